Context: an optimization exercise on an open-source flow, tuned for small area, a short achievable clock period and few clock cycles. The choices shown serve that exercise and are no tape-out recipe.
At most, simulation tests tie the RTL to the original design; equivalence was not proved.
Runs are listed by start time; runs that overlapped did not see each other's results, and the first one shown may already differ from the original design.
The series may have gaps, and a smaller design here may also do less where the tests do not look.
Only the layout flow was run in runs 7, 12 to 17, 21 and 22; the RTL was not checked for function there.
The clock port is modelled as an ideal driver; clocking choices that lean on that would not hold on a real chip.

`flow/config.mk`:
```
export PLATFORM = sky130hd
export DESIGN_NAME = axis_cmult
export DESIGN_NICKNAME = axis_cmult
export VERILOG_FILES = /design/flow/design.v
export SDC_FILE = /design/flow/constraint.sdc
export NUM_CORES = 4
export LEC_CHECK = 0
export CAP_MARGIN = 20
export CORE_MARGIN = 2
export CORE_UTILIZATION = 40
export SLEW_MARGIN = 20
```
`flow/constraint.sdc`:
```
create_clock -name core_clock -period 8.5 [get_ports {aclk}]
set_input_delay 1.7000 -clock core_clock [delete_from_list [all_inputs] [get_ports {aclk}]]
set_output_delay 1.7000 -clock core_clock [all_outputs]
set_load 0.01 [all_outputs]
```
`flow/design.v`:
```
package axis_cmult_pkg;
  function automatic integer prod_w(input integer in_width);
    prod_w = 2 * in_width;
  endfunction
  function automatic integer sum_w(input integer in_width);
    sum_w = 2 * in_width + 1;
  endfunction
  function automatic logic signed [63:0] round_const(input integer shift, input integer round);
    round_const = (round != 0 && shift > 0) ? (64'sd1 <<< (shift - 1)) : 64'sd0;
  endfunction
  function automatic logic signed [63:0] sat_max(input integer out_width);
    sat_max = (64'sd1 <<< (out_width - 1)) - 64'sd1;
  endfunction
  function automatic logic signed [63:0] sat_min(input integer out_width);
    sat_min = -(64'sd1 <<< (out_width - 1));
  endfunction
endpackage
module cmult_round_sat
#(
  parameter int SUM_W     = 33,
  parameter int OUT_WIDTH = 16,
  parameter int SHIFT     = 15,
  parameter int ROUND     = 1
) (
  input  logic signed [SUM_W-1:0]     sum,
  output logic        [OUT_WIDTH-1:0] dout,
  output logic                        ovf
);
  localparam int WIDE = SUM_W + OUT_WIDTH + 1;
  localparam logic signed [WIDE-1:0] RC   = WIDE'(axis_cmult_pkg::round_const(SHIFT, ROUND));
  localparam logic signed [WIDE-1:0] MAXV = WIDE'(axis_cmult_pkg::sat_max(OUT_WIDTH));
  localparam logic signed [WIDE-1:0] MINV = WIDE'(axis_cmult_pkg::sat_min(OUT_WIDTH));
  logic signed [WIDE-1:0] ext;
  logic signed [WIDE-1:0] shifted;
  always_comb begin
    ext     = WIDE'(sum) + RC;
    shifted = ext >>> SHIFT;
    dout    = shifted[OUT_WIDTH-1:0];
    ovf     = 1'b0;
    if (shifted > MAXV) begin
      dout = MAXV[OUT_WIDTH-1:0];
      ovf  = 1'b1;
    end else if (shifted < MINV) begin
      dout = MINV[OUT_WIDTH-1:0];
      ovf  = 1'b1;
    end
  end
endmodule
module axis_cmult
#(
  parameter int IN_WIDTH  = 16,
  parameter int OUT_WIDTH = 16,
  parameter int SHIFT     = 15,
  parameter int ROUND     = 1
) (
  input  logic                     aclk,
  input  logic                     areset,
  input  logic [2*IN_WIDTH-1:0]    s_axis_a_tdata,
  input  logic                     s_axis_a_tvalid,
  output logic                     s_axis_a_tready,
  input  logic                     s_axis_a_tlast,
  input  logic [2*IN_WIDTH-1:0]    s_axis_b_tdata,
  input  logic                     s_axis_b_tvalid,
  output logic                     s_axis_b_tready,
  input  logic                     conj_b,
  output logic [2*OUT_WIDTH-1:0]   m_axis_tdata,
  output logic                     m_axis_tvalid,
  input  logic                     m_axis_tready,
  output logic                     m_axis_tlast,
  output logic                     ovf_sticky,
  input  logic                     ovf_clr
);
  localparam int PROD_W = axis_cmult_pkg::prod_w(IN_WIDTH);
  localparam int SUM_W  = axis_cmult_pkg::sum_w(IN_WIDTH);
  logic v1, v2, v3;
  logic adv1, adv2, accept, take;
  assign adv2   = !v3 || m_axis_tready;
  assign adv1   = !v2 || adv2;
  assign accept = !v1 || adv1;
  assign s_axis_a_tready = !areset && s_axis_b_tvalid && accept;
  assign s_axis_b_tready = !areset && s_axis_a_tvalid && accept;
  assign take            = s_axis_a_tvalid && s_axis_b_tvalid && accept;
  logic signed [IN_WIDTH-1:0] ar, ai, br, bi;
  assign ar = s_axis_a_tdata[IN_WIDTH-1:0];
  assign ai = s_axis_a_tdata[2*IN_WIDTH-1:IN_WIDTH];
  assign br = s_axis_b_tdata[IN_WIDTH-1:0];
  assign bi = s_axis_b_tdata[2*IN_WIDTH-1:IN_WIDTH];
  (* use_dsp = "yes" *) logic signed [PROD_W-1:0] p_rr;
  (* use_dsp = "yes" *) logic signed [PROD_W-1:0] p_ii;
  (* use_dsp = "yes" *) logic signed [PROD_W-1:0] p_ri;
  (* use_dsp = "yes" *) logic signed [PROD_W-1:0] p_ir;
  logic c1, l1;
  always_ff @(posedge aclk or posedge areset) begin
    if (areset) begin
      v1   <= 1'b0;
      c1   <= 1'b0;
      l1   <= 1'b0;
      p_rr <= '0;
      p_ii <= '0;
      p_ri <= '0;
      p_ir <= '0;
    end else if (accept) begin
      v1   <= take;
      c1   <= conj_b;
      l1   <= s_axis_a_tlast;
      p_rr <= PROD_W'(ar) * PROD_W'(br);
      p_ii <= PROD_W'(ai) * PROD_W'(bi);
      p_ri <= PROD_W'(ar) * PROD_W'(bi);
      p_ir <= PROD_W'(ai) * PROD_W'(br);
    end
  end
  logic signed [SUM_W-1:0] re2, im2;
  logic l2;
  always_ff @(posedge aclk or posedge areset) begin
    if (areset) begin
      v2  <= 1'b0;
      l2  <= 1'b0;
      re2 <= '0;
      im2 <= '0;
    end else if (adv1) begin
      v2 <= v1;
      l2 <= l1;
      if (c1) begin
        re2 <= SUM_W'(p_rr) + SUM_W'(p_ii);
        im2 <= SUM_W'(p_ir) - SUM_W'(p_ri);
      end else begin
        re2 <= SUM_W'(p_rr) - SUM_W'(p_ii);
        im2 <= SUM_W'(p_ri) + SUM_W'(p_ir);
      end
    end
  end
  logic [OUT_WIDTH-1:0] re_q, im_q;
  logic ovf_re, ovf_im;
  cmult_round_sat #(
    .SUM_W(SUM_W), .OUT_WIDTH(OUT_WIDTH), .SHIFT(SHIFT), .ROUND(ROUND)
  ) u_rs_re (
    .sum(re2), .dout(re_q), .ovf(ovf_re)
  );
  cmult_round_sat #(
    .SUM_W(SUM_W), .OUT_WIDTH(OUT_WIDTH), .SHIFT(SHIFT), .ROUND(ROUND)
  ) u_rs_im (
    .sum(im2), .dout(im_q), .ovf(ovf_im)
  );
  logic [2*OUT_WIDTH-1:0] d3;
  logic l3, ovf_q;
  always_ff @(posedge aclk or posedge areset) begin
    if (areset) begin
      v3 <= 1'b0;
      l3 <= 1'b0;
      d3 <= '0;
    end else if (adv2) begin
      v3 <= v2;
      l3 <= l2;
      d3 <= {im_q, re_q};
    end
  end
  always_ff @(posedge aclk or posedge areset) begin
    if (areset) begin
      ovf_q <= 1'b0;
    end else if (adv2 && v2 && (ovf_re || ovf_im)) begin
      ovf_q <= 1'b1;
    end else if (ovf_clr) begin
      ovf_q <= 1'b0;
    end
  end
  assign m_axis_tdata  = d3;
  assign m_axis_tvalid = v3;
  assign m_axis_tlast  = l3;
  assign ovf_sticky    = ovf_q;
endmodule
```
`flow/run.sh`:
```
#!/bin/bash
# synth_recipe.tcl (not shown) runs the flow's synth.tcl, then flattens the netlist and writes it again
# the make line also repeats each setting of config.mk as NAME=value (left out here)
make -C /OpenROAD-flow-scripts/flow DESIGN_CONFIG=/design/flow/config.mk WORK_HOME=/design/flow/orfs CLKGATE_MAP_FILE= SYNTH_SCRIPT=/design/flow/synth_recipe.tcl finish
```
==> results of run 1 <==
metal layers:
metal	track usage (%)	routed length (um)	up-vias
met2	35.3	64500	1040
met3	3.17	8950	121
met5	0	48	-
met4	4.59	3060	8
li1	-	-	17300
met1	30.6	61300	19300
worst max-delay path, cell delays in order:
cell and delay, ns:
sky130_fd_sc_hd__clkdlybuf4s50_1 0.51, sky130_fd_sc_hd__buf_12 0.17, sky130_fd_sc_hd__buf_4 0.30, sky130_fd_sc_hd__and2_1 0.20, sky130_fd_sc_hd__fa_1 0.41, sky130_fd_sc_hd__inv_1 0.08
sky130_fd_sc_hd__fa_1 0.43, sky130_fd_sc_hd__fa_1 0.51, sky130_fd_sc_hd__inv_1 0.05, sky130_fd_sc_hd__fa_1 0.53, sky130_fd_sc_hd__fa_1 0.50, sky130_fd_sc_hd__inv_1 0.05
sky130_fd_sc_hd__fa_1 0.47, sky130_fd_sc_hd__inv_1 0.04, sky130_fd_sc_hd__ha_1 0.32, sky130_fd_sc_hd__a21o_1 0.18, sky130_fd_sc_hd__a21o_1 0.17, sky130_fd_sc_hd__a21oi_1 0.13
sky130_fd_sc_hd__o21ai_1 0.12, sky130_fd_sc_hd__o211ai_1 0.44, sky130_fd_sc_hd__nand3b_1 0.19, sky130_fd_sc_hd__a21o_1 0.21, sky130_fd_sc_hd__a21oi_1 0.16, sky130_fd_sc_hd__xor2_1 0.43
sky130_fd_sc_hd__o21ai_1 0.09
cell families (layout without fill, tap and decap cells):
| family | Yosys count | count (layout) | synth area share (%) |
|---|---|---|---|
| AO/OA/AOI/OAI | 630 | 630 | 7.70 |
| adder cells (fa/ha/maj) | 1442 | 1442 | 50.9 |
| multiplexers | 2 | 2 | 0.0418 |
| XOR/XNOR | 238 | 238 | 4.10 |
| flip-flops | 206 | 206 | 10.1 |
| AND/OR/NAND/NOR | 1702 | 1702 | 16.4 |
| other | 0 | 1 | 0 |
| buffers and inverters | 1454 | 1526 | 10.7 |
path summary, 6_finish.rpt:
kind / from / to / slack (ns) / cells after the start
min in group asynchronous: areset / p_ii[19] / 1.72 / 2
worst max register to register: p_ii[2] / re2[30] / 3.41 / 18
worst max-delay path: s_axis_b_tdata[21] / p_ii[25] / 0.54 / 25
worst min-delay path: l1 / l2 / 0.43 / 2
worst min register to register: l1 / l2 / 0.43 / 2
max in group asynchronous: areset / c1 / 5.49 / 3
Yosys cell counts, types with 24 or more instances:
cell	count	area [um2]
sky130_fd_sc_hd__ha_1	394	4930
sky130_fd_sc_hd__nor3_1	51	255
sky130_fd_sc_hd__dfrtp_1	206	5150
sky130_fd_sc_hd__o21ai_0	62	310
sky130_fd_sc_hd__a21o_1	70	526
sky130_fd_sc_hd__xnor2_1	158	1380
sky130_fd_sc_hd__clkbuf_1	243	912
sky130_fd_sc_hd__nor2_1	219	822
sky130_fd_sc_hd__nand2b_1	40	250
sky130_fd_sc_hd__fa_1	1048	21000
sky130_fd_sc_hd__nand3_1	58	290
sky130_fd_sc_hd__nand2_1	688	2580
sky130_fd_sc_hd__and2_1	512	3200
sky130_fd_sc_hd__o21a_1	38	285
sky130_fd_sc_hd__xor2_1	80	701
sky130_fd_sc_hd__a21oi_1	218	1090
sky130_fd_sc_hd__a31oi_1	35	219
sky130_fd_sc_hd__o211ai_1	24	180
sky130_fd_sc_hd__o21ai_1	72	360
sky130_fd_sc_hd__inv_1	1200	4500
flip-flops by register name, summed over array words and instances (netlist names), 19 cells and up:
name  count
d3       32
im2      19
p_ii     32
p_ir     32
p_ri     32
p_rr     32
re2      19
metrics by stage:
step	cell area (um2)	setup slack [ns]	hold slack (ns)	utilization, %
after floorplan	50900	0.150	0.439	-
after global placement	55100	0.101	0.451	43.8
after detailed placement	55100	0.0384	0.457	43.8
after CTS	55900	0.635	0.438	44.4
after global routing	55900	0.230	0.503	44.4
final	55900	0.536	0.434	44.4
placed cells by master (no fill, tap or decap), drive strengths merged, types with 18 or more instances in the layout:
cell type	Yosys	routed
a21o	70	70
buf	10	175
nor3	52	52
or3	24	24
nand3	58	58
and3	23	23
o21a	38	38
inv	1201	1202
and2	512	512
a31oi	35	35
o211ai	24	24
o21ai	134	134
o21bai	18	18
xor2	80	80
clkbuf	243	37
ha	394	394
nand2	688	688
o31ai	22	22
a21oi	218	218
nor2	219	219
dfrtp	206	206
xnor2	158	158
fa	1048	1048
clkdlybuf4s50	0	108
nand2b	40	40
cell type report:
class / count / area, um2
fill: 12300 / 70000
multi-input combinational: 4014 / 40300
sequential: 206 / 5160
inverter: 1201 / 4520
timing repair buffer: 283 / 3050
tap: 1650 / 2060
clock buffer: 37 / 741
clock inverter: 5 / 60.1
antenna: 1 / 2.50
==> run notes, run 1 <==
* Pre-Repair DR Iteration Count: 8
- CTS built an H-tree with a depth of 1.
- Max-slew violation count: 0
* Clock root buffer: sky130_fd_sc_hd__clkbuf_16
- After synthesis, flip-flops and latches occupy 10.1% of the total area.
- Across every metal layer, demand over resource in global routing totals 21.7%.
* Setup Skew: 0.0446 ns
* Inst Count DP: 7354
* Largest net degree at the start of global routing: 103
* Detailed-route DRC error count: 0
- The later pin in the worst-skew pair is clocked with a latency of 0.57 ns.
- Syn-to-layout area delta: 9.81%
- The synthesized design contains 206 register bits.
- Actual slew at the worst max-slew pin: 0.985 ns
* Crit path arrival time: 8.39 ns
* Count of routing violations after the opening detailed-route iteration: 2600
- Total gr overflow: 0
* Detailed Route WL: 138 mm
* Reported max-cap violation count: 0
* Global-route wire length before repair: 222 mm
- Mean instance size in the synthesized netlist: 8.97 um2
* Number of synthesized flops with an enable pin: 0
* Maximum net fanout on the critical path: 18
- Proportion of synthesized flip-flops having asynchronous set or reset: 100%
- Number of antenna-violating nets in the routed design: 0
- For this configuration, the core starts out at a cell density of 40.4%.
- The flow ran to the end and the layout has no timing, DRC or antenna violations.
* CTS sink cnt: 206
- Standard-cell rows: 130
- Synthesis Warnings: 2
- After clock tree synthesis, the clock-pin slew on the worst setup and hold paths is 0.06 ns.
- Final Net Count: 7245
* Kind of end point of the critical path: flop
- Worst setup path class: input pin to flop
- Number of hold violations in the final report: 0
- The number of clock buffers added by TritonCTS is 25.
- The tightest min-delay check is of the flop to flop type.
- From bottom edge to top edge, the die measures 361 um.
- Clock tree from TritonCTS: built
- The clock passes through at most 3 buffers.
- The core region is 126000 um2.
- Last weighted congestion value of the routability-driven placer: 0.915
- For this design the top-level I/O count stands at 109.
- Measured along the x axis, the die boundary spans 361 um.
- The most used flip-flop cell after synthesis is sky130_fd_sc_hd__dfrtp_1.
* Count of different cell masters after synthesis: 75
- The floorplan step defined a die boundary enclosing 130000 um2.
* Crit path required time: 8.93 ns
* Post-Synthesis Cells: 5674
- Highest achievable clock rate: 0.126 GHz
- The final critical path takes up 93.7% of the cycle.
- The number of antenna violations at the first check in global routing came to 5.
- In this run, post-CTS hold repair placed 0 buffers.
* Final setup TNS: 0 ns
- The count of buffers added on input and output ports is 108.
- Once layout is complete, the cells apart from fillers number 7397.
- Of the cells placed in the final design, the portion with a size suffix greater than 1 is 3.99%.
* PostCTS Resize Cnt: 0
- Setup violations remaining at the end of the flow were counted as 0.
* Setup repair after global routing missed its margin: no
- Relative slew slack: 33.9%
* Vias after detailed routing: 37800
- The synthesized netlist occupies a cell area of 50900 um2.
* Period minus WS final: 7.96 ns
- Via count of the first global-routing pass: 39300
- Setup bufs post-CTS: 0
* Post-DR vias/cell: 5.11
- Detailed placement finished with a half-perimeter wire length of 113 mm.
- CP startpoint kind: input pin
- Dividing the detail-routed wire length by the instance count gives 18.6 um.
Testbench counts, summed over its fixed seeds: cycles 24,024.
Power of run 1 is left out: the tool's default activity adds up to more than one toggle a clock period on the data nets, which glitch-free logic cannot reach.
==> run 2: too many edits to list; what changed since run 1 <==
flow/design.v: 170 -> 3645 lines; modules unchanged: 0
  cmult_round_sat: edited, 31 -> 10 lines
  axis_cmult: edited, 122 -> 3618 lines, shown in part
==> module cmult_round_sat as of run 2 <==
module cmult_round_sat (
  input  logic [17:0] top,
  output logic [15:0] dout,
  output logic        ovf
);
  always_comb begin
    ovf  = (top[17] != top[16]) || (top[16] != top[15]);
    dout = ovf ? {top[17], {15{~top[17]}}} : top[15:0];
  end
endmodule
==> module axis_cmult, changes in run 2, first 45 of 3673 lines <==
@@ -23,96 +23,3592 @@
   input  logic                     ovf_clr
 );
-  localparam int PROD_W = axis_cmult_pkg::prod_w(IN_WIDTH);
-  localparam int SUM_W  = axis_cmult_pkg::sum_w(IN_WIDTH);
-  logic v1, v2, v3;
-  logic adv1, adv2, accept, take;
-  assign adv2   = !v3 || m_axis_tready;
-  assign adv1   = !v2 || adv2;
-  assign accept = !v1 || adv1;
-  assign s_axis_a_tready = !areset && s_axis_b_tvalid && accept;
-  assign s_axis_b_tready = !areset && s_axis_a_tvalid && accept;
-  assign take            = s_axis_a_tvalid && s_axis_b_tvalid && accept;
-  logic signed [IN_WIDTH-1:0] ar, ai, br, bi;
-  assign ar = s_axis_a_tdata[IN_WIDTH-1:0];
-  assign ai = s_axis_a_tdata[2*IN_WIDTH-1:IN_WIDTH];
-  assign br = s_axis_b_tdata[IN_WIDTH-1:0];
-  assign bi = s_axis_b_tdata[2*IN_WIDTH-1:IN_WIDTH];
-  (* use_dsp = "yes" *) logic signed [PROD_W-1:0] p_rr;
-  (* use_dsp = "yes" *) logic signed [PROD_W-1:0] p_ii;
-  (* use_dsp = "yes" *) logic signed [PROD_W-1:0] p_ri;
-  (* use_dsp = "yes" *) logic signed [PROD_W-1:0] p_ir;
-  logic c1, l1;
+  logic v1, v2, v3, go, take;
+  assign go   = !v3 || m_axis_tready;
+  assign take = s_axis_a_tvalid && s_axis_b_tvalid && go;
+  assign s_axis_a_tready = !areset && s_axis_b_tvalid && go;
+  assign s_axis_b_tready = !areset && s_axis_a_tvalid && go;
   always_ff @(posedge aclk or posedge areset) begin
     if (areset) begin
-      v1   <= 1'b0;
-      c1   <= 1'b0;
-      l1   <= 1'b0;
-      p_rr <= '0;
-      p_ii <= '0;
-      p_ri <= '0;
-      p_ir <= '0;
-    end else if (accept) begin
-      v1   <= take;
-      c1   <= conj_b;
-      l1   <= s_axis_a_tlast;
-      p_rr <= PROD_W'(ar) * PROD_W'(br);
-      p_ii <= PROD_W'(ai) * PROD_W'(bi);
-      p_ri <= PROD_W'(ar) * PROD_W'(bi);
-      p_ir <= PROD_W'(ai) * PROD_W'(br);
==> run notes, run 2 <==
- Result of the run: complete, no violations
- Post-synthesis sequential element count: 255 (+24%)
- Post-route clock period utilization: 61.5% (-32 points)
- The count of antenna-violating nets left after detailed routing was 0 (unchanged).
- CTS H-Tree Depth: 1 (unchanged)
- Estimated wirelength of the detail-placed design: 61.9 mm (-45%)
* Most used cells in the layout excluding fill and tap cells: sky130_fd_sc_hd__a22oi_1 (482), sky130_fd_sc_hd__xor2_1 (441), sky130_fd_sc_hd__fa_1 (440)
* Clock latency of the later-clocked register in the worst-skew pair: 0.61 ns (+0.04 ns)
- Synthesis Warnings: 2 (unchanged)
- The post-detailed-route DRC marker count was 0 (unchanged).
- The final routed wirelength across all metal layers came to 93.1 mm (-32%).
- Setup repair after global routing missed its margin: no
- Final setup TNS: 0 ns (unchanged)
- The first-pass GRT wire length is 148 mm (-33%).
- The critical path in this run is classified as input pin to output port.
- Post-Synthesis Cells: 2942 (-48%)
* Initial antenna violation count: 1 (-4)
- CTS max path bufs: 3 (unchanged)
- The overall track demand over capacity in global routing is 23.1% (+1.5 points).
* Top cells by count, synth: sky130_fd_sc_hd__a22oi_1 (482), sky130_fd_sc_hd__xor2_1 (441), sky130_fd_sc_hd__fa_1 (440)
- The area of the core came to 78600 um2 (-38%).
- Traced cell by cell, the critical path runs through clkdlybuf4s50_1 -> nand2b_4 -> and3_1 -> clkdlybuf4s50_1.
* Count of routing violations after the opening detailed-route iteration: 2124 (-18%)
- The number of endpoints with negative hold slack in the final report is 0 (unchanged).
* Relative slew slack: 27.4% (-6.5 points)
- The buffering stage count on the worst path with inverters included is 2 (-5).
- The data required time at the worst endpoint came to 6.80 ns (-2.13 ns).
- Share of Yosys cell area claimed by the top area cell type: 27.9% (-13 points)
* Buffers on Ports: 108 (unchanged)
- Setup bufs post-CTS: 0 (unchanged)
- Clock tree from TritonCTS: built
- Top reg by flops: d3
* Via count of the first global-routing pass: 25200 (-36%)
- Max reg flops: 32
- By instance count, the leading cell after synthesis is sky130_fd_sc_hd__a22oi_1.
* Post-DR vias/cell: 5.79 (+13%)
- Actual slew at the worst max-slew pin: 1.09 ns (+0.104 ns)
- The final setup skew is 0.0165 ns (-0.0281 ns).
- Cell with the most instances on the worst path: sky130_fd_sc_hd__clkdlybuf4s50_1
* Reported max-cap violation count: 0 (unchanged)
* Count of different cell masters after synthesis: 65 (-13%)
- The fraction of layout instances using a drive strength above 1 was 5.77% (+1.8 points).
- Maximum net fanout on the critical path: 57 (+39)
- PostCTS Resize Cnt: 0 (unchanged)
- The largest registers in the layout are d3: 32 flops, ai: 16 flops, ar: 16 flops.
- CTS sink cnt: 255 (+24%)
- Sequential cell area fraction in the yosys report: 24.2% (+14 points)
- The number of enable-type register cells in the synthesized netlist is 251 (+251).
- Largest net degree at the start of global routing: 76 (-26%)
- Commonest register cell after synthesis: sky130_fd_sc_hd__edfxtp_1
* Routed length per placed instance: 23.5 um (+26%)
- The quantity of hold-fixing buffers added after cts came to 0 (unchanged).
- The area growth from synthesis to layout is 9.49%.
* Clock root buffer: sky130_fd_sc_hd__clkbuf_16
- HP Class: flop to flop
- Crit path arrival time: 3.53 ns (-4.86 ns)
- Area of the mapped netlist: 31600 um2 (-38%)
- Clock slew seen by the registers of the worst setup and hold paths: 0.06 ns (about the same)
- Top-level port count: 109 (unchanged)
- Max-slew violation count: 0 (unchanged)
- The library cell used most frequently in the layout, excluding fill and tap cells, is sky130_fd_sc_hd__a22oi_1.
* Starting utilization of the core area: 40.2% (-0.25 points)
* Setup violation total in the final timing report: 0 (unchanged)
- Of all cell types, the one taking the most synthesized area is sky130_fd_sc_hd__fa_1.
- The largest incremental delay on the critical path came to 0.59 ns (+0.06 ns).
* Kind of cell adding the most delay to the critical path: buffers and inverters
- After synthesis, the cell types taking the most area are sky130_fd_sc_hd__fa_1 (28%), sky130_fd_sc_hd__edfxtp_1 (24%), sky130_fd_sc_hd__xor2_1 (12%).
* Die footprint: 81200 um2 (-38%)
- The share of synthesized flip-flops with an asynchronous set or reset was 1.57% (-98 points).
* Pre-Repair DR Iteration Count: 6 (-2)
- CP startpoint kind: input pin
- Mean instance size in the synthesized netlist: 10.7 um2 (+20%)
- The time the worst path needs with I/O delays and setup is 5.23 ns (-2.74 ns).
- Final Net Count: 3509 (-52%)
- Kind of end point of the critical path: output port
- Highest achievable clock rate: 0.191 GHz (+52%)
- Total gr overflow: 0 (unchanged)
- The number of inserted diodes came to 0 (-1).
- Last weighted congestion value of the routability-driven placer: 0.882 (-3.6%)
- The number of buffers created by CTS is 30 (+20%).
* Slowest library cell on the worst path: sky130_fd_sc_hd__nand2b_4
* Die height: 285 um (-21%)
* Die width: 285 um (-21%)
- Vias after detailed routing: 22900 (-39%)
* Standard-cell rows: 103 (-21%)
## run 2: changes by cell type after synthesis, sizes merged, moves of 178 or more
| cell | previous run | this run |
|---|---|---|
| edfxtp | 0 | 251 |
| dfrtp | 206 | 4 |
| nor2 | 219 | 32 |
| ha | 394 | 108 |
| nand2 | 688 | 49 |
| inv | 1201 | 364 |
| a22oi | 0 | 482 |
| a21oi | 218 | 40 |
| and2 | 512 | 8 |
| xor2 | 80 | 441 |
| fa | 1048 | 440 |
## run 2: cells by family after synthesis
group                    Yosys count  share of synthesized area [%]
AO/OA/AOI/OAI                    701                           15.9
buffers and inverters            646                           7.77
XOR/XNOR                         589                           16.3
adder cells (fa/ha/maj)          548                           32.2
flip-flops                       255                           24.2
AND/OR/NAND/NOR                  188                           3.10
multiplexers                      15                          0.503
## run 2: per-layer routing
metal | GRT usage, % | vias up | wire length [um]
met5 | 0 | - | 0
met4 | 9.12 | 0 | 3460
met3 | 4.15 | 292 | 8140
met2 | 39.0 | 1240 | 44600
met1 | 29.6 | 11600 | 36900
li1 | - | 9821 | -
## run 2: worst reg2reg max path, cell delays in order (launching register included)
cell and delay, ns:
sky130_fd_sc_hd__edfxtp_1 0.92, sky130_fd_sc_hd__buf_4 0.47, sky130_fd_sc_hd__xor2_1 0.22, sky130_fd_sc_hd__fa_1 0.47, sky130_fd_sc_hd__fa_1 0.53, sky130_fd_sc_hd__fa_1 0.59
sky130_fd_sc_hd__inv_1 0.08, sky130_fd_sc_hd__fa_1 0.45, sky130_fd_sc_hd__fa_1 0.54, sky130_fd_sc_hd__inv_1 0.06, sky130_fd_sc_hd__fa_1 0.55, sky130_fd_sc_hd__inv_1 0.04
## run 2: per-stage QoR
| stage | cells | util (%) | cell area [um2] | hold slack [ns] | setup slack, ns |
|---|---|---|---|---|---|
| 2_1_floorplan | 2942 | - | 31600 | 0.400 | 1.28 |
| 3_3_place_gp | 3907 | 42.7 | 33600 | 0.403 | 3.26 |
| 3_5_place_dp | 3907 | 42.7 | 33600 | 0.411 | 3.24 |
| 4_1_cts | 3963 | 44.0 | 34600 | 0.424 | 3.24 |
| 5_1_grt | 3963 | 44.0 | 34600 | 0.433 | 3.17 |
| 6_report | 3963 | 44.0 | 34600 | 0.422 | 3.27 |
## run 2: area by class of cell
cell class	count	area [um2]
clock buffers	37	828
clock inverters	19	186
well taps	1050	1310
inverters	364	1370
flip-flops and latches	255	7640
multi-input cells	2041	21500
repair buffers	197	1750
fillers	7390	44000
## run 2: path summary, 6_finish.rpt
path,start,end,slack [ns],depth (start not counted)
min in group asynchronous,areset,ovf_q,1.29,2
setup reg to reg,br_neg[5],re_q15_1,3.35,11
max in group asynchronous,areset,v3,7.04,2
hold / removal,l1,l2,0.42,0
hold reg to reg,l1,l2,0.42,0
setup / recovery,m_axis_tready,s_axis_a_tready,3.27,4
Testbench counts for the RTL of run 2, summed over its fixed seeds: cycles 24,024.
Power of run 2 is left out for the same reason.
## Run 3: large edit since run 2, in outline
flow/design.v: 3645 -> 3440 lines; modules unchanged: 1
  axis_cmult: edited, 3618 -> 3413 lines, shown in part
==> module axis_cmult, changes in run 3, first 48 of 4171 lines <==
@@ -23,43 +23,31 @@
   input  logic                     ovf_clr
 );
-  logic v1, v2, v3, go, take;
-  assign go   = !v3 || m_axis_tready;
-  assign take = s_axis_a_tvalid && s_axis_b_tvalid && go;
-  assign s_axis_a_tready = !areset && s_axis_b_tvalid && go;
-  assign s_axis_b_tready = !areset && s_axis_a_tvalid && go;
-  always_ff @(posedge aclk or posedge areset) begin
-    if (areset) begin
-      v1 <= 1'b0;
-      v2 <= 1'b0;
-      v3 <= 1'b0;
-    end else if (go) begin
-      v1 <= take;
-      v2 <= v1;
-      v3 <= v2;
-    end
-  end
+  logic v, accept, take;
+  assign accept = !v || m_axis_tready;
+  assign s_axis_a_tready = !areset && s_axis_b_tvalid && accept;
+  assign s_axis_b_tready = !areset && s_axis_a_tvalid && accept;
+  assign take            = s_axis_a_tvalid && s_axis_b_tvalid && accept;
+  logic [15:0] ar, ai, br, bi;
+  assign ar = s_axis_a_tdata[15:0];
+  assign ai = s_axis_a_tdata[31:16];
+  assign br = s_axis_b_tdata[15:0];
+  assign bi = s_axis_b_tdata[31:16];
+  logic nre;
+  assign nre = !conj_b;
+  logic [7:0] ebr_one, ebr_two, ebr_neg, ebi_one, ebi_two, ebi_neg;
   logic [16:0] brx, bix;
-  assign brx = {s_axis_b_tdata[15:0], 1'b0};
-  assign bix = {s_axis_b_tdata[31:16], 1'b0};
-  logic [15:0] ar, ai;
-  logic [7:0] br_one, br_two, br_neg, bi_one, bi_two, bi_nre, bi_nim;
-  logic l1, l2, l3;
-  always_ff @(posedge aclk) begin
-    if (go) begin
-      ar <= s_axis_a_tdata[15:0];
-      ai <= s_axis_a_tdata[31:16];
-      l1 <= s_axis_a_tlast;
-      for (int k = 0; k < 8; k++) begin
-        br_one[k] <= brx[2*k+1] ^ brx[2*k];
-        br_two[k] <= (brx[2*k+2] & ~brx[2*k+1] & ~brx[2*k]) | (~brx[2*k+2] & brx[2*k+1] & brx[2*k]);
-        br_neg[k] <= brx[2*k+2];
-        bi_one[k] <= bix[2*k+1] ^ bix[2*k];
==> run notes, run 3 <==
- Result of the run: complete, no violations
- CTS sink cnt: 35 (-86%)
* Detailed Route WL: 118 mm (+27%)
- The fraction of post-synthesis cell area in the top cell type by area is 29.3% (+1.5 points).
* Die height: 278 um (-2.5%)
- Clock slew seen by the registers of the worst setup and hold paths: 0.06 ns (about the same)
* Area of the mapped netlist: 30000 um2 (-4.9%)
- Top reg by flops: d
- Sorting the synthesized cells by area gives the leading types as sky130_fd_sc_hd__fa_1 (29%), sky130_fd_sc_hd__a22oi_1 (7.7%), sky130_fd_sc_hd__xnor2_1 (6.9%).
* Global-route wire length before repair: 178 mm (+20%)
- The floorplan die area is 77300 um2 (-4.9%).
- CP startpoint kind: input pin
- By instance count, the leading cell after synthesis is sky130_fd_sc_hd__inv_1.
- The source-to-sink clock delay at the later pin of the worst-skew pair is 0.29 ns (-0.32 ns).
* Syn-to-layout area delta: 20.8%
* Proportion of synthesized flip-flops having asynchronous set or reset: 5.71% (+4.1 points)
* Largest net degree at the start of global routing: 75 (-1.3%)
- The synthesized instance count was 3994 (+36%).
- Leading cell type in the layout, fill and taps excluded: sky130_fd_sc_hd__inv_1
- For this design, the slowest cell found on the critical path is sky130_fd_sc_hd__fa_1.
* Highest achievable clock rate: 0.121 GHz (-37%)
- The net count of the finished layout came to 4865 (+39%).
* Commonest register cell after synthesis: sky130_fd_sc_hd__edfxtp_1
- The count of maximum capacitance violations came to 0 (unchanged).
* Core area: 74300 um2 (-5.5%)
- Buffers on Ports: 108 (unchanged)
- Standard-cell rows: 100 (-2.9%)
* Cell taking the most area after synthesis: sky130_fd_sc_hd__fa_1
* Crit path arrival time: 8.32 ns (+4.79 ns)
- Fraction of final layout cells with drive strength greater than 1: 18.6% (+13 points)
* Starting utilization of the core area: 40.4% (+0.22 points)
- The total number of yosys warnings was 2 (unchanged).
- The normalized max-slew margin is 34.3% (+6.9 points).
- The die boundary width came to 278 um (-2.5%).
* Clock root buffer: sky130_fd_sc_hd__clkbuf_16
- Pre-Repair DR Iteration Count: 7 (+1)
- The final weighted congestion in routability-driven placement was 1.02 (+16%).
* Maximum net fanout on the critical path: 8 (-86%)
- Among the stages of the critical path, the cell type that occurs most often is sky130_fd_sc_hd__fa_1.
* Number of antenna-violating nets in the routed design: 0 (unchanged)
- Count of different cell masters after synthesis: 80 (+23%)
- The filler cell count came to 7347 (-0.58%).
- The routed via count divided by cell count came to 5.78 (-0.12%).
- The synthesized flop and latch total came to 35 (-86%).
- Crit path largest cell delay: 0.56 ns (-0.03 ns)
* Overall routing resource usage: 29.9% (+6.8 points)
* Initial antenna violation count: 3 (+2)
- The average wire per cell in the routed design was 22.6 um (-3.7%).
- Setup violation total in the final timing report: 0 (unchanged)
* Inst Count DP: 5196 (+33%)
- HP Class: flop to flop
- Top cells by count, synth: sky130_fd_sc_hd__inv_1 (537), sky130_fd_sc_hd__fa_1 (440), sky130_fd_sc_hd__nand2_1 (429)
- The time the worst path needs with I/O delays and setup is 8.28 ns (+3.05 ns).
- Max reg flops: 32 (unchanged)
* Crit path required time: 8.54 ns (+1.74 ns)
- Clock tree from TritonCTS: built
* Top-level port count: 109 (unchanged)
- Actual slew at the worst max-slew pin: 0.983 ns (-0.106 ns)
* Total gr overflow: 0 (unchanged)
- Detailed-route DRC error count: 0 (unchanged)
* Count of routing violations after the opening detailed-route iteration: 3156 (+49%)
* Vias after detailed routing: 30200 (+32%)
- The final max-slew violation count is 0 (unchanged).
- The number of buffers created by CTS came to 5 (-83%).
- The number of global-route vias before repair came to 28900 (+15%).
- Worst setup path class: input pin to flop
* Kind of end point of the critical path: flop
* Most used cells in the layout excluding fill and tap cells: sky130_fd_sc_hd__inv_1 (522), sky130_fd_sc_hd__buf_4 (518), sky130_fd_sc_hd__nand2_1 (426)
- Number of synthesized flops with an enable pin: 33 (-87%)
- The placed wire-length estimate after detailed placement is 94.9 mm (+53%).
- The maximum count of clock buffers along a single path is 2 (-1).
- The mean instance size in the synthesized netlist is 7.52 um2 (-30%).
- Number of hold violations in the final report: 0 (unchanged)
- The post-route fraction of the period consumed by the critical path came to 97.4% (+36 points).
* Setup Skew: 0.00660 ns (-0.00993 ns)
- The share of synthesized area occupied by flip-flops and latches is 3.47% (-21 points).
* CTS H-Tree Depth: 2 (+1)
- The final cell count without fillers is 5218 (+32%).
## run 3: cell count changes in the layout (fill, tap and decap cells not counted), moves of 65 or more
cell,previous run,this run
sky130_fd_sc_hd__a21oi_1,38,251
sky130_fd_sc_hd__a221oi_1,1,82
sky130_fd_sc_hd__a22oi_1,482,306
sky130_fd_sc_hd__buf_4,89,518
sky130_fd_sc_hd__edfxtp_1,251,33
sky130_fd_sc_hd__inv_1,364,522
sky130_fd_sc_hd__maj3_1,0,65
sky130_fd_sc_hd__nand2_1,49,426
sky130_fd_sc_hd__nor2_1,32,270
sky130_fd_sc_hd__o21ai_0,75,224
sky130_fd_sc_hd__xnor2_1,148,232
sky130_fd_sc_hd__xor2_1,441,80
## run 3: layout make-up
cell class                      count  area (um2)  share of cell area, %
Multi-Input combinational cell   2987       26000                   71.8
Timing Repair Buffer              676        5740                   15.8
Inverter                          540        2030                   5.60
Tap cell                          969        1210                   3.34
Sequential cell                    35        1040                   2.87
Clock buffer                        5         125                  0.345
Clock inverter                      3        67.6                  0.186
Antenna cell                        3        7.51                 0.0207
## run 3: kinds of logic after synthesis
logic type / Yosys count / share of synthesized area, %
flip-flops: 35 / 3.47
adder cells (fa/ha/maj): 613 / 36.0
AO/OA/AOI/OAI: 1075 / 23.3
buffers and inverters: 974 / 12.3
AND/OR/NAND/NOR: 894 / 12.7
XOR/XNOR: 332 / 9.69
multiplexers: 71 / 2.42
## run 3: repair_timing
| item | 4_1_cts | 5_1_grt |
|---|---|---|
| resized for setup | 43 | 111 |
| endpoints found under the setup margin | 31 | 31 |
| gates cloned | 1 | 1 |
| pin swaps | 11 | 41 |
| setup buffers | 4 | 5 |
| hold buffers | 0 | 0 |
## run 3: layer usage
metal | routed length, um | GRT usage, %
met1 | 48800 | 41.1
met2 | 51600 | 46.0
met3 | 12400 | 6.56
met4 | 5130 | 11.4
met5 | 93 | 0
## run 3: critical path, delay by kind of cell
family	cells	cell delay, ns
adder cells (fa/ha/maj)	7	2.99
buffers and inverters	11	1.48
AND/OR/NAND/NOR	4	1.01
AO/OA/AOI/OAI	6	0.87
XOR/XNOR	1	0.15
multiplexers	1	0.08
## run 3: path summary, 6_finish.rpt
path                                    from     to  slack, ns  depth (start not counted)
setup / recovery           s_axis_b_tdata[7]  d[27]       0.22                         30
hold / removal                             v      v       0.54                          2
setup reg to reg                           v  ovf_q       6.55                          5
hold reg to reg                            v      v       0.54                          2
max in group asynchronous             areset  ovf_q       6.77                          2
min in group asynchronous             areset      v       1.59                          2
## run 3: metrics by stage
stage	hold slack (ns)	cell area, um2	worst slack (ns)	util, %	TNS (ns)
after floorplan	0.551	30100	0.00203	-	0
after global placement	0.507	35500	-0.526	47.7	-13.40
after detailed placement	0.520	35500	-0.583	47.7	-15.95
after CTS	0.538	35800	0.00185	48.2	0
after global routing	0.608	36300	-0.00573	48.8	-0.00603
final	0.539	36300	0.224	48.8	0
Testbench counts for the RTL of run 3, summed over its fixed seeds: cycles 24,008.
Power of run 3 is left out for the same reason.
==> run 4: changes to the inputs <==
==> flow/design.v: back to that of run 2 <==
--- a/flow/config.mk
+++ b/flow/config.mk
@@ -9,3 +9,4 @@
 export CORE_MARGIN = 2
 export CORE_UTILIZATION = 40
+export SETUP_SLACK_MARGIN = 4.5
 export SLEW_MARGIN = 20
==> run notes, run 4 <==
* Registers with the most flip-flops: d3: 32 flops, ai: 16 flops, ar: 16 flops
- The mean instance size in the synthesized netlist was 10.7 um2 (+43%).
- The post-synthesis share of cell area spent on and, or, nand and nor gates was 3.10% (-9.6 points).
- The maximum count of clock buffers along a single path came to 3 (+1).
- Detailed Route WL: 102 mm (-13%)
- Initial antenna violation count: 1 (-2)
* Reported max-cap violation count: 0 (unchanged)
- Period minus WS final: 4.33 ns (-3.95 ns)
- The number of sinks driven by the clock tree came to 255 (+630%).
* Synthesis Warnings: 2 (unchanged)
* Estimated wirelength of the detail-placed design: 60.9 mm (-36%)
- The worst path arrival time was 4.68 ns (-3.64 ns).
- Top-level port count: 109 (unchanged)
* Relative slew slack: 37.4% (+3.1 points)
- Cell taking the most area after synthesis: sky130_fd_sc_hd__fa_1
- The synthesized-area fraction occupied by xor and xnor cells came to 16.3% (+6.6 points).
- Ranked by total cell area, the synthesized netlist is headed by sky130_fd_sc_hd__fa_1 (28%), sky130_fd_sc_hd__edfxtp_1 (24%), sky130_fd_sc_hd__xor2_1 (12%).
* Global-route wire length before repair: 158 mm (-11%)
* Number of antenna-violating nets in the routed design: 0 (unchanged)
- Fraction of met1 tracks used by global routing: 31.7% (-9.4 points)
- Met2 layer usage reported by global route: 41.3% (-4.7 points)
* Highest achievable clock rate: 0.231 GHz (+91%)
- Commonest register cell after synthesis: sky130_fd_sc_hd__edfxtp_1
- The number of buffers created by CTS was 29 (+24).
- Standard cell area after detailed placement: 33800 um2 (-4.7%)
- Post-Synthesis Cells: 2942 (-26%)
- The final sum of negative setup slack was 0 ns (unchanged).
- HP Class: flop to flop
- Leading cell type in the layout, fill and taps excluded: sky130_fd_sc_hd__xor2_1
- Overall routing resource usage: 25.0% (-4.9 points)
- The count of buffers inserted at the top-level ports was 108 (unchanged).
* Detailed-route DRC error count: 0 (unchanged)
- Post-route clock period utilization: 50.9% (-46 points)
* Actual slew at the worst max-slew pin: 0.939 ns (-0.0447 ns)
- Fraction of final layout cells with drive strength greater than 1: 19.9% (+1.4 points)
- Die width: 285 um (+2.5%)
- The filler cell count came to 7062 (-3.9%).
- sky130_fd_sc_hd__a22oi_1 is the most common cell in the netlist.
- The maximum number of pins on one net before global-route repair is 71 (-5.3%).
- Maximum net fanout on the critical path: 32 (+24)
- The mux contribution to synthesized area came to 0.503% (-1.9 points).
- The routed via count divided by cell count is 5.89 (+1.9%).
- Die footprint: 81200 um2 (+5.1%)
- The adder and majority gate portion of the synthesized area came to 32.2% (-3.8 points).
- Die height: 285 um (+2.5%)
* Sequential cell area fraction in the yosys report: 24.2% (+21 points)
* Worst setup path class: flop to flop
- Core area: 78600 um2 (+5.8%)
* Count of different cell masters after synthesis: 65 (-19%)
- Final Net Count: 3647 (-25%)
- Share of Yosys cell area claimed by the top area cell type: 27.9% (-1.5 points)
* Result of the run: complete, no violations
- Syn-to-layout area delta: 20.1%
* Last weighted congestion value of the routability-driven placer: 0.860 (-16%)
- Most used cells in the layout excluding fill and tap cells: sky130_fd_sc_hd__xor2_1 (425), sky130_fd_sc_hd__a22oi_1 (354), sky130_fd_sc_hd__inv_1 (324)
- The met3 routing resource usage after global routing came to 4.84% (-1.7 points).
- The number of flip-flops in the largest register came to 32 (unchanged).
- Setup Skew: 0.0423 ns (+0.0357 ns)
* CP startpoint kind: flop
- The number of iterations in the first detailed-routing pass came to 6 (-1).
- Layer with the highest usage after global routing: met2
- The core utilization of the finished layout came to 48.2% (-0.56 points).
- Area of the mapped netlist: 31600 um2 (+5.2%)
- The total grt overflow came to 0 (unchanged).
- Kind of end point of the critical path: flop
- Number of synthesized flops with an enable pin: 251 (+660%)
* Post-synthesis sequential element count: 255 (+630%)
- The data required time at the worst endpoint came to 8.85 ns (+0.31 ns).
- The fraction of the mapped netlist area in compound gates was 15.9% (-7.4 points).
- The initial cell density of the core came to 40.2% (-0.22 points).
* Max-slew violation count: 0 (unchanged)
* Setup repair after global routing missed its margin: yes
- CTS H-Tree Depth: 1 (-1)
- Standard-cell rows: 103 (+3.0%)
- Dominant combinational cell family by area after synthesis: adder cells
- The average wire per cell in the routed design was 24.9 um (+10%).
- Inserted Diodes: 0 (-3)
- The number of endpoints with negative hold slack in the final report is 0 (unchanged).
- Proportion of synthesized flip-flops having asynchronous set or reset: 1.57% (-4.1 points)
- The final design area excluding fillers came to 37900 um2 (+4.6%).
- By count the netlist is led by sky130_fd_sc_hd__a22oi_1 (482), sky130_fd_sc_hd__xor2_1 (441), sky130_fd_sc_hd__fa_1 (440).
- Via count of the first global-routing pass: 26400 (-8.8%)
* Top reg by flops: d3
- Vias after detailed routing: 24200 (-20%)
- Clock tree synthesis selected as its root buffer the cell sky130_fd_sc_hd__clkbuf_16.
* Clock tree from TritonCTS: built
- Count of routing violations after the opening detailed-route iteration: 2491 (-21%)
- Setup violation total in the final timing report: 0 (unchanged)
- Clock latency of the later-clocked register in the worst-skew pair: 0.61 ns (+0.32 ns)
- Clock slew seen by the registers of the worst setup and hold paths: 0.06 ns (about the same)
run 4: cell types whose count changed after synthesis, moves of 65 or more:
cell,previous run,this run
sky130_fd_sc_hd__o21ai_0,231,75
sky130_fd_sc_hd__nand2_1,429,49
sky130_fd_sc_hd__xor2_1,95,441
sky130_fd_sc_hd__maj3_1,65,0
sky130_fd_sc_hd__edfxtp_1,33,251
sky130_fd_sc_hd__clkbuf_1,366,245
sky130_fd_sc_hd__a21oi_1,259,38
sky130_fd_sc_hd__inv_1,537,364
sky130_fd_sc_hd__a22oi_1,308,482
sky130_fd_sc_hd__nor2_1,279,32
sky130_fd_sc_hd__xnor2_1,237,148
sky130_fd_sc_hd__a221oi_1,94,1
run 4: worst paths after layout:
path / depth (start not counted) / startpoint / slack [ns] / end
max in group asynchronous: 4 / areset / 7.15 / ovf_q
worst min-delay path: 0 / l2 / 0.43 / l3
min in group asynchronous: 4 / areset / 1.25 / v3
worst max register to register: 12 / br_two[0] / 4.17 / im_q17_1
worst min register to register: 0 / l2 / 0.43 / l3
worst max-delay path: 12 / br_two[0] / 4.17 / im_q17_1
run 4: layout make-up:
type	count	area (um2)	share of cell area (%)
multi-input combinational	2043	22600	59.6
inverter	364	1370	3.60
sequential	255	7640	20.1
clock inverter	20	145	0.383
tap	1050	1310	3.46
timing repair buffer	334	4100	10.8
clock buffer	34	744	1.96
run 4: cell families after synthesis:
family	after synthesis
AO/OA/AOI/OAI	701
buffers and inverters	646
XOR/XNOR	589
adder cells (fa/ha/maj)	548
flip-flops	255
AND/OR/NAND/NOR	188
multiplexers	15
run 4: through the flow:
| step | worst slack (ns) | hold slack, ns | instances |
|---|---|---|---|
| 2_1_floorplan | 3.95 | 0.400 | 2942 |
| 3_3_place_gp | 3.08 | 0.405 | 3907 |
| 3_5_place_dp | 3.03 | 0.413 | 3907 |
| 4_1_cts | 4.23 | 0.431 | 4080 |
| 5_1_grt | 4.03 | 0.449 | 4100 |
| 6_report | 4.17 | 0.426 | 4100 |
run 4: repair_timing:
| action | in CTS | in global routing |
|---|---|---|
| setup endpoints to repair | 139 | 67 |
| gates cloned | 21 | 4 |
| resized for setup | 280 | 168 |
| hold buffers | 0 | 0 |
| pin swaps | 102 | 122 |
| setup buffers | 98 | 16 |
run 4: critical path: stages (launching register included):
cell                       delay [ns]
sky130_fd_sc_hd__edfxtp_1        0.36
sky130_fd_sc_hd__buf_8           0.26
sky130_fd_sc_hd__o21ai_1         0.14
sky130_fd_sc_hd__xnor2_1         0.38
sky130_fd_sc_hd__fa_1            0.52
sky130_fd_sc_hd__fa_2            0.49
sky130_fd_sc_hd__fa_1            0.50
sky130_fd_sc_hd__inv_1           0.05
sky130_fd_sc_hd__fa_1            0.38
sky130_fd_sc_hd__inv_1           0.10
sky130_fd_sc_hd__fa_1            0.41
sky130_fd_sc_hd__inv_1           0.08
sky130_fd_sc_hd__fa_1            0.41
run 4: layer usage:
metal  part of all wire, %  wire length (um)
met1                    39             39900
met5                     0                 0
met3                   8.8              8970
met4                   4.5              4640
met2                    48             48700
Testbench counts for the RTL of run 4, summed over its fixed seeds: cycles 24,024.
Power of run 4 is left out for the same reason.
==> run 5: too many edits to list; what changed since run 4 <==
flow/design.v: 3645 -> 3141 lines; modules unchanged: 1
  axis_cmult: edited, 3618 -> 3106 lines, shown in part
  cmult_fa: new, 4 lines
  cmult_ha: new, 4 lines
==> module axis_cmult as of run 5, first 51 of 3106 lines <==
module axis_cmult
#(
  parameter int IN_WIDTH  = 16,
  parameter int OUT_WIDTH = 16,
  parameter int SHIFT     = 15,
  parameter int ROUND     = 1
) (
  input  logic                     aclk,
  input  logic                     areset,
  input  logic [2*IN_WIDTH-1:0]    s_axis_a_tdata,
  input  logic                     s_axis_a_tvalid,
  output logic                     s_axis_a_tready,
  input  logic                     s_axis_a_tlast,
  input  logic [2*IN_WIDTH-1:0]    s_axis_b_tdata,
  input  logic                     s_axis_b_tvalid,
  output logic                     s_axis_b_tready,
  input  logic                     conj_b,
  output logic [2*OUT_WIDTH-1:0]   m_axis_tdata,
  output logic                     m_axis_tvalid,
  input  logic                     m_axis_tready,
  output logic                     m_axis_tlast,
  output logic                     ovf_sticky,
  input  logic                     ovf_clr
);
  logic v1, v2, v3, go, take;
  assign go   = !v3 || m_axis_tready;
  assign take = s_axis_a_tvalid && s_axis_b_tvalid && go;
  assign s_axis_a_tready = !areset && s_axis_b_tvalid && go;
  assign s_axis_b_tready = !areset && s_axis_a_tvalid && go;
  always_ff @(posedge aclk or posedge areset) begin
    if (areset) begin
      v1 <= 1'b0;
      v2 <= 1'b0;
      v3 <= 1'b0;
    end else if (go) begin
      v1 <= take;
      v2 <= v1;
      v3 <= v2;
    end
  end
  logic [16:0] brx, bix;
  assign brx = {s_axis_b_tdata[15:0], 1'b0};
  assign bix = {s_axis_b_tdata[31:16], 1'b0};
  logic [15:0] ar, ai;
  logic [7:0] br_one, br_two, br_neg, bi_one, bi_two, bi_nre, bi_nim;
  logic l1, l2, l3;
  always_ff @(posedge aclk) begin
    if (go) begin
      ar <= s_axis_a_tdata[15:0];
      ai <= s_axis_a_tdata[31:16];
      l1 <= s_axis_a_tlast;
==> module cmult_fa as of run 5 <==
module cmult_fa (input logic a, b, c, output logic s, co);
  assign s  = a ^ b ^ c;
  assign co = (a & b) | (c & (a ^ b));
endmodule
==> module cmult_ha as of run 5 <==
module cmult_ha (input logic a, b, output logic s, co);
  assign s  = a ^ b;
  assign co = a & b;
endmodule
--- a/flow/config.mk
+++ b/flow/config.mk
@@ -6,4 +6,5 @@
 export NUM_CORES = 4
 export LEC_CHECK = 0
+export ABC_CLOCK_PERIOD_IN_PS = 4000
 export CAP_MARGIN = 20
 export CORE_MARGIN = 2
@@ -11,2 +12,3 @@
 export SETUP_SLACK_MARGIN = 4.5
 export SLEW_MARGIN = 20
+export SYNTH_HIERARCHICAL = 1
==> run notes, run 5 <==
- The flow ran to the end and the layout has no timing, DRC or antenna violations.
- Last weighted congestion value of the routability-driven placer: 0.883 (+2.7%)
* Top-level port count: 109 (unchanged)
- The number of antenna violations at the first check in global routing is 0 (-1).
* Clock tree from TritonCTS: built
- STA classifies the critical path endpoint as a flop.
- CP startpoint kind: flop
- The number of iterations in the first detailed-routing pass came to 8 (+2).
* Uppermost layer routed: met4
- The number of enable-type register cells in the synthesized netlist was 251 (unchanged).
- Number of antenna-violating nets in the routed design: 0 (unchanged)
* Setup Skew: 0.0238 ns (-0.0185 ns)
- Post-layout util: 48.8% (+0.58 points)
* Wire length on met2: 47.1 mm (-3.2%)
- Core area: 76200 um2 (-3.1%)
- The number of failing setup endpoints in the final timing report is 0 (unchanged).
- The final routed wirelength across all metal layers is 106 mm (+4.1%).
* Most used cells in the layout excluding fill and tap cells: sky130_fd_sc_hd__xnor2_1 (509), sky130_fd_sc_hd__fa_1 (410), sky130_fd_sc_hd__a22oi_1 (384)
- The final max-slew violation count is 0 (unchanged).
- Number of non-filler instances in the completed layout: 3790 (-7.6%)
- Clock root buffer: sky130_fd_sc_hd__clkbuf_16
* Final setup TNS: 0 ns (unchanged)
* Die width: 282 um (-1.2%)
* Clock slew seen by the registers of the worst setup and hold paths: 0.06 ns (about the same)
* CTS max path bufs: 3 (unchanged)
* HP Class: flop to flop
- The largest registers in the layout are d3: 32 flops, ai: 16 flops, ar: 16 flops.
- The routed length on met1 was 40.6 mm (+1.6%).
- Top reg by flops: d3
- Relative slew slack: 37.8% (+0.38 points)
- Synth top area cells: sky130_fd_sc_hd__fa_1 (30%), sky130_fd_sc_hd__edfxtp_1 (24%), sky130_fd_sc_hd__xnor2_1 (15%)
* Met3 WL post-DR: 13.4 mm (+49%)
- Area of the mapped netlist: 30900 um2 (-2.3%)
* CTS H-Tree Depth: 2 (+1)
- Setup repair after global routing missed its margin: yes
* Share of Yosys cell area claimed by the top area cell type: 30.2% (+2.3 points)
- By count the netlist is led by sky130_fd_sc_hd__xnor2_1 (528), sky130_fd_sc_hd__a22oi_1 (480), sky130_fd_sc_hd__fa_1 (466).
* Clock latency of the later-clocked register in the worst-skew pair: 0.56 ns (-0.05 ns)
* Sequential cell area fraction in the yosys report: 24.8% (+0.57 points)
- The number of flip-flops in the largest register came to 32 (unchanged).
- Count of routing violations after the opening detailed-route iteration: 3245 (+30%)
- Starting utilization of the core area: 40.5% (+0.31 points)
- The synthesized design spends more area on one cell type than any other, namely sky130_fd_sc_hd__fa_1.
- Vias after detailed routing: 23700 (-2.0%)
- The total grt overflow is 0 (unchanged).
* Final worst-path setup slack: 4.39 ns (+0.216 ns)
- Mean instance size in the synthesized netlist: 11.6 um2 (+8.5%)
- Number of hold violations in the final report: 0 (unchanged)
- The total number of yosys warnings is 8 (+6).
* Kind of cell adding the most delay to the critical path: adder cells
- The number of global-route vias before repair was 25100 (-4.7%).
- The number of cells in the design after placement is 3607 (-7.7%).
- Fraction of final layout cells with drive strength greater than 1: 17.0% (-2.9 points)
* Estimated wirelength of the detail-placed design: 60.5 mm (-0.60%)
- The count of maximum capacitance violations was 0 (unchanged).
- Crit path arrival time: 4.41 ns (-0.27 ns)
- The count of cell types in the netlist is 64 (-1.5%).
- The number of sinks driven by the clock tree was 255 (unchanged).
- Post-Place Setup Slack: 3.49 ns (+0.464 ns)
- Post-route clock period utilization: 48.4% (-2.5 points)
- Period minus WS final: 4.11 ns (-0.216 ns)
- The slew at the pin closest to its max-slew limit came to 0.933 ns (-0.00566 ns).
* Proportion of synthesized flip-flops having asynchronous set or reset: 1.57% (unchanged)
- The post-detailed-route DRC marker count came to 0 (unchanged).
* Final Net Count: 3381 (-7.3%)
- The data required time at the worst endpoint came to 8.80 ns (-0.05 ns).
- The library cell used most frequently in the layout, excluding fill and tap cells, is sky130_fd_sc_hd__xnor2_1.
- Buffers on Ports: 108 (unchanged)
* Highest achievable clock rate: 0.243 GHz (+5.3%)
* Post-cts hold buffer count: 0 (unchanged)
* Critical path cell sequence: buf_12 -> a22oi_2 -> xnor2_1 -> fa_1 -> fa_2 -> fa_1 -> fa_2 -> fa_2 -> fa_1
- Top-count cell post-synth: sky130_fd_sc_hd__xnor2_1
- Routed length per placed instance: 28.1 um (+13%)
- Number of buffers and inverters on the critical path: 1 (-3)
* Standard-cell rows: 101 (-1.9%)
* Largest net degree at the start of global routing: 79 (+11%)
* Die height: 282 um (-1.2%)
- Slowest library cell on the worst path: sky130_fd_sc_hd__fa_2
* Syn-to-layout area delta: 20.6%
- Overall routing resource usage: 26.6% (+1.6 points)
- The maximum fanout encountered on the critical timing path was 17 (-47%).
- Die footprint: 79400 um2 (-2.3%)
- Post-Synthesis Cells: 2649 (-10%)
* Post-DR vias/cell: 6.25 (+6.0%)
* Crit path largest cell delay: 0.57 ns (+0.05 ns)
- The synthesized flop and latch total is 255 (unchanged).
- The most used flip-flop cell after synthesis is sky130_fd_sc_hd__edfxtp_1.
- Num CTS Buffers: 34 (+17%)
- The first-pass GRT wire length is 157 mm (-0.38%).
- The critical path is of the flop to flop type.
## run 5: cell count changes after synthesis, moves of 9 or more
cell                       previous run  this run
sky130_fd_sc_hd__o21ai_0             75        61
sky130_fd_sc_hd__inv_1              364        28
sky130_fd_sc_hd__a21o_1              40        18
sky130_fd_sc_hd__fa_1               440       466
sky130_fd_sc_hd__o22ai_1              0        31
sky130_fd_sc_hd__clkbuf_1           245       254
sky130_fd_sc_hd__xnor2_1            148       528
sky130_fd_sc_hd__nand2_1             49        58
sky130_fd_sc_hd__xor2_1             441        65
sky130_fd_sc_hd__a21boi_1             0        30
sky130_fd_sc_hd__nor2_1              32        51
## run 5: routing by layer
layer  GRT usage [%]  vias to the layer above
met1            35.2                    12000
met4            11.8                        0
met3            7.84                      364
met2            40.4                     1729
met5          0.0611                        -
li1                -                     9577
## run 5: repair_timing
| item | CTS | global route |
|---|---|---|
| resized for setup | 205 | 172 |
| setup buffers | 56 | 32 |
| cloned | 28 | 6 |
| endpoints found under the setup margin | 133 | 152 |
| pin swaps | 26 | 69 |
## run 5: layout make-up
cell class                      instances  area [um2]
Antenna cell                            1        2.50
Timing Repair Buffer                  324        4220
Sequential cell                       255        7640
Clock buffer                           41         941
Tap cell                             1030        1290
Inverter                               28         109
Fill cell                            6660       39000
Clock inverter                         19         154
Multi-Input combinational cell       2092       22900
## run 5: final timing paths
| kind | start | slack (ns) | cells after the start | to |
|---|---|---|---|---|
| setup / recovery | br_one[1] | 4.39 | 9 | re_q18_1 |
| hold / removal | l2 | 0.42 | 0 | l3 |
| setup reg to reg | br_one[1] | 4.39 | 9 | re_q18_1 |
| hold reg to reg | l2 | 0.42 | 0 | l3 |
| max in group asynchronous | areset | 7.13 | 3 | v1 |
| min in group asynchronous | areset | 1.28 | 3 | v3 |
## run 5: kinds of logic after synthesis
group | after synthesis | share of synthesized area (%)
adder cells (fa/ha/maj) | 574 | 34.6
AND/OR/NAND/NOR | 191 | 3.08
AO/OA/AOI/OAI | 716 | 16.7
buffers and inverters | 319 | 4.02
flip-flops | 255 | 24.8
other | 1 | 0.0122
XOR/XNOR | 593 | 16.8
## run 5: through the flow
| stage | instance area [um2] | hold WS [ns] |
|---|---|---|
| 6_report | 37200 | 0.419 |
| 5_1_grt | 37200 | 0.438 |
| 4_1_cts | 36100 | 0.419 |
| 3_5_place_dp | 32900 | 0.405 |
| 3_3_place_gp | 32900 | 0.402 |
| 2_1_floorplan | 31000 | 0.400 |
## run 5: modules after synthesis (local to each module, per instance)
| module | flops+latches | cells | copies in the design |
|---|---|---|---|
| cmult_fa | 0 | 1 | 466 |
| cmult_ha | 0 | 1 | 46 |
| cmult_round_sat | 0 | 57 | 2 |
| axis_cmult | 255 | 2023 | 1 |
Testbench counts for the RTL of run 5, summed over its fixed seeds: cycles 24,024.
Power of run 5 is not shown: the default activity estimate is doubtful for this run.
==> run 6: changes to the inputs <==
--- a/flow/config.mk
+++ b/flow/config.mk
@@ -6,8 +6,7 @@
 export NUM_CORES = 4
 export LEC_CHECK = 0
-export ABC_CLOCK_PERIOD_IN_PS = 4000
 export CAP_MARGIN = 20
 export CORE_MARGIN = 2
-export CORE_UTILIZATION = 40
+export CORE_UTILIZATION = 65
 export SETUP_SLACK_MARGIN = 4.5
 export SLEW_MARGIN = 20
==> run notes, run 6 <==
- Clock root buffer: sky130_fd_sc_hd__clkbuf_16
- The number of antenna violations at the first check in global routing came to 4 (+4).
- Top-count cell post-synth: sky130_fd_sc_hd__xnor2_1
* Count of routing violations after the opening detailed-route iteration: 4706 (+45%)
* Final worst-path setup slack: 4.16 ns (-0.225 ns)
- The die boundary width came to 222 um (-21%).
* Post-Synthesis Cells: 2649 (unchanged)
* Actual slew at the worst max-slew pin: 1.08 ns (+0.147 ns)
- The routed via count divided by cell count is 7.52 (+20%).
* Area of the mapped netlist: 30900 um2 (unchanged)
* Standard-cell rows: 79 (-22%)
* Fill cell count: 2687 (-60%)
* Registers with the most flip-flops: d3: 32 flops, ai: 16 flops, ar: 16 flops
- The floorplan die area came to 49200 um2 (-38%).
* Final std cell area, no fill: 37200 um2 (about the same)
* Kind of end point of the critical path: flop
- Post-Route Hold Slack: 0.418 ns (-0.000391 ns)
* Leading cell type in the layout, fill and taps excluded: sky130_fd_sc_hd__xnor2_1
* Max-slew violation count: 0 (unchanged)
* CP startpoint kind: flop
- Syn-to-layout area delta: 20.6% (about the same)
- After synthesis, the cell types taking the most area are sky130_fd_sc_hd__fa_1 (30%), sky130_fd_sc_hd__edfxtp_1 (24%), sky130_fd_sc_hd__xnor2_1 (15%).
* Final setup TNS: 0 ns (unchanged)
- The fraction of post-synthesis cell area in the top cell type by area was 30.2% (unchanged).
- The count of cell types in the netlist came to 64 (unchanged).
- The source-to-sink clock delay at the later pin of the worst-skew pair was 0.62 ns (+0.06 ns).
* HP Class: flop to flop
* Commonest register cell after synthesis: sky130_fd_sc_hd__edfxtp_1
* Number of antenna-violating nets in the routed design: 0 (unchanged)
* Post-cts hold buffer count: 0 (unchanged)
* Synthesis Warnings: 8 (unchanged)
- The first-pass GRT wire length is 156 mm (-0.57%).
- Slowest library cell on the worst path: sky130_fd_sc_hd__fa_2
* Number of synthesized flops with an enable pin: 251 (unchanged)
- Post-synthesis sequential element count: 255 (unchanged)
- The initial cell density of the core was 66.1% (+26 points).
- Setup Skew: 0.0664 ns (+0.0426 ns)
* Mean instance size in the synthesized netlist: 11.6 um2 (unchanged)
- The normalized max-slew margin came to 28.0% (-9.8 points).
- The share of synthesized area occupied by flip-flops and latches was 24.8% (unchanged).
- Core area: 46700 um2 (-39%)
- By instance count, the cell type seen most on the critical path is sky130_fd_sc_hd__fa_2.
* Most used cells in the layout excluding fill and tap cells: sky130_fd_sc_hd__xnor2_1 (500), sky130_fd_sc_hd__fa_1 (376), sky130_fd_sc_hd__a22oi_1 (363)
- Standard cell area after detailed placement: 32400 um2 (-1.6%)
- The placed wire-length estimate after detailed placement came to 58.9 mm (-2.6%).
* Highest achievable clock rate: 0.231 GHz (-5.2%)
- The average wire per cell in the routed design is 32.8 um (+17%).
- Die height: 222 um (-21%)
- The worst path arrival time was 4.70 ns (+0.29 ns).
* Clock tree from TritonCTS: built
- The worst setup path is of the flop to flop kind.
* CTS H-Tree Depth: 1 (-1)
- Period minus WS final: 4.34 ns (+0.225 ns)
* Number of hold violations in the final report: 0 (unchanged)
- The final weighted congestion in routability-driven placement is 0.879 (-0.44%).
- Setup repair after global routing could not meet its margin everywhere.
- Proportion of synthesized flip-flops having asynchronous set or reset: 1.57% (unchanged)
* Cell taking the most area after synthesis: sky130_fd_sc_hd__fa_1
* Top cells by count, synth: sky130_fd_sc_hd__xnor2_1 (528), sky130_fd_sc_hd__a22oi_1 (480), sky130_fd_sc_hd__fa_1 (466)
- The largest incremental delay on the critical path came to 0.58 ns (about the same).
* Pre-Repair DR Iteration Count: 13 (+5)
- The flow ran to the end and the layout has no timing, DRC or antenna violations.
- Overall routing resource usage: 42.6% (+16 points)
- Top-level port count: 109 (unchanged)
- The count of buffers inserted at the top-level ports was 108 (unchanged).
- The number of flip-flops in the largest register came to 32 (unchanged).
- Fraction of final layout cells with drive strength greater than 1: 20.3% (+3.3 points)
- The maximum fanout encountered on the critical timing path was 9 (-8).
- CTS max path bufs: 3 (unchanged)
* Total gr overflow: 0 (unchanged)
* Num CTS Buffers: 28 (-18%)
- The data required time at the worst endpoint was 8.86 ns (+0.06 ns).
* Detailed Route WL: 111 mm (+4.7%)
* Detailed-route DRC error count: 0 (unchanged)
* Setup violation total in the final timing report: 0 (unchanged)
* Top reg by flops: d3
- The number of global-route vias before repair came to 26000 (+3.4%).
- CTS sink cnt: 255 (unchanged)
- Largest net degree at the start of global routing: 87 (+10%)
- Vias after detailed routing: 25500 (+7.9%)
* Post-route clock period utilization: 51.0% (+2.6 points)
- Reported max-cap violation count: 0 (unchanged)
- The net count of the finished layout is 3414 (+0.98%).
- The critical path goes through buf_4 -> a22oi_1 -> xnor2_1 -> fa_2 -> fa_2 -> fa_1 -> fa_2 -> fa_2 -> fa_1.
- Clock slew seen by the registers of the worst setup and hold paths: 0.07 ns (about the same)
* Post-Place Setup Slack: 3.35 ns (-0.142 ns)
## run 6: worst paths after layout
kind,startpoint,end,slack [ns],cells past startpoint
worst max-delay path,br_two[4],re_q20_1,4.16,9
max in group asynchronous,areset,v2,7.14,3
worst min-delay path,l2,l3,0.42,0
min in group asynchronous,areset,ovf_q,1.26,3
worst min register to register,l2,l3,0.42,0
worst max register to register,br_two[4],re_q20_1,4.16,9
## run 6: per-module statistics from Yosys (local to each module, per instance)
| module | cells inside | area [um2] | flip-flops and latches | copies in the design |
|---|---|---|---|---|
| cmult_fa | 1 | 20.0 | 0 | 466 |
| cmult_round_sat | 57 | 333 | 0 | 2 |
| axis_cmult | 2023 | 20300 | 255 | 1 |
| cmult_ha | 1 | 12.5 | 0 | 46 |
## run 6: what timing repair did
item	in CTS	in global routing
setup buffers	82	46
endpoints found under the setup margin	141	77
gates cloned	31	4
resized for setup	228	229
pin swaps	32	132
## run 6: cells by family after synthesis
family / count (synthesis) / share of synthesized area [%]
AOI/OAI and AO/OA: 716 / 16.7
xor gates and xnor gates: 593 / 16.8
adders and majority gates: 574 / 34.6
buffers and inverters: 319 / 4.02
DFF: 255 / 24.8
and+or+nand+nor: 191 / 3.08
other: 1 / 0.0122
## run 6: through the flow
stage	std cells	utilization [%]
finish	3399	79.8
floorplan	2666	-
global route	3396	79.8
detailed placement	3181	69.4
CTS	3345	76.7
global placement	3178	69.3
## run 6: layout make-up
cell class	instances	area (um2)	area share [%]
tap	607	759	2.04
sequential	255	7640	20.5
inverter	28	113	0.303
clock inverter	18	150	0.403
antenna	3	7.51	0.0202
timing repair buffer	362	4660	12.5
multi-input combinational	2092	23100	62.2
clock buffer	33	741	1.99
timing repair inverter	1	5.00	0.0134
## run 6: worst max-delay path: cells and delay by family, from the launching register on
kind,cells,cell delay [ns]
xor gates and xnor gates,1,0.21
adders and majority gates,6,2.81
buffers and inverters,1,0.24
DFF,1,0.51
AOI/OAI and AO/OA,1,0.31
## run 6: layer usage
metal	up-vias	track usage, %	routed length [um]
met2	2588	60.1	45700
met1	12400	54.2	36700
li1	9635	-	-
met5	-	2.05	178
met3	949	16.9	18000
met4	6	28.4	11000
Power of run 6 is not shown: default switching activity piles up to over one toggle a cycle in this logic, so the estimate is an artifact.
==> run 7: changes to the inputs <==
--- a/flow/design.v
+++ b/flow/design.v
@@ -872,4 +872,5 @@
   logic re_s783;
   logic re_c784;
+  logic [9:0] re_lo;
   logic im_p785;
   logic im_p786;
@@ -1656,4 +1657,5 @@
   logic im_s1567;
   logic im_c1568;
+  logic [9:0] im_lo;
   assign re_p1 = (br_one[0] & ar[0]) ^ br_neg[0];
   assign re_p2 = ((br_one[0] & ar[1]) | (br_two[0] & ar[0])) ^ br_neg[0];
@@ -2184,4 +2186,5 @@
   cmult_fa u_re_s781 (.a(re_c660), .b(re_s719), .c(re_c718), .s(re_s781), .co(re_c782));
   cmult_fa u_re_s783 (.a(~re_p272), .b(re_s721), .c(re_c720), .s(re_s783), .co(re_c784));
+  assign re_lo = {1'b0, {re_c738, re_c736, re_c734, re_c732, re_c730, re_c728, re_c726, re_c724, re_s723}} + {1'b0, {re_s739, re_s737, re_s735, re_s733, re_s731, re_s729, re_s727, re_s725, re_s663}};
   assign im_p785 = (br_one[0] & ai[0]) ^ br_neg[0];
   assign im_p786 = ((br_one[0] & ai[1]) | (br_two[0] & ai[0])) ^ br_neg[0];
@@ -2712,22 +2715,6 @@
   cmult_fa u_im_s1565 (.a(im_c1444), .b(im_s1503), .c(im_c1502), .s(im_s1565), .co(im_c1566));
   cmult_fa u_im_s1567 (.a(~im_p1056), .b(im_s1505), .c(im_c1504), .s(im_s1567), .co(im_c1568));
-  logic re_q0_0;
-  logic re_q0_1;
-  logic re_q1_0;
-  logic re_q1_1;
-  logic re_q2_0;
-  logic re_q2_1;
-  logic re_q3_0;
-  logic re_q3_1;
-  logic re_q4_0;
-  logic re_q4_1;
-  logic re_q5_0;
-  logic re_q5_1;
-  logic re_q6_0;
-  logic re_q6_1;
-  logic re_q7_0;
-  logic re_q7_1;
-  logic re_q8_0;
-  logic re_q8_1;
+  assign im_lo = {1'b0, {im_c1522, im_c1520, im_c1518, im_c1516, im_c1514, im_c1512, im_c1510, im_c1508, im_s1507}} + {1'b0, {im_s1523, im_s1521, im_s1519, im_s1517, im_s1515, im_s1513, im_s1511, im_s1509, im_s1447}};
+  logic re_cin;
   logic re_q9_0;
   logic re_q9_1;
@@ -2776,22 +2763,5 @@
   logic re_q31_0;
   logic re_q31_1;
-  logic im_q0_0;
-  logic im_q0_1;
-  logic im_q1_0;
-  logic im_q1_1;
-  logic im_q2_0;
-  logic im_q2_1;
-  logic im_q3_0;
-  logic im_q3_1;
-  logic im_q4_0;
-  logic im_q4_1;
-  logic im_q5_0;
-  logic im_q5_1;
-  logic im_q6_0;
-  logic im_q6_1;
-  logic im_q7_0;
-  logic im_q7_1;
-  logic im_q8_0;
-  logic im_q8_1;
+  logic im_cin;
   logic im_q9_0;
   logic im_q9_1;
@@ -2843,22 +2813,5 @@
     if (go) begin
       l2 <= l1;
-      re_q0_0 <= re_s723;
-      re_q0_1 <= re_s663;
-      re_q1_0 <= re_c724;
-      re_q1_1 <= re_s725;
-      re_q2_0 <= re_c726;
-      re_q2_1 <= re_s727;
-      re_q3_0 <= re_c728;
-      re_q3_1 <= re_s729;
-      re_q4_0 <= re_c730;
-      re_q4_1 <= re_s731;
-      re_q5_0 <= re_c732;
-      re_q5_1 <= re_s733;
-      re_q6_0 <= re_c734;
-      re_q6_1 <= re_s735;
-      re_q7_0 <= re_c736;
-      re_q7_1 <= re_s737;
-      re_q8_0 <= re_c738;
-      re_q8_1 <= re_s739;
+      re_cin <= re_lo[9];
       re_q9_0 <= re_c740;
       re_q9_1 <= re_s741;
@@ -2907,22 +2860,5 @@
       re_q31_0 <= re_c784;
       re_q31_1 <= re_c722;
-      im_q0_0 <= im_s1507;
-      im_q0_1 <= im_s1447;
-      im_q1_0 <= im_c1508;
-      im_q1_1 <= im_s1509;
-      im_q2_0 <= im_c1510;
-      im_q2_1 <= im_s1511;
-      im_q3_0 <= im_c1512;
-      im_q3_1 <= im_s1513;
-      im_q4_0 <= im_c1514;
-      im_q4_1 <= im_s1515;
-      im_q5_0 <= im_c1516;
-      im_q5_1 <= im_s1517;
-      im_q6_0 <= im_c1518;
-      im_q6_1 <= im_s1519;
-      im_q7_0 <= im_c1520;
-      im_q7_1 <= im_s1521;
-      im_q8_0 <= im_c1522;
-      im_q8_1 <= im_s1523;
+      im_cin <= im_lo[9];
       im_q9_0 <= im_c1524;
       im_q9_1 <= im_s1525;
@@ -2973,24 +2909,10 @@
     end
   end
-  logic [32:0] re_x, re_y;
-  logic [32:0] im_x, im_y;
-  assign re_x[0] = re_q0_0;
-  assign re_y[0] = re_q0_1;
-  assign re_x[1] = re_q1_0;
-  assign re_y[1] = re_q1_1;
-  assign re_x[2] = re_q2_0;
-  assign re_y[2] = re_q2_1;
-  assign re_x[3] = re_q3_0;
-  assign re_y[3] = re_q3_1;
-  assign re_x[4] = re_q4_0;
-  assign re_y[4] = re_q4_1;
-  assign re_x[5] = re_q5_0;
-  assign re_y[5] = re_q5_1;
-  assign re_x[6] = re_q6_0;
-  assign re_y[6] = re_q6_1;
-  assign re_x[7] = re_q7_0;
-  assign re_y[7] = re_q7_1;
-  assign re_x[8] = re_q8_0;
-  assign re_y[8] = re_q8_1;
+  logic [32:9] re_x, re_y;
+  logic [23:0] re_sum;
+  logic [17:0] re_top;
+  logic [32:9] im_x, im_y;
+  logic [23:0] im_sum;
+  logic [17:0] im_top;
   assign re_x[9] = re_q9_0;
   assign re_y[9] = re_q9_1;
@@ -3041,22 +2963,6 @@
   assign re_x[32] = 1'b1;
   assign re_y[32] = 1'b0;
-  assign im_x[0] = im_q0_0;
-  assign im_y[0] = im_q0_1;
-  assign im_x[1] = im_q1_0;
-  assign im_y[1] = im_q1_1;
-  assign im_x[2] = im_q2_0;
-  assign im_y[2] = im_q2_1;
-  assign im_x[3] = im_q3_0;
-  assign im_y[3] = im_q3_1;
-  assign im_x[4] = im_q4_0;
-  assign im_y[4] = im_q4_1;
-  assign im_x[5] = im_q5_0;
-  assign im_y[5] = im_q5_1;
-  assign im_x[6] = im_q6_0;
-  assign im_y[6] = im_q6_1;
-  assign im_x[7] = im_q7_0;
-  assign im_y[7] = im_q7_1;
-  assign im_x[8] = im_q8_0;
-  assign im_y[8] = im_q8_1;
+  assign re_sum = re_x + re_y + re_cin;
+  assign re_top = re_sum[23:6];
   assign im_x[9] = im_q9_0;
   assign im_y[9] = im_q9_1;
@@ -3107,11 +3013,10 @@
   assign im_x[32] = 1'b1;
   assign im_y[32] = 1'b0;
-  logic [32:0] re_sum, im_sum;
-  assign re_sum = re_x + re_y;
-  assign im_sum = im_x + im_y;
+  assign im_sum = im_x + im_y + im_cin;
+  assign im_top = im_sum[23:6];
   logic [15:0] re_q, im_q;
   logic ovf_re, ovf_im;
-  cmult_round_sat u_rs_re (.top(re_sum[32:15]), .dout(re_q), .ovf(ovf_re));
-  cmult_round_sat u_rs_im (.top(im_sum[32:15]), .dout(im_q), .ovf(ovf_im));
+  cmult_round_sat u_rs_re (.top(re_top), .dout(re_q), .ovf(ovf_re));
+  cmult_round_sat u_rs_im (.top(im_top), .dout(im_q), .ovf(ovf_im));
   logic [31:0] d3;
   logic ovf_q;
--- a/flow/config.mk
+++ b/flow/config.mk
@@ -8,5 +8,5 @@
 export CAP_MARGIN = 20
 export CORE_MARGIN = 2
-export CORE_UTILIZATION = 65
+export CORE_UTILIZATION = 40
 export SETUP_SLACK_MARGIN = 4.5
 export SLEW_MARGIN = 20
==> run notes, run 7 <==
- The time the worst path needs with I/O delays and setup was 4.27 ns (-0.0720 ns).
* Number of synthesized flops with an enable pin: 217 (-14%)
- CTS H-Tree Depth: 1 (unchanged)
- Post-synthesis sequential element count: 221 (-13%)
* Buffers on Ports: 108 (unchanged)
* Relative slew slack: 39.1% (+11 points)
- Die height: 275 um (+24%)
- The maximum number of pins on one net before global-route repair came to 74 (-15%).
- The most common cell in the synthesized netlist is sky130_fd_sc_hd__xnor2_1.
* Startpoint of the worst-slack reg-to-reg timing path: br_two[1]
- Mean instance size in the synthesized netlist: 11.5 um2 (-1.1%)
- Registers with the most flip-flops: d3: 32 flops, ai: 16 flops, ar: 16 flops
- Detailed Route WL: 112 mm (+0.64%)
- The data required time at the worst endpoint was 8.80 ns (-0.06 ns).
- The I/O pin count is 109 (unchanged).
* Last weighted congestion value of the routability-driven placer: 0.919 (+4.5%)
* Clock tree from TritonCTS: built
- The synthesized instance count was 2555 (-3.5%).
- The post-detailed-route DRC marker count was 0 (unchanged).
- Register-to-Register Setup Slack: 4.23 ns (+0.07 ns)
- The count of antenna-violating nets left after detailed routing came to 0 (unchanged).
* Fraction of final layout cells with drive strength greater than 1: 23.6% (+3.3 points)
- Max reg flops: 32 (unchanged)
- The slew at the pin closest to its max-slew limit is 0.913 ns (-0.166 ns).
- Num CTS Buffers: 28 (unchanged)
- Clock slew seen by the registers of the worst setup and hold paths: 0.06 ns (about the same)
* Leading cell type in the layout, fill and taps excluded: sky130_fd_sc_hd__xnor2_1
- Yosys attributes the largest share of cell area to sky130_fd_sc_hd__fa_1 (32%), sky130_fd_sc_hd__edfxtp_1 (22%), sky130_fd_sc_hd__xnor2_1 (16%).
* Synthesis Warnings: 8 (unchanged)
- Inserted Diodes: 0 (-3)
- The run finished with no timing, DRC or antenna violations.
- CP endpoint: re_q16_1
- Reported max-cap violation count: 0 (unchanged)
* Final setup TNS: 0 ns (unchanged)
* Routed length per placed instance: 30.6 um (-6.8%)
* Die width: 275 um (+24%)
- Most used cells in the layout excluding fill and tap cells: sky130_fd_sc_hd__xnor2_1 (504), sky130_fd_sc_hd__a22oi_1 (352), sky130_fd_sc_hd__fa_1 (332)
- Standard-cell rows: 99 (+25%)
- Die footprint: 75700 um2 (+54%)
* Core area: 72800 um2 (+56%)
- Setup Skew: 0.0699 ns (+0.00353 ns)
- The most used flip-flop cell after synthesis is sky130_fd_sc_hd__edfxtp_1.
* Max-slew violation count: 0 (unchanged)
* Maximum net fanout on the critical path: 16 (+7)
- Proportion of synthesized flip-flops having asynchronous set or reset: 1.81% (+0.24 points)
* Via count of the first global-routing pass: 25300 (-2.6%)
- The first-pass GRT wire length came to 164 mm (+4.6%).
- The maximum count of clock buffers along a single path is 3 (unchanged).
- Cell taking the most area after synthesis: sky130_fd_sc_hd__fa_1
* Kind of end point of the critical path: flop
* Clock latency of the later-clocked register in the worst-skew pair: 0.62 ns (about the same)
* CP startpoint kind: flop
- The total grt overflow is 0 (unchanged).
* Count of routing violations after the opening detailed-route iteration: 3079 (-35%)
- Estimated wirelength of the detail-placed design: 58.9 mm (about the same)
- The routed via count divided by cell count is 6.43 (-14%).
- The via count came to 23600 (-7.5%).
* Final Net Count: 3338 (-2.2%)
- The post-route fraction of the period consumed by the critical path is 50.2% (-0.85 points).
* Worst Setup SP: br_two[1]
- Top cells by count, synth: sky130_fd_sc_hd__xnor2_1 (530), sky130_fd_sc_hd__a22oi_1 (480), sky130_fd_sc_hd__fa_1 (466)
* Highest achievable clock rate: 0.234 GHz (+1.7%)
- Worst setup path class: flop to flop
- The min-delay analysis places its worst path in the category flop to flop.
* CTS sink cnt: 221 (-13%)
- Setup violation total in the final timing report: 0 (unchanged)
* Clock root buffer: sky130_fd_sc_hd__clkbuf_16
* Crit path arrival time: 4.56 ns (-0.14 ns)
* Starting utilization of the core area: 40.4% (-26 points)
- The number of iterations in the first detailed-routing pass is 8 (-5).
- The share of synthesized area occupied by flip-flops and latches is 22.5% (-2.3 points).
- Syn-to-layout area delta: 25.4%
- The post-synth design cell area is 29400 um2 (-4.6%).
* Count of different cell masters after synthesis: 51 (-20%)
- Share of Yosys cell area claimed by the top area cell type: 31.7% (+1.5 points)
- Top reg by flops: d3
* Overall routing resource usage: 29.3% (-13 points)
* Setup repair after global routing missed its margin: yes
- The endpoint identified for the worst register-to-register timing path is re_q16_1.
- The number of antenna violations at the first check in global routing came to 1 (-3).
* Number of hold violations in the final report: 0 (unchanged)
- The logic depth of the worst register-to-register path is 9 (unchanged).
[run 7: area by class of cell]
cell class | count | area, um2
clock buffer | 35 | 727
fill | 6177 | 36000
tap | 959 | 1200
multi-input combinational | 2046 | 23100
timing repair inverter | 1 | 5.00
clock inverter | 16 | 206
inverter | 18 | 71.3
timing repair buffer | 376 | 4990
sequential | 221 | 6620
[run 7: how the worst min path moves through the flow]
stage,from,endpoint,slack (ns),cells past startpoint
5_1_grt,l2,l3,0.44,0
6_report,l2,l3,0.42,0
2_1_floorplan,l1,l2,0.40,0
3_3_place_gp,l2,l3,0.40,0
3_5_place_dp,l1,l2,0.41,0
4_1_cts,l1,l2,0.42,0
[run 7: through the flow]
stage | utilization (%) | setup slack, ns | instances | instance area, um2 | hold slack (ns)
after global placement | 43.0 | 2.99 | 3438 | 31300 | 0.403
after floorplan | - | 1.51 | 2572 | 29600 | 0.400
after global routing | 50.6 | 4.23 | 3672 | 36900 | 0.440
final | 50.6 | 4.23 | 3672 | 36900 | 0.418
after detailed placement | 43.1 | 2.93 | 3440 | 31400 | 0.407
after CTS | 49.1 | 4.32 | 3646 | 35700 | 0.421
[run 7: metal layers]
layer / wire length, um / GRT usage [%] / share of wire, % / vias up
met1: 39200 / 36.3 / 35 / 11800
met3: 16900 / 10.4 / 15 / 576
li1: - / - / - / 9286
met4: 8110 / 17.6 / 7.2 / 2
met5: 15 / 0 / 0.013 / -
met2: 47900 / 43.9 / 43 / 1992
[run 7: kinds of logic after synthesis]
family          share of synthesized area (%)
compound gates                           16.5
xor+xnor                                 17.7
fa+ha+maj                                36.3
buf+inv                                  4.06
flops                                    22.5
simple gates                             2.90
other cells                            0.0127
[run 7: per-module statistics from Yosys (local to each module, per instance)]
module / cells / flip-flops and latches / times used
axis_cmult: 1929 / 221 / 1
cmult_round_sat: 57 / 0 / 2
cmult_fa: 1 / 0 / 466
cmult_ha: 1 / 0 / 46
[run 7: worst max-delay path, cell delays in order, from the launching register on]
cell,delay [ns]
sky130_fd_sc_hd__edfxtp_1,0.44
sky130_fd_sc_hd__buf_12,0.20
sky130_fd_sc_hd__a22oi_2,0.20
sky130_fd_sc_hd__xnor2_1,0.22
sky130_fd_sc_hd__fa_2,0.51
sky130_fd_sc_hd__fa_1,0.52
sky130_fd_sc_hd__fa_1,0.46
sky130_fd_sc_hd__fa_2,0.41
sky130_fd_sc_hd__fa_1,0.54
sky130_fd_sc_hd__fa_2,0.44
[run 7: what timing repair did]
action,4_1_cts,5_1_grt
setup buffers,115,18
hold buffers,0,0
cloned,40,8
pin swaps,81,122
gates resized for setup,344,200
setup endpoints to repair,135,80
Power of run 7 is left out for the same reason.
==> run 8: changes to the inputs <==
==> flow/design.v: back to that of run 5 <==
--- a/flow/config.mk
+++ b/flow/config.mk
@@ -9,5 +9,5 @@
 export CORE_MARGIN = 2
 export CORE_UTILIZATION = 40
-export SETUP_SLACK_MARGIN = 4.5
+export SETUP_SLACK_MARGIN = 4.0
 export SLEW_MARGIN = 20
 export SYNTH_HIERARCHICAL = 1
==> run notes, run 8 <==
* Largest net degree at the start of global routing: 157 (+110%)
* Worst setup path class: input pin to output port
- Top reg by flops: d3
- Count of routing violations after the opening detailed-route iteration: 2800 (-9.1%)
- Commonest register cell after synthesis: sky130_fd_sc_hd__edfxtp_1
* Hold Crit Depth: 0 (unchanged)
- Clock root buffer: sky130_fd_sc_hd__clkbuf_16
* Detailed-route DRC error count: 0 (unchanged)
- The number of sinks driven by the clock tree was 255 (+15%).
- The maximum fanout encountered on the critical timing path came to 6 (-10).
- CTS max path bufs: 3 (unchanged)
* Initial antenna violation count: 0 (-1)
- TritonCTS built the clock tree.
- The time the worst path needs with I/O delays and setup came to 4.43 ns (+0.159 ns).
- The routed via count divided by cell count came to 6.19 (-3.8%).
- The normalized max-slew margin is 34.8% (-4.3 points).
- The overall track demand over capacity in global routing was 24.1% (-5.1 points).
* Number of hold violations in the final report: 0 (unchanged)
* Global-route wire length before repair: 146 mm (-11%)
- Kind of end point of the critical path: output port
* CTS H-Tree Depth: 1 (unchanged)
* Share of Yosys cell area claimed by the top area cell type: 30.2% (-1.5 points)
- Cell taking the most area after synthesis: sky130_fd_sc_hd__fa_1
- Post-Synthesis Cells: 2649 (+3.7%)
- Registers with the most flip-flops: d3: 32 flops, ai: 16 flops, ar: 16 flops
- Final Net Count: 3266 (-2.2%)
- Setup Skew: 0.0166 ns (-0.0533 ns)
* Result of the run: complete, no violations
- Setup violation total in the final timing report: 0 (unchanged)
- Sequential cell area fraction in the yosys report: 24.8% (+2.3 points)
* Vias after detailed routing: 22700 (-3.8%)
- The final routed wirelength across all metal layers is 95.8 mm (-15%).
- Synthesis Warnings: 8 (unchanged)
- The logic depth of the worst register-to-register path came to 9 (unchanged).
- The filler cell count was 6987 (+13%).
* Total gr overflow: 0 (unchanged)
- The worst path arrival time is 2.73 ns (-1.83 ns).
* Max reg flops: 32 (unchanged)
* HP Class: flop to flop
- Top cells by count, synth: sky130_fd_sc_hd__xnor2_1 (528), sky130_fd_sc_hd__a22oi_1 (480), sky130_fd_sc_hd__fa_1 (466)
- The post-route fraction of the period consumed by the critical path came to 52.1% (+1.9 points).
- The number of inserted diodes was 0 (unchanged).
* Most used cells in the layout excluding fill and tap cells: sky130_fd_sc_hd__xnor2_1 (527), sky130_fd_sc_hd__a22oi_1 (480), sky130_fd_sc_hd__fa_1 (466)
- The floorplan die area came to 79400 um2 (+4.8%).
- The quantity of hold-fixing buffers added after cts was 0 (unchanged).
* Final setup TNS: 0 ns (unchanged)
* CP startpoint kind: input pin
- Die width: 282 um (+2.4%)
* Num CTS Buffers: 31 (+11%)
- Die height: 282 um (+2.4%)
* Count of different cell masters after synthesis: 64 (+25%)
- The slew at the pin closest to its max-slew limit is 0.978 ns (+0.0646 ns).
* Number of non-filler instances in the completed layout: 3674 (+0.054%)
- Fraction of final layout cells with drive strength greater than 1: 6.39% (-17 points)
- Yosys instantiated no cell more often than sky130_fd_sc_hd__xnor2_1.
- The final max-slew violation count is 0 (unchanged).
- After synthesis, the cell types taking the most area are sky130_fd_sc_hd__fa_1 (30%), sky130_fd_sc_hd__edfxtp_1 (24%), sky130_fd_sc_hd__xnor2_1 (15%).
* Syn-to-layout area delta: 10.2%
- Post-synthesis sequential element count: 255 (+15%)
* Number of antenna-violating nets in the routed design: 0 (unchanged)
- Estimated wirelength of the detail-placed design: 60.4 mm (+2.4%)
- The standard-cell row count was 101 (+2.0%).
* Buffers on Ports: 108 (unchanged)
- The data required time at the worst endpoint was 6.80 ns (-2.00 ns).
- The I/O pin count is 109 (unchanged).
- The source-to-sink clock delay at the later pin of the worst-skew pair came to 0.61 ns (about the same).
- Area of the mapped netlist: 30900 um2 (+4.9%)
* Leading cell type in the layout, fill and taps excluded: sky130_fd_sc_hd__xnor2_1
* Number of synthesized flops with an enable pin: 251 (+16%)
- The number of global-route vias before repair is 24800 (-2.1%).
* Proportion of synthesized flip-flops having asynchronous set or reset: 1.57% (-0.24 points)
* Pre-Repair DR Iteration Count: 6 (-2)
- The area of the core was 76200 um2 (+4.6%).
- Reported max-cap violation count: 0 (unchanged)
* Setup repair after global routing missed its margin: no
- Mean instance size in the synthesized netlist: 11.6 um2 (+1.1%)
- The clock slew at the register clock pins of the worst setup and hold paths is 0.06 ns (about the same).
- The average wire per cell in the routed design is 26.1 um (-15%).
- The number of cells in the design after placement came to 3604 (+4.8%).
- Starting utilization of the core area: 40.5% (+0.090 points)
* Last weighted congestion value of the routability-driven placer: 0.830 (-9.7%)
- The fmax came to 0.226 GHz (-3.6%).
==> run 8: cell count changes after synthesis, moves of 4 or more <==
cell	delta
sky130_fd_sc_hd__inv_1	+10
sky130_fd_sc_hd__edfxtp_1	+34
sky130_fd_sc_hd__nand3_1	+6
sky130_fd_sc_hd__o21ai_1	+5
sky130_fd_sc_hd__a21oi_1	+13
sky130_fd_sc_hd__nand4_1	+4
sky130_fd_sc_hd__nand2_1	+6
sky130_fd_sc_hd__o21a_1	-5
==> run 8: per-module statistics from Yosys, one instance, submodules excluded <==
module           flops+latches  cell area, um2  cells inside  times used
cmult_ha                     0            12.5             1          46
cmult_fa                     0            20.0             1         466
cmult_round_sat              0             333            57           2
axis_cmult                 255           20300          2023           1
==> run 8: worst max-delay path, cell delays in order <==
cell and delay (ns):
sky130_fd_sc_hd__clkdlybuf4s50_1 0.46, sky130_fd_sc_hd__inv_1 0.10, sky130_fd_sc_hd__and3_1 0.18, sky130_fd_sc_hd__dlygate4sd2_1 0.28
==> run 8: timing repair <==
item | 4_1_cts | 5_1_grt
resized for setup | 3 | 0
cloned | 1 | 0
setup endpoints to repair | 26 | 7
setup buffers | 8 | 3
==> run 8: stage by stage <==
stage	hold slack (ns)	instance area, um2	setup WS, ns	util [%]
floorplan	0.400	30900	1.03	-
global placement	0.404	32900	3.17	43.1
detailed placement	0.405	32900	3.10	43.2
CTS	0.419	33900	4.07	44.6
global route	0.431	34000	4.01	44.6
finish	0.419	34000	4.07	44.6
==> run 8: cell families after synthesis <==
family | count (synthesis) | share of synthesized area (%)
AO/OA/AOI/OAI | 716 | 16.7
XOR/XNOR | 593 | 16.8
adder cells (fa/ha/maj) | 574 | 34.6
buffers and inverters | 319 | 4.02
flip-flops | 255 | 24.8
other | 1 | 0.0122
AND/OR/NAND/NOR | 191 | 3.08
==> run 8: per-layer routing <==
layer | track usage [%] | vias to the layer above | share of wire, %
met5 | 0 | - | 0
met4 | 11.9 | 0 | 5.2
met3 | 5.75 | 356 | 11
met2 | 37.4 | 1556 | 45
met1 | 31.7 | 11500 | 39
li1 | - | 9310 | -
==> run 8: path summary, 6_finish.rpt <==
kind                              from         endpoint  slack (ns)
worst min-delay path                l2               l3        0.42
max in group asynchronous       areset               v3        7.02
worst min register to register      l2               l3        0.42
worst max-delay path            areset  s_axis_a_tready        4.07
worst max register to register   ai[4]         im_q16_1        4.10
min in group asynchronous       areset               v1        1.31
==> run 8: cell type report <==
cell class,instances,area (um2),area share [%]
multi-input combinational,2092,22100,64.9
sequential,255,7640,22.5
timing repair buffer,211,1880,5.53
tap,1030,1290,3.79
clock buffer,35,791,2.33
clock inverter,22,210,0.618
inverter,28,109,0.320
timing repair inverter,1,5.00,0.0147
Testbench counts for the RTL of run 8, summed over its fixed seeds: cycles 24,024.
Power of run 8 is left out for the same reason.
==> run 9: changes to the inputs <==
--- a/flow/config.mk
+++ b/flow/config.mk
@@ -9,5 +9,5 @@
 export CORE_MARGIN = 2
 export CORE_UTILIZATION = 40
-export SETUP_SLACK_MARGIN = 4.0
+export SETUP_SLACK_MARGIN = 4.5
 export SLEW_MARGIN = 20
 export SYNTH_HIERARCHICAL = 1
==> run notes, run 9 <==
- The die height was 282 um (unchanged).
- Worst setup path class: flop to flop
- The mean instance size in the synthesized netlist came to 11.6 um2 (unchanged).
- Post-Place Setup Slack: 3.49 ns (+0.387 ns)
* Proportion of synthesized flip-flops having asynchronous set or reset: 1.57% (unchanged)
* Relative slew slack: 37.8% (+3.0 points)
- CTS max path bufs: 3 (unchanged)
* Global-route wire length before repair: 157 mm (+8.0%)
* Highest achievable clock rate: 0.243 GHz (+7.6%)
- Max reg flops: 32 (unchanged)
- The placed wire-length estimate after detailed placement came to 60.5 mm (+0.24%).
- Reported max-cap violation count: 0 (unchanged)
- The clock slew at the register clock pins of the worst setup and hold paths came to 0.06 ns (about the same).
- Final Net Count: 3381 (+3.5%)
* Routed length per placed instance: 28.1 um (+7.6%)
- Post-route clock period utilization: 48.4% (-3.7 points)
- The most used flip-flop cell after synthesis is sky130_fd_sc_hd__edfxtp_1.
- The maximum fanout encountered on the critical timing path is 17 (+11).
- The share of synthesized area occupied by flip-flops and latches was 24.8% (unchanged).
- Clock root buffer: sky130_fd_sc_hd__clkbuf_16
- The total number of yosys warnings was 8 (unchanged).
- The worst path arrival time was 4.41 ns (+1.68 ns).
* Top-count cell post-synth: sky130_fd_sc_hd__xnor2_1
- In this run the worst hold path is classified as flop to flop.
- The number of cells in the design after placement came to 3607 (+0.083%).
- The maximum number of pins on one net before global-route repair is 79 (-50%).
* Core area: 76200 um2 (unchanged)
- Sorting the synthesized cells by how often they occur yields sky130_fd_sc_hd__xnor2_1 (528), sky130_fd_sc_hd__a22oi_1 (480), sky130_fd_sc_hd__fa_1 (466).
- The floorplan die area was 79400 um2 (unchanged).
- Clock latency of the later-clocked register in the worst-skew pair: 0.56 ns (-0.05 ns)
- Summed over all instances, the cell type with the most area after synthesis is sky130_fd_sc_hd__fa_1.
- Setup repair after global routing could not meet its margin everywhere.
* Number of hold violations in the final report: 0 (unchanged)
* Detailed Route WL: 106 mm (+11%)
- Fraction of final layout cells with drive strength greater than 1: 17.0% (+11 points)
- The I/O pin count was 109 (unchanged).
* Standard-cell rows: 101 (unchanged)
- Num CTS Buffers: 34 (+9.7%)
* Detailed-route DRC error count: 0 (unchanged)
- The filler cell count is 6660 (-4.7%).
* Syn-to-layout area delta: 20.6%
- The worst hold path cell count was 0 (unchanged).
* Setup violation total in the final timing report: 0 (unchanged)
* Count of routing violations after the opening detailed-route iteration: 3245 (+16%)
- The count of buffers inserted at the top-level ports was 108 (unchanged).
- Count of different cell masters after synthesis: 64 (unchanged)
* Die width: 282 um (unchanged)
- The run finished with no timing, DRC or antenna violations.
* Pre-Repair DR Iteration Count: 8 (+2)
- Number of antenna-violating nets in the routed design: 0 (unchanged)
* Via count of the first global-routing pass: 25100 (+1.5%)
- Total gr overflow: 0 (unchanged)
* Top reg by flops: d3
* Vias after detailed routing: 23700 (+4.2%)
- The number of sinks driven by the clock tree was 255 (unchanged).
* Registers with the most flip-flops: d3: 32 flops, ai: 16 flops, ar: 16 flops
* Most used cells in the layout excluding fill and tap cells: sky130_fd_sc_hd__xnor2_1 (509), sky130_fd_sc_hd__fa_1 (410), sky130_fd_sc_hd__a22oi_1 (384)
- CP startpoint kind: flop
* Post-cts hold buffer count: 0 (unchanged)
* CTS H-Tree Depth: 2 (+1)
* Post-DR vias/cell: 6.25 (+0.99%)
- The logic depth of the worst register-to-register path is 9 (unchanged).
- Last weighted congestion value of the routability-driven placer: 0.883 (+6.4%)
- The worst setup path is captured at a flop.
- The final setup skew was 0.0238 ns (+0.00723 ns).
- The final sum of negative setup slack was 0 ns (unchanged).
* Share of Yosys cell area claimed by the top area cell type: 30.2% (unchanged)
* Synth top area cells: sky130_fd_sc_hd__fa_1 (30%), sky130_fd_sc_hd__edfxtp_1 (24%), sky130_fd_sc_hd__xnor2_1 (15%)
* Area of the mapped netlist: 30900 um2 (unchanged)
- The initial cell density of the core came to 40.5% (unchanged).
- The synthesized instance count came to 2649 (unchanged).
- The post-layout worst setup margin is 4.39 ns (+0.312 ns).
- The data required time at the worst endpoint came to 8.80 ns (+2.00 ns).
- Post-synthesis sequential element count: 255 (unchanged)
- The library cell used most frequently in the layout, excluding fill and tap cells, is sky130_fd_sc_hd__xnor2_1.
- Initial antenna violation count: 0 (unchanged)
- The number of enable-type register cells in the synthesized netlist was 251 (unchanged).
- Overall routing resource usage: 26.6% (+2.5 points)
- The final cell count without fillers is 3790 (+3.2%).
- The final max-slew violation count was 0 (unchanged).
- Actual slew at the worst max-slew pin: 0.933 ns (-0.0451 ns)
- Clock tree from TritonCTS: built
* Period minus WS final: 4.11 ns (-0.312 ns)
-- run 9: cell counts after synthesis --
Identical to the previous run, type by type.
-- run 9: path summary, 6_finish.rpt --
check	slack [ns]	from	endpoint
min in group asynchronous	1.28	areset	v3
hold reg to reg	0.42	l2	l3
setup reg to reg	4.39	br_one[1]	re_q18_1
max in group asynchronous	7.13	areset	v1
setup / recovery	4.39	br_one[1]	re_q18_1
hold / removal	0.42	l2	l3
-- run 9: repair_timing --
| action | 4_1_cts | 5_1_grt |
|---|---|---|
| pin swaps | 26 | 69 |
| setup endpoints to repair | 133 | 152 |
| setup buffers | 56 | 32 |
| gates resized for setup | 205 | 172 |
| cloned | 28 | 6 |
-- run 9: layer usage --
metal  vias to the layer above  global-route usage (%)  part of all wire, %
met2                      1729                    40.4                   44
met5                         -                  0.0611                    0
met4                         0                    11.8                  5.0
met1                     12000                    35.2                   38
li1                       9577                       -                    -
met3                       364                    7.84                   13
-- run 9: worst max-delay path: stages, from the launching register on --
cell and delay, ns:
sky130_fd_sc_hd__edfxtp_1 0.43, sky130_fd_sc_hd__buf_12 0.20, sky130_fd_sc_hd__a22oi_2 0.20, sky130_fd_sc_hd__xnor2_1 0.21, sky130_fd_sc_hd__fa_1 0.49, sky130_fd_sc_hd__fa_2 0.57, sky130_fd_sc_hd__fa_1 0.43, sky130_fd_sc_hd__fa_2 0.37
sky130_fd_sc_hd__fa_2 0.54, sky130_fd_sc_hd__fa_1 0.40
-- run 9: area by class of cell --
type,count,area [um2],area share [%]
Tap cell,1030,1290,3.46
Clock buffer,41,941,2.53
Clock inverter,19,154,0.414
Timing Repair Buffer,324,4220,11.3
Antenna cell,1,2.50,0.00673
Multi-Input combinational cell,2092,22900,61.4
Sequential cell,255,7640,20.5
Inverter,28,109,0.293
-- run 9: per-stage QoR --
| stage | util [%] | hold slack [ns] | instance area [um2] |
|---|---|---|---|
| 3_5_place_dp | 43.2 | 0.405 | 32900 |
| 2_1_floorplan | - | 0.400 | 31000 |
| 4_1_cts | 47.4 | 0.419 | 36100 |
| 3_3_place_gp | 43.2 | 0.402 | 32900 |
| 6_report | 48.8 | 0.419 | 37200 |
| 5_1_grt | 48.8 | 0.438 | 37200 |
-- run 9: per-module statistics from Yosys, one instance, submodules excluded --
| module | copies in the design | cell area (um2) | flops+latches |
|---|---|---|---|
| axis_cmult | 1 | 20300 | 255 |
| cmult_round_sat | 2 | 333 | 0 |
| cmult_fa | 466 | 20.0 | 0 |
| cmult_ha | 46 | 12.5 | 0 |
-- run 9: cells by family (layout without fill, tap and decap cells) --
logic type	Yosys count	after routing	share of synthesized area, %
and+or+nand+nor	191	191	3.08
DFF	255	255	24.8
xor gates and xnor gates	593	593	16.8
AOI/OAI and AO/OA	716	716	16.7
adders and majority gates	574	574	34.6
other	1	19	0.0122
buffers and inverters	319	412	4.02
Power of run 9 is not shown: the default activity estimate is doubtful for this run.
==> run 10: changes to the inputs <==
==> flow/flow/run.sh (new file) <==
#!/bin/bash
# Own layout flow: the standard ORFS flow (standard.sh, standard synthesis unchanged)
# with extra ORFS make variables appended to its make command line.
set -euo pipefail
EXTRA=$(cat flow/extra_vars.txt)
sed "s|\"\${@:-finish}\"|$EXTRA \"\${@:-finish}\"|" standard.sh > my_standard.sh
bash my_standard.sh > flow_make.log 2>&1
==> flow/flow/extra_vars.txt (new file) <==
BUFFER_PORTS_ARGS="-buffer_cell sky130_fd_sc_hd__buf_1"
==> flow/standard.sh (new file) <==
#!/bin/bash
# synth_recipe.tcl (not shown) runs the flow's synth.tcl, then flattens the netlist and writes it again
# the make line also repeats each setting of config.mk as NAME=value (left out here)
make -C /OpenROAD-flow-scripts/flow DESIGN_CONFIG=/design/flow/config.mk WORK_HOME=/design/flow/orfs CLKGATE_MAP_FILE= SYNTH_SCRIPT=/design/flow/synth_recipe.tcl "${@:-finish}"
--- a/flow/config.mk
+++ b/flow/config.mk
@@ -9,5 +9,5 @@
 export CORE_MARGIN = 2
 export CORE_UTILIZATION = 40
-export SETUP_SLACK_MARGIN = 4.5
+export SETUP_SLACK_MARGIN = 4.0
 export SLEW_MARGIN = 20
 export SYNTH_HIERARCHICAL = 1
removed: flow/run.sh
==> run notes, run 10 <==
* Result of the run: complete, no violations
- The quantity of hold-fixing buffers added after cts came to 0 (unchanged).
- Largest net degree at the start of global routing: 77 (-2.5%)
- CTS H-Tree Depth: 2 (unchanged)
- The largest registers in the layout are d3: 32 flops, ai: 16 flops, ar: 16 flops.
- Inserted Diodes: 0 (-1)
- Crit path required time: 8.79 ns (about the same)
- The final setup skew is 0.0285 ns (+0.00475 ns).
* Post-Synthesis Cells: 2649 (unchanged)
- Total gr overflow: 0 (unchanged)
- Post-DR vias/cell: 6.15 (-1.6%)
- The filler cell count was 6985 (+4.9%).
* Worst setup path class: flop to flop
- The net count of the finished layout was 3274 (-3.2%).
* Pre-Repair DR Iteration Count: 6 (-2)
* Vias after detailed routing: 22600 (-4.4%)
* Commonest register cell after synthesis: sky130_fd_sc_hd__edfxtp_1
- The number of sinks driven by the clock tree was 255 (unchanged).
- Summed over all instances, the cell type with the most area after synthesis is sky130_fd_sc_hd__fa_1.
- The share of synthesized flip-flops with an asynchronous set or reset came to 1.57% (unchanged).
- Buffers on Ports: 108 (unchanged)
* Setup repair after global routing missed its margin: no
- Setup violation total in the final timing report: 0 (unchanged)
* Core area: 76200 um2 (unchanged)
* Number of synthesized flops with an enable pin: 251 (unchanged)
- Detailed-route DRC error count: 0 (unchanged)
- Post-route clock period utilization: 51.6% (+3.2 points)
- Overall routing resource usage: 24.4% (-2.2 points)
- The count of maximum capacitance violations came to 0 (unchanged).
- Number of antenna-violating nets in the routed design: 0 (unchanged)
- Kind of end point of the critical path: flop
- The mean instance size in the synthesized netlist is 11.6 um2 (unchanged).
- The clock slew at the register clock pins of the worst setup and hold paths is 0.06 ns (about the same).
- The fmax came to 0.228 GHz (-6.2%).
* Estimated wirelength of the detail-placed design: 61.2 mm (+1.2%)
- Clock root buffer: sky130_fd_sc_hd__clkbuf_16
- Starting utilization of the core area: 40.5% (unchanged)
* Maximum net fanout on the critical path: 36 (+19)
- The source-to-sink clock delay at the later pin of the worst-skew pair came to 0.57 ns (about the same).
- The total number of yosys warnings was 8 (unchanged).
- The violation count after the first detailed-route iteration is 2672 (-18%).
- Syn-to-layout area delta: 8.74%
- CP startpoint kind: flop
- The average wire per cell in the routed design came to 26.2 um (-6.8%).
- HP Class: flop to flop
- The register with the most flip-flops in the final layout is d3.
- Die footprint: 79400 um2 (unchanged)
* Sequential cell area fraction in the yosys report: 24.8% (unchanged)
- Ranked by total cell area, the synthesized netlist is headed by sky130_fd_sc_hd__fa_1 (30%), sky130_fd_sc_hd__edfxtp_1 (24%), sky130_fd_sc_hd__xnor2_1 (15%).
* Area of the mapped netlist: 30900 um2 (unchanged)
- Among all cell types in the netlist, the one instantiated most often is sky130_fd_sc_hd__xnor2_1.
* Final setup TNS: 0 ns (unchanged)
* Crit path arrival time: 4.68 ns (+0.27 ns)
* Post-synthesis sequential element count: 255 (unchanged)
- The first-pass GRT wire length came to 147 mm (-6.5%).
- Max-slew violation count: 0 (unchanged)
- Number of hold violations in the final report: 0 (unchanged)
* Clock tree from TritonCTS: built
- Last weighted congestion value of the routability-driven placer: 0.858 (-2.8%)
- The number of flip-flops in the largest register was 32 (unchanged).
* CTS max path bufs: 3 (unchanged)
- Top-level port count: 109 (unchanged)
- The number of buffers created by CTS came to 34 (unchanged).
* Count of different cell masters after synthesis: 64 (unchanged)
- Most used cells in the layout excluding fill and tap cells: sky130_fd_sc_hd__xnor2_1 (527), sky130_fd_sc_hd__a22oi_1 (480), sky130_fd_sc_hd__fa_1 (466)
* Die height: 282 um (unchanged)
* Period minus WS final: 4.39 ns (+0.274 ns)
- Leading cell type in the layout, fill and taps excluded: sky130_fd_sc_hd__xnor2_1
- Top cells by count, synth: sky130_fd_sc_hd__xnor2_1 (528), sky130_fd_sc_hd__a22oi_1 (480), sky130_fd_sc_hd__fa_1 (466)
* Fraction of final layout cells with drive strength greater than 1: 6.67% (-10 points)
- The die boundary width is 282 um (unchanged).
* Standard-cell rows: 101 (unchanged)
* Initial antenna violation count: 0 (unchanged)
- The slew at the pin closest to its max-slew limit is 0.984 ns (+0.0508 ns).
* Relative slew slack: 34.4% (-3.4 points)
* Via count of the first global-routing pass: 24800 (-1.1%)
- Detailed Route WL: 96.4 mm (-9.4%)
- The fraction of post-synthesis cell area in the top cell type by area was 30.2% (unchanged).
==> run 10: cell counts after synthesis <==
No cell type changed its count.
==> run 10: what timing repair did <==
| item | in CTS | in global routing |
|---|---|---|
| gates cloned | 2 | 0 |
| gates resized for setup | 0 | 1 |
| setup endpoints to repair | 24 | 15 |
| pin swaps | 0 | 0 |
| setup buffers | 6 | 6 |
| endpoints found under the hold margin | 0 | 0 |
==> run 10: final timing paths <==
kind                       startpoint       end  slack [ns]  cells past startpoint
max                         br_neg[3]  im_q17_1        4.11                      8
min                                l2        l3        0.42                      0
max reg2reg                 br_neg[3]  im_q17_1        4.11                      8
min reg2reg                        l2        l3        0.42                      0
max in group asynchronous      areset        v2        7.33                      2
min in group asynchronous      areset        v1        1.01                      2
==> run 10: cells by family (layout without fill, tap and decap cells) <==
kind of cell,after synthesis,count (layout),synth area share [%]
adder cells (fa/ha/maj),574,574,34.6
buffers and inverters,319,307,4.02
AO/OA/AOI/OAI,716,716,16.7
AND/OR/NAND/NOR,191,191,3.08
other,1,18,0.0122
XOR/XNOR,593,593,16.8
flip-flops,255,255,24.8
==> run 10: per-layer routing <==
metal | global-route usage, % | vias up | share of wire [%] | wire length (um)
met3 | 5.78 | 304 | 10 | 9860
met1 | 32.3 | 11500 | 40 | 38200
met4 | 12.1 | 0 | 5.1 | 4930
met2 | 37.6 | 1476 | 45 | 43400
met5 | 0 | - | 0 | 0
li1 | - | 9334 | - | -
==> run 10: per-module statistics from Yosys (local to each module, per instance) <==
module | flip-flops and latches | cells | area (um2) | copies in the design
axis_cmult | 255 | 2023 | 20300 | 1
cmult_round_sat | 0 | 57 | 333 | 2
cmult_ha | 0 | 1 | 12.5 | 46
cmult_fa | 0 | 1 | 20.0 | 466
==> run 10: layout make-up <==
| cell class | count | area (um2) | area share, % |
|---|---|---|---|
| clock buffer | 43 | 906 | 2.70 |
| clock inverter | 19 | 244 | 0.727 |
| inverter | 28 | 109 | 0.324 |
| multi-input combinational | 2092 | 22100 | 65.8 |
| sequential | 255 | 7640 | 22.8 |
| tap | 1030 | 1290 | 3.84 |
| timing repair buffer | 215 | 1280 | 3.82 |
| timing repair inverter | 2 | 12.5 | 0.0373 |
==> run 10: critical path: stages, from the launching register on <==
cell	delay [ns]
sky130_fd_sc_hd__edfxtp_1	0.32
sky130_fd_sc_hd__buf_4	0.62
sky130_fd_sc_hd__xnor2_1	0.23
sky130_fd_sc_hd__fa_1	0.64
sky130_fd_sc_hd__fa_1	0.44
sky130_fd_sc_hd__fa_1	0.47
sky130_fd_sc_hd__fa_1	0.42
sky130_fd_sc_hd__fa_1	0.52
sky130_fd_sc_hd__fa_1	0.41
==> run 10: through the flow <==
step	setup slack (ns)	utilization (%)	std cells	hold WS, ns	instance area, um2
after floorplan	1.03	-	2666	0.400	30900
after global placement	3.44	42.2	3602	0.402	32200
after detailed placement	3.34	42.3	3606	0.405	32200
after CTS	4.05	43.9	3676	0.419	33500
after global routing	4.02	44.0	3684	0.420	33500
final	4.11	44.0	3684	0.417	33500
Power of run 10 is not shown: default switching activity piles up to over one toggle a cycle in this logic, so the estimate is an artifact.
==> run 11: changes to the inputs <==
==> flow/run.sh (new file) <==
#!/bin/bash
# synth_recipe.tcl (not shown) runs the flow's synth.tcl, then flattens the netlist and writes it again
# the make line also repeats each setting of config.mk as NAME=value (left out here)
make -C /OpenROAD-flow-scripts/flow DESIGN_CONFIG=/design/flow/config.mk WORK_HOME=/design/flow/orfs CLKGATE_MAP_FILE= SYNTH_SCRIPT=/design/flow/synth_recipe.tcl finish
--- a/flow/config.mk
+++ b/flow/config.mk
@@ -9,4 +9,5 @@
 export CORE_MARGIN = 2
 export CORE_UTILIZATION = 40
+export CTS_BUF_LIST = sky130_fd_sc_hd__clkbuf_4 sky130_fd_sc_hd__clkbuf_8
 export SETUP_SLACK_MARGIN = 4.0
 export SLEW_MARGIN = 20
removed: flow/flow/run.sh
removed: flow/flow/extra_vars.txt
removed: flow/standard.sh
==> run notes, run 11 <==
* Vias after detailed routing: 22800 (+0.78%)
- Number of antenna-violating nets in the routed design: 0 (unchanged)
- The register with the most flip-flops in the final layout is d3.
- In this run the most critical hold path is launched from l1.
* Share of synthesized cell area in and, or, nand and nor gates: 3.08% (unchanged)
- Die height: 282 um (unchanged)
- The area of the core came to 76200 um2 (unchanged).
* Standard cell area after detailed placement: 32900 um2 (+2.0%)
* Post-synthesis sequential element count: 255 (unchanged)
* Setup violation total in the final timing report: 0 (unchanged)
* Total gr overflow: 0 (unchanged)
* Registers with the most flip-flops: d3: 32 flops, ai: 16 flops, ar: 16 flops
- Leading cell type in the layout, fill and taps excluded: sky130_fd_sc_hd__xnor2_1
- Hold Crit Depth: 0 (unchanged)
- The routed via count divided by cell count is 6.17 (+0.40%).
- The number of sinks driven by the clock tree was 255 (unchanged).
* Most used cells in the layout excluding fill and tap cells: sky130_fd_sc_hd__xnor2_1 (527), sky130_fd_sc_hd__a22oi_1 (480), sky130_fd_sc_hd__fa_1 (466)
- Top cells by count, synth: sky130_fd_sc_hd__xnor2_1 (528), sky130_fd_sc_hd__a22oi_1 (480), sky130_fd_sc_hd__fa_1 (466)
- Buffers on Ports: 108 (unchanged)
- Syn-to-layout area delta: 9.94%
- Clock latency of the later-clocked register in the worst-skew pair: 0.67 ns (+0.10 ns)
- The data required time at the worst endpoint was 8.87 ns (+0.08 ns).
- The endpoint identified for the worst register-to-register timing path is im_q16_1.
* Post-cts hold buffer count: 0 (unchanged)
- The fraction of post-synthesis cell area in the top cell type by area came to 30.2% (unchanged).
- The synthesized instance count is 2649 (unchanged).
- Top-level port count: 109 (unchanged)
- Standard-cell rows: 101 (unchanged)
* Highest achievable clock rate: 0.225 GHz (-1.4%)
- The time the worst path needs with I/O delays and setup is 4.45 ns (+0.0625 ns).
* Final std cell area, no fill: 33900 um2 (+1.1%)
* Clock slew seen by the registers of the worst setup and hold paths: 0.06 ns (about the same)
- Via count of the first global-routing pass: 25000 (+0.48%)
- Among all flip-flop cells after synthesis, the most frequent one is sky130_fd_sc_hd__edfxtp_1.
- The adder and majority gate portion of the synthesized area is 34.6% (unchanged).
- Detailed Route WL: 96.1 mm (-0.37%)
- In this run the clock root is driven by a sky130_fd_sc_hd__clkbuf_8.
- Fraction of final layout cells with drive strength greater than 1: 7.35% (+0.68 points)
* Starting utilization of the core area: 40.5% (unchanged)
* Startpoint of the worst-slack reg-to-reg timing path: ai[4]
* Pre-Repair DR Iteration Count: 9 (+3)
- Largest net degree at the start of global routing: 157 (+100%)
- Routed length per placed instance: 26.0 um (-0.75%)
* Kind of end point of the critical path: flop
- Clock tree from TritonCTS: built
- Overall routing resource usage: 24.3% (-0.12 points)
- Crit path arrival time: 4.82 ns (+0.14 ns)
- CTS max path bufs: 3 (unchanged)
- Xor/xnor cell area share of the yosys netlist: 16.8% (unchanged)
- The final setup skew is 0.0407 ns (+0.0121 ns).
- The final max-slew violation count was 0 (unchanged).
- CP startpoint kind: flop
* Worst setup path class: flop to flop
- Die width: 282 um (unchanged)
* Initial antenna violation count: 1 (+1)
- The share of synthesized area occupied by flip-flops and latches came to 24.8% (unchanged).
* Top-count cell post-synth: sky130_fd_sc_hd__xnor2_1
- For hold timing, the worst endpoint is l2.
* Register-to-Register Setup Slack: 4.05 ns (-0.06 ns)
- The final weighted congestion in routability-driven placement is 0.830 (-3.3%).
* Max reg flops: 32 (unchanged)
* Post-synthesis compound-gate area fraction: 16.7% (unchanged)
* Mux share of post-synthesis cell area: 0% (unchanged)
- Setup repair after global routing left no endpoint under its margin.
- The run finished with no timing, DRC or antenna violations.
- Reported max-cap violation count: 0 (unchanged)
- Die footprint: 79400 um2 (unchanged)
- The post-synth design cell area came to 30900 um2 (unchanged).
- The logic depth of the worst register-to-register path is 9 (+1).
- Synthesis Warnings: 8 (unchanged)
- The post-layout worst setup margin is 4.05 ns (-0.0625 ns).
- The final sum of negative setup slack is 0 ns (unchanged).
- The mean instance size in the synthesized netlist came to 11.6 um2 (unchanged).
- The share of synthesized flip-flops with an asynchronous set or reset was 1.57% (unchanged).
- The slew at the pin closest to its max-slew limit is 0.979 ns (-0.00519 ns).
- Sorting the synthesized cells by area gives the leading types as sky130_fd_sc_hd__fa_1 (30%), sky130_fd_sc_hd__edfxtp_1 (24%), sky130_fd_sc_hd__xnor2_1 (15%).
- Maximum net fanout on the critical path: 32 (-11%)
* Count of different cell masters after synthesis: 64 (unchanged)
* Dominant combinational cell family by area after synthesis: adder cells
- Cell taking the most area after synthesis: sky130_fd_sc_hd__fa_1
* Post-route clock period utilization: 52.4% (+0.74 points)
- Relative slew slack: 34.8% (+0.35 points)
- HP Class: flop to flop
- The placed wire-length estimate after detailed placement was 60.4 mm (-1.4%).
- Final Net Count: 3282 (+0.24%)
- The number of enable-type register cells in the synthesized netlist is 251 (unchanged).
- CTS H-Tree Depth: 2 (unchanged)
- Count of routing violations after the opening detailed-route iteration: 2656 (-0.60%)
- Detailed-route DRC error count: 0 (unchanged)
- The number of endpoints with negative hold slack in the final report came to 0 (unchanged).
- The number of buffers created by CTS came to 47 (+38%).
* Global-route wire length before repair: 146 mm (-0.76%)
* Post-Place Setup Slack: 3.10 ns (-0.237 ns)
-- run 11: how the worst max path moves through the flow --
stage | start | endpoint | depth (start not counted) | slack [ns]
after CTS | bi_nre[0] | re_q16_1 | 7 | 4.07
after global routing | areset | s_axis_b_tready | 4 | 4.01
final | ai[4] | im_q16_1 | 9 | 4.05
after floorplan | m_axis_tready | s_axis_a_tready | 3 | 1.03
after detailed placement | m_axis_tready | s_axis_a_tready | 5 | 3.10
after global placement | m_axis_tready | s_axis_b_tready | 5 | 3.17
-- run 11: what timing repair did --
item	CTS	global route
setup buffers	8	3
gates cloned	1	0
resized for setup	3	0
endpoints found under the setup margin	27	8
-- run 11: cells by family (layout without fill, tap and decap cells) --
kind of cell | Yosys count | in the layout
other | 1 | 19
XOR/XNOR | 593 | 593
adder cells (fa/ha/maj) | 574 | 574
AO/OA/AOI/OAI | 716 | 716
AND/OR/NAND/NOR | 191 | 191
flip-flops | 255 | 255
buffers and inverters | 319 | 320
-- run 11: per-module statistics from Yosys (local to each module, per instance) --
module,cells inside,flip-flops and latches,area [um2]
cmult_ha,1,0,12.5
cmult_fa,1,0,20.0
cmult_round_sat,57,0,333
axis_cmult,2023,255,20300
-- run 11: through the flow --
stage	hold slack, ns	utilization (%)	instances
after floorplan	0.400	-	2666
after global placement	0.404	43.1	3603
after detailed placement	0.405	43.2	3604
after CTS	0.421	44.5	3693
after global routing	0.436	44.5	3698
final	0.418	44.5	3698
-- run 11: area by class of cell --
class	instances	area, um2
repair buffers	211	1880
clock inverters	21	194
fillers	6994	42300
repair inverters	1	5.00
multi-input cells	2092	22100
clock buffers	59	737
diodes	1	2.50
inverters	28	109
flip-flops and latches	255	7640
well taps	1030	1290
-- run 11: layer usage --
metal / part of all wire (%) / vias up / track usage, %
li1: - / 9344 / -
met1: 39 / 11600 / 31.8
met2: 45 / 1528 / 37.5
met3: 11 / 345 / 6.04
met4: 5.0 / 0 / 12.2
met5: 0 / - / 0
-- run 11: critical path, cell delays in order, from the launching register on --
cell and delay, ns:
sky130_fd_sc_hd__edfxtp_1 0.40, sky130_fd_sc_hd__buf_4 0.49, sky130_fd_sc_hd__a22oi_1 0.21, sky130_fd_sc_hd__xnor2_1 0.23
sky130_fd_sc_hd__fa_1 0.49, sky130_fd_sc_hd__fa_1 0.52, sky130_fd_sc_hd__fa_1 0.43, sky130_fd_sc_hd__fa_1 0.42
sky130_fd_sc_hd__fa_1 0.51, sky130_fd_sc_hd__fa_1 0.42
Power of run 11 is left out for the same reason.
==> run 12: changes to the inputs <==
==> flow/design.v: back to that of run 7 <==
--- a/flow/config.mk
+++ b/flow/config.mk
@@ -9,5 +9,4 @@
 export CORE_MARGIN = 2
 export CORE_UTILIZATION = 40
-export CTS_BUF_LIST = sky130_fd_sc_hd__clkbuf_4 sky130_fd_sc_hd__clkbuf_8
 export SETUP_SLACK_MARGIN = 4.0
 export SLEW_MARGIN = 20
==> run notes, run 12 <==
* Crit path required time: 8.82 ns (-0.05 ns)
* Area of the mapped netlist: 29400 um2 (-4.6%)
* Result of the run: complete, no violations
- Share of Yosys cell area claimed by the top area cell type: 31.7% (+1.5 points)
- Number of antenna-violating nets in the routed design: 0 (unchanged)
- Num CTS Buffers: 30 (-36%)
- Via count of the first global-routing pass: 23600 (-5.7%)
* Die footprint: 75700 um2 (-4.6%)
* Count of routing violations after the opening detailed-route iteration: 2374 (-11%)
- Kind of cell adding the most delay to the critical path: adder cells
- The count of maximum capacitance violations came to 0 (unchanged).
- Synthesis Warnings: 8 (unchanged)
- The standard-cell row count is 99 (-2.0%).
* Initial antenna violation count: 1 (unchanged)
* Crit path arrival time: 4.77 ns (-0.05 ns)
* Setup violation total in the final timing report: 0 (unchanged)
- The post-detailed-route DRC marker count was 0 (unchanged).
- Fill cell count: 6662 (-4.7%)
- The final weighted congestion in routability-driven placement was 0.872 (+5.0%).
* Largest net degree at the start of global routing: 77 (-51%)
- Number of synthesized flops with an enable pin: 217 (-14%)
* Clock latency of the later-clocked register in the worst-skew pair: 0.61 ns (-0.06 ns)
* Registers with the most flip-flops: d3: 32 flops, ai: 16 flops, ar: 16 flops
- HP Class: flop to flop
- Leading cell type in the layout, fill and taps excluded: sky130_fd_sc_hd__xnor2_1
- More flip-flops sit in one register than any other, and that register is d3.
- Post-DR vias/cell: 6.18 (+0.20%)
- Most used cells in the layout excluding fill and tap cells: sky130_fd_sc_hd__xnor2_1 (530), sky130_fd_sc_hd__a22oi_1 (480), sky130_fd_sc_hd__fa_1 (466)
* Number of hold violations in the final report: 0 (unchanged)
* Maximum net fanout on the critical path: 36 (+13%)
- Clock root buffer: sky130_fd_sc_hd__clkbuf_16
* Count of different cell masters after synthesis: 51 (-20%)
* Top-count cell post-synth: sky130_fd_sc_hd__xnor2_1
- Post-route clock period utilization: 52.3% (-0.058 points)
- The count of buffers inserted at the top-level ports is 108 (unchanged).
- The worst setup path is captured at a flop.
- The synthesized flop and latch total is 221 (-13%).
- Number of buffers and inverters on the critical path: 1 (unchanged)
* Max reg flops: 32 (unchanged)
* Setup repair after global routing missed its margin: yes
- The fmax is 0.225 GHz (+0.11%).
- Proportion of synthesized flip-flops having asynchronous set or reset: 1.81% (+0.24 points)
* Die width: 275 um (-2.3%)
- Top-level port count: 109 (unchanged)
* Clock slew seen by the registers of the worst setup and hold paths: 0.06 ns (about the same)
- The time the worst path needs with I/O delays and setup is 4.44 ns (-0.00496 ns).
* Crit path largest cell delay: 0.62 ns (+0.10 ns)
- Cell taking the most area after synthesis: sky130_fd_sc_hd__fa_1
* Die height: 275 um (-2.3%)
- By startpoint and endpoint, the worst setup path is classified as flop to flop.
* Synth top area cells: sky130_fd_sc_hd__fa_1 (32%), sky130_fd_sc_hd__edfxtp_1 (22%), sky130_fd_sc_hd__xnor2_1 (16%)
- Inserted Diodes: 0 (-1)
- The share of synthesized area occupied by flip-flops and latches is 22.5% (-2.3 points).
* Setup Skew: 0.0202 ns (-0.0205 ns)
- The average wire per cell in the routed design came to 27.0 um (+3.8%).
* Critical path cell sequence: buf_4 -> xnor2_1 -> fa_1 -> fa_1 -> fa_1 -> fa_1 -> fa_1 -> fa_1
- The total grt overflow was 0 (unchanged).
- The first-pass GRT wire length was 143 mm (-1.7%).
* Slowest library cell on the worst path: sky130_fd_sc_hd__fa_1
- Estimated wirelength of the detail-placed design: 59.4 mm (-1.6%)
* Starting utilization of the core area: 40.4% (-0.090 points)
- Final setup TNS: 0 ns (unchanged)
* Clock tree from TritonCTS: built
- Detailed Route WL: 94.5 mm (-1.6%)
- Mean instance size in the synthesized netlist: 11.5 um2 (-1.1%)
- Core area: 72800 um2 (-4.4%)
* CTS sink cnt: 221 (-13%)
* Post-Synthesis Cells: 2555 (-3.5%)
* Max-slew violation count: 0 (unchanged)
* Overall routing resource usage: 25.0% (+0.75 points)
- In this design, the critical path's most frequently occurring cell is sky130_fd_sc_hd__fa_1.
* Syn-to-layout area delta: 10.3%
- Actual slew at the worst max-slew pin: 0.983 ns (+0.00418 ns)
- The fraction of layout instances using a drive strength above 1 came to 6.36% (-0.99 points).
- The number of H-tree levels came to 1 (-1).
- By count the netlist is led by sky130_fd_sc_hd__xnor2_1 (530), sky130_fd_sc_hd__a22oi_1 (480), sky130_fd_sc_hd__fa_1 (466).
- Relative slew slack: 34.5% (-0.28 points)
* Vias after detailed routing: 21700 (-5.0%)
- Final Net Count: 3170 (-3.4%)
* Pre-Repair DR Iteration Count: 6 (-3)
* Commonest register cell after synthesis: sky130_fd_sc_hd__edfxtp_1
- The maximum count of clock buffers along a single path is 3 (unchanged).
- The worst setup path is launched from a flop.
==> run 12: cell count changes in the layout (fill, tap and decap cells not counted), sizes merged, moves of 6 or more <==
cell and change:
nand2 -7, a21oi -13, edfxtp -34, inv -11, nand3 -6, clkbuf -26
==> run 12: worst register-to-register path, stage by stage (launching register included) <==
cell	delay (ns)
sky130_fd_sc_hd__edfxtp_1	0.33
sky130_fd_sc_hd__buf_4	0.61
sky130_fd_sc_hd__xnor2_1	0.25
sky130_fd_sc_hd__fa_1	0.58
sky130_fd_sc_hd__fa_1	0.62
sky130_fd_sc_hd__fa_1	0.46
sky130_fd_sc_hd__fa_1	0.42
sky130_fd_sc_hd__fa_1	0.47
sky130_fd_sc_hd__fa_1	0.45
==> run 12: metal layers <==
| metal | GRT usage (%) | vias up | share of wire (%) | routed length, um |
|---|---|---|---|---|
| met5 | 0 | - | 0 | 0 |
| met4 | 12.2 | 0 | 4.9 | 4640 |
| met3 | 5.99 | 312 | 11 | 10100 |
| met2 | 39.6 | 1350 | 46 | 43200 |
| met1 | 32.4 | 11100 | 39 | 36600 |
| li1 | - | 8912 | - | - |
==> run 12: modules after synthesis (local to each module, per instance) <==
module	times used	area, um2	cells
cmult_ha	46	12.5	1
axis_cmult	1	18900	1929
cmult_round_sat	2	333	57
cmult_fa	466	20.0	1
==> run 12: layout make-up <==
class                      instances  area [um2]  share of cell area, %
inverter                          18        71.3                  0.220
sequential                       221        6620                   20.4
multi-input combinational       2044       21700                   66.9
clock inverter                    22         134                  0.413
timing repair inverter             1        5.00                 0.0154
clock buffer                      33         783                   2.41
tap                              959        1200                   3.70
timing repair buffer             208        1920                   5.91
==> run 12: cells by family (layout without fill, tap and decap cells) <==
logic type	count (synthesis)	count (layout)	synth area share (%)
adder cells (fa/ha/maj)	574	574	36.3
buffers and inverters	307	282	4.06
XOR/XNOR	596	596	17.7
flip-flops	221	221	22.5
other	1	18	0.0127
AND/OR/NAND/NOR	176	176	2.90
AO/OA/AOI/OAI	680	680	16.5
==> run 12: through the flow <==
stage          instances  worst slack, ns  util (%)  cell area [um2]  hold WS [ns]
6_report            3506             4.06      44.6            32400         0.417
2_1_floorplan       2572             1.51         -            29500         0.400
3_5_place_dp        3438             3.28      43.1            31400         0.407
4_1_cts             3502             4.06      44.4            32300         0.419
3_3_place_gp        3436             3.34      43.0            31300         0.402
5_1_grt             3506             3.99      44.6            32400         0.437
==> run 12: what timing repair did <==
action,CTS,global route
pin swaps,0,0
endpoints found under the hold margin,0,0
setup buffers,8,0
hold buffers,0,0
resized for setup,3,6
setup endpoints to repair,25,8
cloned,1,0
==> run 12: final timing paths <==
check | slack (ns) | from | depth (start not counted) | endpoint
setup / recovery | 4.06 | br_neg[6] | 8 | im_q19_0
hold / removal | 0.42 | l2 | 0 | l3
setup reg to reg | 4.06 | br_neg[6] | 8 | im_q19_0
hold reg to reg | 0.42 | l2 | 0 | l3
max in group asynchronous | 7.10 | areset | 2 | v3
min in group asynchronous | 1.28 | areset | 2 | v2
Power of run 12 is left out for the same reason.
==> run 13: changes to the inputs <==
==> flow/flow/run.sh (new file) <==
#!/bin/bash
# Own layout flow: the standard ORFS flow (standard.sh, standard synthesis unchanged)
# with extra ORFS make variables appended to its make command line.
set -euo pipefail
EXTRA=$(cat flow/extra_vars.txt)
sed "s|\"\${@:-finish}\"|$EXTRA \"\${@:-finish}\"|" standard.sh > my_standard.sh
bash my_standard.sh > flow_make.log 2>&1
==> flow/flow/extra_vars.txt (new file) <==
BUFFER_PORTS_ARGS="-buffer_cell sky130_fd_sc_hd__buf_1"
==> flow/standard.sh (new file) <==
#!/bin/bash
# synth_recipe.tcl (not shown) runs the flow's synth.tcl, then flattens the netlist and writes it again
# the make line also repeats each setting of config.mk as NAME=value (left out here)
make -C /OpenROAD-flow-scripts/flow DESIGN_CONFIG=/design/flow/config.mk WORK_HOME=/design/flow/orfs CLKGATE_MAP_FILE= SYNTH_SCRIPT=/design/flow/synth_recipe.tcl "${@:-finish}"
--- a/flow/config.mk
+++ b/flow/config.mk
@@ -9,5 +9,5 @@
 export CORE_MARGIN = 2
 export CORE_UTILIZATION = 40
-export SETUP_SLACK_MARGIN = 4.0
+export SETUP_SLACK_MARGIN = 4.25
 export SLEW_MARGIN = 20
 export SYNTH_HIERARCHICAL = 1
removed: flow/run.sh
==> run notes, run 13 <==
- Setup repair after global routing left no endpoint under its margin.
- The number of global-route vias before repair is 23800 (+0.96%).
- Post-Synthesis Cells: 2555 (unchanged)
- Relative slew slack: 29.3% (-5.2 points)
- The final setup skew is 0.0375 ns (+0.0173 ns).
- The synthesized-area fraction occupied by xor and xnor cells was 17.7% (unchanged).
* Share of synthesized cell area in and, or, nand and nor gates: 2.90% (unchanged)
- The worst path arrival time was 4.51 ns (-0.26 ns).
* Overall routing resource usage: 25.5% (+0.49 points)
- The worst register-to-register path ends at im_q19_1.
* Cell with the most instances on the worst path: sky130_fd_sc_hd__fa_1
* Inst Count DP: 3437 (-0.029%)
- The share of synthesized area occupied by flip-flops and latches is 22.5% (unchanged).
- Number of antenna-violating nets in the routed design: 0 (unchanged)
- Detailed Route WL: 96.1 mm (+1.7%)
- Hold Crit Depth: 0 (unchanged)
* Die width: 275 um (unchanged)
* Post-synthesis sequential element count: 221 (unchanged)
* Top-level port count: 109 (unchanged)
- Count of routing violations after the opening detailed-route iteration: 2739 (+15%)
* Clock latency of the later-clocked register in the worst-skew pair: 0.61 ns (about the same)
* Mean instance size in the synthesized netlist: 11.5 um2 (unchanged)
* Total stage count of the critical path: 9 (+1)
* Kind of cell adding the most delay to the critical path: adder cells
* Destination of the worst hold path: l3
- Mux share of post-synthesis cell area: 0% (unchanged)
- Setup violation total in the final timing report: 0 (unchanged)
- Dominant combinational cell family by area after synthesis: adder cells
- Final setup TNS: 0 ns (unchanged)
- The maximum count of clock buffers along a single path came to 3 (unchanged).
* Vias after detailed routing: 21900 (+1.2%)
* Critical hold path startpoint: l2
- Die height: 275 um (unchanged)
* Standard-cell rows: 99 (unchanged)
* Die footprint: 75700 um2 (unchanged)
- The critical path goes through buf_8 -> a22oi_1 -> xnor2_1 -> fa_1 -> fa_1 -> fa_1 -> fa_1 -> fa_1 -> fa_1.
- More flip-flops sit in one register than any other, and that register is d3.
- Number of hold violations in the final report: 0 (unchanged)
* Leading cell type in the layout, fill and taps excluded: sky130_fd_sc_hd__xnor2_1
* Starting utilization of the core area: 40.4% (unchanged)
- The final max-slew violation count is 0 (unchanged).
- Clock tree from TritonCTS: built
* Most used cells in the layout excluding fill and tap cells: sky130_fd_sc_hd__xnor2_1 (529), sky130_fd_sc_hd__a22oi_1 (470), sky130_fd_sc_hd__fa_1 (462)
- The number of inserted diodes is 0 (unchanged).
* Core area: 72800 um2 (unchanged)
* Proportion of synthesized flip-flops having asynchronous set or reset: 1.81% (unchanged)
* Commonest register cell after synthesis: sky130_fd_sc_hd__edfxtp_1
- Register-to-Register Setup Slack: 4.31 ns (+0.25 ns)
- The number of buffers created by CTS came to 30 (unchanged).
- The post-detailed-route DRC marker count came to 0 (unchanged).
* Synthesis Warnings: 8 (unchanged)
- Slowest library cell on the worst path: sky130_fd_sc_hd__fa_1
- The number of H-tree levels came to 1 (unchanged).
- Pre-Repair DR Iteration Count: 6 (unchanged)
- CP startpoint kind: flop
- The fraction of post-synthesis cell area in the top cell type by area came to 31.7% (unchanged).
* Cell taking the most area after synthesis: sky130_fd_sc_hd__fa_1
- The average wire per cell in the routed design was 27.2 um (+0.93%).
* Number of synthesized flops with an enable pin: 217 (unchanged)
- Relative to the synthesized area, the layout overhead comes to 10.5%.
- The worst setup path is captured at a flop.
* Max reg flops: 32 (unchanged)
- The quantity of hold-fixing buffers added after cts is 0 (unchanged).
- The maximum number of pins on one net before global-route repair came to 77 (unchanged).
- The final cell count without fillers is 3531 (+0.71%).
- By count the netlist is led by sky130_fd_sc_hd__xnor2_1 (530), sky130_fd_sc_hd__a22oi_1 (480), sky130_fd_sc_hd__fa_1 (466).
- Global-route wire length before repair: 146 mm (+2.0%)
- The maximum fanout encountered on the critical timing path is 32 (-11%).
- The most common cell in the synthesized netlist is sky130_fd_sc_hd__xnor2_1.
- The count of buffers inserted at the top-level ports was 108 (unchanged).
* Actual slew at the worst max-slew pin: 1.06 ns (+0.0784 ns)
- The net count of the finished layout is 3195 (+0.79%).
- Fill cell count: 6695 (+0.50%)
* Synth top area cells: sky130_fd_sc_hd__fa_1 (32%), sky130_fd_sc_hd__edfxtp_1 (22%), sky130_fd_sc_hd__xnor2_1 (16%)
- Post-synthesis compound-gate area fraction: 16.5% (unchanged)
- Number of buffers and inverters on the critical path: 1 (unchanged)
- The fmax came to 0.239 GHz (+6.0%).
- Initial antenna violation count: 1 (unchanged)
- Period minus WS final: 4.19 ns (-0.252 ns)
- The placed wire-length estimate after detailed placement is 60.7 mm (+2.3%).
- Post-Route Hold Slack: 0.418 ns (+0.000175 ns)
- Post-DR vias/cell: 6.21 (+0.49%)
* CTS sink cnt: 221 (unchanged)
- Area of the mapped netlist: 29400 um2 (unchanged)
- The tightest min-delay check is of the flop to flop type.
* Share of synthesized cell area in full adder, half adder and majority cells: 36.3% (unchanged)
- Clock root buffer: sky130_fd_sc_hd__clkbuf_16
- The final weighted congestion in routability-driven placement was 0.951 (+9.1%).
- The largest registers in the layout are d3: 32 flops, ai: 16 flops, ar: 16 flops.
- Crit path required time: 8.82 ns (about the same)
* Worst setup path class: flop to flop
- The count of maximum capacitance violations is 0 (unchanged).
- Startpoint of the worst-slack reg-to-reg timing path: br_two[3]
* Total gr overflow: 0 (unchanged)
- The post-route fraction of the period consumed by the critical path was 49.3% (-3.0 points).
- The flow ran to the end and the layout has no timing, DRC or antenna violations.
- The logic depth of the worst register-to-register path came to 9 (+1).
- Clock slew seen by the registers of the worst setup and hold paths: 0.06 ns (about the same)
- Count of different cell masters after synthesis: 51 (unchanged)
- The largest incremental delay on the critical path was 0.57 ns (-0.05 ns).
* Fraction of final layout cells with drive strength greater than 1: 7.89% (+1.5 points)
run 13: cell types whose count changed in the layout (fill, tap and decap cells not counted), sizes merged:
cell           previous run  this run
buf                     100       226
clkbuf                   33        42
clkdlybuf4s50           105         0
bufinv                    0         4
clkinv                   18        14
clkinvlp                  4         3
inv                      19        18
dlygate4sd2               3         0
run 13: layout make-up:
| type | count | area [um2] | area share [%] |
|---|---|---|---|
| clock inverters | 20 | 225 | 0.693 |
| inverters | 18 | 71.3 | 0.219 |
| clock buffers | 35 | 791 | 2.43 |
| flip-flops and latches | 221 | 6620 | 20.4 |
| repair inverters | 1 | 5.00 | 0.0154 |
| repair buffers | 233 | 1800 | 5.55 |
| multi-input cells | 2044 | 21800 | 67.0 |
| well taps | 959 | 1200 | 3.69 |
run 13: what timing repair did:
| action | 4_1_cts | 5_1_grt |
|---|---|---|
| cloned | 1 | 1 |
| gates resized for setup | 37 | 92 |
| setup buffers | 22 | 12 |
| setup endpoints to repair | 64 | 38 |
| pin swaps | 0 | 2 |
run 13: cell families after synthesis:
kind of cell,after synthesis
compound gates,680
xor+xnor,596
simple gates,176
buf+inv,307
flops,221
fa+ha+maj,574
other cells,1
run 13: Yosys stat by module, one instance, submodules excluded:
module / times used / cells
axis_cmult: 1 / 1929
cmult_round_sat: 2 / 57
cmult_fa: 466 / 1
cmult_ha: 46 / 1
run 13: worst max-delay path by stage:
stage,start,slack (ns),to
after floorplan,m_axis_tready,1.51,s_axis_a_tready
after global placement,m_axis_tready,3.73,s_axis_b_tready
after detailed placement,m_axis_tready,3.64,s_axis_b_tready
after CTS,ar[2],4.25,re_q17_1
after global routing,ar[13],4.24,re_q16_1
final,br_two[3],4.31,im_q19_1
run 13: layer usage:
metal	global-route usage [%]	routed length (um)
met1	33.6	37700
met2	39.5	43100
met5	0	0
met4	11.8	4350
met3	6.57	10900
run 13: metrics by stage:
stage,setup slack (ns),utilization [%],area [um2]
2_1_floorplan,1.51,-,29500
3_3_place_gp,3.73,42.0,30600
3_5_place_dp,3.64,42.1,30700
4_1_cts,4.25,44.0,32100
5_1_grt,4.24,44.6,32500
6_report,4.31,44.6,32500
Power of run 13 is left out for the same reason.
==> run 14: changes to the inputs <==
--- a/flow/config.mk
+++ b/flow/config.mk
@@ -9,5 +9,5 @@
 export CORE_MARGIN = 2
 export CORE_UTILIZATION = 40
-export SETUP_SLACK_MARGIN = 4.25
+export SETUP_SLACK_MARGIN = 4.0
 export SLEW_MARGIN = 20
 export SYNTH_HIERARCHICAL = 1
==> run notes, run 14 <==
- The flow ran to the end and the layout has no timing, DRC or antenna violations.
- The most used flip-flop cell after synthesis is sky130_fd_sc_hd__edfxtp_1.
- The number of antenna violations at the first check in global routing was 0 (-1).
* Cell taking the most area after synthesis: sky130_fd_sc_hd__fa_1
* Highest achievable clock rate: 0.224 GHz (-6.0%)
* Top reg by flops: d3
- Final worst-path setup slack: 4.04 ns (-0.266 ns)
- The die height was 275 um (unchanged).
* Post-Place Setup Slack: 3.69 ns (+0.0458 ns)
- The total grt overflow came to 0 (unchanged).
- The post-route fraction of the period consumed by the critical path is 52.5% (+3.1 points).
- The number of iterations in the first detailed-routing pass was 6 (unchanged).
- Post-Synthesis Cells: 2555 (unchanged)
- The source-to-sink clock delay at the later pin of the worst-skew pair came to 0.61 ns (about the same).
- HP Class: flop to flop
- Syn-to-layout area delta: 8.07%
* Synthesis Warnings: 8 (unchanged)
- The maximum fanout encountered on the critical timing path was 32 (unchanged).
* Die width: 275 um (unchanged)
- Number of hold violations in the final report: 0 (unchanged)
- The count of buffers inserted at the top-level ports is 108 (unchanged).
- Registers with the most flip-flops: d3: 32 flops, ai: 16 flops, ar: 16 flops
* Top-level port count: 109 (unchanged)
- Worst setup path class: flop to flop
- The average wire per cell in the routed design was 27.9 um (+2.5%).
* Largest net degree at the start of global routing: 149 (+94%)
- Relative slew slack: 28.5% (-0.74 points)
- CP startpoint kind: flop
- The via count is 22100 (+0.68%).
* Crit path required time: 8.79 ns (-0.03 ns)
- Estimated wirelength of the detail-placed design: 60.0 mm (-1.2%)
- Leading cell type in the layout, fill and taps excluded: sky130_fd_sc_hd__xnor2_1
* Clock slew seen by the registers of the worst setup and hold paths: 0.06 ns (about the same)
* CTS sink cnt: 221 (unchanged)
- The worst path arrival time came to 4.75 ns (+0.24 ns).
- The standard-cell row count is 99 (unchanged).
- Top cells by count, synth: sky130_fd_sc_hd__xnor2_1 (530), sky130_fd_sc_hd__a22oi_1 (480), sky130_fd_sc_hd__fa_1 (466)
* Area of the mapped netlist: 29400 um2 (unchanged)
- The final routed wirelength across all metal layers was 97.8 mm (+1.8%).
- The number of H-tree levels was 1 (unchanged).
- Post-DR vias/cell: 6.30 (+1.4%)
- The final weighted congestion in routability-driven placement came to 0.898 (-5.5%).
- Number of antenna-violating nets in the routed design: 0 (unchanged)
* Num CTS Buffers: 29 (-3.3%)
- Setup Skew: 0.0587 ns (+0.0212 ns)
- Die footprint: 75700 um2 (unchanged)
- Number of non-filler instances in the completed layout: 3507 (-0.68%)
- Starting utilization of the core area: 40.4% (unchanged)
- Leaving out fill and tap cells, the most frequent cells in the layout are sky130_fd_sc_hd__xnor2_1 (530), sky130_fd_sc_hd__a22oi_1 (480), sky130_fd_sc_hd__fa_1 (466).
- The count of cell types in the netlist was 51 (unchanged).
* Setup violation total in the final timing report: 0 (unchanged)
- Post-synthesis sequential element count: 221 (unchanged)
- Count of routing violations after the opening detailed-route iteration: 2533 (-7.5%)
- The overall track demand over capacity in global routing is 25.8% (+0.24 points).
- The fraction of layout instances using a drive strength above 1 is 6.13% (-1.8 points).
- The share of synthesized area occupied by flip-flops and latches is 22.5% (unchanged).
- Ranked by total cell area, the synthesized netlist is headed by sky130_fd_sc_hd__fa_1 (32%), sky130_fd_sc_hd__edfxtp_1 (22%), sky130_fd_sc_hd__xnor2_1 (16%).
* Reported max-cap violation count: 0 (unchanged)
- Share of Yosys cell area claimed by the top area cell type: 31.7% (unchanged)
- Global-route wire length before repair: 147 mm (+0.46%)
- Final Net Count: 3169 (-0.81%)
* Number of synthesized flops with an enable pin: 217 (unchanged)
- The maximum count of clock buffers along a single path came to 3 (unchanged).
* Top-count cell post-synth: sky130_fd_sc_hd__xnor2_1
- The number of cells in the design after placement came to 3441 (+0.12%).
- Clock tree from TritonCTS: built
- The worst setup path is captured at a flop.
- Mean instance size in the synthesized netlist: 11.5 um2 (unchanged)
* Final setup TNS: 0 ns (unchanged)
- Via count of the first global-routing pass: 23900 (+0.61%)
- The slew at the pin closest to its max-slew limit came to 1.06 ns (-0.000175 ns).
- Proportion of synthesized flip-flops having asynchronous set or reset: 1.81% (unchanged)
- Detailed-route DRC error count: 0 (unchanged)
- Setup repair after global routing missed its margin: no
* Clock root buffer: sky130_fd_sc_hd__clkbuf_16
- The number of flip-flops in the largest register came to 32 (unchanged).
* Core area: 72800 um2 (unchanged)
- The final max-slew violation count was 0 (unchanged).
- The time the worst path needs with I/O delays and setup came to 4.46 ns (+0.266 ns).
- Post-cts hold buffer count: 0 (unchanged)
[run 14: cell counts after synthesis]
Identical to the previous run, type by type.
[run 14: per-stage QoR]
stage / utilization, % / hold slack [ns] / area (um2)
4_1_cts: 43.5 / 0.418 / 31700
3_3_place_gp: 42.1 / 0.402 / 30700
3_5_place_dp: 42.1 / 0.405 / 30700
6_report: 43.7 / 0.418 / 31800
5_1_grt: 43.6 / 0.421 / 31800
2_1_floorplan: - / 0.400 / 29500
[run 14: cell type report]
| class | count | area [um2] |
|---|---|---|
| Multi-Input combinational cell | 2044 | 21700 |
| Tap cell | 959 | 1200 |
| Clock buffer | 37 | 756 |
| Clock inverter | 17 | 185 |
| Sequential cell | 221 | 6620 |
| Timing Repair Buffer | 209 | 1240 |
| Inverter | 18 | 71.3 |
| Antenna cell | 2 | 5.00 |
| Fill cell | 6728 | 41000 |
[run 14: what timing repair did]
| item | in CTS | in global routing |
|---|---|---|
| gates resized for setup | 3 | 7 |
| setup buffers | 4 | 6 |
| cloned | 0 | 0 |
| setup endpoints to repair | 26 | 9 |
[run 14: critical path, stage by stage (launching register included)]
cell and delay (ns):
sky130_fd_sc_hd__edfxtp_1 0.32, sky130_fd_sc_hd__buf_4 0.50, sky130_fd_sc_hd__a22oi_1 0.20, sky130_fd_sc_hd__xnor2_1 0.21, sky130_fd_sc_hd__fa_1 0.56, sky130_fd_sc_hd__fa_1 0.59
sky130_fd_sc_hd__fa_1 0.43, sky130_fd_sc_hd__fa_1 0.40, sky130_fd_sc_hd__fa_1 0.51, sky130_fd_sc_hd__fa_1 0.41
[run 14: per-module statistics from Yosys, one instance, submodules excluded]
module           area [um2]  cells inside  flip-flops and latches  times used
axis_cmult            18900          1929                     221           1
cmult_fa               20.0             1                       0         466
cmult_ha               12.5             1                       0          46
cmult_round_sat         333            57                       0           2
[run 14: kinds of logic (layout without fill, tap and decap cells)]
logic type               after synthesis  in the layout  share of synthesized area (%)
AO/OA/AOI/OAI                        680            680                           16.5
XOR/XNOR                             596            596                           17.7
adder cells (fa/ha/maj)              574            574                           36.3
buffers and inverters                307            281                           4.06
flip-flops                           221            221                           22.5
other                                  1             20                         0.0127
AND/OR/NAND/NOR                      176            176                           2.90
[run 14: path summary, 6_finish.rpt]
path / from / endpoint / slack (ns) / cells after the start
max reg2reg: ar[1] / re_q18_1 / 4.04 / 9
max: ar[1] / re_q18_1 / 4.04 / 9
min reg2reg: l2 / l3 / 0.42 / 0
min in group asynchronous: areset / v3 / 1.00 / 2
min: l2 / l3 / 0.42 / 0
max in group asynchronous: areset / v1 / 7.33 / 2
[run 14: per-layer routing]
metal | global-route usage, % | part of all wire (%) | routed length, um
met5 | 0 | 0 | 0
met4 | 11.9 | 4.7 | 4630
met3 | 6.37 | 13 | 12200
met2 | 40.2 | 45 | 44000
met1 | 33.8 | 38 | 37000
Power of run 14 is left out for the same reason.
==> run 15: changes to the inputs <==
--- a/flow/config.mk
+++ b/flow/config.mk
@@ -9,5 +9,5 @@
 export CORE_MARGIN = 2
 export CORE_UTILIZATION = 40
-export SETUP_SLACK_MARGIN = 4.0
+export SETUP_SLACK_MARGIN = 4.5
 export SLEW_MARGIN = 20
 export SYNTH_HIERARCHICAL = 1
==> run notes, run 15 <==
- Result of the run: complete, no violations
- Starting utilization of the core area: 40.4% (unchanged)
- The final setup skew is 0.0206 ns (-0.0381 ns).
- The global routing stage identified its most utilized layer as met2.
- Register-to-Register Setup Slack: 4.36 ns (+0.32 ns)
- CTS max path bufs: 3 (unchanged)
- Worst Setup SP: br_one[5]
- Met3 capacity usage during global routing: 7.86% (+1.5 points)
* Top cells by count, synth: sky130_fd_sc_hd__xnor2_1 (530), sky130_fd_sc_hd__a22oi_1 (480), sky130_fd_sc_hd__fa_1 (466)
* Die height: 275 um (unchanged)
- The cell sitting at the root of the clock tree is a sky130_fd_sc_hd__clkbuf_16.
- Clock slew seen by the registers of the worst setup and hold paths: 0.06 ns (about the same)
- The fmax came to 0.242 GHz (+7.7%).
- Largest net degree at the start of global routing: 71 (-52%)
- The instance count on the critical path is 9 (unchanged).
- Actual slew at the worst max-slew pin: 0.931 ns (-0.130 ns)
- The number of H-tree levels came to 1 (unchanged).
- Cell with the most instances on the worst path: sky130_fd_sc_hd__fa_2
- By area the synthesized netlist is led by sky130_fd_sc_hd__fa_1 (32%), sky130_fd_sc_hd__edfxtp_1 (22%), sky130_fd_sc_hd__xnor2_1 (16%).
- Crit path largest cell delay: 0.55 ns (-0.04 ns)
* Count of routing violations after the opening detailed-route iteration: 2898 (+14%)
* Global-route wire length before repair: 155 mm (+5.8%)
* Synthesis Warnings: 8 (unchanged)
* Setup violation total in the final timing report: 0 (unchanged)
- Reported max-cap violation count: 0 (unchanged)
* Area occupied by multi-input gates: 22600 um2 (+4.2%)
- Final setup TNS: 0 ns (unchanged)
- The buffering stage count on the worst path with inverters included was 1 (unchanged).
- HP Class: flop to flop
- The share of synthesized area occupied by flip-flops and latches was 22.5% (unchanged).
- The mean instance size in the synthesized netlist came to 11.5 um2 (unchanged).
- The post-route fraction of the period consumed by the critical path is 48.7% (-3.8 points).
- Max-slew violation count: 0 (unchanged)
- The synthesized instance count was 2555 (unchanged).
- By startpoint and endpoint, the worst setup path is classified as flop to flop.
- The source-to-sink clock delay at the later pin of the worst-skew pair was 0.61 ns (about the same).
- Die footprint: 75700 um2 (unchanged)
- Period minus WS final: 4.14 ns (-0.320 ns)
* Detailed-route DRC error count: 0 (unchanged)
- Max reg flops: 32 (unchanged)
- Cell taking the most area after synthesis: sky130_fd_sc_hd__fa_1
- In this run the critical register-to-register path is launched from br_one[5].
* CP endpoint: re_q15_1
- The standard-cell row count was 99 (unchanged).
- STA classifies the critical path endpoint as a flop.
- The number of sinks driven by the clock tree was 221 (unchanged).
- Top-level port count: 109 (unchanged)
- Num CTS Buffers: 28 (-3.4%)
* Worst R2R End: re_q15_1
- Final Net Count: 3263 (+3.0%)
- Top-count cell post-synth: sky130_fd_sc_hd__xnor2_1
- The library cell used most frequently in the layout, excluding fill and tap cells, is sky130_fd_sc_hd__xnor2_1.
* Syn-to-layout area delta: 18.0%
* Die width: 275 um (unchanged)
* Post-cts hold buffer count: 0 (unchanged)
- The worst path arrival time was 4.48 ns (-0.27 ns).
- d3 holds more flip-flops than any other register.
- The number of enable-type register cells in the synthesized netlist came to 217 (unchanged).
- Critical path cell sequence: buf_6 -> a22oi_2 -> xnor2_2 -> fa_1 -> fa_2 -> fa_2 -> fa_2 -> fa_2 -> fa_1
- Setup repair after global routing missed its margin: yes
- The average wire per cell in the routed design is 29.7 um (+6.4%).
- The number of iterations in the first detailed-routing pass was 6 (unchanged).
- The overall track demand over capacity in global routing was 27.5% (+1.8 points).
- Count of different cell masters after synthesis: 51 (unchanged)
- The number of endpoints with negative hold slack in the final report came to 0 (unchanged).
- The final weighted congestion in routability-driven placement came to 0.895 (-0.40%).
* FF/Latch Area: 6620 um2 (unchanged)
- The met2 layer usage reported by global route was 42.9% (+2.7 points).
* Detailed Route WL: 107 mm (+9.2%)
* Kind of cell adding the most delay to the critical path: adder cells
* Area of the mapped netlist: 29400 um2 (unchanged)
- The placed wire-length estimate after detailed placement came to 61.6 mm (+2.7%).
* Total gr overflow: 0 (unchanged)
- The fraction of post-synthesis cell area in the top cell type by area is 31.7% (unchanged).
- The maximum fanout encountered on the critical timing path came to 8 (-75%).
* Clock tree from TritonCTS: built
- R2r worst-path depth: 9 (unchanged)
- Fraction of met1 tracks used by global routing: 35.5% (+1.7 points)
- Post-DR vias/cell: 6.39 (+1.5%)
- Vias after detailed routing: 23000 (+4.2%)
- Core area: 72800 um2 (unchanged)
* Fill cell count: 6539 (-2.8%)
- Fraction of final layout cells with drive strength greater than 1: 17.8% (+12 points)
- Among all flip-flop cells after synthesis, the most frequent one is sky130_fd_sc_hd__edfxtp_1.
- The count of antenna-violating nets left after detailed routing was 0 (unchanged).
- Relative slew slack: 37.6% (+9.1 points)
* Slowest library cell on the worst path: sky130_fd_sc_hd__fa_2
- The largest registers in the layout are d3: 32 flops, ai: 16 flops, ar: 16 flops.
- Crit path required time: 8.84 ns (+0.05 ns)
- CP startpoint kind: flop
* Post-synthesis sequential element count: 221 (unchanged)
* Via count of the first global-routing pass: 24100 (+0.75%)
* Buffers on Ports: 108 (unchanged)
* Proportion of synthesized flip-flops having asynchronous set or reset: 1.81% (unchanged)
- Most used cells in the layout excluding fill and tap cells: sky130_fd_sc_hd__xnor2_1 (509), sky130_fd_sc_hd__a22oi_1 (397), sky130_fd_sc_hd__fa_1 (371)
- Initial antenna violation count: 4 (+4)
-- run 15: cell families (layout without fill, tap and decap cells) --
group                    after synthesis  count (layout)  synth area share, %
AO/OA/AOI/OAI                        680             681                 16.5
buffers and inverters                307             373                 4.06
other                                  1              20               0.0127
adder cells (fa/ha/maj)              574             574                 36.3
AND/OR/NAND/NOR                      176             176                 2.90
flip-flops                           221             221                 22.5
XOR/XNOR                             596             596                 17.7
-- run 15: worst min-delay path by stage --
stage,depth (start not counted),start,slack [ns],to
5_1_grt,0,l2,0.44,l3
2_1_floorplan,0,l1,0.40,l2
6_report,0,l1,0.42,l2
4_1_cts,0,l1,0.42,l2
3_3_place_gp,0,l1,0.40,l2
3_5_place_dp,0,l1,0.41,l2
-- run 15: stage by stage --
step / hold slack, ns / area, um2 / utilization, % / std cells / setup slack, ns
after floorplan: 0.400 / 29600 / - / 2572 / 1.51
after global placement: 0.401 / 30600 / 42.0 / 3431 / 3.64
after detailed placement: 0.405 / 30800 / 42.2 / 3439 / 3.56
after CTS: 0.420 / 33500 / 46.0 / 3560 / 4.38
after global routing: 0.438 / 34700 / 47.7 / 3599 / 4.28
final: 0.418 / 34700 / 47.7 / 3600 / 4.36
-- run 15: metal layers --
layer	routed length [um]	share of wire (%)	vias up
met5	12	0.011	-
met1	39100	37	11700
met4	6180	5.8	2
li1	-	-	9124
met2	47400	44	1786
met3	14100	13	431
-- run 15: Yosys stat by module (local to each module, per instance) --
module / cells / area (um2)
axis_cmult: 1929 / 18900
cmult_round_sat: 57 / 333
cmult_fa: 1 / 20.0
cmult_ha: 1 / 12.5
-- run 15: timing repair --
action	in CTS	in global routing
resized for setup	216	196
cloned	15	9
pin swaps	41	110
setup buffers	54	29
endpoints found under the setup margin	87	66
-- run 15: worst reg2reg max path, delay by kind of cell (launching register included) --
family                   cells  cell delay [ns]
buffers and inverters        1             0.22
adder cells (fa/ha/maj)      6             2.83
flip-flops                   1             0.51
AO/OA/AOI/OAI                1             0.20
XOR/XNOR                     1             0.14
-- run 15: cell type report --
type / instances / area share (%)
repair buffers: 301 / 9.24
well taps: 959 / 3.46
diodes: 2 / 0.0144
clock buffers: 29 / 2.03
repair inverters: 2 / 0.0288
inverters: 18 / 0.205
clock inverters: 23 / 0.771
flip-flops and latches: 221 / 19.1
multi-input cells: 2045 / 65.2
Power of run 15 is left out for the same reason.
==> run 16: changes to the inputs <==
--- a/flow/design.v
+++ b/flow/design.v
@@ -53,6 +53,7 @@
   assign go   = !v3 || m_axis_tready;
   assign take = s_axis_a_tvalid && s_axis_b_tvalid && go;
-  assign s_axis_a_tready = !areset && s_axis_b_tvalid && go;
-  assign s_axis_b_tready = !areset && s_axis_a_tvalid && go;
+  logic v3n;
+  assign s_axis_a_tready = !areset && s_axis_b_tvalid && (v3n || m_axis_tready);
+  assign s_axis_b_tready = !areset && s_axis_a_tvalid && (v3n || m_axis_tready);
   always_ff @(posedge aclk or posedge areset) begin
     if (areset) begin
@@ -66,4 +67,8 @@
     end
   end
+  always_ff @(posedge aclk or posedge areset) begin
+    if (areset) v3n <= 1'b1;
+    else if (go) v3n <= !v2;
+  end
   logic [16:0] brx, bix;
   assign brx = {s_axis_b_tdata[15:0], 1'b0};
==> run notes, run 16 <==
- The run finished with no timing, DRC or antenna violations.
- The count of antenna-violating nets left after detailed routing was 0 (unchanged).
- Commonest register cell after synthesis: sky130_fd_sc_hd__edfxtp_1
* Proportion of synthesized flip-flops having asynchronous set or reset: 2.25% (+0.44 points)
* Syn-to-layout area delta: 20.4%
* Die footprint: 77100 um2 (+1.8%)
- Count of routing violations after the opening detailed-route iteration: 3167 (+9.3%)
- The I/O pin count came to 109 (unchanged).
- Mean instance size in the synthesized netlist: 11.4 um2 (-1.0%)
* Top reg by flops: d3
* Most used cells in the layout excluding fill and tap cells: sky130_fd_sc_hd__xnor2_1 (503), sky130_fd_sc_hd__a22oi_1 (362), sky130_fd_sc_hd__fa_1 (347)
- Setup Skew: 0.0505 ns (+0.0299 ns)
- The logic depth of the worst register-to-register path was 10 (+1).
* CTS H-Tree Depth: 1 (unchanged)
- The die height came to 278 um (+0.89%).
- Vias after detailed routing: 24100 (+4.8%)
- Fill cell count: 6533 (-0.092%)
* Global-route wire length before repair: 166 mm (+6.5%)
* Routed length per placed instance: 30.4 um (+2.4%)
- The number of failing setup endpoints in the final timing report is 0 (unchanged).
- The count of buffers inserted at the top-level ports was 108 (unchanged).
- Setup repair after global routing missed its margin: yes
- Initial antenna violation count: 3 (-1)
* Synthesis Warnings: 8 (unchanged)
- The overall track demand over capacity in global routing was 28.7% (+1.2 points).
* Clock slew seen by the registers of the worst setup and hold paths: 0.06 ns (about the same)
* Detailed Route WL: 113 mm (+5.5%)
* Reported max-cap violation count: 0 (unchanged)
- The tree is rooted in a sky130_fd_sc_hd__clkbuf_16.
* Hold Crit Depth: 0 (unchanged)
- Yosys instantiated no cell more often than sky130_fd_sc_hd__xnor2_1.
* Count of different cell masters after synthesis: 69 (+35%)
- Final std cell area, no fill: 36100 um2 (+3.8%)
- The worst hold path belongs to the class flop to flop.
* Via count of the first global-routing pass: 25500 (+5.7%)
- The share of synthesized area occupied by flip-flops and latches came to 22.2% (-0.31 points).
- The worst path arrival time is 4.53 ns (+0.05 ns).
- CTS sink cnt: 222 (+0.45%)
- Worst R2R End: re_q18_1
* Total gr overflow: 0 (unchanged)
* Post-route clock period utilization: 49.4% (+0.72 points)
- The data required time at the worst endpoint is 8.83 ns (about the same).
- On the critical path, the stage with the largest delay is an instance of sky130_fd_sc_hd__fa_2.
- The worst setup path is captured at a flop.
* Detailed-route DRC error count: 0 (unchanged)
- The routed via count divided by cell count is 6.50 (+1.7%).
- Cell taking the most area after synthesis: sky130_fd_sc_hd__fa_1
- Max-slew violation count: 0 (unchanged)
- The final sum of negative setup slack came to 0 ns (unchanged).
- Largest net degree at the start of global routing: 150 (+110%)
* Last weighted congestion value of the routability-driven placer: 0.892 (-0.29%)
- The worst hold path terminates at l3.
- Relative slew slack: 32.2% (-5.4 points)
* CP startpoint kind: flop
- The die boundary width was 278 um (+0.89%).
- The number of flip-flops in the largest register is 32 (unchanged).
* Pre-Repair DR Iteration Count: 8 (+2)
- TritonCTS built the clock tree.
* Num CTS Buffers: 31 (+11%)
- By area the synthesized netlist is led by sky130_fd_sc_hd__fa_1 (31%), sky130_fd_sc_hd__edfxtp_1 (22%), sky130_fd_sc_hd__xnor2_1 (16%).
- In the synthesized netlist, the cells that appear most often are sky130_fd_sc_hd__xnor2_1 (533), sky130_fd_sc_hd__a22oi_1 (480), sky130_fd_sc_hd__fa_1 (466).
* CTS max path bufs: 3 (unchanged)
- Critical hold path startpoint: l2
- Estimated wirelength of the detail-placed design: 61.8 mm (+0.31%)
- The post-synth design cell area was 30000 um2 (+1.8%).
- Final Net Count: 3360 (+3.0%)
- Clock latency of the later-clocked register in the worst-skew pair: 0.64 ns (+0.03 ns)
- FF/Latch Area: 6640 um2 (+0.40%)
- Registers with the most flip-flops: d3: 32 flops, ai: 16 flops, ar: 16 flops
- Crit path largest cell delay: 0.55 ns (about the same)
* Leading cell type in the layout, fill and taps excluded: sky130_fd_sc_hd__xnor2_1
- The worst setup path is of the flop to flop kind.
- Number of hold violations in the final report: 0 (unchanged)
- The area of the core came to 74300 um2 (+2.0%).
- Standard cell area after detailed placement: 31200 um2 (+1.5%)
- Number of synthesized flops with an enable pin: 217 (unchanged)
- Area occupied by multi-input gates: 23300 um2 (+3.0%)
* Post-Synthesis Cells: 2628 (+2.9%)
- Among the stages of the critical path, the cell type that occurs most often is sky130_fd_sc_hd__fa_1.
- Starting utilization of the core area: 40.3% (-0.092 points)
- Walking the worst path, the cells encountered are buf_4 -> buf_12 -> a22oi_1 -> xnor2_1 -> fa_1 -> fa_1 -> fa_1 -> fa_2 -> fa_2 -> fa_1.
- Period minus WS final: 4.20 ns (+0.0610 ns)
- Standard-cell rows: 100 (+1.0%)
- The fraction of layout instances using a drive strength above 1 is 20.8% (+3.0 points).
- The worst-case register-to-register setup slack is 4.30 ns (-0.06 ns).
* Post-synthesis sequential element count: 222 (+0.45%)
* Maximum net fanout on the critical path: 7 (-1)
- The slew at the pin closest to its max-slew limit came to 1.02 ns (+0.0862 ns).
- The fmax was 0.238 GHz (-1.5%).
- The fraction of post-synthesis cell area in the top cell type by area is 31.1% (-0.56 points).
- Startpoint of the worst-slack reg-to-reg timing path: br_two[5]
-- run 16: cell count changes after synthesis, moves of 4 or more --
cell / previous run / this run
sky130_fd_sc_hd__xor2_1: 66 / 62
sky130_fd_sc_hd__a21o_1: 15 / 25
sky130_fd_sc_hd__o211ai_1: 0 / 6
sky130_fd_sc_hd__a211oi_1: 3 / 8
sky130_fd_sc_hd__nor3_1: 7 / 11
sky130_fd_sc_hd__nand3_1: 5 / 13
sky130_fd_sc_hd__nand2_1: 52 / 59
sky130_fd_sc_hd__inv_1: 18 / 23
-- run 16: per-layer routing --
metal	global-route usage (%)	vias to the layer above	wire, um
met5	0.250	-	26
met4	18.1	4	8040
met3	8.68	547	15200
met2	42.7	1922	48000
met1	36.4	12200	41500
li1	-	9499	-
-- run 16: per-stage QoR --
| stage | worst slack (ns) | hold slack, ns | cells | utilization (%) |
|---|---|---|---|---|
| after floorplan | 2.97 | 0.400 | 2645 | - |
| after global placement | 4.08 | 0.401 | 3520 | 42.0 |
| after detailed placement | 4.06 | 0.405 | 3520 | 42.0 |
| after CTS | 4.38 | 0.418 | 3684 | 47.0 |
| after global routing | 4.23 | 0.438 | 3708 | 48.5 |
| final | 4.30 | 0.416 | 3710 | 48.5 |
-- run 16: timing repair --
action	CTS	global route
setup endpoints to repair	62	64
resized for setup	276	213
endpoints found under the hold margin	0	0
gates cloned	29	4
hold buffers	0	0
setup buffers	77	20
pin swaps	70	102
-- run 16: final cells by class --
type	instances	area share (%)
Clock inverter	26	0.937
Multi-Input combinational cell	2107	64.7
Antenna cell	2	0.0139
Clock buffer	32	2.16
Inverter	23	0.250
Sequential cell	222	18.4
Tap cell	969	3.36
Timing Repair Buffer	329	10.2
-- run 16: worst max-delay path by stage --
stage / startpoint / depth (start not counted) / endpoint
CTS: br_one[6] / 9 / im_q15_1
floorplan: m_axis_tready / 2 / ai[0]
finish: br_two[5] / 10 / re_q18_1
detailed placement: ai[9] / 9 / im_q15_1
global route: br_two[5] / 10 / im_q15_1
global placement: ai[9] / 9 / im_q15_1
-- run 16: modules after synthesis (local to each module, per instance) --
| module | cells inside | flip-flops and latches |
|---|---|---|
| cmult_ha | 1 | 0 |
| cmult_round_sat | 57 | 0 |
| axis_cmult | 2002 | 222 |
| cmult_fa | 1 | 0 |
-- run 16: cells by family (layout without fill, tap and decap cells) --
family,after synthesis,in the layout,synth area share [%]
compound gates,719,719,17.4
flops,222,222,22.2
xor+xnor,595,595,17.4
mux,1,1,0.0334
buf+inv,316,410,4.14
fa+ha+maj,574,574,35.7
other cells,1,20,0.0125
simple gates,200,200,3.22
-- run 16: worst max-delay path: cells and delay by family (launching register included) --
kind | cells | cell delay [ns]
compound gates | 1 | 0.20
xor+xnor | 1 | 0.17
flops | 1 | 0.40
fa+ha+maj | 6 | 2.80
buf+inv | 2 | 0.32
Power of run 16 is left out for the same reason.
## Run 17: large edit since run 16, in outline
flow/design.v: 3051 -> 3163 lines; modules unchanged: 3
  axis_cmult: edited, 3016 -> 3125 lines, shown in part
  cmult_pp: new, 3 lines
==> module axis_cmult, changes in run 17, first 34 of 2776 lines <==
@@ -44,10 +44,45 @@
     else if (go) v3n <= !v2;
   end
-  logic [16:0] brx, bix;
-  assign brx = {s_axis_b_tdata[15:0], 1'b0};
-  assign bix = {s_axis_b_tdata[31:16], 1'b0};
   logic [15:0] ar, ai;
-  logic [7:0] br_one, br_two, br_neg, bi_one, bi_two, bi_nre, bi_nim;
+  logic [6:0] cbr_m1, cbr_p1, cbr_p2, cb2_m1, cb2_p1, cb2_p2, cb4_m1, cb4_p1, cb4_p2;
+  logic cbr_one7, cbr_two7, cbr_neg7, cb2_one7, cb2_two7, cb2_neg7, cb4_one7, cb4_two7, cb4_neg7;
   logic l1, l2, l3;
+  logic [15:0] rbr, rb2, rb4;
+  logic [7:0] cbr_c, cb2_c, cb4_c;
+  logic [6:0] nbr_m1, nbr_p1, nbr_p2, nb2_m1, nb2_p1, nb2_p2, nb4_m1, nb4_p1, nb4_p2;
+  logic nbr_one7, nbr_two7, nbr_neg7, nb2_one7, nb2_two7, nb2_neg7, nb4_one7, nb4_two7, nb4_neg7;
+  assign rbr = s_axis_b_tdata[15:0];
+  assign rb2 = s_axis_b_tdata[31:16] ^ {16{!conj_b}};
+  assign rb4 = s_axis_b_tdata[31:16] ^ {16{conj_b}};
+  assign cbr_c[0] = 1'b0;
+  assign cb2_c[0] = !conj_b;
+  assign cb4_c[0] = conj_b;
+  always_comb begin
+    for (int k = 0; k < 7; k++) begin
+      cbr_c[k+1] = rbr[2*k+1] & (rbr[2*k] | cbr_c[k]);
+      cb2_c[k+1] = rb2[2*k+1] & (rb2[2*k] | cb2_c[k]);
+      cb4_c[k+1] = rb4[2*k+1] & (rb4[2*k] | cb4_c[k]);
+    end
+    for (int k = 0; k < 7; k++) begin
+      nbr_m1[k] = cbr_c[k] ? (rbr[2*k+1] & ~rbr[2*k]) : (rbr[2*k+1] & rbr[2*k]);
+      nbr_p1[k] = cbr_c[k] ? (~rbr[2*k+1] & ~rbr[2*k]) : (~rbr[2*k+1] & rbr[2*k]);
+      nbr_p2[k] = cbr_c[k] ? (~rbr[2*k+1] & rbr[2*k]) : (rbr[2*k+1] & ~rbr[2*k]);
+      nb2_m1[k] = cb2_c[k] ? (rb2[2*k+1] & ~rb2[2*k]) : (rb2[2*k+1] & rb2[2*k]);
+      nb2_p1[k] = cb2_c[k] ? (~rb2[2*k+1] & ~rb2[2*k]) : (~rb2[2*k+1] & rb2[2*k]);
+      nb2_p2[k] = cb2_c[k] ? (~rb2[2*k+1] & rb2[2*k]) : (rb2[2*k+1] & ~rb2[2*k]);
==> module cmult_pp as of run 17 <==
module cmult_pp (input logic m1, a, p1, na, p2, na1, output logic y);
  assign y = ~((m1 & a) | (p1 & na) | (p2 & na1));
endmodule
--- a/flow/config.mk
+++ b/flow/config.mk
@@ -9,5 +9,5 @@
 export CORE_MARGIN = 2
 export CORE_UTILIZATION = 40
-export SETUP_SLACK_MARGIN = 4.5
+export SETUP_SLACK_MARGIN = 4.25
 export SLEW_MARGIN = 20
 export SYNTH_HIERARCHICAL = 1
==> run notes, run 17 <==
* Crit path required time: 8.84 ns (about the same)
- The number of endpoints with negative hold slack in the final report came to 0 (unchanged).
- Last weighted congestion value of the routability-driven placer: 0.910 (+2.1%)
* Core area: 68800 um2 (-7.4%)
* CTS H-Tree Depth: 1 (unchanged)
- The instance count on the critical path was 9 (-1).
- The die height was 268 um (-3.4%).
* Cell taking the most area after synthesis: sky130_fd_sc_hd__fa_1
- Routed length per placed instance: 33.0 um (+8.4%)
- The critical path is of the flop to flop type.
- In the layout the commonest cells are sky130_fd_sc_hd__a222oi_1 (476), sky130_fd_sc_hd__fa_1 (376), sky130_fd_sc_hd__edfxtp_1 (233).
- Highest achievable clock rate: 0.223 GHz (-6.2%)
* Clock root buffer: sky130_fd_sc_hd__clkbuf_16
* Synthesis Warnings: 8 (unchanged)
* Via count of the first global-routing pass: 25900 (+1.8%)
- Max reg flops: 32 (unchanged)
- Estimated wirelength of the detail-placed design: 71.1 mm (+15%)
* Pre-Repair DR Iteration Count: 17 (+9)
- Leaving out fill and tap cells, the most frequent cell in the layout is sky130_fd_sc_hd__a222oi_1.
- The synthesized instance count is 2211 (-16%).
- The maximum count of clock buffers along a single path came to 3 (unchanged).
* Share of Yosys cell area claimed by the top area cell type: 32.5% (+1.4 points)
- The logic depth of the worst register-to-register path came to 9 (-1).
- The overall track demand over capacity in global routing is 32.1% (+3.4 points).
- Standard-cell rows: 96 (-4.0%)
- Period minus WS final: 4.48 ns (+0.280 ns)
- Top cells by count, synth: sky130_fd_sc_hd__a222oi_1 (476), sky130_fd_sc_hd__fa_1 (454), sky130_fd_sc_hd__edfxtp_1 (233)
- Post-Route Hold Slack: 0.427 ns (+0.0102 ns)
- Final worst-path setup slack: 4.02 ns (-0.280 ns)
* Crit path largest cell delay: 0.57 ns (+0.02 ns)
- Maximum net fanout on the critical path: 5 (-2)
* Post-synthesis sequential element count: 238 (+7.2%)
- Kind of end point of the critical path: flop
- Detailed Route WL: 117 mm (+3.4%)
- By instance count, the leading cell after synthesis is sky130_fd_sc_hd__a222oi_1.
* Initial antenna violation count: 1 (-2)
* Final Net Count: 3225 (-4.0%)
- Setup repair after global routing could not meet its margin everywhere.
- The total grt overflow came to 0 (unchanged).
* Final setup TNS: 0 ns (unchanged)
* Actual slew at the worst max-slew pin: 1.15 ns (+0.131 ns)
- Vias after detailed routing: 25600 (+6.1%)
- Clock latency of the later-clocked register in the worst-skew pair: 0.60 ns (-0.04 ns)
- Post-route clock period utilization: 52.7% (+3.3 points)
- The worst hold path cell count is 0 (unchanged).
* Area of the mapped netlist: 27900 um2 (-6.7%)
- The die boundary width was 268 um (-3.4%).
* Global-route wire length before repair: 171 mm (+3.2%)
* Post-cts hold buffer count: 0 (unchanged)
* Post-DR vias/cell: 7.24 (+11%)
* Starting utilization of the core area: 40.6% (+0.29 points)
* Number of synthesized flops with an enable pin: 233 (+7.4%)
* Largest net degree at the start of global routing: 147 (-2.0%)
* Crit path arrival time: 4.82 ns (+0.29 ns)
- The signal on the critical path passes through clkinvlp_4 -> buf_6 -> a222oi_1 -> fa_1 -> fa_2 -> fa_2 -> fa_2 -> fa_2 -> fa_2.
- Cell with the most instances on the worst path: sky130_fd_sc_hd__fa_2
- The flow ran to the end and the layout has no timing, DRC or antenna violations.
- The core utilization of the finished layout is 48.5% (about the same).
* Count of different cell masters after synthesis: 72 (+4.3%)
* Syn-to-layout area delta: 19.4%
- Synth top area cells: sky130_fd_sc_hd__fa_1 (33%), sky130_fd_sc_hd__edfxtp_1 (25%), sky130_fd_sc_hd__a222oi_1 (17%)
- HP Class: flop to flop
- The count of maximum capacitance violations is 0 (unchanged).
- TritonCTS built the clock tree.
- Num CTS Buffers: 30 (-3.2%)
* Number of antenna-violating nets in the routed design: 0 (unchanged)
- Post-Place Setup Slack: 2.73 ns (-1.33 ns)
* Mean instance size in the synthesized netlist: 12.6 um2 (+11%)
- Count of routing violations after the opening detailed-route iteration: 6133 (+94%)
* Setup violation total in the final timing report: 0 (unchanged)
* Slowest library cell on the worst path: sky130_fd_sc_hd__fa_2
- The share of synthesized flip-flops with an asynchronous set or reset came to 2.10% (-0.15 points).
- Relative slew slack: 23.5% (-8.7 points)
* Inserted Diodes: 0 (-2)
* Top reg by flops: d3
- The post-detailed-route DRC marker count is 0 (unchanged).
- Commonest register cell after synthesis: sky130_fd_sc_hd__edfxtp_1
- The share of synthesized area occupied by flip-flops and latches came to 25.5% (+3.3 points).
* Number of buffers and inverters on the critical path: 2 (unchanged)
- Die footprint: 72000 um2 (-6.6%)
- The number of sinks driven by the clock tree came to 238 (+7.2%).
- The I/O pin count came to 109 (unchanged).
* Max-slew violation count: 0 (unchanged)
- CP startpoint kind: flop
- The fraction of layout instances using a drive strength above 1 was 17.2% (-3.6 points).
- Kind of cell adding the most delay to the critical path: adder cells
- Registers with the most flip-flops: d3: 32 flops, ai: 16 flops, ar: 16 flops
- Clock slew seen by the registers of the worst setup and hold paths: 0.06 ns (about the same)
* Buffers on Ports: 108 (unchanged)
- Setup Skew: 0.0202 ns (-0.0303 ns)
[run 17: changes by cell type in the layout (fill, tap and decap cells not counted), sizes merged, moves of 50 or more]
cell | before | now
a222oi | 0 | 476
a22oi | 480 | 62
buf | 302 | 352
inv | 24 | 111
nor2 | 56 | 112
xnor2 | 533 | 97
[run 17: kinds of logic after synthesis]
| logic type | synth area share (%) |
|---|---|
| flip-flops | 25.5 |
| multiplexers | 0.788 |
| AND/OR/NAND/NOR | 4.33 |
| adder cells (fa/ha/maj) | 37.7 |
| XOR/XNOR | 3.70 |
| AO/OA/AOI/OAI | 25.2 |
| buffers and inverters | 2.80 |
| other | 0.0134 |
[run 17: area by class of cell]
class                   instances  area, um2
fillers                      6157      35500
multi-input cells            1809      20400
flip-flops and latches        238       7120
repair buffers                358       3030
well taps                     931       1160
clock buffers                  36        795
inverters                     130        591
clock inverters                19        146
repair inverters               16        115
[run 17: final timing paths]
check                       start  endpoint  slack (ns)
max                         ar[7]  re_q18_1        4.02
min                            l2        l3        0.43
min reg2reg                    l2        l3        0.43
min in group asynchronous  areset     ovf_q        0.96
max reg2reg                 ar[7]  re_q18_1        4.02
max in group asynchronous  areset       v3n        7.29
[run 17: worst register-to-register path, stage by stage, from the launching register on]
cell	delay, ns
sky130_fd_sc_hd__edfxtp_1	0.54
sky130_fd_sc_hd__clkinvlp_4	0.31
sky130_fd_sc_hd__buf_6	0.19
sky130_fd_sc_hd__a222oi_1	0.30
sky130_fd_sc_hd__fa_1	0.55
sky130_fd_sc_hd__fa_2	0.57
sky130_fd_sc_hd__fa_2	0.44
sky130_fd_sc_hd__fa_2	0.36
sky130_fd_sc_hd__fa_2	0.54
sky130_fd_sc_hd__fa_2	0.42
[run 17: per-module statistics from Yosys (local to each module, per instance)]
module           cells  flip-flops and latches
axis_cmult        1127                     238
cmult_round_sat     57                       0
cmult_fa             1                       0
cmult_ha             1                       0
cmult_pp             1                       0
[run 17: what timing repair did]
action | in CTS | in global routing
resized for setup | 113 | 32
gates cloned | 19 | 2
setup buffers | 120 | 50
pin swaps | 42 | 51
hold endpoints to repair | 0 | 0
setup endpoints to repair | 89 | 43
[run 17: metrics by stage]
step | instances | area, um2
floorplan | 2238 | 28200
CTS | 3485 | 32700
finish | 3537 | 33400
detailed placement | 3291 | 30200
global route | 3537 | 33400
global placement | 3289 | 30100
[run 17: metal layers]
metal | wire [um] | global-route usage, % | up-vias
met3 | 15900 | 9.36 | 471
met2 | 51800 | 49.2 | 2239
met4 | 6180 | 14.7 | 4
met5 | 67 | 0.608 | -
met1 | 42600 | 41.9 | 12800
li1 | - | - | 10100
Power of run 17 is not shown: the default activity estimate is doubtful for this run.
--- run 18: outline of the changes from run 17 ---
flow/design.v: 3163 -> 3069 lines; modules unchanged: 3
  axis_cmult: edited, 3125 -> 3034 lines, shown in part
  removed: cmult_pp
==> module axis_cmult, changes in run 18, first 34 of 2794 lines <==
@@ -44,45 +44,10 @@
     else if (go) v3n <= !v2;
   end
+  logic [16:0] brx, bix;
+  assign brx = {s_axis_b_tdata[15:0], 1'b0};
+  assign bix = {s_axis_b_tdata[31:16], 1'b0};
   logic [15:0] ar, ai;
-  logic [6:0] cbr_m1, cbr_p1, cbr_p2, cb2_m1, cb2_p1, cb2_p2, cb4_m1, cb4_p1, cb4_p2;
-  logic cbr_one7, cbr_two7, cbr_neg7, cb2_one7, cb2_two7, cb2_neg7, cb4_one7, cb4_two7, cb4_neg7;
+  logic [7:0] br_one, br_two, br_neg, bi_one, bi_two, bi_nre, bi_nim;
   logic l1, l2, l3;
-  logic [15:0] rbr, rb2, rb4;
-  logic [7:0] cbr_c, cb2_c, cb4_c;
-  logic [6:0] nbr_m1, nbr_p1, nbr_p2, nb2_m1, nb2_p1, nb2_p2, nb4_m1, nb4_p1, nb4_p2;
-  logic nbr_one7, nbr_two7, nbr_neg7, nb2_one7, nb2_two7, nb2_neg7, nb4_one7, nb4_two7, nb4_neg7;
-  assign rbr = s_axis_b_tdata[15:0];
-  assign rb2 = s_axis_b_tdata[31:16] ^ {16{!conj_b}};
-  assign rb4 = s_axis_b_tdata[31:16] ^ {16{conj_b}};
-  assign cbr_c[0] = 1'b0;
-  assign cb2_c[0] = !conj_b;
-  assign cb4_c[0] = conj_b;
-  always_comb begin
-    for (int k = 0; k < 7; k++) begin
-      cbr_c[k+1] = rbr[2*k+1] & (rbr[2*k] | cbr_c[k]);
-      cb2_c[k+1] = rb2[2*k+1] & (rb2[2*k] | cb2_c[k]);
-      cb4_c[k+1] = rb4[2*k+1] & (rb4[2*k] | cb4_c[k]);
-    end
-    for (int k = 0; k < 7; k++) begin
-      nbr_m1[k] = cbr_c[k] ? (rbr[2*k+1] & ~rbr[2*k]) : (rbr[2*k+1] & rbr[2*k]);
-      nbr_p1[k] = cbr_c[k] ? (~rbr[2*k+1] & ~rbr[2*k]) : (~rbr[2*k+1] & rbr[2*k]);
-      nbr_p2[k] = cbr_c[k] ? (~rbr[2*k+1] & rbr[2*k]) : (rbr[2*k+1] & ~rbr[2*k]);
-      nb2_m1[k] = cb2_c[k] ? (rb2[2*k+1] & ~rb2[2*k]) : (rb2[2*k+1] & rb2[2*k]);
-      nb2_p1[k] = cb2_c[k] ? (~rb2[2*k+1] & ~rb2[2*k]) : (~rb2[2*k+1] & rb2[2*k]);
-      nb2_p2[k] = cb2_c[k] ? (~rb2[2*k+1] & rb2[2*k]) : (rb2[2*k+1] & ~rb2[2*k]);
==> run notes, run 18 <==
* Global-route wire length before repair: 145 mm (-15%)
- The normalized max-slew margin is 32.9% (+9.4 points).
* Pre-Repair DR Iteration Count: 7 (-10)
- In the post-synthesis netlist, the biggest area contributors are sky130_fd_sc_hd__fa_1 (31%), sky130_fd_sc_hd__edfxtp_1 (22%), sky130_fd_sc_hd__xnor2_1 (15%).
- Cell taking the most area after synthesis: sky130_fd_sc_hd__fa_1
- Kind of end point of the critical path: flop
- Proportion of synthesized flip-flops having asynchronous set or reset: 2.25% (+0.15 points)
* Die height: 277 um (+3.1%)
- Count of different cell masters after synthesis: 61 (-15%)
- Crit path arrival time: 4.50 ns (-0.32 ns)
- The post-route fraction of the period consumed by the critical path is 49.2% (-3.5 points).
- The overall track demand over capacity in global routing is 24.4% (-7.7 points).
- The instance count on the critical path came to 9 (unchanged).
* Max-slew violation count: 0 (unchanged)
- The area growth from synthesis to layout is 8.61%.
- The number of enable-type register cells in the synthesized netlist was 217 (-6.9%).
- Initial antenna violation count: 2 (+1)
- Die width: 277 um (+3.1%)
- Setup repair after global routing could not meet its margin everywhere.
- Kind of cell adding the most delay to the critical path: adder cells
- The source-to-sink clock delay at the later pin of the worst-skew pair was 0.60 ns (about the same).
- The filler cell count came to 6794 (+10%).
- Die footprint: 76500 um2 (+6.3%)
* Count of routing violations after the opening detailed-route iteration: 2519 (-59%)
- Routed length per placed instance: 26.6 um (-19%)
- Via count of the first global-routing pass: 23700 (-8.7%)
* Crit path largest cell delay: 0.53 ns (-0.04 ns)
- The routed via count divided by cell count came to 6.27 (-13%).
* Highest achievable clock rate: 0.239 GHz (+7.1%)
* Final Net Count: 3208 (-0.53%)
- Mean instance size in the synthesized netlist: 11.3 um2 (-10%)
- Worst R2R End: im_q16_1
* Clock tree from TritonCTS: built
* Sequential cell area fraction in the yosys report: 22.3% (-3.2 points)
* CTS max path bufs: 3 (unchanged)
* Cell with the most instances on the worst path: sky130_fd_sc_hd__fa_1
* Post-Synthesis Cells: 2628 (+19%)
- The maximum number of pins on one net before global-route repair came to 76 (-48%).
- For this run, the leading register cell type out of synthesis is sky130_fd_sc_hd__edfxtp_1.
* Crit path required time: 8.82 ns (-0.02 ns)
* Critical path cell sequence: clkbuf_8 -> a22oi_2 -> xnor2_1 -> fa_1 -> fa_1 -> fa_1 -> fa_1 -> fa_1 -> fa_1
- Worst Setup SP: ai[9]
- Leading cell type in the layout, fill and taps excluded: sky130_fd_sc_hd__xnor2_1
- Fraction of final layout cells with drive strength greater than 1: 7.00% (-10 points)
- The post-detailed-route DRC marker count was 0 (unchanged).
- HP Class: flop to flop
- Top cells by count, synth: sky130_fd_sc_hd__xnor2_1 (526), sky130_fd_sc_hd__a22oi_1 (480), sky130_fd_sc_hd__fa_1 (454)
* Actual slew at the worst max-slew pin: 1.01 ns (-0.141 ns)
- Slowest library cell on the worst path: sky130_fd_sc_hd__fa_1
- The number of buffers created by CTS is 27 (-10%).
- CP endpoint: im_q16_1
* Maximum net fanout on the critical path: 32 (+27)
* Number of hold violations in the final report: 0 (unchanged)
- The final weighted congestion in routability-driven placement was 0.892 (-2.0%).
- The number of failing setup endpoints in the final timing report is 0 (unchanged).
* Most used cells in the layout excluding fill and tap cells: sky130_fd_sc_hd__xnor2_1 (525), sky130_fd_sc_hd__a22oi_1 (465), sky130_fd_sc_hd__fa_1 (449)
- The placed wire-length estimate after detailed placement was 59.7 mm (-16%).
* Worst setup path class: flop to flop
- The largest registers in the layout are d3: 32 flops, ai: 16 flops, ar: 16 flops.
* Number of antenna-violating nets in the routed design: 0 (unchanged)
- Standard-cell rows: 99 (+3.1%)
- CP startpoint kind: flop
- The I/O pin count is 109 (unchanged).
- R2r worst-path depth: 9 (unchanged)
- Ranked by flip-flop count, first place goes to d3.
- The via count was 22200 (-13%).
- Synthesis Warnings: 8 (unchanged)
- The number of flip-flops in the largest register was 32 (unchanged).
* Reported max-cap violation count: 0 (unchanged)
- The quantity of hold-fixing buffers added after cts came to 0 (unchanged).
* Clock root buffer: sky130_fd_sc_hd__clkbuf_16
- Share of Yosys cell area claimed by the top area cell type: 30.6% (-2.0 points)
- The worst-case register-to-register setup slack was 4.32 ns (+0.30 ns).
- Post-synthesis sequential element count: 222 (-6.7%)
* Hold Crit Depth: 0 (unchanged)
- CTS sink cnt: 222 (-6.7%)
- The initial cell density of the core is 40.6% (about the same).
- Clock slew seen by the registers of the worst setup and hold paths: 0.06 ns (about the same)
- Top-count cell post-synth: sky130_fd_sc_hd__xnor2_1
- Total gr overflow: 0 (unchanged)
- Detailed Route WL: 94.5 mm (-19%)
- The final sum of negative setup slack was 0 ns (unchanged).
- Area of the mapped netlist: 29700 um2 (+6.4%)
- Period minus WS final: 4.18 ns (-0.297 ns)
- Result of the run: complete, no violations
* Buffers on Ports: 108 (unchanged)
- The worst register-to-register path begins at ai[9].
* Number of buffers and inverters on the critical path: 1 (-1)
- Setup Skew: 0.0161 ns (-0.00411 ns)
- The area of the core came to 73300 um2 (+6.5%).
- CTS H-Tree Depth: 1 (unchanged)
==> run 18: layout make-up <==
type / count / area (um2) / share of cell area, %
Inverter: 59 / 221 / 0.686
Multi-Input combinational cell: 2051 / 21800 / 67.6
Clock buffer: 30 / 687 / 2.13
Sequential cell: 222 / 6640 / 20.6
Antenna cell: 2 / 5.00 / 0.0155
Timing Repair Buffer: 207 / 1490 / 4.62
Clock inverter: 16 / 224 / 0.693
Tap cell: 959 / 1200 / 3.72
==> run 18: routing by layer <==
layer,up-vias,GRT usage [%],part of all wire (%)
li1,9122,-,-
met1,11500,32.8,41
met2,1335,38.6,46
met3,246,4.60,9.3
met4,0,10.2,4.0
met5,-,0,0
==> run 18: what timing repair did <==
item	in CTS	in global routing
pin swaps	0	2
resized for setup	21	103
cloned	0	1
setup buffers	3	1
setup endpoints to repair	30	32
==> run 18: Yosys stat by module, one instance, submodules excluded <==
module,cells,area (um2),flip-flops and latches,times used
axis_cmult,2020,19500,222,1
cmult_fa,1,20.0,0,454
cmult_ha,1,12.5,0,40
cmult_round_sat,57,333,0,2
==> run 18: stage by stage <==
stage	hold slack [ns]	utilization, %	area, um2	std cells	setup WS, ns
after CTS	0.424	43.5	31900	3540	4.22
final	0.422	44.0	32300	3546	4.32
after global routing	0.448	44.0	32300	3546	4.24
after global placement	0.406	42.1	30900	3491	4.06
after detailed placement	0.408	42.1	30900	3491	3.95
after floorplan	0.400	-	29800	2628	4.22
==> run 18: cell families after synthesis <==
logic type / count (synthesis) / share of synthesized area (%)
fa+ha+maj: 568 / 35.4
simple gates: 186 / 3.05
buf+inv: 355 / 4.72
compound gates: 702 / 17.0
flops: 222 / 22.3
xor+xnor: 593 / 17.5
mux: 2 / 0.0715
==> run 18: worst register-to-register path, cell delays in order (launching register included) <==
cell and delay (ns):
sky130_fd_sc_hd__edfxtp_1 0.37, sky130_fd_sc_hd__clkbuf_8 0.27, sky130_fd_sc_hd__a22oi_2 0.29, sky130_fd_sc_hd__xnor2_1 0.12
sky130_fd_sc_hd__fa_1 0.53, sky130_fd_sc_hd__fa_1 0.45, sky130_fd_sc_hd__fa_1 0.51, sky130_fd_sc_hd__fa_1 0.40
sky130_fd_sc_hd__fa_1 0.53, sky130_fd_sc_hd__fa_1 0.44
==> run 18: worst min-delay path by stage <==
stage	to	start	slack [ns]
after floorplan	l2	l1	0.40
after global placement	l2	l1	0.41
after detailed placement	l2	l1	0.41
after CTS	l3	l2	0.42
after global routing	l3	l2	0.45
final	l3	l2	0.42
Testbench counts for the RTL of run 18, summed over its fixed seeds: cycles 24,024.
Power of run 18 is left out: the tool's default activity adds up to more than one toggle a clock period on the data nets, which glitch-free logic cannot reach.
==> run 19: changes to the inputs <==
--- a/flow/config.mk
+++ b/flow/config.mk
@@ -9,5 +9,5 @@
 export CORE_MARGIN = 2
 export CORE_UTILIZATION = 40
-export SETUP_SLACK_MARGIN = 4.25
+export SETUP_SLACK_MARGIN = 4.15
 export SLEW_MARGIN = 20
 export SYNTH_HIERARCHICAL = 1
==> run notes, run 19 <==
- Largest net degree at the start of global routing: 77 (+1.3%)
* Count of different cell masters after synthesis: 61 (unchanged)
- Relative slew slack: 22.6% (-10 points)
* Reported max-cap violation count: 0 (unchanged)
* Global-route wire length before repair: 146 mm (+0.96%)
- Overall routing resource usage: 24.5% (+0.096 points)
* Post-Synthesis Cells: 2628 (unchanged)
- Among all cell types in the netlist, the one instantiated most often is sky130_fd_sc_hd__xnor2_1.
- The buffering stage count on the worst path with inverters included was 1 (unchanged).
- The largest total area in the synthesized netlist belongs to sky130_fd_sc_hd__fa_1.
- The routed via count divided by cell count came to 6.26 (-0.12%).
- Die height: 277 um (unchanged)
- The placed wire-length estimate after detailed placement came to 59.1 mm (-0.89%).
- The slew at the pin closest to its max-slew limit came to 1.16 ns (+0.154 ns).
- d3 holds more flip-flops than any other register.
* Total gr overflow: 0 (unchanged)
* Initial antenna violation count: 1 (-1)
- The via count is 22200 (-0.14%).
- Pre-Repair DR Iteration Count: 6 (-1)
- Area of the mapped netlist: 29700 um2 (unchanged)
- The average wire per cell in the routed design came to 26.5 um (-0.49%).
- The standard-cell row count was 99 (unchanged).
- Clock latency of the later-clocked register in the worst-skew pair: 0.60 ns (about the same)
- The data required time at the worst endpoint is 8.84 ns (+0.02 ns).
- Walking the worst path, the cells encountered are buf_4 -> a22oi_1 -> xnor2_1 -> fa_1 -> fa_1 -> fa_1 -> fa_1 -> fa_1 -> fa_1.
* Final setup TNS: 0 ns (unchanged)
- The final max-slew violation count was 0 (unchanged).
- Setup repair after global routing left no endpoint under its margin.
- Fraction of final layout cells with drive strength greater than 1: 6.11% (-0.89 points)
- Worst setup path class: flop to flop
* Crit path arrival time: 4.63 ns (+0.13 ns)
- The cell that appears most often on the critical path is sky130_fd_sc_hd__fa_1.
* Result of the run: complete, no violations
- The library cell used most frequently in the layout, excluding fill and tap cells, is sky130_fd_sc_hd__xnor2_1.
* HP Class: flop to flop
- Die footprint: 76500 um2 (unchanged)
* Setup Skew: 0.0188 ns (+0.00270 ns)
* Maximum net fanout on the critical path: 32 (unchanged)
- Mean instance size in the synthesized netlist: 11.3 um2 (unchanged)
- The number of H-tree levels came to 1 (unchanged).
* Clock root buffer: sky130_fd_sc_hd__clkbuf_16
* Sequential cell area fraction in the yosys report: 22.3% (unchanged)
- The post-detailed-route DRC marker count came to 0 (unchanged).
* Post-synthesis sequential element count: 222 (unchanged)
- Synthesis Warnings: 8 (unchanged)
- The count of buffers inserted at the top-level ports came to 108 (unchanged).
- The share of synthesized flip-flops with an asynchronous set or reset came to 2.25% (unchanged).
- The met2 layer usage reported by global route is 39.0% (+0.37 points).
- The slowest stage of the critical path is the sky130_fd_sc_hd__fa_1 cell.
- Via count of the first global-routing pass: 23900 (+0.93%)
- The initial cell density of the core is 40.6% (unchanged).
* Setup violation total in the final timing report: 0 (unchanged)
- Compared with the post-synthesis result, the final layout area differs by 7.62%.
- The number of flip-flops in the largest register came to 32 (unchanged).
* Layer with the highest usage after global routing: met2
- Final Net Count: 3208 (unchanged)
- The met3 routing resource usage after global routing came to 4.83% (+0.23 points).
* Count of routing violations after the opening detailed-route iteration: 2660 (+5.6%)
- The post-route fraction of the period consumed by the critical path came to 50.4% (+1.2 points).
* Most used cells in the layout excluding fill and tap cells: sky130_fd_sc_hd__xnor2_1 (525), sky130_fd_sc_hd__a22oi_1 (480), sky130_fd_sc_hd__fa_1 (454)
* Period minus WS final: 4.29 ns (+0.104 ns)
- Kind of cell adding the most delay to the critical path: adder cells
- Kind of end point of the critical path: flop
* Share of Yosys cell area claimed by the top area cell type: 30.6% (unchanged)
- The global-route track usage on met1 came to 32.8% (+0.051 points).
* CTS sink cnt: 222 (unchanged)
- Number of hold violations in the final report: 0 (unchanged)
- The fmax was 0.233 GHz (-2.4%).
- Top-level port count: 109 (unchanged)
- Crit path largest cell delay: 0.53 ns (about the same)
- The final cell count without fillers came to 3545 (-0.028%).
- TritonCTS built the clock tree.
* Number of synthesized flops with an enable pin: 217 (unchanged)
* Fill cell count: 6821 (+0.40%)
* Clock slew seen by the registers of the worst setup and hold paths: 0.06 ns (about the same)
* Top cells by count, synth: sky130_fd_sc_hd__xnor2_1 (526), sky130_fd_sc_hd__a22oi_1 (480), sky130_fd_sc_hd__fa_1 (454)
- Commonest register cell after synthesis: sky130_fd_sc_hd__edfxtp_1
- The area of the core is 73300 um2 (unchanged).
* Last weighted congestion value of the routability-driven placer: 0.904 (+1.3%)
* Registers with the most flip-flops: d3: 32 flops, ai: 16 flops, ar: 16 flops
* CTS max path bufs: 3 (unchanged)
- The die boundary width came to 277 um (unchanged).
- Number of antenna-violating nets in the routed design: 0 (unchanged)
- The number of cells in the design after placement was 3489 (-0.057%).
- The worst setup path is launched from a flop.
- Sorting the synthesized cells by area gives the leading types as sky130_fd_sc_hd__fa_1 (31%), sky130_fd_sc_hd__edfxtp_1 (22%), sky130_fd_sc_hd__xnor2_1 (15%).
* Num CTS Buffers: 28 (+3.7%)
- The final routed wirelength across all metal layers came to 94.0 mm (-0.52%).
- Post-cts hold buffer count: 0 (unchanged)
-- run 19: cell counts after synthesis --
Identical to the previous run, type by type.
-- run 19: what timing repair did --
item / CTS / global route
setup buffers: 7 / 0
endpoints found under the hold margin: 0 / 0
resized for setup: 1 / 46
setup endpoints to repair: 17 / 23
-- run 19: worst paths after layout --
kind,from,to,slack (ns),cells after the start
max,ar[6],re_q18_1,4.21,9
min,l1,l2,0.42,0
max reg2reg,ar[6],re_q18_1,4.21,9
min reg2reg,l1,l2,0.42,0
max in group asynchronous,areset,v3n,7.29,2
min in group asynchronous,areset,v1,0.97,2
-- run 19: final cells by class --
class,instances,area (um2),area share [%]
multi-input combinational,2051,21700,68.0
sequential,222,6640,20.8
timing repair buffer,206,1320,4.12
inverter,59,221,0.692
tap,959,1200,3.75
clock buffer,33,719,2.25
antenna,1,2.50,0.00782
clock inverter,14,153,0.477
-- run 19: kinds of logic (layout without fill, tap and decap cells) --
group | count (synthesis) | in the layout | synth area share, %
AOI/OAI and AO/OA | 702 | 702 | 17.0
xor gates and xnor gates | 593 | 593 | 17.5
adders and majority gates | 568 | 568 | 35.4
buffers and inverters | 355 | 312 | 4.72
DFF | 222 | 222 | 22.3
muxes | 2 | 2 | 0.0715
other | 0 | 1 | 0
and+or+nand+nor | 186 | 186 | 3.05
-- run 19: metrics by stage --
step	setup WS [ns]	hold WS, ns	utilization, %	area, um2
final	4.21	0.423	43.6	32000
after global routing	4.14	0.440	43.6	32000
after CTS	4.19	0.428	43.4	31800
after detailed placement	3.88	0.408	42.1	30900
after global placement	3.92	0.410	42.1	30900
after floorplan	4.17	0.400	-	29700
-- run 19: worst register-to-register path, delay by kind of cell, from the launching register on --
family | cells | cell delay [ns]
AOI/OAI and AO/OA | 1 | 0.22
xor gates and xnor gates | 1 | 0.23
adders and majority gates | 6 | 2.84
buffers and inverters | 1 | 0.45
DFF | 1 | 0.32
-- run 19: per-module statistics from Yosys (local to each module, per instance) --
module,copies in the design,cells,area [um2]
axis_cmult,1,2020,19500
cmult_fa,454,1,20.0
cmult_round_sat,2,57,333
cmult_ha,40,1,12.5
-- run 19: per-layer routing --
layer | part of all wire [%] | up-vias
met4 | 4.4 | 0
met3 | 9.5 | 283
met5 | 0 | -
li1 | - | 9119
met1 | 40 | 11400
met2 | 46 | 1435
Power of run 19 is left out for the same reason.
==> run 20: changes to the inputs <==
--- a/flow/config.mk
+++ b/flow/config.mk
@@ -9,5 +9,5 @@
 export CORE_MARGIN = 2
 export CORE_UTILIZATION = 40
-export SETUP_SLACK_MARGIN = 4.15
+export SETUP_SLACK_MARGIN = 4.35
 export SLEW_MARGIN = 20
 export SYNTH_HIERARCHICAL = 1
==> run notes, run 20 <==
- The share of synthesized flip-flops with an asynchronous set or reset came to 2.25% (unchanged).
- Setup repair after global routing missed its margin: yes
- Top-level port count: 109 (unchanged)
- The die boundary width is 277 um (unchanged).
* Register-to-Register Setup Slack: 4.32 ns (+0.11 ns)
- The worst path arrival time is 4.51 ns (-0.12 ns).
* Synthesis Warnings: 8 (unchanged)
- Synth top area cells: sky130_fd_sc_hd__fa_1 (31%), sky130_fd_sc_hd__edfxtp_1 (22%), sky130_fd_sc_hd__xnor2_1 (15%)
* Commonest register cell after synthesis: sky130_fd_sc_hd__edfxtp_1
* Kind of end point of the critical path: flop
* Max-slew violation count: 0 (unchanged)
- Ranked by instance count, the synthesized netlist is headed by sky130_fd_sc_hd__xnor2_1 (526), sky130_fd_sc_hd__a22oi_1 (480), sky130_fd_sc_hd__fa_1 (454).
- The worst register-to-register path begins at ar[5].
- The number of global-route vias before repair is 24000 (+0.28%).
- Leaving out fill and tap cells, the most frequent cells in the layout are sky130_fd_sc_hd__xnor2_1 (520), sky130_fd_sc_hd__a22oi_1 (450), sky130_fd_sc_hd__fa_1 (439).
- Post-DR vias/cell: 6.28 (+0.26%)
- HP Class: flop to flop
- The worst hold path cell count was 0 (unchanged).
- The placed wire-length estimate after detailed placement is 60.0 mm (+1.4%).
- Largest net degree at the start of global routing: 76 (-1.3%)
- The number of iterations in the first detailed-routing pass came to 6 (unchanged).
- The maximum fanout encountered on the critical timing path was 32 (unchanged).
- The count of maximum capacitance violations came to 0 (unchanged).
- Share of Yosys cell area claimed by the top area cell type: 30.6% (unchanged)
* Cell taking the most area after synthesis: sky130_fd_sc_hd__fa_1
- On the critical path, the stage with the largest delay is an instance of sky130_fd_sc_hd__fa_2.
- Post-route clock period utilization: 49.2% (-1.3 points)
- Detailed-route DRC error count: 0 (unchanged)
- On the critical path the largest part of the delay comes from adder cells.
- CTS sink cnt: 222 (unchanged)
* Total stage count of the critical path: 9 (unchanged)
- Number of non-filler instances in the completed layout: 3570 (+0.71%)
- Fill cell count: 6754 (-0.98%)
- Sequential cell area fraction in the yosys report: 22.3% (unchanged)
- Starting utilization of the core area: 40.6% (unchanged)
- Vias after detailed routing: 22400 (+0.96%)
- The time the worst path needs with I/O delays and setup came to 4.18 ns (-0.109 ns).
- Last weighted congestion value of the routability-driven placer: 0.880 (-2.6%)
- Actual slew at the worst max-slew pin: 0.969 ns (-0.192 ns)
* Top-count cell post-synth: sky130_fd_sc_hd__xnor2_1
* Total gr overflow: 0 (unchanged)
- The number of buffers created by CTS was 27 (-3.6%).
- The net count of the finished layout was 3233 (+0.78%).
- Count of different cell masters after synthesis: 61 (unchanged)
- The standard-cell row count was 99 (unchanged).
- Detailed Route WL: 96.5 mm (+2.7%)
* Clock slew seen by the registers of the worst setup and hold paths: 0.06 ns (about the same)
* Top reg by flops: d3
* Count of routing violations after the opening detailed-route iteration: 2646 (-0.53%)
* Destination of the worst hold path: l2
- The run finished with no timing, DRC or antenna violations.
- Routed length per placed instance: 27.0 um (+2.0%)
- Leading cell type in the layout, fill and taps excluded: sky130_fd_sc_hd__xnor2_1
- Area occupied by multi-input gates: 22000 um2 (+1.1%)
* Post-synthesis sequential element count: 222 (unchanged)
* Clock latency of the later-clocked register in the worst-skew pair: 0.59 ns (about the same)
* Mean instance size in the synthesized netlist: 11.3 um2 (unchanged)
* Crit path required time: 8.83 ns (about the same)
- The number of failing setup endpoints in the final timing report came to 0 (unchanged).
- Crit path largest cell delay: 0.55 ns (+0.02 ns)
- The quantity of hold-fixing buffers added after cts came to 0 (unchanged).
- Post-layout util: 44.9% (+1.2 points)
- Worst setup path class: flop to flop
- The number of flip-flops in the largest register is 32 (unchanged).
- The register cell area after layout came to 6640 um2 (unchanged).
- Post-Synthesis Cells: 2628 (unchanged)
* Relative slew slack: 35.4% (+13 points)
* R2r worst-path depth: 9 (unchanged)
- The final setup skew came to 0.0212 ns (+0.00241 ns).
* Worst R2R End: re_q16_1
* Critical hold path startpoint: l1
- Fraction of final layout cells with drive strength greater than 1: 9.12% (+3.0 points)
* Clock tree from TritonCTS: built
- Initial antenna violation count: 1 (unchanged)
- From synthesis to final layout, the design area changed by 10.7%.
- The worst-case hold slack came to 0.418 ns (-0.00506 ns).
- Die footprint: 76500 um2 (unchanged)
- CTS max path bufs: 3 (unchanged)
* Inserted Diodes: 0 (-1)
- CP startpoint kind: flop
- The die height came to 277 um (unchanged).
- Area of the mapped netlist: 29700 um2 (unchanged)
* Final setup TNS: 0 ns (unchanged)
- The number of cells in the design after placement was 3491 (+0.057%).
- The largest registers in the layout are d3: 32 flops, ai: 16 flops, ar: 16 flops.
- The overall track demand over capacity in global routing came to 24.7% (+0.25 points).
* CTS H-Tree Depth: 1 (unchanged)
- The number of endpoints with negative hold slack in the final report was 0 (unchanged).
- Number of synthesized flops with an enable pin: 217 (unchanged)
- The count of buffers inserted at the top-level ports is 108 (unchanged).
* Clock root buffer: sky130_fd_sc_hd__clkbuf_16
- Highest achievable clock rate: 0.239 GHz (+2.6%)
* Number of antenna-violating nets in the routed design: 0 (unchanged)
- Traced cell by cell, the critical path runs through buf_8 -> a22oi_1 -> xnor2_1 -> fa_1 -> fa_2 -> fa_1 -> fa_2 -> fa_2 -> fa_1.
- The first-pass GRT wire length is 147 mm (+0.40%).
- The area of the core was 73300 um2 (unchanged).
- Number of buffers and inverters on the critical path: 1 (unchanged)
-- run 20: repair_timing --
| item | 4_1_cts | 5_1_grt |
|---|---|---|
| setup buffers | 18 | 6 |
| setup endpoints to repair | 48 | 34 |
| gates cloned | 3 | 5 |
| gates resized for setup | 91 | 115 |
| pin swaps | 3 | 9 |
-- run 20: worst max path at each step --
stage,slack [ns],endpoint,start
finish,4.32,re_q16_1,ar[5]
global route,4.27,im_q17_1,ar[11]
CTS,4.32,im_q17_1,ai[7]
detailed placement,3.98,im_q17_1,br_two[4]
global placement,4.02,im_q16_1,ar[13]
floorplan,4.35,re_q20_1,br_neg[5]
-- run 20: per-stage QoR --
step | setup slack (ns) | instance area, um2
floorplan | 4.35 | 29800
global placement | 4.02 | 30900
detailed placement | 3.98 | 30900
CTS | 4.32 | 32300
global route | 4.27 | 32900
finish | 4.32 | 32900
-- run 20: routing by layer --
metal	vias to the layer above	global-route usage, %	part of all wire (%)
met5	-	0	0
met4	0	10.5	4.6
met3	259	5.02	10
met2	1442	39.1	46
met1	11500	33.0	40
li1	9164	-	-
-- run 20: modules after synthesis, one instance, submodules excluded --
module / cell area [um2] / flops+latches / cells / times used
cmult_ha: 12.5 / 0 / 1 / 40
cmult_round_sat: 333 / 0 / 57 / 2
axis_cmult: 19500 / 222 / 2020 / 1
cmult_fa: 20.0 / 0 / 1 / 454
-- run 20: logic make-up after synthesis --
| kind of cell | share of synthesized area, % |
|---|---|
| mux | 0.0715 |
| simple gates | 3.05 |
| fa+ha+maj | 35.4 |
| xor+xnor | 17.5 |
| buf+inv | 4.72 |
| flops | 22.3 |
| compound gates | 17.0 |
-- run 20: area by class of cell --
class | count | share of cell area (%)
multi-input cells | 2051 | 66.8
flip-flops and latches | 222 | 20.2
repair buffers | 232 | 6.16
well taps | 959 | 3.64
clock buffers | 38 | 2.30
inverters | 59 | 0.673
clock inverters | 9 | 0.277
Power of run 20 is left out for the same reason.
==> run 21: changes to the inputs <==
--- a/flow/design.v
+++ b/flow/design.v
@@ -877,5 +877,5 @@
   logic re_s783;
   logic re_c784;
-  logic [9:0] re_lo;
+  logic [11:0] re_lo;
   logic im_p785;
   logic im_p786;
@@ -1662,5 +1662,5 @@
   logic im_s1567;
   logic im_c1568;
-  logic [9:0] im_lo;
+  logic [11:0] im_lo;
   assign re_p1 = (br_one[0] & ar[0]) ^ br_neg[0];
   assign re_p2 = ((br_one[0] & ar[1]) | (br_two[0] & ar[0])) ^ br_neg[0];
@@ -2200,5 +2200,5 @@
   cmult_fa u_re_s781 (.a(re_c660), .b(re_s719), .c(re_c718), .s(re_s781), .co(re_c782));
   cmult_fa u_re_s783 (.a(~re_p272), .b(re_s721), .c(re_c720), .s(re_s783), .co(re_c784));
-  assign re_lo = {1'b0, {re_c738, re_c736, re_c734, re_c732, re_c730, re_c728, re_c726, re_c724, re_s723}} + {1'b0, {re_s739, re_s737, re_s735, re_s733, re_s731, re_s729, re_s727, re_s725, re_s663}};
+  assign re_lo = {1'b0, {re_c742, re_c740, re_c738, re_c736, re_c734, re_c732, re_c730, re_c728, re_c726, re_c724, re_s723}} + {1'b0, {re_s743, re_s741, re_s739, re_s737, re_s735, re_s733, re_s731, re_s729, re_s727, re_s725, re_s663}};
   assign im_p785 = (br_one[0] & ai[0]) ^ br_neg[0];
   assign im_p786 = ((br_one[0] & ai[1]) | (br_two[0] & ai[0])) ^ br_neg[0];
@@ -2738,10 +2738,6 @@
   cmult_fa u_im_s1565 (.a(im_c1444), .b(im_s1503), .c(im_c1502), .s(im_s1565), .co(im_c1566));
   cmult_fa u_im_s1567 (.a(~im_p1056), .b(im_s1505), .c(im_c1504), .s(im_s1567), .co(im_c1568));
-  assign im_lo = {1'b0, {im_c1522, im_c1520, im_c1518, im_c1516, im_c1514, im_c1512, im_c1510, im_c1508, im_s1507}} + {1'b0, {im_s1523, im_s1521, im_s1519, im_s1517, im_s1515, im_s1513, im_s1511, im_s1509, im_s1447}};
+  assign im_lo = {1'b0, {im_c1526, im_c1524, im_c1522, im_c1520, im_c1518, im_c1516, im_c1514, im_c1512, im_c1510, im_c1508, im_s1507}} + {1'b0, {im_s1527, im_s1525, im_s1523, im_s1521, im_s1519, im_s1517, im_s1515, im_s1513, im_s1511, im_s1509, im_s1447}};
   logic re_cin;
-  logic re_q9_0;
-  logic re_q9_1;
-  logic re_q10_0;
-  logic re_q10_1;
   logic re_q11_0;
   logic re_q11_1;
@@ -2787,8 +2783,4 @@
   logic re_q31_1;
   logic im_cin;
-  logic im_q9_0;
-  logic im_q9_1;
-  logic im_q10_0;
-  logic im_q10_1;
   logic im_q11_0;
   logic im_q11_1;
@@ -2836,9 +2828,5 @@
     if (go) begin
       l2 <= l1;
-      re_cin <= re_lo[9];
-      re_q9_0 <= re_c740;
-      re_q9_1 <= re_s741;
-      re_q10_0 <= re_c742;
-      re_q10_1 <= re_s743;
+      re_cin <= re_lo[11];
       re_q11_0 <= re_c744;
       re_q11_1 <= re_s745;
@@ -2883,9 +2871,5 @@
       re_q31_0 <= re_c784;
       re_q31_1 <= re_c722;
-      im_cin <= im_lo[9];
-      im_q9_0 <= im_c1524;
-      im_q9_1 <= im_s1525;
-      im_q10_0 <= im_c1526;
-      im_q10_1 <= im_s1527;
+      im_cin <= im_lo[11];
       im_q11_0 <= im_c1528;
       im_q11_1 <= im_s1529;
@@ -2932,14 +2916,10 @@
     end
   end
-  logic [32:9] re_x, re_y;
-  logic [23:0] re_sum;
+  logic [32:11] re_x, re_y;
+  logic [21:0] re_sum;
   logic [17:0] re_top;
-  logic [32:9] im_x, im_y;
-  logic [23:0] im_sum;
+  logic [32:11] im_x, im_y;
+  logic [21:0] im_sum;
   logic [17:0] im_top;
-  assign re_x[9] = re_q9_0;
-  assign re_y[9] = re_q9_1;
-  assign re_x[10] = re_q10_0;
-  assign re_y[10] = re_q10_1;
   assign re_x[11] = re_q11_0;
   assign re_y[11] = re_q11_1;
@@ -2987,9 +2967,5 @@
   assign re_y[32] = 1'b0;
   assign re_sum = re_x + re_y + re_cin;
-  assign re_top = re_sum[23:6];
-  assign im_x[9] = im_q9_0;
-  assign im_y[9] = im_q9_1;
-  assign im_x[10] = im_q10_0;
-  assign im_y[10] = im_q10_1;
+  assign re_top = re_sum[21:4];
   assign im_x[11] = im_q11_0;
   assign im_y[11] = im_q11_1;
@@ -3037,5 +3013,5 @@
   assign im_y[32] = 1'b0;
   assign im_sum = im_x + im_y + im_cin;
-  assign im_top = im_sum[23:6];
+  assign im_top = im_sum[21:4];
   logic [15:0] re_q, im_q;
   logic ovf_re, ovf_im;
--- a/flow/config.mk
+++ b/flow/config.mk
@@ -9,5 +9,5 @@
 export CORE_MARGIN = 2
 export CORE_UTILIZATION = 40
-export SETUP_SLACK_MARGIN = 4.35
+export SETUP_SLACK_MARGIN = 4.25
 export SLEW_MARGIN = 20
 export SYNTH_HIERARCHICAL = 1
==> run notes, run 21 <==
- Xor/xnor cell area share of the yosys netlist: 17.8% (+0.35 points)
* Cell taking the most area after synthesis: sky130_fd_sc_hd__fa_1
- Leaving out fill and tap cells, the most frequent cell in the layout is sky130_fd_sc_hd__xnor2_1.
- Synthesis Warnings: 8 (unchanged)
- The source-to-sink clock delay at the later pin of the worst-skew pair is 0.63 ns (+0.04 ns).
* Count of routing violations after the opening detailed-route iteration: 2552 (-3.6%)
* Post-Synthesis Cells: 2604 (-0.91%)
* Mean instance size in the synthesized netlist: 11.3 um2 (-0.23%)
* Proportion of synthesized flip-flops having asynchronous set or reset: 2.34% (+0.084 points)
- The number of inserted diodes was 0 (unchanged).
- Reported max-cap violation count: 0 (unchanged)
- After synthesis, the cell types taking the most area are sky130_fd_sc_hd__fa_1 (31%), sky130_fd_sc_hd__edfxtp_1 (21%), sky130_fd_sc_hd__xnor2_1 (16%).
- Kind of cell adding the most delay to the critical path: adder cells
- The fmax was 0.228 GHz (-4.6%).
* Layer with the highest usage after global routing: met2
* Detailed-route DRC error count: 0 (unchanged)
- In the post-synthesis netlist, the cell with the most instances is sky130_fd_sc_hd__xnor2_1.
* Final Net Count: 3231 (-0.062%)
- The largest incremental delay on the critical path is 0.54 ns (about the same).
* Registers with the most flip-flops: d3: 32 flops, ai: 16 flops, ar: 16 flops
- Standard-cell rows: 99 (unchanged)
- Pre-Repair DR Iteration Count: 8 (+2)
- The number of enable-type register cells in the synthesized netlist came to 209 (-3.7%).
- Commonest register cell after synthesis: sky130_fd_sc_hd__edfxtp_1
- Period minus WS final: 4.38 ns (+0.203 ns)
* Clock root buffer: sky130_fd_sc_hd__clkbuf_16
- The worst register-to-register path begins at ar[8].
- Post-route clock period utilization: 51.6% (+2.4 points)
* Routed length per placed instance: 26.3 um (-2.9%)
* Estimated wirelength of the detail-placed design: 60.9 mm (+1.5%)
- Setup Skew: 0.0283 ns (+0.00712 ns)
- The register with the most flip-flops in the final layout is d3.
- Largest net degree at the start of global routing: 79 (+3.9%)
- Area of the mapped netlist: 29400 um2 (-1.1%)
* Met3 capacity usage during global routing: 4.99% (-0.027 points)
- Setup violation total in the final timing report: 0 (unchanged)
- Post-synthesis sequential element count: 214 (-3.6%)
* Count of different cell masters after synthesis: 53 (-13%)
- The post-synthesis share of cell area spent on and, or, nand and nor gates came to 2.82% (-0.22 points).
* Result of the run: complete, no violations
- The worst hold path begins at l1.
- The normalized max-slew margin was 41.5% (+6.1 points).
- Crit path arrival time: 4.76 ns (+0.25 ns)
* Cell with the most instances on the worst path: sky130_fd_sc_hd__fa_1
- The number of endpoints with negative hold slack in the final report is 0 (unchanged).
- The number of buffers created by CTS is 30 (+11%).
- CTS max path bufs: 3 (unchanged)
- CTS sink cnt: 214 (-3.6%)
- The critical path in this run is classified as flop to flop.
- The count of buffers inserted at the top-level ports came to 108 (unchanged).
* Die height: 275 um (-0.57%)
* Share of synthesized cell area in full adder, half adder and majority cells: 35.8% (+0.41 points)
- The routed via count divided by cell count came to 6.15 (-2.0%).
* Starting utilization of the core area: 40.4% (-0.19 points)
- Number of antenna-violating nets in the routed design: 0 (unchanged)
- The worst hold path belongs to the class flop to flop.
- The most critical setup path has its startpoint at ar[8].
* Overall routing resource usage: 24.8% (+0.057 points)
- The number of global-route vias before repair came to 23200 (-3.2%).
- Clock slew seen by the registers of the worst setup and hold paths: 0.08 ns (+0.02 ns)
- Core area: 72800 um2 (-0.68%)
* Fraction of met1 tracks used by global routing: 32.7% (-0.29 points)
- After synthesis, the largest family of logic cells by area is adder cells.
* Die width: 275 um (-0.57%)
- Fraction of final layout cells with drive strength greater than 1: 12.2% (+3.0 points)
* Final setup TNS: 0 ns (unchanged)
- Clock tree from TritonCTS: built
- Most used cells in the layout excluding fill and tap cells: sky130_fd_sc_hd__xnor2_1 (515), sky130_fd_sc_hd__a22oi_1 (446), sky130_fd_sc_hd__fa_1 (402)
* Crit path required time: 8.88 ns (+0.05 ns)
- Maximum net fanout on the critical path: 17 (-47%)
- Setup repair after global routing could not meet its margin everywhere.
- The met2 layer usage reported by global route is 39.2% (+0.11 points).
- Last weighted congestion value of the routability-driven placer: 0.885 (+0.58%)
* Total gr overflow: 0 (unchanged)
- CP startpoint kind: flop
* Global-route wire length before repair: 143 mm (-2.6%)
* Actual slew at the worst max-slew pin: 0.878 ns (-0.0914 ns)
- CTS H-Tree Depth: 1 (unchanged)
- Syn-to-layout area delta: 12.1%
- Top cells by count, synth: sky130_fd_sc_hd__xnor2_1 (527), sky130_fd_sc_hd__a22oi_1 (480), sky130_fd_sc_hd__fa_1 (454)
- The number of flip-flops in the largest register came to 32 (unchanged).
- The final max-slew violation count came to 0 (unchanged).
- Vias after detailed routing: 22000 (-1.9%)
- The fraction of post-synthesis cell area in the top cell type by area is 30.9% (+0.35 points).
- The share of synthesized area occupied by flip-flops and latches came to 21.8% (-0.56 points).
- Mux share of post-synthesis cell area: 0% (-0.072 points)
- Critical path cell sequence: buf_12 -> a22oi_2 -> xnor2_1 -> fa_1 -> fa_1 -> fa_2 -> fa_1 -> fa_1 -> ha_4 -> a21o_1 -> a21oi_2 -> o21ai_0 -> and2_1
- Die footprint: 75700 um2 (-1.1%)
- Initial antenna violation count: 1 (unchanged)
- Detailed Route WL: 93.9 mm (-2.8%)
- The buffering stage count on the worst path with inverters included was 1 (unchanged).
* Kind of end point of the critical path: flop
- Post-synthesis compound-gate area fraction: 17.1% (+0.12 points)
- Among all stages on the critical path, the largest delay is contributed by sky130_fd_sc_hd__fa_1.
- The I/O pin count came to 109 (unchanged).
## run 21: cell count changes in the layout (fill, tap and decap cells not counted), sizes merged, moves of 7 or more
cell    change
edfxtp      -8
clkbuf      -9
buf        +26
nand2      +10
inv         -7
nor2       -12
## run 21: worst paths after layout
kind / end / slack [ns] / cells past startpoint
setup / recovery: re_cin / 4.12 / 13
hold / removal: l2 / 0.42 / 0
min in group asynchronous: v2 / 0.95 / 2
max in group asynchronous: v3n / 7.31 / 2
hold reg to reg: l2 / 0.42 / 0
setup reg to reg: re_cin / 4.12 / 13
## run 21: Yosys stat by module (local to each module, per instance)
| module | area [um2] | cells inside | flip-flops and latches | copies in the design |
|---|---|---|---|---|
| axis_cmult | 19100 | 1996 | 214 | 1 |
| cmult_round_sat | 333 | 57 | 0 | 2 |
| cmult_fa | 20.0 | 1 | 0 | 454 |
| cmult_ha | 12.5 | 1 | 0 | 40 |
## run 21: cell families (layout without fill, tap and decap cells)
| kind of cell | count (synthesis) | count (layout) |
|---|---|---|
| XOR/XNOR | 598 | 598 |
| flip-flops | 214 | 214 |
| adder cells (fa/ha/maj) | 568 | 568 |
| AO/OA/AOI/OAI | 701 | 701 |
| buffers and inverters | 348 | 359 |
| AND/OR/NAND/NOR | 175 | 175 |
## run 21: cell type report
type,count,area [um2]
timing repair buffer,251,1900
tap,959,1200
clock inverter,23,335
multi-input combinational,2042,22100
inverter,52,199
fill,6692,39900
clock buffer,33,762
sequential,214,6400
## run 21: per-stage QoR
| step | std cells | utilization (%) | cell area [um2] | hold slack (ns) | setup slack, ns |
|---|---|---|---|---|---|
| 2_1_floorplan | 2604 | - | 29600 | 0.400 | 3.09 |
| 3_3_place_gp | 3462 | 41.9 | 30600 | 0.401 | 3.51 |
| 6_report | 3574 | 45.2 | 32900 | 0.422 | 4.12 |
| 5_1_grt | 3574 | 45.2 | 32900 | 0.427 | 3.99 |
| 4_1_cts | 3564 | 44.3 | 32300 | 0.420 | 4.05 |
| 3_5_place_dp | 3463 | 42.0 | 30600 | 0.406 | 3.45 |
## run 21: timing repair
| action | in CTS | in global routing |
|---|---|---|
| resized for setup | 53 | 139 |
| endpoints found under the setup margin | 53 | 33 |
| gates cloned | 0 | 1 |
| setup buffers | 45 | 7 |
| pin swaps | 18 | 56 |
| hold buffers | 0 | 0 |
## run 21: layer usage
metal | up-vias | part of all wire [%]
met2 | 1405 | 46
met5 | - | 0
met4 | 0 | 5.2
met3 | 276 | 9.5
li1 | 9120 | -
met1 | 11200 | 40
Power of run 21 is left out for the same reason.
==> run 22: changes to the inputs <==
--- a/flow/design.v
+++ b/flow/design.v
@@ -877,5 +877,5 @@
   logic re_s783;
   logic re_c784;
-  logic [11:0] re_lo;
+  logic [13:0] re_lo;
   logic im_p785;
   logic im_p786;
@@ -1662,5 +1662,5 @@
   logic im_s1567;
   logic im_c1568;
-  logic [11:0] im_lo;
+  logic [13:0] im_lo;
   assign re_p1 = (br_one[0] & ar[0]) ^ br_neg[0];
   assign re_p2 = ((br_one[0] & ar[1]) | (br_two[0] & ar[0])) ^ br_neg[0];
@@ -2200,5 +2200,5 @@
   cmult_fa u_re_s781 (.a(re_c660), .b(re_s719), .c(re_c718), .s(re_s781), .co(re_c782));
   cmult_fa u_re_s783 (.a(~re_p272), .b(re_s721), .c(re_c720), .s(re_s783), .co(re_c784));
-  assign re_lo = {1'b0, {re_c742, re_c740, re_c738, re_c736, re_c734, re_c732, re_c730, re_c728, re_c726, re_c724, re_s723}} + {1'b0, {re_s743, re_s741, re_s739, re_s737, re_s735, re_s733, re_s731, re_s729, re_s727, re_s725, re_s663}};
+  assign re_lo = {1'b0, {re_c746, re_c744, re_c742, re_c740, re_c738, re_c736, re_c734, re_c732, re_c730, re_c728, re_c726, re_c724, re_s723}} + {1'b0, {re_s747, re_s745, re_s743, re_s741, re_s739, re_s737, re_s735, re_s733, re_s731, re_s729, re_s727, re_s725, re_s663}};
   assign im_p785 = (br_one[0] & ai[0]) ^ br_neg[0];
   assign im_p786 = ((br_one[0] & ai[1]) | (br_two[0] & ai[0])) ^ br_neg[0];
@@ -2738,10 +2738,6 @@
   cmult_fa u_im_s1565 (.a(im_c1444), .b(im_s1503), .c(im_c1502), .s(im_s1565), .co(im_c1566));
   cmult_fa u_im_s1567 (.a(~im_p1056), .b(im_s1505), .c(im_c1504), .s(im_s1567), .co(im_c1568));
-  assign im_lo = {1'b0, {im_c1526, im_c1524, im_c1522, im_c1520, im_c1518, im_c1516, im_c1514, im_c1512, im_c1510, im_c1508, im_s1507}} + {1'b0, {im_s1527, im_s1525, im_s1523, im_s1521, im_s1519, im_s1517, im_s1515, im_s1513, im_s1511, im_s1509, im_s1447}};
+  assign im_lo = {1'b0, {im_c1530, im_c1528, im_c1526, im_c1524, im_c1522, im_c1520, im_c1518, im_c1516, im_c1514, im_c1512, im_c1510, im_c1508, im_s1507}} + {1'b0, {im_s1531, im_s1529, im_s1527, im_s1525, im_s1523, im_s1521, im_s1519, im_s1517, im_s1515, im_s1513, im_s1511, im_s1509, im_s1447}};
   logic re_cin;
-  logic re_q11_0;
-  logic re_q11_1;
-  logic re_q12_0;
-  logic re_q12_1;
   logic re_q13_0;
   logic re_q13_1;
@@ -2783,8 +2779,4 @@
   logic re_q31_1;
   logic im_cin;
-  logic im_q11_0;
-  logic im_q11_1;
-  logic im_q12_0;
-  logic im_q12_1;
   logic im_q13_0;
   logic im_q13_1;
@@ -2828,9 +2820,5 @@
     if (go) begin
       l2 <= l1;
-      re_cin <= re_lo[11];
-      re_q11_0 <= re_c744;
-      re_q11_1 <= re_s745;
-      re_q12_0 <= re_c746;
-      re_q12_1 <= re_s747;
+      re_cin <= re_lo[13];
       re_q13_0 <= re_c748;
       re_q13_1 <= re_s749;
@@ -2871,9 +2859,5 @@
       re_q31_0 <= re_c784;
       re_q31_1 <= re_c722;
-      im_cin <= im_lo[11];
-      im_q11_0 <= im_c1528;
-      im_q11_1 <= im_s1529;
-      im_q12_0 <= im_c1530;
-      im_q12_1 <= im_s1531;
+      im_cin <= im_lo[13];
       im_q13_0 <= im_c1532;
       im_q13_1 <= im_s1533;
@@ -2916,14 +2900,10 @@
     end
   end
-  logic [32:11] re_x, re_y;
-  logic [21:0] re_sum;
+  logic [32:13] re_x, re_y;
+  logic [19:0] re_sum;
   logic [17:0] re_top;
-  logic [32:11] im_x, im_y;
-  logic [21:0] im_sum;
+  logic [32:13] im_x, im_y;
+  logic [19:0] im_sum;
   logic [17:0] im_top;
-  assign re_x[11] = re_q11_0;
-  assign re_y[11] = re_q11_1;
-  assign re_x[12] = re_q12_0;
-  assign re_y[12] = re_q12_1;
   assign re_x[13] = re_q13_0;
   assign re_y[13] = re_q13_1;
@@ -2967,9 +2947,5 @@
   assign re_y[32] = 1'b0;
   assign re_sum = re_x + re_y + re_cin;
-  assign re_top = re_sum[21:4];
-  assign im_x[11] = im_q11_0;
-  assign im_y[11] = im_q11_1;
-  assign im_x[12] = im_q12_0;
-  assign im_y[12] = im_q12_1;
+  assign re_top = re_sum[19:2];
   assign im_x[13] = im_q13_0;
   assign im_y[13] = im_q13_1;
@@ -3013,5 +2989,5 @@
   assign im_y[32] = 1'b0;
   assign im_sum = im_x + im_y + im_cin;
-  assign im_top = im_sum[21:4];
+  assign im_top = im_sum[19:2];
   logic [15:0] re_q, im_q;
   logic ovf_re, ovf_im;
==> run notes, run 22 <==
* Final setup TNS: 0 ns (unchanged)
* Cell taking the most area after synthesis: sky130_fd_sc_hd__fa_1
- Proportion of synthesized flip-flops having asynchronous set or reset: 2.43% (+0.091 points)
- Clock tree from TritonCTS: built
* Top-count cell post-synth: sky130_fd_sc_hd__xnor2_1
- The maximum fanout encountered on the critical timing path came to 32 (+15).
* R2r worst-path depth: 13 (unchanged)
* Via count of the first global-routing pass: 23400 (+1.0%)
- Most used cells in the layout excluding fill and tap cells: sky130_fd_sc_hd__xnor2_1 (519), sky130_fd_sc_hd__a22oi_1 (452), sky130_fd_sc_hd__fa_1 (419)
* Crit path arrival time: 4.89 ns (+0.13 ns)
* Post-Synthesis Cells: 2566 (-1.5%)
- The worst setup path is of the flop to flop kind.
* Starting utilization of the core area: 40.5% (+0.17 points)
- Synth top area cells: sky130_fd_sc_hd__fa_1 (31%), sky130_fd_sc_hd__edfxtp_1 (21%), sky130_fd_sc_hd__xnor2_1 (16%)
* CTS max path bufs: 3 (unchanged)
- The placed wire-length estimate after detailed placement is 57.5 mm (-5.6%).
* Commonest register cell after synthesis: sky130_fd_sc_hd__edfxtp_1
- The number of enable-type register cells in the synthesized netlist is 201 (-3.8%).
* Setup repair after global routing missed its margin: yes
- The worst hold path cell count is 0 (unchanged).
* Crit path required time: 8.84 ns (-0.04 ns)
- Max-slew violation count: 0 (unchanged)
* Critical path cell sequence: clkbuf_8 -> a22oi_2 -> xnor2_1 -> fa_1 -> fa_1 -> fa_2 -> fa_1 -> fa_1 -> ha_1 -> nand2_1 -> nor2_1 -> a2111oi_0 -> o21ai_0
* Final Net Count: 3193 (-1.2%)
* Die height: 273 um (-0.63%)
- The fraction of layout instances using a drive strength above 1 is 11.0% (-1.1 points).
- Initial antenna violation count: 0 (-1)
- Setup violation total in the final timing report: 0 (unchanged)
* Top cells by count, synth: sky130_fd_sc_hd__xnor2_1 (529), sky130_fd_sc_hd__a22oi_1 (480), sky130_fd_sc_hd__fa_1 (454)
- The library cell used most frequently in the layout, excluding fill and tap cells, is sky130_fd_sc_hd__xnor2_1.
- Num CTS Buffers: 28 (-6.7%)
- Largest net degree at the start of global routing: 113 (+43%)
* HP Class: flop to flop
- Count of routing violations after the opening detailed-route iteration: 2329 (-8.7%)
* Registers with the most flip-flops: d3: 32 flops, ai: 16 flops, ar: 16 flops
- Compared with the post-synthesis result, the final layout area differs by 11.0%.
- The final setup skew was 0.0200 ns (-0.00833 ns).
- The post-layout worst setup margin came to 3.95 ns (-0.170 ns).
- Relative slew slack: 32.1% (-9.4 points)
- The die boundary width was 273 um (-0.63%).
- Reported max-cap violation count: 0 (unchanged)
- Fill cell count: 6577 (-1.7%)
- Number of antenna-violating nets in the routed design: 0 (unchanged)
- The root buffer cell chosen for the clock tree is sky130_fd_sc_hd__clkbuf_16.
- Detailed-route DRC error count: 0 (unchanged)
- Buffers on Ports: 108 (unchanged)
- Area occupied by multi-input gates: 21800 um2 (-1.3%)
- The quantity of hold-fixing buffers added after cts was 0 (unchanged).
* Post-DR vias/cell: 6.10 (-0.82%)
- Period minus WS final: 4.55 ns (+0.170 ns)
* Inserted Diodes: 0 (unchanged)
- Synthesis Warnings: 8 (unchanged)
- The number of H-tree levels is 1 (unchanged).
- The setup slack after placement is 3.35 ns (-0.101 ns).
- Final std cell area, no fill: 32200 um2 (-2.2%)
- The standard-cell row count is 98 (-1.0%).
- Top reg by flops: d3
- The number of iterations in the first detailed-routing pass was 6 (-2).
- The run finished with no timing, DRC or antenna violations.
- The I/O pin count came to 109 (unchanged).
- Count of different cell masters after synthesis: 53 (unchanged)
- CTS sink cnt: 206 (-3.7%)
- The final weighted congestion in routability-driven placement is 0.876 (-1.1%).
* Crit path largest cell delay: 0.52 ns (-0.02 ns)
- The fmax came to 0.220 GHz (-3.7%).
* Share of Yosys cell area claimed by the top area cell type: 31.3% (+0.40 points)
- Overall routing resource usage: 24.2% (-0.55 points)
- The first-pass GRT wire length is 140 mm (-2.4%).
* Mean instance size in the synthesized netlist: 11.3 um2 (+0.18%)
* Area of the mapped netlist: 29000 um2 (-1.3%)
* Die footprint: 74700 um2 (-1.3%)
* Post-route clock period utilization: 53.6% (+2.0 points)
- STA classifies the critical path startpoint as a flop.
- Max reg flops: 32 (unchanged)
* Detailed Route WL: 90.5 mm (-3.7%)
* Sequential cell area fraction in the yosys report: 21.2% (-0.55 points)
- Kind of end point of the critical path: flop
- The total grt overflow came to 0 (unchanged).
- The source-to-sink clock delay at the later pin of the worst-skew pair was 0.60 ns (-0.03 ns).
- FF/Latch Area: 6160 um2 (-3.8%)
- Standard cell area after detailed placement: 30200 um2 (-1.1%)
- Core area: 71600 um2 (-1.7%)
* Routed length per placed instance: 25.7 um (-2.3%)
- Vias after detailed routing: 21500 (-2.2%)
- Cell with the most instances on the worst path: sky130_fd_sc_hd__fa_1
- Post-synthesis sequential element count: 206 (-3.7%)
* Actual slew at the worst max-slew pin: 1.02 ns (+0.140 ns)
* Clock slew seen by the registers of the worst setup and hold paths: 0.07 ns (about the same)
* Slowest library cell on the worst path: sky130_fd_sc_hd__fa_1
- Number of hold violations in the final report: 0 (unchanged)
[run 22: kinds of logic (layout without fill, tap and decap cells)]
logic type / Yosys count / count (layout) / share of synthesized area [%]
xor gates and xnor gates: 597 / 597 / 18.0
DFF: 206 / 206 / 21.2
buffers and inverters: 345 / 353 / 4.77
AOI/OAI and AO/OA: 686 / 686 / 17.1
and+or+nand+nor: 164 / 164 / 2.64
adders and majority gates: 568 / 568 / 36.2
[run 22: final timing paths]
check / startpoint / to / slack, ns
worst max-delay path: ai[9] / im_cin / 3.95
worst max register to register: ai[9] / im_cin / 3.95
max in group asynchronous: areset / v3n / 7.28
worst min-delay path: l1 / l2 / 0.42
min in group asynchronous: areset / v1 / 0.97
worst min register to register: l1 / l2 / 0.42
[run 22: per-layer routing]
metal	vias to the layer above	routed length, um	GRT usage [%]
li1	8957	-	-
met2	1283	41900	38.4
met5	-	0	0
met1	11000	36100	31.7
met3	260	9130	5.96
met4	0	3310	10.2
[run 22: per-stage QoR]
stage | hold slack, ns | util, % | cells
floorplan | 0.400 | - | 2566
global placement | 0.412 | 42.2 | 3423
detailed placement | 0.414 | 42.2 | 3424
CTS | 0.431 | 44.4 | 3517
global route | 0.442 | 45.0 | 3524
finish | 0.424 | 45.0 | 3524
[run 22: layout make-up]
class / instances / area share [%]
Clock buffer: 32 / 2.22
Clock inverter: 19 / 0.723
Inverter: 56 / 0.664
Multi-Input combinational cell: 2015 / 67.8
Sequential cell: 206 / 19.1
Tap cell: 950 / 3.69
Timing Repair Buffer: 246 / 5.74
[run 22: critical path: cells and delay by family, from the launching register on]
family / cells / cell delay (ns)
adder cells (fa/ha/maj): 6 / 2.60
AO/OA/AOI/OAI: 3 / 0.71
flip-flops: 1 / 0.37
buffers and inverters: 1 / 0.29
XOR/XNOR: 1 / 0.16
AND/OR/NAND/NOR: 2 / 0.15
[run 22: Yosys stat by module, one instance, submodules excluded]
module / flip-flops and latches / area (um2)
axis_cmult: 206 / 18800
cmult_fa: 0 / 20.0
cmult_ha: 0 / 12.5
cmult_round_sat: 0 / 333
[run 22: what timing repair did]
item                       4_1_cts  5_1_grt
setup endpoints to repair       50       33
gates cloned                     2        0
setup buffers                   40        6
pin swaps                        7       32
resized for setup               56       92
Power of run 22 is left out for the same reason.
==> run 23: changes to the inputs <==
==> flow/design.v: back to that of run 18 <==
--- a/flow/config.mk
+++ b/flow/config.mk
@@ -9,4 +9,5 @@
 export CORE_MARGIN = 2
 export CORE_UTILIZATION = 40
+export PLACE_DENSITY = 0.5
 export SETUP_SLACK_MARGIN = 4.25
 export SLEW_MARGIN = 20
==> run notes, run 23 <==
- Fill cell count: 6837 (+4.0%)
- Hold Crit Depth: 0 (unchanged)
* Top-level port count: 109 (unchanged)
- The quantity of hold-fixing buffers added after cts is 0 (unchanged).
* Die width: 277 um (+1.2%)
- The fraction of post-synthesis cell area in the top cell type by area came to 30.6% (-0.75 points).
- Detailed Route WL: 98.5 mm (+8.9%)
- Most used cells in the layout excluding fill and tap cells: sky130_fd_sc_hd__xnor2_1 (524), sky130_fd_sc_hd__a22oi_1 (465), sky130_fd_sc_hd__fa_1 (451)
- The number of flip-flops in the largest register is 32 (unchanged).
- Crit path required time: 8.84 ns (about the same)
- The worst setup path is of the flop to flop kind.
- Mean instance size in the synthesized netlist: 11.3 um2 (about the same)
- Largest net degree at the start of global routing: 76 (-33%)
- The maximum count of clock buffers along a single path came to 3 (unchanged).
- TritonCTS built the clock tree.
- Count of routing violations after the opening detailed-route iteration: 2088 (-10%)
- The number of sinks driven by the clock tree is 222 (+7.8%).
* Top-count cell post-synth: sky130_fd_sc_hd__xnor2_1
* Number of synthesized flops with an enable pin: 217 (+8.0%)
- Die height: 277 um (+1.2%)
- The worst path arrival time was 4.55 ns (-0.34 ns).
* Post-Synthesis Cells: 2628 (+2.4%)
* Top cells by count, synth: sky130_fd_sc_hd__xnor2_1 (526), sky130_fd_sc_hd__a22oi_1 (480), sky130_fd_sc_hd__fa_1 (454)
- Post-route clock period utilization: 49.5% (-4.1 points)
* Setup repair after global routing missed its margin: yes
- Top reg by flops: d3
- The slowest stage of the critical path is the sky130_fd_sc_hd__fa_1 cell.
- The count of antenna-violating nets left after detailed routing was 0 (unchanged).
- Registers with the most flip-flops: d3: 32 flops, ai: 16 flops, ar: 16 flops
- The number of endpoints with negative hold slack in the final report was 0 (unchanged).
- Buffers on Ports: 108 (unchanged)
- For hold timing, the worst endpoint is l3.
* Synth top area cells: sky130_fd_sc_hd__fa_1 (31%), sky130_fd_sc_hd__edfxtp_1 (22%), sky130_fd_sc_hd__xnor2_1 (15%)
* Core area: 73300 um2 (+2.4%)
- Overall routing resource usage: 25.2% (+1.0 points)
* CTS H-Tree Depth: 1 (unchanged)
- Result of the run: complete, no violations
- Standard-cell rows: 99 (+1.0%)
* Area of the mapped netlist: 29700 um2 (+2.5%)
- Leading cell type in the layout, fill and taps excluded: sky130_fd_sc_hd__xnor2_1
* Routed length per placed instance: 27.7 um (+7.7%)
- The number of global-route vias before repair was 23300 (-0.77%).
- In this run the critical register-to-register path is launched from ar[12].
- HP Class: flop to flop
- The routed via count divided by cell count is 6.12 (+0.28%).
- Synthesis Warnings: 8 (unchanged)
- Critical path cell sequence: buf_12 -> a22oi_1 -> xnor2_1 -> fa_1 -> fa_1 -> fa_1 -> fa_1 -> fa_1 -> fa_1
* Clock latency of the later-clocked register in the worst-skew pair: 0.61 ns (about the same)
* Die footprint: 76500 um2 (+2.4%)
* Setup Skew: 0.0123 ns (-0.00763 ns)
- The count of maximum capacitance violations was 0 (unchanged).
- The worst hold path begins at l2.
* Max-slew violation count: 0 (unchanged)
* Setup violation total in the final timing report: 0 (unchanged)
- Fraction of final layout cells with drive strength greater than 1: 7.76% (-3.3 points)
- Vias after detailed routing: 21800 (+1.4%)
- Kind of end point of the critical path: flop
- Last weighted congestion value of the routability-driven placer: 0.869 (-0.71%)
- Counting stages on the worst path, the most repeated cell is sky130_fd_sc_hd__fa_1.
* Final Net Count: 3222 (+0.91%)
* Sequential cell area fraction in the yosys report: 22.3% (+1.1 points)
* CP startpoint kind: flop
- The worst register-to-register path ends at re_q16_1.
- The fmax is 0.238 GHz (+8.2%).
- The clock slew at the register clock pins of the worst setup and hold paths is 0.06 ns (about the same).
- Total gr overflow: 0 (unchanged)
- The post-detailed-route DRC marker count is 0 (unchanged).
* R2r worst-path depth: 9 (-4)
* Maximum net fanout on the critical path: 16 (-50%)
- The number of inserted diodes came to 0 (unchanged).
* Post-Place Setup Slack: 3.93 ns (+0.584 ns)
- Count of different cell masters after synthesis: 61 (+15%)
* Final setup TNS: 0 ns (unchanged)
* Num CTS Buffers: 28 (unchanged)
* Proportion of synthesized flip-flops having asynchronous set or reset: 2.25% (-0.17 points)
- Tracing the worst setup path back leads to its startpoint at ar[12].
- The synthesized flop and latch total came to 222 (+7.8%).
- Period minus WS final: 4.21 ns (-0.344 ns)
- The tree is rooted in a sky130_fd_sc_hd__clkbuf_16.
* Global-route wire length before repair: 148 mm (+6.3%)
- Commonest register cell after synthesis: sky130_fd_sc_hd__edfxtp_1
- Register-to-Register Setup Slack: 4.29 ns (+0.34 ns)
- Estimated wirelength of the detail-placed design: 60.9 mm (+5.9%)
- Final worst-path setup slack: 4.29 ns (+0.344 ns)
- Starting utilization of the core area: 40.6% (about the same)
- Cell taking the most area after synthesis: sky130_fd_sc_hd__fa_1
* Initial antenna violation count: 0 (unchanged)
- The number of iterations in the first detailed-routing pass is 6 (unchanged).
* Actual slew at the worst max-slew pin: 1.01 ns (-0.00968 ns)
* Relative slew slack: 32.8% (+0.72 points)
* Crit path largest cell delay: 0.55 ns (+0.03 ns)
- Syn-to-layout area delta: 9.71%
[run 23: changes by cell type after synthesis, moves of 4 or more]
cell / previous run / this run
sky130_fd_sc_hd__nor2_1: 54 / 58
sky130_fd_sc_hd__nand3_1: 3 / 7
sky130_fd_sc_hd__a21o_1: 9 / 14
sky130_fd_sc_hd__o211ai_1: 0 / 6
sky130_fd_sc_hd__nor4_1: 1 / 5
sky130_fd_sc_hd__and3_1: 3 / 7
sky130_fd_sc_hd__buf_2: 42 / 23
sky130_fd_sc_hd__buf_1: 5 / 17
sky130_fd_sc_hd__edfxtp_1: 201 / 217
sky130_fd_sc_hd__o21ai_0: 62 / 66
sky130_fd_sc_hd__clkbuf_1: 232 / 245
sky130_fd_sc_hd__a31oi_1: 2 / 7
[run 23: worst max path at each step]
stage / endpoint / slack (ns) / depth (start not counted)
finish: re_q16_1 / 4.29 / 9
detailed placement: re_q16_1 / 3.93 / 9
CTS: re_q16_1 / 4.25 / 9
global placement: re_q16_1 / 3.98 / 9
global route: re_q17_1 / 4.23 / 9
floorplan: im_q17_1 / 4.22 / 9
[run 23: worst max-delay path, delay by kind of cell, from the launching register on]
family | cells | cell delay (ns)
compound gates | 1 | 0.17
xor+xnor | 1 | 0.18
fa+ha+maj | 6 | 2.87
buf+inv | 1 | 0.21
flops | 1 | 0.50
[run 23: repair_timing]
action | in CTS | in global routing
setup buffers | 7 | 8
setup endpoints to repair | 32 | 27
resized for setup | 47 | 130
gates cloned | 0 | 4
pin swaps | 0 | 10
[run 23: cells by family (layout without fill, tap and decap cells)]
kind of cell | Yosys count | in the layout | synth area share (%)
compound gates | 702 | 702 | 17.0
buf+inv | 355 | 331 | 4.72
mux | 2 | 2 | 0.0715
fa+ha+maj | 568 | 568 | 35.4
xor+xnor | 593 | 593 | 17.5
flops | 222 | 222 | 22.3
simple gates | 186 | 186 | 3.05
[run 23: layer usage]
layer,vias to the layer above,share of wire [%],GRT usage [%]
met5,-,0,0
met4,0,4.1,9.35
met3,194,7.9,4.09
met2,1123,46,40.6
met1,11300,42,34.4
li1,9141,-,-
[run 23: Yosys stat by module, one instance, submodules excluded]
module	flip-flops and latches	cells	area [um2]
cmult_fa	0	1	20.0
cmult_round_sat	0	57	333
axis_cmult	222	2020	19500
cmult_ha	0	1	12.5
[run 23: layout make-up]
cell class,count,area [um2],area share [%]
Clock buffer,29,704,2.16
Clock inverter,23,249,0.763
Inverter,59,221,0.679
Multi-Input combinational cell,2051,21800,66.9
Sequential cell,222,6640,20.4
Tap cell,959,1200,3.68
Timing Repair Buffer,220,1790,5.50
[run 23: stage by stage]
step / cells / util [%] / hold WS (ns) / cell area [um2]
5_1_grt: 3563 / 44.5 / 0.443 / 32600
3_5_place_dp: 3492 / 42.1 / 0.405 / 30900
6_report: 3563 / 44.5 / 0.417 / 32600
3_3_place_gp: 3492 / 42.1 / 0.400 / 30900
2_1_floorplan: 2628 / - / 0.400 / 29800
4_1_cts: 3551 / 43.7 / 0.418 / 32100
Testbench counts for the RTL of run 23, summed over its fixed seeds: cycles 24,024.
Power of run 23 is left out for the same reason.
==> run 24: changes to the inputs <==
--- a/flow/config.mk
+++ b/flow/config.mk
@@ -9,5 +9,5 @@
 export CORE_MARGIN = 2
 export CORE_UTILIZATION = 40
-export PLACE_DENSITY = 0.5
+export PLACE_DENSITY = 0.7
 export SETUP_SLACK_MARGIN = 4.25
 export SLEW_MARGIN = 20
==> run notes, run 24 <==
- The cell area after placement came to 30900 um2 (-0.11%).
- The post-route fraction of the period consumed by the critical path was 49.7% (+0.16 points).
- The final design area excluding fillers is 32200 um2 (-1.2%).
- The standard-cell row count was 99 (unchanged).
* Largest net degree at the start of global routing: 117 (+54%)
* Setup violation total in the final timing report: 0 (unchanged)
* Kind of end point of the critical path: flop
* Routed length per placed instance: 23.8 um (-14%)
- The count of cell types in the netlist was 61 (unchanged).
* Initial antenna violation count: 0 (unchanged)
- Period minus WS final: 4.22 ns (+0.0132 ns)
- The synthesized flop and latch total came to 222 (unchanged).
- Layer with the highest usage after global routing: met2
- Proportion of synthesized flip-flops having asynchronous set or reset: 2.25% (unchanged)
* Leading cell type in the layout, fill and taps excluded: sky130_fd_sc_hd__xnor2_1
- The final max-slew violation count came to 0 (unchanged).
* Mean instance size in the synthesized netlist: 11.3 um2 (unchanged)
* Reported max-cap violation count: 0 (unchanged)
* Slowest library cell on the worst path: sky130_fd_sc_hd__fa_1
- Cell with the most instances on the worst path: sky130_fd_sc_hd__fa_1
* CP startpoint kind: flop
- The number of sinks driven by the clock tree was 222 (unchanged).
- Inst Count DP: 3486 (-0.17%)
- The number of enable-type register cells in the synthesized netlist was 217 (unchanged).
* Core area: 73300 um2 (unchanged)
- The I/O pin count was 109 (unchanged).
- The number of flip-flops in the largest register was 32 (unchanged).
* Via count of the first global-routing pass: 23300 (+0.065%)
- The synthesized instance count came to 2628 (unchanged).
- The largest registers in the layout are d3: 32 flops, ai: 16 flops, ar: 16 flops.
- TritonCTS built the clock tree.
* Worst setup path class: flop to flop
- Sequential cell area fraction in the yosys report: 22.3% (unchanged)
- Top cells by count, synth: sky130_fd_sc_hd__xnor2_1 (526), sky130_fd_sc_hd__a22oi_1 (480), sky130_fd_sc_hd__fa_1 (454)
- Number of buffers and inverters on the critical path: 1 (unchanged)
- Die width: 277 um (unchanged)
- Met2 layer usage reported by global route: 34.3% (-6.3 points)
- The die height is 277 um (unchanged).
- Post-Place Setup Slack: 3.84 ns (-0.0850 ns)
* Vias after detailed routing: 22000 (+1.0%)
- Post-DR vias/cell: 6.19 (+1.1%)
* Crit path largest cell delay: 0.54 ns (about the same)
- Final worst-path setup slack: 4.28 ns (-0.0132 ns)
* Crit path required time: 8.83 ns (about the same)
* Fraction of met1 tracks used by global routing: 28.0% (-6.3 points)
- The normalized max-slew margin came to 22.8% (-10 points).
- The source-to-sink clock delay at the later pin of the worst-skew pair was 0.62 ns (about the same).
- The worst path arrival time is 4.55 ns (about the same).
- In the post-synthesis netlist, the biggest area contributors are sky130_fd_sc_hd__fa_1 (31%), sky130_fd_sc_hd__edfxtp_1 (22%), sky130_fd_sc_hd__xnor2_1 (15%).
* Synthesis Warnings: 8 (unchanged)
- Syn-to-layout area delta: 8.44%
- The final routed wirelength across all metal layers is 84.7 mm (-14%).
- Count of routing violations after the opening detailed-route iteration: 2906 (+39%)
* Actual slew at the worst max-slew pin: 1.16 ns (+0.151 ns)
- The count of antenna-violating nets left after detailed routing came to 0 (unchanged).
* Detailed-route DRC error count: 0 (unchanged)
- Commonest register cell after synthesis: sky130_fd_sc_hd__edfxtp_1
* Top reg by flops: d3
* Setup repair after global routing missed its margin: yes
* Buffers on Ports: 108 (unchanged)
- Critical path cell sequence: buf_6 -> a22oi_1 -> xnor2_1 -> fa_1 -> fa_1 -> fa_1 -> fa_1 -> fa_1 -> fa_1
* Setup Skew: 0.0395 ns (+0.0271 ns)
* Number of hold violations in the final report: 0 (unchanged)
- The maximum count of clock buffers along a single path came to 3 (unchanged).
* Overall routing resource usage: 21.7% (-3.5 points)
- The number of buffers created by CTS came to 30 (+7.1%).
* Final setup TNS: 0 ns (unchanged)
- Pre-Repair DR Iteration Count: 9 (+3)
- The total grt overflow is 0 (unchanged).
- Starting utilization of the core area: 40.6% (unchanged)
- The met3 routing resource usage after global routing was 4.74% (+0.65 points).
- The flow ran to the end and the layout has no timing, DRC or antenna violations.
- The fraction of post-synthesis cell area in the top cell type by area was 30.6% (unchanged).
- The first-pass GRT wire length was 131 mm (-12%).
* HP Class: flop to flop
- The net count of the finished layout is 3217 (-0.16%).
- Area of the mapped netlist: 29700 um2 (unchanged)
* Maximum net fanout on the critical path: 32 (+16)
- The floorplan die area came to 76500 um2 (unchanged).
* Clock slew seen by the registers of the worst setup and hold paths: 0.06 ns (about the same)
- Among cell families on the critical path, the largest total delay comes from adder cells.
- The final weighted congestion in routability-driven placement was 0.859 (-1.2%).
- Highest achievable clock rate: 0.237 GHz (-0.31%)
* Cell taking the most area after synthesis: sky130_fd_sc_hd__fa_1
- Number of non-filler instances in the completed layout: 3560 (-0.084%)
- The tree is rooted in a sky130_fd_sc_hd__clkbuf_16.
* Estimated wirelength of the detail-placed design: 53.9 mm (-11%)
- The top cell types in the final layout, fill and taps aside, are sky130_fd_sc_hd__xnor2_1 (524), sky130_fd_sc_hd__a22oi_1 (475), sky130_fd_sc_hd__fa_1 (454).
- The number of H-tree levels came to 1 (unchanged).
- Fraction of final layout cells with drive strength greater than 1: 6.88% (-0.87 points)
- Top-count cell post-synth: sky130_fd_sc_hd__xnor2_1
run 24: cell count changes in the layout (fill, tap and decap cells not counted), sizes merged:
cell	change
bufinv	-2
a21oi	+1
clkbuf	+2
buf	-3
diode	+1
clkinvlp	+1
clkinv	-4
inv	+1
run 24: worst paths after layout:
check | from | to | cells past startpoint | slack [ns]
max in group asynchronous | areset | v3n | 2 | 7.30
hold reg to reg | l1 | l2 | 0 | 0.42
setup reg to reg | ar[5] | re_q17_1 | 9 | 4.28
hold / removal | l1 | l2 | 0 | 0.42
min in group asynchronous | areset | ovf_q | 2 | 0.96
setup / recovery | ar[5] | re_q17_1 | 9 | 4.28
run 24: kinds of logic (layout without fill, tap and decap cells):
logic type	count (synthesis)	in the layout	share of synthesized area, %
simple gates	186	186	3.05
flops	222	222	22.3
other cells	0	1	0
fa+ha+maj	568	568	35.4
compound gates	702	703	17.0
xor+xnor	593	593	17.5
mux	2	2	0.0715
buf+inv	355	326	4.72
run 24: what timing repair did:
item	in CTS	in global routing
endpoints found under the setup margin	44	23
hold buffers	0	0
resized for setup	7	73
pin swaps	0	1
cloned	0	1
setup buffers	15	1
hold endpoints to repair	0	0
run 24: layer usage:
layer  wire [um]  part of all wire (%)
met1       31800                    38
met2       38700                    46
met3        9470                    11
met4        4750                   5.6
met5           0                     0
run 24: area by class of cell:
class	instances	area [um2]
Multi-Input combinational cell	2052	21800
Sequential cell	222	6640
Inverter	59	221
Tap cell	959	1200
Antenna cell	1	2.50
Clock buffer	36	773
Clock inverter	19	171
Timing Repair Buffer	212	1460
Fill cell	6794	41100
run 24: modules after synthesis, one instance, submodules excluded:
module / area (um2) / copies in the design / flops+latches / cells
cmult_fa: 20.0 / 454 / 0 / 1
axis_cmult: 19500 / 1 / 222 / 2020
cmult_round_sat: 333 / 2 / 0 / 57
cmult_ha: 12.5 / 40 / 0 / 1
run 24: metrics by stage:
| step | util, % | hold slack (ns) |
|---|---|---|
| 2_1_floorplan | - | 0.400 |
| 3_3_place_gp | 42.1 | 0.403 |
| 3_5_place_dp | 42.1 | 0.407 |
| 4_1_cts | 43.6 | 0.416 |
| 5_1_grt | 44.0 | 0.432 |
| 6_report | 44.0 | 0.418 |
Power of run 24 is left out for the same reason.
==> run 25: changes to the inputs <==
--- a/flow/config.mk
+++ b/flow/config.mk
@@ -6,8 +6,8 @@
 export NUM_CORES = 4
 export LEC_CHECK = 0
+export ABC_AREA = 1
 export CAP_MARGIN = 20
 export CORE_MARGIN = 2
 export CORE_UTILIZATION = 40
-export PLACE_DENSITY = 0.7
 export SETUP_SLACK_MARGIN = 4.25
 export SLEW_MARGIN = 20
==> run notes, run 25 <==
- The run finished with no timing, DRC or antenna violations.
- The maximum number of pins on one net before global-route repair was 149 (+27%).
* Xor/xnor cell area share of the yosys netlist: 16.7% (-0.74 points)
- The post-synth design cell area came to 29900 um2 (+0.54%).
- The final routed wirelength across all metal layers was 102 mm (+21%).
* Commonest register cell after synthesis: sky130_fd_sc_hd__edfxtp_1
* Hold Crit Depth: 0 (unchanged)
- Clock root buffer: sky130_fd_sc_hd__clkbuf_16
- The clock slew at the register clock pins of the worst setup and hold paths came to 0.08 ns (+0.02 ns).
- The number of enable-type register cells in the synthesized netlist came to 217 (unchanged).
* Top-level port count: 109 (unchanged)
* Actual slew at the worst max-slew pin: 1.14 ns (-0.0171 ns)
- Kind of end point of the critical path: flop
* Period minus WS final: 4.29 ns (+0.0672 ns)
- Buffers on Ports: 108 (unchanged)
- Fraction of final layout cells with drive strength greater than 1: 11.6% (+4.7 points)
* Share of Yosys cell area claimed by the top area cell type: 30.4% (-0.16 points)
- Yosys instantiated no cell more often than sky130_fd_sc_hd__xor2_1.
* CTS max path bufs: 3 (unchanged)
* Share of synthesized cell area in full adder, half adder and majority cells: 35.2% (-0.19 points)
* R2r worst-path depth: 12 (+3)
* Clock latency of the later-clocked register in the worst-skew pair: 0.59 ns (-0.03 ns)
* Top cells by count, synth: sky130_fd_sc_hd__xor2_1 (554), sky130_fd_sc_hd__o22ai_1 (480), sky130_fd_sc_hd__fa_1 (454)
- The area growth from synthesis to layout is 12.8%.
- The placed wire-length estimate after detailed placement was 68.2 mm (+26%).
- The average wire per cell in the routed design was 25.6 um (+7.7%).
- The number of flip-flops in the largest register is 32 (unchanged).
- The final max-slew violation count was 0 (unchanged).
- In the final layout, the registers with the most flip-flops are d3: 32 flops, ai: 16 flops, ar: 16 flops.
- The violation count after the first detailed-route iteration came to 3388 (+17%).
- Vias after detailed routing: 24200 (+9.9%)
- The synthesized instance count was 2923 (+11%).
- The mean instance size in the synthesized netlist was 10.2 um2 (-9.6%).
* Total gr overflow: 0 (unchanged)
- The final weighted congestion in routability-driven placement came to 0.924 (+7.6%).
- Top reg by flops: d3
- The post-detailed-route DRC marker count came to 0 (unchanged).
- Final setup TNS: 0 ns (unchanged)
- The first-pass GRT wire length was 152 mm (+16%).
- Setup repair after global routing could not meet its margin everywhere.
* Post-synthesis compound-gate area fraction: 13.1% (-3.9 points)
* CTS H-Tree Depth: 1 (unchanged)
- The synthesized flop and latch total is 222 (unchanged).
- Standard-cell rows: 100 (+1.0%)
- After synthesis, the largest family of logic cells by area is adder cells.
- Worst setup path class: flop to flop
- Mux share of post-synthesis cell area: 0.527% (+0.46 points)
* Clock tree from TritonCTS: built
- CP startpoint kind: flop
* Via count of the first global-routing pass: 24000 (+3.4%)
* Die height: 277 um (+0.27%)
- Post-route clock period utilization: 50.4% (+0.79 points)
- The floorplan die area came to 77000 um2 (+0.53%).
- The count of cell types in the netlist came to 40 (-34%).
* Number of antenna-violating nets in the routed design: 0 (unchanged)
- Crit path arrival time: 4.61 ns (+0.06 ns)
* Synthesis Warnings: 8 (unchanged)
- The overall track demand over capacity in global routing is 26.0% (+4.2 points).
- Most used cells in the layout excluding fill and tap cells: sky130_fd_sc_hd__xor2_1 (549), sky130_fd_sc_hd__o22ai_1 (465), sky130_fd_sc_hd__fa_1 (436)
- The fmax was 0.233 GHz (-1.6%).
- Initial antenna violation count: 3 (+3)
* Setup violation total in the final timing report: 0 (unchanged)
- Reported max-cap violation count: 0 (unchanged)
- The data required time at the worst endpoint came to 8.82 ns (about the same).
* Num CTS Buffers: 27 (-10%)
* Core area: 74200 um2 (+1.2%)
- Post-DR vias/cell: 6.07 (-2.0%)
- The normalized max-slew margin was 23.1% (+0.34 points).
- Starting utilization of the core area: 40.3% (-0.26 points)
* Maximum net fanout on the critical path: 12 (-63%)
* HP Class: flop to flop
* Setup Skew: 0.0236 ns (-0.0158 ns)
- The net count of the finished layout is 3638 (+13%).
* Leading cell type in the layout, fill and taps excluded: sky130_fd_sc_hd__xor2_1
- Number of hold violations in the final report: 0 (unchanged)
- Proportion of synthesized flip-flops having asynchronous set or reset: 2.25% (unchanged)
* CTS sink cnt: 222 (unchanged)
- The share of synthesized area occupied by flip-flops and latches came to 22.2% (-0.12 points).
- The post-synthesis share of cell area spent on and, or, nand and nor gates came to 5.69% (+2.6 points).
* Cell taking the most area after synthesis: sky130_fd_sc_hd__fa_1
- The number of iterations in the first detailed-routing pass was 8 (-1).
- The worst-case hold slack is 0.418 ns (+0.000258 ns).
* Synth top area cells: sky130_fd_sc_hd__fa_1 (30%), sky130_fd_sc_hd__edfxtp_1 (22%), sky130_fd_sc_hd__xor2_1 (16%)
- Die width: 277 um (+0.27%)
run 25: cell families (layout without fill, tap and decap cells):
| group | count (synthesis) | in the layout |
|---|---|---|
| xor gates and xnor gates | 571 | 571 |
| and+or+nand+nor | 409 | 409 |
| DFF | 222 | 222 |
| muxes | 14 | 14 |
| buffers and inverters | 491 | 587 |
| other | 0 | 2 |
| AOI/OAI and AO/OA | 648 | 648 |
| adders and majority gates | 568 | 568 |
run 25: area by class of cell:
| cell class | instances | area, um2 |
|---|---|---|
| fillers | 6949 | 40500 |
| multi-input cells | 2210 | 21500 |
| flip-flops and latches | 222 | 6640 |
| repair buffers | 295 | 2390 |
| well taps | 969 | 1210 |
| inverters | 235 | 982 |
| clock buffers | 31 | 691 |
| clock inverters | 19 | 251 |
| repair inverters | 7 | 52.6 |
| diodes | 2 | 5.00 |
run 25: path summary, 6_finish.rpt:
check / startpoint / end / slack, ns
min: l2 / l3 / 0.42
max: ai[15] / im_q19_1 / 4.21
min in group asynchronous: areset / v2 / 1.00
max reg2reg: ai[15] / im_q19_1 / 4.21
min reg2reg: l2 / l3 / 0.42
max in group asynchronous: areset / v3n / 7.24
run 25: per-stage QoR:
stage | util [%] | cell area [um2] | cells | worst slack, ns
2_1_floorplan | - | 29900 | 2923 | 3.02
3_3_place_gp | 41.9 | 31100 | 3824 | 3.71
3_5_place_dp | 41.9 | 31100 | 3824 | 3.66
4_1_cts | 44.2 | 32800 | 3946 | 4.21
5_1_grt | 45.4 | 33700 | 3988 | 4.16
6_report | 45.4 | 33700 | 3990 | 4.21
run 25: worst max-delay path: stages (launching register included):
cell and delay, ns:
sky130_fd_sc_hd__edfxtp_1 0.37, sky130_fd_sc_hd__buf_4 0.18, sky130_fd_sc_hd__buf_4 0.16, sky130_fd_sc_hd__buf_4 0.19, sky130_fd_sc_hd__o21ai_0 0.12, sky130_fd_sc_hd__xor2_1 0.40, sky130_fd_sc_hd__ha_1 0.31, sky130_fd_sc_hd__inv_1 0.09
sky130_fd_sc_hd__fa_1 0.43, sky130_fd_sc_hd__fa_1 0.47, sky130_fd_sc_hd__fa_2 0.37, sky130_fd_sc_hd__fa_1 0.51, sky130_fd_sc_hd__fa_1 0.40
run 25: layer usage:
| metal | vias to the layer above | GRT usage [%] | wire length (um) |
|---|---|---|---|
| li1 | 10100 | - | - |
| met1 | 11900 | 36.7 | 40900 |
| met2 | 1805 | 38.3 | 43400 |
| met3 | 349 | 7.12 | 13300 |
| met4 | 2 | 9.07 | 4620 |
| met5 | - | 0 | 13 |
run 25: repair_timing:
item	4_1_cts	5_1_grt
hold buffers	0	0
resized for setup	79	119
cloned	7	5
setup buffers	65	36
setup endpoints to repair	73	47
pin swaps	1	21
run 25: Yosys stat by module, one instance, submodules excluded:
module | times used | flops+latches | area (um2) | cells
cmult_ha | 40 | 0 | 12.5 | 1
axis_cmult | 1 | 222 | 19900 | 2355
cmult_round_sat | 2 | 0 | 200 | 37
cmult_fa | 454 | 0 | 20.0 | 1
Power of run 25 is left out for the same reason.
==> run 26: changes to the inputs <==
==> flow/flow/extra_vars.txt (replaced) <==
BUFFER_PORTS_ARGS="-buffer_cell sky130_fd_sc_hd__buf_1" MATCH_CELL_FOOTPRINT=0
--- a/flow/config.mk
+++ b/flow/config.mk
@@ -6,5 +6,4 @@
 export NUM_CORES = 4
 export LEC_CHECK = 0
-export ABC_AREA = 1
 export CAP_MARGIN = 20
 export CORE_MARGIN = 2
==> run notes, run 26 <==
* Result of the run: complete, no violations
- Global-route wire length before repair: 144 mm (-5.3%)
- The final cell count without fillers came to 3559 (-11%).
* Die height: 277 um (-0.26%)
- The number of flip-flops in the largest register came to 32 (unchanged).
* Pre-Repair DR Iteration Count: 6 (-2)
- The most common cell in the synthesized netlist is sky130_fd_sc_hd__xnor2_1.
- Clock tree from TritonCTS: built
- Vias after detailed routing: 22100 (-8.7%)
- Number of buffers and inverters on the critical path: 1 (-3)
* Kind of cell adding the most delay to the critical path: adder cells
- Worst setup path class: flop to flop
- The maximum number of pins on one net before global-route repair came to 79 (-47%).
- The fraction of post-synthesis cell area in the top cell type by area was 30.6% (+0.16 points).
* Synth top area cells: sky130_fd_sc_hd__fa_1 (31%), sky130_fd_sc_hd__edfxtp_1 (22%), sky130_fd_sc_hd__xnor2_1 (15%)
* Slowest library cell on the worst path: sky130_fd_sc_hd__fa_2
* Top reg by flops: d3
* CTS max path bufs: 3 (unchanged)
- The data required time at the worst endpoint was 8.84 ns (+0.02 ns).
- The number of sinks driven by the clock tree is 222 (unchanged).
- The fmax was 0.239 GHz (+2.4%).
* Registers with the most flip-flops: d3: 32 flops, ai: 16 flops, ar: 16 flops
- The die boundary width came to 277 um (-0.26%).
* Standard cell area after detailed placement: 30900 um2 (-0.66%)
- Post-layout util: 44.2% (-1.2 points)
- The number of global-route vias before repair is 23800 (-0.92%).
- The placed wire-length estimate after detailed placement came to 59.4 mm (-13%).
- The worst path arrival time came to 4.53 ns (-0.08 ns).
- Maximum net fanout on the critical path: 32 (+20)
- The count of antenna-violating nets left after detailed routing came to 0 (unchanged).
* Relative slew slack: 31.1% (+8.0 points)
- Post-route clock period utilization: 49.3% (-1.2 points)
- Cell with the most instances on the worst path: sky130_fd_sc_hd__fa_1
* Post-Synthesis Cells: 2628 (-10%)
- The share of synthesized area occupied by flip-flops and latches is 22.3% (+0.12 points).
* Number of hold violations in the final report: 0 (unchanged)
- Overall routing resource usage: 24.1% (-1.9 points)
- Fill cell count: 6797 (-2.2%)
* CTS H-Tree Depth: 1 (unchanged)
- Post-DR vias/cell: 6.21 (+2.4%)
- The final setup skew was 0.0331 ns (+0.00949 ns).
- Clock root buffer: sky130_fd_sc_hd__clkbuf_16
- STA classifies the critical path endpoint as a flop.
- The violation count after the first detailed-route iteration was 2582 (-24%).
* Starting utilization of the core area: 40.6% (+0.26 points)
- Detailed-route DRC error count: 0 (unchanged)
- Top-level port count: 109 (unchanged)
- The time the worst path needs with I/O delays and setup is 4.19 ns (-0.0998 ns).
- The number of cells in the design after placement was 3489 (-8.8%).
* Crit path largest cell delay: 0.62 ns (+0.11 ns)
- Critical path cell sequence: buf_8 -> a22oi_1 -> xnor2_1 -> fa_1 -> fa_2 -> fa_1 -> fa_1 -> fa_1 -> fa_1
- Mean instance size in the synthesized netlist: 11.3 um2 (+11%)
- Proportion of synthesized flip-flops having asynchronous set or reset: 2.25% (unchanged)
* Core area: 73300 um2 (-1.2%)
* Cell taking the most area after synthesis: sky130_fd_sc_hd__fa_1
* Last weighted congestion value of the routability-driven placer: 0.880 (-4.7%)
- The clock slew at the register clock pins of the worst setup and hold paths came to 0.06 ns (-0.02 ns).
- Setup violation total in the final timing report: 0 (unchanged)
- Commonest register cell after synthesis: sky130_fd_sc_hd__edfxtp_1
- The count of buffers inserted at the top-level ports is 108 (unchanged).
* Clock latency of the later-clocked register in the worst-skew pair: 0.62 ns (+0.03 ns)
* Initial antenna violation count: 1 (-2)
* Most used cells in the layout excluding fill and tap cells: sky130_fd_sc_hd__xnor2_1 (525), sky130_fd_sc_hd__a22oi_1 (471), sky130_fd_sc_hd__fa_1 (450)
- Area of the mapped netlist: 29700 um2 (-0.54%)
- The total number of yosys warnings came to 8 (unchanged).
- Syn-to-layout area delta: 9.04%
- The worst setup path is launched from a flop.
- The count of maximum capacitance violations is 0 (unchanged).
* Final Net Count: 3216 (-12%)
- The final routed wirelength across all metal layers is 92.6 mm (-9.4%).
- The fraction of layout instances using a drive strength above 1 came to 7.31% (-4.3 points).
- Top cells by count, synth: sky130_fd_sc_hd__xnor2_1 (526), sky130_fd_sc_hd__a22oi_1 (480), sky130_fd_sc_hd__fa_1 (454)
- Setup repair after global routing missed its margin: yes
- Die footprint: 76500 um2 (-0.53%)
- The count of cell types in the netlist is 61 (+53%).
* Routed length per placed instance: 26.0 um (+1.6%)
* Leading cell type in the layout, fill and taps excluded: sky130_fd_sc_hd__xnor2_1
* Final std cell area, no fill: 32400 um2 (-3.8%)
- The path class of the tightest hold or removal check is flop to flop.
* Max-slew violation count: 0 (unchanged)
- The final sum of negative setup slack came to 0 ns (unchanged).
- The number of enable-type register cells in the synthesized netlist is 217 (unchanged).
- Num CTS Buffers: 29 (+7.4%)
- Actual slew at the worst max-slew pin: 1.03 ns (-0.108 ns)
- Total gr overflow: 0 (unchanged)
- Post-synthesis sequential element count: 222 (unchanged)
- The standard-cell row count is 99 (-1.0%).
==> run 26: changes by cell type after synthesis, sizes merged, moves of 67 or more <==
cell	previous run	this run
a21oi	99	32
a22oi	0	480
inv	232	59
nand2	244	49
o22ai	480	30
xnor2	17	526
xor2	554	67
==> run 26: per-stage QoR <==
step / setup WS [ns] / hold slack [ns]
6_report: 4.31 / 0.420
5_1_grt: 4.22 / 0.439
4_1_cts: 4.24 / 0.422
3_5_place_dp: 4.06 / 0.416
3_3_place_gp: 4.08 / 0.405
2_1_floorplan: 4.22 / 0.400
==> run 26: cells by family (layout without fill, tap and decap cells) <==
family / Yosys count / in the layout / share of synthesized area [%]
buffers and inverters: 355 / 326 / 4.72
AOI/OAI and AO/OA: 702 / 702 / 17.0
adders and majority gates: 568 / 568 / 35.4
other: 0 / 1 / 0
xor gates and xnor gates: 593 / 593 / 17.5
muxes: 2 / 2 / 0.0715
and+or+nand+nor: 186 / 186 / 3.05
DFF: 222 / 222 / 22.3
==> run 26: layer usage <==
| layer | part of all wire, % | wire (um) | track usage [%] | up-vias |
|---|---|---|---|---|
| li1 | - | - | - | 9131 |
| met1 | 41 | 38000 | 32.5 | 11400 |
| met2 | 46 | 42200 | 37.7 | 1281 |
| met3 | 8.9 | 8270 | 4.84 | 252 |
| met4 | 4.5 | 4140 | 10.5 | 0 |
| met5 | 0 | 0 | 0 | - |
==> run 26: area by class of cell <==
cell class                      count  area (um2)  share of cell area, %
Multi-Input combinational cell   2051       21800                   67.2
Sequential cell                   222        6640                   20.5
Timing Repair Buffer              213        1550                   4.77
Tap cell                          959        1200                   3.70
Clock buffer                       30         729                   2.25
Clock inverter                     24         277                  0.853
Inverter                           59         221                  0.683
Antenna cell                        1        2.50                0.00772
==> run 26: per-module statistics from Yosys (local to each module, per instance) <==
| module | cells inside | copies in the design | flops+latches | cell area [um2] |
|---|---|---|---|---|
| cmult_round_sat | 57 | 2 | 0 | 333 |
| cmult_ha | 1 | 40 | 0 | 12.5 |
| axis_cmult | 2020 | 1 | 222 | 19500 |
| cmult_fa | 1 | 454 | 0 | 20.0 |
==> run 26: what timing repair did <==
item | 4_1_cts | 5_1_grt
hold buffers | 0 | 0
gates resized for setup | 25 | 94
setup endpoints to repair | 23 | 30
setup buffers | 9 | 5
pin swaps | 0 | 4
cloned | 0 | 0
==> run 26: worst paths after layout <==
path                       startpoint        to  slack (ns)  depth (start not counted)
max                         br_two[6]  re_q18_1        4.31                          9
min                                l2        l3        0.42                          0
max reg2reg                 br_two[6]  re_q18_1        4.31                          9
min reg2reg                        l2        l3        0.42                          0
max in group asynchronous      areset       v3n        7.29                          2
min in group asynchronous      areset     ovf_q        0.96                          2
Power of run 26 is left out for the same reason.
==> run 27: changes to the inputs <==
==> flow/flow/extra_vars.txt (replaced) <==
BUFFER_PORTS_ARGS="-buffer_cell sky130_fd_sc_hd__buf_1"
--- a/flow/config.mk
+++ b/flow/config.mk
@@ -12,2 +12,3 @@
 export SLEW_MARGIN = 20
 export SYNTH_HIERARCHICAL = 1
+export TNS_END_PERCENT = 10
==> run notes, run 27 <==
* Initial antenna violation count: 1 (unchanged)
* Max reg flops: 32 (unchanged)
- Setup repair after global routing could not meet its margin everywhere.
- Registers with the most flip-flops: d3: 32 flops, ai: 16 flops, ar: 16 flops
* Relative slew slack: 33.8% (+2.7 points)
* Starting utilization of the core area: 40.6% (unchanged)
- Mean instance size in the synthesized netlist: 11.3 um2 (unchanged)
* Reported max-cap violation count: 0 (unchanged)
- The floorplan die area came to 76500 um2 (unchanged).
* Setup violation total in the final timing report: 0 (unchanged)
* Most used cells in the layout excluding fill and tap cells: sky130_fd_sc_hd__xnor2_1 (525), sky130_fd_sc_hd__a22oi_1 (472), sky130_fd_sc_hd__fa_1 (449)
* Top-level port count: 109 (unchanged)
- Inserted Diodes: 0 (-1)
* Detailed-route DRC error count: 0 (unchanged)
- Cell taking the most area after synthesis: sky130_fd_sc_hd__fa_1
* Die width: 277 um (unchanged)
* FF/Latch Area: 6640 um2 (unchanged)
- The total grt overflow came to 0 (unchanged).
- The worst hold path cell count is 0 (unchanged).
- The worst path arrival time is 4.52 ns (about the same).
- CP startpoint kind: flop
- The share of synthesized flip-flops with an asynchronous set or reset came to 2.25% (unchanged).
- Fraction of final layout cells with drive strength greater than 1: 6.90% (-0.41 points)
- Post-route clock period utilization: 49.2% (about the same)
* Crit path required time: 8.84 ns (about the same)
- Last weighted congestion value of the routability-driven placer: 0.904 (+2.7%)
* Area of the mapped netlist: 29700 um2 (unchanged)
- Max-slew violation count: 0 (unchanged)
- The time the worst path needs with I/O delays and setup was 4.18 ns (-0.00386 ns).
- In the post-synthesis netlist, the biggest area contributors are sky130_fd_sc_hd__fa_1 (31%), sky130_fd_sc_hd__edfxtp_1 (22%), sky130_fd_sc_hd__xnor2_1 (15%).
* Vias after detailed routing: 22200 (+0.62%)
- The number of global-route vias before repair was 24000 (+0.56%).
* Top reg by flops: d3
- Number of hold violations in the final report: 0 (unchanged)
- The library cell used most frequently in the layout, excluding fill and tap cells, is sky130_fd_sc_hd__xnor2_1.
* Die height: 277 um (unchanged)
- The routed via count divided by cell count came to 6.26 (+0.82%).
- Clock root buffer: sky130_fd_sc_hd__clkbuf_16
* Largest net degree at the start of global routing: 77 (-2.5%)
* Buffers on Ports: 108 (unchanged)
- Routed length per placed instance: 26.6 um (+2.1%)
- For this run, the leading register cell type out of synthesis is sky130_fd_sc_hd__edfxtp_1.
- Number of synthesized flops with an enable pin: 217 (unchanged)
- The total number of yosys warnings came to 8 (unchanged).
- Pre-Repair DR Iteration Count: 6 (unchanged)
- Core area: 73300 um2 (unchanged)
- Top cells by count, synth: sky130_fd_sc_hd__xnor2_1 (526), sky130_fd_sc_hd__a22oi_1 (480), sky130_fd_sc_hd__fa_1 (454)
* Kind of end point of the critical path: flop
- The overall track demand over capacity in global routing came to 24.5% (+0.37 points).
* R2r worst-path depth: 9 (unchanged)
- Post-cts hold buffer count: 0 (unchanged)
- Post-Synthesis Cells: 2628 (unchanged)
- Highest achievable clock rate: 0.239 GHz (about the same)
- Estimated wirelength of the detail-placed design: 59.1 mm (-0.44%)
- Number of antenna-violating nets in the routed design: 0 (unchanged)
- The maximum fanout encountered on the critical timing path is 32 (unchanged).
- The run finished with no timing, DRC or antenna violations.
* Final Net Count: 3216 (unchanged)
* Setup Skew: 0.0199 ns (-0.0132 ns)
- Count of routing violations after the opening detailed-route iteration: 2603 (+0.81%)
- The count of cell types in the netlist is 61 (unchanged).
- The synthesized flop and latch total is 222 (unchanged).
- Global-route wire length before repair: 146 mm (+1.3%)
- The setup path with the least slack is of type flop to flop.
- From synthesis to final layout, the design area changed by 8.49%.
- Share of Yosys cell area claimed by the top area cell type: 30.6% (unchanged)
- Clock latency of the later-clocked register in the worst-skew pair: 0.61 ns (about the same)
- The min-delay analysis places its worst path in the category flop to flop.
- Sequential cell area fraction in the yosys report: 22.3% (unchanged)
* Area occupied by multi-input gates: 21800 um2 (about the same)
- Detailed Route WL: 94.4 mm (+1.9%)
- TritonCTS built the clock tree.
- The slew at the pin closest to its max-slew limit came to 0.993 ns (-0.0408 ns).
- Top-count cell post-synth: sky130_fd_sc_hd__xnor2_1
- The final sum of negative setup slack came to 0 ns (unchanged).
- Fill cell count: 6801 (+0.059%)
- The clock slew at the register clock pins of the worst setup and hold paths was 0.06 ns (about the same).
* Standard-cell rows: 99 (unchanged)
- The number of buffers created by CTS was 28 (-3.4%).
- The number of H-tree levels came to 1 (unchanged).
* CTS max path bufs: 3 (unchanged)
- The number of sinks driven by the clock tree came to 222 (unchanged).
[run 27: cell counts after synthesis]
Identical to the previous run, type by type.
[run 27: metal layers]
metal  share of wire [%]  vias to the layer above  global-route usage [%]  wire, um
li1                    -                     9130                       -         -
met1                  40                    11400                    32.8     37900
met2                  46                     1389                    39.0     43100
met3                 9.7                      278                    4.78      9130
met4                 4.4                        0                    9.92      4140
met5                   0                        -                       0         0
[run 27: Yosys stat by module, one instance, submodules excluded]
| module | copies in the design | flip-flops and latches | cells |
|---|---|---|---|
| cmult_round_sat | 2 | 0 | 57 |
| cmult_fa | 454 | 0 | 1 |
| cmult_ha | 40 | 0 | 1 |
| axis_cmult | 1 | 222 | 2020 |
[run 27: cell families (layout without fill, tap and decap cells)]
group / after synthesis / count (layout) / share of synthesized area (%)
buffers and inverters: 355 / 320 / 4.72
adder cells (fa/ha/maj): 568 / 568 / 35.4
multiplexers: 2 / 2 / 0.0715
AO/OA/AOI/OAI: 702 / 702 / 17.0
AND/OR/NAND/NOR: 186 / 186 / 3.05
XOR/XNOR: 593 / 593 / 17.5
flip-flops: 222 / 222 / 22.3
[run 27: repair_timing]
action / 4_1_cts / 5_1_grt
gates cloned: 0 / 1
endpoints found under the hold margin: 0 / 0
setup endpoints to repair: 31 / 31
setup buffers: 7 / 7
gates resized for setup: 23 / 83
pin swaps: 0 / 1
[run 27: area by class of cell]
cell class	count	area share [%]
well taps	959	3.72
multi-input cells	2051	67.6
inverters	59	0.686
repair buffers	214	4.72
clock buffers	33	2.23
flip-flops and latches	222	20.6
clock inverters	14	0.473
[run 27: worst max-delay path, cell delays in order, from the launching register on]
cell	delay (ns)
sky130_fd_sc_hd__edfxtp_1	0.31
sky130_fd_sc_hd__buf_4	0.43
sky130_fd_sc_hd__o21ai_0	0.17
sky130_fd_sc_hd__xor2_1	0.18
sky130_fd_sc_hd__fa_1	0.45
sky130_fd_sc_hd__fa_1	0.59
sky130_fd_sc_hd__fa_1	0.44
sky130_fd_sc_hd__fa_1	0.42
sky130_fd_sc_hd__fa_1	0.52
sky130_fd_sc_hd__fa_1	0.40
[run 27: final timing paths]
kind                           start        to  slack, ns
max                        bi_two[0]  im_q18_1       4.32
min                               l1        l2       0.42
max reg2reg                bi_two[0]  im_q18_1       4.32
min reg2reg                       l1        l2       0.42
max in group asynchronous     areset       v3n       7.30
min in group asynchronous     areset        v1       0.96
[run 27: through the flow]
step	instances	setup slack [ns]	utilization [%]	area, um2	hold slack [ns]
floorplan	2628	4.17	-	29700	0.400
global placement	3489	3.92	42.1	30900	0.410
detailed placement	3489	3.88	42.1	30900	0.408
CTS	3543	4.25	43.5	31900	0.428
global route	3552	4.23	44.0	32300	0.440
finish	3552	4.32	44.0	32300	0.423
Power of run 27 is left out for the same reason.
==> run 28: changes to the inputs <==
==> flow/flow/extra_vars.txt (replaced) <==
BUFFER_PORTS_ARGS="-buffer_cell sky130_fd_sc_hd__buf_1" MATCH_CELL_FOOTPRINT=0
--- a/flow/config.mk
+++ b/flow/config.mk
@@ -9,6 +9,5 @@
 export CORE_MARGIN = 2
 export CORE_UTILIZATION = 40
-export SETUP_SLACK_MARGIN = 4.25
+export SETUP_SLACK_MARGIN = 4.45
 export SLEW_MARGIN = 20
 export SYNTH_HIERARCHICAL = 1
-export TNS_END_PERCENT = 10
==> run notes, run 28 <==
- Global-route wire length before repair: 157 mm (+7.3%)
- Commonest register cell after synthesis: sky130_fd_sc_hd__edfxtp_1
- Critical hold path startpoint: l1
- The count of antenna-violating nets left after detailed routing is 0 (unchanged).
- Setup repair after global routing missed its margin: yes
- The final sum of negative setup slack is 0 ns (unchanged).
- Actual slew at the worst max-slew pin: 1.02 ns (+0.0235 ns)
- Total gr overflow: 0 (unchanged)
- Initial antenna violation count: 0 (-1)
- The filler cell count came to 6587 (-3.1%).
- Overall routing resource usage: 26.9% (+2.4 points)
* Mean instance size in the synthesized netlist: 11.3 um2 (unchanged)
- The violation count after the first detailed-route iteration came to 3103 (+19%).
* Largest net degree at the start of global routing: 79 (+2.6%)
- The largest registers in the layout are d3: 32 flops, ai: 16 flops, ar: 16 flops.
* Cell taking the most area after synthesis: sky130_fd_sc_hd__fa_1
* Post-DR vias/cell: 6.43 (+2.7%)
- Most used cells in the layout excluding fill and tap cells: sky130_fd_sc_hd__xnor2_1 (509), sky130_fd_sc_hd__a22oi_1 (404), sky130_fd_sc_hd__fa_1 (404)
- The tree is rooted in a sky130_fd_sc_hd__clkbuf_16.
- The initial cell density of the core was 40.6% (unchanged).
* Core area: 73300 um2 (unchanged)
- Top reg by flops: d3
- The startpoint identified for the worst register-to-register timing path is ai[8].
- Max reg flops: 32 (unchanged)
- The fraction of layout instances using a drive strength above 1 is 15.3% (+8.4 points).
- The standard-cell row count came to 99 (unchanged).
- Die height: 277 um (unchanged)
* Hold Crit Depth: 0 (unchanged)
- Area of the mapped netlist: 29700 um2 (unchanged)
- The total number of yosys warnings is 8 (unchanged).
- The final routed wirelength across all metal layers is 106 mm (+12%).
- Number of hold violations in the final report: 0 (unchanged)
- The synthesized flop and latch total was 222 (unchanged).
- The number of global-route vias before repair was 24600 (+2.6%).
- R2r worst-path depth: 9 (unchanged)
- Detailed-route DRC error count: 0 (unchanged)
* Destination of the worst hold path: l2
* Routed length per placed instance: 29.1 um (+9.5%)
- Post-route clock period utilization: 48.8% (-0.43 points)
- Vias after detailed routing: 23500 (+5.5%)
* Estimated wirelength of the detail-placed design: 59.8 mm (+1.1%)
- The source-to-sink clock delay at the later pin of the worst-skew pair is 0.63 ns (+0.02 ns).
* Setup Skew: 0.0329 ns (+0.0130 ns)
- Count of different cell masters after synthesis: 61 (unchanged)
- The data required time at the worst endpoint came to 8.84 ns (about the same).
* Inserted Diodes: 0 (unchanged)
- Relative slew slack: 32.2% (-1.6 points)
- CTS sink cnt: 222 (unchanged)
- The worst setup path is captured at a flop.
- Num CTS Buffers: 28 (unchanged)
* Highest achievable clock rate: 0.241 GHz (+0.88%)
* Buffers on Ports: 108 (unchanged)
- The share of synthesized flip-flops with an asynchronous set or reset was 2.25% (unchanged).
- Leading cell type in the layout, fill and taps excluded: sky130_fd_sc_hd__xnor2_1
* Clock tree from TritonCTS: built
- Top-level port count: 109 (unchanged)
- By count the netlist is led by sky130_fd_sc_hd__xnor2_1 (526), sky130_fd_sc_hd__a22oi_1 (480), sky130_fd_sc_hd__fa_1 (454).
* Synth top area cells: sky130_fd_sc_hd__fa_1 (31%), sky130_fd_sc_hd__edfxtp_1 (22%), sky130_fd_sc_hd__xnor2_1 (15%)
- Die footprint: 76500 um2 (unchanged)
- The number of iterations in the first detailed-routing pass is 7 (+1).
- The flow ran to the end and the layout has no timing, DRC or antenna violations.
- Worst R2R End: im_q18_1
* Setup violation total in the final timing report: 0 (unchanged)
* Final Net Count: 3310 (+2.9%)
- Maximum net fanout on the critical path: 16 (-50%)
- CTS max path bufs: 3 (unchanged)
- The quantity of hold-fixing buffers added after cts was 0 (unchanged).
* Max-slew violation count: 0 (unchanged)
- HP Class: flop to flop
* Die width: 277 um (unchanged)
* Register-to-Register Setup Slack: 4.35 ns (+0.04 ns)
* Sequential cell area fraction in the yosys report: 22.3% (unchanged)
- Clock slew seen by the registers of the worst setup and hold paths: 0.06 ns (about the same)
- The number of enable-type register cells in the synthesized netlist was 217 (unchanged).
* CTS H-Tree Depth: 1 (unchanged)
- The fraction of post-synthesis cell area in the top cell type by area came to 30.6% (unchanged).
- The final weighted congestion in routability-driven placement came to 0.879 (-2.8%).
- The count of maximum capacitance violations came to 0 (unchanged).
* Post-Synthesis Cells: 2628 (unchanged)
* Worst setup path class: flop to flop
- Syn-to-layout area delta: 16.3%
- The time the worst path needs with I/O delays and setup was 4.15 ns (-0.0367 ns).
- Crit path arrival time: 4.48 ns (-0.04 ns)
- Top-count cell post-synth: sky130_fd_sc_hd__xnor2_1
- CP startpoint kind: flop
## run 28: cell count changes in the layout (fill, tap and decap cells not counted), sizes merged
| cell | change |
|---|---|
| clkbuf | +32 |
| clkinv | +1 |
| bufinv | +2 |
| inv | -1 |
| clkinvlp | -2 |
| buf | +63 |
## run 28: layout make-up
class                           count  area [um2]  share of cell area, %
Multi-Input combinational cell   2051       22400                   64.8
Sequential cell                   222        6640                   19.2
Timing Repair Buffer              308        3200                   9.24
Tap cell                          959        1200                   3.47
Clock buffer                       34         723                   2.09
Inverter                           59         221                  0.641
Clock inverter                     14         200                  0.579
## run 28: how the worst max path moves through the flow
| stage | cells after the start | to | startpoint | slack, ns |
|---|---|---|---|---|
| 4_1_cts | 9 | im_q15_1 | ai[9] | 4.41 |
| 2_1_floorplan | 9 | re_q15_1 | br_neg[5] | 4.42 |
| 6_report | 9 | im_q18_1 | ai[8] | 4.35 |
| 5_1_grt | 9 | im_q18_1 | br_two[6] | 4.30 |
| 3_5_place_dp | 9 | im_q15_1 | br_two[4] | 3.89 |
| 3_3_place_gp | 9 | im_q16_1 | ar[13] | 4.01 |
## run 28: critical path, stage by stage, from the launching register on
cell                       delay (ns)
sky130_fd_sc_hd__edfxtp_1        0.43
sky130_fd_sc_hd__buf_12          0.20
sky130_fd_sc_hd__a22oi_1         0.22
sky130_fd_sc_hd__xnor2_1         0.17
sky130_fd_sc_hd__fa_2            0.49
sky130_fd_sc_hd__fa_1            0.52
sky130_fd_sc_hd__fa_2            0.45
sky130_fd_sc_hd__fa_1            0.42
sky130_fd_sc_hd__fa_2            0.55
sky130_fd_sc_hd__fa_1            0.41
## run 28: what timing repair did
action / CTS / global route
pin swaps: 27 / 39
endpoints found under the setup margin: 55 / 58
setup buffers: 51 / 26
cloned: 24 / 8
gates resized for setup: 200 / 154
## run 28: cell families after synthesis
group / share of synthesized area (%)
flops: 22.3
compound gates: 17.0
xor+xnor: 17.5
mux: 0.0715
simple gates: 3.05
fa+ha+maj: 35.4
buf+inv: 4.72
## run 28: metal layers
metal  global-route usage (%)  vias to the layer above  wire length, um
met4                     13.5                        0             5950
met5                        0                        -                0
met3                     7.22                      414            13200
met2                     40.9                     1803            46900
met1                     35.4                    11900            40000
li1                         -                     9326                -
## run 28: Yosys stat by module, one instance, submodules excluded
module           flip-flops and latches  cells  area (um2)
axis_cmult                          222   2020       19500
cmult_round_sat                       0     57         333
cmult_fa                              0      1        20.0
cmult_ha                              0      1        12.5
## run 28: through the flow
step	util [%]	hold slack (ns)	std cells	area, um2	setup slack (ns)
floorplan	-	0.400	2628	29800	4.42
global placement	42.1	0.403	3490	30900	4.01
detailed placement	42.1	0.408	3490	30900	3.89
CTS	45.7	0.422	3613	33500	4.41
global route	47.2	0.440	3647	34600	4.30
finish	47.2	0.423	3647	34600	4.35
Power of run 28 is left out for the same reason.
==> run 29: changes to the inputs <==
==> flow/flow/run.sh (replaced) <==
#!/bin/bash
set -euo pipefail
EXTRA=$(cat flow/extra_vars.txt)
sed "s|\"\${@:-finish}\"|$EXTRA \"\${@:-finish}\"|" standard.sh > my_standard.sh
bash my_standard.sh cts > flow_make_cts.log 2>&1
export SKEW_RES=$PWD/orfs/results/sky130hd/axis_cmult/base
openroad -no_init -exit flow/skew.tcl > flow_skew.log 2>&1
bash my_standard.sh > flow_make.log 2>&1
==> flow/flow/extra_vars.txt (replaced) <==
BUFFER_PORTS_ARGS="-buffer_cell sky130_fd_sc_hd__buf_1"
==> flow/flow/skew.tcl (new file) <==
# Insert one clock buffer in front of the clock pins of the stage-2 (carry-save) registers.
set res $::env(SKEW_RES)
set plat $::env(FLOW_HOME)/platforms/sky130hd
read_liberty $plat/lib/sky130_fd_sc_hd__tt_025C_1v80.lib
read_db $res/4_cts.odb
read_sdc $res/4_cts.sdc
source $plat/setRC.tcl
set block [ord::get_db_block]
set groups [dict create]
foreach inst [$block getInsts] {
  set n [$inst getName]
  if {[string match "re_q*" $n] || [string match "im_q*" $n] || [string match "re_cin*" $n] || [string match "im_cin*" $n]} {
    set it [$inst findITerm CLK]
    set net [$it getNet]
    dict lappend groups [$net getName] $n
  }
}
set i 0
dict for {netname insts} $groups {
  set pins {}
  set sx 0; set sy 0
  foreach n $insts {
    lappend pins [get_pins -of_objects [get_cells $n] -filter "name == CLK"]
    set loc [[$block findInst $n] getLocation]
    set sx [expr {$sx + [lindex $loc 0]}]
    set sy [expr {$sy + [lindex $loc 1]}]
  }
  set k [llength $insts]
  set dbu [$block getDbUnitsPerMicron]
  set x [expr {double($sx) / $k / $dbu}]
  set y [expr {double($sy) / $k / $dbu}]
  puts "net $netname: $k sinks -> skewbuf_$i at $x $y"
  insert_buffer -buffer_cell sky130_fd_sc_hd__clkbuf_4 -net [get_nets $netname] -load_pins $pins \
    -location [list $x $y] -buffer_name skewbuf_$i -net_name skewnet_$i
  incr i
}
puts "inserted $i clock buffers"
global_connect
detailed_placement
check_placement -verbose
set_propagated_clock [all_clocks]
estimate_parasitics -placement
report_worst_slack -max
report_worst_slack -min
write_db $res/4_cts.odb
--- a/flow/config.mk
+++ b/flow/config.mk
@@ -9,5 +9,5 @@
 export CORE_MARGIN = 2
 export CORE_UTILIZATION = 40
-export SETUP_SLACK_MARGIN = 4.45
+export SETUP_SLACK_MARGIN = 4.4
 export SLEW_MARGIN = 20
 export SYNTH_HIERARCHICAL = 1
==> run notes, run 29 <==
* HP Class: flop to flop
- The die boundary width was 277 um (unchanged).
- Core area: 73300 um2 (unchanged)
- The number of flip-flops in the largest register came to 32 (unchanged).
- The final max-slew violation count was 0 (unchanged).
- The library cell used most frequently in the layout, excluding fill and tap cells, is sky130_fd_sc_hd__xnor2_1.
- Setup Skew: 0.208 ns (+0.175 ns)
- Crit path arrival time: 4.51 ns (+0.03 ns)
- The share of synthesized flip-flops with an asynchronous set or reset is 2.25% (unchanged).
* Die footprint: 76500 um2 (unchanged)
- The time the worst path needs with I/O delays and setup was 4.02 ns (-0.132 ns).
- Post-synthesis sequential element count: 222 (unchanged)
- The net count of the finished layout is 3250 (-1.8%).
- The mean instance size in the synthesized netlist came to 11.3 um2 (unchanged).
- Buffers on Ports: 108 (unchanged)
* Vias after detailed routing: 22400 (-4.5%)
- The most used flip-flop cell after synthesis is sky130_fd_sc_hd__edfxtp_1.
- Kind of end point of the critical path: flop
- Number of hold violations in the final report: 0 (unchanged)
* Setup repair after global routing missed its margin: yes
- The maximum count of clock buffers along a single path came to 3 (unchanged).
* Overall routing resource usage: 25.0% (-1.9 points)
- The most critical setup path has its startpoint at ai[5].
* Clock slew seen by the registers of the worst setup and hold paths: 0.06 ns (about the same)
* Registers with the most flip-flops: d3: 32 flops, ai: 16 flops, ar: 16 flops
- The normalized max-slew margin is 35.5% (+3.3 points).
* Actual slew at the worst max-slew pin: 0.967 ns (-0.0492 ns)
- The final sum of negative setup slack came to 0 ns (unchanged).
- Most used cells in the layout excluding fill and tap cells: sky130_fd_sc_hd__xnor2_1 (525), sky130_fd_sc_hd__a22oi_1 (473), sky130_fd_sc_hd__fa_1 (443)
* Starting utilization of the core area: 40.6% (unchanged)
* Top-count cell post-synth: sky130_fd_sc_hd__xnor2_1
- The startpoint identified for the worst hold timing path is l2.
- The post-synth design cell area was 29700 um2 (unchanged).
- Count of different cell masters after synthesis: 61 (unchanged)
* Post-Synthesis Cells: 2628 (unchanged)
* Fill cell count: 6727 (+2.1%)
- Total gr overflow: 0 (unchanged)
- The average wire per cell in the routed design is 26.8 um (-7.7%).
- The die height is 277 um (unchanged).
- After detailed routing, no signal wire sits above met5.
- Standard-cell rows: 99 (unchanged)
* Count of routing violations after the opening detailed-route iteration: 2490 (-20%)
* Syn-to-layout area delta: 10.4%
* Result of the run: complete, no violations
- The data required time at the worst endpoint is 9.00 ns (+0.16 ns).
* Detailed Route WL: 96.4 mm (-9.1%)
* Pre-Repair DR Iteration Count: 6 (-1)
- The quantity of hold-fixing buffers added after cts came to 0 (unchanged).
- Sequential cell area fraction in the yosys report: 22.3% (unchanged)
- The register cell area after layout was 6640 um2 (unchanged).
- The multi-input gate area in the final layout is 21800 um2 (-2.6%).
- Initial antenna violation count: 2 (+2)
* Post-DR vias/cell: 6.24 (-3.0%)
- Clock latency of the later-clocked register in the worst-skew pair: 0.77 ns (+0.14 ns)
- CP startpoint kind: flop
- The post-detailed-route DRC marker count was 0 (unchanged).
* CTS H-Tree Depth: 1 (unchanged)
- Num CTS Buffers: 28 (unchanged)
- Wire length on met2: 43.8 mm (-6.8%)
- The maximum fanout encountered on the critical timing path came to 32 (+16).
- The number of global-route vias before repair is 23900 (-2.7%).
* CTS sink cnt: 222 (unchanged)
* Global-route wire length before repair: 148 mm (-5.4%)
- The tree is rooted in a sky130_fd_sc_hd__clkbuf_16.
- Counting instances in the post-synthesis netlist gives the leading cell types as sky130_fd_sc_hd__xnor2_1 (526), sky130_fd_sc_hd__a22oi_1 (480), sky130_fd_sc_hd__fa_1 (454).
- The final weighted congestion in routability-driven placement was 0.879 (about the same).
- Synth top area cells: sky130_fd_sc_hd__fa_1 (31%), sky130_fd_sc_hd__edfxtp_1 (22%), sky130_fd_sc_hd__xnor2_1 (15%)
- Cell taking the most area after synthesis: sky130_fd_sc_hd__fa_1
- The count of antenna-violating nets left after detailed routing is 0 (unchanged).
- The post-route fraction of the period consumed by the critical path is 47.2% (-1.6 points).
- Setup violation total in the final timing report: 0 (unchanged)
* Top-level port count: 109 (unchanged)
* Number of synthesized flops with an enable pin: 217 (unchanged)
* Synthesis Warnings: 8 (unchanged)
- Startpoint of the worst-slack reg-to-reg timing path: ai[5]
* Fraction of final layout cells with drive strength greater than 1: 8.48% (-6.8 points)
* Reported max-cap violation count: 0 (unchanged)
- Largest net degree at the start of global routing: 78 (-1.3%)
- Met3 WL post-DR: 9.64 mm (-27%)
- Highest achievable clock rate: 0.249 GHz (+3.3%)
* Share of Yosys cell area claimed by the top area cell type: 30.6% (unchanged)
* Clock tree from TritonCTS: built
- Worst setup path class: flop to flop
- Met1 Routed Length: 38.4 mm (-3.8%)
* Register-to-Register Setup Slack: 4.48 ns (+0.13 ns)
- The placed wire-length estimate after detailed placement came to 59.7 mm (-0.17%).
- Top reg by flops: d3
[run 29: final cells by class]
type / count / area share (%)
Antenna cell: 1 / 0.00762
Clock buffer: 54 / 2.69
Clock inverter: 13 / 0.522
Inverter: 59 / 0.675
Multi-Input combinational cell: 2051 / 66.5
Sequential cell: 222 / 20.2
Tap cell: 959 / 3.66
Timing Repair Buffer: 231 / 5.75
[run 29: metrics by stage]
step	worst slack (ns)	cell area, um2	hold slack [ns]	util [%]	instances
floorplan	4.39	29800	0.400	-	2628
global placement	4.00	30900	0.402	42.1	3490
detailed placement	3.95	30900	0.408	42.1	3490
CTS	4.37	32600	0.423	44.5	3572
global route	4.40	32800	0.435	44.8	3590
finish	4.48	32800	0.414	44.8	3590
[run 29: what timing repair did]
item,4_1_cts,5_1_grt
cloned,7,0
resized for setup,107,7
pin swaps,12,0
setup buffers,25,0
setup endpoints to repair,47,21
[run 29: per-layer routing]
layer	GRT usage [%]	up-vias
met5	0	-
met4	11.1	2
met3	5.42	247
met2	38.6	1427
met1	33.8	11500
li1	-	9205
[run 29: final timing paths]
| path | to | depth (start not counted) |
|---|---|---|
| setup reg to reg | im_q15_1 | 9 |
| max in group asynchronous | v3n | 2 |
| setup / recovery | im_q15_1 | 9 |
| min in group asynchronous | ovf_q | 2 |
| hold reg to reg | l3 | 0 |
| hold / removal | l3 | 0 |
[run 29: Yosys stat by module (local to each module, per instance)]
module	copies in the design	cells	cell area, um2
cmult_ha	40	1	12.5
cmult_fa	454	1	20.0
cmult_round_sat	2	57	333
axis_cmult	1	2020	19500
[run 29: cell families after synthesis]
family	synth area share, %
AOI/OAI and AO/OA	17.0
xor gates and xnor gates	17.5
adders and majority gates	35.4
buffers and inverters	4.72
DFF	22.3
muxes	0.0715
and+or+nand+nor	3.05
[run 29: critical path, cell delays in order, from the launching register on]
cell and delay [ns]:
sky130_fd_sc_hd__edfxtp_1 0.36, sky130_fd_sc_hd__buf_6 0.36, sky130_fd_sc_hd__a22oi_1 0.18, sky130_fd_sc_hd__xnor2_1 0.22
sky130_fd_sc_hd__fa_1 0.48, sky130_fd_sc_hd__fa_1 0.54, sky130_fd_sc_hd__fa_1 0.45, sky130_fd_sc_hd__fa_1 0.40
sky130_fd_sc_hd__fa_1 0.51, sky130_fd_sc_hd__fa_1 0.40
Power of run 29 is left out for the same reason.
==> run 30: changes to the inputs <==
--- a/flow/flow/skew.tcl
+++ b/flow/flow/skew.tcl
@@ -31,5 +31,5 @@
   set y [expr {double($sy) / $k / $dbu}]
   puts "net $netname: $k sinks -> skewbuf_$i at $x $y"
-  insert_buffer -buffer_cell sky130_fd_sc_hd__clkbuf_4 -net [get_nets $netname] -load_pins $pins \
+  insert_buffer -buffer_cell sky130_fd_sc_hd__clkbuf_8 -net [get_nets $netname] -load_pins $pins \
     -location [list $x $y] -buffer_name skewbuf_$i -net_name skewnet_$i
   incr i
==> run notes, run 30 <==
* Result of the run: complete, no violations
* Core area: 73300 um2 (unchanged)
- The final weighted congestion in routability-driven placement is 0.879 (unchanged).
* Post-route clock period utilization: 47.2% (about the same)
- The logic depth of the worst register-to-register path is 9 (unchanged).
- Hold Crit Depth: 0 (unchanged)
* Num CTS Buffers: 28 (unchanged)
- Reported max-cap violation count: 0 (unchanged)
- The number of sinks driven by the clock tree was 222 (unchanged).
- Destination of the worst hold path: l3
- Max-slew violation count: 0 (unchanged)
- In this run the critical register-to-register path is launched from ai[3].
- CTS max path bufs: 3 (unchanged)
- The commonest cells after synthesis are sky130_fd_sc_hd__xnor2_1 (526), sky130_fd_sc_hd__a22oi_1 (480), sky130_fd_sc_hd__fa_1 (454).
- The floorplan die area is 76500 um2 (unchanged).
- The initial cell density of the core was 40.6% (unchanged).
* Registers with the most flip-flops: d3: 32 flops, ai: 16 flops, ar: 16 flops
- The number of global-route vias before repair is 23900 (+0.046%).
- Number of hold violations in the final report: 0 (unchanged)
- Die height: 277 um (unchanged)
- The mean instance size in the synthesized netlist was 11.3 um2 (unchanged).
* Fraction of final layout cells with drive strength greater than 1: 8.89% (+0.41 points)
* Max reg flops: 32 (unchanged)
* HP Class: flop to flop
* Crit path arrival time: 4.49 ns (-0.02 ns)
- The count of buffers inserted at the top-level ports came to 108 (unchanged).
- Detailed Route WL: 96.4 mm (about the same)
- The routed via count divided by cell count was 6.25 (+0.14%).
* Synth top area cells: sky130_fd_sc_hd__fa_1 (31%), sky130_fd_sc_hd__edfxtp_1 (22%), sky130_fd_sc_hd__xnor2_1 (15%)
- The post-synth design cell area was 29700 um2 (unchanged).
- The net count of the finished layout came to 3251 (+0.031%).
* Standard-cell rows: 99 (unchanged)
- STA classifies the critical path endpoint as a flop.
* Highest achievable clock rate: 0.249 GHz (about the same)
- The number of antenna violations at the first check in global routing was 2 (unchanged).
* Worst R2R End: im_q20_1
- Largest net degree at the start of global routing: 78 (unchanged)
* Top-level port count: 109 (unchanged)
* Leading cell type in the layout, fill and taps excluded: sky130_fd_sc_hd__xnor2_1
- Final setup TNS: 0 ns (unchanged)
- Post-synthesis sequential element count: 222 (unchanged)
- The source-to-sink clock delay at the later pin of the worst-skew pair came to 0.73 ns (-0.04 ns).
* Vias after detailed routing: 22400 (+0.17%)
- The biggest area contributor in the post-synthesis netlist is sky130_fd_sc_hd__fa_1.
- Register-to-Register Setup Slack: 4.49 ns (about the same)
- Detailed-route DRC error count: 0 (unchanged)
- Maximum net fanout on the critical path: 32 (unchanged)
- The first-pass GRT wire length is 148 mm (about the same).
- Post-Synthesis Cells: 2628 (unchanged)
- The data required time at the worst endpoint came to 8.97 ns (-0.03 ns).
* Post-Route Hold Slack: 0.414 ns (-0.000607 ns)
- The share of synthesized flip-flops with an asynchronous set or reset is 2.25% (unchanged).
- The time the worst path needs with I/O delays and setup came to 4.01 ns (-0.00235 ns).
- Standard cell area after detailed placement: 30900 um2 (unchanged)
* Setup Skew: 0.170 ns (-0.0382 ns)
- Top-count cell post-synth: sky130_fd_sc_hd__xnor2_1
* Routed length per placed instance: 26.8 um (about the same)
- CTS H-Tree Depth: 1 (unchanged)
- Syn-to-layout area delta: 11.0%
* Clock root buffer: sky130_fd_sc_hd__clkbuf_16
* Estimated wirelength of the detail-placed design: 59.7 mm (unchanged)
* Overall routing resource usage: 25.0% (about the same)
- The setup path with the least slack is of type flop to flop.
* CP startpoint kind: flop
- Die width: 277 um (unchanged)
- Actual slew at the worst max-slew pin: 0.978 ns (+0.0106 ns)
- Count of different cell masters after synthesis: 61 (unchanged)
* Setup violation total in the final timing report: 0 (unchanged)
- The violation count after the first detailed-route iteration was 2465 (-1.0%).
- The share of synthesized area occupied by flip-flops and latches came to 22.3% (unchanged).
* Relative slew slack: 34.8% (-0.71 points)
- The total grt overflow came to 0 (unchanged).
- The clock slew at the register clock pins of the worst setup and hold paths came to 0.06 ns (about the same).
- The number of enable-type register cells in the synthesized netlist is 217 (unchanged).
* Setup repair after global routing missed its margin: yes
- The startpoint identified for the worst hold timing path is l2.
* Synthesis Warnings: 8 (unchanged)
- Commonest register cell after synthesis: sky130_fd_sc_hd__edfxtp_1
- Number of antenna-violating nets in the routed design: 0 (unchanged)
- Pre-Repair DR Iteration Count: 6 (unchanged)
- Top reg by flops: d3
- The filler cell count came to 6698 (-0.43%).
- Most used cells in the layout excluding fill and tap cells: sky130_fd_sc_hd__xnor2_1 (524), sky130_fd_sc_hd__a22oi_1 (468), sky130_fd_sc_hd__fa_1 (439)
- Clock tree from TritonCTS: built
- The final design area excluding fillers is 33000 um2 (+0.57%).
- The fraction of post-synthesis cell area in the top cell type by area came to 30.6% (unchanged).
run 30: cell counts after synthesis:
Identical to the previous run, type by type.
run 30: area by class of cell:
cell class	instances	area (um2)	area share, %
repair buffers	232	1930	5.83
multi-input cells	2051	21900	66.2
diodes	1	2.50	0.00758
flip-flops and latches	222	6640	20.1
clock inverters	13	171	0.519
well taps	959	1200	3.64
inverters	59	221	0.671
clock buffers	54	988	2.99
run 30: critical path, cell delays in order (launching register included):
cell and delay [ns]:
sky130_fd_sc_hd__edfxtp_1 0.33, sky130_fd_sc_hd__buf_6 0.32, sky130_fd_sc_hd__a22oi_1 0.17, sky130_fd_sc_hd__xnor2_1 0.18, sky130_fd_sc_hd__fa_1 0.53, sky130_fd_sc_hd__fa_1 0.48, sky130_fd_sc_hd__fa_1 0.46, sky130_fd_sc_hd__fa_1 0.45
sky130_fd_sc_hd__fa_1 0.53, sky130_fd_sc_hd__fa_1 0.42
run 30: kinds of logic after synthesis:
group	after synthesis	share of synthesized area [%]
buffers and inverters	355	4.72
xor gates and xnor gates	593	17.5
adders and majority gates	568	35.4
muxes	2	0.0715
AOI/OAI and AO/OA	702	17.0
and+or+nand+nor	186	3.05
DFF	222	22.3
run 30: worst max path at each step:
stage                    from       end  slack, ns  cells past startpoint
detailed placement  bi_two[0]  re_q16_1       3.95                      9
global route            ar[6]  im_q14_1       4.37                     10
CTS                 br_two[3]  re_q16_1       4.37                      9
floorplan           br_neg[2]  im_q15_1       4.39                      9
finish                  ai[3]  im_q20_1       4.49                      9
global placement       ar[13]  im_q16_1       4.00                      9
run 30: routing by layer:
layer | routed length (um) | GRT usage, %
met1 | 38500 | 33.7
met2 | 43800 | 38.7
met3 | 9480 | 5.48
met4 | 4630 | 11.1
met5 | 26 | 0
run 30: what timing repair did:
action | in CTS | in global routing
pin swaps | 12 | 4
gates cloned | 7 | 0
hold endpoints to repair | 0 | 0
resized for setup | 107 | 30
hold buffers | 0 | 0
setup buffers | 25 | 1
endpoints found under the setup margin | 47 | 29
run 30: Yosys stat by module, one instance, submodules excluded:
module / flip-flops and latches / copies in the design / cells / cell area (um2)
axis_cmult: 222 / 1 / 2020 / 19500
cmult_round_sat: 0 / 2 / 57 / 333
cmult_fa: 0 / 454 / 1 / 20.0
cmult_ha: 0 / 40 / 1 / 12.5
run 30: stage by stage:
step / setup slack, ns / utilization (%) / std cells
final: 4.49 / 45.0 / 3591
after global routing: 4.37 / 45.0 / 3591
after detailed placement: 3.95 / 42.1 / 3490
after global placement: 4.00 / 42.1 / 3490
after floorplan: 4.39 / - / 2628
after CTS: 4.37 / 44.5 / 3572
Power of run 30 is left out for the same reason.
==> run 31: changes to the inputs <==
--- a/flow/config.mk
+++ b/flow/config.mk
@@ -9,5 +9,5 @@
 export CORE_MARGIN = 2
 export CORE_UTILIZATION = 40
-export SETUP_SLACK_MARGIN = 4.4
+export SETUP_SLACK_MARGIN = 4.5
 export SLEW_MARGIN = 20
 export SYNTH_HIERARCHICAL = 1
==> run notes, run 31 <==
- Detailed-route DRC error count: 0 (unchanged)
* HP Class: flop to flop
- The routed length on met3 came to 12.5 mm (+32%).
- Cell taking the most area after synthesis: sky130_fd_sc_hd__fa_1
* Overall routing resource usage: 27.1% (+2.1 points)
- Die footprint: 76500 um2 (unchanged)
- The die height came to 277 um (unchanged).
- Clock root buffer: sky130_fd_sc_hd__clkbuf_16
- The largest registers in the layout are d3: 32 flops, ai: 16 flops, ar: 16 flops.
* Setup violation total in the final timing report: 0 (unchanged)
- The flow ran to the end and the layout has no timing, DRC or antenna violations.
* Share of Yosys cell area claimed by the top area cell type: 30.6% (unchanged)
* Last weighted congestion value of the routability-driven placer: 0.898 (+2.2%)
- The normalized max-slew margin was 30.7% (-4.1 points).
- Syn-to-layout area delta: 17.7%
- The count of buffers inserted at the top-level ports is 108 (unchanged).
- Wire length on met2: 46.9 mm (+7.0%)
- Post-Synthesis Cells: 2628 (unchanged)
- The final routed wirelength across all metal layers came to 105 mm (+9.4%).
* Kind of end point of the critical path: flop
- Num CTS Buffers: 29 (+3.6%)
* Maximum net fanout on the critical path: 4 (-88%)
* Actual slew at the worst max-slew pin: 1.04 ns (+0.0613 ns)
- The initial cell density of the core came to 40.6% (unchanged).
- The total grt overflow is 0 (unchanged).
- The net count of the finished layout came to 3350 (+3.0%).
* Uppermost layer routed: met4
- The routed length on met1 is 40.4 mm (+4.9%).
- Highest achievable clock rate: 0.250 GHz (+0.32%)
* Post-route clock period utilization: 47.1% (-0.15 points)
- CTS sink cnt: 222 (unchanged)
* Top reg by flops: d3
* Synth top area cells: sky130_fd_sc_hd__fa_1 (31%), sky130_fd_sc_hd__edfxtp_1 (22%), sky130_fd_sc_hd__xnor2_1 (15%)
* Setup repair after global routing missed its margin: yes
* Post-Place Setup Slack: 3.99 ns (+0.0396 ns)
- CP startpoint kind: flop
- The average wire per cell in the routed design was 28.6 um (+6.4%).
- CTS H-Tree Depth: 1 (unchanged)
* Largest net degree at the start of global routing: 77 (-1.3%)
* Inserted Diodes: 0 (-1)
- Proportion of synthesized flip-flops having asynchronous set or reset: 2.25% (unchanged)
- The first-pass GRT wire length was 158 mm (+6.6%).
- Die width: 277 um (unchanged)
- Reported max-cap violation count: 0 (unchanged)
* Standard-cell rows: 99 (unchanged)
* Standard cell area after detailed placement: 30900 um2 (about the same)
- The area of the core was 73300 um2 (unchanged).
- The filler cell count is 6525 (-2.6%).
- TritonCTS built the clock tree.
* Count of different cell masters after synthesis: 61 (unchanged)
- The violation count after the first detailed-route iteration is 3457 (+40%).
- The share of synthesized area occupied by flip-flops and latches is 22.3% (unchanged).
- Post-synthesis sequential element count: 222 (unchanged)
* Number of synthesized flops with an enable pin: 217 (unchanged)
* Register-to-Register Setup Slack: 4.50 ns (about the same)
- Number of antenna-violating nets in the routed design: 0 (unchanged)
- Estimated wirelength of the detail-placed design: 60.2 mm (+0.80%)
- The number of iterations in the first detailed-routing pass came to 6 (unchanged).
- The final setup skew was 0.161 ns (-0.00875 ns).
* Crit path required time: 8.99 ns (+0.02 ns)
- Top cells by count, synth: sky130_fd_sc_hd__xnor2_1 (526), sky130_fd_sc_hd__a22oi_1 (480), sky130_fd_sc_hd__fa_1 (454)
- The number of flip-flops in the largest register was 32 (unchanged).
* Number of hold violations in the final report: 0 (unchanged)
* Final std cell area, no fill: 35000 um2 (+6.1%)
- Leading cell type in the layout, fill and taps excluded: sky130_fd_sc_hd__xnor2_1
- Clock slew seen by the registers of the worst setup and hold paths: 0.07 ns (about the same)
* Final setup TNS: 0 ns (unchanged)
- The mean instance size in the synthesized netlist was 11.3 um2 (unchanged).
* Vias after detailed routing: 23600 (+4.9%)
* Initial antenna violation count: 1 (-1)
- The routed via count divided by cell count is 6.38 (+2.0%).
* Most used cells in the layout excluding fill and tap cells: sky130_fd_sc_hd__xnor2_1 (518), sky130_fd_sc_hd__a22oi_1 (423), sky130_fd_sc_hd__fa_1 (417)
- Top-level port count: 109 (unchanged)
- Crit path arrival time: 4.49 ns (about the same)
* Worst setup path class: flop to flop
* Final worst-path setup slack: 4.50 ns (+0.0129 ns)
- Among all flip-flop cells after synthesis, the most frequent one is sky130_fd_sc_hd__edfxtp_1.
- CTS max path bufs: 3 (unchanged)
- Area of the mapped netlist: 29700 um2 (unchanged)
- Fraction of final layout cells with drive strength greater than 1: 15.2% (+6.3 points)
* Top-count cell post-synth: sky130_fd_sc_hd__xnor2_1
- Synthesis Warnings: 8 (unchanged)
- Max-slew violation count: 0 (unchanged)
- Clock latency of the later-clocked register in the worst-skew pair: 0.75 ns (+0.02 ns)
- The number of global-route vias before repair is 24800 (+3.8%).
- Period minus WS final: 4.00 ns (-0.0129 ns)
-- run 31: cell counts after synthesis --
No cell type changed its count.
-- run 31: kinds of logic (layout without fill, tap and decap cells) --
family | after synthesis | count (layout) | synth area share (%)
AOI/OAI and AO/OA | 702 | 703 | 17.0
xor gates and xnor gates | 593 | 593 | 17.5
adders and majority gates | 568 | 568 | 35.4
buffers and inverters | 355 | 459 | 4.72
DFF | 222 | 222 | 22.3
muxes | 2 | 2 | 0.0715
and+or+nand+nor | 186 | 186 | 3.05
-- run 31: area by class of cell --
cell class	instances	area (um2)	area share, %
clock inverter	24	254	0.726
multi-input combinational	2052	22200	63.5
inverter	59	221	0.633
clock buffer	46	950	2.71
timing repair buffer	330	3520	10.1
tap	959	1200	3.43
sequential	222	6640	19.0
-- run 31: through the flow --
stage               utilization [%]  hold slack (ns)  cells
floorplan                         -            0.400   2628
global placement               42.1            0.402   3491
detailed placement             42.1            0.406   3491
CTS                            46.8            0.420   3660
global route                   47.7            0.437   3692
finish                         47.7            0.422   3692
-- run 31: per-layer routing --
| layer | vias up | track usage (%) |
|---|---|---|
| li1 | 9431 | - |
| met5 | - | 0 |
| met4 | 0 | 13.3 |
| met3 | 363 | 7.31 |
| met2 | 1755 | 41.4 |
| met1 | 12000 | 35.8 |
-- run 31: worst paths after layout --
check                            start       end  cells after the start
worst min register to register      l2        l3                      0
worst max register to register  ar[13]  re_q17_1                      9
min in group asynchronous       areset        v3                      3
worst min-delay path                l2        l3                      0
worst max-delay path            ar[13]  re_q17_1                      9
max in group asynchronous       areset       v3n                      3
-- run 31: repair_timing --
item	4_1_cts	5_1_grt
gates cloned	27	2
setup buffers	88	14
resized for setup	216	56
hold buffers	0	0
pin swaps	46	28
endpoints found under the setup margin	62	48
-- run 31: modules after synthesis (local to each module, per instance) --
module           cells  flops+latches
axis_cmult        2020            222
cmult_ha             1              0
cmult_round_sat     57              0
cmult_fa             1              0
-- run 31: critical path: stages (launching register included) --
cell                       delay, ns
sky130_fd_sc_hd__edfxtp_1       0.55
sky130_fd_sc_hd__buf_6          0.21
sky130_fd_sc_hd__a22oi_1        0.20
sky130_fd_sc_hd__xnor2_1        0.16
sky130_fd_sc_hd__fa_1           0.49
sky130_fd_sc_hd__fa_1           0.46
sky130_fd_sc_hd__fa_1           0.52
sky130_fd_sc_hd__fa_2           0.36
sky130_fd_sc_hd__fa_1           0.51
sky130_fd_sc_hd__fa_1           0.42
Power of run 31 is left out for the same reason.
==> run 32: changes to the inputs <==
--- a/flow/config.mk
+++ b/flow/config.mk
@@ -9,5 +9,5 @@
 export CORE_MARGIN = 2
 export CORE_UTILIZATION = 40
-export SETUP_SLACK_MARGIN = 4.5
+export SETUP_SLACK_MARGIN = 4.35
 export SLEW_MARGIN = 20
 export SYNTH_HIERARCHICAL = 1
==> run notes, run 32 <==
* Slowest library cell on the worst path: sky130_fd_sc_hd__fa_1
- The count of maximum capacitance violations came to 0 (unchanged).
- The final setup skew came to 0.153 ns (-0.00817 ns).
- The largest incremental delay on the critical path is 0.53 ns (-0.02 ns).
* Worst R2R End: im_q17_1
- Number of hold violations in the final report: 0 (unchanged)
* Detailed-route DRC error count: 0 (unchanged)
- Counting stages on the worst path, the most repeated cell is sky130_fd_sc_hd__fa_1.
- HP Class: flop to flop
- The fraction of layout instances using a drive strength above 1 came to 7.61% (-7.6 points).
- Setup repair after global routing missed its margin: no
- CTS sink cnt: 222 (unchanged)
- The number of inserted diodes was 0 (unchanged).
- Among all flip-flop cells after synthesis, the most frequent one is sky130_fd_sc_hd__edfxtp_1.
- STA classifies the critical path startpoint as a flop.
* Post-DR vias/cell: 6.26 (-1.9%)
* Count of routing violations after the opening detailed-route iteration: 2347 (-32%)
* Kind of cell adding the most delay to the critical path: adder cells
- The via count was 22400 (-5.0%).
* Post-Route Hold Slack: 0.418 ns (-0.00452 ns)
- The area of the core came to 73300 um2 (unchanged).
- In the layout the commonest cells are sky130_fd_sc_hd__xnor2_1 (525), sky130_fd_sc_hd__a22oi_1 (477), sky130_fd_sc_hd__fa_1 (449).
* Proportion of synthesized flip-flops having asynchronous set or reset: 2.25% (unchanged)
- Top reg by flops: d3
- Syn-to-layout area delta: 9.51%
- The die boundary width is 277 um (unchanged).
- CTS H-Tree Depth: 1 (unchanged)
- The die height is 277 um (unchanged).
- Starting utilization of the core area: 40.6% (unchanged)
- The standard-cell row count came to 99 (unchanged).
- By instance count, the leading cell after synthesis is sky130_fd_sc_hd__xnor2_1.
- Post-Synthesis Cells: 2628 (unchanged)
- The worst path arrival time was 4.51 ns (+0.02 ns).
- Num CTS Buffers: 27 (-6.9%)
- Largest net degree at the start of global routing: 76 (-1.3%)
- Buffers on Ports: 108 (unchanged)
* Final setup TNS: 0 ns (unchanged)
- Overall routing resource usage: 24.8% (-2.4 points)
- The number of enable-type register cells in the synthesized netlist is 217 (unchanged).
- Register-to-Register Setup Slack: 4.44 ns (-0.06 ns)
* Critical hold path startpoint: l1
* Area of the mapped netlist: 29700 um2 (unchanged)
- Top cells by count, synth: sky130_fd_sc_hd__xnor2_1 (526), sky130_fd_sc_hd__a22oi_1 (480), sky130_fd_sc_hd__fa_1 (454)
- Pre-Repair DR Iteration Count: 6 (unchanged)
- The first-pass GRT wire length was 147 mm (-7.0%).
- Leading cell type in the layout, fill and taps excluded: sky130_fd_sc_hd__xnor2_1
- The mean instance size in the synthesized netlist is 11.3 um2 (unchanged).
* Number of buffers and inverters on the critical path: 1 (unchanged)
- The net count of the finished layout was 3237 (-3.4%).
- Actual slew at the worst max-slew pin: 0.943 ns (-0.0960 ns)
* Post-synthesis sequential element count: 222 (unchanged)
* Critical path cell sequence: buf_6 -> a22oi_1 -> xnor2_1 -> fa_1 -> fa_1 -> fa_1 -> fa_1 -> fa_1 -> fa_1
- Period minus WS final: 4.06 ns (+0.0623 ns)
- Worst setup path class: flop to flop
* Kind of end point of the critical path: flop
* Post-route clock period utilization: 47.8% (+0.73 points)
* Post-cts hold buffer count: 0 (unchanged)
* Routed length per placed instance: 26.7 um (-6.4%)
- Startpoint of the worst-slack reg-to-reg timing path: ai[8]
- TritonCTS built the clock tree.
- The count of cell types in the netlist is 61 (unchanged).
- In the final layout, the registers with the most flip-flops are d3: 32 flops, ai: 16 flops, ar: 16 flops.
- Synth top area cells: sky130_fd_sc_hd__fa_1 (31%), sky130_fd_sc_hd__edfxtp_1 (22%), sky130_fd_sc_hd__xnor2_1 (15%)
- Total gr overflow: 0 (unchanged)
- The flow ran to the end and the layout has no timing, DRC or antenna violations.
- Summed over all instances, the cell type with the most area after synthesis is sky130_fd_sc_hd__fa_1.
* Clock root buffer: sky130_fd_sc_hd__clkbuf_16
* Highest achievable clock rate: 0.246 GHz (-1.5%)
- Via count of the first global-routing pass: 24100 (-3.2%)
* Fill cell count: 6785 (+4.0%)
- The share of synthesized area occupied by flip-flops and latches was 22.3% (unchanged).
* Clock latency of the later-clocked register in the worst-skew pair: 0.72 ns (-0.03 ns)
* Detailed Route WL: 95.5 mm (-9.4%)
- The clock slew at the register clock pins of the worst setup and hold paths was 0.06 ns (about the same).
- Hold Crit Depth: 0 (unchanged)
- R2r worst-path depth: 9 (unchanged)
- The normalized max-slew margin is 37.1% (+6.4 points).
- Max-slew violation count: 0 (unchanged)
* Die footprint: 76500 um2 (unchanged)
- Top-level port count: 109 (unchanged)
- Post-layout util: 44.4% (-3.3 points)
- The total number of yosys warnings is 8 (unchanged).
* Maximum net fanout on the critical path: 32 (+28)
* Crit path required time: 8.95 ns (-0.04 ns)
- The count of antenna-violating nets left after detailed routing came to 0 (unchanged).
* Destination of the worst hold path: l2
- Estimated wirelength of the detail-placed design: 60.0 mm (-0.36%)
- Share of Yosys cell area claimed by the top area cell type: 30.6% (unchanged)
- The number of flip-flops in the largest register came to 32 (unchanged).
- The number of antenna violations at the first check in global routing was 1 (unchanged).
- The maximum count of clock buffers along a single path was 3 (unchanged).
- The final weighted congestion in routability-driven placement was 0.880 (-2.0%).
- The number of failing setup endpoints in the final timing report was 0 (unchanged).
[run 32: cell counts after synthesis]
No cell type changed its count.
[run 32: how the worst max path moves through the flow]
stage	to	startpoint	slack, ns	cells after the start
floorplan	re_q20_1	br_neg[5]	4.35	9
global placement	im_q16_1	ar[13]	4.02	9
detailed placement	im_q17_1	br_two[4]	3.98	9
CTS	im_q17_1	ai[7]	4.32	9
global route	im_q15_1	ai[9]	4.35	9
finish	im_q17_1	ai[8]	4.44	9
[run 32: logic make-up (layout without fill, tap and decap cells)]
kind of cell / count (synthesis) / in the layout / synth area share, %
adders and majority gates: 568 / 568 / 35.4
buffers and inverters: 355 / 342 / 4.72
xor gates and xnor gates: 593 / 593 / 17.5
muxes: 2 / 2 / 0.0715
AOI/OAI and AO/OA: 702 / 702 / 17.0
and+or+nand+nor: 186 / 186 / 3.05
DFF: 222 / 222 / 22.3
[run 32: through the flow]
| stage | std cells | cell area, um2 | worst slack (ns) |
|---|---|---|---|
| 3_5_place_dp | 3491 | 30900 | 3.98 |
| 5_1_grt | 3574 | 32600 | 4.35 |
| 3_3_place_gp | 3491 | 30900 | 4.02 |
| 6_report | 3574 | 32600 | 4.44 |
| 4_1_cts | 3559 | 32300 | 4.32 |
| 2_1_floorplan | 2628 | 29800 | 4.35 |
[run 32: area by class of cell]
class / instances / area [um2] / area share (%)
tap: 959 / 1200 / 3.68
clock buffer: 53 / 963 / 2.96
sequential: 222 / 6640 / 20.4
timing repair buffer: 221 / 1670 / 5.13
inverter: 59 / 221 / 0.680
multi-input combinational: 2051 / 21800 / 66.9
clock inverter: 9 / 91.3 / 0.280
[run 32: modules after synthesis (local to each module, per instance)]
module	area [um2]	times used	cells
axis_cmult	19500	1	2020
cmult_fa	20.0	454	1
cmult_ha	12.5	40	1
cmult_round_sat	333	2	57
[run 32: routing by layer]
layer	global-route usage, %	routed length [um]	part of all wire, %
met2	39.3	43700	46
met4	10.5	4390	4.6
met1	33.1	38100	40
met3	5.09	9340	9.8
met5	0	0	0
[run 32: repair_timing]
item,CTS,global route
cloned,3,0
setup buffers,18,0
pin swaps,3,1
resized for setup,91,7
setup endpoints to repair,48,20
Power of run 32 is left out for the same reason.
==> run 33: changes to the inputs <==
--- a/flow/config.mk
+++ b/flow/config.mk
@@ -9,5 +9,5 @@
 export CORE_MARGIN = 2
 export CORE_UTILIZATION = 40
-export SETUP_SLACK_MARGIN = 4.35
+export SETUP_SLACK_MARGIN = 4.3
 export SLEW_MARGIN = 20
 export SYNTH_HIERARCHICAL = 1
==> run notes, run 33 <==
* Critical hold path startpoint: l1
* Startpoint of the worst-slack reg-to-reg timing path: ar[10]
* Proportion of synthesized flip-flops having asynchronous set or reset: 2.25% (unchanged)
- Number of synthesized flops with an enable pin: 217 (unchanged)
- The violation count after the first detailed-route iteration came to 2622 (+12%).
* Clock tree from TritonCTS: built
- Result of the run: complete, no violations
- Reported max-cap violation count: 0 (unchanged)
- Post-synthesis sequential element count: 222 (unchanged)
* Post-layout util: 44.3% (-0.077 points)
- FF/Latch Area: 6640 um2 (unchanged)
* Max-slew violation count: 0 (unchanged)
- The worst path arrival time was 4.56 ns (+0.05 ns).
* Clock slew seen by the registers of the worst setup and hold paths: 0.08 ns (+0.02 ns)
* Final Net Count: 3229 (-0.25%)
- Maximum net fanout on the critical path: 32 (unchanged)
- Most used cells in the layout excluding fill and tap cells: sky130_fd_sc_hd__xnor2_1 (525), sky130_fd_sc_hd__a22oi_1 (479), sky130_fd_sc_hd__fa_1 (454)
* Fill cell count: 6741 (-0.65%)
- Global-route wire length before repair: 145 mm (-1.8%)
- The standard-cell row count is 99 (unchanged).
- Worst setup path class: flop to flop
- Last weighted congestion value of the routability-driven placer: 0.901 (+2.4%)
* Actual slew at the worst max-slew pin: 1.15 ns (+0.203 ns)
- CP startpoint kind: flop
* Buffers on Ports: 108 (unchanged)
- The synthesized instance count came to 2628 (unchanged).
- The worst setup path is captured at a flop.
- The path class of the tightest hold or removal check is flop to flop.
- Commonest register cell after synthesis: sky130_fd_sc_hd__edfxtp_1
* Clock root buffer: sky130_fd_sc_hd__clkbuf_16
* Top cells by count, synth: sky130_fd_sc_hd__xnor2_1 (526), sky130_fd_sc_hd__a22oi_1 (480), sky130_fd_sc_hd__fa_1 (454)
- Syn-to-layout area delta: 9.32%
* Relative slew slack: 23.6% (-14 points)
* Register-to-Register Setup Slack: 4.41 ns (-0.03 ns)
- The register with the most flip-flops in the final layout is d3.
- The number of endpoints with negative hold slack in the final report was 0 (unchanged).
- Post-DR vias/cell: 6.18 (-1.2%)
* Cell taking the most area after synthesis: sky130_fd_sc_hd__fa_1
- Mean instance size in the synthesized netlist: 11.3 um2 (unchanged)
- Worst R2R End: re_q16_1
* R2r worst-path depth: 9 (unchanged)
* Num CTS Buffers: 27 (unchanged)
- The count of antenna-violating nets left after detailed routing came to 0 (unchanged).
* Post-route clock period utilization: 48.1% (+0.34 points)
* Largest net degree at the start of global routing: 78 (+2.6%)
- The die boundary width is 277 um (unchanged).
- Area occupied by multi-input gates: 21800 um2 (-0.10%)
* Count of different cell masters after synthesis: 61 (unchanged)
- The path with the worst hold slack has its endpoint at l2.
* CTS sink cnt: 222 (unchanged)
- The final routed wirelength across all metal layers is 93.2 mm (-2.4%).
- Tracing the worst setup path back leads to its startpoint at ar[10].
- Overall routing resource usage: 24.2% (-0.58 points)
- The maximum count of clock buffers along a single path is 3 (unchanged).
- The number of flip-flops in the largest register was 32 (unchanged).
- The floorplan die area was 76500 um2 (unchanged).
* Share of Yosys cell area claimed by the top area cell type: 30.6% (unchanged)
- The number of iterations in the first detailed-routing pass was 6 (unchanged).
- The fraction of layout instances using a drive strength above 1 was 7.24% (-0.37 points).
- Hold Crit Depth: 0 (unchanged)
- The final setup skew was 0.156 ns (+0.00309 ns).
- The post-detailed-route DRC marker count was 0 (unchanged).
- The number of H-tree levels was 1 (unchanged).
* Routed length per placed instance: 26.1 um (-2.3%)
- Synthesis Warnings: 8 (unchanged)
- In the final layout, the registers with the most flip-flops are d3: 32 flops, ai: 16 flops, ar: 16 flops.
* Die height: 277 um (unchanged)
- The number of inserted diodes is 0 (unchanged).
* Clock latency of the later-clocked register in the worst-skew pair: 0.72 ns (about the same)
- By area the synthesized netlist is led by sky130_fd_sc_hd__fa_1 (31%), sky130_fd_sc_hd__edfxtp_1 (22%), sky130_fd_sc_hd__xnor2_1 (15%).
- Final setup TNS: 0 ns (unchanged)
* Via count of the first global-routing pass: 23600 (-1.8%)
- The data required time at the worst endpoint was 8.97 ns (+0.02 ns).
- The share of synthesized area occupied by flip-flops and latches came to 22.3% (unchanged).
- The post-synth design cell area came to 29700 um2 (unchanged).
* Initial antenna violation count: 0 (-1)
- The fmax is 0.244 GHz (-0.71%).
- Setup repair after global routing missed its margin: no
- The initial cell density of the core came to 40.6% (unchanged).
* Setup violation total in the final timing report: 0 (unchanged)
* Total gr overflow: 0 (unchanged)
* Core area: 73300 um2 (unchanged)
* Period minus WS final: 4.09 ns (+0.0290 ns)
* Estimated wirelength of the detail-placed design: 59.1 mm (-1.4%)
* Leading cell type in the layout, fill and taps excluded: sky130_fd_sc_hd__xnor2_1
* Top-level port count: 109 (unchanged)
- Vias after detailed routing: 22100 (-1.4%)
* Top-count cell post-synth: sky130_fd_sc_hd__xnor2_1
-- run 33: cell counts after synthesis --
Identical to the previous run, type by type.
-- run 33: final cells by class --
class	instances	share of cell area [%]
Tap cell	959	3.69
Timing Repair Buffer	212	4.49
Multi-Input combinational cell	2051	66.9
Sequential cell	222	20.4
Clock buffer	45	2.78
Clock inverter	21	1.00
Inverter	59	0.681
-- run 33: repair_timing --
item                                    in CTS  in global routing
pin swaps                                    1                  0
endpoints found under the setup margin      40                 17
hold buffers                                 0                  0
setup buffers                               13                  0
resized for setup                           53                  8
gates cloned                                 1                  0
-- run 33: logic make-up after synthesis --
| family | share of synthesized area, % |
|---|---|
| AOI/OAI and AO/OA | 17.0 |
| xor gates and xnor gates | 17.5 |
| adders and majority gates | 35.4 |
| buffers and inverters | 4.72 |
| DFF | 22.3 |
| muxes | 0.0715 |
| and+or+nand+nor | 3.05 |
-- run 33: per-module statistics from Yosys (local to each module, per instance) --
module	copies in the design	cells inside
cmult_round_sat	2	57
cmult_fa	454	1
axis_cmult	1	2020
cmult_ha	40	1
-- run 33: through the flow --
stage	hold WS [ns]	cell area, um2	cells	setup slack [ns]
global placement	0.408	30900	3489	3.90
finish	0.406	32500	3569	4.41
CTS	0.420	32200	3553	4.30
floorplan	0.400	29800	2628	4.27
detailed placement	0.407	30900	3489	3.86
global route	0.414	32500	3569	4.31
-- run 33: critical path, cell delays in order (launching register included) --
cell,delay [ns]
sky130_fd_sc_hd__edfxtp_1,0.35
sky130_fd_sc_hd__buf_6,0.35
sky130_fd_sc_hd__a22oi_1,0.15
sky130_fd_sc_hd__xnor2_1,0.25
sky130_fd_sc_hd__fa_1,0.50
sky130_fd_sc_hd__fa_1,0.55
sky130_fd_sc_hd__fa_1,0.44
sky130_fd_sc_hd__fa_1,0.42
sky130_fd_sc_hd__fa_1,0.52
sky130_fd_sc_hd__fa_1,0.42
-- run 33: worst max path at each step --
| stage | end | slack, ns | cells after the start |
|---|---|---|---|
| after floorplan | im_q15_1 | 4.27 | 9 |
| after global placement | im_q17_1 | 3.90 | 9 |
| after detailed placement | re_q16_1 | 3.86 | 9 |
| after CTS | im_q18_1 | 4.30 | 9 |
| after global routing | re_q16_1 | 4.31 | 9 |
| final | re_q16_1 | 4.41 | 9 |
-- run 33: layer usage --
layer | global-route usage, % | vias to the layer above | wire [um]
met1 | 32.9 | 11300 | 37900
met5 | 0 | - | 0
met3 | 5.01 | 238 | 8690
met2 | 38.1 | 1348 | 42800
met4 | 9.25 | 0 | 3760
li1 | - | 9156 | -
Power of run 33 is left out for the same reason.

-- re-timing with driven ports --
In the flow no input, the clock included, has a driving cell. The finished layouts below were timed again as built, in two steps.
Step 1: set_driving_cell puts a clkbuf_16 on aclk and a buf_2 on each other input, an assumption about the parent block.
Step 2 also shifts input and output timing later by t, the mid clock arrival at the registers, as if the neighbouring blocks saw the same clock.
Slacks: ideal / step 1 / step 2; pairs: ideal / step 1.
| run | t, ns | setup slack, ns | worst slew at a driven data input, ns |
|---|---|---|---|
| run 1 | 0.613 | 0.536 / 0.580 / -0.032 | 0.06 |
| run 2 | 0.663 | 3.273 / 3.249 / 3.249 | 0.05 |
| run 3 | 0.334 | 0.224 / 0.246 / -0.087 | 0.09 |
| run 4 | 0.657 | 4.170 / 4.170 / 4.170 | 0.05 |
| run 5 | 0.619 | 4.386 / 4.386 / 4.075 | 0.09 |
| run 6 | 0.654 | 4.162 / 4.162 / 4.162 | 0.06 |
| run 7 | 0.647 | 4.234 / 4.234 / 4.234 | 0.04 |
| run 8 | 0.671 | 4.075 / 4.051 / 4.051 | 0.07 |
| run 9 | 0.619 | 4.386 / 4.386 / 4.075 | 0.09 |
| run 10 | 0.624 | 4.113 / 4.113 / 4.113 | 0.06 |
| run 11 | 0.708 | 4.050 / 4.050 / 4.047 | 0.06 |
| run 12 | 0.654 | 4.055 / 4.055 / 4.055 | 0.05 |
| run 13 | 0.649 | 4.307 / 4.307 / 4.307 | 0.12 |
| run 14 | 0.635 | 4.041 / 4.041 / 4.041 | 0.07 |
| run 15 | 0.657 | 4.361 / 4.361 / 4.361 | 0.04 |
| run 16 | 0.672 | 4.300 / 4.300 / 4.300 | 0.05 |
| run 17 | 0.661 | 4.020 / 4.020 / 3.920 | 0.04 |
| run 18 | 0.651 | 4.317 / 4.317 / 4.317 | 0.08 |
| run 19 | 0.652 | 4.213 / 4.213 / 4.213 | 0.07 |
| run 20 | 0.645 | 4.322 / 4.322 / 4.322 | 0.07 |
| run 21 | 0.678 | 4.118 / 4.118 / 4.118 | 0.07 |
| run 22 | 0.648 | 3.948 / 3.948 / 3.948 | 0.06 |
| run 23 | 0.664 | 4.292 / 4.292 / 4.292 | 0.06 |
| run 24 | 0.665 | 4.279 / 4.279 / 4.279 | 0.08 |
| run 25 | 0.644 | 4.212 / 4.212 / 4.212 | 0.07 |
| run 26 | 0.661 | 4.312 / 4.312 / 4.312 | 0.09 |
| run 27 | 0.665 | 4.316 / 4.316 / 4.316 | 0.07 |
| run 28 | 0.674 | 4.352 / 4.352 / 4.352 | 0.05 |
| run 29 | 0.726 | 4.484 / 4.484 / 4.484 | 0.07 |
| run 30 | 0.709 | 4.487 / 4.487 / 4.487 | 0.08 |
| run 31 | 0.742 | 4.500 / 4.500 / 4.500 | 0.07 |
| run 32 | 0.702 | 4.437 / 4.437 / 4.437 | 0.07 |
| run 33 | 0.706 | 4.408 / 4.408 / 4.408 | 0.08 |
With both steps, setup timing fails in run 1 and run 3, where it was met with ideal ports. For run 1, which loses most, drivers alone change the setup slack by +0.044 ns; drivers and shift together by -0.568 ns.
